This design comes from an exercise in tuning for small area, a short achievable clock period and few clock cycles on the open sky130 flow, not from production work. At most, simulation tests tie the RTL to the original design; equivalence was not proved. Order is by start time. A run may have started before the one above it ended, and the first run may already hold edits. Some runs may be left out. An edit can pass the tests and still lose a function that they never use. Function not checked in runs 2 to 17: the RTL went through the layout flow alone. In runs 16, 17, 20, 21, 23 to 25, 27 to 29, 31 to 34, 36 to 40 and 42 to 50 the design's own scripts or RTL, not TritonCTS, make the clock network. The clock port is modelled as an ideal driver, which makes a skipped or thinned clock tree look cheaper than it is; a real chip needs a root buffer or a tree. Power is estimated from default activity; no workload was simulated.

--- design/flow/run.sh ---
#!/bin/bash
# synth_recipe.tcl (not shown) runs the flow's synth.tcl, then flattens the netlist and writes it again
# the make line also repeats each setting of config.mk as NAME=value (left out here)
make -C /OpenROAD-flow-scripts/flow DESIGN_CONFIG=/design/flow/config.mk WORK_HOME=/design/flow/orfs CLKGATE_MAP_FILE= SYNTH_SCRIPT=/design/flow/synth_recipe.tcl finish
--- design/flow/config.mk ---
export PLATFORM = sky130hd
export DESIGN_NAME = sha256_padder
export DESIGN_NICKNAME = sha256_padder
export VERILOG_FILES = /design/flow/design.v
export SDC_FILE = /design/flow/constraint.sdc
export NUM_CORES = 4
export LEC_CHECK = 0
export CAP_MARGIN = 20
export CORE_MARGIN = 2
export CORE_UTILIZATION = 40
export SLEW_MARGIN = 20
--- design/flow/constraint.sdc ---
create_clock -name core_clock -period 4.0 [get_ports {clock}]
set_input_delay 0.8000 -clock core_clock [delete_from_list [all_inputs] [get_ports {clock}]]
set_output_delay 0.8000 -clock core_clock [all_outputs]
set_load 0.01 [all_outputs]
--- design/flow/design.v ---
package sha256_pad_pkg;
	typedef logic [$clog2(55 + 1) - 1:0] msg_len_t;
	typedef logic [$clog2(512 / 8) - 1:0] mem_addr_t;   
	typedef logic [8 - 1:0] msg_byte_t;
	typedef logic [$clog2(512 / 8) - 1:0] byte_idx_t;
	typedef logic [512 - 1:0] pad_block_t;
	typedef enum logic [2:0] {
		st_idle,     
		st_load,     
		st_fetch,    
		st_drain,    
		st_finish,   
		st_ready     
	} pad_state_t;
	typedef struct packed {
		logic      en;
		mem_addr_t addr;
	} mem_req_t;   
	typedef struct packed {
		logic      valid;
		byte_idx_t idx;
		msg_byte_t data;
	} byte_wr_t;   
endpackage
`timescale 1ns/1ps
module pad_ctrl (
	input  logic                     clock,
	input  logic                     regin_reset,
	input  logic                     go,
	input  sha256_pad_pkg::msg_len_t msg_len,
	input  logic                     fetch_done,
	output logic                     start_fetch,
	output logic                     clear,
	output logic                     finalize,
	output sha256_pad_pkg::msg_len_t run_len,
	output logic                     pad_rdy
);
	sha256_pad_pkg::pad_state_t state;
	sha256_pad_pkg::pad_state_t state_nxt;
	logic       go_accept;   
	assign go_accept = go && ((state == sha256_pad_pkg::st_idle) || (state == sha256_pad_pkg::st_ready));
	always_ff @(posedge clock) begin
		if (regin_reset) begin
			state <= sha256_pad_pkg::st_idle;
		end else begin
			state <= state_nxt;
		end
	end
	always_comb begin
		state_nxt = state;
		case (state)
			sha256_pad_pkg::st_idle, sha256_pad_pkg::st_ready: begin
				if (go_accept) begin
					state_nxt = sha256_pad_pkg::st_load;
				end
			end
			sha256_pad_pkg::st_load: begin
				state_nxt = sha256_pad_pkg::st_fetch;
			end
			sha256_pad_pkg::st_fetch: begin
				state_nxt = fetch_done ? sha256_pad_pkg::st_finish : sha256_pad_pkg::st_drain;
			end
			sha256_pad_pkg::st_drain: begin
				if (fetch_done) begin
					state_nxt = sha256_pad_pkg::st_finish;
				end
			end
			sha256_pad_pkg::st_finish: begin
				state_nxt = sha256_pad_pkg::st_ready;
			end
			default: begin
				state_nxt = sha256_pad_pkg::st_idle;
			end
		endcase
	end
	always_ff @(posedge clock) begin
		if (go_accept) begin
			run_len <= msg_len;
		end
	end
	assign start_fetch = (state == sha256_pad_pkg::st_load);
	assign clear       = (state == sha256_pad_pkg::st_load);      
	assign finalize    = (state == sha256_pad_pkg::st_finish);
	assign pad_rdy     = (state == sha256_pad_pkg::st_ready);
endmodule
`timescale 1ns/1ps
module msg_fetch (
	input  logic                      clock,
	input  logic                      regin_reset,
	input  logic                      start_fetch,
	input  sha256_pad_pkg::msg_len_t  run_len,
	input  sha256_pad_pkg::msg_byte_t mem_data,
	output sha256_pad_pkg::mem_req_t  mem_req,
	output sha256_pad_pkg::byte_wr_t  byte_wr,
	output logic                      fetch_done
);
	localparam int LAT = 1;
	sha256_pad_pkg::msg_len_t     last_addr;            
	logic         req_last;             
	sha256_pad_pkg::msg_byte_t    data_q;               
	logic [LAT:0] vld_pipe;
	logic [LAT:0] last_pipe;
	sha256_pad_pkg::byte_idx_t    idx_pipe [LAT + 1];
	assign last_addr = run_len - 1'b1;
	assign req_last  = mem_req.en && (mem_req.addr == last_addr);
	always_ff @(posedge clock) begin
		if (regin_reset) begin
			mem_req <= '0;
		end else if (start_fetch) begin
			mem_req.en   <= (run_len != '0);   
			mem_req.addr <= '0;
		end else if (req_last) begin
			mem_req.en <= 1'b0;
		end else if (mem_req.en) begin
			mem_req.addr <= mem_req.addr + 1'b1;
		end
	end
	always_ff @(posedge clock) begin
		if (regin_reset) begin
			vld_pipe <= '0;
		end else begin
			vld_pipe[0] <= mem_req.en;
			for (int i = 1; i <= LAT; i++) begin
				vld_pipe[i] <= vld_pipe[i - 1];
			end
		end
	end
	always_ff @(posedge clock) begin
		data_q       <= mem_data;
		idx_pipe[0]  <= mem_req.addr;
		last_pipe[0] <= req_last;
		for (int i = 1; i <= LAT; i++) begin
			idx_pipe[i]  <= idx_pipe[i - 1];
			last_pipe[i] <= last_pipe[i - 1];
		end
	end
	assign byte_wr = {vld_pipe[LAT], idx_pipe[LAT], data_q};
	always_ff @(posedge clock) begin
		if (regin_reset) begin
			fetch_done <= 1'b0;
		end else begin
			fetch_done <= (start_fetch && (run_len == '0)) ||
				(vld_pipe[LAT] && last_pipe[LAT]);
		end
	end
endmodule
`timescale 1ns/1ps
module pad_block_reg (
	input  logic                       clock,
	input  logic                       regin_reset,
	input  logic                       clear,
	input  sha256_pad_pkg::byte_wr_t   byte_wr,
	input  logic                       finalize,
	input  sha256_pad_pkg::msg_len_t   run_len,
	output sha256_pad_pkg::pad_block_t block
);
	localparam int BYTE_BITS   = 8;
	localparam int BLOCK_BYTES = 512 / 8;
	localparam int LEN_BITS    = 8 * 8;
	logic [LEN_BITS - 1:0] bit_len;   
	function automatic integer byte_lsb(input sha256_pad_pkg::byte_idx_t idx);
		byte_lsb = (BLOCK_BYTES - 1 - idx) * BYTE_BITS;
	endfunction
	assign bit_len = LEN_BITS'(run_len) * LEN_BITS'(BYTE_BITS);
	always_ff @(posedge clock) begin
		if (regin_reset || clear) begin
			block <= '0;   
		end else begin
			if (byte_wr.valid) begin
				block[byte_lsb(byte_wr.idx) +: BYTE_BITS] <= byte_wr.data;
			end
			if (finalize) begin
				block[byte_lsb(run_len) +: BYTE_BITS] <= 8'h80;
				block[LEN_BITS - 1:0] <= bit_len;   
			end
		end
	end
endmodule
`timescale 1ns/1ps
module sha256_padder (
	input  logic                       clock,
	input  logic                       regin_reset,
	input  logic                       go,
	input  sha256_pad_pkg::msg_len_t   msg_len,
	input  sha256_pad_pkg::msg_byte_t  mem_data,
	output sha256_pad_pkg::mem_req_t   mem_req,
	output sha256_pad_pkg::pad_block_t block,
	output logic                       pad_rdy
);
	logic     start_fetch;   
	logic     clear;         
	logic     finalize;      
	logic     fetch_done;
	sha256_pad_pkg::msg_len_t run_len;       
	sha256_pad_pkg::byte_wr_t byte_wr;
	pad_ctrl u_pad_ctrl (
		.clock       (clock),
		.regin_reset (regin_reset),
		.go          (go),
		.msg_len     (msg_len),
		.fetch_done  (fetch_done),
		.start_fetch (start_fetch),
		.clear       (clear),
		.finalize    (finalize),
		.run_len     (run_len),
		.pad_rdy     (pad_rdy)
	);
	msg_fetch u_msg_fetch (
		.clock       (clock),
		.regin_reset (regin_reset),
		.start_fetch (start_fetch),
		.run_len     (run_len),
		.mem_data    (mem_data),
		.mem_req     (mem_req),
		.byte_wr     (byte_wr),
		.fetch_done  (fetch_done)
	);
	pad_block_reg u_pad_block_reg (
		.clock       (clock),
		.regin_reset (regin_reset),
		.clear       (clear),
		.byte_wr     (byte_wr),
		.finalize    (finalize),
		.run_len     (run_len),
		.block       (block)
	);
endmodule
==> summary.txt, run 1 <==
Pwr Density 402 nW/um2; core box area 52400 um2; critical path startpoint u_pad_ctrl.run_len[0]; crit path kind flop to flop; Resized cells post-CTS 0; final antenna-violating net count 0; antenna cell count 0; Mapped Area 21200 um2; final hold vios 0; clk root buf clkbuf_16; final total negative setup slack 0 ns; Critical Path RT 4.49 ns; hold_buf cts 0; First-pass DRT Iterations 5; fillcell total 4619; die height 234 um; Initial Util 40.4%; share of the synthesized area in the top cell type 51.7%; residual overflow from global routing 0; worst hold endpoint u_msg_fetch.last_pipe[1]; CTS clk-pin slew, worst paths 0.06 ns; CTS Buffer Depth 3; post-synth top area cell dfxtp_1; Unique masters post-synth 69; Reg-to-Reg End u_pad_block_reg.block[70]; via count 19100; R2R Setup Slk 0.60 ns; Syn-to-layout area delta 37.9%; initial antenna violation count 0; cts bufs inserted 59; Ys Warns 4; Post-synth EDFFs 6; crit path time final 3.40 ns; Final Cycle Share 85.0%; Routed WL 84000 um; die width 234 um; crit path max fanout 13; H-Tree Depth 2; RSZ-0062 raised after global routing false; Post-Syn Instances 2343; routed vias/inst 5.34; GR Util met3 5.39%; DRC violations left 0; largest net degree at the start of global routing 65; Setup crit start kind flop; Max Clk Rate 294 MHz; Synth area leaders dfxtp_1 52%, mux2i_1 13%, nand2_1 8.5%; Sink Count 553; routed len/inst 23.5 um; outcome finished clean; flop and latch count out of synthesis 553; max_slew headroom 23.7%; CTS tree built; R2R Path Start u_pad_ctrl.run_len[0]; crit path capture type flop; Buffers on Ports 536; Worst Path Arrival 3.89 ns; die footprint 54800 um2; total track usage 29.6%; sequential area share after synthesis 52.5%; Final Slew Violations 0; peak supply drop 0.351 mV; CP cell instances nand3_1, nor2_1, ha_1, nand4bb_1, a2111oi_2, and2_1, nand2_1, nand2_1, nor2_1; share of layout cells above drive strength 1 7.23%; ys flop type dfxtp_1; vias in the first global route 18300; worst-case reg-to-reg path depth 9; Synth Area per Inst 9.04 um2; Post-DP HPWL 60000 um; hold_sp u_msg_fetch.last_pipe[0]; clk_skew 0.0238 ns; Max-Cap Viols 0; row count 84; Setup Buffers After CTS 0; fin util 55.7%; Tightest Hold Check Type flop to flop; max incr delay on CP 0.81 ns; clock latency (worst-skew pair) 0.62 ns; Async S/R FF share, synth 0%; M1 GR Usage 37.8%; Leakage Power 10.8 nW; Hold Crit Depth 0; crit path max-delay cell type a2111oi_2; first-pass GRT wire length 120000 um; grt peak-use layer met2; drt initial violations 1497; Least-Margin Pin Slew 1.14 ns; nets 2865; gpl congestion 0.894; Setup-failing EPs final 0; met2 Resource Use GR 49.2%; IO Pins 537
-- power breakdown --
group	leakage (nW)	total [mW]	switching [mW]	internal, mW
registers	4.47	5.67	0.134	5.54
clock network	0.982	5.59	2.30	3.29
logic	5.39	0.495	0.384	0.111
total	10.8	11.8	2.82	8.93
-- per-layer routing --
metal / wire length [um] / vias up
li1: - / 8920
met4: 3420 / 0
met3: 6270 / 166
met2: 39900 / 801
met5: 0 / -
met1: 34400 / 9225
-- how the worst max path moves through the flow --
stage / slack, ns / depth (start not counted) / endpoint
2_1_floorplan: 1.23 / 10 / u_pad_block_reg.block[408]
3_3_place_gp: 0.73 / 9 / u_pad_block_reg.block[69]
3_5_place_dp: 0.71 / 9 / u_pad_block_reg.block[69]
4_1_cts: 0.69 / 9 / u_pad_block_reg.block[69]
5_1_grt: 0.44 / 8 / u_pad_block_reg.block[292]
6_report: 0.60 / 9 / u_pad_block_reg.block[70]
-- worst max-delay path: cells and delay by family (launching register included) --
kind                       cells  cell delay, ns
adders and majority gates      1            0.32
and+or+nand+nor                7            1.59
DFF                            1            0.57
AOI/OAI and AO/OA              1            0.81
-- cell families (layout without fill, tap and decap cells) --
family | Yosys count | after routing | synth area share (%)
AOI/OAI and AO/OA | 319 | 319 | 8.13
xor gates and xnor gates | 22 | 22 | 1.07
adders and majority gates | 6 | 6 | 0.354
buffers and inverters | 137 | 686 | 2.65
DFF | 553 | 553 | 52.5
muxes | 287 | 287 | 13.6
and+or+nand+nor | 1019 | 1019 | 21.6
-- cell type report --
class / count / area, um2 / share of cell area (%)
Clock inverter: 23 / 226 / 0.775
Multi-Input combinational cell: 1653 / 9570 / 32.8
Timing Repair Buffer: 568 / 5620 / 19.2
Tap cell: 688 / 861 / 2.95
Sequential cell: 553 / 11200 / 38.2
Inverter: 7 / 26.3 / 0.0899
Clock buffer: 88 / 1760 / 6.02
-- synth_stat cells (12+ instances only) --
cell type  count
a21oi_1      247
nand2_1      480
nand4_1       13
xnor2_1       12
and3_1        12
nand3_1       94
nor3_4        12
o21ai_1       18
nand3_2       18
nor2_1       305
nor3_1        17
buf_2         16
dfxtp_1      547
a31oi_1       22
clkbuf_1      78
mux2i_1      284
buf_1         30
-- layout by cell type, fill, tap and decap left out, types with 6 or more instances in the layout --
master,netlist,routed
clkbuf_1,78,14
nor2b_1,6,6
dfxtp_4,0,8
nand3_1,94,94
nand2_2,5,6
xnor2_1,12,12
nand4_1,13,13
nor3_4,12,13
o21ai_1,18,18
clkbuf_16,0,61
nor3_1,17,14
dfxtp_1,547,539
mux2i_1,284,284
ha_1,6,6
inv_1,6,6
nand3_2,18,18
nand2b_1,11,11
nor2_1,305,301
edfxtp_1,6,6
clkbuf_8,0,13
and2_1,11,11
clkinv_2,0,15
a21oi_1,247,247
xor2_1,7,7
a31oi_1,22,22
nand2_1,480,479
and3_1,12,12
buf_4,5,31
clkdlybuf4s50_1,0,536
-- through the flow --
step	power (mW)	setup slack (ns)	area (um2)	hold WS (ns)	cells
final	11.8	0.602	29200	0.324	3580
after detailed placement	6.27	0.708	27200	0.315	3469
after CTS	11.8	0.694	29200	0.326	3580
after floorplan	6.01	1.23	21200	0.310	2343
after global routing	12.1	0.437	29200	0.331	3580
after global placement	6.27	0.726	27200	0.314	3469
Testbench counts, summed over its fixed seeds: cycles 17,587.
==> run 2, diff against run 1 <==
==> design/flow/design.v (replaced) <==
`timescale 1ns/1ps
module sha256_padder (
	input  logic         clock,
	input  logic         regin_reset,
	input  logic         go,
	input  logic [5:0]   msg_len,
	input  logic [7:0]   mem_data,
	output logic [6:0]   mem_req,
	output logic [511:0] block,
	output logic         pad_rdy
);
	logic       en;      
	logic [5:0] addr;    
	logic       vld;     
	logic       clr;     
	logic [5:0] len;     
	logic       busy;
	logic       accept;
	logic       done;
	logic [7:0] msg [0:54];   
	logic       mark55;       
	assign busy   = en | vld | clr;
	assign accept = go & ~busy;
	assign done   = (clr | vld) & ~en;
	assign mem_req = {en | (accept & (msg_len != 6'd0)), addr};
	always_ff @(posedge clock) begin
		if (regin_reset) begin
			en      <= 1'b0;
			addr    <= 6'd0;
			vld     <= 1'b0;
			clr     <= 1'b0;
			pad_rdy <= 1'b0;
		end else begin
			vld     <= mem_req[6];
			clr     <= accept;
			pad_rdy <= done | (pad_rdy & ~accept);
			if (accept) begin
				en   <= (msg_len > 6'd1);
				addr <= (msg_len > 6'd1) ? msg_len - 6'd1 : 6'd0;
			end else if (en) begin
				en   <= (addr != 6'd1);
				addr <= addr - 6'd1;
			end
		end
	end
	always_ff @(posedge clock) begin
		if (accept) begin
			len <= msg_len;
		end
	end
	always_ff @(posedge clock) begin
		if (clr) begin
			msg[0] <= vld ? mem_data : 8'h80;
			msg[1] <= vld ? 8'h80 : 8'h00;
		end else if (vld) begin
			msg[1] <= mem_data;
		end
		for (int i = 2; i < 55; i++) begin
			if (clr) begin
				msg[i] <= 8'h00;
			end else if (vld) begin
				msg[i] <= msg[i - 1];
			end
		end
		if (clr) begin
			mark55 <= 1'b0;
		end else if (vld) begin
			mark55 <= msg[54][7];
		end
	end
	always_comb begin
		block = '0;
		for (int i = 0; i < 55; i++) begin
			block[511 - 8 * i -: 8] = msg[i];
		end
		block[71] = mark55;
		block[8:3] = len;
	end
endmodule
==> run 2 against run 1 <==
  * Non-clock buffer count shrank 87
  * Worst hold slack gained 0.17 ns
  * Final cell count shrank 29%
  * Critical path type is now flop to primary output
  * Critical path depth shrank 5
  * Register-to-register slack gained 0.53 ns
  * Largest power group unchanged
  * Highest routed layer is now met5
  * Synthesized cell count shrank 34%
  * Core utilization grew 0.58 points
  * Worst setup slack lost 0.013 ns
  * Die area shrank 21%
==> summary.txt, run 2 <==
sequential area share after synthesis 56.1% (was 52.5%); die height 208 um (was 234 um); GR Util met3 9.25% (was 5.39%); Storage cell area 9380 um2 (was 11200 um2); total track usage 20.2% (was 29.6%); Post-synth EDFFs 22 (was 6); R2R Setup Slk 1.13 ns (was 0.60 ns); sequential share of power 46.0% (was 48.2%); share of layout cells above drive strength 1 4.46% (was 7.23%); Final Cycle Share 85.3% (was 85.0%); core box area 41000 um2 (was 52400 um2); Buffers on Ports 471 (was 536); crit path capture type primary output (was flop); net switching power 2.66 mW (was 2.82 mW); final antenna-violating net count 0 (unchanged); Syn-to-layout area delta 38.4% (was 37.9%); Tightest Hold Check Type flop to flop (unchanged); fillcell total 3600 (was 4619); Post-synth top cells 435 x dfxtp_1, 433 x nor2_1, 426 x mux2i_1 (was 547 x dfxtp_1, 480 x nand2_1, 305 x nor2_1); Critical Path RT 3.20 ns (was 4.49 ns); worst-case reg-to-reg path depth 3 (was 9); Mapped Area 16700 um2 (was 21200 um2); crit path kind flop to primary output (was flop to flop); commonest non-fill, non-tap cell in the layout clkdlybuf4s50_1 (was dfxtp_1); CTS tree built (unchanged); Reg-to-Reg End msg[1][7] (was u_pad_block_reg.block[70]); Initial Util 40.7% (was 40.4%); first-pass GRT wire length 69200 um (was 120000 um); row count 74 (was 84); P_int 8.04 mW (was 8.93 mW); crit path max-delay cell type dfxtp_4 (was a2111oi_2); crit path time final 3.41 ns (was 3.40 ns); vias in the first global route 11400 (was 18300); Least-Margin Pin Slew 1.11 ns (was 1.14 ns); final total negative setup slack 0 ns (unchanged); CTS clk-pin slew, worst paths 0.06 ns (about the same); clk root buf clkbuf_16 (unchanged); crit path capture mem_req[6] (was u_pad_block_reg.block[70]); Multi-input gate area 6610 um2 (was 9570 um2); crit path max fanout 62 (was 13); CP cell instances nor2_1, a21oi_1, a31oi_1, clkdlybuf4s50_1 (was nand3_1, nor2_1, ha_1, nand4bb_1, a2111oi_2, and2_1, nand2_1, nand2_1, nor2_1); commonest cells after routing, fill and taps aside 471 x clkdlybuf4s50_1, 433 x nor2_1, 433 x dfxtp_1, 426 x mux2i_1, 65 x conb_1 (was 539 x dfxtp_1, 536 x clkdlybuf4s50_1, 479 x nand2_1, 301 x nor2_1, 284 x mux2i_1); via count 11900 (was 19100); Leakage Power 9.28 nW (was 10.8 nW); outcome finished clean (unchanged); RSZ-0062 raised after global routing false (unchanged); Post-DP HPWL 31900 um (was 60000 um); Setup crit start kind flop (unchanged); met2 Resource Use GR 34.1% (was 49.2%); critical path startpoint clr (was u_pad_ctrl.run_len[0]); H-Tree Depth 2 (unchanged); DRC violations left 0 (unchanged); initial antenna violation count 4 (was 0); Resized cells post-CTS 0 (unchanged); Setup-failing EPs final 0 (unchanged); Synth area leaders dfxtp_1 52%, mux2i_1 26%, nor2_1 9.7% (was dfxtp_1 52%, mux2i_1 13%, nand2_1 8.5%); Worst Path Arrival 2.61 ns (was 3.89 ns); Post-Syn Instances 1555 (was 2343); residual overflow from global routing 0 (unchanged); IO Pins 537 (unchanged); largest net degree at the start of global routing 137 (was 65); R2R Path Start clr (was u_pad_ctrl.run_len[0]); die footprint 43400 um2 (was 54800 um2); nets 2008 (was 2865); CTS Buffer Depth 3 (unchanged); dpl cells 2467 (was 3469); cts bufs inserted 49 (was 59); Unique masters post-synth 34 (was 69); ys flop type dfxtp_1 (unchanged); combinational share of power 12.1% (was 4.2%); grt peak-use layer met2 (unchanged); M1 GR Usage 22.7% (was 37.8%); Clock power frac 41.9% (was 47.5%); die width 208 um (was 234 um); Async S/R FF share, synth 0% (unchanged); routed len/inst 17.9 um (was 23.5 um); post-synth top area cell dfxtp_1 (unchanged); Routed WL 45700 um (was 84000 um); max FFs per register 440; First-pass DRT Iterations 5 (unchanged); peak supply drop 0.343 mV (was 0.351 mV); post-route non-filler standard cell count 2554 (was 3580); Max-Cap Viols 0 (unchanged); switching share of power 24.9% (was 24.0%); clk_skew 0.0199 ns (was 0.0238 ns); hold_buf cts 0 (unchanged); Max Clk Rate 293 MHz (was 294 MHz); max incr delay on CP 0.77 ns (was 0.81 ns); most common cell in the netlist dfxtp_1 (unchanged); final hold vios 0 (unchanged); Ys Warns 2 (was 4); Setup Buffers After CTS 0 (unchanged); Sink Count 457 (was 553); largest registers msg x440, addr x6, len x6; max_slew headroom 25.8% (was 23.7%); Final Slew Violations 0 (unchanged); Pwr Density 464 nW/um2 (was 402 nW/um2); gpl congestion 0.853 (was 0.894); flop and latch count out of synthesis 457 (was 553); clock latency (worst-skew pair) 0.58 ns (was 0.62 ns); Synth Area per Inst 10.7 um2 (was 9.04 um2); share of the synthesized area in the top cell type 52.2% (was 51.7%); drt initial violations 614 (was 1497); Top reg by flops msg; routed vias/inst 4.65 (was 5.34)
-- run 2: changes by cell type after synthesis, moves of 94 or more --
cell     delta
nand2_1   -477
a21oi_1   -236
mux2i_1   +142
nor2_1    +128
dfxtp_1   -112
nand3_1    -94
-- run 2: stage by stage --
step                setup WS [ns]  util [%]  hold slack [ns]  instance area [um2]  power (mW)
finish                      0.589      56.3            0.492                23100        10.7
global route                0.390      56.3            0.520                23100        11.1
CTS                         0.520      56.3            0.500                23100        10.9
detailed placement          0.731      52.4            0.486                21500        6.33
global placement            0.714      52.4            0.476                21500        6.33
floorplan                    1.88         -            0.462                16900        5.81
-- run 2: final cells by class --
type	count	area share [%]
Antenna cell	2	0.0217
Clock buffer	73	6.41
Clock inverter	12	0.504
Inverter	7	0.114
Multi-Input combinational cell	990	28.6
Sequential cell	457	40.6
Tap cell	532	2.88
Timing Repair Buffer	481	20.8
-- run 2: logic make-up after synthesis --
family / Yosys count / synth area share, %
xor gates and xnor gates: 5 / 0.262
adders and majority gates: 5 / 0.375
other: 1 / 0.0225
AOI/OAI and AO/OA: 22 / 0.810
muxes: 427 / 25.6
DFF: 457 / 56.1
and+or+nand+nor: 466 / 11.1
buffers and inverters: 172 / 5.72
-- run 2: worst max-delay path, delay by kind of cell (launching register included) --
kind / cells / cell delay, ns
compound gates: 2 / 0.63
buf+inv: 1 / 0.51
flops: 1 / 0.77
simple gates: 1 / 0.12
-- run 2: how the worst min path moves through the flow --
stage	startpoint	end	slack (ns)	cells past startpoint
3_5_place_dp	msg[54][0]	msg[54][0]	0.49	2
3_3_place_gp	msg[54][1]	msg[54][1]	0.48	2
5_1_grt	msg[54][2]	msg[54][2]	0.52	2
6_report	msg[54][4]	msg[54][4]	0.49	2
2_1_floorplan	mark55	mark55	0.46	2
4_1_cts	msg[54][4]	msg[54][4]	0.50	2
-- run 2: power by group through the flow --
stage | clock network, mW | logic (mW) | registers [mW]
finish | 4.48 | 1.30 | 4.93
global placement | 0 | 1.30 | 5.02
CTS | 4.61 | 1.31 | 4.93
floorplan | 0 | 0.762 | 5.05
detailed placement | 0 | 1.31 | 5.03
global route | 4.80 | 1.38 | 4.95
-- run 2: metal layers --
| metal | vias up | share of wire [%] |
|---|---|---|
| met1 | 5534 | 40 |
| met2 | 331 | 48 |
| met5 | - | 0.081 |
| met4 | 6 | 2.8 |
| li1 | 5926 | - |
| met3 | 75 | 9.5 |
==> run 3, diff against run 2 <==
--- a/design/flow/design.v
+++ b/design/flow/design.v
@@ -22,7 +22,7 @@
 	assign busy   = en | vld | clr;
 	assign accept = go & ~busy;
 	assign done   = (clr | vld) & ~en;
-	assign mem_req = {en | (accept & (msg_len != 6'd0)), addr};
+	assign mem_req = {en, addr};
 	always_ff @(posedge clock) begin
 		if (regin_reset) begin
 			en      <= 1'b0;
@@ -31,14 +31,14 @@
 			clr     <= 1'b0;
 			pad_rdy <= 1'b0;
 		end else begin
-			vld     <= mem_req[6];
+			vld     <= en;
 			clr     <= accept;
 			pad_rdy <= done | (pad_rdy & ~accept);
 			if (accept) begin
-				en   <= (msg_len > 6'd1);
-				addr <= (msg_len > 6'd1) ? msg_len - 6'd1 : 6'd0;
+				en   <= (msg_len != 6'd0);
+				addr <= msg_len - 6'd1;
 			end else if (en) begin
-				en   <= (addr != 6'd1);
+				en   <= (addr != 6'd0);
 				addr <= addr - 6'd1;
 			end
 		end
@@ -48,25 +48,16 @@
 			len <= msg_len;
 		end
 	end
+	logic sh;   
+	logic hd;   
+	assign sh = vld & ~clr;
+	assign hd = ~vld & ~clr;
 	always_ff @(posedge clock) begin
-		if (clr) begin
-			msg[0] <= vld ? mem_data : 8'h80;
-			msg[1] <= vld ? 8'h80 : 8'h00;
-		end else if (vld) begin
-			msg[1] <= mem_data;
+		msg[0] <= ({8{sh}} & mem_data) | ({8{clr}} & 8'h80) | ({8{hd}} & msg[0]);
+		for (int i = 1; i < 55; i++) begin
+			msg[i] <= ({8{sh}} & msg[i - 1]) | ({8{hd}} & msg[i]);
 		end
-		for (int i = 2; i < 55; i++) begin
-			if (clr) begin
-				msg[i] <= 8'h00;
-			end else if (vld) begin
-				msg[i] <= msg[i - 1];
-			end
-		end
-		if (clr) begin
-			mark55 <= 1'b0;
-		end else if (vld) begin
-			mark55 <= msg[54][7];
-		end
+		mark55 <= (sh & msg[54][7]) | (hd & mark55);
 	end
 	always_comb begin
 		block = '0;
--- a/design/flow/config.mk
+++ b/design/flow/config.mk
@@ -5,7 +5,9 @@
 export SDC_FILE = /design/flow/constraint.sdc
 export NUM_CORES = 4
 export LEC_CHECK = 0
+export ABC_AREA = 1
 export CAP_MARGIN = 20
 export CORE_MARGIN = 2
 export CORE_UTILIZATION = 40
+export SETUP_SLACK_MARGIN = 2.5
 export SLEW_MARGIN = 20
==> run 3 against run 2 <==
  * Sequential cell count unchanged
  * Worst hold slack got worse by 0.034 ns
  * Sequential share of layout area up 1.1 points
  * Highest routed layer is now met4
  * Critical path depth shrank 3
==> summary.txt, run 3 <==
crit path time final 1.90 ns (was 3.41 ns); Max-Cap Viols 0 (unchanged); Top reg by flops msg (unchanged); Buffers & Inverters on Critical Path 1 (unchanged); max FFs per register 440 (unchanged); Critical Path RT 3.20 ns (about the same); hold_sp msg[54][3] (was msg[54][4]); RSZ-0062 raised after global routing true (was false); peak supply drop 0.355 mV (was 0.343 mV); sequential share of power 44.2% (was 46.0%); die footprint 39600 um2 (was 43400 um2); crit path max fanout 1 (was 62); R2R Path Start en (was clr); clk root buf clkbuf_16 (unchanged); Post-synth EDFFs 6 (was 22); fin util 62.5% (was 56.3%); commonest cells after routing, fill and taps aside 455 x buf_6, 450 x inv_1, 447 x dfxtp_2, 425 x o22ai_1, 67 x buf_4 (was 471 x clkdlybuf4s50_1, 433 x nor2_1, 433 x dfxtp_1, 426 x mux2i_1, 65 x conb_1); drt initial violations 551 (was 614); via count 12700 (was 11900); combinational share of power 17.0% (was 12.1%); routed len/inst 19.3 um (was 17.9 um); net switching power 3.07 mW (was 2.66 mW); Routed WL 51400 um (was 45700 um); Pwr Density 466 nW/um2 (was 464 nW/um2); Worst Path Arrival 1.10 ns (was 2.61 ns); worst-case reg-to-reg path depth 12 (was 3); IO Pins 537 (unchanged); Post-DP HPWL 32100 um (was 31900 um); CTS Buffer Depth 3 (unchanged); gpl congestion 0.817 (was 0.853); First-pass DRT Iterations 5 (unchanged); Setup crit start kind flop (unchanged); row count 71 (was 74); Syn-to-layout area delta 54.4% (was 38.4%); die height 199 um (was 208 um); clk_skew 0.0214 ns (was 0.0199 ns); Max Clk Rate 527 MHz (was 293 MHz); Leakage Power 9.45 nW (was 9.28 nW); vias in the first global route 12100 (was 11400); cts bufs inserted 47 (was 49); Final Slew Violations 0 (unchanged); Tightest Hold Check Type flop to flop (unchanged); nets 2136 (was 2008); switching share of power 28.1% (was 24.9%); worst hold endpoint msg[54][3] (was msg[54][4]); Ys Warns 2 (unchanged); ys flop type dfxtp_1 (unchanged); dpl cells 2492 (was 2467); largest net degree at the start of global routing 88 (was 137); Post-synth top cells 455 x inv_1, 451 x dfxtp_1, 425 x o22ai_1 (was 435 x dfxtp_1, 433 x nor2_1, 426 x mux2i_1); DRC violations left 0 (unchanged); clock latency (worst-skew pair) 0.58 ns (about the same); total track usage 23.6% (was 20.2%); post-synth top area cell dfxtp_1 (unchanged); crit path max-delay cell type edfxtp_1 (was dfxtp_4); final total negative setup slack 0 ns (unchanged); Initial Util 40.5% (was 40.7%); Unique masters post-synth 28 (was 34); outcome finished clean (unchanged); Crit path max-delay family flip-flops (unchanged); CTS clk-pin slew, worst paths 0.06 ns (about the same); Hold Crit Depth 2 (unchanged); share of the synthesized area in the top cell type 59.4% (was 52.2%); Final Cycle Share 47.4% (was 85.3%); die width 199 um (was 208 um); Mapped Area 15200 um2 (was 16700 um2); hold_buf cts 0 (unchanged); largest registers msg x440, addr x6, len x6 (unchanged); share of layout cells above drive strength 1 51.2% (was 4.46%); Synth area leaders dfxtp_1 59%, o22ai_1 17%, inv_1 11% (was dfxtp_1 52%, mux2i_1 26%, nor2_1 9.7%); sequential area share after synthesis 60.6% (was 56.1%); Buffers on Ports 471 (unchanged); post-route non-filler standard cell count 2664 (was 2554); crit path capture type primary output (unchanged); H-Tree Depth 2 (unchanged); P_int 7.86 mW (was 8.04 mW); CP cell instances buf_2 (was nor2_1, a21oi_1, a31oi_1, clkdlybuf4s50_1); max incr delay on CP 0.38 ns (was 0.77 ns); crit path kind flop to primary output (unchanged); CTS tree built (unchanged); commonest non-fill, non-tap cell in the layout buf_6 (was clkdlybuf4s50_1); final antenna-violating net count 0 (unchanged); Reg-to-Reg End addr[4] (was msg[1][7]); core box area 37600 um2 (was 41000 um2); Post-Syn Instances 1604 (was 1555); final hold vios 0 (unchanged); Synth Area per Inst 9.48 um2 (was 10.7 um2); Sink Count 457 (unchanged); flop and latch count out of synthesis 457 (unchanged); Setup-failing EPs final 0 (unchanged); Async S/R FF share, synth 0% (unchanged); R2R Setup Slk 2.36 ns (was 1.13 ns); first-pass GRT wire length 71300 um (was 69200 um); Clock power frac 38.8% (was 41.9%); routed vias/inst 4.76 (was 4.65); initial antenna violation count 2 (was 4); residual overflow from global routing 0 (unchanged); most common cell in the netlist inv_1 (was dfxtp_1)
## run 3: cell types whose count changed after synthesis, moves of 15 or more
cell,delta
buf_2,-43
buf_6,+30
dfxtp_1,+16
edfxtp_1,-16
inv_1,+448
mux2i_1,-426
nand2_1,+38
nor2_1,-425
o21ai_0,+15
o22ai_1,+425
## run 3: cells by family after synthesis
| logic type | after synthesis | synth area share (%) |
|---|---|---|
| and+or+nand+nor | 72 | 2.19 |
| AOI/OAI and AO/OA | 452 | 18.5 |
| buffers and inverters | 621 | 18.7 |
| adders and majority gates | 1 | 0.0823 |
| other | 1 | 0.0247 |
| DFF | 457 | 60.6 |
## run 3: area by class of cell
type	instances	area, um2
clock buffer	64	1350
antenna	2	5.00
inverter	456	1770
multi-input combinational	591	3510
timing repair buffer	562	6250
sequential	457	9780
clock inverter	18	130
timing repair inverter	3	40.0
tap	511	639
fill	3133	14100
## run 3: worst max-delay path by stage
stage               startpoint       end  slack [ns]  depth (start not counted)
floorplan                   go   addr[4]        2.12                         10
global placement            go   addr[4]        1.26                         11
detailed placement          go   addr[4]        1.26                         11
CTS                     len[0]  block[3]        2.08                          1
global route            len[1]  block[4]        2.06                          1
finish                  len[0]  block[3]        2.10                          1
## run 3: power groups by stage
stage               sequential (mW)  combinational, mW  clock [mW]
floorplan                      4.94              0.891           0
global placement               4.88               1.38           0
detailed placement             4.89               1.38           0
CTS                            4.83               1.67        4.31
global route                   4.84               1.98        4.50
finish                         4.83               1.86        4.24
## run 3: metrics by stage
step | total power [mW] | hold WS [ns] | cell area [um2] | setup WS [ns]
floorplan | 5.83 | 0.429 | 15500 | 2.12
finish | 10.9 | 0.458 | 23500 | 2.10
CTS | 10.8 | 0.463 | 22900 | 2.08
detailed placement | 6.26 | 0.445 | 19800 | 1.26
global placement | 6.26 | 0.437 | 19800 | 1.26
global route | 11.3 | 0.483 | 23500 | 2.06
## run 3: repair_timing
action                                   CTS  global route
pin swaps                                 14             6
gates cloned                               7             8
gates resized for setup                 2878            17
setup buffers                             34            39
endpoints found under the setup margin   903           747
## run 3: metal layers
| layer | GRT usage, % | share of wire, % | vias to the layer above |
|---|---|---|---|
| met5 | 0 | 0 | - |
| met4 | 8.49 | 2.5 | 0 |
| met3 | 9.88 | 9.4 | 68 |
| met2 | 39.6 | 49 | 399 |
| met1 | 26.9 | 40 | 6032 |
| li1 | - | - | 6183 |
==> run 4, diff against run 3 <==
==> design/flow/flow/run.sh (new file) <==
#!/bin/bash
# Standard layout, with buf_1 as the port buffer cell.


export BUFFER_PORTS_ARGS="-buffer_cell sky130_fd_sc_hd__buf_1"
bash standard.sh > standard.log 2>&1
==> design/flow/standard.sh (new file) <==
#!/bin/bash
# synth_recipe.tcl (not shown) runs the flow's synth.tcl, then flattens the netlist and writes it again
# the make line also repeats each setting of config.mk as NAME=value (left out here)
make -C /OpenROAD-flow-scripts/flow DESIGN_CONFIG=/design/flow/config.mk WORK_HOME=/design/flow/orfs CLKGATE_MAP_FILE= SYNTH_SCRIPT=/design/flow/synth_recipe.tcl "${@:-finish}"
--- a/design/flow/config.mk
+++ b/design/flow/config.mk
@@ -8,6 +8,7 @@
 export ABC_AREA = 1
 export CAP_MARGIN = 20
 export CORE_MARGIN = 2
-export CORE_UTILIZATION = 40
-export SETUP_SLACK_MARGIN = 2.5
+export CORE_UTILIZATION = 60
+export CTS_CLUSTER_DIAMETER = 80
+export CTS_CLUSTER_SIZE = 30
 export SLEW_MARGIN = 20
removed: design/flow/run.sh
==> run 4 against run 3 <==
  * Still clean on timing, DRC and antenna
  * Maximum frequency decreased by 15%
  * Worst setup slack got worse by 0.33 ns
  * Clock skew is 0.0030 ns lower
==> summary.txt, run 4 <==
outcome finished clean (unchanged); CP cell instances nor2_4, inv_8, buf_4, o22ai_1 (was buf_2); IO Pins 537 (unchanged); row count 58 (was 71); share of the synthesized area in the top cell type 59.4% (unchanged); worst slack, placed 1.62 ns (was 1.26 ns); max_slew headroom 40.6%; core box area 25000 um2 (was 37600 um2); total track usage 28.8% (was 23.6%); share of layout cells above drive strength 1 1.94% (was 51.2%); Resized cells post-CTS 0 (was 2878); crit path kind flop to flop (was flop to primary output); residual overflow from global routing 0 (unchanged); Routed WL 40600 um (was 51400 um); Synth Area per Inst 9.48 um2 (unchanged); post-synthesis compound-gate area fraction 18.5% (unchanged); Crit path max-delay family buffers and inverters (was flip-flops); Unique masters post-synth 28 (unchanged); worst-case reg-to-reg path depth 4 (was 12); Storage cell area 9210 um2 (was 9780 um2); Buffers & Inverters on Critical Path 2 (was 1); Max-Cap Viols 0 (unchanged); commonest non-fill, non-tap cell in the layout buf_1 (was buf_6); cts bufs inserted 19 (was 47); Syn-to-layout area delta 12.7% (was 54.4%); Initial Util 60.7% (was 40.5%); largest net degree at the start of global routing 157 (was 88); Max Clk Rate 449 MHz (was 527 MHz); mux cell area share after synthesis 0% (unchanged); DRC violations left 0 (unchanged); Sink Count 457 (unchanged); first-pass GRT wire length 60300 um (was 71300 um); crit path capture type flop (was primary output); Post-synth EDFFs 6 (unchanged); CTS clk-pin slew, worst paths 0.11 ns (was 0.06 ns); fin util 68.5% (was 62.5%); worst hold endpoint msg[0][1] (was msg[54][3]); hold_sp mem_data[1] (was msg[54][3]); Top reg by flops msg (unchanged); vias in the first global route 10800 (was 12100); CTS tree built (unchanged); crit path time final 2.23 ns (was 1.90 ns); routed vias/inst 5.11 (was 4.76); nets 2024 (was 2136); Async S/R FF share, synth 0% (unchanged); hold_buf cts 0 (unchanged); initial antenna violation count 2 (unchanged); flop and latch count out of synthesis 457 (unchanged); H-Tree Depth 1 (was 2); Least-Margin Pin Slew 0.891 ns; clk_skew 0.0184 ns (was 0.0214 ns); die footprint 26600 um2 (was 39600 um2); final total negative setup slack 0 ns (unchanged); slack of the critical path 1.77 ns (was 2.10 ns); sequential area share after synthesis 60.6% (unchanged); die height 163 um (was 199 um); Post-synth top cells 455 x inv_1, 451 x dfxtp_1, 425 x o22ai_1 (unchanged); max incr delay on CP 0.60 ns (was 0.38 ns); final hold vios 0 (unchanged); ys flop type dfxtp_1 (unchanged); die width 163 um (was 199 um); Synth area leaders dfxtp_1 59%, o22ai_1 17%, inv_1 11% (unchanged); Buffers on Ports 471 (unchanged); largest registers msg x440, addr x6, len x6 (unchanged); Tot Pwr 8.22 mW (was 10.9 mW); xor/xnor share of the synthesized area 0% (unchanged); fillcell total 2178 (was 3133); most common cell in the netlist inv_1 (unchanged); Setup-failing EPs final 0 (unchanged); simple-gate share of the synthesized area 2.19% (unchanged); max FFs per register 440 (unchanged); Ys Warns 2 (unchanged); RSZ-0062 raised after global routing false (was true); Leakage Power 5.84 nW (was 9.45 nW); Worst Path Arrival 2.61 ns (was 1.10 ns); post-synth top area cell dfxtp_1 (unchanged); crit path max fanout 156 (was 1); Critical Path RT 4.38 ns (was 3.20 ns); R2R Path Start clr (was en); largest family of logic cells by synthesized area buffers and inverters (unchanged); crit path max-delay cell type buf_4 (was edfxtp_1); Final Slew Violations 0 (unchanged); adder-cell area share of the yosys netlist 0.0823% (unchanged); via count 11900 (was 12700); Setup Buffers After CTS 0 (was 34); Pwr Density 480 nW/um2 (was 466 nW/um2); Final Cycle Share 55.7% (was 47.4%); Mapped Area 15200 um2 (unchanged); Post-Syn Instances 1604 (unchanged); gpl congestion 0.901 (was 0.817); routed len/inst 17.4 um (was 19.3 um); Hold Crit Depth 3 (was 2); Reg-to-Reg End msg[18][0] (was addr[4]); drt initial violations 997 (was 551); clock latency (worst-skew pair) 0.53 ns (was 0.58 ns); clk root buf clkbuf_16 (unchanged); First-pass DRT Iterations 5 (unchanged); R2R Setup Slk 1.77 ns (was 2.36 ns); commonest cells after routing, fill and taps aside 471 x buf_1, 454 x inv_1, 451 x dfxtp_1, 425 x o22ai_1, 65 x conb_1 (was 455 x buf_6, 450 x inv_1, 447 x dfxtp_2, 425 x o22ai_1, 67 x buf_4); Tightest Hold Check Type input port to flop (was flop to flop); CTS Buffer Depth 3 (unchanged); Multi-input gate area 3400 um2 (was 3510 um2); Post-DP HPWL 29900 um (was 32100 um); final antenna-violating net count 0 (unchanged); Setup crit start kind flop (unchanged); peak supply drop 0.378 mV (was 0.355 mV)
-- run 4: kinds of logic (layout without fill, tap and decap cells) --
kind of cell,Yosys count,count (layout)
buffers and inverters,621,960
flip-flops,457,457
adder cells (fa/ha/maj),1,1
other,1,67
AND/OR/NAND/NOR,72,72
AO/OA/AOI/OAI,452,452
-- run 4: report_power, final --
part | total (mW) | switching [mW] | internal, mW
Clock | 2.26 | 1.37 | 0.887
Sequential | 4.79 | 0.0852 | 4.70
Combinational | 1.18 | 0.915 | 0.264
-- run 4: cell type report --
| class | count | share of cell area (%) |
|---|---|---|
| inverters | 456 | 10.1 |
| flip-flops and latches | 457 | 53.7 |
| diodes | 2 | 0.0292 |
| repair buffers | 482 | 10.9 |
| clock inverters | 1 | 0.175 |
| well taps | 330 | 2.41 |
| multi-input cells | 590 | 19.8 |
| clock buffers | 21 | 2.82 |
-- run 4: routing by layer --
layer	vias to the layer above	routed length, um	global-route usage [%]
met3	60	3270	7.92
met1	5584	15500	33.6
met2	408	20600	51.5
li1	5893	-	-
met4	0	1180	8.57
met5	-	0	0
-- run 4: worst register-to-register path: stages (launching register included) --
cell	delay (ns)
dfxtp_1	0.44
nor2_4	0.15
inv_8	0.60
buf_4	0.72
o22ai_1	0.17
-- run 4: worst max path at each step --
stage          from    endpoint  slack, ns  cells after the start
6_report        clr  msg[18][0]       1.77                      4
5_1_grt         clr  msg[12][5]       1.63                      4
4_1_cts         clr  msg[18][2]       1.83                      4
3_5_place_dp     go     addr[4]       1.62                     11
3_3_place_gp     go     addr[4]       1.68                     11
2_1_floorplan    go     addr[4]       1.97                     10
-- run 4: through the flow --
step                hold WS [ns]  cells  area, um2
finish                     0.459   2339      17100
global route               0.475   2339      17100
CTS                        0.448   2337      17100
detailed placement         0.447   2315      16600
global placement           0.440   2315      16600
floorplan                  0.429   1668      15400
==> run 5, diff against run 4 <==
--- a/design/flow/config.mk
+++ b/design/flow/config.mk
@@ -9,6 +9,5 @@
 export CAP_MARGIN = 20
 export CORE_MARGIN = 2
 export CORE_UTILIZATION = 60
-export CTS_CLUSTER_DIAMETER = 80
-export CTS_CLUSTER_SIZE = 30
+export SETUP_SLACK_MARGIN = 2.2
 export SLEW_MARGIN = 20
==> run 5 against run 4 <==
  * Still clean
  * Sequential power rose by 1%
  * First-iteration DRC count rose by 8.2%
  * Clock power rose by 86%
  * Clock-buffer cell count rose by 49
  * Core utilization rose by 20 points
  * Highest routed layer unchanged
==> summary.txt, run 5 <==
routed len/inst 20.4 um (was 17.4 um); R2R Path Start en (was clr); Sink Count 457 (unchanged); Syn-to-layout area delta 45.5% (was 12.7%); IO Pins 537 (unchanged); Leakage Power 9.00 nW (was 5.84 nW); Mapped Area 15200 um2 (unchanged); max_slew headroom 43.7% (was 40.6%); Unique masters post-synth 28 (unchanged); Ys Warns 2 (unchanged); share of the synthesized area in the top cell type 59.4% (unchanged); share of layout cells above drive strength 1 49.1% (was 1.94%); Final Slew Violations 0 (unchanged); Post-synth EDFFs 6 (unchanged); adder-cell area share of the yosys netlist 0.0823% (unchanged); die footprint 26600 um2 (unchanged); Crit path max-delay family flip-flops (was buffers and inverters); CTS Buffer Depth 3 (unchanged); Pwr Density 478 nW/um2 (was 480 nW/um2); Initial Util 60.7% (unchanged); final total negative setup slack 0 ns (unchanged); H-Tree Depth 2 (was 1); final hold vios 0 (unchanged); ys flop type dfxtp_1 (unchanged); post-route non-filler standard cell count 2445 (was 2339); CP cell instances clkbuf_2 (was nor2_4, inv_8, buf_4, o22ai_1); initial antenna violation count 4 (was 2); vias in the first global route 11800 (was 10800); CTS clk-pin slew, worst paths 0.06 ns (was 0.11 ns); sequential area share after synthesis 60.6% (unchanged); max incr delay on CP 0.44 ns (was 0.60 ns); Setup-failing EPs final 0 (unchanged); dpl cells 2316 (was 2315); row count 58 (unchanged); Post-synth top cells 455 x inv_1, 451 x dfxtp_1, 425 x o22ai_1 (unchanged); crit path max fanout 1 (was 156); Worst Path Arrival 1.14 ns (was 2.61 ns); Max-Cap Viols 0 (unchanged); Synth area leaders dfxtp_1 59%, o22ai_1 17%, inv_1 11% (unchanged); mux cell area share after synthesis 0% (unchanged); largest registers msg x440, addr x6, len x6 (unchanged); clk_skew 0.0192 ns (was 0.0184 ns); Post-DP HPWL 29700 um (was 29900 um); clk root buf clkbuf_16 (unchanged); die height 163 um (unchanged); crit path capture type primary output (was flop); post-synth top area cell dfxtp_1 (unchanged); core box area 25000 um2 (unchanged); Final Cycle Share 48.4% (was 55.7%); Buffers on Ports 471 (unchanged); final antenna-violating net count 0 (unchanged); xor/xnor share of the synthesized area 0% (unchanged); simple-gate share of the synthesized area 2.19% (unchanged); flop and latch count out of synthesis 457 (unchanged); die width 163 um (unchanged); slack of the critical path 2.06 ns (was 1.77 ns); crit path kind flop to primary output (was flop to flop); Buffers & Inverters on Critical Path 1 (was 2); commonest non-fill, non-tap cell in the layout inv_1 (was buf_1); CTS tree built (unchanged); nets 2095 (was 2024); RSZ-0062 raised after global routing true (was false); first-pass GRT wire length 66300 um (was 60300 um); post-synthesis compound-gate area fraction 18.5% (unchanged); Max Clk Rate 516 MHz (was 449 MHz); total track usage 31.9% (was 28.8%); Top reg by flops msg (unchanged); commonest cells after routing, fill and taps aside 453 x inv_1, 448 x dfxtp_2, 425 x o22ai_1, 397 x buf_6, 65 x conb_1 (was 471 x buf_1, 454 x inv_1, 451 x dfxtp_1, 425 x o22ai_1, 65 x conb_1); crit path time final 1.94 ns (was 2.23 ns); Tightest Hold Check Type input port to flop (unchanged); Post-Syn Instances 1604 (unchanged); gpl congestion 0.874 (was 0.901); hold_sp mem_data[4] (was mem_data[1]); outcome finished clean (unchanged); drt initial violations 1079 (was 997); Critical Path RT 3.20 ns (was 4.38 ns); Routed WL 49900 um (was 40600 um); worst slack, placed 1.66 ns (was 1.62 ns); Synth Area per Inst 9.48 um2 (unchanged); max FFs per register 440 (unchanged); most common cell in the netlist inv_1 (unchanged); Least-Margin Pin Slew 0.844 ns (was 0.891 ns); Setup crit start kind flop (unchanged); Async S/R FF share, synth 0% (unchanged); residual overflow from global routing 0 (unchanged); First-pass DRT Iterations 5 (unchanged); largest net degree at the start of global routing 185 (was 157); hold_buf cts 0 (unchanged); clock latency (worst-skew pair) 0.54 ns (was 0.53 ns); via count 13200 (was 11900); largest family of logic cells by synthesized area buffers and inverters (unchanged); DRC violations left 0 (unchanged); critical path startpoint len[5] (was clr); routed vias/inst 5.39 (was 5.11); cts bufs inserted 45 (was 19); peak supply drop 0.468 mV (was 0.378 mV); crit path max-delay cell type edfxtp_1 (was buf_4)
[run 5: cell counts after synthesis]
Identical to the previous run, type by type.
[run 5: worst register-to-register path, cell delays in order (launching register included)]
cell and delay, ns:
dfxtp_4 0.34, buf_4 0.14, nor2_4 0.22, nand2_8 0.13, o21ai_4 0.21, ha_2 0.24, nand2_1 0.07, o21ai_1 0.13
nand3_1 0.08, nand2_1 0.06, inv_1 0.03
[run 5: logic make-up after synthesis]
| family | after synthesis |
|---|---|
| buffers and inverters | 621 |
| other | 1 |
| AOI/OAI and AO/OA | 452 |
| DFF | 457 |
| adders and majority gates | 1 |
| and+or+nand+nor | 72 |
[run 5: worst paths after layout]
path	end	slack, ns	cells after the start
max reg2reg	addr[4]	2.24	10
max	block[8]	2.06	1
min reg2reg	msg[54][1]	0.47	2
min	msg[0][4]	0.46	3
[run 5: power breakdown]
part           total (mW)  internal, mW  switching [mW]
Combinational        1.53         0.516            1.01
Clock                4.21          2.45            1.75
Sequential           4.84          4.73           0.108
[run 5: area by class of cell]
| cell class | instances | area [um2] |
|---|---|---|
| Antenna cell | 5 | 12.5 |
| Clock inverter | 10 | 136 |
| Clock buffer | 70 | 1310 |
| Inverter | 456 | 1760 |
| Multi-Input combinational cell | 590 | 3430 |
| Timing Repair Buffer | 525 | 5260 |
| Sequential cell | 457 | 9770 |
| Timing Repair inverter | 2 | 20.0 |
| Tap cell | 330 | 413 |
| Fill cell | 1192 | 2920 |
[run 5: metrics by stage]
| stage | total power [mW] | hold WS [ns] | cell area [um2] | util [%] |
|---|---|---|---|---|
| after floorplan | 5.82 | 0.429 | 15500 | - |
| after global placement | 6.06 | 0.438 | 16600 | 66.5 |
| after detailed placement | 6.05 | 0.449 | 16600 | 66.5 |
| after CTS | 10.4 | 0.448 | 20500 | 81.8 |
| after global routing | 10.9 | 0.464 | 22100 | 88.3 |
| final | 10.6 | 0.463 | 22100 | 88.3 |
[run 5: repair_timing]
item,CTS,global route
hold endpoints to repair,0,0
setup endpoints to repair,807,686
gates cloned,1,1
setup buffers,11,31
pin swaps,1,4
gates resized for setup,1110,322
[run 5: metal layers]
| layer | vias to the layer above | global-route usage (%) | routed length [um] |
|---|---|---|---|
| li1 | 6084 | - | - |
| met4 | 0 | 10.2 | 2060 |
| met3 | 140 | 10.7 | 4130 |
| met1 | 6360 | 34.4 | 17400 |
| met5 | - | 0 | 0 |
| met2 | 599 | 58.7 | 26300 |
==> run 6, diff against run 5 <==
--- a/design/flow/design.v
+++ b/design/flow/design.v
@@ -13,6 +13,7 @@
 	logic [5:0] addr;    
 	logic       vld;     
 	logic       clr;     
+	logic       hd;      
 	logic [5:0] len;     
 	logic       busy;
 	logic       accept;
@@ -29,10 +30,12 @@
 			addr    <= 6'd0;
 			vld     <= 1'b0;
 			clr     <= 1'b0;
+			hd      <= 1'b1;
 			pad_rdy <= 1'b0;
 		end else begin
 			vld     <= en;
 			clr     <= accept;
+			hd      <= ~en & ~accept;
 			pad_rdy <= done | (pad_rdy & ~accept);
 			if (accept) begin
 				en   <= (msg_len != 6'd0);
@@ -44,14 +47,10 @@
 		end
 	end
 	always_ff @(posedge clock) begin
-		if (accept) begin
-			len <= msg_len;
-		end
+		len <= len ^ ({6{accept}} & (msg_len ^ len));
 	end
-	logic sh;   
-	logic hd;   
-	assign sh = vld & ~clr;
-	assign hd = ~vld & ~clr;
+	logic sh;
+	assign sh = vld;
 	always_ff @(posedge clock) begin
 		msg[0] <= ({8{sh}} & mem_data) | ({8{clr}} & 8'h80) | ({8{hd}} & msg[0]);
 		for (int i = 1; i < 55; i++) begin
==> design/flow/flow/run.sh (replaced) <==
#!/bin/bash
# Standard layout with buf_1 as the port buffer cell and the CTS root buffer
# removed (see post_cts.tcl). Each tool's output goes to standard.log.
export BUFFER_PORTS_ARGS="-buffer_cell sky130_fd_sc_hd__buf_1"
export POST_CTS_TCL=$PWD/flow/post_cts.tcl
bash standard.sh > standard.log 2>&1
==> design/flow/flow/post_cts.tcl (new file) <==
set block [ord::get_db_block]
set root [$block findInst clkbuf_0_clock]
if { $root != "NULL" } {
  set in_net [[$root findITerm A] getNet]
  set out_net [[$root findITerm X] getNet]
  set sinks {}
  foreach it [$out_net getITerms] {
    if { [$it getInst] != $root } { lappend sinks $it }
  }
  puts "post_cts: root buffer drives [llength $sinks] pins"
  if { [llength $sinks] <= 4 } {
    foreach it $sinks {
      $it disconnect
      $it connect $in_net
    }
    [$root findITerm A] disconnect
    [$root findITerm X] disconnect
    odb::dbInst_destroy $root
    odb::dbNet_destroy $out_net
    puts "post_cts: removed root buffer"
  }
}
estimate_parasitics -placement
repair_timing_helper
detailed_placement
check_placement -verbose
report_clock_min_period
--- a/design/flow/config.mk
+++ b/design/flow/config.mk
@@ -9,5 +9,6 @@
 export CAP_MARGIN = 20
 export CORE_MARGIN = 2
 export CORE_UTILIZATION = 60
-export SETUP_SLACK_MARGIN = 2.2
+export CTS_CLUSTER_DIAMETER = 80
+export CTS_CLUSTER_SIZE = 30
 export SLEW_MARGIN = 20
==> run 6 against run 5 <==
  * Still clean
  * Combinational power decreased by 42%
  * Area after synthesis shrank 1.3%
  * Final cell count decreased by 4.9%
  * Clock power fell by 49%
  * Die area shrank 1.2%
  * Register-to-register slack got worse by 0.53 ns
  * Critical endpoint is now addr[2]
  * Largest power group unchanged
  * Highest routed layer unchanged
==> summary.txt, run 6 <==
flop and latch count out of synthesis 458 (was 457); largest registers msg x440, addr x6 (was msg x440, addr x6, len x6); Clock power frac 27.5% (was 39.8%); final total negative setup slack 0 ns (unchanged); antenna cell count 0 (was 5); fin util 69.9% (was 88.3%); R2R Path Start vld (was en); IO Pins 537 (unchanged); worst-case reg-to-reg path depth 10 (unchanged); worst hold endpoint msg[54][6] (was msg[0][4]); share of the synthesized area in the top cell type 60.3% (was 59.4%); gpl congestion 0.883 (was 0.874); switching share of power 26.4% (was 27.2%); hold_sp msg[54][6] (was mem_data[4]); max incr delay on CP 0.65 ns (was 0.44 ns); drt initial violations 972 (was 1079); fin area 17100 um2 (was 22100 um2); die footprint 26300 um2 (was 26600 um2); RSZ-0062 raised after global routing false (was true); max FFs per register 440 (unchanged); clk_skew 0.0230 ns (was 0.0192 ns); crit path kind flop to flop (was flop to primary output); DRC violations left 0 (unchanged); Critical Path RT 4.35 ns (was 3.20 ns); die width 162 um (was 163 um); final hold vios 0 (unchanged); Synth area leaders dfxtp_1 60%, o22ai_1 18%, inv_1 11% (was dfxtp_1 59%, o22ai_1 17%, inv_1 11%); Hold Crit Depth 2 (was 3); Post-DP HPWL 30100 um (was 29700 um); final antenna-violating net count 0 (unchanged); row count 57 (was 58); Top reg by flops msg (unchanged); outcome finished clean (unchanged); sequential area share after synthesis 61.5% (was 60.6%); crit path max-delay cell type dfxtp_1 (was edfxtp_1); Routed WL 40500 um (was 49900 um); Leakage Power 5.66 nW (was 9.00 nW); worst slack, placed 1.50 ns (was 1.66 ns); Final Slew Violations 0 (unchanged); ys flop type dfxtp_1 (unchanged); post-synth top area cell dfxtp_1 (unchanged); total track usage 29.0% (was 31.9%); sequential share of power 61.3% (was 45.7%); clock latency (worst-skew pair) 0.40 ns (was 0.54 ns); peak supply drop 0.380 mV (was 0.468 mV); Least-Margin Pin Slew 1.17 ns (was 0.844 ns); crit path time final 2.29 ns (was 1.94 ns); First-pass DRT Iterations 6 (was 5); Initial Util 61.4% (was 60.7%); CTS clk-pin slew, worst paths 0.11 ns (was 0.06 ns); Sink Count 458 (was 457); Post-Syn Instances 1601 (was 1604); Synth Area per Inst 9.37 um2 (was 9.48 um2); dpl cells 2306 (was 2316); Setup crit start kind flop (unchanged); Storage cell area 9230 um2 (was 9770 um2); Reg-to-Reg End addr[2] (was addr[4]); vias in the first global route 10900 (was 11800); Max-Cap Viols 0 (unchanged); CTS tree built (unchanged); nets 2020 (was 2095); Mapped Area 15000 um2 (was 15200 um2); CP cell instances nor2_2, nand2_2, clkinv_1, nand2_1, nand2_1, ha_1, or2_0, nand3_1, o211ai_1, inv_1 (was clkbuf_2); die height 162 um (was 163 um); CP dominant cell by count nand2_1; slack of the critical path 1.71 ns (was 2.06 ns); Setup-failing EPs final 0 (unchanged); commonest cells after routing, fill and taps aside 471 x buf_1, 452 x dfxtp_1, 448 x inv_1, 425 x o22ai_1, 65 x conb_1 (was 453 x inv_1, 448 x dfxtp_2, 425 x o22ai_1, 397 x buf_6, 65 x conb_1); residual overflow from global routing 0 (unchanged); largest net degree at the start of global routing 197 (was 185); first-pass GRT wire length 60400 um (was 66300 um); most common cell in the netlist dfxtp_1 (was inv_1); Max Clk Rate 436 MHz (was 516 MHz); Worst Path Arrival 2.65 ns (was 1.14 ns); routed len/inst 17.4 um (was 20.4 um); critical path startpoint vld (was len[5]); Multi-input gate area 3380 um2 (was 3430 um2); Post-synth EDFFs 6 (unchanged); Buffers on Ports 471 (unchanged); via count 11900 (was 13200); P_int 5.79 mW (was 7.70 mW); commonest non-fill, non-tap cell in the layout buf_1 (was inv_1); R2R Setup Slk 1.71 ns (was 2.24 ns); Unique masters post-synth 27 (was 28); initial antenna violation count 0 (was 4); Post-synth top cells 452 x dfxtp_1, 448 x inv_1, 425 x o22ai_1 (was 455 x inv_1, 451 x dfxtp_1, 425 x o22ai_1); Final Hold Slack 0.465 ns (was 0.463 ns); net switching power 2.07 mW (was 2.88 mW); Pwr Density 460 nW/um2 (was 478 nW/um2); combinational share of power 11.3% (was 14.5%); Syn-to-layout area delta 14.0% (was 45.5%); fillcell total 2081 (was 1192); routed vias/inst 5.11 (was 5.39); crit path max fanout 15 (was 1); share of layout cells above drive strength 1 1.90% (was 49.1%); Async S/R FF share, synth 0% (unchanged); core box area 24500 um2 (was 25000 um2); max_slew headroom 22.2% (was 43.7%); Tightest Hold Check Type flop to flop (was input port to flop); placed cell area 16600 um2 (about the same); Tot Pwr 7.87 mW (was 10.6 mW); Final Cycle Share 57.4% (was 48.4%); crit path capture type flop (was primary output); Ys Warns 2 (unchanged); post-route non-filler standard cell count 2326 (was 2445)
run 6: cells by family (layout without fill, tap and decap cells):
logic type	after synthesis	in the layout	share of synthesized area [%]
buffers and inverters	616	953	17.6
other	1	65	0.0250
DFF	458	458	61.5
AOI/OAI and AO/OA	456	456	18.8
and+or+nand+nor	69	69	1.95
adders and majority gates	1	1	0.0834
run 6: worst max-delay path by stage:
stage	end	slack, ns	cells past startpoint
floorplan	addr[2]	1.90	11
global placement	addr[2]	1.54	12
detailed placement	addr[2]	1.50	12
global route	addr[2]	1.50	10
finish	addr[2]	1.71	10
run 6: per-layer routing:
metal | share of wire, % | GRT usage (%) | up-vias
li1 | - | - | 5917
met1 | 39 | 34.6 | 5478
met2 | 48 | 48.2 | 391
met3 | 8.5 | 9.12 | 89
met4 | 5.1 | 13.2 | 0
met5 | 0 | 0 | -
run 6: layout make-up:
class | count | area share (%)
multi-input cells | 591 | 19.7
flip-flops and latches | 458 | 54.0
repair buffers | 482 | 11.1
clock buffers | 19 | 2.66
clock inverters | 1 | 0.176
well taps | 324 | 2.37
inverters | 451 | 9.99
run 6: power by group through the flow:
stage,sequential [mW],clock [mW],combinational [mW]
2_1_floorplan,4.97,0,0.617
3_3_place_gp,4.92,0,0.875
3_5_place_dp,4.92,0,0.880
5_1_grt,4.84,2.37,0.981
6_report,4.82,2.16,0.886
run 6: critical path: cells and delay by family (launching register included):
family,cells,cell delay (ns)
flip-flops,1,0.65
AO/OA/AOI/OAI,1,0.09
adder cells (fa/ha/maj),1,0.22
buffers and inverters,2,0.37
AND/OR/NAND/NOR,6,0.95
==> run 7, diff against run 6 <==
--- a/design/flow/config.mk
+++ b/design/flow/config.mk
@@ -11,4 +11,5 @@
 export CORE_UTILIZATION = 60
 export CTS_CLUSTER_DIAMETER = 80
 export CTS_CLUSTER_SIZE = 30
+export SETUP_SLACK_MARGIN = 2.3
 export SLEW_MARGIN = 20
==> run 7 against run 6 <==
  * Still clean on timing, DRC and antenna
  * Routed wire length grew 22%
  * Via count up 10%
  * Power rose by 5.3%
  * Sequential share of layout area fell by 8.2 points
  * First-iteration DRC count increased by 12%
  * Synthesized cell count is the same
  * Sequential cell count did not move
  * Worst setup slack improved by 0.56 ns
  * Critical path type unchanged
  * Largest cell class unchanged
==> summary.txt, run 7 <==
antenna cell count 0 (unchanged); Reg-to-Reg End msg[11][5] (was addr[2]); Sink Count 458 (unchanged); Post-DP HPWL 30700 um (was 30100 um); largest registers msg x440, addr x6 (unchanged); nets 2058 (was 2020); xor/xnor share of the synthesized area 0% (unchanged); core box area 24500 um2 (unchanged); Least-Margin Pin Slew 0.774 ns (was 1.17 ns); vias in the first global route 13100 (was 10900); max_slew headroom 48.4% (was 22.2%); ys flop type dfxtp_1 (unchanged); Routed WL 49400 um (was 40500 um); Tot Pwr 8.28 mW (was 7.87 mW); max FFs per register 440 (unchanged); CTS clk-pin slew, worst paths 0.11 ns (about the same); routed len/inst 20.9 um (was 17.4 um); Final Cycle Share 43.4% (was 57.4%); die width 162 um (unchanged); Leakage Power 8.37 nW (was 5.66 nW); final hold vios 0 (unchanged); Top reg by flops msg (unchanged); crit path max fanout 157 (was 15); post-route non-filler standard cell count 2365 (was 2326); share of the synthesized area in the top cell type 60.3% (unchanged); outcome finished clean (unchanged); dpl cells 2305 (was 2306); Worst Path Arrival 2.00 ns (was 2.65 ns); worst-case reg-to-reg path depth 3 (was 10); placed cell area 16700 um2 (was 16600 um2); DRC violations left 0 (unchanged); First-pass DRT Iterations 5 (was 6); simple-gate share of the synthesized area 1.95% (unchanged); Final Slew Violations 0 (unchanged); Syn-to-layout area delta 43.1% (was 14.0%); crit path time final 1.74 ns (was 2.29 ns); die height 162 um (unchanged); Critical Path RT 4.26 ns (was 4.35 ns); Pwr Density 386 nW/um2 (was 460 nW/um2); crit path kind flop to flop (unchanged); Buffers on Ports 471 (unchanged); Synth area leaders dfxtp_1 60%, o22ai_1 18%, inv_1 11% (unchanged); row count 57 (unchanged); max incr delay on CP 0.42 ns (was 0.65 ns); CTS tree built (unchanged); Max-Cap Viols 0 (unchanged); Ys Warns 2 (unchanged); residual overflow from global routing 0 (unchanged); crit path capture type flop (unchanged); first-pass GRT wire length 73600 um (was 60400 um); clock latency (worst-skew pair) 0.42 ns (was 0.40 ns); share of layout cells above drive strength 1 48.6% (was 1.90%); largest family of logic cells by synthesized area compound AO/OA/AOI/OAI gates (unchanged); routed vias/inst 5.53 (was 5.11); sequential area share after synthesis 61.5% (unchanged); CP cell instances inv_12, buf_12, o22ai_1 (was nor2_2, nand2_2, clkinv_1, nand2_1, nand2_1, ha_1, or2_0, nand3_1, o211ai_1, inv_1); Unique masters post-synth 27 (unchanged); Setup crit start kind flop (unchanged); Max Clk Rate 576 MHz (was 436 MHz); initial antenna violation count 0 (unchanged); Tightest Hold Check Type flop to flop (unchanged); commonest non-fill, non-tap cell in the layout buf_6 (was buf_1); gpl congestion 0.855 (was 0.883); Post-synth EDFFs 6 (unchanged); final total negative setup slack 0 ns (unchanged); post-synth top area cell dfxtp_1 (unchanged); adder-cell area share of the yosys netlist 0.0834% (unchanged); drt initial violations 1084 (was 972); crit path max-delay cell type dfxtp_4 (was dfxtp_1); critical path startpoint vld (unchanged); most common cell in the netlist dfxtp_1 (unchanged); Post-synth top cells 452 x dfxtp_1, 448 x inv_1, 425 x o22ai_1 (unchanged); die footprint 26300 um2 (unchanged); post-synthesis compound-gate area fraction 18.8% (unchanged); IO Pins 537 (unchanged); R2R Path Start vld (unchanged); largest net degree at the start of global routing 158 (was 197); mux cell area share after synthesis 0% (unchanged); Async S/R FF share, synth 0% (unchanged); Setup-failing EPs final 0 (unchanged); Mapped Area 15000 um2 (unchanged); worst hold endpoint msg[27][7] (was msg[54][6]); Initial Util 61.4% (unchanged); Post-Syn Instances 1601 (unchanged); via count 13100 (was 11900); total track usage 35.6% (was 29.0%); RSZ-0062 raised after global routing true (was false); Hold Crit Depth 2 (unchanged); peak supply drop 0.463 mV (was 0.380 mV); flop and latch count out of synthesis 458 (unchanged); R2R Setup Slk 2.26 ns (was 1.71 ns); fin area 21500 um2 (was 17100 um2); Synth Area per Inst 9.37 um2 (unchanged); hold_sp msg[26][7] (was msg[54][6]); commonest cells after routing, fill and taps aside 453 x buf_6, 447 x inv_1, 438 x dfxtp_2, 425 x o22ai_1, 65 x conb_1 (was 471 x buf_1, 452 x dfxtp_1, 448 x inv_1, 425 x o22ai_1, 65 x conb_1); final antenna-violating net count 0 (unchanged); clk_skew 0.0434 ns (was 0.0230 ns)
run 7: cell count changes in the layout (fill, tap and decap cells not counted), moves of 13 or more:
cell / before / now
buf_1: 471 / 16
buf_6: 0 / 453
dfxtp_1: 452 / 1
dfxtp_2: 0 / 438
buf_4: 7 / 40
dfxtp_4: 0 / 13
run 7: logic make-up (layout without fill, tap and decap cells):
family / count (synthesis) / count (layout)
AO/OA/AOI/OAI: 456 / 456
adder cells (fa/ha/maj): 1 / 1
buffers and inverters: 616 / 992
flip-flops: 458 / 458
other: 1 / 65
AND/OR/NAND/NOR: 69 / 69
run 7: power by group:
group	switching (mW)	internal, mW
Sequential	0.131	4.74
Combinational	0.722	0.468
Clock	1.37	0.844
Total	2.23	6.06
run 7: worst max path at each step:
| stage | end | slack (ns) | cells after the start |
|---|---|---|---|
| 2_1_floorplan | addr[2] | 2.17 | 10 |
| 3_3_place_gp | addr[2] | 1.81 | 11 |
| 3_5_place_dp | addr[2] | 1.78 | 11 |
| 5_1_grt | msg[11][5] | 2.18 | 3 |
| 6_report | msg[11][5] | 2.26 | 3 |
run 7: routing by layer:
layer	GRT usage, %	wire (um)	vias to the layer above
li1	-	-	5982
met1	38.5	17000	6249
met2	62.0	24600	662
met3	9.75	4110	178
met4	21.9	3660	0
met5	0	0	-
run 7: layout make-up:
type	instances	area [um2]
fillers	1205	2990
repair buffers	518	5550
flip-flops and latches	458	9830
clock inverters	2	38.8
clock buffers	19	454
repair inverters	2	17.5
well taps	324	405
multi-input cells	591	3440
inverters	451	1740
run 7: stage by stage:
step	util (%)	hold WS, ns	setup slack, ns
5_1_grt	87.8	0.497	2.18
3_5_place_dp	68.1	0.453	1.78
2_1_floorplan	-	0.429	2.17
6_report	87.8	0.476	2.26
3_3_place_gp	68.1	0.448	1.81
run 7: worst max-delay path: cells and delay by family (launching register included):
| family | cells | cell delay [ns] |
|---|---|---|
| AO/OA/AOI/OAI | 1 | 0.21 |
| flip-flops | 1 | 0.42 |
| buffers and inverters | 2 | 0.81 |
==> run 8, diff against run 7 <==
==> design/flow/design.v (replaced) <==
`timescale 1ns/1ps
module sha256_padder (
	input  logic         clock,
	input  logic         regin_reset,
	input  logic         go,
	input  logic [5:0]   msg_len,
	input  logic [7:0]   mem_data,
	output logic [6:0]   mem_req,
	output logic [511:0] block,
	output logic         pad_rdy
);
	logic       en;      
	logic [5:0] addr;    
	logic       vld;     
	logic       clr;     
	logic       hd;      
	logic [5:0] len;     
	logic       accept;
	logic [7:0] msg [0:54];   
	logic       mark55;       
	assign accept  = go & hd;
	assign mem_req = {en, addr};
	always_ff @(posedge clock) begin
		if (regin_reset) begin
			en      <= 1'b0;
			vld     <= 1'b0;
			clr     <= 1'b0;
			hd      <= 1'b1;
			pad_rdy <= 1'b0;
		end else begin
			en      <= hd ? (go & (msg_len != 6'd0)) : (en & (addr != 6'd0));
			vld     <= en;
			clr     <= accept;
			hd      <= ~en & ~accept;
			pad_rdy <= ((clr | vld) & ~en) | (pad_rdy & ~go);
		end
	end
	always_ff @(posedge clock) begin
		addr <= hd ? msg_len - 6'd1 : addr - 6'd1;
	end
	always_ff @(posedge clock) begin
		if (accept) begin
			len <= msg_len;
		end
	end
	always_ff @(posedge clock) begin
		msg[0] <= ({8{vld}} & mem_data) | ({8{clr}} & 8'h80) | ({8{hd}} & msg[0]);
		for (int i = 1; i < 55; i++) begin
			msg[i] <= ({8{vld}} & msg[i - 1]) | ({8{hd}} & msg[i]);
		end
		mark55 <= (vld & msg[54][7]) | (hd & mark55);
	end
	always_comb begin
		block = '0;
		for (int i = 0; i < 55; i++) begin
			block[511 - 8 * i -: 8] = msg[i];
		end
		block[71] = mark55;
		block[8:3] = len;
	end
endmodule
--- a/design/flow/config.mk
+++ b/design/flow/config.mk
@@ -5,11 +5,10 @@
 export SDC_FILE = /design/flow/constraint.sdc
 export NUM_CORES = 4
 export LEC_CHECK = 0
-export ABC_AREA = 1
 export CAP_MARGIN = 20
 export CORE_MARGIN = 2
 export CORE_UTILIZATION = 60
 export CTS_CLUSTER_DIAMETER = 80
 export CTS_CLUSTER_SIZE = 30
-export SETUP_SLACK_MARGIN = 2.3
+export SETUP_SLACK_MARGIN = 2.2
 export SLEW_MARGIN = 20
==> run 8 against run 7 <==
  * The run now fails in clock tree synthesis
  * Area after synthesis fell by 4.9%
  * Synthesized cell count fell by 31%
==> summary.txt, run 8 <==
outcome did not finish (was finished clean); Halt Stage clock tree synthesis; Run Error [ERROR DPL-0033] detailed placement checks failed during check placement.; simple-gate share of the synthesized area 0.500% (was 1.95%); Async S/R FF share, synth 0% (unchanged); Unique masters post-synth 29 (was 27); Synth Area per Inst 13.0 um2 (was 9.37 um2); placed cell area 15900 um2 (was 16700 um2); adder-cell area share of the yosys netlist 0.0876% (was 0.0834%); flop and latch count out of synthesis 458 (unchanged); Mapped Area 14300 um2 (was 15000 um2); mux cell area share after synthesis 0.351% (was 0%); gpl congestion 0.849 (was 0.855); worst slack, placed 2.11 ns (was 1.78 ns); die width 158 um (was 162 um); die height 158 um (was 162 um); Post-DP HPWL 26400 um (was 30700 um); IO Pins 537 (unchanged); largest family of logic cells by synthesized area compound AO/OA/AOI/OAI gates (unchanged); Post-Syn Instances 1098 (was 1601); xor/xnor share of the synthesized area 0.245% (was 0%); dpl cells 1792 (was 2305); post-synthesis compound-gate area fraction 27.6% (was 18.8%); share of the synthesized area in the top cell type 63.4% (was 60.3%); Buffers on Ports 471 (unchanged); ys flop type dfxtp_1 (unchanged); most common cell in the netlist dfxtp_1 (unchanged); post-synth top area cell dfxtp_1 (unchanged); row count 56 (was 57); Synth area leaders dfxtp_1 63%, a22o_1 27%, buf_4 3.5% (was dfxtp_1 60%, o22ai_1 18%, inv_1 11%); Sink Count 458 (unchanged); sequential area share after synthesis 64.6% (was 61.5%); Initial Util 61.0% (was 61.4%); Post-synth top cells 452 x dfxtp_1, 440 x a22o_1, 67 x buf_4 (was 452 x dfxtp_1, 448 x inv_1, 425 x o22ai_1); Ys Warns 2 (unchanged); Post-synth EDFFs 6 (unchanged)
run 8: cell types whose count changed after synthesis, sizes merged, moves of 5 or more:
cell,change
o22ai,-425
o21ai,-21
mux2i,+5
nand3,-14
nand2,-42
a22o,+440
inv,-449
a21oi,-5
nor2,-9
run 8: power by group through the flow:
stage	clock, mW	sequential (mW)	combinational (mW)
after global placement	0	4.80	0.339
after floorplan	0	4.77	0.307
after detailed placement	0	4.80	0.340
run 8: kinds of logic after synthesis:
logic type	Yosys count
other cells	1
flops	458
buf+inv	167
simple gates	11
fa+ha+maj	1
mux	5
xor+xnor	4
compound gates	451
run 8: how the worst max path moves through the flow:
| stage | start | endpoint | slack [ns] | cells past startpoint |
|---|---|---|---|---|
| after detailed placement | msg_len[2] | addr[5] | 2.11 | 4 |
| after global placement | hd | addr[4] | 2.14 | 4 |
| after floorplan | msg_len[2] | addr[5] | 2.28 | 3 |
run 8: stage by stage:
step                      power, mW  hold slack, ns
after global placement         5.14           0.436
after detailed placement       5.14           0.443
after floorplan                5.08           0.425
==> run 9, diff against run 8 <==
--- a/design/flow/config.mk
+++ b/design/flow/config.mk
@@ -10,5 +10,4 @@
 export CORE_UTILIZATION = 60
 export CTS_CLUSTER_DIAMETER = 80
 export CTS_CLUSTER_SIZE = 30
-export SETUP_SLACK_MARGIN = 2.2
 export SLEW_MARGIN = 20
==> run 9 against run 8 <==
  * Synthesized cell count did not move
  * Area after synthesis did not move
  * Now clean on timing, DRC and antenna
==> summary.txt, run 9 <==
R2R Path Start hd; ys flop type dfxtp_1 (unchanged); sequential area share after synthesis 64.6% (unchanged); final hold vios 0; drt initial violations 921; Syn-to-layout area delta 14.7%; dpl cells 1792 (unchanged); max_slew headroom 36.8%; Sink Count 458 (unchanged); share of layout cells above drive strength 1 1.87%; final antenna-violating net count 0; Least-Margin Pin Slew 0.948 ns; Setup crit start kind flop; max incr delay on CP 0.98 ns; CP cell instances buf_12, a22o_1; Synth Area per Inst 13.0 um2 (unchanged); Final Hold Slack 0.464 ns; commonest non-fill, non-tap cell in the layout buf_1; IO Pins 537 (unchanged); DRC violations left 0; routed len/inst 20.5 um; First-pass DRT Iterations 5; Post-Syn Instances 1098 (unchanged); Async S/R FF share, synth 0% (unchanged); Buffers on Ports 471 (unchanged); die height 158 um (unchanged); crit path capture type flop; worst-case reg-to-reg path depth 2; die footprint 25000 um2; CTS tree built; die width 158 um (unchanged); post-route non-filler standard cell count 1817; routed vias/inst 5.63; Worst Path Arrival 2.24 ns; Critical Path RT 4.31 ns; Setup-failing EPs final 0; commonest cells after routing, fill and taps aside 471 x buf_1, 450 x dfxtp_1, 440 x a22o_1, 65 x conb_1, 18 x clkbuf_16; row count 56 (unchanged); clock latency (worst-skew pair) 0.39 ns; CTS clk-pin slew, worst paths 0.11 ns; fillcell total 1828; Ys Warns 2 (unchanged); peak supply drop 0.377 mV; crit path capture msg[9][6]; crit path time final 1.93 ns; crit path max-delay cell type dfxtp_4; residual overflow from global routing 0; crit path kind flop to flop; vias in the first global route 8827; Max-Cap Viols 0; Mapped Area 14300 um2 (unchanged); clk_skew 0.0273 ns; Tot Pwr 7.22 mW; Post-synth top cells 452 x dfxtp_1, 440 x a22o_1, 67 x buf_4 (unchanged); total track usage 26.7%; max FFs per register 440; share of the synthesized area in the top cell type 63.4% (unchanged); most common cell in the netlist dfxtp_1 (unchanged); Leakage Power 6.27 nW; post-synth top area cell dfxtp_1 (unchanged); core box area 23400 um2; Tightest Hold Check Type flop to flop; final total negative setup slack 0 ns; Max Clk Rate 518 MHz; Post-DP HPWL 26400 um (unchanged); initial antenna violation count 3; Unique masters post-synth 29 (unchanged); Routed WL 37200 um; Post-synth EDFFs 6 (unchanged); Synth area leaders dfxtp_1 63%, a22o_1 27%, buf_4 3.5% (unchanged); outcome finished clean (was did not finish); Top reg by flops msg; R2R Setup Slk 2.07 ns; Pwr Density 441 nW/um2; largest net degree at the start of global routing 147; flop and latch count out of synthesis 458 (unchanged); critical path startpoint hd; Reg-to-Reg End msg[9][6]; RSZ-0062 raised after global routing false; crit path max fanout 146; first-pass GRT wire length 52600 um; Final Slew Violations 0; gpl congestion 0.849 (unchanged); Initial Util 61.0% (unchanged); largest registers msg x440, addr x6, len x6; nets 1511; via count 10200; Final Cycle Share 48.3%
-- run 9: cell counts after synthesis --
Identical to the previous run, type by type.
-- run 9: kinds of logic after synthesis --
| group | Yosys count | synth area share (%) |
|---|---|---|
| buffers and inverters | 167 | 6.56 |
| adder cells (fa/ha/maj) | 1 | 0.0876 |
| flip-flops | 458 | 64.6 |
| other | 1 | 0.0263 |
| multiplexers | 5 | 0.351 |
| XOR/XNOR | 4 | 0.245 |
| AND/OR/NAND/NOR | 11 | 0.500 |
| AO/OA/AOI/OAI | 451 | 27.6 |
-- run 9: per-stage QoR --
| stage | setup slack, ns | area, um2 | util [%] |
|---|---|---|---|
| finish | 2.07 | 16400 | 70.0 |
| detailed placement | 2.11 | 15900 | 67.9 |
| global route | 1.94 | 16400 | 70.0 |
| global placement | 2.14 | 15900 | 67.9 |
| floorplan | 2.28 | 14500 | - |
-- run 9: worst max-delay path: cells and delay by family, from the launching register on --
| family | cells | cell delay (ns) |
|---|---|---|
| DFF | 1 | 0.98 |
| buffers and inverters | 1 | 0.54 |
| AOI/OAI and AO/OA | 1 | 0.25 |
-- run 9: cell type report --
| cell class | instances | area [um2] | area share (%) |
|---|---|---|---|
| antenna | 3 | 7.51 | 0.0458 |
| clock buffer | 21 | 462 | 2.82 |
| clock inverter | 1 | 30.0 | 0.183 |
| inverter | 1 | 3.75 | 0.0229 |
| multi-input combinational | 537 | 4350 | 26.6 |
| sequential | 458 | 9240 | 56.4 |
| tap | 319 | 399 | 2.44 |
| timing repair buffer | 477 | 1890 | 11.5 |
-- run 9: worst min-delay path by stage --
stage                            to  startpoint  cells after the start
after detailed placement  msg[0][7]         clr                      1
after global placement    msg[0][7]         clr                      1
after floorplan           msg[0][7]         clr                      1
final                     msg[0][7]         clr                      1
after global routing      msg[0][7]         clr                      1
-- run 9: power by group --
part           internal, mW  switching, mW
logic                0.0872          0.256
registers              4.62         0.0796
clock network         0.847           1.33
total                  5.55           1.66
-- run 9: layer usage --
metal	vias to the layer above	GRT usage [%]	routed length (um)
met3	52	8.87	3270
met4	0	8.75	1160
met2	339	44.3	17900
li1	4820	-	-
met1	5011	33.0	14900
met5	-	0	0
==> run 10, diff against run 9 <==
--- a/design/flow/config.mk
+++ b/design/flow/config.mk
@@ -7,7 +7,8 @@
 export LEC_CHECK = 0
 export CAP_MARGIN = 20
 export CORE_MARGIN = 2
-export CORE_UTILIZATION = 60
+export CORE_UTILIZATION = 50
 export CTS_CLUSTER_DIAMETER = 80
 export CTS_CLUSTER_SIZE = 30
+export SETUP_SLACK_MARGIN = 2.25
 export SLEW_MARGIN = 20
==> run 10 against run 9 <==
  * Still clean
  * Clock skew is 0.012 ns lower
  * Critical path depth decreased by 1
  * First-iteration DRC count grew 18%
  * Sequential share of layout area shrank 15 points
  * Combinational power grew 54%
  * Clock power grew 5%
  * Non-clock buffer count rose by 436
  * Maximum frequency rose by 11%
  * Core utilization rose by 15 points
  * Power is 3.8% higher
  * Area after synthesis did not move
==> summary.txt, run 10 <==
outcome finished clean (unchanged); IO Pins 537 (unchanged); Ys Warns 2 (unchanged); DRC violations left 0 (unchanged); worst hold endpoint msg[0][7] (unchanged); commonest cells after routing, fill and taps aside 449 x buf_6, 441 x dfxtp_2, 440 x a22o_1, 435 x buf_4, 65 x conb_1 (was 471 x buf_1, 450 x dfxtp_1, 440 x a22o_1, 65 x conb_1, 18 x clkbuf_16); crit path max-delay cell type edfxtp_1 (was dfxtp_4); fillcell total 1354 (was 1828); Buffers & Inverters on Critical Path 1 (unchanged); CP cell instances buf_2 (was buf_12, a22o_1); share of layout cells above drive strength 1 71.0% (was 1.87%); RSZ-0062 raised after global routing true (was false); commonest non-fill, non-tap cell in the layout buf_6 (was buf_1); ys flop type dfxtp_1 (unchanged); Reg-to-Reg End msg[36][2] (was msg[9][6]); Hold Crit Depth 1 (unchanged); peak supply drop 0.381 mV (was 0.377 mV); Post-DP HPWL 26800 um (was 26400 um); hold_sp clr (unchanged); first-pass GRT wire length 77900 um (was 52600 um); max incr delay on CP 0.38 ns (was 0.98 ns); CTS tree built (unchanged); routed vias/inst 5.50 (was 5.63); Least-Margin Pin Slew 0.627 ns (was 0.948 ns); Post-synth top cells 452 x dfxtp_1, 440 x a22o_1, 67 x buf_4 (unchanged); Tightest Hold Check Type flop to flop (unchanged); Max-Cap Viols 0 (unchanged); Post-synth EDFFs 6 (unchanged); gpl congestion 0.817 (was 0.849); crit path capture type primary output (was flop); CTS clk-pin slew, worst paths 0.11 ns (about the same); Mapped Area 14300 um2 (unchanged); worst-case reg-to-reg path depth 2 (unchanged); Top reg by flops msg (unchanged); Initial Util 51.1% (was 61.0%); die footprint 29900 um2 (was 25000 um2); total track usage 32.7% (was 26.7%); Final Slew Violations 0 (unchanged); die width 173 um (was 158 um); Syn-to-layout area delta 66.5% (was 14.7%); final hold vios 0 (unchanged); Unique masters post-synth 29 (unchanged); R2R Setup Slk 2.37 ns (was 2.07 ns); First-pass DRT Iterations 8 (was 5); die height 173 um (was 158 um); most common cell in the netlist dfxtp_1 (unchanged); Routed WL 52000 um (was 37200 um); Clock power frac 30.6% (was 30.2%); Leakage Power 11.2 nW (was 6.27 nW); crit path kind flop to primary output (was flop to flop); Max Clk Rate 573 MHz (was 518 MHz); max_slew headroom 58.2% (was 36.8%); flop and latch count out of synthesis 458 (unchanged); Setup-failing EPs final 0 (unchanged); Setup crit start kind flop (unchanged); Synth Area per Inst 13.0 um2 (unchanged); switching share of power 23.7% (was 23.1%); P_int 5.72 mW (was 5.55 mW); final total negative setup slack 0 ns (unchanged); net switching power 1.77 mW (was 1.66 mW); Final Cycle Share 43.6% (was 48.3%); final antenna-violating net count 0 (unchanged); Post-Syn Instances 1098 (unchanged); largest net degree at the start of global routing 148 (was 147); Async S/R FF share, synth 0% (unchanged); Synth area leaders dfxtp_1 63%, a22o_1 27%, buf_4 3.5% (unchanged); clock latency (worst-skew pair) 0.41 ns (was 0.39 ns); Pwr Density 315 nW/um2 (was 441 nW/um2); Worst Path Arrival 0.94 ns (was 2.24 ns); via count 12700 (was 10200); clk_skew 0.0156 ns (was 0.0273 ns); combinational share of power 7.1% (was 4.8%); R2R Path Start hd (unchanged); share of the synthesized area in the top cell type 63.4% (unchanged); residual overflow from global routing 0 (unchanged); nets 1947 (was 1511); crit path time final 1.74 ns (was 1.93 ns); worst slack, placed 2.10 ns (was 2.11 ns); Crit path max-delay family flip-flops (unchanged); crit path max fanout 1 (was 146); slack of the critical path 2.26 ns (was 2.07 ns); Critical Path RT 3.20 ns (was 4.31 ns); Buffers on Ports 471 (unchanged); initial antenna violation count 7 (was 3); sequential share of power 62.4% (was 65.1%); routed len/inst 22.5 um (was 20.5 um); largest registers msg x440, addr x6, len x6 (unchanged); sequential area share after synthesis 64.6% (unchanged); post-synth top area cell dfxtp_1 (unchanged); drt initial violations 1089 (was 921); row count 61 (was 56); core box area 27900 um2 (was 23400 um2); vias in the first global route 12900 (was 8827); max FFs per register 440 (unchanged); Sink Count 458 (unchanged); Final Hold Slack 0.460 ns (was 0.464 ns); fin util 85.1% (was 70.0%)
-- run 10: cell type report --
| class | count | area, um2 | area share (%) |
|---|---|---|---|
| clock buffers | 22 | 495 | 2.08 |
| repair buffers | 913 | 8590 | 36.2 |
| inverters | 1 | 3.75 | 0.0158 |
| diodes | 3 | 7.51 | 0.0316 |
| flip-flops and latches | 458 | 9820 | 41.3 |
| multi-input cells | 537 | 4350 | 18.3 |
| clock inverters | 3 | 20.0 | 0.0842 |
| well taps | 378 | 473 | 1.99 |
-- run 10: metal layers --
metal,share of wire (%),up-vias,track usage (%)
met5,0.10,-,0
met4,5.4,8,16.4
met3,8.5,154,9.67
met2,49,587,57.1
met1,36,6279,36.2
li1,-,5707,-
-- run 10: worst max path at each step --
stage          startpoint        to  slack (ns)  cells past startpoint
3_5_place_dp   msg_len[2]   addr[5]        2.10                      4
5_1_grt            len[1]  block[4]        2.21                      1
6_report           len[1]  block[4]        2.26                      1
2_1_floorplan  msg_len[2]   addr[5]        2.28                      3
3_3_place_gp   msg_len[2]   addr[5]        2.13                      4
-- run 10: cell families after synthesis --
group / count (synthesis) / synth area share (%)
multiplexers: 5 / 0.351
flip-flops: 458 / 64.6
adder cells (fa/ha/maj): 1 / 0.0876
buffers and inverters: 167 / 6.56
XOR/XNOR: 4 / 0.245
other: 1 / 0.0263
AND/OR/NAND/NOR: 11 / 0.500
AO/OA/AOI/OAI: 451 / 27.6
-- run 10: power by group through the flow --
stage	sequential [mW]	combinational, mW	clock (mW)
6_report	4.67	0.530	2.29
3_3_place_gp	4.79	0.358	0
2_1_floorplan	4.77	0.307	0
5_1_grt	4.68	0.564	2.48
3_5_place_dp	4.79	0.356	0
-- run 10: per-stage QoR --
step / instance area [um2] / total power, mW / cells
after detailed placement: 16000 / 5.15 / 1853
after global routing: 23800 / 7.72 / 2315
after global placement: 16000 / 5.15 / 1853
after floorplan: 14500 / 5.08 / 1162
final: 23800 / 7.49 / 2315
==> run 11, diff against run 10 <==
--- a/design/flow/config.mk
+++ b/design/flow/config.mk
@@ -10,5 +10,5 @@
 export CORE_UTILIZATION = 50
 export CTS_CLUSTER_DIAMETER = 80
 export CTS_CLUSTER_SIZE = 30
-export SETUP_SLACK_MARGIN = 2.25
+export SETUP_SLACK_MARGIN = 2.15
 export SLEW_MARGIN = 20
==> run 11 against run 10 <==
  * Clock power shrank 2%
  * Largest power group unchanged
  * Critical endpoint is now block[7]
  * Worst setup slack lost 0.0083 ns
  * Final area is 22% lower
  * Worst hold slack better by 0.0014 ns
  * Sequential cell count is the same
  * Critical path type unchanged
  * Still clean on timing, DRC and antenna
  * Power down 1.9%
==> summary.txt, run 11 <==
sequential share of power 63.6% (was 62.4%); Post-synth EDFFs 6 (unchanged); max_slew headroom 48.8% (was 58.2%); final total negative setup slack 0 ns (unchanged); crit path max-delay cell type edfxtp_1 (unchanged); clk_skew 0.0131 ns (was 0.0156 ns); net switching power 1.70 mW (was 1.77 mW); nets 1583 (was 1947); ys flop type dfxtp_1 (unchanged); fillcell total 2235 (was 1354); Synth area leaders dfxtp_1 63%, a22o_1 27%, buf_4 3.5% (unchanged); worst slack, placed 2.10 ns (unchanged); P_int 5.65 mW (was 5.72 mW); Max Clk Rate 571 MHz (was 573 MHz); gpl congestion 0.817 (unchanged); peak supply drop 0.361 mV (was 0.381 mV); Setup-failing EPs final 0 (unchanged); via count 10500 (was 12700); crit path kind flop to primary output (unchanged); largest registers msg x440, addr x6, len x6 (unchanged); initial antenna violation count 6 (was 7); Top reg by flops msg (unchanged); CTS clk-pin slew, worst paths 0.11 ns (about the same); max FFs per register 440 (unchanged); Synth Area per Inst 13.0 um2 (unchanged); CTS tree built (unchanged); largest net degree at the start of global routing 202 (was 148); Async S/R FF share, synth 0% (unchanged); Clock power frac 30.5% (was 30.6%); Ys Warns 2 (unchanged); Unique masters post-synth 29 (unchanged); row count 61 (unchanged); Mapped Area 14300 um2 (unchanged); M1 GR Usage 30.0% (was 36.2%); Critical Path RT 3.20 ns (about the same); Post-DP HPWL 26800 um (unchanged); RSZ-0062 raised after global routing false (was true); routed vias/inst 5.40 (was 5.50); max incr delay on CP 0.39 ns (was 0.38 ns); most common cell in the netlist dfxtp_1 (unchanged); first-pass GRT wire length 59200 um (was 77900 um); CP cell instances buf_2 (unchanged); share of the synthesized area in the top cell type 63.4% (unchanged); Crit path max-delay family flip-flops (unchanged); routed len/inst 20.6 um (was 22.5 um); Least-Margin Pin Slew 0.769 ns (was 0.627 ns); flop and latch count out of synthesis 458 (unchanged); commonest cells after routing, fill and taps aside 440 x a22o_1, 415 x dfxtp_2, 357 x buf_2, 150 x buf_4, 65 x conb_1 (was 449 x buf_6, 441 x dfxtp_2, 440 x a22o_1, 435 x buf_4, 65 x conb_1); sequential area share after synthesis 64.6% (unchanged); DRC violations left 0 (unchanged); R2R Setup Slk 2.32 ns (was 2.37 ns); Post-Syn Instances 1098 (unchanged); vias in the first global route 9807 (was 12900); final hold vios 0 (unchanged); commonest non-fill, non-tap cell in the layout a22o_1 (was buf_6); Final Slew Violations 0 (unchanged); slack of the critical path 2.25 ns (was 2.26 ns); crit path capture type primary output (unchanged); share of layout cells above drive strength 1 62.4% (was 71.0%); GR Util met3 7.94% (was 9.67%); switching share of power 23.1% (was 23.7%); Sink Count 458 (unchanged); die height 173 um (unchanged); Setup crit start kind flop (unchanged); First-pass DRT Iterations 7 (was 8); Buffers & Inverters on Critical Path 1 (unchanged); Pwr Density 398 nW/um2 (was 315 nW/um2); combinational share of power 6.0% (was 7.1%); Tightest Hold Check Type flop to flop (unchanged); final antenna-violating net count 0 (unchanged); Worst Path Arrival 0.95 ns (was 0.94 ns); outcome finished clean (unchanged); residual overflow from global routing 0 (unchanged); Initial Util 51.1% (unchanged); IO Pins 537 (unchanged); die footprint 29900 um2 (unchanged); die width 173 um (unchanged); Tot Pwr 7.35 mW (was 7.49 mW); Syn-to-layout area delta 29.3% (was 66.5%); core box area 27900 um2 (unchanged); crit path time final 1.75 ns (was 1.74 ns); crit path max fanout 1 (unchanged); Post-synth top cells 452 x dfxtp_1, 440 x a22o_1, 67 x buf_4 (unchanged); drt initial violations 732 (was 1089); Leakage Power 8.88 nW (was 11.2 nW); Routed WL 40200 um (was 52000 um); Final Cycle Share 43.8% (was 43.6%); grt peak-use layer met2 (unchanged); total track usage 24.7% (was 32.7%); clock latency (worst-skew pair) 0.40 ns (was 0.41 ns); Max-Cap Viols 0 (unchanged); met2 Resource Use GR 41.6% (was 57.1%); post-synth top area cell dfxtp_1 (unchanged); Buffers on Ports 471 (unchanged)
## run 11: per-stage QoR
stage	hold slack [ns]	util (%)	instances	cell area, um2
after floorplan	0.425	-	1162	14500
after global placement	0.437	57.1	1853	16000
after detailed placement	0.437	57.1	1853	16000
after global routing	0.480	66.1	1951	18500
final	0.461	66.1	1951	18500
## run 11: cell families (layout without fill, tap and decap cells)
family / after synthesis / in the layout / synth area share, %
DFF: 458 / 458 / 64.6
xor gates and xnor gates: 4 / 4 / 0.245
other: 1 / 68 / 0.0263
adders and majority gates: 1 / 1 / 0.0876
AOI/OAI and AO/OA: 451 / 451 / 27.6
buffers and inverters: 167 / 575 / 6.56
and+or+nand+nor: 11 / 11 / 0.500
muxes: 5 / 5 / 0.351
## run 11: area by class of cell
cell class | instances | area [um2] | area share (%)
tap | 378 | 473 | 2.56
clock buffer | 22 | 495 | 2.68
inverter | 1 | 3.75 | 0.0203
timing repair buffer | 549 | 3320 | 18.0
multi-input combinational | 537 | 4350 | 23.6
sequential | 458 | 9780 | 53.0
antenna | 3 | 7.51 | 0.0407
clock inverter | 3 | 20.0 | 0.108
## run 11: power by group through the flow
stage	combinational (mW)	sequential, mW	clock, mW
floorplan	0.307	4.77	0
global placement	0.358	4.79	0
detailed placement	0.356	4.79	0
global route	0.470	4.68	2.47
finish	0.438	4.67	2.24
## run 11: worst paths after layout
path	cells after the start	from	to
worst min-delay path	1	clr	msg[0][7]
worst min register to register	1	clr	msg[0][7]
worst max-delay path	1	len[4]	block[7]
worst max register to register	2	hd	msg[13][1]
## run 11: per-layer routing
layer / up-vias / wire length, um
li1: 4975 / -
met1: 5134 / 16300
met2: 362 / 19300
met3: 68 / 3330
met4: 6 / 1290
met5: - / 38
==> run 12, diff against run 11 <==
--- a/design/flow/design.v
+++ b/design/flow/design.v
@@ -15,6 +15,7 @@
 	logic       clr;     
 	logic       hd;      
 	logic [5:0] len;     
+	logic [5:0] lenq;    
 	logic       accept;
 	logic [7:0] msg [0:54];   
 	logic       mark55;       
@@ -42,6 +43,7 @@
 		if (accept) begin
 			len <= msg_len;
 		end
+		lenq <= len;
 	end
 	always_ff @(posedge clock) begin
 		msg[0] <= ({8{vld}} & mem_data) | ({8{clr}} & 8'h80) | ({8{hd}} & msg[0]);
@@ -56,6 +58,6 @@
 			block[511 - 8 * i -: 8] = msg[i];
 		end
 		block[71] = mark55;
-		block[8:3] = len;
+		block[8:3] = lenq;
 	end
 endmodule
--- a/design/flow/config.mk
+++ b/design/flow/config.mk
@@ -7,8 +7,7 @@
 export LEC_CHECK = 0
 export CAP_MARGIN = 20
 export CORE_MARGIN = 2
-export CORE_UTILIZATION = 50
+export CORE_UTILIZATION = 70
 export CTS_CLUSTER_DIAMETER = 80
 export CTS_CLUSTER_SIZE = 30
-export SETUP_SLACK_MARGIN = 2.15
 export SLEW_MARGIN = 20
==> run 12 against run 11 <==
  * The run now fails in I/O pin placement
  * Area after synthesis rose by 0.84%
  * Synthesized cell count rose by 0.55%
==> summary.txt, run 12 <==
xor/xnor share of the synthesized area 0.243% (was 0.245%); die height 147 um (was 173 um); ys flop type dfxtp_1 (unchanged); Post-synth top cells 458 x dfxtp_1, 440 x a22o_1, 67 x buf_4 (was 452 x dfxtp_1, 440 x a22o_1, 67 x buf_4); Initial Util 71.2% (was 51.1%); share of the synthesized area in the top cell type 63.7% (was 63.4%); simple-gate share of the synthesized area 0.495% (was 0.500%); Unique masters post-synth 29 (unchanged); largest family of logic cells by synthesized area compound AO/OA/AOI/OAI gates (unchanged); Async S/R FF share, synth 0% (unchanged); Post-Syn Instances 1104 (was 1098); flop and latch count out of synthesis 464 (was 458); mux cell area share after synthesis 0.348% (was 0.351%); post-synth top area cell dfxtp_1 (unchanged); sequential area share after synthesis 64.9% (was 64.6%); row count 52 (was 61); Ys Warns 2 (unchanged); outcome did not finish (was finished clean); Synth Area per Inst 13.0 um2 (about the same); Post-synth EDFFs 6 (unchanged); Halt Stage I/O pin placement; Run Error [ERROR PPL-0024] Number of IO pins (537) exceeds maximum number of available positions (526). Increase the die perimeter from 589.66um to 730.32um.; most common cell in the netlist dfxtp_1 (unchanged); die width 147 um (was 173 um); adder-cell area share of the yosys netlist 0.0869% (was 0.0876%); Synth area leaders dfxtp_1 64%, a22o_1 27%, buf_4 3.5% (was dfxtp_1 63%, a22o_1 27%, buf_4 3.5%); Mapped Area 14400 um2 (was 14300 um2); post-synthesis compound-gate area fraction 27.4% (was 27.6%)
[run 12: kinds of logic after synthesis]
logic type	after synthesis
AO/OA/AOI/OAI	451
XOR/XNOR	4
adder cells (fa/ha/maj)	1
buffers and inverters	167
flip-flops	464
multiplexers	5
other	1
AND/OR/NAND/NOR	11
==> run 13, diff against run 12 <==
--- a/design/flow/config.mk
+++ b/design/flow/config.mk
@@ -6,6 +6,7 @@
 export NUM_CORES = 4
 export LEC_CHECK = 0
 export CAP_MARGIN = 20
+export CORE_ASPECT_RATIO = 4
 export CORE_MARGIN = 2
 export CORE_UTILIZATION = 70
 export CTS_CLUSTER_DIAMETER = 80
==> run 13 against run 12 <==
  * The run now finishes clean
  * Area after synthesis unchanged
  * Synthesized cell count unchanged
==> summary.txt, run 13 <==
Max Clk Rate 520 MHz; final total negative setup slack 0 ns; routed vias/inst 5.84; Tot Pwr 7.22 mW; crit path time final 1.92 ns; via count 10300; Setup crit start kind flop; Leakage Power 6.31 nW; total track usage 29.2%; fin util 80.6%; peak supply drop 0.556 mV; crit path max-delay cell type dfxtp_4; net switching power 1.62 mW; clock latency (worst-skew pair) 0.38 ns; Post-synth top cells 458 x dfxtp_1, 440 x a22o_1, 67 x buf_4 (unchanged); Final Cycle Share 48.1%; Post-Syn Instances 1104 (unchanged); Sink Count 464; share of layout cells above drive strength 1 1.93%; CP cell instances buf_12, a22o_1; IO Pins 537; clk_skew 0.0175 ns; drt initial violations 556; antenna cell count 0; row count 105 (was 52); final antenna-violating net count 0; crit path capture type flop; First-pass DRT Iterations 5; first-pass GRT wire length 50700 um; Initial Util 70.7% (was 71.2%); Storage cell area 9360 um2; flop and latch count out of synthesis 464 (unchanged); CTS tree built; switching share of power 22.4%; crit path max fanout 188; Least-Margin Pin Slew 0.769 ns; Final Slew Violations 0; gpl congestion 0.829; residual overflow from global routing 0; largest net degree at the start of global routing 189; DRC violations left 0; Async S/R FF share, synth 0% (unchanged); Unique masters post-synth 29 (unchanged); Crit path max-delay family flip-flops; routed len/inst 19.4 um; Buffers & Inverters on Critical Path 1; nets 1518; Max-Cap Viols 0; combinational share of power 4.7%; Synth Area per Inst 13.0 um2 (unchanged); commonest non-fill, non-tap cell in the layout buf_1; max incr delay on CP 0.83 ns; Buffers on Ports 471; Critical Path RT 4.34 ns; Worst Path Arrival 2.26 ns; ys flop type dfxtp_1 (unchanged); core box area 20400 um2; post-synth top area cell dfxtp_1 (unchanged); die width 75.7 um (was 147 um); Syn-to-layout area delta 13.9%; most common cell in the netlist dfxtp_1 (unchanged); Ys Warns 2 (unchanged); Mapped Area 14400 um2 (unchanged); Pwr Density 440 nW/um2; vias in the first global route 9365; P_int 5.60 mW; Final Hold Slack 0.351 ns; Synth area leaders dfxtp_1 64%, a22o_1 27%, buf_4 3.5% (unchanged); Tightest Hold Check Type flop to flop; share of the synthesized area in the top cell type 63.7% (unchanged); die height 291 um (was 147 um); RSZ-0062 raised after global routing false; max FFs per register 440; Post-DP HPWL 24100 um; Post-synth EDFFs 6 (unchanged); die footprint 22000 um2; Routed WL 34300 um; crit path kind flop to flop; sequential share of power 65.7%; Multi-input gate area 4350 um2; initial antenna violation count 0; Clock power frac 29.6%; max_slew headroom 48.7%; fillcell total 1313; CTS clk-pin slew, worst paths 0.11 ns; outcome finished clean (was did not finish); commonest cells after routing, fill and taps aside 471 x buf_1, 456 x dfxtp_1, 440 x a22o_1, 65 x conb_1, 18 x clkbuf_16; Setup-failing EPs final 0; final hold vios 0; sequential area share after synthesis 64.9% (unchanged); Top reg by flops msg
## run 13: cell counts after synthesis
No cell type changed its count.
## run 13: routing by layer
| metal | routed length (um) | track usage [%] |
|---|---|---|
| met1 | 13500 | 37.5 |
| met2 | 16100 | 45.9 |
| met3 | 3480 | 8.60 |
| met4 | 1250 | 10.2 |
| met5 | 0 | 0 |
## run 13: per-stage QoR
stage / setup WS [ns] / area, um2 / instances
2_1_floorplan: 2.28 / 14600 / 1168
3_5_place_dp: 2.07 / 15900 / 1747
6_report: 2.08 / 16400 / 1768
5_1_grt: 1.99 / 16400 / 1768
3_3_place_gp: 2.14 / 15900 / 1747
## run 13: layout make-up
type / instances / area share (%)
Multi-Input combinational cell: 537 / 26.5
Tap cell: 267 / 2.04
Sequential cell: 464 / 57.0
Clock buffer: 20 / 2.79
Inverter: 1 / 0.0229
Clock inverter: 1 / 0.0992
Timing Repair Buffer: 478 / 11.5
## run 13: cell families (layout without fill, tap and decap cells)
group,after synthesis,in the layout,share of synthesized area [%]
and+or+nand+nor,11,11,0.495
other,1,65,0.0260
xor gates and xnor gates,4,4,0.243
DFF,464,464,64.9
AOI/OAI and AO/OA,451,451,27.4
adders and majority gates,1,1,0.0869
buffers and inverters,167,500,6.50
muxes,5,5,0.348
## run 13: path summary, 6_finish.rpt
check / from / endpoint / slack (ns) / cells after the start
hold / removal: len[0] / lenq[0] / 0.35 / 0
setup / recovery: hd / msg[29][4] / 2.08 / 2
setup reg to reg: hd / msg[29][4] / 2.08 / 2
hold reg to reg: len[0] / lenq[0] / 0.35 / 0
## run 13: power by group through the flow
stage	clock network [mW]	logic [mW]	registers (mW)
after floorplan	0	0.307	4.84
after global placement	0	0.332	4.85
after detailed placement	0	0.334	4.85
after global routing	2.32	0.367	4.76
final	2.13	0.339	4.75
==> run 14, diff against run 13 <==
==> design/flow/flow/run.sh (replaced) <==
#!/bin/bash
# Standard layout with: buf_2 as the port buffer cell, a fanout cap for
# repair_design (pre_resize.tcl) and the CTS root buffer removed
# (post_cts.tcl). The tools' output goes to standard.log.
export BUFFER_PORTS_ARGS="-buffer_cell sky130_fd_sc_hd__buf_2"
export PRE_RESIZE_TCL=$PWD/flow/pre_resize.tcl
export POST_CTS_TCL=$PWD/flow/post_cts.tcl
export FLOW_MAX_FANOUT=16
bash standard.sh > standard.log 2>&1
==> design/flow/flow/pre_resize.tcl (new file) <==
# Before repair_design: cap the fanout so the wide control nets (shift and
# hold selects of the block register) get buffer trees.
set_max_fanout $::env(FLOW_MAX_FANOUT) [current_design]
==> run 14 against run 13 <==
  * Clock skew decreased by 0.0021 ns
  * Worst setup slack worse by 1.9 ns
  * Critical path type unchanged
  * Sequential power about the same
  * First-iteration DRC count shrank 4.7%
  * Largest cell class unchanged
  * Critical path depth up 4
  * Sequential cell count is the same
  * Register-to-register slack got worse by 1.9 ns
  * Die area is the same
  * Maximum frequency down 49%
  * Final cell count up 3.8%
==> summary.txt, run 14 <==
Max Clk Rate 264 MHz (was 520 MHz); Synth Area per Inst 13.0 um2 (unchanged); routed vias/inst 5.98 (was 5.84); Hold Crit Depth 0 (unchanged); final antenna-violating net count 0 (unchanged); Post-synth EDFFs 6 (unchanged); R2R Path Start hd (unchanged); Top reg by flops msg (unchanged); ys flop type dfxtp_1 (unchanged); max_slew headroom 58.4% (was 48.7%); Syn-to-layout area delta 22.4% (was 13.9%); crit path kind flop to flop (unchanged); die footprint 22000 um2 (unchanged); most common cell in the netlist dfxtp_1 (unchanged); residual overflow from global routing 0 (unchanged); Sink Count 464 (unchanged); Synth area leaders dfxtp_1 64%, a22o_1 27%, buf_4 3.5% (unchanged); R2R Setup Slk 0.22 ns (was 2.08 ns); crit path capture msg[20][3] (was msg[29][4]); drt initial violations 530 (was 556); commonest cells after routing, fill and taps aside 471 x buf_2, 456 x dfxtp_1, 440 x a22o_1, 65 x conb_1, 51 x clkdlybuf4s50_1 (was 471 x buf_1, 456 x dfxtp_1, 440 x a22o_1, 65 x conb_1, 18 x clkbuf_16); Initial Util 70.7% (unchanged); clock latency (worst-skew pair) 0.38 ns (about the same); adder-cell area share of the yosys netlist 0.0869% (unchanged); post-synth top area cell dfxtp_1 (unchanged); share of the synthesized area in the top cell type 63.7% (unchanged); slack of the critical path 0.219 ns (was 2.08 ns); simple-gate share of the synthesized area 0.495% (unchanged); Buffers on Ports 471 (unchanged); post-synthesis compound-gate area fraction 27.4% (unchanged); Setup crit start kind flop (unchanged); CTS clk-pin slew, worst paths 0.11 ns (about the same); Setup-failing EPs final 0 (unchanged); Async S/R FF share, synth 0% (unchanged); final hold vios 0 (unchanged); DRC violations left 0 (unchanged); Least-Margin Pin Slew 0.622 ns (was 0.769 ns); Critical Path RT 4.34 ns (about the same); via count 11000 (was 10300); clk_skew 0.0154 ns (was 0.0175 ns); worst-case reg-to-reg path depth 6 (was 2); crit path time final 3.78 ns (was 1.92 ns); routed len/inst 20.8 um (was 19.4 um); commonest non-fill, non-tap cell in the layout buf_2 (was buf_1); crit path max fanout 16 (was 188); initial antenna violation count 1 (was 0); Unique masters post-synth 29 (unchanged); Final Hold Slack 0.351 ns (about the same); total track usage 33.3% (was 29.2%); worst slack, placed -1.22 ns (was 2.07 ns); RSZ-0062 raised after global routing false (unchanged); peak supply drop 0.502 mV (was 0.556 mV); Routed WL 38200 um (was 34300 um); max FFs per register 440 (unchanged); Post-Syn Instances 1104 (unchanged); outcome finished clean (unchanged); nets 1585 (was 1518); die width 75.7 um (unchanged); Worst Path Arrival 4.12 ns (was 2.26 ns); Mapped Area 14400 um2 (unchanged); Reg-to-Reg End msg[20][3] (was msg[29][4]); flop and latch count out of synthesis 464 (unchanged); xor/xnor share of the synthesized area 0.243% (unchanged); Leakage Power 8.61 nW (was 6.31 nW); die height 291 um (unchanged); largest net degree at the start of global routing 32 (was 189); CTS tree built (unchanged); IO Pins 537 (unchanged); vias in the first global route 10500 (was 9365); mux cell area share after synthesis 0.348% (unchanged); gpl congestion 0.857 (was 0.829); crit path capture type flop (unchanged); sequential area share after synthesis 64.9% (unchanged); row count 105 (unchanged); Post-DP HPWL 28400 um (was 24100 um); Max-Cap Viols 0 (unchanged); Final Slew Violations 0 (unchanged); Pwr Density 417 nW/um2 (was 440 nW/um2); Post-synth top cells 458 x dfxtp_1, 440 x a22o_1, 67 x buf_4 (unchanged); Ys Warns 2 (unchanged); first-pass GRT wire length 57600 um (was 50700 um); First-pass DRT Iterations 4 (was 5); share of layout cells above drive strength 1 32.5% (was 1.93%); largest family of logic cells by synthesized area compound AO/OA/AOI/OAI gates (unchanged); Tightest Hold Check Type flop to flop (unchanged); critical path startpoint hd (unchanged); core box area 20400 um2 (unchanged); Final Cycle Share 94.5% (was 48.1%)
[run 14: cell counts after synthesis]
Identical to the previous run, type by type.
[run 14: cell families after synthesis]
group,Yosys count
flops,464
compound gates,451
buf+inv,167
simple gates,11
mux,5
xor+xnor,4
fa+ha+maj,1
other cells,1
[run 14: per-layer routing]
layer | vias to the layer above | part of all wire, % | GRT usage, %
met4 | 0 | 3.5 | 10.9
met3 | 80 | 9.2 | 8.46
met5 | - | 0 | 0
li1 | 4971 | - | -
met2 | 578 | 50 | 55.7
met1 | 5357 | 37 | 40.7
[run 14: area by class of cell]
class | instances | area (um2)
Sequential cell | 464 | 9360
Multi-Input combinational cell | 537 | 4350
Timing Repair Buffer | 545 | 3100
Fill cell | 1088 | 2740
Clock buffer | 20 | 458
Tap cell | 267 | 334
Clock inverter | 1 | 16.3
Inverter | 1 | 3.75
Antenna cell | 1 | 2.50
[run 14: worst min-delay path by stage]
| stage | startpoint | endpoint | slack [ns] |
|---|---|---|---|
| after floorplan | len[0] | lenq[0] | 0.32 |
| after global placement | len[1] | lenq[1] | 0.32 |
| after detailed placement | len[2] | lenq[2] | 0.33 |
| after global routing | len[1] | lenq[1] | 0.37 |
| final | len[5] | lenq[5] | 0.35 |
[run 14: critical path, stage by stage (launching register included)]
cell and delay, ns:
dfxtp_4 0.35, clkdlybuf4s50_1 0.73, clkdlybuf4s15_2 0.54, buf_12 0.18, clkdlybuf4s50_1 0.75, clkdlybuf4s50_1 0.93, a22o_1 0.24
[run 14: stage by stage]
step	std cells	cell area, um2	power, mW	util, %	setup TNS, ns
2_1_floorplan	1168	14600	5.15	-	0
6_report	1836	17600	7.36	86.5	0
3_5_place_dp	1817	17200	5.30	84.5	-148.18
5_1_grt	1836	17600	7.57	86.5	0
3_3_place_gp	1747	16500	5.19	81.1	0
[run 14: power breakdown]
part	leakage, nW	switching, mW	internal, mW
Clock	0.231	1.32	0.840
Combinational	4.62	0.307	0.165
Sequential	3.75	0.0426	4.68
==> run 15, diff against run 14 <==
--- a/design/flow/config.mk
+++ b/design/flow/config.mk
@@ -6,9 +6,8 @@
 export NUM_CORES = 4
 export LEC_CHECK = 0
 export CAP_MARGIN = 20
-export CORE_ASPECT_RATIO = 4
 export CORE_MARGIN = 2
-export CORE_UTILIZATION = 70
+export CORE_UTILIZATION = 50
 export CTS_CLUSTER_DIAMETER = 80
 export CTS_CLUSTER_SIZE = 30
 export SLEW_MARGIN = 20
==> run 15 against run 14 <==
  * Still clean on timing, DRC and antenna
  * Die area grew 37%
  * Routed wire length grew 5.2%
  * Via count shrank 4.0%
  * Power grew 0.79%
  * Combinational power grew 3%
  * First-iteration DRC count grew 22%
  * Worst setup slack lost 0.077 ns
  * Clock-buffer cell count grew 1
  * Final area grew 1.2%
  * Global-route usage shrank 8.6 points
==> summary.txt, run 15 <==
Setup crit start kind flop (unchanged); CTS clk-pin slew, worst paths 0.11 ns (about the same); max incr delay on CP 0.96 ns (was 0.93 ns); Sink Count 464 (unchanged); post-synth top area cell dfxtp_1 (unchanged); sequential area share after synthesis 64.9% (unchanged); Pwr Density 416 nW/um2 (was 417 nW/um2); row count 62 (was 105); Async S/R FF share, synth 0% (unchanged); Final Slew Violations 0 (unchanged); fin util 62.5% (was 86.5%); Clock power frac 29.8% (was 29.4%); Max-Cap Viols 0 (unchanged); crit path max-delay cell type clkdlybuf4s50_1 (unchanged); clock latency (worst-skew pair) 0.40 ns (was 0.38 ns); crit path kind flop to flop (unchanged); Worst Path Arrival 4.19 ns (was 4.12 ns); P_int 5.69 mW (was 5.68 mW); share of the synthesized area in the top cell type 63.7% (unchanged); CP cell instances clkdlybuf4s50_1, clkdlybuf4s15_2, buf_12, clkdlybuf4s50_1, clkdlybuf4s50_1, a22o_1 (unchanged); CP dominant cell by count clkdlybuf4s50_1 (unchanged); ys flop type dfxtp_1 (unchanged); IO Pins 537 (unchanged); worst-case reg-to-reg path depth 6 (unchanged); drt initial violations 649 (was 530); Setup-failing EPs final 0 (unchanged); combinational share of power 6.5% (was 6.4%); max_slew headroom 29.7% (was 58.4%); Syn-to-layout area delta 23.8% (was 22.4%); sequential share of power 63.7% (was 64.2%); Mapped Area 14400 um2 (unchanged); Hold Crit Depth 0 (unchanged); peak supply drop 0.251 mV (was 0.502 mV); flop and latch count out of synthesis 464 (unchanged); Max Clk Rate 259 MHz (was 264 MHz); worst hold endpoint lenq[5] (unchanged); R2R Path Start vld (was hd); final antenna-violating net count 0 (unchanged); DRC violations left 0 (unchanged); gpl congestion 0.809 (was 0.857); max FFs per register 440 (unchanged); Reg-to-Reg End msg[13][6] (was msg[20][3]); clk_skew 0.0179 ns (was 0.0154 ns); Crit path max-delay family buffers and inverters (unchanged); Tot Pwr 7.42 mW (was 7.36 mW); RSZ-0062 raised after global routing false (unchanged); switching share of power 23.2% (was 22.7%); most common cell in the netlist dfxtp_1 (unchanged); residual overflow from global routing 0 (unchanged); core box area 28500 um2 (was 20400 um2); Post-synth top cells 458 x dfxtp_1, 440 x a22o_1, 67 x buf_4 (unchanged); final hold vios 0 (unchanged); Final Cycle Share 96.4% (was 94.5%); Buffers on Ports 471 (unchanged); share of layout cells above drive strength 1 32.6% (was 32.5%); Top reg by flops msg (unchanged); hold_sp len[5] (unchanged); Leakage Power 8.64 nW (was 8.61 nW); net switching power 1.72 mW (was 1.67 mW); commonest cells after routing, fill and taps aside 471 x buf_2, 456 x dfxtp_1, 440 x a22o_1, 65 x conb_1, 47 x clkdlybuf4s50_1 (was 471 x buf_2, 456 x dfxtp_1, 440 x a22o_1, 65 x conb_1, 51 x clkdlybuf4s50_1); final total negative setup slack 0 ns (unchanged); crit path max fanout 16 (unchanged); Post-DP HPWL 30500 um (was 28400 um); commonest non-fill, non-tap cell in the layout buf_2 (unchanged); Unique masters post-synth 29 (unchanged); vias in the first global route 9683 (was 10500); nets 1585 (unchanged); first-pass GRT wire length 59400 um (was 57600 um); Initial Util 50.4% (was 70.7%); routed vias/inst 5.39 (was 5.98); via count 10500 (was 11000); fillcell total 2464 (was 1088); die height 174 um (was 291 um); die footprint 30200 um2 (was 22000 um2); outcome finished clean (unchanged); largest net degree at the start of global routing 32 (unchanged); Post-synth EDFFs 6 (unchanged); crit path time final 3.86 ns (was 3.78 ns); Least-Margin Pin Slew 1.05 ns (was 0.622 ns); initial antenna violation count 4 (was 1); routed len/inst 20.6 um (was 20.8 um); Routed WL 40200 um (was 38200 um); Ys Warns 2 (unchanged); Critical Path RT 4.34 ns (about the same); total track usage 24.8% (was 33.3%); R2R Setup Slk 0.14 ns (was 0.22 ns); Synth area leaders dfxtp_1 64%, a22o_1 27%, buf_4 3.5% (unchanged); Tightest Hold Check Type flop to flop (unchanged); Buffers & Inverters on Critical Path 5 (unchanged); First-pass DRT Iterations 7 (was 4); die width 174 um (was 75.7 um); crit path capture type flop (unchanged); Synth Area per Inst 13.0 um2 (unchanged); Post-Syn Instances 1104 (unchanged); CTS tree built (unchanged)
## run 15: cell counts after synthesis
Identical to the previous run, type by type.
## run 15: area by class of cell
cell class	instances	area, um2	share of cell area (%)
Inverter	1	3.75	0.0211
Clock inverter	2	20.0	0.112
Clock buffer	21	462	2.59
Multi-Input combinational cell	537	4350	24.4
Sequential cell	464	9360	52.5
Timing Repair Buffer	545	3150	17.7
Antenna cell	1	2.50	0.0140
Tap cell	384	480	2.69
## run 15: power groups by stage
stage	sequential, mW	clock, mW	combinational (mW)
global route	4.73	2.42	0.519
detailed placement	4.83	0	0.497
floorplan	4.84	0	0.307
global placement	4.85	0	0.372
finish	4.72	2.21	0.484
## run 15: worst max path at each step
stage,start,to,slack [ns],cells after the start
after floorplan,msg_len[2],addr[5],2.28,3
after detailed placement,hd,msg[50][0],-1.56,7
after global placement,msg_len[2],addr[5],2.10,4
after global routing,vld,msg[11][2],0.0003,6
final,vld,msg[13][6],0.14,6
## run 15: kinds of logic (layout without fill, tap and decap cells)
group | after synthesis | count (layout) | share of synthesized area, %
multiplexers | 5 | 5 | 0.348
other | 1 | 66 | 0.0260
XOR/XNOR | 4 | 4 | 0.243
buffers and inverters | 167 | 569 | 6.50
AO/OA/AOI/OAI | 451 | 451 | 27.4
adder cells (fa/ha/maj) | 1 | 1 | 0.0869
AND/OR/NAND/NOR | 11 | 11 | 0.495
flip-flops | 464 | 464 | 64.9
## run 15: metal layers
layer,global-route usage (%),part of all wire (%),vias to the layer above,wire length (um)
met1,31.0,42,5170,16700
met5,0,0.11,-,44
met3,7.63,7.8,47,3150
met2,41.6,48,334,19300
met4,6.76,2.4,6,954
li1,-,-,4989,-
## run 15: per-stage QoR
stage          setup slack, ns  instances  instance area, um2  hold slack, ns
2_1_floorplan             2.28       1168               14600           0.323
3_3_place_gp              2.10       1867               16700           0.324
3_5_place_dp             -1.56       1935               17400           0.327
5_1_grt               0.000297       1955               17800           0.365
6_report                 0.142       1955               17800           0.353
==> run 16, diff against run 15 <==
==> design/flow/design.v (replaced) <==
`timescale 1ns/1ps
module sha256_padder (
	input  logic         clock,
	input  logic         regin_reset,
	input  logic         go,
	input  logic [5:0]   msg_len,
	input  logic [7:0]   mem_data,
	output logic [6:0]   mem_req,
	output logic [511:0] block,
	output logic         pad_rdy
);
	logic       idle;    
	logic       en;      
	logic [5:0] addr;    
	logic       clr;     
	logic       v0;      
	logic       vld;     
	logic       hd;      
	logic [5:0] len;     
	logic [5:0] lenq;    
	logic       accept;
	logic [7:0] msg [0:54];   
	logic       mark55;       
	assign accept  = go & idle;
	assign mem_req = {en, addr};
	always_ff @(posedge clock) begin
		if (regin_reset) begin
			idle    <= 1'b1;
			en      <= 1'b0;
			clr     <= 1'b0;
			v0      <= 1'b0;
			vld     <= 1'b0;
			hd      <= 1'b1;
			pad_rdy <= 1'b0;
		end else begin
			idle    <= (idle & ~go) | ((clr | v0 | vld) & ~en);
			en      <= idle ? (go & (msg_len != 6'd0)) :
			           clr  ? (len > 6'd1) : (en & (addr != 6'd1));
			clr     <= accept;
			v0      <= en & clr;
			vld     <= en & ~clr;
			hd      <= ~accept & ~(en & ~clr);
			pad_rdy <= ((clr | v0 | vld) & ~en) | (pad_rdy & ~go);
		end
	end
	always_ff @(posedge clock) begin
		addr <= idle ? 6'd0 : clr ? len - 6'd1 : addr - 6'd1;
	end
	always_ff @(posedge clock) begin
		if (accept) begin
			len <= msg_len;
		end
		lenq <= len;
	end
	always_ff @(posedge clock) begin
		msg[0] <= ({8{v0}} & mem_data) | ({8{clr}} & 8'h80) | ({8{~clr & ~v0}} & msg[0]);
		msg[1] <= ({8{vld}} & mem_data) | ({8{clr & en}} & 8'h80) | ({8{hd}} & msg[1]);
		for (int i = 2; i < 55; i++) begin
			msg[i] <= ({8{vld}} & msg[i - 1]) | ({8{hd}} & msg[i]);
		end
		mark55 <= (vld & msg[54][7]) | (hd & mark55);
	end
	always_comb begin
		block = '0;
		for (int i = 0; i < 55; i++) begin
			block[511 - 8 * i -: 8] = msg[i];
		end
		block[71] = mark55;
		block[8:3] = lenq;
	end
endmodule
==> design/flow/flow/run.sh (replaced) <==
#!/bin/bash
# Layout: the standard flow with these changes.
#  - synthesis runs first, exactly as standard (synth.log);
#  - after synthesis the delay cells are not used (they made slow fanout trees);
#  - port buffers are buf_2;
#  - repair_design caps fanout (pre_resize.tcl);
#  - the CTS buffer tree is replaced by a two-level inverter tree (post_cts.tcl).
# The rest of the tools' output goes to standard.log.
set -e
bash standard.sh synth > synth.log 2>&1
export DONT_USE_CELLS="sky130_fd_sc_hd__clkdlybuf4s* sky130_fd_sc_hd__dlygate4sd* sky130_fd_sc_hd__dlymetal6s*"
export BUFFER_PORTS_ARGS="-buffer_cell sky130_fd_sc_hd__buf_2"
export PRE_RESIZE_TCL=$PWD/flow/pre_resize.tcl
export POST_CTS_TCL=$PWD/flow/post_cts.tcl
export FLOW_MAX_FANOUT=16
bash standard.sh > standard.log 2>&1
==> design/flow/flow/inv_tree.tcl (new file) <==
# Two-level inverter clock tree: the clock port drives NL1 level-1 inverters,
# each drives NLEAF/NL1 leaf inverters, each leaf drives an equal share of the
# flip-flops. Groups come from recursive bisection of the flip-flop positions,
# so every flip-flop sees the same number of stages (two, so the clock keeps
# its polarity) and similar loads. Any existing clock tree (TritonCTS buffers
# and dummy loads) is removed first.

proc itree_bisect {items levels} {
  # items: list of {x y payload}; returns 2^levels groups of equal size
  if {$levels == 0} { return [list $items] }
  set xs {}; set ys {}
  foreach it $items { lappend xs [lindex $it 0]; lappend ys [lindex $it 1] }
  set xs [lsort -integer $xs]; set ys [lsort -integer $ys]
  set dx [expr {[lindex $xs end] - [lindex $xs 0]}]
  set dy [expr {[lindex $ys end] - [lindex $ys 0]}]
  set idx [expr {$dx >= $dy ? 0 : 1}]
  set s [lsort -integer -index $idx $items]
  set h [expr {[llength $s] / 2}]
  return [concat [itree_bisect [lrange $s 0 [expr {$h - 1}]] [expr {$levels - 1}]] \
                 [itree_bisect [lrange $s $h end] [expr {$levels - 1}]]]
}

proc itree_centroid {items} {
  set sx 0; set sy 0
  foreach it $items { set sx [expr {$sx + [lindex $it 0]}]; set sy [expr {$sy + [lindex $it 1]}] }
  set n [llength $items]
  return [list [expr {$sx / $n}] [expr {$sy / $n}]]
}

proc itree_build {port_name l1_levels leaf_levels l1_master leaf_master} {
  set db [ord::get_db]
  set block [ord::get_db_block]
  set port_net [$block findNet $port_name]

  # walk the existing clock network: flip-flop CLK pins are sinks, every other
  # cell on it is part of the old tree (or a dummy load) and goes away
  set sinks {}
  set old_insts {}
  set old_nets {}
  set todo [list $port_net]
  while {[llength $todo] > 0} {
    set net [lindex $todo 0]
    set todo [lrange $todo 1 end]
    foreach it [$net getITerms] {
      if {[$it isOutputSignal]} { continue }
      set inst [$it getInst]
      if {[[$it getMTerm] getName] == "CLK"} {
        lappend sinks $it
        continue
      }
      lappend old_insts $inst
      foreach ot [$inst getITerms] {
        if {[$ot isOutputSignal] && [$ot getNet] != "NULL"} {
          lappend old_nets [$ot getNet]
          lappend todo [$ot getNet]
        }
      }
    }
  }
  puts "itree: [llength $sinks] sinks, removing [llength $old_insts] old clock cells"
  foreach it $sinks { $it disconnect }
  foreach inst $old_insts { odb::dbInst_destroy $inst }
  foreach net $old_nets { odb::dbNet_destroy $net }

  set items {}
  foreach it $sinks {
    set inst [$it getInst]
    set bb [$inst getBBox]
    lappend items [list [expr {([$bb xMin] + [$bb xMax]) / 2}] [expr {([$bb yMin] + [$bb yMax]) / 2}] $it]
  }
  set lm [$db findMaster $leaf_master]
  set l1m [$db findMaster $l1_master]
  set l1_groups [itree_bisect $items $l1_levels]
  set gi 0
  set li 0
  foreach grp $l1_groups {
    set leaves [itree_bisect $grp $leaf_levels]
    set leaf_pts {}
    set l1_net [odb::dbNet_create $block "clknet_l1_$gi"]
    $l1_net setSigType CLOCK
    foreach leaf $leaves {
      set c [itree_centroid $leaf]
      set inst [odb::dbInst_create $block $lm "clkinv_leaf_$li"]
      set net [odb::dbNet_create $block "clknet_leaf_$li"]
      $net setSigType CLOCK
      [$inst findITerm Y] connect $net
      [$inst findITerm A] connect $l1_net
      foreach s $leaf { [lindex $s 2] connect $net }
      $inst setLocation [lindex $c 0] [lindex $c 1]
      $inst setPlacementStatus PLACED
      lappend leaf_pts [list [lindex $c 0] [lindex $c 1]]
      incr li
    }
    set c [itree_centroid $leaf_pts]
    set inst [odb::dbInst_create $block $l1m "clkinv_l1_$gi"]
    [$inst findITerm Y] connect $l1_net
    [$inst findITerm A] connect $port_net
    $inst setLocation [lindex $c 0] [lindex $c 1]
    $inst setPlacementStatus PLACED
    incr gi
  }
  puts "itree: $gi level-1 and $li leaf inverters"
}
==> design/flow/flow/post_cts.tcl (replaced) <==
# After CTS: replace the buffer tree with a two-level inverter tree
# (inv_tree.tcl), then legalize and repair as cts.tcl does.
source [file dirname [info script]]/inv_tree.tcl
itree_build clock 2 2 sky130_fd_sc_hd__clkinv_16 sky130_fd_sc_hd__clkinv_8
detailed_placement
estimate_parasitics -placement
report_clock_latency
repair_timing_helper
detailed_placement
check_placement -verbose
--- a/design/flow/config.mk
+++ b/design/flow/config.mk
@@ -6,8 +6,8 @@
 export NUM_CORES = 4
 export LEC_CHECK = 0
 export CAP_MARGIN = 20
+export CORE_ASPECT_RATIO = 4
 export CORE_MARGIN = 2
-export CORE_UTILIZATION = 50
-export CTS_CLUSTER_DIAMETER = 80
-export CTS_CLUSTER_SIZE = 30
+export CORE_UTILIZATION = 70
+export SETUP_SLACK_MARGIN = 2.35
 export SLEW_MARGIN = 20
==> run 16 against run 15 <==
  * Still clean
  * Combinational power rose by 35%
  * Sequential power barely moved
  * Power fell by 3.8%
  * Maximum frequency rose by 120%
  * Sequential cell count rose by 2
  * Clock power fell by 21%
  * Die area fell by 26%
  * First-iteration DRC count rose by 100%
  * Critical endpoint is now en
==> summary.txt, run 16 <==
outcome finished clean (unchanged); vias in the first global route 12500 (was 9683); crit path max-delay cell type edfxtp_1 (was clkdlybuf4s50_1); antenna cell count 0 (was 1); clk_skew 0.0153 ns (was 0.0179 ns); post-synth top area cell dfxtp_1 (unchanged); Tightest Hold Check Type flop to flop (unchanged); die width 76.2 um (was 174 um); largest net degree at the start of global routing 31 (was 32); max_slew headroom 56.7% (was 29.7%); Final Slew Violations 0 (unchanged); Top reg by flops msg (unchanged); Max Clk Rate 577 MHz (was 259 MHz); routed vias/inst 6.70 (was 5.39); die height 293 um (was 174 um); row count 105 (was 62); Async S/R FF share, synth 0% (unchanged); Setup crit start kind flop (unchanged); Initial Util 71.2% (was 50.4%); Leakage Power 9.04 nW (was 8.64 nW); First-pass DRT Iterations 6 (was 7); share of the synthesized area in the top cell type 63.1% (was 63.7%); Unique masters post-synth 34 (was 29); RSZ-0062 raised after global routing true (was false); total track usage 45.8% (was 24.8%); Syn-to-layout area delta 27.2% (was 23.8%); final antenna-violating net count 0 (unchanged); nets 1656 (was 1585); worst-case reg-to-reg path depth 6 (unchanged); ys flop type dfxtp_1 (unchanged); Setup-failing EPs final 0 (unchanged); slack of the critical path 2.27 ns (was 0.142 ns); most common cell in the netlist dfxtp_1 (unchanged); Mapped Area 14600 um2 (was 14400 um2); Post-Syn Instances 1137 (was 1104); crit path max fanout 6 (was 16); commonest non-fill, non-tap cell in the layout a22o_1 (was buf_2); Crit path max-delay family compound AO/OA/AOI/OAI gates (was buffers and inverters); Sink Count 466 (was 464); first-pass GRT wire length 78800 um (was 59400 um); Least-Margin Pin Slew 0.650 ns (was 1.05 ns); Ys Warns 2 (unchanged); peak supply drop 0.349 mV (was 0.251 mV); via count 12700 (was 10500); gpl congestion 0.895 (was 0.809); Tot Pwr 7.13 mW (was 7.42 mW); Max-Cap Viols 0 (unchanged); clock latency (worst-skew pair) 0.20 ns (was 0.40 ns); residual overflow from global routing 0 (unchanged); CP cell instances inv_1, ha_1, nor2_1, o31ai_4, o21ai_1, a22o_1 (was clkdlybuf4s50_1, clkdlybuf4s15_2, buf_12, clkdlybuf4s50_1, clkdlybuf4s50_1, a22o_1); Buffers on Ports 471 (unchanged); share of layout cells above drive strength 1 48.2% (was 32.6%); crit path time final 1.73 ns (was 3.86 ns); worst hold endpoint msg[54][3] (was lenq[5]); Buffers & Inverters on Critical Path 1 (was 5); routed len/inst 28.6 um (was 20.6 um); commonest cells after routing, fill and taps aside 440 x a22o_1, 428 x buf_2, 279 x dfxtp_1, 148 x dfxtp_2, 94 x buf_4 (was 471 x buf_2, 456 x dfxtp_1, 440 x a22o_1, 65 x conb_1, 47 x clkdlybuf4s50_1); CTS clk-pin slew, worst paths 0.11 ns (about the same); Reg-to-Reg End en (was msg[13][6]); core box area 20500 um2 (was 28500 um2); max FFs per register 440 (unchanged); Final Cycle Share 43.3% (was 96.4%); die footprint 22300 um2 (was 30200 um2); Post-synth EDFFs 6 (unchanged); sequential area share after synthesis 64.3% (was 64.9%); Pwr Density 384 nW/um2 (was 416 nW/um2); DRC violations left 0 (unchanged); max incr delay on CP 0.53 ns (was 0.96 ns); Synth Area per Inst 12.8 um2 (was 13.0 um2); Post-DP HPWL 33500 um (was 30500 um); Synth area leaders dfxtp_1 63%, a22o_1 26%, buf_4 3.4% (was dfxtp_1 64%, a22o_1 27%, buf_4 3.5%); worst slack, placed -2.06 ns (was -1.56 ns); R2R Setup Slk 2.27 ns (was 0.14 ns); R2R Path Start len[0] (was vld); Routed WL 54300 um (was 40200 um); Post-synth top cells 460 x dfxtp_1, 440 x a22o_1, 67 x buf_4 (was 458 x dfxtp_1, 440 x a22o_1, 67 x buf_4); initial antenna violation count 0 (was 4); final total negative setup slack 0 ns (unchanged); final hold vios 0 (unchanged); Hold Crit Depth 1 (was 0); drt initial violations 1302 (was 649); crit path capture type flop (unchanged); Worst Path Arrival 1.82 ns (was 4.19 ns); hold_sp msg[54][3] (was len[5]); flop and latch count out of synthesis 466 (was 464); crit path kind flop to flop (unchanged); IO Pins 537 (unchanged); Critical Path RT 4.09 ns (was 4.34 ns)
==> run 16: cell count changes after synthesis, sizes merged, moves of 3 or more <==
cell	change
o41ai	-3
buf	-8
mux2i	-4
nor3	+4
clkbuf	+9
nand2	+4
inv	+5
a211oi	+5
nor2	+9
ha	+3
==> run 16: power breakdown <==
| group | switching [mW] | total, mW | leakage [nW] | internal [mW] |
|---|---|---|---|---|
| Clock | 1.47 | 1.74 | 0.156 | 0.268 |
| Combinational | 0.410 | 0.651 | 5.01 | 0.241 |
| Sequential | 0.0561 | 4.74 | 3.87 | 4.69 |
==> run 16: area by class of cell <==
cell class | count | area [um2]
repair buffers | 579 | 3590
multi-input cells | 562 | 4540
fillers | 812 | 1920
well taps | 267 | 334
flip-flops and latches | 466 | 9700
inverters | 26 | 403
==> run 16: how the worst max path moves through the flow <==
| stage | slack (ns) | startpoint | to | cells after the start |
|---|---|---|---|---|
| 2_1_floorplan | 2.54 | go | en | 3 |
| 3_3_place_gp | 2.31 | hd | msg[38][5] | 2 |
| 3_5_place_dp | -2.06 | hd | msg[29][7] | 8 |
| 5_1_grt | 2.23 | len[0] | en | 6 |
| 6_report | 2.27 | len[0] | en | 6 |
==> run 16: cell families after synthesis <==
logic type	synth area share [%]
flops	64.3
compound gates	27.1
buf+inv	6.48
simple gates	1.30
xor+xnor	0.420
fa+ha+maj	0.343
other cells	0.0257
mux	0.0686
==> run 16: per-layer routing <==
layer | routed length [um] | global-route usage, % | up-vias | part of all wire (%)
met5 | 0 | 0 | - | 0
li1 | - | - | 5146 | -
met4 | 5810 | 40.9 | 0 | 11
met2 | 26000 | 74.7 | 1107 | 48
met3 | 5440 | 11.0 | 304 | 10
met1 | 17100 | 48.0 | 6167 | 31
==> run 16: stage by stage <==
step | cell area [um2] | cells | utilization (%) | hold slack, ns
after floorplan | 14800 | 1201 | - | 0.391
after global placement | 16800 | 1783 | 81.8 | 0.447
after detailed placement | 17400 | 1848 | 85.0 | 0.453
after global routing | 18600 | 1900 | 90.6 | 0.490
final | 18600 | 1900 | 90.6 | 0.481
==> run 16: worst reg2reg max path, stage by stage, from the launching register on <==
cell	delay [ns]
edfxtp_1	0.53
inv_1	0.13
ha_1	0.24
nor2_1	0.11
o31ai_4	0.23
o21ai_1	0.15
a22o_1	0.25
==> run 17, diff against run 16 <==
--- a/design/flow/config.mk
+++ b/design/flow/config.mk
@@ -9,5 +9,4 @@
 export CORE_ASPECT_RATIO = 4
 export CORE_MARGIN = 2
 export CORE_UTILIZATION = 70
-export SETUP_SLACK_MARGIN = 2.35
 export SLEW_MARGIN = 20
==> run 17 against run 16 <==
  * Still clean on timing, DRC and antenna
  * Via count shrank 7.5%
  * Critical path depth is the same
  * Global-route usage shrank 5.7 points
  * Final cell count shrank 1.9%
  * Sequential cell count is the same
  * Area after synthesis is the same
  * Register-to-register slack lost 1.9 ns
  * Routed wire length shrank 14%
  * Core utilization shrank 3.9 points
==> summary.txt, run 17 <==
outcome finished clean (unchanged); sequential area share after synthesis 64.3% (unchanged); max FFs per register 440 (unchanged); Routed WL 46800 um (was 54300 um); Max Clk Rate 274 MHz (was 577 MHz); Post-DP HPWL 33500 um (unchanged); flop and latch count out of synthesis 466 (unchanged); Buffers & Inverters on Critical Path 5 (was 1); DRC violations left 0 (unchanged); final antenna-violating net count 0 (unchanged); first-pass GRT wire length 70300 um (was 78800 um); CP dominant cell by count clkdlybuf4s50_1; Post-synth top cells 460 x dfxtp_1, 440 x a22o_1, 67 x buf_4 (unchanged); Buffers on Ports 471 (unchanged); gpl congestion 0.895 (unchanged); commonest non-fill, non-tap cell in the layout buf_2 (was a22o_1); fin area 17800 um2 (was 18600 um2); clock latency (worst-skew pair) 0.19 ns (was 0.20 ns); peak supply drop 0.343 mV (was 0.349 mV); residual overflow from global routing 0 (unchanged); routed vias/inst 6.31 (was 6.70); Pwr Density 396 nW/um2 (was 384 nW/um2); max incr delay on CP 0.84 ns (was 0.53 ns); placed cell area 17400 um2 (unchanged); crit path max-delay cell type clkdlybuf4s50_1 (was edfxtp_1); Setup crit start kind flop (unchanged); Critical Path RT 4.12 ns (was 4.09 ns); Setup-failing EPs final 0 (unchanged); crit path max fanout 16 (was 6); CTS clk-pin slew, worst paths 0.10 ns (was 0.11 ns); crit path kind flop to flop (unchanged); fillcell total 1046 (was 812); via count 11800 (was 12700); crit path capture type flop (unchanged); share of layout cells above drive strength 1 32.2% (was 48.2%); Sink Count 466 (unchanged); IO Pins 537 (unchanged); core box area 20500 um2 (unchanged); post-synth top area cell dfxtp_1 (unchanged); Syn-to-layout area delta 21.7% (was 27.2%); max_slew headroom 53.5% (was 56.7%); antenna cell count 0 (unchanged); Final Slew Violations 0 (unchanged); Final Cycle Share 91.3% (was 43.3%); Leakage Power 8.64 nW (was 9.04 nW); die footprint 22300 um2 (unchanged); Synth Area per Inst 12.8 um2 (unchanged); Initial Util 71.2% (unchanged); Crit path max-delay family buffers and inverters (was compound AO/OA/AOI/OAI gates); Mapped Area 14600 um2 (unchanged); CP cell instances clkdlybuf4s15_2, buf_12, clkdlybuf4s50_1, clkdlybuf4s50_1, dlygate4sd2_1, a22o_1 (was inv_1, ha_1, nor2_1, o31ai_4, o21ai_1, a22o_1); initial antenna violation count 1 (was 0); ys flop type dfxtp_1 (unchanged); largest net degree at the start of global routing 31 (unchanged); drt initial violations 856 (was 1302); die height 293 um (unchanged); Tightest Hold Check Type flop to flop (unchanged); final hold vios 0 (unchanged); vias in the first global route 11600 (was 12500); most common cell in the netlist dfxtp_1 (unchanged); Async S/R FF share, synth 0% (unchanged); clk_skew 0.0123 ns (was 0.0153 ns); Synth area leaders dfxtp_1 63%, a22o_1 26%, buf_4 3.4% (unchanged); total track usage 40.2% (was 45.8%); Unique masters post-synth 34 (unchanged); final total negative setup slack 0 ns (unchanged); Max-Cap Viols 0 (unchanged); share of the synthesized area in the top cell type 63.1% (unchanged); nets 1620 (was 1656); crit path time final 3.65 ns (was 1.73 ns); commonest cells after routing, fill and taps aside 471 x buf_2, 458 x dfxtp_1, 440 x a22o_1, 65 x conb_1, 51 x clkdlybuf4s50_1 (was 440 x a22o_1, 428 x buf_2, 279 x dfxtp_1, 148 x dfxtp_2, 94 x buf_4); Ys Warns 2 (unchanged); Post-synth EDFFs 6 (unchanged); Worst Path Arrival 3.78 ns (was 1.82 ns); row count 105 (unchanged); die width 76.2 um (unchanged); Final Hold Slack 0.478 ns (was 0.481 ns); RSZ-0062 raised after global routing false (was true); Top reg by flops msg (unchanged); First-pass DRT Iterations 7 (was 6); routed len/inst 25.1 um (was 28.6 um); Least-Margin Pin Slew 0.696 ns (was 0.650 ns); Post-Syn Instances 1137 (unchanged)
run 17: path summary, 6_finish.rpt:
kind                            cells after the start  slack [ns]    endpoint  startpoint
worst max-delay path                                6        0.35  msg[35][4]         vld
worst min-delay path                                1        0.48  msg[54][3]  msg[54][3]
worst max register to register                      6        0.35  msg[35][4]         vld
worst min register to register                      1        0.48  msg[54][3]  msg[54][3]
run 17: worst register-to-register path, stage by stage, from the launching register on:
cell,delay [ns]
dfxtp_4,0.48
clkdlybuf4s15_2,0.50
buf_12,0.17
clkdlybuf4s50_1,0.69
clkdlybuf4s50_1,0.85
dlygate4sd2_1,0.64
a22o_1,0.25
run 17: where the power goes:
part	total, mW	switching [mW]	leakage, nW	internal (mW)
clock	1.74	1.47	0.156	0.270
combinational	0.527	0.338	4.71	0.189
sequential	4.78	0.0735	3.77	4.70
total	7.04	1.88	8.64	5.16
run 17: cells by family after synthesis:
group	count (synthesis)	share of synthesized area, %
other	1	0.0257
AOI/OAI and AO/OA	453	27.1
adders and majority gates	4	0.343
buffers and inverters	173	6.48
xor gates and xnor gates	7	0.420
DFF	466	64.3
muxes	1	0.0686
and+or+nand+nor	32	1.30
run 17: cell type report:
| cell class | instances | area (um2) | share of cell area, % |
|---|---|---|---|
| multi-input combinational | 562 | 4510 | 25.4 |
| inverter | 26 | 403 | 2.27 |
| sequential | 466 | 9400 | 52.9 |
| tap | 267 | 334 | 1.88 |
| timing repair buffer | 543 | 3120 | 17.6 |
run 17: metrics by stage:
stage | instances | utilization, % | setup slack (ns) | power (mW)
floorplan | 1201 | - | 2.54 | 5.21
global placement | 1783 | 81.8 | 2.31 | 5.27
global route | 1864 | 86.7 | 0.234 | 7.23
finish | 1864 | 86.7 | 0.347 | 7.04
detailed placement | 1848 | 85.0 | -2.06 | 5.39
run 17: layer usage:
layer / vias to the layer above / routed length (um) / track usage [%]
met1: 5735 / 15900 / 44.2
li1: 5081 / - / -
met4: 2 / 3870 / 28.5
met2: 756 / 23100 / 66.9
met5: - / 12 / 0
met3: 190 / 3910 / 9.46
==> run 18, diff against run 17 <==
--- a/design/flow/design.v
+++ b/design/flow/design.v
@@ -18,6 +18,8 @@
 	logic       hd;      
 	logic [5:0] len;     
 	logic [5:0] lenq;    
+	logic [5:0] lm1;     
+	logic       lgt1;    
 	logic       accept;
 	logic [7:0] msg [0:54];   
 	logic       mark55;       
@@ -35,7 +37,7 @@
 		end else begin
 			idle    <= (idle & ~go) | ((clr | v0 | vld) & ~en);
 			en      <= idle ? (go & (msg_len != 6'd0)) :
-			           clr  ? (len > 6'd1) : (en & (addr != 6'd1));
+			           clr  ? lgt1 : (en & (addr != 6'd1));
 			clr     <= accept;
 			v0      <= en & clr;
 			vld     <= en & ~clr;
@@ -44,7 +46,11 @@
 		end
 	end
 	always_ff @(posedge clock) begin
-		addr <= idle ? 6'd0 : clr ? len - 6'd1 : addr - 6'd1;
+		addr <= idle ? 6'd0 : clr ? lm1 : addr - 6'd1;
+	end
+	always_ff @(posedge clock) begin
+		lm1  <= msg_len - 6'd1;
+		lgt1 <= (msg_len > 6'd1);
 	end
 	always_ff @(posedge clock) begin
 		if (accept) begin
==> design/flow/flow/run.sh (replaced) <==
#!/bin/bash
# Layout: the standard flow with these changes.
#  - synthesis runs first, exactly as standard (synth.log);
#  - after synthesis, repair uses no delay cells (dont_use.tcl);
#  - port buffers are buf_2;
#  - repair_design caps fanout (pre_resize.tcl);
#  - the CTS buffer tree is replaced by a two-level inverter tree (post_cts.tcl).
# The rest of the tools' output goes to standard.log.
set -e
bash standard.sh synth > synth.log 2>&1
F=$PWD/flow
export BUFFER_PORTS_ARGS="-buffer_cell sky130_fd_sc_hd__buf_2"
export PRE_FLOORPLAN_TCL=$F/dont_use.tcl
export PRE_RESIZE_TCL=$F/pre_resize.tcl
export PRE_CTS_TCL=$F/dont_use.tcl
export POST_CTS_TCL=$F/post_cts.tcl
export PRE_GLOBAL_ROUTE_TCL=$F/dont_use.tcl
export FLOW_MAX_FANOUT=16
bash standard.sh > standard.log 2>&1
==> design/flow/flow/dont_use.tcl (new file) <==
# No delay cells in repair: they made slow fanout trees.
set_dont_use "sky130_fd_sc_hd__clkdlybuf4s* sky130_fd_sc_hd__dlygate4sd* sky130_fd_sc_hd__dlymetal6s*"
--- a/design/flow/flow/post_cts.tcl
+++ b/design/flow/flow/post_cts.tcl
@@ -1,5 +1,6 @@
 # After CTS: replace the buffer tree with a two-level inverter tree
 # (inv_tree.tcl), then legalize and repair as cts.tcl does.
+source [file dirname [info script]]/dont_use.tcl
 source [file dirname [info script]]/inv_tree.tcl
 itree_build clock 2 2 sky130_fd_sc_hd__clkinv_16 sky130_fd_sc_hd__clkinv_8
 detailed_placement
==> design/flow/flow/pre_resize.tcl (replaced) <==
# Before repair_design: cap the fanout so the wide control nets (shift and
# hold selects of the block register) get buffer trees.
source [file dirname [info script]]/dont_use.tcl
set_max_fanout $::env(FLOW_MAX_FANOUT) [current_design]
--- a/design/flow/config.mk
+++ b/design/flow/config.mk
@@ -9,4 +9,5 @@
 export CORE_ASPECT_RATIO = 4
 export CORE_MARGIN = 2
 export CORE_UTILIZATION = 70
+export SETUP_SLACK_MARGIN = 2.4
 export SLEW_MARGIN = 20
==> run 18 against run 17 <==
  * Area after synthesis increased by 0.66%
  * Synthesized cell count rose by 0.62%
  * The flow now stops in clock tree synthesis
==> summary.txt, run 18 <==
Ys Warns 2 (unchanged); row count 106 (was 105); sequential area share after synthesis 64.8% (was 64.3%); Post-DP HPWL 29800 um (was 33500 um); gpl congestion 0.899 (was 0.895); post-synth top area cell dfxtp_1 (unchanged); Mapped Area 14700 um2 (was 14600 um2); Post-synth EDFFs 6 (unchanged); Run Error [ERROR DPL-0038] Utilization greater than 100%, impossible to legalize; share of the synthesized area in the top cell type 63.6% (was 63.1%); placed cell area 17100 um2 (was 17400 um2); Async S/R FF share, synth 0% (unchanged); die width 76.5 um (was 76.2 um); most common cell in the netlist dfxtp_1 (unchanged); Synth Area per Inst 12.8 um2 (about the same); IO Pins 537 (unchanged); Post-synth top cells 467 x dfxtp_1, 440 x a22o_1, 67 x buf_4, 67 x clkbuf_1, 26 x buf_2 (was 460 x dfxtp_1, 440 x a22o_1, 67 x buf_4); Halt Stage clock tree synthesis; post-synthesis compound-gate area fraction 26.8% (was 27.1%); Initial Util 71.0% (was 71.2%); Sink Count 473 (was 466); Synth area leaders dfxtp_1 64%, a22o_1 26%, buf_4 3.4% (was dfxtp_1 63%, a22o_1 26%, buf_4 3.4%); die height 294 um (was 293 um); flop and latch count out of synthesis 473 (was 466); outcome did not finish (was finished clean); largest family of logic cells by synthesized area compound AO/OA/AOI/OAI gates (unchanged); xor/xnor share of the synthesized area 0.417% (was 0.420%); Post-Syn Instances 1144 (was 1137); mux cell area share after synthesis 0.136% (was 0.0686%); Unique masters post-synth 31 (was 34); ys flop type dfxtp_1 (unchanged); adder-cell area share of the yosys netlist 0.341% (was 0.343%); simple-gate share of the synthesized area 1.06% (was 1.30%); Buffers on Ports 471 (unchanged)
[run 18: worst max-delay path by stage]
stage / start / endpoint / slack [ns]
after global placement: msg_len[4] / en / 2.35
after detailed placement: hd / msg[45][5] / 1.07
after floorplan: msg_len[4] / en / 2.53
[run 18: per-stage QoR]
step / hold slack [ns] / std cells / setup slack (ns) / util [%]
global placement: 0.331 / 1793 / 2.35 / 81.5
detailed placement: 0.334 / 1856 / 1.07 / 82.6
floorplan: 0.323 / 1208 / 2.53 / -
[run 18: kinds of logic after synthesis]
logic type / after synthesis
compound gates: 453
buf+inv: 174
fa+ha+maj: 4
flops: 473
simple gates: 30
other cells: 1
mux: 2
xor+xnor: 7
[run 18: power by group through the flow]
stage                     sequential, mW  combinational, mW  clock, mW
after floorplan                     4.94              0.332          0
after global placement              4.95              0.382          0
after detailed placement            4.93              0.447          0
Testbench counts for the RTL of run 18, summed over its fixed seeds: cycles 15,553.
==> run 19, diff against run 18 <==
--- a/design/flow/config.mk
+++ b/design/flow/config.mk
@@ -9,5 +9,5 @@
 export CORE_ASPECT_RATIO = 4
 export CORE_MARGIN = 2
 export CORE_UTILIZATION = 70
-export SETUP_SLACK_MARGIN = 2.4
+export SETUP_SLACK_MARGIN = 2.3
 export SLEW_MARGIN = 20
==> run 19 against run 18 <==
  * The run again fails in clock tree synthesis
  * Area after synthesis is the same
  * Synthesized cell count is the same
==> summary.txt, run 19 <==
sequential area share after synthesis 64.8% (unchanged); worst slack, placed 1.07 ns (unchanged); Post-DP HPWL 29800 um (unchanged); placed cell area 17100 um2 (unchanged); die height 294 um (unchanged); Unique masters post-synth 31 (unchanged); share of the synthesized area in the top cell type 63.6% (unchanged); Sink Count 473 (unchanged); Initial Util 71.0% (unchanged); post-synth top area cell dfxtp_1 (unchanged); Post-Syn Instances 1144 (unchanged); most common cell in the netlist dfxtp_1 (unchanged); Synth Area per Inst 12.8 um2 (unchanged); gpl congestion 0.899 (unchanged); Post-synth top cells 467 x dfxtp_1, 440 x a22o_1, 67 x buf_4, 67 x clkbuf_1, 26 x buf_2 (unchanged); die width 76.5 um (unchanged); Halt Stage clock tree synthesis (unchanged); Run Error [ERROR DPL-0038] Utilization greater than 100%, impossible to legalize (unchanged); outcome did not finish (unchanged); dpl cells 1856 (unchanged); Post-synth EDFFs 6 (unchanged); ys flop type dfxtp_1 (unchanged); Async S/R FF share, synth 0% (unchanged); Mapped Area 14700 um2 (unchanged); flop and latch count out of synthesis 473 (unchanged); Synth area leaders dfxtp_1 64%, a22o_1 26%, buf_4 3.4% (unchanged); Ys Warns 2 (unchanged); row count 106 (unchanged); Buffers on Ports 471 (unchanged); IO Pins 537 (unchanged)
[run 19: cell counts after synthesis]
Identical to the previous run, type by type.
[run 19: logic make-up after synthesis]
logic type,synth area share (%)
flip-flops,64.8
AO/OA/AOI/OAI,26.8
buffers and inverters,6.38
AND/OR/NAND/NOR,1.06
XOR/XNOR,0.417
adder cells (fa/ha/maj),0.341
multiplexers,0.136
other,0.0255
[run 19: worst max path at each step]
stage               start         end  cells after the start
2_1_floorplan  msg_len[4]          en                      3
3_3_place_gp   msg_len[4]          en                      4
3_5_place_dp           hd  msg[45][5]                      6
[run 19: power groups by stage]
| stage | clock network, mW | registers, mW | logic [mW] |
|---|---|---|---|
| global placement | 0 | 4.95 | 0.382 |
| detailed placement | 0 | 4.93 | 0.447 |
| floorplan | 0 | 4.94 | 0.332 |
==> run 20, diff against run 19 <==
--- a/design/flow/flow/run.sh
+++ b/design/flow/flow/run.sh
@@ -4,7 +4,8 @@
 #  - after synthesis, repair uses no delay cells (dont_use.tcl);
 #  - port buffers are buf_2;
 #  - repair_design caps fanout (pre_resize.tcl);
-#  - the CTS buffer tree is replaced by a two-level inverter tree (post_cts.tcl).
+#  - the CTS buffer tree is replaced by a two-level inverter tree, and the
+#    post-CTS repair runs on that tree (post_cts.tcl).
 # The rest of the tools' output goes to standard.log.
 set -e
 bash standard.sh synth > synth.log 2>&1
@@ -16,4 +17,4 @@
 export POST_CTS_TCL=$F/post_cts.tcl
 export PRE_GLOBAL_ROUTE_TCL=$F/dont_use.tcl
 export FLOW_MAX_FANOUT=16
-bash standard.sh > standard.log 2>&1
+bash standard.sh SKIP_CTS_REPAIR_TIMING=1 finish > standard.log 2>&1
==> run 20 against run 19 <==
  * Now clean on timing, DRC and antenna
  * Area after synthesis unchanged
  * Synthesized cell count unchanged
==> summary.txt, run 20 <==
IO Pins 537 (unchanged); share of the synthesized area in the top cell type 63.6% (unchanged); wire length on met3 3380 um; Sink Count 473 (unchanged); total track usage 35.5%; worst-case reg-to-reg path depth 6; vias in the first global route 10700; final antenna-violating net count 0; Initial Util 71.0% (unchanged); share of layout cells above drive strength 1 34.5%; Synth Area per Inst 12.8 um2 (unchanged); CTS clk-pin slew, worst paths 0.10 ns; nets 1629; crit path capture type primary output; die width 76.5 um (unchanged); die height 294 um (unchanged); slack of the critical path 2.32 ns; Worst Path Arrival 0.88 ns; Post-Syn Instances 1144 (unchanged); critical path startpoint msg[38][1]; Crit path max-delay family flip-flops; Top reg by flops msg; Reg-to-Reg End msg[3][4]; Pwr Density 399 nW/um2; Final Hold Slack 0.362 ns; fin util 85.2%; gpl congestion 0.899 (unchanged); initial antenna violation count 0; RSZ-0062 raised after global routing true; ys flop type dfxtp_1 (unchanged); final total negative setup slack 0 ns; Final Slew Violations 0; Unique masters post-synth 31 (unchanged); routed len/inst 22.1 um; via count 11400; Buffers & Inverters on Critical Path 1; Crit. path cell count 1; sequential area share after synthesis 64.8% (unchanged); Critical Path RT 3.20 ns; Max Clk Rate 596 MHz; Setup crit start kind flop; R2R Setup Slk 2.37 ns; outcome finished clean (was did not finish); die footprint 22500 um2; Post-DP HPWL 29800 um (unchanged); Least-Margin Pin Slew 0.758 ns; crit path max fanout 3; drt initial violations 686; max incr delay on CP 0.50 ns; first-pass GRT wire length 63300 um; routed vias/inst 6.07; crit path kind flop to primary output; Mapped Area 14700 um2 (unchanged); met2 wire len 20300 um; First-pass DRT Iterations 7; clk_skew 0.0141 ns; clock latency (worst-skew pair) 0.19 ns; peak supply drop 0.348 mV; antenna cell count 0; WL met1 15700 um; crit path max-delay cell type dfxtp_1; worst slack, placed 1.07 ns (unchanged); Final Cycle Share 41.9%; Routed WL 41400 um; Post-synth EDFFs 6 (unchanged); flop and latch count out of synthesis 473 (unchanged); top layer in use met4; DRC violations left 0; max FFs per register 440; core box area 20700 um2; Async S/R FF share, synth 0% (unchanged); commonest non-fill, non-tap cell in the layout buf_2; R2R Path Start vld; residual overflow from global routing 0; Tightest Hold Check Type flop to flop; most common cell in the netlist dfxtp_1 (unchanged); Leakage Power 8.67 nW; final hold vios 0; Syn-to-layout area delta 20.0%; row count 106 (unchanged); Post-synth top cells 467 x dfxtp_1, 440 x a22o_1, 67 x buf_4, 67 x clkbuf_1, 26 x buf_2 (unchanged); Synth area leaders dfxtp_1 64%, a22o_1 26%, buf_4 3.4% (unchanged); commonest cells after routing, fill and taps aside 492 x buf_2, 464 x dfxtp_1, 440 x a22o_1, 65 x conb_1, 22 x buf_4; Max-Cap Viols 0; Setup-failing EPs final 0; post-synth top area cell dfxtp_1 (unchanged); Buffers on Ports 471 (unchanged); crit path capture block[201]; max_slew headroom 49.5%; crit path time final 1.68 ns; Ys Warns 2 (unchanged); fillcell total 1148; CP cell instances buf_2; largest net degree at the start of global routing 31
-- run 20: cell type report --
type | count | area [um2] | area share [%]
timing repair buffer | 544 | 2870 | 16.3
inverter | 28 | 410 | 2.33
multi-input combinational | 561 | 4470 | 25.4
tap | 270 | 338 | 1.92
sequential | 473 | 9540 | 54.1
-- run 20: metrics by stage --
| step | power (mW) | cells | area (um2) |
|---|---|---|---|
| after detailed placement | 5.38 | 1856 | 17100 |
| after global routing | 7.27 | 1876 | 17600 |
| after global placement | 5.33 | 1793 | 16900 |
| after floorplan | 5.27 | 1208 | 14900 |
| final | 7.04 | 1876 | 17600 |
-- run 20: power breakdown --
part / switching, mW / internal (mW)
combinational: 0.336 / 0.155
clock: 1.45 / 0.270
sequential: 0.0544 / 4.78
-- run 20: how the worst min path moves through the flow --
stage,from,endpoint,slack (ns),cells after the start
2_1_floorplan,len[0],lenq[0],0.32,0
3_3_place_gp,len[1],lenq[1],0.33,0
3_5_place_dp,len[2],lenq[2],0.33,0
5_1_grt,len[1],lenq[1],0.36,0
6_report,len[0],lenq[0],0.36,0
-- run 20: logic make-up after synthesis --
family / count (synthesis) / synth area share, %
compound gates: 453 / 26.8
buf+inv: 174 / 6.38
xor+xnor: 7 / 0.417
simple gates: 30 / 1.06
mux: 2 / 0.136
flops: 473 / 64.8
fa+ha+maj: 4 / 0.341
other cells: 1 / 0.0255
-- run 20: metal layers --
metal,track usage (%),up-vias
met2,58.9,697
met1,44.7,5479
met5,0,-
met3,6.90,111
li1,-,5108
met4,15.9,0
==> run 21, diff against run 20 <==
--- a/design/flow/config.mk
+++ b/design/flow/config.mk
@@ -9,5 +9,5 @@
 export CORE_ASPECT_RATIO = 4
 export CORE_MARGIN = 2
 export CORE_UTILIZATION = 70
-export SETUP_SLACK_MARGIN = 2.3
+export SETUP_SLACK_MARGIN = 2.4
 export SLEW_MARGIN = 20
==> run 21 against run 20 <==
  * Worst setup slack better by 0.093 ns
  * Core utilization is 0.44 points higher
  * Sequential power hardly changed
  * Still clean
  * Final cell count is 0.11% higher
  * Sequential cell count stayed put
  * First-iteration DRC count is 5.4% higher
  * Routed wire length is 0.12% lower
  * Maximum frequency is 5.8% higher
  * Global-route usage hardly changed
  * Register-to-register slack better by 0.07 ns
==> summary.txt, run 21 <==
first-pass GRT wire length 63300 um (about the same); Tightest Hold Check Type flop to flop (unchanged); final total negative setup slack 0 ns (unchanged); max_slew headroom 48.2% (was 49.5%); Top reg by flops msg (unchanged); Buffers & Inverters on Critical Path 1 (unchanged); Sink Count 473 (unchanged); crit path max fanout 3 (unchanged); Pwr Density 398 nW/um2 (was 399 nW/um2); largest net degree at the start of global routing 31 (unchanged); crit path capture type primary output (unchanged); Ys Warns 2 (unchanged); Post-Syn Instances 1144 (unchanged); Initial Util 71.0% (unchanged); most common cell in the netlist dfxtp_1 (unchanged); Setup crit start kind flop (unchanged); Mapped Area 14700 um2 (unchanged); max incr delay on CP 0.43 ns (was 0.50 ns); crit path max-delay cell type dfxtp_1 (unchanged); Routed WL 41400 um (about the same); commonest cells after routing, fill and taps aside 488 x buf_2, 442 x dfxtp_1, 440 x a22o_1, 65 x conb_1, 25 x buf_4 (was 492 x buf_2, 464 x dfxtp_1, 440 x a22o_1, 65 x conb_1, 22 x buf_4); IO Pins 537 (unchanged); Syn-to-layout area delta 20.6% (was 20.0%); residual overflow from global routing 0 (unchanged); post-synth top area cell dfxtp_1 (unchanged); die footprint 22500 um2 (unchanged); Least-Margin Pin Slew 0.777 ns (was 0.758 ns); Synth area leaders dfxtp_1 64%, a22o_1 26%, buf_4 3.4% (unchanged); RSZ-0062 raised after global routing true (unchanged); drt initial violations 723 (was 686); via count 11400 (about the same); Leakage Power 8.72 nW (was 8.67 nW); Max Clk Rate 631 MHz (was 596 MHz); Multi-input gate area 4470 um2 (unchanged); die height 294 um (unchanged); First-pass DRT Iterations 6 (was 7); Buffers on Ports 471 (unchanged); Post-DP HPWL 29800 um (unchanged); final antenna-violating net count 0 (unchanged); total track usage 35.5% (about the same); nets 1631 (was 1629); clk_skew 0.00946 ns (was 0.0141 ns); Synth Area per Inst 12.8 um2 (unchanged); sequential area share after synthesis 64.8% (unchanged); row count 106 (unchanged); slack of the critical path 2.42 ns (was 2.32 ns); Final Slew Violations 0 (unchanged); final hold vios 0 (unchanged); Unique masters post-synth 31 (unchanged); initial antenna violation count 0 (unchanged); ys flop type dfxtp_1 (unchanged); CP cell instances buf_2 (unchanged); gpl congestion 0.899 (unchanged); DRC violations left 0 (unchanged); Post-synth EDFFs 6 (unchanged); routed len/inst 22.0 um (was 22.1 um); crit path kind flop to primary output (unchanged); Final Hold Slack 0.364 ns (was 0.362 ns); share of the synthesized area in the top cell type 63.6% (unchanged); Critical Path RT 3.20 ns (about the same); Crit path max-delay family flip-flops (unchanged); max FFs per register 440 (unchanged); Post-synth top cells 467 x dfxtp_1, 440 x a22o_1, 67 x buf_4, 67 x clkbuf_1, 26 x buf_2 (unchanged); Max-Cap Viols 0 (unchanged); core box area 20700 um2 (unchanged); die width 76.5 um (unchanged); CTS clk-pin slew, worst paths 0.10 ns (about the same); crit path time final 1.58 ns (was 1.68 ns); antenna cell count 0 (unchanged); Setup-failing EPs final 0 (unchanged); Async S/R FF share, synth 0% (unchanged); flop and latch count out of synthesis 473 (unchanged); outcome finished clean (unchanged); share of layout cells above drive strength 1 36.1% (was 34.5%); peak supply drop 0.350 mV (was 0.348 mV); fillcell total 1144 (was 1148); vias in the first global route 10700 (about the same); Storage cell area 9570 um2 (was 9540 um2); Worst Path Arrival 0.78 ns (was 0.88 ns); commonest non-fill, non-tap cell in the layout buf_2 (unchanged); clock latency (worst-skew pair) 0.19 ns (about the same); worst slack, placed 1.07 ns (unchanged); routed vias/inst 6.06 (was 6.07); Final Cycle Share 39.6% (was 41.9%)
[run 21: cell count changes in the layout (fill, tap and decap cells not counted), sizes merged]
cell,before,now
buf,537,539
[run 21: metrics by stage]
stage	cell area (um2)	cells	total power [mW]	utilization [%]
after global placement	16900	1793	5.33	81.5
after global routing	17700	1878	7.29	85.7
after floorplan	14900	1208	5.27	-
after detailed placement	17100	1856	5.38	82.6
final	17700	1878	7.05	85.7
[run 21: path summary, 6_finish.rpt]
check | start | to | slack [ns] | cells past startpoint
setup / recovery | msg[41][4] | block[180] | 2.42 | 1
hold reg to reg | len[0] | lenq[0] | 0.36 | 0
hold / removal | len[0] | lenq[0] | 0.36 | 0
setup reg to reg | vld | msg[27][6] | 2.44 | 5
[run 21: final cells by class]
| cell class | count | share of cell area, % |
|---|---|---|
| Inverter | 28 | 2.32 |
| Timing Repair Buffer | 546 | 16.6 |
| Multi-Input combinational cell | 561 | 25.2 |
| Sequential cell | 473 | 54.0 |
| Tap cell | 270 | 1.91 |
[run 21: cell families (layout without fill, tap and decap cells)]
family / count (synthesis) / in the layout / share of synthesized area, %
fa+ha+maj: 4 / 4 / 0.341
buf+inv: 174 / 574 / 6.38
simple gates: 30 / 30 / 1.06
compound gates: 453 / 453 / 26.8
mux: 2 / 2 / 0.136
flops: 473 / 473 / 64.8
other cells: 1 / 65 / 0.0255
xor+xnor: 7 / 7 / 0.417
[run 21: power breakdown]
part           leakage [nW]  total (mW)  internal, mW  switching (mW)
registers              3.84        4.83          4.78          0.0545
clock network         0.156        1.71         0.270            1.44
logic                  4.72       0.503         0.166           0.337
[run 21: routing by layer]
layer	vias up	track usage (%)	wire length [um]
li1	5123	-	-
met1	5457	44.8	15400
met2	699	58.9	20500
met3	109	6.87	3490
met4	0	16.1	2040
met5	-	0	0
==> run 22, diff against run 21 <==
--- a/design/flow/config.mk
+++ b/design/flow/config.mk
@@ -9,5 +9,5 @@
 export CORE_ASPECT_RATIO = 4
 export CORE_MARGIN = 2
 export CORE_UTILIZATION = 70
-export SETUP_SLACK_MARGIN = 2.4
+export SETUP_SLACK_MARGIN = 2.5
 export SLEW_MARGIN = 20
==> run 22 against run 21 <==
  * The flow now stops in global routing
  * Synthesized cell count unchanged
  * Area after synthesis did not move
==> summary.txt, run 22 <==
Initial Util 71.0% (unchanged); Mapped Area 14700 um2 (unchanged); Halt Stage global routing; outcome did not finish (was finished clean); dpl cells 1856 (unchanged); total track usage 91.1%; Synth area leaders dfxtp_1 64%, a22o_1 26%, buf_4 3.4% (unchanged); die width 76.5 um (unchanged); gpl congestion 0.899 (unchanged); sequential area share after synthesis 64.8% (unchanged); most common cell in the netlist dfxtp_1 (unchanged); Sink Count 473 (unchanged); GRT worst endpoint msg[1][7]$_DFF_P_/D; type of pin the worst path ends at register data pin; flop and latch count out of synthesis 473 (unchanged); residual overflow from global routing 856; post-synth top area cell dfxtp_1 (unchanged); Synth Area per Inst 12.8 um2 (unchanged); share of the synthesized area in the top cell type 63.6% (unchanged); ys flop type dfxtp_1 (unchanged); Post-synth top cells 467 x dfxtp_1, 440 x a22o_1, 67 x buf_4, 67 x clkbuf_1, 26 x buf_2 (unchanged); Run Error [ERROR GRT-0232] Routing congestion too high. Check the congestion heatmap in the GUI.; Post-DP HPWL 29800 um (unchanged); die height 294 um (unchanged); Ys Warns 2 (unchanged); row count 106 (unchanged); Post-Syn Instances 1144 (unchanged); Async S/R FF share, synth 0% (unchanged); Post-synth EDFFs 6 (unchanged); IO Pins 537 (unchanged); worst slack, placed 1.07 ns (unchanged); Buffers on Ports 471 (unchanged); Unique masters post-synth 31 (unchanged); largest net degree at the start of global routing 31
-- run 22: power groups by stage --
stage / clock [mW] / combinational, mW / sequential [mW]
2_1_floorplan: 0 / 0.332 / 4.94
3_3_place_gp: 0 / 0.382 / 4.95
3_5_place_dp: 0 / 0.447 / 4.93
-- run 22: logic make-up after synthesis --
logic type      synth area share [%]
flops                           64.8
compound gates                  26.8
xor+xnor                       0.417
fa+ha+maj                      0.341
simple gates                    1.06
mux                            0.136
buf+inv                         6.38
other cells                   0.0255
-- run 22: per-layer routing --
| layer | track usage (%) | GRT overflow |
|---|---|---|
| met5 | 6.98 | 0 |
| met4 | 109 | 268 |
| met3 | 67.1 | 6 |
| met2 | 112 | 580 |
| met1 | 86.4 | 2 |
-- run 22: worst min-delay path by stage --
stage	startpoint	endpoint	slack, ns	depth (start not counted)
detailed placement	len[2]	lenq[2]	0.33	0
floorplan	len[0]	lenq[0]	0.32	0
global placement	len[1]	lenq[1]	0.33	0
-- run 22: through the flow --
stage / hold WS [ns] / total power [mW] / cell area (um2)
floorplan: 0.323 / 5.27 / 14900
detailed placement: 0.334 / 5.38 / 17100
global placement: 0.331 / 5.33 / 16900
==> run 23, diff against run 22 <==
--- a/design/flow/flow/run.sh
+++ b/design/flow/flow/run.sh
@@ -3,7 +3,8 @@
 #  - synthesis runs first, exactly as standard (synth.log);
 #  - after synthesis, repair uses no delay cells (dont_use.tcl);
 #  - port buffers are buf_2;
-#  - repair_design caps fanout (pre_resize.tcl);
+#  - flip-flops that drive an output buffer drive only it: their other
+#    loads move to the buffer output; repair_design caps fanout (pre_resize.tcl);
 #  - the CTS buffer tree is replaced by a two-level inverter tree, and the
 #    post-CTS repair runs on that tree (post_cts.tcl).
 # The rest of the tools' output goes to standard.log.
==> design/flow/flow/pre_resize.tcl (replaced) <==
# Before repair_design:
#  - a flip-flop that drives an output port's buffer hands its other loads to
#    the buffer's output, so the flip-flop itself drives only the buffer;
#  - cap the fanout so the wide control nets (shift and hold selects of the
#    block register) get buffer trees.
source [file dirname [info script]]/dont_use.tcl

set block [ord::get_db_block]
set moved 0
foreach bt [$block getBTerms] {
  if {[$bt getIoType] != "OUTPUT"} { continue }
  set pnet [$bt getNet]
  if {$pnet == "NULL"} { continue }
  set drv ""
  foreach it [$pnet getITerms] { if {[$it isOutputSignal]} { set drv $it } }
  if {$drv == ""} { continue }
  set buf [$drv getInst]
  if {![string match "sky130_fd_sc_hd__buf_*" [[$buf getMaster] getName]]} { continue }
  set in_net [[$buf findITerm A] getNet]
  if {$in_net == "NULL" || [llength [$in_net getBTerms]] > 0} { continue }
  set src ""
  foreach it [$in_net getITerms] { if {[$it isOutputSignal]} { set src $it } }
  if {$src == "" || [[$src getMTerm] getName] != "Q"} { continue }
  foreach it [$in_net getITerms] {
    if {$it == $src || [$it getInst] == $buf} { continue }
    $it disconnect
    $it connect $pnet
    incr moved
  }
}
puts "pre_resize: moved $moved loads behind output buffers"

set_max_fanout $::env(FLOW_MAX_FANOUT) [current_design]
--- a/design/flow/config.mk
+++ b/design/flow/config.mk
@@ -9,5 +9,5 @@
 export CORE_ASPECT_RATIO = 4
 export CORE_MARGIN = 2
 export CORE_UTILIZATION = 70
-export SETUP_SLACK_MARGIN = 2.5
+export SETUP_SLACK_MARGIN = 2.4
 export SLEW_MARGIN = 20
==> run 23 against run 22 <==
  * Area after synthesis unchanged
  * Synthesized cell count unchanged
  * The run now finishes clean
==> summary.txt, run 23 <==
initial antenna violation count 0; Mapped Area 14700 um2 (unchanged); Pwr Density 400 nW/um2; Crit path max-delay family flip-flops; Post-synth EDFFs 6 (unchanged); commonest cells after routing, fill and taps aside 480 x buf_2, 460 x dfxtp_1, 440 x a22o_1, 65 x conb_1, 30 x buf_4; worst-case reg-to-reg path depth 5; first-pass GRT wire length 66600 um; total track usage 38.0%; Worst Path Arrival 0.80 ns; Max Clk Rate 624 MHz; antenna cell count 0; fin util 85.7%; Reg-to-Reg End msg[17][0]; mux cell area share after synthesis 0.136% (unchanged); adder-cell area share of the yosys netlist 0.341% (unchanged); Routed WL 44500 um; DRC violations left 0; largest net degree at the start of global routing 31; final antenna-violating net count 0; crit path time final 1.60 ns; final total negative setup slack 0 ns; Post-Syn Instances 1144 (unchanged); Buffers on Ports 471 (unchanged); R2R Path Start vld; Final Cycle Share 40.1%; peak supply drop 0.418 mV; CP cell instances buf_2; Hold Crit Depth 0; Top reg by flops msg; crit path max-delay cell type dfxtp_1; Tightest Hold Check Type flop to flop; drt initial violations 712; Final Slew Violations 0; Buffers & Inverters on Critical Path 1; die height 294 um (unchanged); post-synthesis compound-gate area fraction 26.8% (unchanged); CTS clk-pin slew, worst paths 0.10 ns; simple-gate share of the synthesized area 1.06% (unchanged); final hold vios 0; post-synth top area cell dfxtp_1 (unchanged); clock latency (worst-skew pair) 0.19 ns; RSZ-0062 raised after global routing true; vias in the first global route 11300; share of layout cells above drive strength 1 35.3%; Least-Margin Pin Slew 0.762 ns; routed vias/inst 6.14; slack of the critical path 2.40 ns; core box area 20700 um2; Unique masters post-synth 31 (unchanged); outcome finished clean (was did not finish); Multi-input gate area 4500 um2; worst slack, placed 1.07 ns (about the same); Initial Util 71.0% (unchanged); largest family of logic cells by synthesized area compound AO/OA/AOI/OAI gates (unchanged); residual overflow from global routing 0; Setup crit start kind flop; Max-Cap Viols 0; max FFs per register 440; ys flop type dfxtp_1 (unchanged); crit path kind flop to primary output; share of the synthesized area in the top cell type 63.6% (unchanged); Synth Area per Inst 12.8 um2 (unchanged); nets 1630; Ys Warns 2 (unchanged); Post-synth top cells 467 x dfxtp_1, 440 x a22o_1, 67 x buf_4, 67 x clkbuf_1, 26 x buf_2 (unchanged); max incr delay on CP 0.40 ns; die footprint 22500 um2; commonest non-fill, non-tap cell in the layout buf_2; Storage cell area 9540 um2; Async S/R FF share, synth 0% (unchanged); hold_sp len[0]; max_slew headroom 49.2%; xor/xnor share of the synthesized area 0.417% (unchanged); flop and latch count out of synthesis 473 (unchanged); Critical Path RT 3.20 ns; Final Hold Slack 0.361 ns; R2R Setup Slk 2.42 ns; Setup-failing EPs final 0; crit path max fanout 3; IO Pins 537 (unchanged); routed len/inst 23.7 um; fillcell total 1141; via count 11500; sequential area share after synthesis 64.8% (unchanged); most common cell in the netlist dfxtp_1 (unchanged); First-pass DRT Iterations 5; Syn-to-layout area delta 20.6%; worst hold endpoint lenq[0]; die width 76.5 um (unchanged); Leakage Power 8.71 nW; clk_skew 0.00986 ns; crit path capture type primary output; Post-DP HPWL 32700 um (was 29800 um); Synth area leaders dfxtp_1 64%, a22o_1 26%, buf_4 3.4% (unchanged); Sink Count 473 (unchanged); row count 106 (unchanged); gpl congestion 0.899 (unchanged)
run 23: cell counts after synthesis:
No cell type changed its count.
run 23: cells by family (layout without fill, tap and decap cells):
logic type / count (synthesis) / in the layout
flip-flops: 473 / 473
AO/OA/AOI/OAI: 453 / 453
buffers and inverters: 174 / 573
AND/OR/NAND/NOR: 30 / 30
XOR/XNOR: 7 / 7
adder cells (fa/ha/maj): 4 / 4
multiplexers: 2 / 2
other: 1 / 65
run 23: cell type report:
cell class	instances	area share [%]
well taps	270	1.91
multi-input cells	561	25.4
repair buffers	545	16.6
flip-flops and latches	473	53.8
inverters	28	2.31
run 23: metrics by stage:
stage	power, mW	area (um2)	std cells
floorplan	5.27	14900	1208
global placement	5.33	16900	1793
detailed placement	5.39	17100	1856
global route	7.29	17700	1877
finish	7.09	17700	1877
run 23: worst reg2reg max path, delay by kind of cell (launching register included):
kind / cells / cell delay [ns]
buffers and inverters: 4 / 0.94
DFF: 1 / 0.42
AOI/OAI and AO/OA: 1 / 0.18
run 23: how the worst max path moves through the flow:
stage,from,end,cells past startpoint
global route,hd,msg[1][7],7
detailed placement,hd,msg[1][7],7
floorplan,msg_len[4],en,3
finish,msg[41][4],block[180],1
global placement,msg_len[4],en,4
run 23: layer usage:
layer  part of all wire [%]  vias up  global-route usage, %
li1                       -     5134                      -
met1                     34     5516                   40.6
met2                     49      743                   63.9
met3                     11      131                   13.6
met4                    6.6        0                   21.7
met5                      0        -                      0
run 23: where the power goes:
| group | switching [mW] | internal, mW | total [mW] |
|---|---|---|---|
| clock network | 1.47 | 0.271 | 1.74 |
| registers | 0.0295 | 4.78 | 4.81 |
| logic | 0.376 | 0.170 | 0.546 |
==> run 24, diff against run 23 <==
--- a/design/flow/flow/run.sh
+++ b/design/flow/flow/run.sh
@@ -7,6 +7,7 @@
 #    loads move to the buffer output; repair_design caps fanout (pre_resize.tcl);
 #  - the CTS buffer tree is replaced by a two-level inverter tree, and the
 #    post-CTS repair runs on that tree (post_cts.tcl).
+#  - repair may resize cells to other footprints (MATCH_CELL_FOOTPRINT=0).
 # The rest of the tools' output goes to standard.log.
 set -e
 bash standard.sh synth > synth.log 2>&1
@@ -18,4 +19,4 @@
 export POST_CTS_TCL=$F/post_cts.tcl
 export PRE_GLOBAL_ROUTE_TCL=$F/dont_use.tcl
 export FLOW_MAX_FANOUT=16
-bash standard.sh SKIP_CTS_REPAIR_TIMING=1 finish > standard.log 2>&1
+bash standard.sh SKIP_CTS_REPAIR_TIMING=1 MATCH_CELL_FOOTPRINT=0 finish > standard.log 2>&1
==> run 24 against run 23 <==
  * Largest cell class unchanged
  * Synthesized cell count unchanged
  * Worst setup slack lost 0.022 ns
  * Critical endpoint is now msg[1][7]
  * Sequential share of layout area hardly changed
  * Core utilization rose by 0.11 points
  * Critical path depth up 5
==> summary.txt, run 24 <==
outcome finished clean (unchanged); Tightest Hold Check Type flop to flop (unchanged); routed vias/inst 6.13 (was 6.14); via count 11500 (about the same); die width 76.5 um (unchanged); Top reg by flops msg (unchanged); final antenna-violating net count 0 (unchanged); Ys Warns 2 (unchanged); Final Slew Violations 0 (unchanged); IO Pins 537 (unchanged); fillcell total 1134 (was 1141); Post-synth top cells 467 x dfxtp_1, 440 x a22o_1, 67 x buf_4, 67 x clkbuf_1, 26 x buf_2 (unchanged); share of layout cells above drive strength 1 35.5% (was 35.3%); Post-Syn Instances 1144 (unchanged); post-synth top area cell dfxtp_1 (unchanged); most common cell in the netlist dfxtp_1 (unchanged); ys flop type dfxtp_1 (unchanged); antenna cell count 0 (unchanged); final total negative setup slack 0 ns (unchanged); Buffers on Ports 471 (unchanged); Sink Count 473 (unchanged); Max Clk Rate 616 MHz (was 624 MHz); DRC violations left 0 (unchanged); total track usage 38.1% (was 38.0%); gpl congestion 0.899 (unchanged); crit path max fanout 16 (was 3); Buffers & Inverters on Critical Path 5 (was 1); crit path kind flop to flop (was flop to primary output); sequential area share after synthesis 64.8% (unchanged); Mapped Area 14700 um2 (unchanged); die footprint 22500 um2 (unchanged); Multi-input gate area 4500 um2 (unchanged); Pwr Density 400 nW/um2 (about the same); nets 1630 (unchanged); Final Cycle Share 40.6% (was 40.1%); Synth area leaders dfxtp_1 64%, a22o_1 26%, buf_4 3.4% (unchanged); Least-Margin Pin Slew 0.758 ns (was 0.762 ns); share of the synthesized area in the top cell type 63.6% (unchanged); largest net degree at the start of global routing 31 (unchanged); Max-Cap Viols 0 (unchanged); residual overflow from global routing 0 (unchanged); Setup-failing EPs final 0 (unchanged); Setup crit start kind flop (unchanged); core box area 20700 um2 (unchanged); Synth Area per Inst 12.8 um2 (unchanged); first-pass GRT wire length 66800 um (was 66600 um); CTS clk-pin slew, worst paths 0.10 ns (about the same); Unique masters post-synth 31 (unchanged); Tot Pwr 7.10 mW (was 7.09 mW); Worst Path Arrival 1.70 ns (was 0.80 ns); commonest non-fill, non-tap cell in the layout buf_2 (unchanged); row count 106 (unchanged); max_slew headroom 49.5% (was 49.2%); Post-synth EDFFs 6 (unchanged); drt initial violations 758 (was 712); initial antenna violation count 0 (unchanged); crit path max-delay cell type dfxtp_4 (was dfxtp_1); Leakage Power 8.71 nW (about the same); Final Hold Slack 0.363 ns (was 0.361 ns); CP cell instances buf_6, buf_4, buf_4, buf_6, a222oi_1, inv_1 (was buf_2); die height 294 um (unchanged); Initial Util 71.0% (unchanged); commonest cells after routing, fill and taps aside 466 x buf_2, 457 x dfxtp_1, 440 x a22o_1, 65 x conb_1 (was 480 x buf_2, 460 x dfxtp_1, 440 x a22o_1, 65 x conb_1, 30 x buf_4); Storage cell area 9550 um2 (was 9540 um2); vias in the first global route 11300 (about the same); flop and latch count out of synthesis 473 (unchanged); peak supply drop 0.424 mV (was 0.418 mV); routed len/inst 23.8 um (was 23.7 um); Critical Path RT 4.08 ns (was 3.20 ns); First-pass DRT Iterations 5 (unchanged); crit path time final 1.62 ns (was 1.60 ns); Post-DP HPWL 32700 um (unchanged); RSZ-0062 raised after global routing true (unchanged); Routed WL 44700 um (was 44500 um); Async S/R FF share, synth 0% (unchanged); clk_skew 0.00944 ns (was 0.00986 ns); max FFs per register 440 (unchanged); final hold vios 0 (unchanged); max incr delay on CP 0.39 ns (was 0.40 ns); Crit path max-delay family buffers and inverters (was flip-flops); clock latency (worst-skew pair) 0.18 ns (was 0.19 ns); Syn-to-layout area delta 20.8% (was 20.6%); crit path capture type flop (was primary output)
[run 24: layout make-up]
type,instances,share of cell area [%]
flip-flops and latches,473,53.8
multi-input cells,561,25.3
repair buffers,545,16.7
inverters,28,2.31
well taps,270,1.90
[run 24: worst register-to-register path: stages, from the launching register on]
cell	delay, ns
dfxtp_4	0.39
buf_6	0.17
buf_4	0.17
buf_4	0.19
buf_6	0.17
a222oi_1	0.34
inv_1	0.09
[run 24: final timing paths]
check                             from        end  slack [ns]  depth (start not counted)
worst max-delay path               vld  msg[1][7]        2.38                          6
worst min-delay path            len[0]    lenq[0]        0.36                          0
worst max register to register     vld  msg[1][7]        2.38                          6
worst min register to register  len[0]    lenq[0]        0.36                          0
[run 24: cell families (layout without fill, tap and decap cells)]
group | after synthesis | in the layout | share of synthesized area [%]
multiplexers | 2 | 2 | 0.136
flip-flops | 473 | 473 | 64.8
AND/OR/NAND/NOR | 30 | 30 | 1.06
adder cells (fa/ha/maj) | 4 | 4 | 0.341
XOR/XNOR | 7 | 7 | 0.417
buffers and inverters | 174 | 573 | 6.38
other | 1 | 65 | 0.0255
AO/OA/AOI/OAI | 453 | 453 | 26.8
[run 24: power by group]
group	total (mW)	switching [mW]	internal (mW)
registers	4.81	0.0297	4.78
clock network	1.74	1.47	0.271
logic	0.550	0.378	0.172
[run 24: through the flow]
stage	cell area (um2)	setup WS (ns)	util, %	std cells
global route	17800	2.34	85.8	1877
global placement	16900	2.35	81.5	1793
floorplan	14900	2.53	-	1208
finish	17800	2.38	85.8	1877
detailed placement	17100	1.07	82.6	1856
[run 24: routing by layer]
| metal | part of all wire (%) | global-route usage [%] |
|---|---|---|
| met4 | 6.7 | 22.0 |
| met1 | 34 | 40.7 |
| met3 | 11 | 13.8 |
| met5 | 0 | 0 |
| met2 | 49 | 64.0 |
==> run 25, diff against run 24 <==
--- a/design/flow/flow/run.sh
+++ b/design/flow/flow/run.sh
@@ -2,7 +2,7 @@
 # Layout: the standard flow with these changes.
 #  - synthesis runs first, exactly as standard (synth.log);
 #  - after synthesis, repair uses no delay cells (dont_use.tcl);
-#  - port buffers are buf_2;
+#  - port buffers are buf_1;
 #  - flip-flops that drive an output buffer drive only it: their other
 #    loads move to the buffer output; repair_design caps fanout (pre_resize.tcl);
 #  - the CTS buffer tree is replaced by a two-level inverter tree, and the
@@ -12,7 +12,7 @@
 set -e
 bash standard.sh synth > synth.log 2>&1
 F=$PWD/flow
-export BUFFER_PORTS_ARGS="-buffer_cell sky130_fd_sc_hd__buf_2"
+export BUFFER_PORTS_ARGS="-buffer_cell sky130_fd_sc_hd__buf_1"
 export PRE_FLOORPLAN_TCL=$F/dont_use.tcl
 export PRE_RESIZE_TCL=$F/pre_resize.tcl
 export PRE_CTS_TCL=$F/dont_use.tcl
==> run 25 against run 24 <==
  * Still clean on timing, DRC and antenna
  * Core utilization decreased by 1.5 points
  * Sequential cell count unchanged
  * Clock power about the same
  * Maximum frequency increased by 1.5%
  * Routed wire length decreased by 1.1%
  * Worst hold slack got worse by 0.017 ns
  * Combinational power decreased by 0.9%
  * Die area unchanged
  * Clock skew increased by 0.0068 ns
  * Critical path type is now flop to primary output
  * Critical endpoint is now block[176]
  * Largest power group unchanged
==> summary.txt, run 25 <==
initial antenna violation count 0 (unchanged); nets 1631 (was 1630); sequential share of power 67.8% (was 67.7%); CP cell instances buf_2 (was buf_6, buf_4, buf_4, buf_6, a222oi_1, inv_1); RSZ-0062 raised after global routing true (unchanged); sequential area share after synthesis 64.8% (unchanged); largest net degree at the start of global routing 31 (unchanged); DRC violations left 0 (unchanged); crit path max fanout 3 (was 16); first-pass GRT wire length 66000 um (was 66800 um); Crit path max-delay family flip-flops (was buffers and inverters); crit path kind flop to primary output (was flop to flop); routed len/inst 23.6 um (was 23.8 um); Synth Area per Inst 12.8 um2 (unchanged); commonest cells after routing, fill and taps aside 457 x dfxtp_1, 440 x a22o_1, 317 x buf_1, 165 x clkbuf_2, 65 x conb_1 (was 466 x buf_2, 457 x dfxtp_1, 440 x a22o_1, 65 x conb_1); Post-synth EDFFs 6 (unchanged); P_int 5.22 mW (about the same); switching share of power 26.3% (was 26.4%); CTS clk-pin slew, worst paths 0.10 ns (about the same); vias in the first global route 11500 (was 11300); flop and latch count out of synthesis 473 (unchanged); die footprint 22500 um2 (unchanged); die width 76.5 um (unchanged); Max Clk Rate 625 MHz (was 616 MHz); outcome finished clean (unchanged); Final Slew Violations 0 (unchanged); First-pass DRT Iterations 5 (unchanged); Least-Margin Pin Slew 0.665 ns (was 0.758 ns); Top reg by flops msg (unchanged); Tightest Hold Check Type flop to flop (unchanged); Leakage Power 7.29 nW (was 8.71 nW); final total negative setup slack 0 ns (unchanged); routed vias/inst 6.19 (was 6.13); die height 294 um (unchanged); via count 11600 (was 11500); crit path capture type primary output (was flop); worst-case reg-to-reg path depth 3 (was 6); Crit. path cell count 1 (was 6); Async S/R FF share, synth 0% (unchanged); Sink Count 473 (unchanged); Hold Crit Depth 0 (unchanged); Final Hold Slack 0.346 ns (was 0.363 ns); gpl congestion 0.882 (was 0.899); Post-DP HPWL 31700 um (was 32700 um); Post-Syn Instances 1144 (unchanged); max FFs per register 440 (unchanged); commonest non-fill, non-tap cell in the layout dfxtp_1 (was buf_2); Final Cycle Share 40.0% (was 40.6%); Mapped Area 14700 um2 (unchanged); antenna cell count 0 (unchanged); Ys Warns 2 (unchanged); post-synth top area cell dfxtp_1 (unchanged); Setup crit start kind flop (unchanged); residual overflow from global routing 0 (unchanged); final antenna-violating net count 0 (unchanged); dpl cells 1857 (was 1856); post-route non-filler standard cell count 1878 (was 1877); Pwr Density 406 nW/um2 (was 400 nW/um2); Post-synth top cells 467 x dfxtp_1, 440 x a22o_1, 67 x buf_4, 67 x clkbuf_1, 26 x buf_2 (unchanged); Buffers on Ports 471 (unchanged); Max-Cap Viols 0 (unchanged); crit path time final 1.60 ns (was 1.62 ns); Initial Util 71.0% (unchanged); ys flop type dfxtp_1 (unchanged); Buffers & Inverters on Critical Path 1 (was 5); clock latency (worst-skew pair) 0.19 ns (was 0.18 ns); Critical Path RT 3.20 ns (was 4.08 ns); max incr delay on CP 0.40 ns (was 0.39 ns); Setup-failing EPs final 0 (unchanged); drt initial violations 840 (was 758); max_slew headroom 55.7% (was 49.5%); net switching power 1.87 mW (was 1.88 mW); share of the synthesized area in the top cell type 63.6% (unchanged); total track usage 37.4% (was 38.1%); share of layout cells above drive strength 1 16.3% (was 35.5%); Routed WL 44200 um (was 44700 um); crit path max-delay cell type dfxtp_1 (was dfxtp_4); Syn-to-layout area delta 18.7% (was 20.8%); Unique masters post-synth 31 (unchanged); Synth area leaders dfxtp_1 64%, a22o_1 26%, buf_4 3.4% (unchanged); Worst Path Arrival 0.80 ns (was 1.70 ns); core box area 20700 um2 (unchanged); IO Pins 537 (unchanged); clk_skew 0.0163 ns (was 0.00944 ns); row count 106 (unchanged); fin util 84.3% (was 85.8%); combinational share of power 7.7% (about the same); peak supply drop 0.417 mV (was 0.424 mV); final hold vios 0 (unchanged); Clock power frac 24.6% (was 24.5%); most common cell in the netlist dfxtp_1 (unchanged)
## run 25: changes by cell type in the layout (fill, tap and decap cells not counted), moves of 3 or more
cell and delta:
buf_1 +307, buf_12 +4, buf_2 -458, buf_4 -3, buf_8 +4, clkbuf_2 +148
## run 25: worst paths after layout
| kind | startpoint | endpoint | slack, ns |
|---|---|---|---|
| max | msg[41][0] | block[176] | 2.40 |
| min | len[3] | lenq[3] | 0.35 |
| max reg2reg | clr | addr[3] | 2.41 |
| min reg2reg | len[3] | lenq[3] | 0.35 |
## run 25: cell families (layout without fill, tap and decap cells)
group / after synthesis / count (layout) / synth area share, %
flip-flops: 473 / 473 / 64.8
AO/OA/AOI/OAI: 453 / 453 / 26.8
buffers and inverters: 174 / 574 / 6.38
AND/OR/NAND/NOR: 30 / 30 / 1.06
XOR/XNOR: 7 / 7 / 0.417
adder cells (fa/ha/maj): 4 / 4 / 0.341
multiplexers: 2 / 2 / 0.136
other: 1 / 65 / 0.0255
## run 25: per-stage QoR
| stage | total power, mW | cell area [um2] | worst slack, ns |
|---|---|---|---|
| floorplan | 5.27 | 14900 | 2.53 |
| global placement | 5.32 | 16300 | 2.18 |
| detailed placement | 5.37 | 16600 | 0.429 |
| global route | 7.29 | 17400 | 2.34 |
| finish | 7.09 | 17400 | 2.40 |
## run 25: area by class of cell
class | count | area [um2]
timing repair buffer | 546 | 2680
sequential | 473 | 9550
tap | 270 | 338
multi-input combinational | 561 | 4480
fill | 1239 | 3240
inverter | 28 | 410
## run 25: power groups by stage
stage               sequential, mW  combinational, mW  clock (mW)
floorplan                     4.94              0.332           0
global placement              4.98              0.348           0
detailed placement            4.90              0.470           0
global route                  4.81              0.583        1.90
finish                        4.80              0.545        1.74
## run 25: routing by layer
metal | up-vias | global-route usage [%] | share of wire (%)
met2 | 747 | 62.8 | 49
li1 | 5160 | - | -
met5 | - | 0 | 0
met3 | 162 | 14.0 | 11
met4 | 0 | 21.6 | 6.9
met1 | 5552 | 39.6 | 33
==> run 26, diff against run 25 <==
--- a/design/flow/config.mk
+++ b/design/flow/config.mk
@@ -8,6 +8,6 @@
 export CAP_MARGIN = 20
 export CORE_ASPECT_RATIO = 4
 export CORE_MARGIN = 2
-export CORE_UTILIZATION = 70
-export SETUP_SLACK_MARGIN = 2.4
+export CORE_UTILIZATION = 60
+export SETUP_SLACK_MARGIN = 2.6
 export SLEW_MARGIN = 20
==> run 26 against run 25 <==
  * Area after synthesis did not move
  * Synthesized cell count unchanged
  * The run now fails in global routing
==> summary.txt, run 26 <==
sequential area share after synthesis 64.8% (unchanged); Buffers on Ports 471 (unchanged); dpl cells 1877 (was 1857); flop and latch count out of synthesis 473 (unchanged); largest net degree at the start of global routing 31; type of pin the worst path ends at output port; residual overflow from global routing 260; most common cell in the netlist dfxtp_1 (unchanged); IO Pins 537 (unchanged); Halt Stage global routing; Post-DP HPWL 36100 um (was 31700 um); Run Error [ERROR GRT-0232] Routing congestion too high. Check the congestion heatmap in the GUI.; Post-Syn Instances 1144 (unchanged); Post-synth EDFFs 6 (unchanged); share of the synthesized area in the top cell type 63.6% (unchanged); Sink Count 473 (unchanged); die width 82.3 um (was 76.5 um); total track usage 84.0%; die height 317 um (was 294 um); post-synth top area cell dfxtp_1 (unchanged); Post-synth top cells 467 x dfxtp_1, 440 x a22o_1, 67 x buf_4, 67 x clkbuf_1, 26 x buf_2 (unchanged); Synth area leaders dfxtp_1 64%, a22o_1 26%, buf_4 3.4% (unchanged); Initial Util 61.0% (was 71.0%); outcome did not finish (was finished clean); gpl congestion 0.949 (was 0.882); Ys Warns 2 (unchanged); Synth Area per Inst 12.8 um2 (unchanged); GRT worst endpoint block[293]; Mapped Area 14700 um2 (unchanged); Async S/R FF share, synth 0% (unchanged); ys flop type dfxtp_1 (unchanged); row count 114 (was 106); Unique masters post-synth 31 (unchanged)
==> run 26: cell counts after synthesis <==
No cell type changed its count.
==> run 26: logic make-up after synthesis <==
group / synth area share [%]
XOR/XNOR: 0.417
buffers and inverters: 6.38
AND/OR/NAND/NOR: 1.06
flip-flops: 64.8
other: 0.0255
multiplexers: 0.136
adder cells (fa/ha/maj): 0.341
AO/OA/AOI/OAI: 26.8
==> run 26: power by group through the flow <==
stage / sequential [mW] / combinational [mW] / clock [mW]
detailed placement: 4.91 / 0.469 / 0
global placement: 4.97 / 0.350 / 0
floorplan: 4.94 / 0.333 / 0
==> run 26: how the worst max path moves through the flow <==
stage / depth (start not counted) / slack [ns] / end
2_1_floorplan: 3 / 2.57 / en
3_3_place_gp: 2 / 2.24 / msg[46][0]
3_5_place_dp: 8 / 0.19 / msg[40][0]
==> run 26: metrics by stage <==
step | cell area (um2) | setup WS, ns | hold WS [ns] | total power [mW] | util [%]
after floorplan | 15000 | 2.57 | 0.323 | 5.27 | -
after detailed placement | 16600 | 0.190 | 0.331 | 5.38 | 68.7
after global placement | 16300 | 2.24 | 0.330 | 5.32 | 67.7
==> run 26: layer usage <==
layer | GRT overflow | GRT usage [%]
met1 | 0 | 81.6
met2 | 152 | 97.3
met3 | 3 | 72.3
met4 | 105 | 89.8
met5 | 0 | 13.8
==> run 27, diff against run 26 <==
--- a/design/flow/config.mk
+++ b/design/flow/config.mk
@@ -9,5 +9,5 @@
 export CORE_ASPECT_RATIO = 4
 export CORE_MARGIN = 2
 export CORE_UTILIZATION = 60
-export SETUP_SLACK_MARGIN = 2.6
+export SETUP_SLACK_MARGIN = 2.5
 export SLEW_MARGIN = 20
==> run 27 against run 26 <==
  * The run now finishes clean
  * Synthesized cell count is the same
  * Area after synthesis unchanged
==> summary.txt, run 27 <==
Critical Path RT 4.10 ns; Sink Count 473 (unchanged); post-route non-filler standard cell count 1916; Tightest Hold Check Type flop to flop; residual overflow from global routing 0; xor/xnor share of the synthesized area 0.417% (unchanged); RSZ-0062 raised after global routing true; worst slack, placed 0.342 ns (was 0.190 ns); nets 1649; largest family of logic cells by synthesized area compound AO/OA/AOI/OAI gates (unchanged); core box area 24100 um2; routed vias/inst 5.98; final antenna-violating net count 0; Final Slew Violations 0; CP cell instances buf_6, or3_4, or4_4, a311oi_2; clock latency (worst-skew pair) 0.19 ns; final hold vios 0; total track usage 34.3%; CTS clk-pin slew, worst paths 0.10 ns; largest net degree at the start of global routing 31; crit path capture type flop; clk_skew 0.0123 ns; gpl congestion 0.876 (was 0.949); fillcell total 1610; fin util 78.8%; Post-DP HPWL 35700 um (was 36100 um); commonest non-fill, non-tap cell in the layout a22o_1; Synth Area per Inst 12.8 um2 (unchanged); most common cell in the netlist dfxtp_1 (unchanged); dpl cells 1878 (was 1877); initial antenna violation count 0; Crit path max-delay family simple AND/OR/NAND/NOR gates; Synth area leaders dfxtp_1 64%, a22o_1 26%, buf_4 3.4% (unchanged); max incr delay on CP 0.43 ns; ys flop type dfxtp_1 (unchanged); Routed WL 47400 um; simple-gate share of the synthesized area 1.06% (unchanged); crit path time final 1.58 ns; Initial Util 61.0% (unchanged); die footprint 26100 um2; post-synthesis compound-gate area fraction 26.8% (unchanged); Max-Cap Viols 0; Post-Syn Instances 1144 (unchanged); Top reg by flops msg; Pwr Density 377 nW/um2; Reg-to-Reg End addr[5]; worst-case reg-to-reg path depth 4; vias in the first global route 11200; sequential area share after synthesis 64.8% (unchanged); crit path max fanout 5; Worst Path Arrival 1.68 ns; die height 317 um (unchanged); final total negative setup slack 0 ns; Tot Pwr 7.16 mW; flop and latch count out of synthesis 473 (unchanged); Least-Margin Pin Slew 0.704 ns; drt initial violations 623; Setup crit start kind flop; post-synth top area cell dfxtp_1 (unchanged); routed len/inst 24.7 um; row count 114 (unchanged); First-pass DRT Iterations 5; adder-cell area share of the yosys netlist 0.341% (unchanged); slack of the critical path 2.42 ns; Unique masters post-synth 31 (unchanged); crit path max-delay cell type or4_4; max_slew headroom 53.0%; Leakage Power 8.77 nW; outcome finished clean (was did not finish); Setup-failing EPs final 0; Buffers on Ports 471 (unchanged); antenna cell count 0; Buffers & Inverters on Critical Path 1; critical path startpoint addr[2]; die width 82.3 um (unchanged); share of layout cells above drive strength 1 39.5%; first-pass GRT wire length 66300 um; share of the synthesized area in the top cell type 63.6% (unchanged); max FFs per register 440; crit path kind flop to flop; R2R Path Start addr[2]; Mapped Area 14700 um2 (unchanged); commonest cells after routing, fill and taps aside 440 x a22o_1, 386 x dfxtp_1, 191 x buf_4, 132 x clkbuf_2, 110 x buf_2; Async S/R FF share, synth 0% (unchanged); DRC violations left 0; R2R Setup Slk 2.42 ns; Post-synth EDFFs 6 (unchanged); Final Cycle Share 39.5%; via count 11400; Syn-to-layout area delta 29.2%; IO Pins 537 (unchanged); Max Clk Rate 633 MHz; Post-synth top cells 467 x dfxtp_1, 440 x a22o_1, 67 x buf_4, 67 x clkbuf_1, 26 x buf_2 (unchanged); Ys Warns 2 (unchanged); Crit. path cell count 4; mux cell area share after synthesis 0.136% (unchanged); peak supply drop 0.315 mV; crit path capture addr[5]
[run 27: cell counts after synthesis]
Identical to the previous run, type by type.
[run 27: kinds of logic (layout without fill, tap and decap cells)]
| logic type | count (synthesis) | in the layout |
|---|---|---|
| DFF | 473 | 473 |
| xor gates and xnor gates | 7 | 7 |
| muxes | 2 | 2 |
| buffers and inverters | 174 | 592 |
| other | 1 | 65 |
| adders and majority gates | 4 | 4 |
| AOI/OAI and AO/OA | 453 | 453 |
| and+or+nand+nor | 30 | 30 |
[run 27: layout make-up]
cell class                      instances  area (um2)  share of cell area, %
Multi-Input combinational cell        561        4500                   23.7
Timing Repair Buffer                  564        4060                   21.4
Sequential cell                       473        9650                   50.8
Inverter                               28         410                   2.16
Tap cell                              290         363                   1.91
[run 27: how the worst min path moves through the flow]
stage          endpoint   start  cells past startpoint  slack [ns]
2_1_floorplan   lenq[0]  len[0]                      0        0.32
3_3_place_gp    lenq[4]  len[4]                      0        0.33
3_5_place_dp    lenq[4]  len[4]                      0        0.33
5_1_grt         lenq[4]  len[4]                      0        0.36
6_report        lenq[0]  len[0]                      0        0.35
[run 27: worst register-to-register path, delay by kind of cell, from the launching register on]
kind	cells	cell delay, ns
flops	1	0.33
compound gates	1	0.22
simple gates	2	0.82
buf+inv	1	0.13
[run 27: through the flow]
stage | hold WS (ns) | instance area (um2)
finish | 0.353 | 19000
global route | 0.357 | 19000
detailed placement | 0.327 | 16600
global placement | 0.332 | 16300
floorplan | 0.323 | 14900
[run 27: power by group]
part | internal [mW] | switching [mW] | total [mW]
logic | 0.223 | 0.384 | 0.607
registers | 4.77 | 0.0315 | 4.81
clock network | 0.270 | 1.48 | 1.75
total | 5.27 | 1.90 | 7.16
[run 27: per-layer routing]
layer  up-vias  part of all wire, %  GRT usage [%]  routed length, um
met4         0                  9.0           27.5               4270
met5         -                    0              0                  0
met2       687                   49           56.3              23400
li1       5180                    -              -                  -
met3       166                   10           11.5               4870
met1      5416                   31           33.4              14800
==> run 28, diff against run 27 <==
--- a/design/flow/design.v
+++ b/design/flow/design.v
@@ -17,13 +17,15 @@
 	logic       vld;     
 	logic       hd;      
 	logic [5:0] len;     
-	logic [5:0] lenq;    
-	logic [5:0] lm1;     
-	logic       lgt1;    
 	logic       accept;
 	logic [7:0] msg [0:54];   
 	logic       mark55;       
 	assign accept  = go & idle;
+	function automatic logic [5:0] dec6(input logic [5:0] x);
+		for (int i = 0; i < 6; i++) begin
+			dec6[i] = x[i] ^ ~|(x & ((6'd1 << i) - 6'd1));
+		end
+	endfunction
 	assign mem_req = {en, addr};
 	always_ff @(posedge clock) begin
 		if (regin_reset) begin
@@ -37,7 +39,7 @@
 		end else begin
 			idle    <= (idle & ~go) | ((clr | v0 | vld) & ~en);
 			en      <= idle ? (go & (msg_len != 6'd0)) :
-			           clr  ? lgt1 : (en & (addr != 6'd1));
+			           clr  ? (|len[5:1]) : (en & (addr != 6'd1));
 			clr     <= accept;
 			v0      <= en & clr;
 			vld     <= en & ~clr;
@@ -46,17 +48,12 @@
 		end
 	end
 	always_ff @(posedge clock) begin
-		addr <= idle ? 6'd0 : clr ? lm1 : addr - 6'd1;
-	end
-	always_ff @(posedge clock) begin
-		lm1  <= msg_len - 6'd1;
-		lgt1 <= (msg_len > 6'd1);
+		addr <= idle ? 6'd0 : clr ? dec6(len) : dec6(addr);
 	end
 	always_ff @(posedge clock) begin
 		if (accept) begin
 			len <= msg_len;
 		end
-		lenq <= len;
 	end
 	always_ff @(posedge clock) begin
 		msg[0] <= ({8{v0}} & mem_data) | ({8{clr}} & 8'h80) | ({8{~clr & ~v0}} & msg[0]);
@@ -72,6 +69,6 @@
 			block[511 - 8 * i -: 8] = msg[i];
 		end
 		block[71] = mark55;
-		block[8:3] = lenq;
+		block[8:3] = len;
 	end
 endmodule
--- a/design/flow/flow/run.sh
+++ b/design/flow/flow/run.sh
@@ -8,12 +8,15 @@
 #  - the CTS buffer tree is replaced by a two-level inverter tree, and the
 #    post-CTS repair runs on that tree (post_cts.tcl).
 #  - repair may resize cells to other footprints (MATCH_CELL_FOOTPRINT=0).
+#  - one tie cell drives up to 8 constant-0 output ports (tie_merge.tcl, run
+#    from pre_resize.tcl).
 # The rest of the tools' output goes to standard.log.
 set -e
 bash standard.sh synth > synth.log 2>&1
 F=$PWD/flow
 export BUFFER_PORTS_ARGS="-buffer_cell sky130_fd_sc_hd__buf_1"
 export PRE_FLOORPLAN_TCL=$F/dont_use.tcl
+export FLOW_TIE_GROUP=8
 export PRE_RESIZE_TCL=$F/pre_resize.tcl
 export PRE_CTS_TCL=$F/dont_use.tcl
 export POST_CTS_TCL=$F/post_cts.tcl
--- a/design/flow/flow/pre_resize.tcl
+++ b/design/flow/flow/pre_resize.tcl
@@ -4,6 +4,7 @@
 #  - cap the fanout so the wide control nets (shift and hold selects of the
 #    block register) get buffer trees.
 source [file dirname [info script]]/dont_use.tcl
+source [file dirname [info script]]/tie_merge.tcl
 
 set block [ord::get_db_block]
 set moved 0
==> design/flow/flow/tie_merge.tcl (new file) <==
# After global placement: the constant-0 output ports each got a tie cell of their
# own; let one tie cell drive a group of FLOW_TIE_GROUP such ports.
set block [ord::get_db_block]
set cand {}
foreach inst [$block getInsts] {
  if {[[$inst getMaster] getName] != "sky130_fd_sc_hd__conb_1"} { continue }
  set lo [[$inst findITerm LO] getNet]
  set hi [[$inst findITerm HI] getNet]
  if {$hi != "NULL" || $lo == "NULL"} { continue }
  if {[llength [$lo getITerms]] != 1 || [llength [$lo getBTerms]] != 1} { continue }
  set bt [lindex [$lo getBTerms] 0]
  set name [$bt getName]
  set idx 0
  regexp {\[(\d+)\]} $name -> idx
  lappend cand [list $name $idx $inst $lo $bt]
}
set cand [lsort -integer -index 1 $cand]
set g $::env(FLOW_TIE_GROUP)
set removed 0
for {set i 0} {$i < [llength $cand]} {incr i $g} {
  set chunk [lrange $cand $i [expr {$i + $g - 1}]]
  set keep_net [lindex $chunk 0 3]
  foreach c [lrange $chunk 1 end] {
    lassign $c name idx inst net bt
    $bt disconnect
    $bt connect $keep_net
    [$inst findITerm LO] disconnect
    odb::dbInst_destroy $inst
    odb::dbNet_destroy $net
    incr removed
  }
}
puts "tie_merge: [llength $cand] tied ports, removed $removed tie cells"
--- a/design/flow/config.mk
+++ b/design/flow/config.mk
@@ -8,6 +8,6 @@
 export CAP_MARGIN = 20
 export CORE_ASPECT_RATIO = 4
 export CORE_MARGIN = 2
-export CORE_UTILIZATION = 60
-export SETUP_SLACK_MARGIN = 2.5
+export CORE_UTILIZATION = 70
+export SETUP_SLACK_MARGIN = 2.45
 export SLEW_MARGIN = 20
==> run 28 against run 27 <==
  * Die area fell by 15%
  * Final area fell by 7.9%
  * Clock power fell by 2%
  * Worst setup slack barely moved
  * Sequential share of layout area rose by 2.4 points
  * Final cell count fell by 5.8%
  * First-iteration DRC count rose by 7.1%
  * Register-to-register slack barely moved
  * Sequential cell count fell by 13
  * Via count rose by 1.2%
  * Sequential power fell by 3%
==> summary.txt, run 28 <==
outcome finished clean (unchanged); Tot Pwr 6.99 mW (was 7.16 mW); first-pass GRT wire length 71400 um (was 66300 um); peak supply drop 0.322 mV (was 0.315 mV); crit path time final 1.58 ns (about the same); Pwr Density 400 nW/um2 (was 377 nW/um2); commonest cells after routing, fill and taps aside 438 x a22o_1, 433 x dfxtp_1, 338 x clkbuf_2, 99 x buf_1, 29 x buf_2 (was 440 x a22o_1, 386 x dfxtp_1, 191 x buf_4, 132 x clkbuf_2, 110 x buf_2); max FFs per register 440 (unchanged); final total negative setup slack 0 ns (unchanged); First-pass DRT Iterations 6 (was 5); post-synthesis compound-gate area fraction 27.1% (was 26.8%); final hold vios 0 (unchanged); DRC violations left 0 (unchanged); largest family of logic cells by synthesized area compound AO/OA/AOI/OAI gates (unchanged); die footprint 22200 um2 (was 26100 um2); Final Slew Violations 0 (unchanged); Top reg by flops msg (unchanged); most common cell in the netlist dfxtp_1 (unchanged); largest registers msg x440, addr x6, len x6; worst slack, placed 0.375 ns (was 0.342 ns); residual overflow from global routing 0 (unchanged); switching share of power 26.8% (was 26.5%); Ys Warns 2 (unchanged); worst-case reg-to-reg path depth 5 (was 4); share of the synthesized area in the top cell type 62.5% (was 63.6%); P_int 5.12 mW (was 5.27 mW); crit path max-delay cell type edfxtp_1 (was or4_4); post-synth top area cell dfxtp_1 (unchanged); routed vias/inst 6.42 (was 5.98); drt initial violations 667 (was 623); xor/xnor share of the synthesized area 0.241% (was 0.417%); crit path capture type primary output (was flop); sequential area share after synthesis 63.7% (was 64.8%); initial antenna violation count 0 (unchanged); nets 1564 (was 1649); mux cell area share after synthesis 0% (was 0.136%); Post-synth EDFFs 6 (unchanged); routed len/inst 27.3 um (was 24.7 um); die height 292 um (was 317 um); Tightest Hold Check Type flop to flop (unchanged); Post-synth top cells 454 x dfxtp_1, 439 x a22o_1, 86 x buf_2 (was 467 x dfxtp_1, 440 x a22o_1, 67 x buf_4, 67 x clkbuf_1, 26 x buf_2); Synth area leaders dfxtp_1 62%, a22o_1 26%, buf_4 3.6% (was dfxtp_1 64%, a22o_1 26%, buf_4 3.4%); Async S/R FF share, synth 0% (unchanged); core box area 20500 um2 (was 24100 um2); Buffers & Inverters on Critical Path 1 (unchanged); RSZ-0062 raised after global routing true (unchanged); Crit. path cell count 1 (was 4); Unique masters post-synth 30 (was 31); Max Clk Rate 633 MHz (about the same); simple-gate share of the synthesized area 1.03% (was 1.06%); crit path kind flop to primary output (was flop to flop); max_slew headroom 55.3% (was 53.0%); net switching power 1.87 mW (was 1.90 mW); Buffers on Ports 471 (unchanged); Hold Crit Depth 1 (was 0); Final Cycle Share 39.5% (about the same); Clock power frac 24.4% (about the same); Mapped Area 14500 um2 (was 14700 um2); Post-Syn Instances 1127 (was 1144); Critical Path RT 3.20 ns (was 4.10 ns); Post-DP HPWL 36400 um (was 35700 um); combinational share of power 8.8% (was 8.5%); Synth Area per Inst 12.9 um2 (was 12.8 um2); sequential share of power 66.7% (was 67.1%); vias in the first global route 11800 (was 11200); clock latency (worst-skew pair) 0.18 ns (was 0.19 ns); Initial Util 71.0% (was 61.0%); final antenna-violating net count 0 (unchanged); row count 105 (was 114); Syn-to-layout area delta 20.2% (was 29.2%); Least-Margin Pin Slew 0.670 ns (was 0.704 ns); gpl congestion 0.896 (was 0.876); die width 76.1 um (was 82.3 um); CP cell instances buf_6 (was buf_6, or3_4, or4_4, a311oi_2); fillcell total 1145 (was 1610); Max-Cap Viols 0 (unchanged); commonest non-fill, non-tap cell in the layout a22o_1 (unchanged); via count 11600 (was 11400); flop and latch count out of synthesis 460 (was 473); adder-cell area share of the yosys netlist 0.602% (was 0.341%); total track usage 42.1% (was 34.3%); Setup-failing EPs final 0 (unchanged); Sink Count 460 (was 473); max incr delay on CP 0.43 ns (about the same); Crit path max-delay family flip-flops (was simple AND/OR/NAND/NOR gates); clk_skew 0.00968 ns (was 0.0123 ns); Setup crit start kind flop (unchanged); IO Pins 537 (unchanged); slack of the critical path 2.42 ns (about the same); Worst Path Arrival 0.78 ns (was 1.68 ns); ys flop type dfxtp_1 (unchanged); CTS clk-pin slew, worst paths 0.10 ns (about the same); Leakage Power 7.86 nW (was 8.77 nW); Routed WL 49200 um (was 47400 um); largest net degree at the start of global routing 30 (was 31); share of layout cells above drive strength 1 32.5% (was 39.5%); crit path max fanout 4 (was 5); antenna cell count 0 (unchanged)
-- run 28: changes by cell type in the layout (fill, tap and decap cells not counted), sizes merged, moves of 4 or more --
cell / before / now
buf: 425 / 197
clkbuf: 139 / 353
conb: 65 / 9
nand2: 6 / 2
dfxtp: 467 / 454
nor2b: 1 / 6
-- run 28: path summary, 6_finish.rpt --
path | to | start | slack, ns
worst min-delay path | addr[5] | clr | 0.58
worst max register to register | msg[17][5] | vld | 2.42
worst min register to register | addr[5] | clr | 0.58
worst max-delay path | block[5] | len[2] | 2.42
-- run 28: cells by family (layout without fill, tap and decap cells) --
family / count (synthesis) / in the layout
AOI/OAI and AO/OA: 451 / 451
xor gates and xnor gates: 4 / 4
adders and majority gates: 7 / 7
buffers and inverters: 177 / 580
DFF: 460 / 460
other: 1 / 9
and+or+nand+nor: 27 / 27
-- run 28: power groups by stage --
stage	sequential, mW	combinational, mW	clock, mW
floorplan	4.79	0.354	0
global placement	4.81	0.362	0
detailed placement	4.76	0.468	0
global route	4.67	0.650	1.86
finish	4.66	0.618	1.71
-- run 28: metrics by stage --
stage | cells | instance area [um2] | hold WS, ns | utilization [%]
floorplan | 1191 | 14800 | 0.441 | -
global placement | 1769 | 16000 | 0.451 | 78.1
detailed placement | 1781 | 16000 | 0.579 | 78.3
global route | 1805 | 17500 | 0.629 | 85.4
finish | 1805 | 17500 | 0.585 | 85.4
-- run 28: per-layer routing --
metal  track usage [%]  up-vias  share of wire, %
met4              38.4        0                12
li1                  -     5062                 -
met2              68.1      805                47
met3              18.4      237                12
met5                 0        -                 0
met1              38.9     5487                29
-- run 28: worst register-to-register path, cell delays in order (launching register included) --
cell      delay [ns]
dfxtp_4         0.39
buf_6           0.20
buf_12          0.14
clkbuf_2        0.26
buf_2           0.36
a22o_1          0.19
-- run 28: area by class of cell --
cell class,count,area (um2),area share (%)
sequential,460,9310,53.2
multi-input combinational,498,4280,24.5
timing repair buffer,550,3150,18.0
inverter,30,418,2.39
tap,267,334,1.91
Testbench counts for the RTL of run 28, summed over its fixed seeds: cycles 15,553.
==> run 29, diff against run 28 <==
--- a/design/flow/config.mk
+++ b/design/flow/config.mk
@@ -9,5 +9,5 @@
 export CORE_ASPECT_RATIO = 4
 export CORE_MARGIN = 2
 export CORE_UTILIZATION = 70
-export SETUP_SLACK_MARGIN = 2.45
+export SETUP_SLACK_MARGIN = 2.4
 export SLEW_MARGIN = 20
==> run 29 against run 28 <==
  * Critical endpoint is now block[243]
  * Clock power hardly changed
  * Core utilization decreased by 2.3 points
  * Critical path type unchanged
  * Global-route usage down 0.24 points
  * Power down 0.38%
  * Sequential share of layout area up 1.4 points
  * Final cell count did not move
  * First-iteration DRC count increased by 6.9%
  * Maximum frequency shrank 2.6%
  * Sequential cell count did not move
==> summary.txt, run 29 <==
outcome finished clean (unchanged); via count 11500 (was 11600); worst-case reg-to-reg path depth 7 (was 5); Leakage Power 6.95 nW (was 7.86 nW); DRC violations left 0 (unchanged); crit path max-delay cell type dfxtp_1 (was edfxtp_1); row count 105 (unchanged); Async S/R FF share, synth 0% (unchanged); fin util 83.1% (was 85.4%); flop and latch count out of synthesis 460 (unchanged); slack of the critical path 2.38 ns (was 2.42 ns); placed cell area 16000 um2 (unchanged); Unique masters post-synth 30 (unchanged); fin area 17000 um2 (was 17500 um2); commonest non-fill, non-tap cell in the layout dfxtp_1 (was a22o_1); crit path kind flop to primary output (unchanged); nets 1563 (was 1564); routed len/inst 27.0 um (was 27.3 um); Synth area leaders dfxtp_1 62%, a22o_1 26%, buf_4 3.6% (unchanged); crit path max fanout 3 (was 4); peak supply drop 0.342 mV (was 0.322 mV); RSZ-0062 raised after global routing false (was true); most common cell in the netlist dfxtp_1 (unchanged); Final Slew Violations 0 (unchanged); Synth Area per Inst 12.9 um2 (unchanged); largest registers msg x440, addr x6, len x6 (unchanged); Initial Util 71.0% (unchanged); first-pass GRT wire length 70900 um (was 71400 um); R2R Setup Slk 2.41 ns (was 2.42 ns); final hold vios 0 (unchanged); Ys Warns 2 (unchanged); Setup crit start kind flop (unchanged); drt initial violations 713 (was 667); Final Hold Slack 0.604 ns (was 0.585 ns); worst slack, placed 0.375 ns (unchanged); Post-synth top cells 454 x dfxtp_1, 439 x a22o_1, 86 x buf_2 (unchanged); Syn-to-layout area delta 17.0% (was 20.2%); Post-synth EDFFs 6 (unchanged); Critical Path RT 3.20 ns (about the same); final antenna-violating net count 0 (unchanged); Pwr Density 409 nW/um2 (was 400 nW/um2); largest net degree at the start of global routing 30 (unchanged); fillcell total 1253 (was 1145); Hold Crit Depth 1 (unchanged); Routed WL 48800 um (was 49200 um); Tightest Hold Check Type flop to flop (unchanged); ys flop type dfxtp_1 (unchanged); Buffers & Inverters on Critical Path 1 (unchanged); share of layout cells above drive strength 1 16.0% (was 32.5%); critical path startpoint msg[33][3] (was len[2]); die height 292 um (unchanged); Mapped Area 14500 um2 (unchanged); CP cell instances buf_4 (was buf_6); initial antenna violation count 0 (unchanged); die footprint 22200 um2 (unchanged); Reg-to-Reg End msg[45][0] (was msg[17][5]); clock latency (worst-skew pair) 0.18 ns (about the same); sequential area share after synthesis 63.7% (unchanged); post-route non-filler standard cell count 1805 (unchanged); Max Clk Rate 616 MHz (was 633 MHz); crit path capture block[243] (was block[5]); Tot Pwr 6.96 mW (was 6.99 mW); First-pass DRT Iterations 5 (was 6); Final Cycle Share 40.6% (was 39.5%); routed vias/inst 6.37 (was 6.42); max FFs per register 440 (unchanged); Least-Margin Pin Slew 0.672 ns (was 0.670 ns); share of the synthesized area in the top cell type 62.5% (unchanged); die width 76.1 um (unchanged); Crit path max-delay family flip-flops (unchanged); final total negative setup slack 0 ns (unchanged); Post-DP HPWL 36400 um (unchanged); crit path time final 1.62 ns (was 1.58 ns); dpl cells 1781 (unchanged); Crit. path cell count 1 (unchanged); max_slew headroom 55.2% (was 55.3%); Sink Count 460 (unchanged); crit path capture type primary output (unchanged); IO Pins 537 (unchanged); Buffers on Ports 471 (unchanged); residual overflow from global routing 0 (unchanged); core box area 20500 um2 (unchanged); CTS clk-pin slew, worst paths 0.10 ns (about the same); Post-Syn Instances 1127 (unchanged); R2R Path Start hd (was vld); commonest cells after routing, fill and taps aside 443 x dfxtp_1, 439 x a22o_1, 341 x buf_1, 133 x clkbuf_2, 21 x clkbuf_4 (was 438 x a22o_1, 433 x dfxtp_1, 338 x clkbuf_2, 99 x buf_1, 29 x buf_2); Max-Cap Viols 0 (unchanged); Worst Path Arrival 0.82 ns (was 0.78 ns); clk_skew 0.00834 ns (was 0.00968 ns); Setup-failing EPs final 0 (unchanged); vias in the first global route 11700 (was 11800); gpl congestion 0.896 (unchanged); max incr delay on CP 0.43 ns (about the same); Top reg by flops msg (unchanged); total track usage 41.9% (was 42.1%); post-synth top area cell dfxtp_1 (unchanged)
==> run 29: power breakdown <==
group          internal, mW  switching, mW
Combinational         0.184          0.404
Sequential             4.64         0.0244
Clock                 0.270           1.44
Total                  5.09           1.87
==> run 29: worst min path at each step <==
| stage | to | startpoint | slack, ns |
|---|---|---|---|
| 2_1_floorplan | mark55 | mark55 | 0.44 |
| 3_3_place_gp | msg[54][2] | msg[54][2] | 0.45 |
| 3_5_place_dp | msg[0][7] | clr | 0.58 |
| 5_1_grt | addr[4] | clr | 0.64 |
| 6_report | addr[4] | clr | 0.60 |
==> run 29: per-layer routing <==
layer	share of wire, %	GRT usage, %	up-vias
li1	-	-	5046
met1	29	38.1	5443
met2	47	66.8	785
met3	12	19.2	230
met4	12	40.0	0
met5	0	0	-
==> run 29: kinds of logic after synthesis <==
kind of cell | count (synthesis) | share of synthesized area (%)
xor+xnor | 4 | 0.241
fa+ha+maj | 7 | 0.602
other cells | 1 | 0.0258
flops | 460 | 63.7
buf+inv | 177 | 7.32
compound gates | 451 | 27.1
simple gates | 27 | 1.03
==> run 29: layout make-up <==
class	count	area [um2]	area share, %
Sequential cell	460	9290	54.6
Multi-Input combinational cell	498	4270	25.1
Timing Repair Buffer	549	2710	15.9
Inverter	30	418	2.45
Tap cell	267	334	1.96
Antenna cell	1	2.50	0.0147
==> run 30, diff against run 29 <==
--- a/design/flow/config.mk
+++ b/design/flow/config.mk
@@ -8,6 +8,6 @@
 export CAP_MARGIN = 20
 export CORE_ASPECT_RATIO = 4
 export CORE_MARGIN = 2
-export CORE_UTILIZATION = 70
+export CORE_UTILIZATION = 80
 export SETUP_SLACK_MARGIN = 2.4
 export SLEW_MARGIN = 20
==> run 30 against run 29 <==
  * Area after synthesis did not move
  * The flow now stops in global routing
  * Synthesized cell count stayed put
==> summary.txt, run 30 <==
flop and latch count out of synthesis 460 (unchanged); Mapped Area 14500 um2 (unchanged); outcome did not finish (was finished clean); Ys Warns 2 (unchanged); Synth Area per Inst 12.9 um2 (unchanged); post-synth top area cell dfxtp_1 (unchanged); Post-synth top cells 454 x dfxtp_1, 439 x a22o_1, 86 x buf_2 (unchanged); first-pass GRT wire length 96400 um; IO Pins 537 (unchanged); Synth area leaders dfxtp_1 62%, a22o_1 26%, buf_4 3.6% (unchanged); Halt Stage global routing; row count 98 (was 105); Post-DP HPWL 37900 um (was 36400 um); sequential area share after synthesis 63.7% (unchanged); Initial Util 81.8% (was 71.0%); dpl cells 1712 (was 1781); Sink Count 460 (unchanged); Unique masters post-synth 30 (unchanged); placed cell area 16000 um2 (about the same); Async S/R FF share, synth 0% (unchanged); Run Error [ERROR GRT-0116] Global routing finished with congestion. Check the congestion regions in the DRC Viewer.; Buffers on Ports 471 (unchanged); ys flop type dfxtp_1 (unchanged); share of the synthesized area in the top cell type 62.5% (unchanged); gpl congestion 0.944 (was 0.896); largest net degree at the start of global routing 30; Post-Syn Instances 1127 (unchanged); total track usage 66.1%; vias in the first global route 14900; die width 71.4 um (was 76.1 um); Post-synth EDFFs 6 (unchanged); most common cell in the netlist dfxtp_1 (unchanged); residual overflow from global routing 32; die height 274 um (was 292 um)
[run 30: stage by stage]
stage          setup WS [ns]  util [%]
2_1_floorplan           2.50         -
3_3_place_gp            2.31      89.5
3_5_place_dp          0.0989      89.7
[run 30: cells by family after synthesis]
family,synth area share (%)
xor+xnor,0.241
buf+inv,7.32
flops,63.7
simple gates,1.03
fa+ha+maj,0.602
compound gates,27.1
other cells,0.0258
[run 30: power groups by stage]
| stage | Sequential (mW) | Clock [mW] | Combinational (mW) |
|---|---|---|---|
| after floorplan | 4.79 | 0 | 0.354 |
| after global placement | 4.82 | 0 | 0.351 |
| after detailed placement | 4.76 | 0 | 0.483 |
[run 30: metal layers]
layer  global-route usage, %  overflow
met2                    92.7        20
met1                    60.0         0
met4                    67.9        10
met5                    1.63         0
met3                    42.5         2
[run 30: worst max path at each step]
stage | depth (start not counted) | start | endpoint | slack [ns]
after floorplan | 3 | go | en | 2.50
after global placement | 2 | vld | msg[43][7] | 2.31
after detailed placement | 8 | hd | msg[41][5] | 0.1
==> run 31, diff against run 30 <==
--- a/design/flow/config.mk
+++ b/design/flow/config.mk
@@ -8,6 +8,6 @@
 export CAP_MARGIN = 20
 export CORE_ASPECT_RATIO = 4
 export CORE_MARGIN = 2
-export CORE_UTILIZATION = 80
-export SETUP_SLACK_MARGIN = 2.4
+export CORE_UTILIZATION = 70
+export SETUP_SLACK_MARGIN = 2.3
 export SLEW_MARGIN = 20
==> run 31 against run 30 <==
  * Synthesized cell count unchanged
  * Now clean on timing, DRC and antenna
  * Area after synthesis unchanged
==> summary.txt, run 31 <==
outcome finished clean (was did not finish); Routed WL 47900 um; sequential area share after synthesis 63.7% (unchanged); most common cell in the netlist dfxtp_1 (unchanged); hold_sp clr; R2R Path Start hd; row count 105 (was 98); ys flop type dfxtp_1 (unchanged); clock latency (worst-skew pair) 0.18 ns; initial antenna violation count 0; slack of the critical path 2.31 ns; Critical Path RT 3.20 ns; fillcell total 1290; Post-synth EDFFs 6 (unchanged); Final Hold Slack 0.578 ns; crit path kind flop to primary output; Post-synth top cells 454 x dfxtp_1, 439 x a22o_1, 86 x buf_2 (unchanged); Setup-failing EPs final 0; post-synth top area cell dfxtp_1 (unchanged); commonest cells after routing, fill and taps aside 457 x buf_1, 452 x dfxtp_1, 439 x a22o_1, 42 x clkbuf_2, 16 x clkinv_8; crit path time final 1.69 ns; Max-Cap Viols 0; Tightest Hold Check Type flop to flop; crit path max fanout 3; first-pass GRT wire length 70200 um; die height 292 um (was 274 um); fin util 81.5%; total track usage 41.5%; core box area 20500 um2; max FFs per register 440; Final Cycle Share 42.3%; Synth Area per Inst 12.9 um2 (unchanged); die footprint 22200 um2; Sink Count 460 (unchanged); Mapped Area 14500 um2 (unchanged); max incr delay on CP 0.43 ns; Pwr Density 414 nW/um2; Buffers on Ports 471 (unchanged); Crit path max-delay family flip-flops; share of layout cells above drive strength 1 7.37%; routed vias/inst 6.31; residual overflow from global routing 0; Async S/R FF share, synth 0% (unchanged); routed len/inst 26.6 um; Synth area leaders dfxtp_1 62%, a22o_1 26%, buf_4 3.6% (unchanged); Setup crit start kind flop; Leakage Power 6.48 nW; critical path startpoint msg[35][4]; final hold vios 0; Buffers & Inverters on Critical Path 1; largest net degree at the start of global routing 30; crit path max-delay cell type dfxtp_1; max_slew headroom 55.4%; commonest non-fill, non-tap cell in the layout buf_1; RSZ-0062 raised after global routing true; worst slack, placed 0.375 ns (was 0.0989 ns); final total negative setup slack 0 ns; Ys Warns 2 (unchanged); via count 11400; Post-DP HPWL 36400 um (was 37900 um); CTS clk-pin slew, worst paths 0.10 ns; peak supply drop 0.343 mV; DRC violations left 0; largest registers msg x440, addr x6, len x6; Syn-to-layout area delta 14.8%; nets 1560; crit path capture type primary output; CP cell instances clkbuf_2; Final Slew Violations 0; Worst Path Arrival 0.89 ns; IO Pins 537 (unchanged); die width 76.1 um (was 71.4 um); vias in the first global route 11600; share of the synthesized area in the top cell type 62.5% (unchanged); Max Clk Rate 590 MHz; drt initial violations 640; gpl congestion 0.896 (was 0.944); Least-Margin Pin Slew 0.669 ns; flop and latch count out of synthesis 460 (unchanged); Post-Syn Instances 1127 (unchanged); final antenna-violating net count 0; Unique masters post-synth 30 (unchanged); clk_skew 0.00653 ns; Top reg by flops msg; Initial Util 71.0% (was 81.8%); First-pass DRT Iterations 5
-- run 31: cell counts after synthesis --
No cell type changed its count.
-- run 31: per-stage QoR --
step / total power [mW] / std cells / instance area [um2]
final: 6.92 / 1802 / 16700
after global routing: 7.11 / 1801 / 16700
after detailed placement: 5.23 / 1781 / 16000
after global placement: 5.17 / 1769 / 16000
after floorplan: 5.15 / 1191 / 14800
-- run 31: cell families after synthesis --
| kind of cell | after synthesis | synth area share [%] |
|---|---|---|
| buffers and inverters | 177 | 7.32 |
| adders and majority gates | 7 | 0.602 |
| and+or+nand+nor | 27 | 1.03 |
| AOI/OAI and AO/OA | 451 | 27.1 |
| DFF | 460 | 63.7 |
| xor gates and xnor gates | 4 | 0.241 |
| other | 1 | 0.0258 |
-- run 31: path summary, 6_finish.rpt --
| kind | endpoint | slack [ns] | depth (start not counted) |
|---|---|---|---|
| worst max-delay path | block[228] | 2.31 | 1 |
| worst min-delay path | addr[5] | 0.58 | 1 |
| worst max register to register | msg[45][0] | 2.34 | 7 |
| worst min register to register | addr[5] | 0.58 | 1 |
-- run 31: per-layer routing --
metal	track usage [%]	up-vias	share of wire (%)
met4	39.1	0	11
met5	0	-	0
met2	66.5	755	47
met1	38.0	5370	30
met3	18.6	227	12
li1	-	5024	-
-- run 31: layout make-up --
type	instances	area, um2	area share (%)
flip-flops and latches	460	9280	55.6
multi-input cells	498	4250	25.5
diodes	1	2.50	0.0150
repair buffers	546	2410	14.5
inverters	30	418	2.50
well taps	267	334	2.00
-- run 31: power by group --
group          internal [mW]  total, mW  leakage [nW]  switching, mW
clock                  0.270       1.70         0.156           1.43
combinational          0.161      0.554          2.61          0.393
sequential              4.64       4.66          3.72         0.0222
total                   5.07       6.92          6.48           1.85
-- run 31: worst register-to-register path: stages (launching register included) --
cell and delay (ns):
dfxtp_4 0.35, buf_4 0.18, buf_12 0.17, buf_12 0.12, buf_4 0.18, buf_6 0.17
buf_6 0.16, a22o_1 0.23
==> run 32, diff against run 31 <==
--- a/design/flow/config.mk
+++ b/design/flow/config.mk
@@ -9,5 +9,5 @@
 export CORE_ASPECT_RATIO = 4
 export CORE_MARGIN = 2
 export CORE_UTILIZATION = 70
-export SETUP_SLACK_MARGIN = 2.3
+export SETUP_SLACK_MARGIN = 2.35
 export SLEW_MARGIN = 20
==> run 32 against run 31 <==
  * Final area up 0.41%
  * Worst setup slack improved by 0.035 ns
  * Sequential cell count unchanged
  * Area after synthesis did not move
  * Highest routed layer unchanged
==> summary.txt, run 32 <==
outcome finished clean (unchanged); Synth Area per Inst 12.9 um2 (unchanged); final antenna-violating net count 0 (unchanged); Sink Count 460 (unchanged); max incr delay on CP 0.38 ns (was 0.43 ns); dpl cells 1781 (unchanged); Reg-to-Reg End msg[44][5] (was msg[45][0]); Async S/R FF share, synth 0% (unchanged); R2R Path Start hd (unchanged); Initial Util 71.0% (unchanged); P_int 5.08 mW (was 5.07 mW); Least-Margin Pin Slew 0.667 ns (was 0.669 ns); Ys Warns 2 (unchanged); Post-synth EDFFs 6 (unchanged); ys flop type dfxtp_1 (unchanged); Mapped Area 14500 um2 (unchanged); vias in the first global route 11700 (was 11600); Leakage Power 6.58 nW (was 6.48 nW); routed len/inst 26.7 um (was 26.6 um); fin util 81.8% (was 81.5%); net switching power 1.85 mW (about the same); Tightest Hold Check Type flop to flop (unchanged); combinational share of power 8.1% (was 8.0%); Max-Cap Viols 0 (unchanged); crit path max-delay cell type dfxtp_1 (unchanged); commonest non-fill, non-tap cell in the layout dfxtp_1 (was buf_1); First-pass DRT Iterations 5 (unchanged); Syn-to-layout area delta 15.2% (was 14.8%); drt initial violations 696 (was 640); Synth area leaders dfxtp_1 62%, a22o_1 26%, buf_4 3.6% (unchanged); Unique masters post-synth 30 (unchanged); clk_skew 0.00699 ns (was 0.00653 ns); CTS clk-pin slew, worst paths 0.10 ns (about the same); sequential area share after synthesis 63.7% (unchanged); Final Cycle Share 41.5% (was 42.3%); Hold Crit Depth 1 (unchanged); share of layout cells above drive strength 1 9.13% (was 7.37%); Post-DP HPWL 36400 um (unchanged); die height 292 um (unchanged); DRC violations left 0 (unchanged); sequential share of power 67.3% (was 67.4%); Top reg by flops msg (unchanged); row count 105 (unchanged); Final Slew Violations 0 (unchanged); routed vias/inst 6.35 (was 6.31); Buffers on Ports 471 (unchanged); post-route non-filler standard cell count 1801 (was 1802); flop and latch count out of synthesis 460 (unchanged); share of the synthesized area in the top cell type 62.5% (unchanged); switching share of power 26.7% (about the same); hold_sp clr (unchanged); gpl congestion 0.896 (unchanged); commonest cells after routing, fill and taps aside 450 x dfxtp_1, 439 x a22o_1, 432 x buf_1, 56 x clkbuf_2 (was 457 x buf_1, 452 x dfxtp_1, 439 x a22o_1, 42 x clkbuf_2, 16 x clkinv_8); Pwr Density 413 nW/um2 (was 414 nW/um2); Crit path max-delay family flip-flops (unchanged); largest registers msg x440, addr x6, len x6 (unchanged); Worst Path Arrival 0.86 ns (was 0.89 ns); Post-Syn Instances 1127 (unchanged); Post-synth top cells 454 x dfxtp_1, 439 x a22o_1, 86 x buf_2 (unchanged); Clock power frac 24.6% (about the same); most common cell in the netlist dfxtp_1 (unchanged); first-pass GRT wire length 70500 um (was 70200 um); Setup-failing EPs final 0 (unchanged); die footprint 22200 um2 (unchanged); RSZ-0062 raised after global routing false (was true); largest net degree at the start of global routing 30 (unchanged); Routed WL 48100 um (was 47900 um); Max Clk Rate 603 MHz (was 590 MHz); Buffers & Inverters on Critical Path 1 (unchanged); core box area 20500 um2 (unchanged); initial antenna violation count 0 (unchanged); crit path max fanout 3 (unchanged); max FFs per register 440 (unchanged); clock latency (worst-skew pair) 0.19 ns (was 0.18 ns); final total negative setup slack 0 ns (unchanged); worst hold endpoint addr[5] (unchanged); peak supply drop 0.345 mV (was 0.343 mV); final hold vios 0 (unchanged); crit path capture type primary output (unchanged); antenna cell count 0 (was 1); die width 76.1 um (unchanged); R2R Setup Slk 2.37 ns (was 2.34 ns); crit path kind flop to primary output (unchanged); fin area 16800 um2 (was 16700 um2); CP cell instances buf_1 (was clkbuf_2); Critical Path RT 3.20 ns (about the same); nets 1560 (unchanged); crit path time final 1.66 ns (was 1.69 ns); via count 11400 (about the same); post-synth top area cell dfxtp_1 (unchanged); placed cell area 16000 um2 (unchanged); residual overflow from global routing 0 (unchanged); Setup crit start kind flop (unchanged); total track usage 41.7% (was 41.5%); IO Pins 537 (unchanged); max_slew headroom 55.6% (was 55.4%); worst-case reg-to-reg path depth 7 (unchanged)
==> run 32: cells by family after synthesis <==
| logic type | after synthesis | synth area share, % |
|---|---|---|
| AND/OR/NAND/NOR | 27 | 1.03 |
| buffers and inverters | 177 | 7.32 |
| AO/OA/AOI/OAI | 451 | 27.1 |
| XOR/XNOR | 4 | 0.241 |
| adder cells (fa/ha/maj) | 7 | 0.602 |
| flip-flops | 460 | 63.7 |
| other | 1 | 0.0258 |
==> run 32: power by group through the flow <==
stage                     Clock (mW)  Combinational (mW)  Sequential (mW)
final                           1.71               0.560             4.66
after detailed placement           0               0.468             4.76
after global routing            1.86               0.596             4.67
after floorplan                    0               0.354             4.79
after global placement             0               0.362             4.81
==> run 32: how the worst max path moves through the flow <==
stage                          start          to  slack, ns  cells after the start
after floorplan                   go          en       2.50                      3
after global placement            go          en       2.34                      4
after detailed placement          hd  msg[37][4]       0.37                      7
after global routing             vld  msg[34][6]       2.35                      6
final                     msg[43][3]  block[163]       2.34                      1
==> run 32: metrics by stage <==
| step | setup slack, ns | hold slack, ns | total power, mW |
|---|---|---|---|
| global placement | 2.34 | 0.451 | 5.17 |
| detailed placement | 0.375 | 0.579 | 5.23 |
| global route | 2.35 | 0.623 | 7.12 |
| finish | 2.34 | 0.577 | 6.93 |
| floorplan | 2.50 | 0.441 | 5.15 |
==> run 32: cell type report <==
class	count	area (um2)
inverters	30	418
repair buffers	546	2480
multi-input cells	498	4250
well taps	267	334
flip-flops and latches	460	9280
fillers	1281	3730
==> run 32: routing by layer <==
| layer | global-route usage (%) | wire [um] |
|---|---|---|
| met3 | 18.6 | 5960 |
| met5 | 0 | 0 |
| met4 | 40.3 | 5660 |
| met1 | 38.4 | 14100 |
| met2 | 66.0 | 22300 |
==> run 33, diff against run 32 <==
--- a/design/flow/flow/run.sh
+++ b/design/flow/flow/run.sh
@@ -10,6 +10,7 @@
 #  - repair may resize cells to other footprints (MATCH_CELL_FOOTPRINT=0).
 #  - one tie cell drives up to 8 constant-0 output ports (tie_merge.tcl, run
 #    from pre_resize.tcl).
+#  - output buffers sit next to the flip-flops that drive them (post_dp.tcl).
 # The rest of the tools' output goes to standard.log.
 set -e
 bash standard.sh synth > synth.log 2>&1
@@ -18,6 +19,7 @@
 export PRE_FLOORPLAN_TCL=$F/dont_use.tcl
 export FLOW_TIE_GROUP=8
 export PRE_RESIZE_TCL=$F/pre_resize.tcl
+export POST_DETAIL_PLACE_TCL=$F/post_dp.tcl
 export PRE_CTS_TCL=$F/dont_use.tcl
 export POST_CTS_TCL=$F/post_cts.tcl
 export PRE_GLOBAL_ROUTE_TCL=$F/dont_use.tcl
==> design/flow/flow/post_dp.tcl (new file) <==
# After detailed placement: put each output port buffer that is driven by a
# flip-flop right next to that flip-flop, so the buffer, not the flip-flop,
# drives the wire to the pin; then legalize again.
set block [ord::get_db_block]
set moved 0
foreach bt [$block getBTerms] {
  if {[$bt getIoType] != "OUTPUT"} { continue }
  set pnet [$bt getNet]
  if {$pnet == "NULL"} { continue }
  set drv ""
  foreach it [$pnet getITerms] { if {[$it isOutputSignal]} { set drv $it } }
  if {$drv == ""} { continue }
  set buf [$drv getInst]
  if {![string match "sky130_fd_sc_hd__buf_*" [[$buf getMaster] getName]]} { continue }
  set in_net [[$buf findITerm A] getNet]
  if {$in_net == "NULL"} { continue }
  set src ""
  foreach it [$in_net getITerms] { if {[$it isOutputSignal]} { set src $it } }
  if {$src == "" || [[$src getMTerm] getName] != "Q"} { continue }
  set ff [$src getInst]
  set loc [$ff getLocation]
  $buf setLocation [expr {[lindex $loc 0] + [[$ff getMaster] getWidth]}] [lindex $loc 1]
  incr moved
}
puts "post_dp: moved $moved output buffers next to their flip-flops"
detailed_placement
optimize_mirroring
check_placement -verbose
estimate_parasitics -placement
--- a/design/flow/config.mk
+++ b/design/flow/config.mk
@@ -9,5 +9,5 @@
 export CORE_ASPECT_RATIO = 4
 export CORE_MARGIN = 2
 export CORE_UTILIZATION = 70
-export SETUP_SLACK_MARGIN = 2.35
+export SETUP_SLACK_MARGIN = 2.4
 export SLEW_MARGIN = 20
==> run 33 against run 32 <==
  * Still clean
  * Sequential cell count stayed put
  * Worst hold slack better by 0.0083 ns
  * Clock skew up 0.0064 ns
  * Combinational power rose by 3.9%
  * Largest power group unchanged
==> summary.txt, run 33 <==
Tightest Hold Check Type flop to flop (unchanged); Synth Area per Inst 12.9 um2 (unchanged); Buffers & Inverters on Critical Path 1 (unchanged); Initial Util 71.0% (unchanged); ys flop type dfxtp_1 (unchanged); clock latency (worst-skew pair) 0.19 ns (about the same); Crit path max-delay family flip-flops (unchanged); final hold vios 0 (unchanged); Top reg by flops msg (unchanged); hold_sp len[0] (was clr); R2R Path Start hd (unchanged); clk_skew 0.0134 ns (was 0.00699 ns); max_slew headroom 53.6% (was 55.6%); via count 11000 (was 11400); worst-case reg-to-reg path depth 7 (unchanged); die footprint 22200 um2 (unchanged); nets 1561 (was 1560); Sink Count 460 (unchanged); Post-synth top cells 454 x dfxtp_1, 439 x a22o_1, 86 x buf_2 (unchanged); vias in the first global route 10900 (was 11700); largest registers msg x440, addr x6, len x6 (unchanged); Setup crit start kind flop (unchanged); Leakage Power 6.82 nW (was 6.58 nW); IO Pins 537 (unchanged); RSZ-0062 raised after global routing true (was false); crit path max fanout 3 (unchanged); Async S/R FF share, synth 0% (unchanged); Ys Warns 2 (unchanged); Hold Crit Depth 2 (was 1); share of the synthesized area in the top cell type 62.5% (unchanged); crit path max-delay cell type dfxtp_1 (unchanged); flop and latch count out of synthesis 460 (unchanged); Unique masters post-synth 30 (unchanged); Syn-to-layout area delta 16.3% (was 15.2%); Routed WL 45700 um (was 48100 um); post-synth top area cell dfxtp_1 (unchanged); R2R Setup Slk 2.43 ns (was 2.37 ns); row count 105 (unchanged); commonest non-fill, non-tap cell in the layout dfxtp_1 (unchanged); Mapped Area 14500 um2 (unchanged); final total negative setup slack 0 ns (unchanged); core box area 20500 um2 (unchanged); max incr delay on CP 0.32 ns (was 0.38 ns); crit path time final 1.59 ns (was 1.66 ns); commonest cells after routing, fill and taps aside 452 x dfxtp_1, 439 x a22o_1, 369 x buf_1, 121 x clkbuf_2, 20 x buf_6 (was 450 x dfxtp_1, 439 x a22o_1, 432 x buf_1, 56 x clkbuf_2); slack of the critical path 2.41 ns (was 2.34 ns); total track usage 39.4% (was 41.7%); Post-synth EDFFs 6 (unchanged); Buffers on Ports 471 (unchanged); die height 292 um (unchanged); residual overflow from global routing 0 (unchanged); peak supply drop 0.327 mV (was 0.345 mV); gpl congestion 0.896 (unchanged); final antenna-violating net count 0 (unchanged); Critical Path RT 3.20 ns (about the same); die width 76.1 um (unchanged); placed cell area 16000 um2 (unchanged); crit path capture type primary output (unchanged); CTS clk-pin slew, worst paths 0.10 ns (about the same); worst slack, placed 0.375 ns (unchanged); Pwr Density 411 nW/um2 (was 413 nW/um2); dpl cells 1781 (unchanged); crit path kind flop to primary output (unchanged); largest net degree at the start of global routing 30 (unchanged); Tot Pwr 6.95 mW (was 6.93 mW); routed len/inst 25.3 um (was 26.7 um); Post-Syn Instances 1127 (unchanged); share of layout cells above drive strength 1 13.3% (was 9.13%); fin area 16900 um2 (was 16800 um2); post-route non-filler standard cell count 1803 (was 1801); first-pass GRT wire length 67800 um (was 70500 um); Max Clk Rate 628 MHz (was 603 MHz); First-pass DRT Iterations 5 (unchanged); sequential area share after synthesis 63.7% (unchanged); Final Slew Violations 0 (unchanged); DRC violations left 0 (unchanged); Setup-failing EPs final 0 (unchanged); max FFs per register 440 (unchanged); Post-DP HPWL 34100 um (was 36400 um); Max-Cap Viols 0 (unchanged); routed vias/inst 6.08 (was 6.35); initial antenna violation count 1 (was 0); most common cell in the netlist dfxtp_1 (unchanged); Final Cycle Share 39.8% (was 41.5%); outcome finished clean (unchanged); drt initial violations 617 (was 696); Reg-to-Reg End msg[24][2] (was msg[44][5]); Worst Path Arrival 0.79 ns (was 0.86 ns); Least-Margin Pin Slew 0.696 ns (was 0.667 ns); Synth area leaders dfxtp_1 62%, a22o_1 26%, buf_4 3.6% (unchanged); worst hold endpoint addr[0] (was addr[5]); CP cell instances buf_1 (unchanged)
[run 33: cell counts after synthesis]
No cell type changed its count.
[run 33: per-stage QoR]
| step | hold slack, ns | utilization [%] |
|---|---|---|
| 5_1_grt | 0.616 | 82.5 |
| 3_5_place_dp | 0.579 | 78.3 |
| 2_1_floorplan | 0.441 | - |
| 3_3_place_gp | 0.451 | 78.1 |
| 6_report | 0.585 | 82.5 |
[run 33: power by group]
part	total, mW	internal (mW)	switching, mW
Sequential	4.65	4.64	0.0160
Clock	1.71	0.271	1.44
Combinational	0.582	0.181	0.401
[run 33: final cells by class]
| class | count | area [um2] |
|---|---|---|
| diodes | 1 | 2.50 |
| fillers | 1184 | 3580 |
| inverters | 30 | 418 |
| multi-input cells | 498 | 4250 |
| flip-flops and latches | 460 | 9280 |
| well taps | 267 | 334 |
| repair buffers | 547 | 2630 |
[run 33: layer usage]
metal	wire [um]	global-route usage [%]	up-vias
li1	-	-	5008
met3	5600	17.6	160
met4	4370	31.4	0
met5	0	0	-
met2	21500	64.0	681
met1	14300	38.0	5112
[run 33: worst max path at each step]
stage,start,end,slack [ns],cells past startpoint
floorplan,go,en,2.50,3
global placement,go,en,2.34,4
detailed placement,hd,msg[37][4],0.37,7
global route,msg[45][5],block[149],2.39,1
finish,msg[15][0],block[384],2.41,1
[run 33: cells by family (layout without fill, tap and decap cells)]
group                      after synthesis  count (layout)  synth area share, %
DFF                                    460             460                 63.7
AOI/OAI and AO/OA                      451             451                 27.1
buffers and inverters                  177             577                 7.32
and+or+nand+nor                         27              27                 1.03
adders and majority gates                7               7                0.602
xor gates and xnor gates                 4               4                0.241
other                                    1              10               0.0258
[run 33: worst min-delay path: stages (launching register included)]
cell and delay (ns):
edfxtp_1 0.35, buf_6 0.13, a211oi_1 0.07
==> run 34, diff against run 33 <==
--- a/design/flow/config.mk
+++ b/design/flow/config.mk
@@ -9,5 +9,5 @@
 export CORE_ASPECT_RATIO = 4
 export CORE_MARGIN = 2
 export CORE_UTILIZATION = 70
-export SETUP_SLACK_MARGIN = 2.4
+export SETUP_SLACK_MARGIN = 2.5
 export SLEW_MARGIN = 20
==> run 34 against run 33 <==
  * Still clean
  * Clock power up 4%
  * Worst setup slack worse by 0.0054 ns
  * Clock skew up 0.0036 ns
  * Critical endpoint is now msg[14][4]
==> summary.txt, run 34 <==
outcome finished clean (unchanged); Syn-to-layout area delta 26.4% (was 16.3%); max FFs per register 440 (unchanged); initial antenna violation count 0 (was 1); CTS clk-pin slew, worst paths 0.11 ns (was 0.10 ns); IO Pins 537 (unchanged); core box area 20500 um2 (unchanged); Synth Area per Inst 12.9 um2 (unchanged); Worst Path Arrival 1.69 ns (was 0.79 ns); Clock power frac 24.7% (was 24.6%); Synth area leaders dfxtp_1 62%, a22o_1 26%, buf_4 3.6% (unchanged); nets 1596 (was 1561); placed cell area 16100 um2 (was 16000 um2); Final Cycle Share 40.0% (was 39.8%); Setup-failing EPs final 0 (unchanged); peak supply drop 0.319 mV (was 0.327 mV); Setup crit start kind flop (unchanged); Pwr Density 391 nW/um2 (was 411 nW/um2); gpl congestion 0.875 (was 0.896); net switching power 1.99 mW (was 1.86 mW); die width 76.1 um (unchanged); Post-synth EDFFs 6 (unchanged); Routed WL 52900 um (was 45700 um); post-route non-filler standard cell count 1837 (was 1803); Tightest Hold Check Type flop to flop (unchanged); Leakage Power 8.50 nW (was 6.82 nW); worst slack, placed 0.264 ns (was 0.375 ns); largest registers msg x440, addr x6, len x6 (unchanged); Tot Pwr 7.18 mW (was 6.95 mW); RSZ-0062 raised after global routing true (unchanged); Unique masters post-synth 30 (unchanged); share of the synthesized area in the top cell type 62.5% (unchanged); crit path max fanout 8 (was 3); total track usage 41.5% (was 39.4%); dpl cells 1783 (was 1781); most common cell in the netlist dfxtp_1 (unchanged); Async S/R FF share, synth 0% (unchanged); P_int 5.20 mW (was 5.09 mW); drt initial violations 899 (was 617); Post-Syn Instances 1127 (unchanged); row count 105 (unchanged); fin area 18400 um2 (was 16900 um2); Sink Count 460 (unchanged); Buffers on Ports 471 (unchanged); crit path kind flop to flop (was flop to primary output); combinational share of power 10.4% (was 8.4%); Max-Cap Viols 0 (unchanged); antenna cell count 0 (was 1); Top reg by flops msg (unchanged); Final Slew Violations 0 (unchanged); die footprint 22200 um2 (unchanged); commonest non-fill, non-tap cell in the layout a22o_1 (was dfxtp_1); sequential area share after synthesis 63.7% (unchanged); post-synth top area cell dfxtp_1 (unchanged); Post-synth top cells 454 x dfxtp_1, 439 x a22o_1, 86 x buf_2 (unchanged); final antenna-violating net count 0 (unchanged); DRC violations left 0 (unchanged); First-pass DRT Iterations 5 (unchanged); Least-Margin Pin Slew 0.509 ns (was 0.696 ns); clock latency (worst-skew pair) 0.20 ns (was 0.19 ns); largest net degree at the start of global routing 30 (unchanged); R2R Setup Slk 2.40 ns (was 2.43 ns); first-pass GRT wire length 70800 um (was 67800 um); die height 292 um (unchanged); max_slew headroom 65.9% (was 53.6%); Initial Util 71.0% (unchanged); final hold vios 0 (unchanged); residual overflow from global routing 0 (unchanged); Post-DP HPWL 34200 um (was 34100 um); sequential share of power 64.9% (was 67.0%); crit path capture type flop (was primary output); ys flop type dfxtp_1 (unchanged); clk_skew 0.0170 ns (was 0.0134 ns); commonest cells after routing, fill and taps aside 439 x a22o_1, 438 x dfxtp_1, 225 x clkbuf_2, 133 x buf_4, 97 x buf_2 (was 452 x dfxtp_1, 439 x a22o_1, 369 x buf_1, 121 x clkbuf_2, 20 x buf_6); crit path time final 1.60 ns (was 1.59 ns); slack of the critical path 2.40 ns (was 2.41 ns); flop and latch count out of synthesis 460 (unchanged); share of layout cells above drive strength 1 38.3% (was 13.3%); final total negative setup slack 0 ns (unchanged); switching share of power 27.6% (was 26.7%); Mapped Area 14500 um2 (unchanged); Max Clk Rate 626 MHz (was 628 MHz); Ys Warns 2 (unchanged); Critical Path RT 4.09 ns (was 3.20 ns); routed vias/inst 6.50 (was 6.08); via count 11900 (was 11000); vias in the first global route 11200 (was 10900); routed len/inst 28.8 um (was 25.3 um)
-- run 34: cell counts after synthesis --
No cell type changed its count.
-- run 34: kinds of logic after synthesis --
logic type / share of synthesized area (%)
AOI/OAI and AO/OA: 27.1
xor gates and xnor gates: 0.241
adders and majority gates: 0.602
buffers and inverters: 7.32
DFF: 63.7
other: 0.0258
and+or+nand+nor: 1.03
-- run 34: final cells by class --
cell class | instances | area, um2
Timing Repair Buffer | 582 | 4010
Inverter | 30 | 425
Tap cell | 267 | 334
Fill cell | 875 | 2100
Multi-Input combinational cell | 498 | 4330
Sequential cell | 460 | 9290
-- run 34: worst max-delay path, stage by stage, from the launching register on --
cell and delay (ns):
dfxtp_4 0.36, buf_12 0.13, buf_12 0.13, buf_12 0.12, buf_12 0.12, buf_8 0.13, buf_12 0.13, clkbuf_16 0.15
a22o_1 0.21
-- run 34: stage by stage --
stage	util, %	hold slack (ns)
2_1_floorplan	-	0.441
3_3_place_gp	78.2	0.451
3_5_place_dp	78.4	0.555
5_1_grt	89.8	0.613
6_report	89.8	0.586
-- run 34: power groups by stage --
stage | Sequential [mW] | Clock, mW | Combinational [mW]
final | 4.66 | 1.78 | 0.748
after global routing | 4.66 | 1.88 | 0.770
after global placement | 4.83 | 0 | 0.346
after detailed placement | 4.76 | 0 | 0.477
after floorplan | 4.79 | 0 | 0.354
-- run 34: layer usage --
layer,part of all wire (%),global-route usage [%],vias up,wire length [um]
li1,-,-,5075,-
met1,30,38.6,5608,15600
met2,47,67.0,991,25100
met3,12,19.4,270,6590
met4,11,35.1,0,5590
met5,0,0,-,0
-- run 34: final timing paths --
kind                                  from    endpoint  cells after the start
worst max-delay path                    hd  msg[14][4]                      8
worst min-delay path            msg[31][4]  msg[32][4]                      2
worst max register to register          hd  msg[14][4]                      8
worst min register to register  msg[31][4]  msg[32][4]                      2
==> run 35, diff against run 34 <==
--- a/design/flow/config.mk
+++ b/design/flow/config.mk
@@ -9,5 +9,5 @@
 export CORE_ASPECT_RATIO = 4
 export CORE_MARGIN = 2
 export CORE_UTILIZATION = 70
-export SETUP_SLACK_MARGIN = 2.5
+export SETUP_SLACK_MARGIN = 2.55
 export SLEW_MARGIN = 20
==> run 35 against run 34 <==
  * The run now fails in global routing
  * Synthesized cell count unchanged
  * Area after synthesis unchanged
==> summary.txt, run 35 <==
mux cell area share after synthesis 0% (unchanged); Halt Stage global routing; Post-synth top cells 454 x dfxtp_1, 439 x a22o_1, 86 x buf_2 (unchanged); flop and latch count out of synthesis 460 (unchanged); ys flop type dfxtp_1 (unchanged); Buffers on Ports 471 (unchanged); GRT worst endpoint block[6]; worst slack, placed -0.199 ns (was 0.264 ns); simple-gate share of the synthesized area 1.03% (unchanged); share of the synthesized area in the top cell type 62.5% (unchanged); Unique masters post-synth 30 (unchanged); Post-DP HPWL 34600 um (was 34200 um); Async S/R FF share, synth 0% (unchanged); adder-cell area share of the yosys netlist 0.602% (unchanged); xor/xnor share of the synthesized area 0.241% (unchanged); sequential area share after synthesis 63.7% (unchanged); Ys Warns 2 (unchanged); die width 76.1 um (unchanged); type of pin the worst path ends at output port; IO Pins 537 (unchanged); Sink Count 460 (unchanged); largest family of logic cells by synthesized area compound AO/OA/AOI/OAI gates (unchanged); Mapped Area 14500 um2 (unchanged); row count 105 (unchanged); post-synth top area cell dfxtp_1 (unchanged); gpl congestion 0.963 (was 0.875); Post-synth EDFFs 6 (unchanged); die height 292 um (unchanged); most common cell in the netlist dfxtp_1 (unchanged); post-synthesis compound-gate area fraction 27.1% (unchanged); Synth area leaders dfxtp_1 62%, a22o_1 26%, buf_4 3.6% (unchanged); Run Error [ERROR DPL-0038] Utilization greater than 100%, impossible to legalize; largest net degree at the start of global routing 30; Synth Area per Inst 12.9 um2 (unchanged); outcome did not finish (was finished clean); Initial Util 71.0% (unchanged); Post-Syn Instances 1127 (unchanged)
[run 35: cell counts after synthesis]
No cell type changed its count.
[run 35: per-stage QoR]
| step | hold slack, ns | utilization, % | std cells | power [mW] | instance area, um2 |
|---|---|---|---|---|---|
| 2_1_floorplan | 0.441 | - | 1191 | 5.15 | 14800 |
| 3_3_place_gp | 0.450 | 78.2 | 1770 | 5.17 | 16000 |
| 3_5_place_dp | 0.561 | 78.4 | 1780 | 5.24 | 16100 |
[run 35: worst max-delay path by stage]
stage                      end  slack (ns)  cells after the start
detailed placement  msg[31][1]       -0.20                      8
global placement    msg[11][5]        2.25                      2
floorplan                   en        2.57                      3
[run 35: logic make-up after synthesis]
family | count (synthesis)
fa+ha+maj | 7
simple gates | 27
xor+xnor | 4
buf+inv | 177
other cells | 1
flops | 460
compound gates | 451
[run 35: power groups by stage]
stage / clock network [mW] / registers, mW / logic [mW]
2_1_floorplan: 0 / 4.79 / 0.355
3_3_place_gp: 0 / 4.82 / 0.346
3_5_place_dp: 0 / 4.76 / 0.473
==> run 36, diff against run 35 <==
--- a/design/flow/flow/run.sh
+++ b/design/flow/flow/run.sh
@@ -4,7 +4,8 @@
 #  - after synthesis, repair uses no delay cells (dont_use.tcl);
 #  - port buffers are buf_1;
 #  - flip-flops that drive an output buffer drive only it: their other
-#    loads move to the buffer output; repair_design caps fanout (pre_resize.tcl);
+#    loads move to the buffer output; wide nets get balanced buffer trees,
+#    repair_design caps fanout (pre_resize.tcl);
 #  - the CTS buffer tree is replaced by a two-level inverter tree, and the
 #    post-CTS repair runs on that tree (post_cts.tcl).
 #  - repair may resize cells to other footprints (MATCH_CELL_FOOTPRINT=0).
@@ -23,5 +24,5 @@
 export PRE_CTS_TCL=$F/dont_use.tcl
 export POST_CTS_TCL=$F/post_cts.tcl
 export PRE_GLOBAL_ROUTE_TCL=$F/dont_use.tcl
-export FLOW_MAX_FANOUT=16
+export FLOW_MAX_FANOUT=40
 bash standard.sh SKIP_CTS_REPAIR_TIMING=1 MATCH_CELL_FOOTPRINT=0 finish > standard.log 2>&1
==> design/flow/flow/ftree.tcl (new file) <==
# Wide nets (the shift and hold selects of the block register) get a
# one-level buffer tree: the loads are split by recursive bisection of their
# positions into 2^FLOW_FTREE_LEVELS equal groups, each driven by one buffer
# at its centroid. Uses itree_bisect / itree_centroid from inv_tree.tcl.
source [file dirname [info script]]/inv_tree.tcl

proc ftree_build {min_loads levels buf_name} {
  set db [ord::get_db]
  set block [ord::get_db_block]
  set bm [$db findMaster $buf_name]
  set wide {}
  foreach net [$block getNets] {
    if {[$net getSigType] != "SIGNAL"} { continue }
    if {[llength [$net getBTerms]] > 0} { continue }
    if {[llength [$net getITerms]] <= $min_loads} { continue }
    set is_clock 0
    foreach it [$net getITerms] {
      if {[[$it getMTerm] getName] == "CLK"} { set is_clock 1; break }
    }
    if {!$is_clock} { lappend wide $net }
  }
  set k 0
  foreach net $wide {
    set items {}
    set drv ""
    foreach it [$net getITerms] {
      if {[$it isOutputSignal]} { set drv $it; continue }
      set bb [[$it getInst] getBBox]
      lappend items [list [expr {([$bb xMin] + [$bb xMax]) / 2}] [expr {([$bb yMin] + [$bb yMax]) / 2}] $it]
    }
    if {$drv == ""} { continue }
    set groups [itree_bisect $items $levels]
    foreach grp $groups {
      set c [itree_centroid $grp]
      set inst [odb::dbInst_create $block $bm "ftree_buf_$k"]
      set sub [odb::dbNet_create $block "ftree_net_$k"]
      foreach s $grp {
        set it [lindex $s 2]
        $it disconnect
        $it connect $sub
      }
      [$inst findITerm A] connect $net
      [$inst findITerm X] connect $sub
      $inst setLocation [lindex $c 0] [lindex $c 1]
      $inst setPlacementStatus PLACED
      incr k
    }
    puts "ftree: [$net getName] [llength $items] loads -> [llength $groups] buffers"
  }
}
--- a/design/flow/flow/pre_resize.tcl
+++ b/design/flow/flow/pre_resize.tcl
@@ -1,8 +1,8 @@
 # Before repair_design:
 #  - a flip-flop that drives an output port's buffer hands its other loads to
 #    the buffer's output, so the flip-flop itself drives only the buffer;
-#  - cap the fanout so the wide control nets (shift and hold selects of the
-#    block register) get buffer trees.
+#  - the wide control nets (shift and hold selects of the block register) get
+#    a balanced buffer tree (ftree.tcl), and fanout is capped for the rest.
 source [file dirname [info script]]/dont_use.tcl
 source [file dirname [info script]]/tie_merge.tcl
 
@@ -31,4 +31,7 @@
 }
 puts "pre_resize: moved $moved loads behind output buffers"
 
+source [file dirname [info script]]/ftree.tcl
+ftree_build 100 4 sky130_fd_sc_hd__buf_4
+
 set_max_fanout $::env(FLOW_MAX_FANOUT) [current_design]
--- a/design/flow/config.mk
+++ b/design/flow/config.mk
@@ -9,5 +9,5 @@
 export CORE_ASPECT_RATIO = 4
 export CORE_MARGIN = 2
 export CORE_UTILIZATION = 70
-export SETUP_SLACK_MARGIN = 2.55
+export SETUP_SLACK_MARGIN = 2.4
 export SLEW_MARGIN = 20
==> run 36 against run 35 <==
  * The run now finishes clean
  * Area after synthesis did not move
  * Synthesized cell count is the same
==> summary.txt, run 36 <==
Crit. path cell count 1; Pwr Density 409 nW/um2; max_slew headroom 66.0%; fin area 17100 um2; total track usage 40.0%; slack of the critical path 2.40 ns; placed cell area 16500 um2 (was 16100 um2); clock latency (worst-skew pair) 0.18 ns; DRC violations left 0; flop and latch count out of synthesis 460 (unchanged); CP cell instances buf_1; final total negative setup slack 0 ns; Least-Margin Pin Slew 0.508 ns; Setup-failing EPs final 0; Hold Crit Depth 2; Final Cycle Share 39.9%; core box area 20500 um2; share of the synthesized area in the top cell type 62.5% (unchanged); Ys Warns 2 (unchanged); drt initial violations 698; gpl congestion 0.896 (was 0.963); routed len/inst 25.4 um; Post-DP HPWL 34500 um (was 34600 um); Leakage Power 7.01 nW; Synth Area per Inst 12.9 um2 (unchanged); Post-synth top cells 454 x dfxtp_1, 439 x a22o_1, 86 x buf_2 (unchanged); Final Slew Violations 0; crit path capture type primary output; peak supply drop 0.388 mV; Async S/R FF share, synth 0% (unchanged); Storage cell area 9280 um2; Initial Util 71.0% (unchanged); Setup crit start kind flop; crit path kind flop to primary output; Critical Path RT 3.20 ns; post-synth top area cell dfxtp_1 (unchanged); outcome finished clean (was did not finish); fillcell total 1142; Buffers on Ports 471 (unchanged); crit path max fanout 3; nets 1590; Crit path max-delay family flip-flops; commonest non-fill, non-tap cell in the layout dfxtp_1; crit path time final 1.60 ns; Routed WL 46600 um; First-pass DRT Iterations 4; residual overflow from global routing 0; Max-Cap Viols 0; clk_skew 0.00835 ns; CTS clk-pin slew, worst paths 0.10 ns; crit path max-delay cell type dfxtp_1; final hold vios 0; Synth area leaders dfxtp_1 62%, a22o_1 26%, buf_4 3.6% (unchanged); die width 76.1 um (unchanged); fin util 83.4%; Tightest Hold Check Type flop to flop; Multi-input gate area 4250 um2; sequential area share after synthesis 63.7% (unchanged); commonest cells after routing, fill and taps aside 451 x dfxtp_1, 439 x a22o_1, 348 x buf_1, 117 x clkbuf_2, 99 x buf_4; Post-synth EDFFs 6 (unchanged); via count 11100; worst-case reg-to-reg path depth 7; post-route non-filler standard cell count 1832; Max Clk Rate 627 MHz; Tot Pwr 6.98 mW; Syn-to-layout area delta 17.5%; most common cell in the netlist dfxtp_1 (unchanged); Mapped Area 14500 um2 (unchanged); die footprint 22200 um2; Worst Path Arrival 0.80 ns; initial antenna violation count 1; Final Hold Slack 0.627 ns; Unique masters post-synth 30 (unchanged); final antenna-violating net count 0; dpl cells 1811 (was 1780); vias in the first global route 11200; worst slack, placed 1.61 ns (was -0.199 ns); ys flop type dfxtp_1 (unchanged); share of layout cells above drive strength 1 16.2%; Post-Syn Instances 1127 (unchanged); row count 105 (unchanged); routed vias/inst 6.04; largest net degree at the start of global routing 41; die height 292 um (unchanged); Buffers & Inverters on Critical Path 1; Top reg by flops msg; largest registers msg x440, addr x6, len x6; Sink Count 460 (unchanged); IO Pins 537 (unchanged); RSZ-0062 raised after global routing true; max FFs per register 440; max incr delay on CP 0.33 ns; first-pass GRT wire length 68200 um
-- run 36: cell counts after synthesis --
No cell type changed its count.
-- run 36: area by class of cell --
class | instances | share of cell area (%)
Buffer | 96 | 4.22
Timing Repair Buffer | 480 | 12.2
Antenna cell | 1 | 0.0146
Inverter | 30 | 2.45
Sequential cell | 460 | 54.3
Tap cell | 267 | 1.95
Multi-Input combinational cell | 498 | 24.9
-- run 36: cells by family (layout without fill, tap and decap cells) --
logic type	count (synthesis)	count (layout)	share of synthesized area (%)
AND/OR/NAND/NOR	27	27	1.03
other	1	10	0.0258
buffers and inverters	177	606	7.32
flip-flops	460	460	63.7
XOR/XNOR	4	4	0.241
adder cells (fa/ha/maj)	7	7	0.602
AO/OA/AOI/OAI	451	451	27.1
-- run 36: per-layer routing --
layer	share of wire (%)	GRT usage [%]	vias up
met5	0	0	-
met4	9.0	31.7	0
met3	12	16.5	145
met2	48	66.5	682
met1	31	38.2	5172
li1	-	-	5066
-- run 36: final timing paths --
kind,from,end,slack (ns)
setup reg to reg,len[0],addr[5],2.42
hold reg to reg,msg[9][6],msg[10][6],0.63
setup / recovery,msg[47][7],block[135],2.40
hold / removal,msg[9][6],msg[10][6],0.63
-- run 36: report_power, final --
| part | switching (mW) | total, mW | internal (mW) |
|---|---|---|---|
| combinational | 0.390 | 0.587 | 0.197 |
| sequential | 0.0340 | 4.67 | 4.64 |
| clock | 1.46 | 1.72 | 0.269 |
| total | 1.88 | 6.98 | 5.11 |
==> run 37, diff against run 36 <==
--- a/design/flow/config.mk
+++ b/design/flow/config.mk
@@ -9,5 +9,5 @@
 export CORE_ASPECT_RATIO = 4
 export CORE_MARGIN = 2
 export CORE_UTILIZATION = 70
-export SETUP_SLACK_MARGIN = 2.4
+export SETUP_SLACK_MARGIN = 2.5
 export SLEW_MARGIN = 20
==> run 37 against run 36 <==
  * Still clean
  * Sequential share of layout area shrank 2.9 points
  * Routed wire length up 16%
  * Die area unchanged
  * Clock skew rose by 0.0085 ns
==> summary.txt, run 37 <==
via count 12000 (was 11100); Crit path max-delay family flip-flops (unchanged); max FFs per register 440 (unchanged); R2R Setup Slk 2.44 ns (was 2.42 ns); DRC violations left 0 (unchanged); vias in the first global route 11300 (was 11200); Unique masters post-synth 30 (unchanged); max incr delay on CP 0.43 ns (was 0.33 ns); Syn-to-layout area delta 24.3% (was 17.5%); post-synth top area cell dfxtp_1 (unchanged); IO Pins 537 (unchanged); commonest cells after routing, fill and taps aside 439 x a22o_1, 436 x dfxtp_1, 219 x clkbuf_2, 179 x buf_4, 88 x buf_2 (was 451 x dfxtp_1, 439 x a22o_1, 348 x buf_1, 117 x clkbuf_2, 99 x buf_4); Sink Count 460 (unchanged); drt initial violations 1085 (was 698); crit path capture type primary output (unchanged); row count 105 (unchanged); Worst Path Arrival 0.79 ns (was 0.80 ns); Buffers & Inverters on Critical Path 1 (unchanged); Synth area leaders dfxtp_1 62%, a22o_1 26%, buf_4 3.6% (unchanged); initial antenna violation count 0 (was 1); share of layout cells above drive strength 1 38.5% (was 16.2%); share of the synthesized area in the top cell type 62.5% (unchanged); Mapped Area 14500 um2 (unchanged); final hold vios 0 (unchanged); Pwr Density 391 nW/um2 (was 409 nW/um2); Max-Cap Viols 0 (unchanged); Tightest Hold Check Type flop to flop (unchanged); total track usage 42.2% (was 40.0%); sequential area share after synthesis 63.7% (unchanged); outcome finished clean (unchanged); clock latency (worst-skew pair) 0.19 ns (was 0.18 ns); Final Hold Slack 0.586 ns (was 0.627 ns); final antenna-violating net count 0 (unchanged); Post-synth EDFFs 6 (unchanged); routed vias/inst 6.61 (was 6.04); First-pass DRT Iterations 8 (was 4); largest net degree at the start of global routing 41 (unchanged); fin area 18100 um2 (was 17100 um2); Max Clk Rate 629 MHz (was 627 MHz); Post-DP HPWL 33800 um (was 34500 um); peak supply drop 0.369 mV (was 0.388 mV); Ys Warns 2 (unchanged); Post-synth top cells 454 x dfxtp_1, 439 x a22o_1, 86 x buf_2 (unchanged); Final Slew Violations 0 (unchanged); Routed WL 54200 um (was 46600 um); routed len/inst 29.9 um (was 25.4 um); flop and latch count out of synthesis 460 (unchanged); dpl cells 1776 (was 1811); clk_skew 0.0169 ns (was 0.00835 ns); Initial Util 71.0% (unchanged); Critical Path RT 3.20 ns (about the same); post-route non-filler standard cell count 1813 (was 1832); Leakage Power 8.36 nW (was 7.01 nW); Setup crit start kind flop (unchanged); antenna cell count 0 (was 1); first-pass GRT wire length 71800 um (was 68200 um); final total negative setup slack 0 ns (unchanged); Buffers on Ports 471 (unchanged); die height 292 um (unchanged); crit path max-delay cell type edfxtp_1 (was dfxtp_1); die footprint 22200 um2 (unchanged); gpl congestion 0.875 (was 0.896); most common cell in the netlist dfxtp_1 (unchanged); max_slew headroom 65.0% (was 66.0%); CP cell instances buf_6 (was buf_1); die width 76.1 um (unchanged); placed cell area 16200 um2 (was 16500 um2); crit path kind flop to primary output (unchanged); RSZ-0062 raised after global routing true (unchanged); crit path max fanout 4 (was 3); Least-Margin Pin Slew 0.522 ns (was 0.508 ns); Post-Syn Instances 1127 (unchanged); crit path time final 1.59 ns (was 1.60 ns); Setup-failing EPs final 0 (unchanged); Async S/R FF share, synth 0% (unchanged); residual overflow from global routing 0 (unchanged); Tot Pwr 7.07 mW (was 6.98 mW); nets 1572 (was 1590); Final Cycle Share 39.8% (was 39.9%); ys flop type dfxtp_1 (unchanged); largest registers msg x440, addr x6, len x6 (unchanged); core box area 20500 um2 (unchanged); Top reg by flops msg (unchanged); CTS clk-pin slew, worst paths 0.11 ns (was 0.10 ns); commonest non-fill, non-tap cell in the layout a22o_1 (was dfxtp_1); Synth Area per Inst 12.9 um2 (unchanged)
==> run 37: where the power goes <==
group / total, mW / internal [mW] / leakage (nW) / switching [mW]
Sequential: 4.66 / 4.64 / 3.73 / 0.0250
Combinational: 0.658 / 0.225 / 4.48 / 0.433
Clock: 1.75 / 0.270 / 0.156 / 1.48
Total: 7.07 / 5.14 / 8.36 / 1.93
==> run 37: cell families (layout without fill, tap and decap cells) <==
logic type / count (synthesis) / after routing / share of synthesized area, %
other: 1 / 9 / 0.0258
buffers and inverters: 177 / 588 / 7.32
DFF: 460 / 460 / 63.7
xor gates and xnor gates: 4 / 4 / 0.241
adders and majority gates: 7 / 7 / 0.602
and+or+nand+nor: 27 / 27 / 1.03
AOI/OAI and AO/OA: 451 / 451 / 27.1
==> run 37: layout make-up <==
cell class	count	area (um2)
buffer	48	360
fill	965	2410
inverter	30	418
multi-input combinational	498	4330
sequential	460	9300
tap	267	334
timing repair buffer	510	3350
==> run 37: final timing paths <==
path / from / endpoint / cells past startpoint
hold / removal: msg[31][4] / msg[32][4] / 2
hold reg to reg: msg[31][4] / msg[32][4] / 2
setup reg to reg: len[1] / addr[3] / 8
setup / recovery: len[2] / block[5] / 1
==> run 37: through the flow <==
step | utilization (%) | setup slack (ns)
final | 88.2 | 2.41
after global routing | 88.2 | 2.37
after detailed placement | 79.2 | 0.434
after global placement | 78.2 | 2.19
after floorplan | - | 2.50
==> run 37: worst reg2reg max path: stages (launching register included) <==
cell      delay, ns
edfxtp_1       0.36
buf_6          0.13
inv_2          0.05
ha_4           0.15
buf_1          0.08
buf_2          0.12
ha_2           0.17
xnor2_2        0.14
a211oi_2       0.26
==> run 37: metal layers <==
layer  vias up  share of wire [%]  track usage, %
li1       5024                  -               -
met3       274                 13            19.2
met4         0                 11            35.7
met1      5708                 29            38.9
met2       969                 48            69.2
met5         -                  0               0
==> run 38, diff against run 37 <==
--- a/design/flow/design.v
+++ b/design/flow/design.v
@@ -17,6 +17,7 @@
 	logic       vld;     
 	logic       hd;      
 	logic [5:0] len;     
+	logic [5:0] lenq;    
 	logic       accept;
 	logic [7:0] msg [0:54];   
 	logic       mark55;       
@@ -54,6 +55,7 @@
 		if (accept) begin
 			len <= msg_len;
 		end
+		lenq <= len;
 	end
 	always_ff @(posedge clock) begin
 		msg[0] <= ({8{v0}} & mem_data) | ({8{clr}} & 8'h80) | ({8{~clr & ~v0}} & msg[0]);
@@ -69,6 +71,6 @@
 			block[511 - 8 * i -: 8] = msg[i];
 		end
 		block[71] = mark55;
-		block[8:3] = len;
+		block[8:3] = lenq;
 	end
 endmodule
--- a/design/flow/flow/run.sh
+++ b/design/flow/flow/run.sh
@@ -4,8 +4,7 @@
 #  - after synthesis, repair uses no delay cells (dont_use.tcl);
 #  - port buffers are buf_1;
 #  - flip-flops that drive an output buffer drive only it: their other
-#    loads move to the buffer output; wide nets get balanced buffer trees,
-#    repair_design caps fanout (pre_resize.tcl);
+#    loads move to the buffer output; repair_design caps fanout (pre_resize.tcl);
 #  - the CTS buffer tree is replaced by a two-level inverter tree, and the
 #    post-CTS repair runs on that tree (post_cts.tcl).
 #  - repair may resize cells to other footprints (MATCH_CELL_FOOTPRINT=0).
@@ -24,5 +23,5 @@
 export PRE_CTS_TCL=$F/dont_use.tcl
 export POST_CTS_TCL=$F/post_cts.tcl
 export PRE_GLOBAL_ROUTE_TCL=$F/dont_use.tcl
-export FLOW_MAX_FANOUT=40
+export FLOW_MAX_FANOUT=16
 bash standard.sh SKIP_CTS_REPAIR_TIMING=1 MATCH_CELL_FOOTPRINT=0 finish > standard.log 2>&1
--- a/design/flow/flow/pre_resize.tcl
+++ b/design/flow/flow/pre_resize.tcl
@@ -1,8 +1,8 @@
 # Before repair_design:
 #  - a flip-flop that drives an output port's buffer hands its other loads to
 #    the buffer's output, so the flip-flop itself drives only the buffer;
-#  - the wide control nets (shift and hold selects of the block register) get
-#    a balanced buffer tree (ftree.tcl), and fanout is capped for the rest.
+#  - cap the fanout so the wide control nets (shift and hold selects of the
+#    block register) get buffer trees.
 source [file dirname [info script]]/dont_use.tcl
 source [file dirname [info script]]/tie_merge.tcl
 
@@ -31,7 +31,4 @@
 }
 puts "pre_resize: moved $moved loads behind output buffers"
 
-source [file dirname [info script]]/ftree.tcl
-ftree_build 100 4 sky130_fd_sc_hd__buf_4
-
 set_max_fanout $::env(FLOW_MAX_FANOUT) [current_design]
--- a/design/flow/config.mk
+++ b/design/flow/config.mk
@@ -9,5 +9,5 @@
 export CORE_ASPECT_RATIO = 4
 export CORE_MARGIN = 2
 export CORE_UTILIZATION = 70
-export SETUP_SLACK_MARGIN = 2.5
+export SETUP_SLACK_MARGIN = 2.4
 export SLEW_MARGIN = 20
removed: design/flow/flow/ftree.tcl
==> run 38 against run 37 <==
  * Routed wire length is 17% lower
  * Worst hold slack worse by 0.18 ns
  * Combinational power decreased by 5.0%
  * Critical path depth increased by 7
  * Die area grew 0.80%
  * Maximum frequency about the same
  * Global-route usage fell by 4.3 points
  * Still clean
  * Sequential power rose by 1%
  * Sequential cell count rose by 6
  * Power rose by 0.11%
  * Area after synthesis rose by 0.83%
  * Sequential share of layout area grew 2.8 points
==> summary.txt, run 38 <==
Top reg by flops msg (unchanged); Critical Path RT 4.09 ns (was 3.20 ns); Syn-to-layout area delta 18.2% (was 24.3%); Post-synth top cells 460 x dfxtp_1, 439 x a22o_1, 86 x buf_2 (was 454 x dfxtp_1, 439 x a22o_1, 86 x buf_2); DRC violations left 0 (unchanged); Worst Path Arrival 1.68 ns (was 0.79 ns); P_int 5.19 mW (was 5.14 mW); worst-case reg-to-reg path depth 8 (unchanged); most common cell in the netlist dfxtp_1 (unchanged); crit path time final 1.59 ns (about the same); adder-cell area share of the yosys netlist 0.597% (was 0.602%); commonest non-fill, non-tap cell in the layout dfxtp_1 (was a22o_1); Tot Pwr 7.08 mW (was 7.07 mW); Leakage Power 7.03 nW (was 8.36 nW); Mapped Area 14700 um2 (was 14500 um2); R2R Path Start hd (was len[1]); xor/xnor share of the synthesized area 0.239% (was 0.241%); Routed WL 44900 um (was 54200 um); Clock power frac 24.4% (was 24.7%); Least-Margin Pin Slew 0.709 ns (was 0.522 ns); combinational share of power 8.8% (was 9.3%); die height 294 um (was 292 um); share of layout cells above drive strength 1 14.5% (was 38.5%); Synth area leaders dfxtp_1 63%, a22o_1 26%, buf_4 3.6% (was dfxtp_1 62%, a22o_1 26%, buf_4 3.6%); row count 106 (was 105); final total negative setup slack 0 ns (unchanged); clock latency (worst-skew pair) 0.19 ns (about the same); Post-Syn Instances 1133 (was 1127); die width 76.4 um (was 76.1 um); crit path capture msg[36][6] (was block[5]); Multi-input gate area 4260 um2 (was 4330 um2); R2R Setup Slk 2.41 ns (was 2.44 ns); core box area 20700 um2 (was 20500 um2); crit path capture type flop (was primary output); Pwr Density 408 nW/um2 (was 391 nW/um2); Storage cell area 9400 um2 (was 9300 um2); CP dominant cell by count buf_12; crit path max-delay cell type dfxtp_4 (was edfxtp_1); routed len/inst 24.5 um (was 29.9 um); Max Clk Rate 628 MHz (was 629 MHz); flop and latch count out of synthesis 466 (was 460); fin area 17300 um2 (was 18100 um2); final antenna-violating net count 0 (unchanged); vias in the first global route 10700 (was 11300); Post-synth EDFFs 6 (unchanged); Final Hold Slack 0.410 ns (was 0.586 ns); gpl congestion 0.817 (was 0.875); via count 11000 (was 12000); routed vias/inst 6.00 (was 6.61); post-synthesis compound-gate area fraction 26.8% (was 27.1%); Async S/R FF share, synth 0% (unchanged); commonest cells after routing, fill and taps aside 458 x dfxtp_1, 439 x a22o_1, 370 x buf_1, 125 x clkbuf_2, 21 x buf_12 (was 439 x a22o_1, 436 x dfxtp_1, 219 x clkbuf_2, 179 x buf_4, 88 x buf_2); share of the synthesized area in the top cell type 62.8% (was 62.5%); critical path startpoint hd (was len[2]); max FFs per register 440 (unchanged); fillcell total 1139 (was 965); crit path max fanout 8 (was 4); CP cell instances buf_12, buf_12, buf_12, buf_12, buf_12, buf_12, clkbuf_16, a22o_1 (was buf_6); antenna cell count 0 (unchanged); crit path kind flop to flop (was flop to primary output); sequential area share after synthesis 64.0% (was 63.7%); ys flop type dfxtp_1 (unchanged); drt initial violations 702 (was 1085); First-pass DRT Iterations 5 (was 8); placed cell area 16100 um2 (was 16200 um2); RSZ-0062 raised after global routing true (unchanged); max incr delay on CP 0.38 ns (was 0.43 ns); nets 1589 (was 1572); CTS clk-pin slew, worst paths 0.10 ns (was 0.11 ns); Synth Area per Inst 12.9 um2 (about the same); Max-Cap Viols 0 (unchanged); simple-gate share of the synthesized area 1.02% (was 1.03%); clk_skew 0.0134 ns (was 0.0169 ns); Unique masters post-synth 30 (unchanged); net switching power 1.89 mW (was 1.93 mW); slack of the critical path 2.41 ns (about the same); mux cell area share after synthesis 0% (unchanged); Final Slew Violations 0 (unchanged); initial antenna violation count 0 (unchanged); residual overflow from global routing 0 (unchanged); Setup-failing EPs final 0 (unchanged); switching share of power 26.7% (was 27.4%); Final Cycle Share 39.8% (about the same); Sink Count 466 (was 460); sequential share of power 66.8% (was 66.0%); final hold vios 0 (unchanged); Reg-to-Reg End msg[36][6] (was addr[3]); largest family of logic cells by synthesized area compound AO/OA/AOI/OAI gates (unchanged); dpl cells 1786 (was 1776); worst slack, placed -0.0616 ns (was 0.434 ns); total track usage 38.0% (was 42.2%); outcome finished clean (unchanged); Initial Util 70.9% (was 71.0%); IO Pins 537 (unchanged); post-synth top area cell dfxtp_1 (unchanged); post-route non-filler standard cell count 1833 (was 1813); die footprint 22400 um2 (was 22200 um2); first-pass GRT wire length 65800 um (was 71800 um); peak supply drop 0.361 mV (was 0.369 mV); Post-DP HPWL 31900 um (was 33800 um); Buffers on Ports 471 (unchanged); largest net degree at the start of global routing 31 (was 41); Setup crit start kind flop (unchanged); Tightest Hold Check Type flop to flop (unchanged); fin util 83.8% (was 88.2%); Ys Warns 2 (unchanged); max_slew headroom 52.7% (was 65.0%)
## run 38: worst max-delay path, delay by kind of cell, from the launching register on
kind | cells | cell delay [ns]
AO/OA/AOI/OAI | 1 | 0.22
buffers and inverters | 7 | 0.90
flip-flops | 1 | 0.38
## run 38: worst min-delay path by stage
stage                      start       to  slack [ns]  depth (start not counted)
after floorplan           len[4]  lenq[4]        0.35                          0
after global placement    len[4]  lenq[4]        0.38                          0
after detailed placement  len[4]  lenq[4]        0.38                          0
after global routing      len[4]  lenq[4]        0.43                          0
final                     len[4]  lenq[4]        0.41                          0
## run 38: power by group through the flow
stage | Sequential, mW | Clock, mW | Combinational [mW]
after floorplan | 4.86 | 0 | 0.354
after global placement | 4.88 | 0 | 0.362
after detailed placement | 4.83 | 0 | 0.464
after global routing | 4.73 | 1.89 | 0.663
final | 4.72 | 1.73 | 0.625
## run 38: area by class of cell
| cell class | count | share of cell area [%] |
|---|---|---|
| inverter | 30 | 2.41 |
| timing repair buffer | 569 | 16.9 |
| multi-input combinational | 498 | 24.6 |
| tap | 270 | 1.95 |
| sequential | 466 | 54.2 |
## run 38: cell families (layout without fill, tap and decap cells)
| group | Yosys count | count (layout) |
|---|---|---|
| XOR/XNOR | 4 | 4 |
| AND/OR/NAND/NOR | 27 | 27 |
| other | 1 | 9 |
| flip-flops | 466 | 466 |
| adder cells (fa/ha/maj) | 7 | 7 |
| buffers and inverters | 177 | 599 |
| AO/OA/AOI/OAI | 451 | 451 |
## run 38: per-layer routing
layer | GRT usage (%) | part of all wire, % | vias to the layer above
met5 | 0 | 0 | -
met4 | 26.3 | 7.9 | 0
met3 | 19.0 | 14 | 121
met2 | 58.7 | 46 | 722
met1 | 39.8 | 32 | 5088
li1 | - | - | 5069
Testbench counts for the RTL of run 38, summed over its fixed seeds: cycles 15,553.
==> run 39, diff against run 38 <==
--- a/design/flow/config.mk
+++ b/design/flow/config.mk
@@ -9,5 +9,5 @@
 export CORE_ASPECT_RATIO = 4
 export CORE_MARGIN = 2
 export CORE_UTILIZATION = 70
-export SETUP_SLACK_MARGIN = 2.4
+export SETUP_SLACK_MARGIN = 2.45
 export SLEW_MARGIN = 20
==> run 39 against run 38 <==
  * Largest cell class unchanged
  * Final area rose by 3.3%
  * Largest power group unchanged
  * Via count rose by 2.3%
  * Worst setup slack got worse by 0.0067 ns
==> summary.txt, run 39 <==
commonest cells after routing, fill and taps aside 458 x dfxtp_1, 439 x a22o_1, 380 x clkbuf_2, 107 x buf_1, 26 x buf_12 (was 458 x dfxtp_1, 439 x a22o_1, 370 x buf_1, 125 x clkbuf_2, 21 x buf_12); Initial Util 70.9% (unchanged); Buffers on Ports 471 (unchanged); drt initial violations 907 (was 702); Post-synth EDFFs 6 (unchanged); initial antenna violation count 0 (unchanged); Post-DP HPWL 31900 um (unchanged); Routed WL 46800 um (was 44900 um); Setup crit start kind flop (unchanged); Pwr Density 398 nW/um2 (was 408 nW/um2); clk_skew 0.0100 ns (was 0.0134 ns); Final Slew Violations 0 (unchanged); First-pass DRT Iterations 5 (unchanged); Leakage Power 8.03 nW (was 7.03 nW); outcome finished clean (unchanged); crit path max fanout 8 (unchanged); vias in the first global route 10700 (about the same); Max Clk Rate 626 MHz (was 628 MHz); Worst Path Arrival 1.68 ns (about the same); slack of the critical path 2.40 ns (was 2.41 ns); max FFs per register 440 (unchanged); Critical Path RT 4.08 ns (was 4.09 ns); nets 1595 (was 1589); via count 11300 (was 11000); share of the synthesized area in the top cell type 62.8% (unchanged); Post-synth top cells 460 x dfxtp_1, 439 x a22o_1, 86 x buf_2 (unchanged); most common cell in the netlist dfxtp_1 (unchanged); max_slew headroom 51.2% (was 52.7%); die width 76.4 um (unchanged); die height 294 um (unchanged); core box area 20700 um2 (unchanged); share of layout cells above drive strength 1 31.6% (was 14.5%); post-synth top area cell dfxtp_1 (unchanged); Post-Syn Instances 1133 (unchanged); Syn-to-layout area delta 22.1% (was 18.2%); CTS clk-pin slew, worst paths 0.10 ns (about the same); Sink Count 466 (unchanged); final total negative setup slack 0 ns (unchanged); final antenna-violating net count 0 (unchanged); die footprint 22400 um2 (unchanged); RSZ-0062 raised after global routing true (unchanged); Synth area leaders dfxtp_1 63%, a22o_1 26%, buf_4 3.6% (unchanged); DRC violations left 0 (unchanged); Mapped Area 14700 um2 (unchanged); worst slack, placed -0.0616 ns (unchanged); IO Pins 537 (unchanged); clock latency (worst-skew pair) 0.19 ns (about the same); Least-Margin Pin Slew 0.731 ns (was 0.709 ns); fin util 86.5% (was 83.8%); crit path kind flop to flop (unchanged); row count 106 (unchanged); gpl congestion 0.817 (unchanged); total track usage 38.3% (was 38.0%); ys flop type dfxtp_1 (unchanged); flop and latch count out of synthesis 466 (unchanged); sequential area share after synthesis 64.0% (unchanged); Setup-failing EPs final 0 (unchanged); Unique masters post-synth 30 (unchanged); first-pass GRT wire length 66400 um (was 65800 um); Top reg by flops msg (unchanged); largest net degree at the start of global routing 31 (unchanged); crit path time final 1.60 ns (was 1.59 ns); crit path capture type flop (unchanged); peak supply drop 0.365 mV (was 0.361 mV); routed len/inst 25.5 um (was 24.5 um); Tightest Hold Check Type flop to flop (unchanged); Async S/R FF share, synth 0% (unchanged); Synth Area per Inst 12.9 um2 (unchanged); commonest non-fill, non-tap cell in the layout dfxtp_1 (unchanged); Max-Cap Viols 0 (unchanged); residual overflow from global routing 0 (unchanged); antenna cell count 0 (unchanged); final hold vios 0 (unchanged); Ys Warns 2 (unchanged); Final Cycle Share 40.0% (was 39.8%); routed vias/inst 6.12 (was 6.00)
==> run 39: cell families after synthesis <==
family / synth area share (%)
DFF: 64.0
AOI/OAI and AO/OA: 26.8
buffers and inverters: 7.26
and+or+nand+nor: 1.02
adders and majority gates: 0.597
xor gates and xnor gates: 0.239
other: 0.0256
==> run 39: report_power, final <==
group	switching [mW]	internal, mW	total, mW
Clock	1.46	0.270	1.73
Sequential	0.0225	4.70	4.73
Combinational	0.422	0.244	0.666
==> run 39: worst max-delay path, cell delays in order (launching register included) <==
cell	delay [ns]
dfxtp_4	0.38
buf_12	0.14
buf_12	0.12
buf_12	0.11
buf_12	0.12
buf_12	0.12
buf_12	0.13
clkbuf_16	0.15
a22o_1	0.22
==> run 39: routing by layer <==
layer / routed length, um / share of wire (%) / track usage [%]
met3: 5990 / 13 / 17.7
met5: 0 / 0 / 0
met2: 22200 / 47 / 60.9
met1: 15200 / 32 / 41.2
met4: 3460 / 7.4 / 22.7
==> run 39: path summary, 6_finish.rpt <==
check             startpoint         end  slack, ns  cells after the start
setup / recovery          hd  msg[35][6]       2.40                      8
hold reg to reg       len[4]     lenq[4]       0.41                      0
setup reg to reg          hd  msg[35][6]       2.40                      8
hold / removal        len[4]     lenq[4]       0.41                      0
==> run 39: final cells by class <==
cell class | instances | area, um2
flip-flops and latches | 466 | 9400
multi-input cells | 498 | 4260
repair buffers | 575 | 3490
fillers | 1075 | 2790
inverters | 30 | 418
well taps | 270 | 338
==> run 39: through the flow <==
stage	instances	area (um2)	hold slack (ns)	power (mW)
after floorplan	1197	14900	0.348	5.21
after global placement	1777	16100	0.379	5.24
after detailed placement	1786	16100	0.379	5.29
after global routing	1839	17900	0.416	7.32
final	1839	17900	0.411	7.12
==> run 40, diff against run 39 <==
--- a/design/flow/flow/run.sh
+++ b/design/flow/flow/run.sh
@@ -4,7 +4,8 @@
 #  - after synthesis, repair uses no delay cells (dont_use.tcl);
 #  - port buffers are buf_1;
 #  - flip-flops that drive an output buffer drive only it: their other
-#    loads move to the buffer output; repair_design caps fanout (pre_resize.tcl);
+#    loads move to the buffer output; wide nets get balanced buffer trees,
+#    repair_design caps fanout (pre_resize.tcl);
 #  - the CTS buffer tree is replaced by a two-level inverter tree, and the
 #    post-CTS repair runs on that tree (post_cts.tcl).
 #  - repair may resize cells to other footprints (MATCH_CELL_FOOTPRINT=0).
@@ -23,5 +24,5 @@
 export PRE_CTS_TCL=$F/dont_use.tcl
 export POST_CTS_TCL=$F/post_cts.tcl
 export PRE_GLOBAL_ROUTE_TCL=$F/dont_use.tcl
-export FLOW_MAX_FANOUT=16
+export FLOW_MAX_FANOUT=40
 bash standard.sh SKIP_CTS_REPAIR_TIMING=1 MATCH_CELL_FOOTPRINT=0 finish > standard.log 2>&1
==> design/flow/flow/ftree.tcl (new file) <==
# Wide nets (the shift and hold selects of the block register) get a
# one-level buffer tree: any buffers already on the net are removed, then the
# loads are split by recursive bisection of their positions into equal groups
# of at most group_size, each driven by one buffer at its centroid. Uses
# itree_bisect / itree_centroid from inv_tree.tcl.
source [file dirname [info script]]/inv_tree.tcl

proc ftree_is_buf {inst} {
  set m [[$inst getMaster] getName]
  return [expr {[string match "sky130_fd_sc_hd__buf_*" $m] || [string match "sky130_fd_sc_hd__clkbuf_*" $m]}]
}

# move the loads of buffers hanging on net to net itself, recursively
proc ftree_collapse {net} {
  set n 0
  set again 1
  while {$again} {
    set again 0
    foreach it [$net getITerms] {
      if {[$it isOutputSignal]} { continue }
      set inst [$it getInst]
      if {![ftree_is_buf $inst]} { continue }
      set out [[$inst findITerm X] getNet]
      if {$out == "NULL" || [llength [$out getBTerms]] > 0} { continue }
      foreach l [$out getITerms] {
        if {[$l getInst] == $inst} { continue }
        $l disconnect
        $l connect $net
      }
      $it disconnect
      [$inst findITerm X] disconnect
      odb::dbInst_destroy $inst
      odb::dbNet_destroy $out
      incr n
      set again 1
      break
    }
  }
  return $n
}

proc ftree_build {min_loads group_size buf_name} {
  set db [ord::get_db]
  set block [ord::get_db_block]
  set bm [$db findMaster $buf_name]
  set wide {}
  foreach net [$block getNets] {
    if {[$net getSigType] != "SIGNAL"} { continue }
    if {[llength [$net getBTerms]] > 0} { continue }
    set driver ""
    foreach it [$net getITerms] { if {[$it isOutputSignal]} { set driver $it } }
    if {$driver == "" || [ftree_is_buf [$driver getInst]]} { continue }
    set nl 0
    foreach it [$net getITerms] {
      if {[$it isOutputSignal]} { continue }
      if {[ftree_is_buf [$it getInst]]} { incr nl 16 } else { incr nl }
    }
    if {$nl <= $min_loads} { continue }
    set is_clock 0
    foreach it [$net getITerms] {
      if {[[$it getMTerm] getName] == "CLK"} { set is_clock 1; break }
    }
    if {!$is_clock} { lappend wide $net }
  }
  set k 0
  foreach net $wide {
    set removed [ftree_collapse $net]
    set items {}
    set drv ""
    foreach it [$net getITerms] {
      if {[$it isOutputSignal]} { set drv $it; continue }
      set bb [[$it getInst] getBBox]
      lappend items [list [expr {([$bb xMin] + [$bb xMax]) / 2}] [expr {([$bb yMin] + [$bb yMax]) / 2}] $it]
    }
    if {$drv == ""} { continue }
    set levels 0
    while {[llength $items] > $group_size * (1 << $levels)} { incr levels }
    set groups [itree_bisect $items $levels]
    foreach grp $groups {
      set c [itree_centroid $grp]
      set inst [odb::dbInst_create $block $bm "ftree_buf_$k"]
      set sub [odb::dbNet_create $block "ftree_net_$k"]
      foreach s $grp {
        set it [lindex $s 2]
        $it disconnect
        $it connect $sub
      }
      [$inst findITerm A] connect $net
      [$inst findITerm X] connect $sub
      $inst setLocation [lindex $c 0] [lindex $c 1]
      $inst setPlacementStatus PLACED
      incr k
    }
    puts "ftree: [$net getName] removed $removed buffers, [llength $items] loads -> [llength $groups] buffers"
  }
}
--- a/design/flow/flow/pre_resize.tcl
+++ b/design/flow/flow/pre_resize.tcl
@@ -1,8 +1,8 @@
 # Before repair_design:
 #  - a flip-flop that drives an output port's buffer hands its other loads to
 #    the buffer's output, so the flip-flop itself drives only the buffer;
-#  - cap the fanout so the wide control nets (shift and hold selects of the
-#    block register) get buffer trees.
+#  - the wide control nets (shift and hold selects of the block register) get
+#    a balanced buffer tree (ftree.tcl), and fanout is capped for the rest.
 source [file dirname [info script]]/dont_use.tcl
 source [file dirname [info script]]/tie_merge.tcl
 
@@ -31,4 +31,7 @@
 }
 puts "pre_resize: moved $moved loads behind output buffers"
 
+source [file dirname [info script]]/ftree.tcl
+ftree_build 100 28 sky130_fd_sc_hd__buf_4
+
 set_max_fanout $::env(FLOW_MAX_FANOUT) [current_design]
--- a/design/flow/config.mk
+++ b/design/flow/config.mk
@@ -9,5 +9,5 @@
 export CORE_ASPECT_RATIO = 4
 export CORE_MARGIN = 2
 export CORE_UTILIZATION = 70
-export SETUP_SLACK_MARGIN = 2.45
+export SETUP_SLACK_MARGIN = 2.4
 export SLEW_MARGIN = 20
==> run 40 against run 39 <==
  * Still clean
  * Register-to-register slack about the same
  * Maximum frequency down 0.33%
  * First-iteration DRC count down 20%
  * Core utilization down 6.3 points
  * Area after synthesis unchanged
  * Final cell count down 3.9%
  * Global-route usage down 2.2 points
  * Critical path depth down 1
==> summary.txt, run 40 <==
peak supply drop 0.308 mV (was 0.365 mV); post-route non-filler standard cell count 1767 (was 1839); die footprint 22400 um2 (unchanged); Top reg by flops msg (unchanged); crit path max fanout 2 (was 8); CTS clk-pin slew, worst paths 0.10 ns (about the same); wire length on met3 6110 um (was 5990 um); Ys Warns 2 (unchanged); met2 wire len 18900 um (was 22200 um); Critical Path RT 4.10 ns (was 4.08 ns); crit path capture type flop (unchanged); Final Hold Slack 0.395 ns (was 0.411 ns); vias in the first global route 9975 (was 10700); routed vias/inst 6.00 (was 6.12); xor/xnor share of the synthesized area 0.239% (unchanged); sequential area share after synthesis 64.0% (unchanged); commonest non-fill, non-tap cell in the layout dfxtp_1 (unchanged); fillcell total 1282 (was 1075); IO Pins 537 (unchanged); Async S/R FF share, synth 0% (unchanged); die width 76.4 um (unchanged); final total negative setup slack 0 ns (unchanged); via count 10600 (was 11300); Final Slew Violations 0 (unchanged); ys flop type dfxtp_1 (unchanged); Initial Util 70.9% (unchanged); Mapped Area 14700 um2 (unchanged); row count 106 (unchanged); initial antenna violation count 0 (unchanged); final hold vios 0 (unchanged); routed len/inst 23.9 um (was 25.5 um); residual overflow from global routing 0 (unchanged); Routed WL 42300 um (was 46800 um); share of layout cells above drive strength 1 11.8% (was 31.6%); max incr delay on CP 0.33 ns (was 0.38 ns); DRC violations left 0 (unchanged); Post-synth EDFFs 6 (unchanged); First-pass DRT Iterations 5 (unchanged); Syn-to-layout area delta 13.1% (was 22.1%); fin util 80.2% (was 86.5%); R2R Setup Slk 2.40 ns (about the same); Final Cycle Share 40.1% (was 40.0%); Tot Pwr 6.94 mW (was 7.12 mW); Tightest Hold Check Type flop to flop (unchanged); commonest cells after routing, fill and taps aside 456 x dfxtp_1, 439 x a22o_1, 358 x buf_1, 111 x clkbuf_2, 32 x buf_4 (was 458 x dfxtp_1, 439 x a22o_1, 380 x clkbuf_2, 107 x buf_1, 26 x buf_12); most common cell in the netlist dfxtp_1 (unchanged); RSZ-0062 raised after global routing false (was true); Crit path max-delay family adder cells (was buffers and inverters); Post-synth top cells 460 x dfxtp_1, 439 x a22o_1, 86 x buf_2 (unchanged); crit path time final 1.60 ns (about the same); Setup crit start kind flop (unchanged); nets 1523 (was 1595); Worst Path Arrival 1.70 ns (was 1.68 ns); share of the synthesized area in the top cell type 62.8% (unchanged); Max Clk Rate 623 MHz (was 626 MHz); antenna cell count 0 (unchanged); drt initial violations 729 (was 907); Buffers on Ports 471 (unchanged); WL met1 13700 um (was 15200 um); post-synth top area cell dfxtp_1 (unchanged); Post-DP HPWL 30000 um (was 31900 um); post-synthesis compound-gate area fraction 26.8% (unchanged); outcome finished clean (unchanged); die height 294 um (unchanged); largest net degree at the start of global routing 31 (unchanged); gpl congestion 0.817 (unchanged); Least-Margin Pin Slew 0.746 ns (was 0.731 ns); placed cell area 16000 um2 (was 16100 um2); clk_skew 0.0111 ns (was 0.0100 ns); max_slew headroom 50.2% (was 51.2%); simple-gate share of the synthesized area 1.02% (unchanged); Pwr Density 418 nW/um2 (was 398 nW/um2); Synth Area per Inst 12.9 um2 (unchanged); Post-Syn Instances 1133 (unchanged); fin area 16600 um2 (was 17900 um2); Buffers & Inverters on Critical Path 2 (was 7); Sink Count 466 (unchanged); dpl cells 1747 (was 1786); Synth area leaders dfxtp_1 63%, a22o_1 26%, buf_4 3.6% (unchanged); slack of the critical path 2.40 ns (about the same); clock latency (worst-skew pair) 0.18 ns (was 0.19 ns); max FFs per register 440 (unchanged); total track usage 36.0% (was 38.3%); Leakage Power 6.65 nW (was 8.03 nW); largest family of logic cells by synthesized area compound AO/OA/AOI/OAI gates (unchanged); final antenna-violating net count 0 (unchanged); mux cell area share after synthesis 0% (unchanged); crit path kind flop to flop (unchanged); crit path max-delay cell type dfxtp_2 (was dfxtp_4); flop and latch count out of synthesis 466 (unchanged); core box area 20700 um2 (unchanged); top layer in use met4 (unchanged); CP cell instances buf_6, inv_1, ha_4, and2_1, ha_1, nor2b_2, a211oi_2 (was buf_12, buf_12, buf_12, buf_12, buf_12, buf_12, clkbuf_16, a22o_1); first-pass GRT wire length 62100 um (was 66400 um); Max-Cap Viols 0 (unchanged); worst slack, placed 2.28 ns (was -0.0616 ns); adder-cell area share of the yosys netlist 0.597% (unchanged); Setup-failing EPs final 0 (unchanged); Unique masters post-synth 30 (unchanged)
run 40: changes by cell type in the layout (fill, tap and decap cells not counted), moves of 2 or more:
| cell | change |
|---|---|
| clkbuf_4 | -2 |
| buf_2 | -14 |
| buf_1 | +251 |
| dfxtp_1 | -2 |
| clkbuf_2 | -269 |
| buf_8 | -5 |
| dfxtp_2 | +2 |
| clkbuf_16 | -7 |
| buf_6 | -18 |
| buf_12 | -26 |
| buf_4 | +18 |
run 40: cell type report:
class                      count  area, um2  area share (%)
sequential                   466       9400            56.6
multi-input combinational    498       4280            25.8
timing repair buffer         471       1920            11.6
inverter                      30        418            2.52
tap                          270        338            2.04
buffer                        32        240            1.45
run 40: power by group:
part | internal (mW) | switching, mW | leakage (nW) | total [mW]
Clock | 0.270 | 1.44 | 0.156 | 1.71
Sequential | 4.70 | 0.0366 | 3.77 | 4.74
Combinational | 0.123 | 0.363 | 2.72 | 0.486
Total | 5.10 | 1.84 | 6.65 | 6.94
run 40: per-layer routing:
| layer | vias up | GRT usage [%] |
|---|---|---|
| li1 | 4936 | - |
| met1 | 4895 | 37.3 |
| met2 | 640 | 54.3 |
| met3 | 124 | 19.5 |
| met4 | 0 | 26.6 |
| met5 | - | 0 |
run 40: logic make-up after synthesis:
group                    after synthesis
flip-flops                           466
buffers and inverters                177
XOR/XNOR                               4
other                                  1
AND/OR/NAND/NOR                       27
adder cells (fa/ha/maj)                7
AO/OA/AOI/OAI                        451
run 40: worst register-to-register path, stage by stage (launching register included):
cell and delay [ns]:
dfxtp_2 0.33, buf_6 0.11, inv_1 0.07, ha_4 0.17, and2_1 0.13, ha_1 0.28
nor2b_2 0.18, a211oi_2 0.25
run 40: worst paths after layout:
| kind | start | endpoint | depth (start not counted) |
|---|---|---|---|
| hold reg to reg | len[4] | lenq[4] | 0 |
| setup / recovery | addr[1] | addr[4] | 7 |
| setup reg to reg | addr[1] | addr[4] | 7 |
| hold / removal | len[4] | lenq[4] | 0 |
==> run 41, diff against run 40 <==
--- a/design/flow/config.mk
+++ b/design/flow/config.mk
@@ -9,5 +9,5 @@
 export CORE_ASPECT_RATIO = 4
 export CORE_MARGIN = 2
 export CORE_UTILIZATION = 70
-export SETUP_SLACK_MARGIN = 2.4
+export SETUP_SLACK_MARGIN = 2.55
 export SLEW_MARGIN = 20
==> run 41 against run 40 <==
  * The run now fails in global routing
  * Synthesized cell count unchanged
  * Area after synthesis unchanged
==> summary.txt, run 41 <==
flop and latch count out of synthesis 466 (unchanged); IO Pins 537 (unchanged); largest net degree at the start of global routing 31; GRT worst endpoint addr[5]$_SDFF_PP0_/D; die height 294 um (unchanged); initial antenna violation count 2; Halt Stage global routing; Ys Warns 2 (unchanged); Synth Area per Inst 12.9 um2 (unchanged); Post-Syn Instances 1133 (unchanged); Synth area leaders dfxtp_1 63%, a22o_1 26%, buf_4 3.6% (unchanged); Mapped Area 14700 um2 (unchanged); outcome did not finish (was finished clean); Initial Util 70.9% (unchanged); most common cell in the netlist dfxtp_1 (unchanged); placed cell area 16000 um2 (about the same); Unique masters post-synth 30 (unchanged); row count 106 (unchanged); Sink Count 466 (unchanged); residual overflow from global routing 1545; ys flop type dfxtp_1 (unchanged); Post-synth top cells 460 x dfxtp_1, 439 x a22o_1, 86 x buf_2 (unchanged); sequential area share after synthesis 64.0% (unchanged); Async S/R FF share, synth 0% (unchanged); dpl cells 1747 (unchanged); post-synth top area cell dfxtp_1 (unchanged); Run Error [ERROR GRT-0232] Routing congestion too high. Check the congestion heatmap in the GUI.; type of pin the worst path ends at register data pin; share of the synthesized area in the top cell type 62.8% (unchanged); Post-DP HPWL 30100 um (was 30000 um); Post-synth EDFFs 6 (unchanged); die width 76.4 um (unchanged); gpl congestion 0.858 (was 0.817); total track usage 98.7%; Buffers on Ports 471 (unchanged)
## run 41: cell counts after synthesis
No cell type changed its count.
## run 41: power groups by stage
stage	registers (mW)	logic (mW)	clock network (mW)
floorplan	4.86	0.355	0
global placement	4.89	0.359	0
detailed placement	4.84	0.430	0
## run 41: routing by layer
layer,global-route usage (%),overflow
met4,112,327
met3,77.0,9
met1,87.9,5
met2,126,1203
met5,25.1,1
## run 41: logic make-up after synthesis
| logic type | count (synthesis) | synth area share, % |
|---|---|---|
| compound gates | 451 | 26.8 |
| xor+xnor | 4 | 0.239 |
| fa+ha+maj | 7 | 0.597 |
| buf+inv | 177 | 7.26 |
| flops | 466 | 64.0 |
| other cells | 1 | 0.0256 |
| simple gates | 27 | 1.02 |
## run 41: worst max path at each step
stage	start	end	slack [ns]	cells after the start
floorplan	go	en	2.57	3
global placement	vld	msg[26][6]	2.09	2
detailed placement	addr[0]	addr[4]	2.30	7
## run 41: through the flow
stage	setup slack [ns]	power (mW)
3_5_place_dp	2.30	5.27
3_3_place_gp	2.09	5.25
2_1_floorplan	2.57	5.22
==> run 42, diff against run 41 <==
--- a/design/flow/config.mk
+++ b/design/flow/config.mk
@@ -9,5 +9,5 @@
 export CORE_ASPECT_RATIO = 4
 export CORE_MARGIN = 2
 export CORE_UTILIZATION = 70
-export SETUP_SLACK_MARGIN = 2.55
+export SETUP_SLACK_MARGIN = 2.5
 export SLEW_MARGIN = 20
==> run 42 against run 41 <==
  * Now clean on timing, DRC and antenna
  * Area after synthesis unchanged
  * Synthesized cell count unchanged
==> summary.txt, run 42 <==
Crit. path cell count 6; worst-case reg-to-reg path depth 6; Tot Pwr 6.96 mW; peak supply drop 0.323 mV; Top reg by flops msg; commonest non-fill, non-tap cell in the layout dfxtp_1; slack of the critical path 2.46 ns; Worst Path Arrival 1.59 ns; simple-gate share of the synthesized area 1.02% (unchanged); initial antenna violation count 0; Setup crit start kind flop; ys flop type dfxtp_1 (unchanged); crit path max fanout 3; Max-Cap Viols 0; crit path max-delay cell type edfxtp_1; total track usage 36.4%; Post-synth top cells 460 x dfxtp_1, 439 x a22o_1, 86 x buf_2 (unchanged); clk_skew 0.0116 ns; mux cell area share after synthesis 0% (unchanged); crit path capture type flop; Mapped Area 14700 um2 (unchanged); Buffers & Inverters on Critical Path 1; CTS clk-pin slew, worst paths 0.10 ns; crit path kind flop to flop; gpl congestion 0.825 (was 0.858); Unique masters post-synth 30 (unchanged); xor/xnor share of the synthesized area 0.239% (unchanged); IO Pins 537 (unchanged); final antenna-violating net count 0; post-synth top area cell dfxtp_1 (unchanged); First-pass DRT Iterations 5; Max Clk Rate 650 MHz; routed len/inst 24.4 um; sequential share of power 68.1%; Critical Path RT 4.05 ns; share of layout cells above drive strength 1 35.2%; share of the synthesized area in the top cell type 62.8% (unchanged); Initial Util 70.9% (unchanged); outcome finished clean (was did not finish); vias in the first global route 10200; net switching power 1.84 mW; core box area 20700 um2; Sink Count 466 (unchanged); Ys Warns 2 (unchanged); largest family of logic cells by synthesized area compound AO/OA/AOI/OAI gates (unchanged); sequential area share after synthesis 64.0% (unchanged); RSZ-0062 raised after global routing true; largest net degree at the start of global routing 31; Routed WL 43100 um; Final Slew Violations 0; Synth Area per Inst 12.9 um2 (unchanged); drt initial violations 808; Crit path max-delay family adder cells; DRC violations left 0; Post-synth EDFFs 6 (unchanged); die height 294 um (unchanged); first-pass GRT wire length 63000 um; die width 76.4 um (unchanged); worst slack, placed 2.29 ns (was 2.30 ns); nets 1524; final total negative setup slack 0 ns; Clock power frac 24.6%; Reg-to-Reg End addr[5]; crit path time final 1.54 ns; antenna cell count 0; Post-Syn Instances 1133 (unchanged); hold_sp len[4]; via count 10700; CP dominant cell by count ha_1; max incr delay on CP 0.38 ns; CP cell instances inv_1, ha_1, nor3b_2, ha_1, xnor2_1, a211oi_2; Synth area leaders dfxtp_1 63%, a22o_1 26%, buf_4 3.6% (unchanged); Final Cycle Share 38.5%; die footprint 22400 um2; combinational share of power 7.3%; Pwr Density 401 nW/um2; adder-cell area share of the yosys netlist 0.597% (unchanged); R2R Setup Slk 2.46 ns; placed cell area 16000 um2 (about the same); P_int 5.12 mW; Async S/R FF share, synth 0% (unchanged); post-synthesis compound-gate area fraction 26.8% (unchanged); Hold Crit Depth 0; Leakage Power 8.04 nW; routed vias/inst 6.05; final hold vios 0; clock latency (worst-skew pair) 0.19 ns; R2R Path Start len[0]; Buffers on Ports 471 (unchanged); Setup-failing EPs final 0; worst hold endpoint lenq[4]; commonest cells after routing, fill and taps aside 448 x dfxtp_1, 439 x a22o_1, 220 x clkbuf_2, 130 x buf_4, 117 x buf_2; residual overflow from global routing 0; Syn-to-layout area delta 18.4%; fin area 17400 um2; flop and latch count out of synthesis 466 (unchanged); Post-DP HPWL 29800 um (was 30100 um); Tightest Hold Check Type flop to flop; switching share of power 26.5%; max FFs per register 440; row count 106 (unchanged); most common cell in the netlist dfxtp_1 (unchanged)
==> run 42: cell counts after synthesis <==
No cell type changed its count.
==> run 42: how the worst max path moves through the flow <==
stage / startpoint / slack [ns] / endpoint
global route: len[0] / 2.40 / addr[5]
global placement: vld / 2.15 / msg[12][5]
floorplan: go / 2.50 / en
detailed placement: addr[0] / 2.29 / addr[4]
finish: len[0] / 2.46 / addr[5]
==> run 42: per-stage QoR <==
| stage | instances | hold slack [ns] | utilization, % |
|---|---|---|---|
| finish | 1768 | 0.392 | 83.9 |
| global route | 1768 | 0.401 | 83.9 |
| detailed placement | 1747 | 0.366 | 77.5 |
| global placement | 1779 | 0.357 | 77.9 |
| floorplan | 1197 | 0.348 | - |
==> run 42: area by class of cell <==
class | instances | area, um2
inverter | 30 | 420
timing repair buffer | 472 | 2660
tap | 270 | 338
fill | 1192 | 3320
buffer | 32 | 240
sequential | 466 | 9410
multi-input combinational | 498 | 4300
==> run 42: cell families (layout without fill, tap and decap cells) <==
| kind of cell | Yosys count | in the layout |
|---|---|---|
| flops | 466 | 466 |
| xor+xnor | 4 | 4 |
| fa+ha+maj | 7 | 7 |
| other cells | 1 | 9 |
| simple gates | 27 | 27 |
| compound gates | 451 | 451 |
| buf+inv | 177 | 534 |
==> run 42: per-layer routing <==
metal  vias up  share of wire (%)  global-route usage (%)
met5         -                  0                       0
met4         0                8.4                    28.0
met3       122                 14                    18.9
met2       666                 45                    54.7
met1      4966                 33                    37.9
li1       4937                  -                       -
==> run 42: power groups by stage <==
| stage | Clock [mW] | Sequential, mW | Combinational, mW |
|---|---|---|---|
| 2_1_floorplan | 0 | 4.86 | 0.355 |
| 3_3_place_gp | 0 | 4.89 | 0.347 |
| 3_5_place_dp | 0 | 4.84 | 0.426 |
| 5_1_grt | 1.89 | 4.75 | 0.548 |
| 6_report | 1.71 | 4.74 | 0.510 |
==> run 43, diff against run 42 <==
--- a/design/flow/config.mk
+++ b/design/flow/config.mk
@@ -9,5 +9,5 @@
 export CORE_ASPECT_RATIO = 4
 export CORE_MARGIN = 2
 export CORE_UTILIZATION = 70
-export SETUP_SLACK_MARGIN = 2.5
+export SETUP_SLACK_MARGIN = 2.45
 export SLEW_MARGIN = 20
==> run 43 against run 42 <==
  * Still clean
  * Core utilization fell by 2.1 points
  * Worst setup slack got worse by 0.018 ns
  * Synthesized cell count is the same
  * Sequential cell count unchanged
  * Via count decreased by 0.43%
  * Maximum frequency down 1.2%
  * Power is 0.20% lower
  * Routed wire length is 0.45% lower
  * Global-route usage is 0.30 points lower
  * Combinational power down 3%
  * Critical path depth grew 1
  * Final area shrank 2.4%
  * Critical path type unchanged
  * Critical endpoint is now addr[4]
  * Largest cell class unchanged
  * Highest routed layer unchanged
==> summary.txt, run 43 <==
outcome finished clean (unchanged); Sink Count 466 (unchanged); Synth Area per Inst 12.9 um2 (unchanged); crit path max-delay cell type dfxtp_2 (was edfxtp_1); Buffers on Ports 471 (unchanged); Crit path max-delay family adder cells (unchanged); Unique masters post-synth 30 (unchanged); max_slew headroom 47.2%; Ys Warns 2 (unchanged); share of the synthesized area in the top cell type 62.8% (unchanged); Setup-failing EPs final 0 (unchanged); DRC violations left 0 (unchanged); via count 10600 (was 10700); Critical Path RT 4.09 ns (was 4.05 ns); mux cell area share after synthesis 0% (unchanged); RSZ-0062 raised after global routing true (unchanged); simple-gate share of the synthesized area 1.02% (unchanged); crit path capture type flop (unchanged); Final Cycle Share 38.9% (was 38.5%); sequential area share after synthesis 64.0% (unchanged); crit path max fanout 3 (unchanged); Final Slew Violations 0 (unchanged); peak supply drop 0.324 mV (was 0.323 mV); share of layout cells above drive strength 1 30.0% (was 35.2%); fin area 16900 um2 (was 17400 um2); die width 76.4 um (unchanged); Leakage Power 7.59 nW (was 8.04 nW); First-pass DRT Iterations 5 (unchanged); fin util 81.9% (was 83.9%); Top reg by flops msg (unchanged); Worst Path Arrival 1.65 ns (was 1.59 ns); post-synthesis compound-gate area fraction 26.8% (unchanged); clock latency (worst-skew pair) 0.18 ns (was 0.19 ns); final antenna-violating net count 0 (unchanged); CTS clk-pin slew, worst paths 0.10 ns (about the same); Async S/R FF share, synth 0% (unchanged); Syn-to-layout area delta 15.5% (was 18.4%); IO Pins 537 (unchanged); first-pass GRT wire length 62300 um (was 63000 um); crit path kind flop to flop (unchanged); Post-Syn Instances 1133 (unchanged); final total negative setup slack 0 ns (unchanged); Max Clk Rate 642 MHz (was 650 MHz); clk_skew 0.0102 ns (was 0.0116 ns); post-synth top area cell dfxtp_1 (unchanged); nets 1523 (was 1524); Max-Cap Viols 0 (unchanged); antenna cell count 0 (unchanged); vias in the first global route 10000 (was 10200); largest family of logic cells by synthesized area compound AO/OA/AOI/OAI gates (unchanged); post-route non-filler standard cell count 1767 (was 1768); dpl cells 1747 (unchanged); Tot Pwr 6.95 mW (was 6.96 mW); Post-DP HPWL 30000 um (was 29800 um); commonest cells after routing, fill and taps aside 456 x dfxtp_1, 439 x a22o_1, 376 x clkbuf_2, 87 x buf_1, 32 x buf_4 (was 448 x dfxtp_1, 439 x a22o_1, 220 x clkbuf_2, 130 x buf_4, 117 x buf_2); Routed WL 42900 um (was 43100 um); worst slack, placed 2.28 ns (was 2.29 ns); Post-synth top cells 460 x dfxtp_1, 439 x a22o_1, 86 x buf_2 (unchanged); xor/xnor share of the synthesized area 0.239% (unchanged); ys flop type dfxtp_1 (unchanged); die height 294 um (unchanged); fillcell total 1276 (was 1192); Initial Util 70.9% (unchanged); Tightest Hold Check Type flop to flop (unchanged); adder-cell area share of the yosys netlist 0.597% (unchanged); Synth area leaders dfxtp_1 63%, a22o_1 26%, buf_4 3.6% (unchanged); Post-synth EDFFs 6 (unchanged); initial antenna violation count 0 (unchanged); Least-Margin Pin Slew 0.791 ns; die footprint 22400 um2 (unchanged); max FFs per register 440 (unchanged); max incr delay on CP 0.34 ns (was 0.38 ns); Final Hold Slack 0.394 ns (was 0.392 ns); Setup crit start kind flop (unchanged); placed cell area 16000 um2 (about the same); most common cell in the netlist dfxtp_1 (unchanged); flop and latch count out of synthesis 466 (unchanged); commonest non-fill, non-tap cell in the layout dfxtp_1 (unchanged); routed vias/inst 6.02 (was 6.05); gpl congestion 0.817 (was 0.825); crit path time final 1.56 ns (was 1.54 ns); final hold vios 0 (unchanged); Pwr Density 410 nW/um2 (was 401 nW/um2); Mapped Area 14700 um2 (unchanged); CP cell instances buf_6, inv_2, ha_4, and2_1, ha_1, nor2b_4, a211oi_2 (was inv_1, ha_1, nor3b_2, ha_1, xnor2_1, a211oi_2); residual overflow from global routing 0 (unchanged); core box area 20700 um2 (unchanged); Buffers & Inverters on Critical Path 2 (was 1); slack of the critical path 2.44 ns (was 2.46 ns); row count 106 (unchanged); drt initial violations 752 (was 808); largest net degree at the start of global routing 31 (unchanged); routed len/inst 24.3 um (was 24.4 um); total track usage 36.1% (was 36.4%)
-- run 43: cell counts after synthesis --
Identical to the previous run, type by type.
-- run 43: layer usage --
metal / share of wire [%] / vias to the layer above / global-route usage (%) / wire length [um]
li1: - / 4941 / - / -
met1: 32 / 4900 / 37.5 / 13800
met2: 45 / 674 / 54.4 / 19300
met3: 14 / 130 / 19.3 / 6180
met4: 8.5 / 0 / 26.9 / 3640
met5: 0 / - / 0 / 0
-- run 43: cell families (layout without fill, tap and decap cells) --
logic type | count (synthesis) | in the layout
compound gates | 451 | 451
xor+xnor | 4 | 4
fa+ha+maj | 7 | 7
buf+inv | 177 | 533
flops | 466 | 466
other cells | 1 | 9
simple gates | 27 | 27
-- run 43: worst reg2reg max path, delay by kind of cell (launching register included) --
family | cells | cell delay (ns)
AOI/OAI and AO/OA | 1 | 0.27
adders and majority gates | 2 | 0.42
buffers and inverters | 2 | 0.16
DFF | 1 | 0.34
and+or+nand+nor | 2 | 0.27
-- run 43: worst paths after layout --
| path | from | end | slack [ns] | cells after the start |
|---|---|---|---|---|
| worst min-delay path | len[4] | lenq[4] | 0.39 | 0 |
| worst max register to register | addr[0] | addr[4] | 2.44 | 7 |
| worst min register to register | len[4] | lenq[4] | 0.39 | 0 |
| worst max-delay path | addr[0] | addr[4] | 2.44 | 7 |
-- run 43: power breakdown --
| group | leakage, nW | internal [mW] | total (mW) | switching, mW |
|---|---|---|---|---|
| clock network | 0.156 | 0.270 | 1.72 | 1.45 |
| logic | 3.67 | 0.131 | 0.494 | 0.363 |
| registers | 3.77 | 4.70 | 4.74 | 0.0371 |
| total | 7.59 | 5.10 | 6.95 | 1.85 |
-- run 43: area by class of cell --
| cell class | instances | area, um2 | area share (%) |
|---|---|---|---|
| Sequential cell | 466 | 9400 | 55.5 |
| Multi-Input combinational cell | 498 | 4280 | 25.3 |
| Timing Repair Buffer | 471 | 2260 | 13.4 |
| Inverter | 30 | 418 | 2.47 |
| Tap cell | 270 | 338 | 1.99 |
| Buffer | 32 | 240 | 1.42 |
==> run 44, diff against run 43 <==
--- a/design/flow/config.mk
+++ b/design/flow/config.mk
@@ -8,6 +8,6 @@
 export CAP_MARGIN = 20
 export CORE_ASPECT_RATIO = 4
 export CORE_MARGIN = 2
-export CORE_UTILIZATION = 70
+export CORE_UTILIZATION = 75
 export SETUP_SLACK_MARGIN = 2.45
 export SLEW_MARGIN = 20
==> run 44 against run 43 <==
  * Critical path depth decreased by 3
  * Clock skew increased by 0.0017 ns
  * Global-route usage increased by 6.9 points
  * Sequential cell count unchanged
  * Die area decreased by 6.4%
  * Power increased by 0.41%
  * Worst hold slack got worse by 0.0024 ns
  * Via count increased by 6.5%
  * Synthesized cell count unchanged
  * Maximum frequency decreased by 3.3%
  * Routed wire length increased by 12%
==> summary.txt, run 44 <==
share of layout cells above drive strength 1 30.2% (was 30.0%); R2R Path Start vld (was addr[0]); final hold vios 0 (unchanged); commonest cells after routing, fill and taps aside 457 x dfxtp_1, 439 x a22o_1, 367 x clkbuf_2, 84 x buf_1, 33 x buf_4 (was 456 x dfxtp_1, 439 x a22o_1, 376 x clkbuf_2, 87 x buf_1, 32 x buf_4); Sink Count 466 (unchanged); total track usage 43.0% (was 36.1%); share of the synthesized area in the top cell type 62.8% (unchanged); Reg-to-Reg End pad_rdy (was addr[4]); Async S/R FF share, synth 0% (unchanged); die height 284 um (was 294 um); Worst Path Arrival 1.69 ns (was 1.65 ns); slack of the critical path 2.39 ns (was 2.44 ns); max FFs per register 440 (unchanged); Top reg by flops msg (unchanged); Routed WL 48200 um (was 42900 um); nets 1525 (was 1523); hold_sp len[4] (unchanged); drt initial violations 944 (was 752); vias in the first global route 10900 (was 10000); Synth area leaders dfxtp_1 63%, a22o_1 26%, buf_4 3.6% (unchanged); R2R Setup Slk 2.39 ns (was 2.44 ns); Tightest Hold Check Type flop to flop (unchanged); Setup crit start kind flop (unchanged); worst slack, placed 2.29 ns (was 2.28 ns); First-pass DRT Iterations 5 (unchanged); Unique masters post-synth 30 (unchanged); RSZ-0062 raised after global routing true (unchanged); clock latency (worst-skew pair) 0.19 ns (was 0.18 ns); outcome finished clean (unchanged); Post-synth EDFFs 6 (unchanged); Pwr Density 411 nW/um2 (was 410 nW/um2); Final Slew Violations 0 (unchanged); via count 11300 (was 10600); row count 102 (was 106); most common cell in the netlist dfxtp_1 (unchanged); Crit path max-delay family simple AND/OR/NAND/NOR gates (was adder cells); routed vias/inst 6.45 (was 6.02); Max Clk Rate 621 MHz (was 642 MHz); Setup-failing EPs final 0 (unchanged); gpl congestion 0.926 (was 0.817); Final Cycle Share 40.2% (was 38.9%); peak supply drop 0.388 mV (was 0.324 mV); crit path kind flop to flop (unchanged); max incr delay on CP 0.49 ns (was 0.34 ns); crit path capture pad_rdy (was addr[4]); Post-DP HPWL 32900 um (was 30000 um); crit path time final 1.61 ns (was 1.56 ns); clk_skew 0.0119 ns (was 0.0102 ns); CP cell instances buf_4, nor3_1, o2bb2ai_1, nor2b_1 (was buf_6, inv_2, ha_4, and2_1, ha_1, nor2b_4, a211oi_2); Initial Util 76.1% (was 70.9%); Leakage Power 7.62 nW (was 7.59 nW); Mapped Area 14700 um2 (unchanged); largest net degree at the start of global routing 31 (unchanged); die footprint 21000 um2 (was 22400 um2); Post-synth top cells 460 x dfxtp_1, 439 x a22o_1, 86 x buf_2 (unchanged); antenna cell count 0 (unchanged); Buffers & Inverters on Critical Path 1 (was 2); first-pass GRT wire length 67000 um (was 62300 um); Least-Margin Pin Slew 0.637 ns (was 0.791 ns); critical path startpoint vld (was addr[0]); residual overflow from global routing 0 (unchanged); CTS clk-pin slew, worst paths 0.10 ns (about the same); sequential area share after synthesis 64.0% (unchanged); max_slew headroom 57.4% (was 47.2%); crit path capture type flop (unchanged); Post-Syn Instances 1133 (unchanged); ys flop type dfxtp_1 (unchanged); Ys Warns 2 (unchanged); core box area 19300 um2 (was 20700 um2); worst-case reg-to-reg path depth 4 (was 7); routed len/inst 27.4 um (was 24.3 um); die width 73.9 um (was 76.4 um); final total negative setup slack 0 ns (unchanged); Crit. path cell count 4 (was 7); crit path max fanout 28 (was 3); initial antenna violation count 0 (unchanged); flop and latch count out of synthesis 466 (unchanged); crit path max-delay cell type dfxtp_4 (was dfxtp_2); final antenna-violating net count 0 (unchanged); Synth Area per Inst 12.9 um2 (unchanged); Critical Path RT 4.08 ns (was 4.09 ns); DRC violations left 0 (unchanged); post-synth top area cell dfxtp_1 (unchanged); IO Pins 537 (unchanged); Syn-to-layout area delta 15.7% (was 15.5%); Max-Cap Viols 0 (unchanged); Buffers on Ports 471 (unchanged); commonest non-fill, non-tap cell in the layout dfxtp_1 (unchanged)
[run 44: changes by cell type in the layout (fill, tap and decap cells not counted), moves of 2 or more]
| cell | previous run | this run |
|---|---|---|
| inv_4 | 0 | 2 |
| clkbuf_2 | 376 | 367 |
| inv_2 | 2 | 0 |
| clkbuf_4 | 1 | 11 |
| buf_2 | 5 | 9 |
| buf_1 | 87 | 84 |
[run 44: through the flow]
step	cell area, um2	instances	hold slack, ns	util, %	total power, mW
after floorplan	14900	1197	0.348	-	5.21
after global placement	16100	1768	0.388	83.5	5.23
after detailed placement	16000	1737	0.366	83.1	5.27
after global routing	17000	1759	0.406	88.0	7.17
final	17000	1759	0.392	88.0	6.98
[run 44: cell families after synthesis]
family | share of synthesized area (%)
flops | 64.0
buf+inv | 7.26
xor+xnor | 0.239
compound gates | 26.8
simple gates | 1.02
fa+ha+maj | 0.597
other cells | 0.0256
[run 44: metal layers]
metal  track usage, %  wire (um)
met5                0          0
met2             65.6      22200
met4             36.5       5250
met3             20.3       6540
met1             41.4      14200
[run 44: final cells by class]
cell class	count	area, um2
repair buffers	473	2300
fillers	907	2310
inverters	30	423
multi-input cells	498	4280
flip-flops and latches	466	9400
well taps	260	325
plain buffers	32	240
[run 44: worst min path at each step]
stage | endpoint | depth (start not counted)
floorplan | lenq[4] | 0
global placement | lenq[4] | 0
detailed placement | lenq[4] | 0
global route | lenq[4] | 0
finish | lenq[4] | 0
[run 44: power breakdown]
part | internal (mW) | total [mW] | switching, mW
combinational | 0.132 | 0.513 | 0.381
clock | 0.271 | 1.72 | 1.45
sequential | 4.70 | 4.74 | 0.0394
==> run 45, diff against run 44 <==
--- a/design/flow/config.mk
+++ b/design/flow/config.mk
@@ -6,8 +6,7 @@
 export NUM_CORES = 4
 export LEC_CHECK = 0
 export CAP_MARGIN = 20
-export CORE_ASPECT_RATIO = 4
-export CORE_MARGIN = 2
-export CORE_UTILIZATION = 75
+export CORE_AREA = 2.5 2.5 47.5 532.5
+export DIE_AREA = 0 0 50 535
 export SETUP_SLACK_MARGIN = 2.45
 export SLEW_MARGIN = 20
==> run 45 against run 44 <==
  * Critical endpoint is now block[492]
  * Sequential share of layout area is 0.28 points lower
  * Final cell count is 1.9% higher
  * First-iteration DRC count is 79% lower
  * Final area is 0.52% higher
  * Highest routed layer unchanged
==> summary.txt, run 45 <==
Synth area leaders dfxtp_1 63%, a22o_1 26%, buf_4 3.6% (unchanged); CTS clk-pin slew, worst paths 0.10 ns (about the same); vias in the first global route 9896 (was 10900); Crit path max-delay family flip-flops (was simple AND/OR/NAND/NOR gates); Final Cycle Share 38.4% (was 40.2%); critical path startpoint msg[2][4] (was vld); routed len/inst 22.2 um (was 27.4 um); via count 10100 (was 11300); CP cell instances buf_1 (was buf_4, nor3_1, o2bb2ai_1, nor2b_1); peak supply drop 0.324 mV (was 0.388 mV); RSZ-0062 raised after global routing true (unchanged); Sink Count 466 (unchanged); sequential area share after synthesis 64.0% (unchanged); Post-synth top cells 460 x dfxtp_1, 439 x a22o_1, 86 x buf_2 (unchanged); largest net degree at the start of global routing 41 (was 31); crit path time final 1.54 ns (was 1.61 ns); First-pass DRT Iterations 5 (unchanged); nets 1524 (was 1525); flop and latch count out of synthesis 466 (unchanged); hold_sp len[4] (unchanged); total track usage 29.5% (was 43.0%); Worst Path Arrival 0.74 ns (was 1.69 ns); initial antenna violation count 0 (unchanged); sequential share of power 68.3% (was 68.0%); most common cell in the netlist dfxtp_1 (unchanged); Top reg by flops msg (unchanged); GR Util met3 10.3% (was 20.3%); share of the synthesized area in the top cell type 62.8% (unchanged); max incr delay on CP 0.32 ns (was 0.49 ns); antenna cell count 0 (unchanged); Least-Margin Pin Slew 0.759 ns (was 0.637 ns); gpl congestion 0.785 (was 0.926); Leakage Power 7.52 nW (was 7.62 nW); ys flop type dfxtp_1 (unchanged); Storage cell area 9400 um2 (about the same); fillcell total 1750 (was 907); grt peak-use layer met2 (unchanged); net switching power 1.81 mW (was 1.87 mW); post-synth top area cell dfxtp_1 (unchanged); clock latency (worst-skew pair) 0.19 ns (about the same); Clock power frac 24.3% (was 24.7%); Max-Cap Viols 0 (unchanged); Post-Syn Instances 1133 (unchanged); crit path max fanout 3 (was 28); Multi-input gate area 4260 um2 (was 4280 um2); commonest non-fill, non-tap cell in the layout dfxtp_1 (unchanged); combinational share of power 7.4% (about the same); M1 GR Usage 29.3% (was 41.4%); Max Clk Rate 651 MHz (was 621 MHz); crit path kind flop to primary output (was flop to flop); commonest cells after routing, fill and taps aside 456 x dfxtp_1, 439 x a22o_1, 351 x clkbuf_2, 120 x buf_1, 16 x clkinv_8 (was 457 x dfxtp_1, 439 x a22o_1, 367 x clkbuf_2, 84 x buf_1, 33 x buf_4); Async S/R FF share, synth 0% (unchanged); Ys Warns 2 (unchanged); Buffers & Inverters on Critical Path 1 (unchanged); Final Slew Violations 0 (unchanged); outcome finished clean (unchanged); max_slew headroom 49.4% (was 57.4%); switching share of power 26.2% (was 26.8%); IO Pins 537 (unchanged); die width 50 um (was 73.9 um); met2 Resource Use GR 50.2% (was 65.6%); row count 194 (was 102); crit path capture type primary output (was flop); clk_skew 0.0117 ns (was 0.0119 ns); Setup-failing EPs final 0 (unchanged); Synth Area per Inst 12.9 um2 (unchanged); Syn-to-layout area delta 16.3% (was 15.7%); Critical Path RT 3.20 ns (was 4.08 ns); Tightest Hold Check Type flop to flop (unchanged); Buffers on Ports 471 (unchanged); post-route non-filler standard cell count 1792 (was 1759); fin util 72.4% (was 88.0%); routed vias/inst 5.66 (was 6.45); Initial Util 62.3% (was 76.1%); core box area 23500 um2 (was 19300 um2); crit path max-delay cell type dfxtp_1 (was dfxtp_4); final antenna-violating net count 0 (unchanged); share of layout cells above drive strength 1 27.6% (was 30.2%); Post-synth EDFFs 6 (unchanged); DRC violations left 0 (unchanged); first-pass GRT wire length 58800 um (was 67000 um); drt initial violations 202 (was 944); slack of the critical path 2.46 ns (was 2.39 ns); dpl cells 1768 (was 1737); Setup crit start kind flop (unchanged); final total negative setup slack 0 ns (unchanged); Routed WL 39800 um (was 48200 um); Post-DP HPWL 29400 um (was 32900 um); worst slack, placed 1.39 ns (was 2.29 ns); die height 535 um (was 284 um); final hold vios 0 (unchanged); Pwr Density 406 nW/um2 (was 411 nW/um2); die footprint 26800 um2 (was 21000 um2); max FFs per register 440 (unchanged); R2R Path Start vld (unchanged); Mapped Area 14700 um2 (unchanged); residual overflow from global routing 0 (unchanged); P_int 5.11 mW (about the same); Unique masters post-synth 30 (unchanged)
==> run 45: cell counts after synthesis <==
Identical to the previous run, type by type.
==> run 45: power by group through the flow <==
stage	registers, mW	logic, mW	clock network, mW
after floorplan	4.86	0.354	0
after detailed placement	4.84	0.432	0
after global routing	4.74	0.555	1.87
after global placement	4.87	0.372	0
final	4.73	0.510	1.68
==> run 45: per-stage QoR <==
| stage | hold WS (ns) | total power [mW] | area [um2] |
|---|---|---|---|
| 2_1_floorplan | 0.348 | 5.21 | 14900 |
| 3_5_place_dp | 0.370 | 5.28 | 16000 |
| 6_report | 0.410 | 6.93 | 17100 |
| 5_1_grt | 0.417 | 7.16 | 17100 |
| 3_3_place_gp | 0.388 | 5.24 | 16200 |
==> run 45: logic make-up (layout without fill, tap and decap cells) <==
logic type | count (synthesis) | count (layout) | synth area share [%]
flip-flops | 466 | 466 | 64.0
AO/OA/AOI/OAI | 451 | 451 | 26.8
buffers and inverters | 177 | 534 | 7.26
AND/OR/NAND/NOR | 27 | 27 | 1.02
adder cells (fa/ha/maj) | 7 | 7 | 0.597
XOR/XNOR | 4 | 4 | 0.239
other | 1 | 9 | 0.0256
==> run 45: final timing paths <==
path / end / slack [ns] / cells past startpoint
max: block[492] / 2.46 / 1
min: lenq[4] / 0.41 / 0
max reg2reg: msg[8][1] / 2.52 / 5
min reg2reg: lenq[4] / 0.41 / 0
==> run 45: cell type report <==
type                       instances  area share, %
sequential                       466           55.1
timing repair buffer             504           15.3
multi-input combinational        498           25.0
tap                              294           2.16
inverter                          30           2.45
==> run 45: per-layer routing <==
metal,vias to the layer above,routed length (um)
met5,-,0
met4,0,2220
met3,51,4100
met2,567,20900
met1,4588,12600
li1,4928,-
==> run 46, diff against run 45 <==
--- a/design/flow/config.mk
+++ b/design/flow/config.mk
@@ -6,7 +6,8 @@
 export NUM_CORES = 4
 export LEC_CHECK = 0
 export CAP_MARGIN = 20
-export CORE_AREA = 2.5 2.5 47.5 532.5
-export DIE_AREA = 0 0 50 535
+export CORE_ASPECT_RATIO = 4
+export CORE_MARGIN = 2
+export CORE_UTILIZATION = 60
 export SETUP_SLACK_MARGIN = 2.45
 export SLEW_MARGIN = 20
==> run 46 against run 45 <==
  * Sequential share of layout area shrank 0.39 points
  * Die area shrank 2.7%
  * Power grew 1.2%
  * Critical path type unchanged
  * Global-route usage grew 3.7 points
  * Final cell count shrank 0.22%
  * Final area grew 0.71%
==> summary.txt, run 46 <==
Async S/R FF share, synth 0% (unchanged); fin util 71.2% (was 72.4%); Post-DP HPWL 33500 um (was 29400 um); Least-Margin Pin Slew 0.765 ns (was 0.759 ns); final antenna-violating net count 0 (unchanged); Routed WL 45400 um (was 39800 um); Ys Warns 2 (unchanged); fin area 17200 um2 (was 17100 um2); crit path capture type primary output (unchanged); R2R Path Start addr[1] (was vld); Final Slew Violations 0 (unchanged); die height 317 um (was 535 um); outcome finished clean (unchanged); WL met1 13800 um (was 12600 um); Crit path max-delay family flip-flops (unchanged); clk_skew 0.0123 ns (was 0.0117 ns); gpl congestion 0.855 (was 0.785); Tot Pwr 7.01 mW (was 6.93 mW); hold_sp len[4] (unchanged); vias in the first global route 9978 (was 9896); IO Pins 537 (unchanged); largest net degree at the start of global routing 41 (unchanged); Setup crit start kind flop (unchanged); placed cell area 16000 um2 (about the same); CP cell instances buf_1 (unchanged); Post-Syn Instances 1133 (unchanged); crit path time final 1.55 ns (was 1.54 ns); sequential area share after synthesis 64.0% (unchanged); Setup-failing EPs final 0 (unchanged); total track usage 33.3% (was 29.5%); most common cell in the netlist dfxtp_1 (unchanged); commonest cells after routing, fill and taps aside 456 x dfxtp_1, 439 x a22o_1, 398 x clkbuf_2, 52 x buf_1, 21 x buf_4 (was 456 x dfxtp_1, 439 x a22o_1, 351 x clkbuf_2, 120 x buf_1, 16 x clkinv_8); Storage cell area 9400 um2 (unchanged); CTS clk-pin slew, worst paths 0.11 ns (was 0.10 ns); Synth Area per Inst 12.9 um2 (unchanged); crit path kind flop to primary output (unchanged); Max Clk Rate 644 MHz (was 651 MHz); Initial Util 60.8% (was 62.3%); final hold vios 0 (unchanged); RSZ-0062 raised after global routing true (unchanged); Critical Path RT 3.20 ns (about the same); Synth area leaders dfxtp_1 63%, a22o_1 26%, buf_4 3.6% (unchanged); die width 82.2 um (was 50 um); Buffers on Ports 471 (unchanged); Max-Cap Viols 0 (unchanged); Buffers & Inverters on Critical Path 1 (unchanged); fillcell total 1769 (was 1750); routed vias/inst 5.83 (was 5.66); final total negative setup slack 0 ns (unchanged); max incr delay on CP 0.32 ns (about the same); first-pass GRT wire length 63400 um (was 58800 um); residual overflow from global routing 0 (unchanged); max_slew headroom 49.0% (was 49.4%); First-pass DRT Iterations 5 (unchanged); max FFs per register 440 (unchanged); Top reg by flops msg (unchanged); ys flop type dfxtp_1 (unchanged); nets 1524 (unchanged); commonest non-fill, non-tap cell in the layout dfxtp_1 (unchanged); critical path startpoint msg[11][2] (was msg[2][4]); antenna cell count 0 (unchanged); DRC violations left 0 (unchanged); routed len/inst 25.4 um (was 22.2 um); Post-synth top cells 460 x dfxtp_1, 439 x a22o_1, 86 x buf_2 (unchanged); initial antenna violation count 0 (unchanged); share of the synthesized area in the top cell type 62.8% (unchanged); Leakage Power 7.79 nW (was 7.52 nW); Syn-to-layout area delta 17.1% (was 16.3%); crit path max fanout 3 (unchanged); Tightest Hold Check Type flop to flop (unchanged); Worst Path Arrival 0.75 ns (was 0.74 ns); post-route non-filler standard cell count 1788 (was 1792); post-synth top area cell dfxtp_1 (unchanged); share of layout cells above drive strength 1 32.2% (was 27.6%); drt initial violations 581 (was 202); Sink Count 466 (unchanged); Unique masters post-synth 30 (unchanged); clock latency (worst-skew pair) 0.20 ns (was 0.19 ns); Final Cycle Share 38.8% (was 38.4%); row count 114 (was 194); flop and latch count out of synthesis 466 (unchanged); core box area 24100 um2 (was 23500 um2); Multi-input gate area 4270 um2 (was 4260 um2); top layer in use met4 (unchanged); met2 wire len 20600 um (was 20900 um); crit path max-delay cell type dfxtp_1 (unchanged); Mapped Area 14700 um2 (unchanged); die footprint 26000 um2 (was 26800 um2); dpl cells 1765 (was 1768); Post-synth EDFFs 6 (unchanged); peak supply drop 0.323 mV (was 0.324 mV); wire length on met3 6130 um (was 4100 um); Pwr Density 408 nW/um2 (was 406 nW/um2); via count 10400 (was 10100)
run 46: cell counts after synthesis:
No cell type changed its count.
run 46: worst paths after layout:
kind,cells after the start,endpoint,slack [ns]
setup / recovery,1,block[418],2.45
hold / removal,0,lenq[4],0.39
hold reg to reg,0,lenq[4],0.39
setup reg to reg,7,addr[4],2.52
run 46: report_power, final:
group	internal, mW	switching (mW)	total [mW]	leakage (nW)
Sequential	4.70	0.0267	4.73	3.77
Combinational	0.160	0.383	0.543	3.87
Clock	0.266	1.47	1.74	0.156
Total	5.13	1.88	7.01	7.79
run 46: kinds of logic after synthesis:
kind of cell,share of synthesized area (%)
buffers and inverters,7.26
AOI/OAI and AO/OA,26.8
xor gates and xnor gates,0.239
DFF,64.0
other,0.0256
and+or+nand+nor,1.02
adders and majority gates,0.597
run 46: cell type report:
type	count	share of cell area, %
Tap cell	290	2.11
Timing Repair Buffer	488	15.1
Multi-Input combinational cell	498	24.9
Buffer	16	0.699
Inverter	30	2.45
Sequential cell	466	54.7
run 46: metal layers:
layer,vias to the layer above,track usage [%]
met5,-,0
met4,0,29.4
met3,138,17.3
met2,564,50.5
met1,4808,31.4
li1,4919,-
run 46: through the flow:
stage               hold WS [ns]  worst slack (ns)
finish                     0.392              2.45
global route               0.415              2.34
detailed placement         0.378             0.791
global placement           0.382              2.24
floorplan                  0.348              2.50
==> run 47, diff against run 46 <==
--- a/design/flow/config.mk
+++ b/design/flow/config.mk
@@ -8,6 +8,6 @@
 export CAP_MARGIN = 20
 export CORE_ASPECT_RATIO = 4
 export CORE_MARGIN = 2
-export CORE_UTILIZATION = 60
+export CORE_UTILIZATION = 65
 export SETUP_SLACK_MARGIN = 2.45
 export SLEW_MARGIN = 20
==> run 47 against run 46 <==
  * Core utilization rose by 4.7 points
  * Critical path depth did not move
  * Worst hold slack got worse by 0.011 ns
  * Worst setup slack improved by 0.016 ns
  * Clock skew fell by 0.0032 ns
  * Power fell by 1.0%
  * Die area fell by 7.5%
  * Final area fell by 1.4%
  * Sequential share of layout area rose by 0.77 points
  * Critical path type unchanged
  * Critical endpoint is now block[194]
  * Largest cell class unchanged
  * Largest power group unchanged
==> summary.txt, run 47 <==
outcome finished clean (unchanged); final total negative setup slack 0 ns (unchanged); Sink Count 466 (unchanged); initial antenna violation count 0 (unchanged); flop and latch count out of synthesis 466 (unchanged); Pwr Density 410 nW/um2 (was 408 nW/um2); first-pass GRT wire length 61000 um (was 63400 um); die height 304 um (was 317 um); CP cell instances buf_1 (unchanged); commonest cells after routing, fill and taps aside 457 x dfxtp_1, 439 x a22o_1, 383 x clkbuf_2, 82 x buf_1, 32 x buf_4 (was 456 x dfxtp_1, 439 x a22o_1, 398 x clkbuf_2, 52 x buf_1, 21 x buf_4); critical path startpoint msg[39][2] (was msg[11][2]); Setup crit start kind flop (unchanged); crit path time final 1.54 ns (was 1.55 ns); drt initial violations 613 (was 581); CTS clk-pin slew, worst paths 0.10 ns (was 0.11 ns); Final Slew Violations 0 (unchanged); Ys Warns 2 (unchanged); Async S/R FF share, synth 0% (unchanged); RSZ-0062 raised after global routing false (was true); Crit path max-delay family flip-flops (unchanged); ys flop type dfxtp_1 (unchanged); Buffers on Ports 471 (unchanged); DRC violations left 0 (unchanged); First-pass DRT Iterations 5 (unchanged); Post-DP HPWL 30600 um (was 33500 um); Post-synth top cells 460 x dfxtp_1, 439 x a22o_1, 86 x buf_2 (unchanged); sequential area share after synthesis 64.0% (unchanged); WL met1 14200 um (was 13800 um); die footprint 24100 um2 (was 26000 um2); wire length on met3 5500 um (was 6130 um); routed len/inst 23.9 um (was 25.4 um); gpl congestion 0.855 (about the same); Post-Syn Instances 1133 (unchanged); Mapped Area 14700 um2 (unchanged); Reg-to-Reg End addr[5] (was addr[4]); share of the synthesized area in the top cell type 62.8% (unchanged); Top reg by flops msg (unchanged); Worst Path Arrival 0.74 ns (was 0.75 ns); Syn-to-layout area delta 15.4% (was 17.1%); Hold Crit Depth 0 (unchanged); antenna cell count 0 (unchanged); worst-case reg-to-reg path depth 8 (was 7); Final Hold Slack 0.381 ns (was 0.392 ns); Buffers & Inverters on Critical Path 1 (unchanged); residual overflow from global routing 0 (unchanged); hold_sp len[4] (unchanged); Routed WL 42500 um (was 45400 um); Max-Cap Viols 0 (unchanged); Unique masters post-synth 30 (unchanged); slack of the critical path 2.46 ns (was 2.45 ns); Max Clk Rate 650 MHz (was 644 MHz); Tot Pwr 6.94 mW (was 7.01 mW); peak supply drop 0.306 mV (was 0.323 mV); placed cell area 16000 um2 (about the same); final antenna-violating net count 0 (unchanged); top layer in use met4 (unchanged); most common cell in the netlist dfxtp_1 (unchanged); total track usage 33.5% (was 33.3%); worst hold endpoint lenq[4] (unchanged); max_slew headroom 54.9% (was 49.0%); Synth Area per Inst 12.9 um2 (unchanged); IO Pins 537 (unchanged); core box area 22300 um2 (was 24100 um2); Tightest Hold Check Type flop to flop (unchanged); crit path max fanout 3 (unchanged); row count 110 (was 114); post-route non-filler standard cell count 1777 (was 1788); clk_skew 0.00909 ns (was 0.0123 ns); via count 10400 (about the same); max incr delay on CP 0.32 ns (about the same); met2 wire len 19100 um (was 20600 um); final hold vios 0 (unchanged); crit path capture type primary output (unchanged); Post-synth EDFFs 6 (unchanged); fin area 16900 um2 (was 17200 um2); commonest non-fill, non-tap cell in the layout dfxtp_1 (unchanged); clock latency (worst-skew pair) 0.19 ns (was 0.20 ns); post-synth top area cell dfxtp_1 (unchanged); Initial Util 65.8% (was 60.8%); nets 1523 (was 1524); crit path kind flop to primary output (unchanged); Setup-failing EPs final 0 (unchanged); worst slack, placed 2.26 ns (was 0.791 ns); Critical Path RT 3.20 ns (about the same); share of layout cells above drive strength 1 30.0% (was 32.2%); routed vias/inst 5.87 (was 5.83); Leakage Power 7.60 nW (was 7.79 nW); dpl cells 1757 (was 1765); largest net degree at the start of global routing 31 (was 41); max FFs per register 440 (unchanged); Least-Margin Pin Slew 0.675 ns (was 0.765 ns); Final Cycle Share 38.4% (was 38.8%); Synth area leaders dfxtp_1 63%, a22o_1 26%, buf_4 3.6% (unchanged); crit path max-delay cell type dfxtp_1 (unchanged); fin util 75.9% (was 71.2%); fillcell total 1508 (was 1769); R2R Path Start addr[0] (was addr[1]); R2R Setup Slk 2.49 ns (was 2.52 ns); vias in the first global route 9736 (was 9978); die width 79.1 um (was 82.2 um)
-- run 47: cell counts after synthesis --
Identical to the previous run, type by type.
-- run 47: worst max-delay path by stage --
stage / cells past startpoint / to
floorplan: 3 / en
global placement: 2 / msg[51][6]
detailed placement: 7 / addr[4]
global route: 8 / addr[5]
finish: 1 / block[194]
-- run 47: per-layer routing --
metal	up-vias	global-route usage, %
li1	4938	-
met1	4821	35.6
met2	554	50.5
met3	124	16.0
met4	0	24.5
met5	-	0
-- run 47: report_power, final --
group / internal (mW) / switching, mW / total (mW)
Sequential: 4.70 / 0.0352 / 4.74
Combinational: 0.125 / 0.358 / 0.483
Clock: 0.270 / 1.45 / 1.72
Total: 5.10 / 1.84 / 6.94
-- run 47: cell type report --
class | instances | area, um2 | area share [%]
plain buffers | 32 | 240 | 1.42
inverters | 30 | 418 | 2.47
multi-input cells | 498 | 4250 | 25.1
flip-flops and latches | 466 | 9400 | 55.5
well taps | 280 | 350 | 2.07
repair buffers | 471 | 2270 | 13.4
-- run 47: logic make-up (layout without fill, tap and decap cells) --
group | Yosys count | after routing | synth area share, %
AOI/OAI and AO/OA | 451 | 451 | 26.8
xor gates and xnor gates | 4 | 4 | 0.239
adders and majority gates | 7 | 7 | 0.597
buffers and inverters | 177 | 533 | 7.26
DFF | 466 | 466 | 64.0
other | 1 | 9 | 0.0256
and+or+nand+nor | 27 | 27 | 1.02
==> run 48, diff against run 47 <==
--- a/design/flow/config.mk
+++ b/design/flow/config.mk
@@ -9,5 +9,5 @@
 export CORE_ASPECT_RATIO = 4
 export CORE_MARGIN = 2
 export CORE_UTILIZATION = 65
-export SETUP_SLACK_MARGIN = 2.45
+export SETUP_SLACK_MARGIN = 2.5
 export SLEW_MARGIN = 20
==> run 48 against run 47 <==
  * Area after synthesis unchanged
  * Maximum frequency increased by 2.6%
  * Sequential cell count unchanged
  * Final cell count increased by 0.28%
  * Combinational power increased by 6.0%
  * Worst setup slack improved by 0.039 ns
  * Register-to-register slack improved by 0.06 ns
  * Clock skew about the same
  * Critical path type unchanged
==> summary.txt, run 48 <==
outcome finished clean (unchanged); ys flop type dfxtp_1 (unchanged); Tightest Hold Check Type flop to flop (unchanged); Routed WL 43200 um (was 42500 um); Least-Margin Pin Slew 0.708 ns (was 0.675 ns); fin util 78.6% (was 75.9%); combinational share of power 7.3% (was 7.0%); Clock power frac 24.7% (was 24.8%); antenna cell count 0 (unchanged); Setup crit start kind flop (unchanged); met2 wire len 19700 um (was 19100 um); flop and latch count out of synthesis 466 (unchanged); vias in the first global route 9992 (was 9736); First-pass DRT Iterations 5 (unchanged); largest net degree at the start of global routing 31 (unchanged); P_int 5.12 mW (was 5.10 mW); total track usage 33.7% (was 33.5%); CP cell instances buf_4 (was buf_1); Hold Crit Depth 0 (unchanged); Synth area leaders dfxtp_1 63%, a22o_1 26%, buf_4 3.6% (unchanged); initial antenna violation count 0 (unchanged); first-pass GRT wire length 61700 um (was 61000 um); most common cell in the netlist dfxtp_1 (unchanged); Post-synth top cells 460 x dfxtp_1, 439 x a22o_1, 86 x buf_2 (unchanged); wire length on met3 5690 um (was 5500 um); slack of the critical path 2.50 ns (was 2.46 ns); net switching power 1.85 mW (was 1.84 mW); IO Pins 537 (unchanged); clk_skew 0.00952 ns (was 0.00909 ns); worst hold endpoint lenq[4] (unchanged); CTS clk-pin slew, worst paths 0.10 ns (about the same); worst-case reg-to-reg path depth 7 (was 8); worst slack, placed 2.25 ns (was 2.26 ns); post-synth top area cell dfxtp_1 (unchanged); crit path capture type primary output (unchanged); Tot Pwr 6.97 mW (was 6.94 mW); Post-synth EDFFs 6 (unchanged); commonest non-fill, non-tap cell in the layout dfxtp_1 (unchanged); Synth Area per Inst 12.9 um2 (unchanged); Post-DP HPWL 30300 um (was 30600 um); max FFs per register 440 (unchanged); final antenna-violating net count 0 (unchanged); crit path time final 1.50 ns (was 1.54 ns); Worst Path Arrival 0.70 ns (was 0.74 ns); Syn-to-layout area delta 19.5% (was 15.4%); nets 1528 (was 1523); via count 10500 (was 10400); routed len/inst 24.3 um (was 23.9 um); R2R Setup Slk 2.55 ns (was 2.49 ns); fillcell total 1459 (was 1508); Mapped Area 14700 um2 (unchanged); peak supply drop 0.301 mV (was 0.306 mV); Crit path max-delay family flip-flops (unchanged); Unique masters post-synth 30 (unchanged); row count 110 (unchanged); max_slew headroom 52.7% (was 54.9%); final total negative setup slack 0 ns (unchanged); final hold vios 0 (unchanged); Async S/R FF share, synth 0% (unchanged); Leakage Power 8.09 nW (was 7.60 nW); sequential area share after synthesis 64.0% (unchanged); gpl congestion 0.843 (was 0.855); max incr delay on CP 0.35 ns (was 0.32 ns); crit path kind flop to primary output (unchanged); Setup-failing EPs final 0 (unchanged); routed vias/inst 5.91 (was 5.87); crit path max fanout 3 (unchanged); die height 304 um (unchanged); switching share of power 26.6% (was 26.5%); die width 79.1 um (unchanged); Buffers & Inverters on Critical Path 1 (unchanged); top layer in use met4 (unchanged); fin area 17500 um2 (was 16900 um2); Critical Path RT 3.20 ns (about the same); Max-Cap Viols 0 (unchanged); Initial Util 65.8% (unchanged); share of the synthesized area in the top cell type 62.8% (unchanged); drt initial violations 829 (was 613); DRC violations left 0 (unchanged); residual overflow from global routing 0 (unchanged); Final Cycle Share 37.5% (was 38.4%); Ys Warns 2 (unchanged); share of layout cells above drive strength 1 35.8% (was 30.0%); die footprint 24100 um2 (unchanged); Max Clk Rate 667 MHz (was 650 MHz); Pwr Density 398 nW/um2 (was 410 nW/um2); Reg-to-Reg End addr[4] (was addr[5]); crit path max-delay cell type dfxtp_1 (unchanged); core box area 22300 um2 (unchanged); placed cell area 16000 um2 (about the same); Post-Syn Instances 1133 (unchanged); Top reg by flops msg (unchanged); WL met1 14400 um (was 14200 um); Final Slew Violations 0 (unchanged); R2R Path Start addr[0] (unchanged); clock latency (worst-skew pair) 0.19 ns (about the same); hold_sp len[4] (unchanged); Buffers on Ports 471 (unchanged); commonest cells after routing, fill and taps aside 445 x dfxtp_1, 439 x a22o_1, 182 x clkbuf_2, 175 x buf_4, 117 x buf_2 (was 457 x dfxtp_1, 439 x a22o_1, 383 x clkbuf_2, 82 x buf_1, 32 x buf_4); sequential share of power 67.9% (was 68.3%); Sink Count 466 (unchanged); RSZ-0062 raised after global routing true (was false)
-- run 48: logic make-up (layout without fill, tap and decap cells) --
kind of cell | count (synthesis) | after routing | synth area share (%)
xor+xnor | 4 | 4 | 0.239
buf+inv | 177 | 538 | 7.26
compound gates | 451 | 451 | 26.8
flops | 466 | 466 | 64.0
simple gates | 27 | 27 | 1.02
other cells | 1 | 9 | 0.0256
fa+ha+maj | 7 | 7 | 0.597
-- run 48: layer usage --
layer | global-route usage [%] | vias up
met3 | 17.2 | 108
met4 | 23.2 | 0
met2 | 51.5 | 596
met1 | 35.0 | 4911
met5 | 0 | -
li1 | - | 4918
-- run 48: worst reg2reg max path, stage by stage, from the launching register on --
cell and delay (ns):
dfxtp_2 0.34, buf_6 0.12, inv_4 0.04, ha_4 0.15, and2_4 0.14, ha_4 0.23, nor2b_1 0.12, a211oi_1 0.24
-- run 48: power groups by stage --
stage               Combinational (mW)  Sequential [mW]  Clock, mW
floorplan                        0.355             4.86          0
global placement                 0.357             4.89          0
detailed placement               0.429             4.85          0
global route                     0.554             4.75       1.91
finish                           0.512             4.74       1.72
-- run 48: layout make-up --
cell class | count | area (um2) | share of cell area, %
Multi-Input combinational cell | 498 | 4300 | 24.6
Buffer | 32 | 240 | 1.37
Tap cell | 280 | 350 | 2.00
Sequential cell | 466 | 9410 | 53.7
Timing Repair Buffer | 476 | 2800 | 16.0
Inverter | 30 | 423 | 2.41
-- run 48: stage by stage --
step                      hold WS [ns]  cells
after floorplan                  0.348   1197
after global placement           0.358   1791
after detailed placement         0.364   1757
after global routing             0.410   1782
final                            0.384   1782
-- run 48: how the worst max path moves through the flow --
stage	endpoint	cells past startpoint	slack [ns]	startpoint
floorplan	en	3	2.50	go
global placement	msg[10][6]	2	2.17	vld
detailed placement	addr[4]	7	2.25	addr[0]
global route	addr[4]	5	2.46	len[1]
finish	block[243]	1	2.50	msg[33][3]
==> run 49, diff against run 48 <==
--- a/design/flow/config.mk
+++ b/design/flow/config.mk
@@ -9,5 +9,6 @@
 export CORE_ASPECT_RATIO = 4
 export CORE_MARGIN = 2
 export CORE_UTILIZATION = 65
-export SETUP_SLACK_MARGIN = 2.5
+export GPL_TIMING_DRIVEN = 0
+export SETUP_SLACK_MARGIN = 2.45
 export SLEW_MARGIN = 20
==> run 49 against run 48 <==
  * Still clean on timing, DRC and antenna
  * Area after synthesis unchanged
  * Final area up 2.4%
  * Synthesized cell count unchanged
  * Largest power group unchanged
==> summary.txt, run 49 <==
outcome finished clean (unchanged); IO Pins 537 (unchanged); worst slack, placed 2.31 ns (was 2.25 ns); fillcell total 1379 (was 1459); ys flop type dfxtp_1 (unchanged); Max-Cap Viols 0 (unchanged); via count 11300 (was 10500); vias in the first global route 10700 (was 9992); CTS clk-pin slew, worst paths 0.10 ns (about the same); Synth Area per Inst 12.9 um2 (unchanged); Mapped Area 14700 um2 (unchanged); final total negative setup slack 0 ns (unchanged); Worst Path Arrival 0.79 ns (was 0.70 ns); routed len/inst 21.8 um (was 24.3 um); Setup crit start kind flop (unchanged); post-synth top area cell dfxtp_1 (unchanged); peak supply drop 0.312 mV (was 0.301 mV); share of the synthesized area in the top cell type 62.8% (unchanged); RSZ-0062 raised after global routing true (unchanged); clock latency (worst-skew pair) 0.19 ns (about the same); most common cell in the netlist dfxtp_1 (unchanged); First-pass DRT Iterations 5 (unchanged); final antenna-violating net count 0 (unchanged); gpl congestion 0.890 (was 0.843); die width 79.1 um (unchanged); Initial Util 65.8% (unchanged); final hold vios 0 (unchanged); Sink Count 466 (unchanged); residual overflow from global routing 0 (unchanged); Buffers on Ports 471 (unchanged); Synth area leaders dfxtp_1 63%, a22o_1 26%, buf_4 3.6% (unchanged); Routed WL 42900 um (was 43200 um); commonest cells after routing, fill and taps aside 456 x dfxtp_1, 439 x a22o_1, 395 x clkbuf_2, 89 x buf_2, 73 x buf_1 (was 445 x dfxtp_1, 439 x a22o_1, 182 x clkbuf_2, 175 x buf_4, 117 x buf_2); Setup-failing EPs final 0 (unchanged); die footprint 24100 um2 (unchanged); nets 1718 (was 1528); Async S/R FF share, synth 0% (unchanged); Post-Syn Instances 1133 (unchanged); crit path kind flop to primary output (unchanged); die height 304 um (unchanged); first-pass GRT wire length 63400 um (was 61700 um); flop and latch count out of synthesis 466 (unchanged); row count 110 (unchanged); Leakage Power 8.45 nW (was 8.09 nW); initial antenna violation count 0 (unchanged); core box area 22300 um2 (unchanged); crit path capture type primary output (unchanged); largest net degree at the start of global routing 31 (unchanged); clk_skew 0.0122 ns (was 0.00952 ns); Post-DP HPWL 31900 um (was 30300 um); sequential area share after synthesis 64.0% (unchanged); Final Slew Violations 0 (unchanged); crit path time final 1.59 ns (was 1.50 ns); slack of the critical path 2.41 ns (was 2.50 ns); Ys Warns 2 (unchanged); commonest non-fill, non-tap cell in the layout dfxtp_1 (unchanged); Post-synth EDFFs 6 (unchanged); Max Clk Rate 627 MHz (was 667 MHz); Post-synth top cells 460 x dfxtp_1, 439 x a22o_1, 86 x buf_2 (unchanged); antenna cell count 0 (unchanged); Unique masters post-synth 30 (unchanged); max FFs per register 440 (unchanged); Tot Pwr 7.03 mW (was 6.97 mW); crit path max fanout 6 (was 3); share of layout cells above drive strength 1 34.7% (was 35.8%); Pwr Density 391 nW/um2 (was 398 nW/um2); Final Cycle Share 39.9% (was 37.5%); total track usage 33.8% (was 33.7%); Tightest Hold Check Type flop to flop (unchanged); drt initial violations 608 (was 829); DRC violations left 0 (unchanged); Syn-to-layout area delta 22.4% (was 19.5%); Critical Path RT 3.20 ns (about the same); fin util 80.5% (was 78.6%); Top reg by flops msg (unchanged); routed vias/inst 5.71 (was 5.91)
[run 49: cell counts after synthesis]
No cell type changed its count.
[run 49: final cells by class]
class                   instances  area (um2)  share of cell area (%)
flip-flops and latches        466        9400                    52.3
multi-input cells             554        4450                    24.8
well taps                     280         350                    1.95
plain buffers                 167        1030                    5.74
repair buffers                475        2300                    12.8
inverters                      30         418                    2.33
[run 49: per-stage QoR]
step                      hold WS (ns)  std cells  instance area, um2
after floorplan                  0.348       1197               14900
after global placement           0.357       1948               17000
after detailed placement         0.360       1948               17000
after global routing             0.413       1972               18000
final                            0.382       1972               18000
[run 49: cell families after synthesis]
group	Yosys count	synth area share [%]
xor+xnor	4	0.239
compound gates	451	26.8
simple gates	27	1.02
flops	466	64.0
fa+ha+maj	7	0.597
buf+inv	177	7.26
other cells	1	0.0256
[run 49: worst max-delay path, cell delays in order (launching register included)]
cell and delay [ns]:
dfxtp_4 0.37, buf_4 0.13, clkbuf_2 0.11
[run 49: where the power goes]
group / internal (mW) / switching (mW) / leakage (nW)
logic: 0.190 / 0.380 / 4.52
registers: 4.70 / 0.0161 / 3.77
clock network: 0.270 / 1.47 / 0.156
[run 49: final timing paths]
kind                               from    endpoint  slack [ns]  cells after the start
worst max-delay path                 en  mem_req[6]        2.41                      2
worst min-delay path             len[4]     lenq[4]        0.38                      0
worst max register to register  addr[0]     addr[4]        2.56                      7
worst min register to register   len[4]     lenq[4]        0.38                      0
[run 49: layer usage]
layer	vias up	track usage [%]	wire [um]
met2	620	54.4	20400
met1	5253	36.3	14600
met4	0	18.1	2510
li1	5279	-	-
met3	117	15.3	5450
met5	-	0	0
==> run 50, diff against run 49 <==
--- a/design/flow/config.mk
+++ b/design/flow/config.mk
@@ -9,6 +9,6 @@
 export CORE_ASPECT_RATIO = 4
 export CORE_MARGIN = 2
 export CORE_UTILIZATION = 65
-export GPL_TIMING_DRIVEN = 0
+export PLACE_DENSITY = 0.8
 export SETUP_SLACK_MARGIN = 2.45
 export SLEW_MARGIN = 20
==> run 50 against run 49 <==
  * Still clean
  * Worst hold slack better by 0.011 ns
  * Global-route usage down 0.41 points
  * Via count down 6.7%
  * Routed wire length down 1.0%
  * First-iteration DRC count up 13%
  * Sequential power about the same
  * Worst setup slack better by 0.055 ns
  * Clock power about the same
  * Largest cell class unchanged
  * Area after synthesis unchanged
  * Sequential cell count unchanged
==> summary.txt, run 50 <==
outcome finished clean (unchanged); RSZ-0062 raised after global routing true (unchanged); crit path capture type primary output (unchanged); crit path time final 1.54 ns (was 1.59 ns); Max Clk Rate 650 MHz (was 627 MHz); Initial Util 65.8% (unchanged); Max-Cap Viols 0 (unchanged); Crit. path cell count 1 (was 2); Buffers & Inverters on Critical Path 1 (was 2); Pwr Density 409 nW/um2 (was 391 nW/um2); final total negative setup slack 0 ns (unchanged); initial antenna violation count 0 (unchanged); max FFs per register 440 (unchanged); Setup-failing EPs final 0 (unchanged); crit path max-delay cell type dfxtp_1 (was dfxtp_4); ys flop type dfxtp_1 (unchanged); Crit path max-delay family flip-flops (unchanged); Setup crit start kind flop (unchanged); die footprint 24100 um2 (unchanged); Syn-to-layout area delta 15.5% (was 22.4%); antenna cell count 0 (unchanged); Worst Path Arrival 0.74 ns (was 0.79 ns); Final Hold Slack 0.393 ns (was 0.382 ns); final hold vios 0 (unchanged); commonest cells after routing, fill and taps aside 456 x dfxtp_1, 439 x a22o_1, 382 x clkbuf_2, 81 x buf_1, 34 x buf_4 (was 456 x dfxtp_1, 439 x a22o_1, 395 x clkbuf_2, 89 x buf_2, 73 x buf_1); vias in the first global route 9860 (was 10700); most common cell in the netlist dfxtp_1 (unchanged); Multi-input gate area 4250 um2 (was 4450 um2); Post-DP HPWL 30600 um (was 31900 um); max incr delay on CP 0.33 ns (was 0.37 ns); Async S/R FF share, synth 0% (unchanged); die height 304 um (unchanged); residual overflow from global routing 0 (unchanged); gpl congestion 0.843 (was 0.890); routed vias/inst 5.91 (was 5.71); Ys Warns 2 (unchanged); Storage cell area 9400 um2 (about the same); Mapped Area 14700 um2 (unchanged); share of the synthesized area in the top cell type 62.8% (unchanged); Post-synth EDFFs 6 (unchanged); Final Cycle Share 38.5% (was 39.9%); CTS clk-pin slew, worst paths 0.10 ns (about the same); Tightest Hold Check Type flop to flop (unchanged); Synth area leaders dfxtp_1 63%, a22o_1 26%, buf_4 3.6% (unchanged); largest net degree at the start of global routing 31 (unchanged); DRC violations left 0 (unchanged); routed len/inst 23.9 um (was 21.8 um); share of layout cells above drive strength 1 30.1% (was 34.7%); clock latency (worst-skew pair) 0.19 ns (about the same); crit path kind flop to primary output (unchanged); worst-case reg-to-reg path depth 8 (was 7); sequential area share after synthesis 64.0% (unchanged); total track usage 33.4% (was 33.8%); Synth Area per Inst 12.9 um2 (unchanged); die width 79.1 um (unchanged); Hold Crit Depth 0 (unchanged); Post-Syn Instances 1133 (unchanged); fillcell total 1483 (was 1379); via count 10500 (was 11300); nets 1525 (was 1718); Post-synth top cells 460 x dfxtp_1, 439 x a22o_1, 86 x buf_2 (unchanged); row count 110 (unchanged); Leakage Power 7.62 nW (was 8.45 nW); CP cell instances buf_1 (was buf_4, clkbuf_2); drt initial violations 686 (was 608); first-pass GRT wire length 61400 um (was 63400 um); post-synth top area cell dfxtp_1 (unchanged); Routed WL 42500 um (was 42900 um); Critical Path RT 3.20 ns (about the same); Sink Count 466 (unchanged); peak supply drop 0.388 mV (was 0.312 mV); flop and latch count out of synthesis 466 (unchanged); Buffers on Ports 471 (unchanged); crit path max fanout 3 (was 6); commonest non-fill, non-tap cell in the layout dfxtp_1 (unchanged); final antenna-violating net count 0 (unchanged); IO Pins 537 (unchanged); Top reg by flops msg (unchanged); Unique masters post-synth 30 (unchanged); Final Slew Violations 0 (unchanged); First-pass DRT Iterations 4 (was 5); clk_skew 0.00891 ns (was 0.0122 ns); core box area 22300 um2 (unchanged)
run 50: changes by cell type in the layout (fill, tap and decap cells not counted), moves of 7 or more:
cell | before | now
buf_2 | 89 | 5
conb_1 | 65 | 9
buf_4 | 71 | 34
clkbuf_2 | 395 | 382
buf_1 | 73 | 81
clkbuf_1 | 7 | 0
run 50: per-layer routing:
| metal | wire length (um) | track usage (%) | vias up |
|---|---|---|---|
| li1 | - | - | 4934 |
| met1 | 14100 | 35.4 | 4889 |
| met2 | 19800 | 52.5 | 595 |
| met3 | 5350 | 14.4 | 99 |
| met4 | 3280 | 22.3 | 0 |
| met5 | 0 | 0 | - |
run 50: layout make-up:
class | instances | area share, %
Buffer | 32 | 1.42
Inverter | 30 | 2.47
Multi-Input combinational cell | 498 | 25.1
Sequential cell | 466 | 55.5
Tap cell | 280 | 2.07
Timing Repair Buffer | 473 | 13.5
run 50: final timing paths:
| path | slack (ns) | startpoint | end |
|---|---|---|---|
| max | 2.46 | msg[36][4] | block[220] |
| min | 0.39 | len[4] | lenq[4] |
| max reg2reg | 2.51 | addr[1] | addr[5] |
| min reg2reg | 0.39 | len[4] | lenq[4] |
run 50: through the flow:
step / utilization (%) / instances / cell area, um2 / worst slack [ns] / power (mW)
finish: 76.0 / 1779 / 16900 / 2.46 / 6.94
global placement: 72.6 / 1794 / 16200 / 2.34 / 5.25
global route: 76.0 / 1779 / 16900 / 2.41 / 7.17
floorplan: - / 1197 / 14900 / 2.50 / 5.21
detailed placement: 71.9 / 1757 / 16000 / 2.25 / 5.27
run 50: report_power, final:
group | total, mW | internal [mW] | switching, mW
clock network | 1.72 | 0.270 | 1.45
registers | 4.74 | 4.70 | 0.0352
logic | 0.480 | 0.124 | 0.356
total | 6.94 | 5.10 | 1.84
run 50: cells by family (layout without fill, tap and decap cells):
family	Yosys count	after routing	synth area share [%]
xor+xnor	4	4	0.239
flops	466	466	64.0
simple gates	27	27	1.02
fa+ha+maj	7	7	0.597
buf+inv	177	535	7.26
compound gates	451	451	26.8
other cells	1	9	0.0256

[separate check: timing with driven ports]
How much do the figures lean on ideal ports? The routed layouts below were timed once more, with nothing changed but the port constraints. Step 1: set_driving_cell puts a clkbuf_16 on clock and a buf_2 on each other input, an assumption about the parent block. Step 2 times the ports against the registers' clock, not the clock port: input delays grow and output delays shrink by t, the midpoint of the rising clock arrivals with the driver on. a / b / c = ideal / step 1 / step 2; a / b = the first two.
| run | t (ns) | slack for setup (ns) | worst slew at a driven data input, ns | pins driven straight from the clock port |
|---|---|---|---|---|
| run 1 | 0.673 | 0.602 / 0.602 / 0.602 | 0.06 | 1 |
| run 2 | 0.621 | 0.589 / 0.536 / 0.693 | 0.09 | 1 |
| run 3 | 0.621 | 2.103 / 2.051 / 1.780 | 0.09 | 1 |
| run 4 | 0.575 | 1.771 / 1.771 / 1.554 | 0.08 | 1 |
| run 5 | 0.587 | 2.063 / 2.011 / 1.701 | 0.09 | 1 |
| run 6 | 0.452 | 1.706 / 1.706 / 1.493 | 0.03 | 2 |
| run 7 | 0.463 | 2.264 / 2.210 / 1.836 | 0.05 | 2 |
| run 9 | 0.440 | 2.070 / 2.057 / 2.070 | 0.09 | 2 |
| run 10 | 0.467 | 2.256 / 2.191 / 2.054 | 0.11 | 2 |
| run 11 | 0.456 | 2.247 / 2.184 / 2.063 | 0.12 | 2 |
| run 13 | 0.440 | 2.077 / 2.067 / 1.954 | 0.04 | 2 |
| run 14 | 0.445 | 0.219 / 0.219 / 0.219 | 0.06 | 2 |
| run 15 | 0.454 | 0.142 / 0.142 / 0.142 | 0.08 | 2 |
| run 16 | 0.409 | 2.268 / 2.150 / 2.079 | 0.08 | 4 |
| run 17 | 0.410 | 0.347 / 0.347 / 0.347 | 0.07 | 4 |
| run 20 | 0.408 | 2.323 / 2.094 / 2.291 | 0.03 | 4 |
| run 21 | 0.406 | 2.416 / 2.188 / 2.288 | 0.03 | 4 |
| run 23 | 0.403 | 2.398 / 2.175 / 2.288 | 0.04 | 4 |
| run 24 | 0.402 | 2.376 / 2.176 / 2.292 | 0.03 | 4 |
| run 25 | 0.404 | 2.399 / 2.175 / 2.258 | 0.05 | 4 |
| run 27 | 0.418 | 2.420 / 2.222 / 2.329 | 0.06 | 4 |
| run 28 | 0.406 | 2.420 / 2.193 / 2.267 | 0.11 | 4 |
| run 29 | 0.406 | 2.377 / 2.149 / 2.214 | 0.12 | 4 |
| run 31 | 0.405 | 2.306 / 2.080 / 2.275 | 0.11 | 4 |
| run 32 | 0.405 | 2.342 / 2.115 / 2.250 | 0.10 | 4 |
| run 33 | 0.403 | 2.407 / 2.182 / 2.296 | 0.12 | 4 |
| run 34 | 0.415 | 2.401 / 2.210 / 2.288 | 0.07 | 4 |
| run 36 | 0.408 | 2.404 / 2.179 / 2.277 | 0.11 | 4 |
| run 37 | 0.410 | 2.409 / 2.182 / 2.192 | 0.09 | 4 |
| run 38 | 0.411 | 2.408 / 2.180 / 2.286 | 0.05 | 4 |
| run 39 | 0.411 | 2.401 / 2.216 / 2.320 | 0.07 | 4 |
| run 40 | 0.403 | 2.396 / 2.177 / 2.326 | 0.05 | 4 |
| run 42 | 0.399 | 2.461 / 2.272 / 2.326 | 0.03 | 4 |
| run 43 | 0.403 | 2.443 / 2.233 / 2.323 | 0.05 | 4 |
| run 44 | 0.401 | 2.390 / 2.186 / 2.241 | 0.08 | 4 |
| run 45 | 0.425 | 2.464 / 2.218 / 2.324 | 0.05 | 4 |
| run 46 | 0.420 | 2.446 / 2.217 / 2.341 | 0.04 | 4 |
| run 47 | 0.409 | 2.462 / 2.235 / 2.318 | 0.05 | 4 |
| run 48 | 0.408 | 2.501 / 2.275 / 2.318 | 0.04 | 4 |
| run 49 | 0.414 | 2.406 / 2.175 / 2.287 | 0.04 | 4 |
| run 50 | 0.407 | 2.461 / 2.236 / 2.338 | 0.10 | 4 |
After both steps every run listed still meets setup and hold. For run 7, which loses most, drivers alone change the setup slack by -0.054 ns; drivers and shift together by -0.428 ns.
